Context: an optimization exercise on an open-source flow, tuned for small area, a short achievable clock period and few clock cycles per item. The choices shown serve that exercise and are no tape-out recipe.
Where RTL was checked, it was by simulation tests only, not by an equivalence proof against the original.
The runs stand in the order in which they began. Some may have run side by side, so a run need not build on the results above it, and the first need not be the original design.
The series may have gaps, and a smaller design here may also do less where the tests do not look.
The RTL of runs 2 to 5, 10, 16 to 23, 27, 33 and 34 was laid out without a check of its function.

===== flow/run.sh =====
#!/bin/bash
# synth_recipe.tcl (not shown) runs the flow's synth.tcl, then flattens the netlist and writes it again
# the make line also repeats each setting of config.mk as NAME=value (left out here)
make -C /OpenROAD-flow-scripts/flow DESIGN_CONFIG=/design/flow/config.mk WORK_HOME=/design/flow/orfs CLKGATE_MAP_FILE= SYNTH_SCRIPT=/design/flow/synth_recipe.tcl finish

===== flow/config.mk =====
export PLATFORM = sky130hd
export DESIGN_NAME = sw_core
export DESIGN_NICKNAME = sw_core
export VERILOG_FILES = /design/flow/design.v
export SDC_FILE = /design/flow/constraint.sdc
export NUM_CORES = 4
export LEC_CHECK = 0
export CAP_MARGIN = 20
export CORE_MARGIN = 2
export CORE_UTILIZATION = 40
export SLEW_MARGIN = 20

===== flow/constraint.sdc =====
create_clock -name core_clock -period 13.0 [get_ports {clk}]
set_input_delay 2.6000 -clock core_clock [delete_from_list [all_inputs] [get_ports {clk}]]
set_output_delay 2.6000 -clock core_clock [all_outputs]
set_load 0.01 [all_outputs]

===== flow/design.v =====
`default_nettype none
package sw_pkg;
    localparam int REF_MAX_LEN  = 16;
    localparam int READ_MAX_LEN = 8;
    localparam int SCORE_W      = 10;
    typedef logic [1:0] base_t;
    typedef logic signed [SCORE_W-1:0] score_t;
    typedef logic [2*REF_MAX_LEN-1:0]  ref_seq_t;
    typedef logic [2*READ_MAX_LEN-1:0] read_seq_t;
    typedef logic [$clog2(REF_MAX_LEN):0]    ref_len_t;
    typedef logic [$clog2(READ_MAX_LEN):0]   read_len_t;
    typedef logic [$clog2(REF_MAX_LEN)-1:0]  ref_idx_t;
    typedef logic [$clog2(READ_MAX_LEN)-1:0] read_idx_t;
    localparam score_t MATCH_SCORE      = 5;
    localparam score_t MISMATCH_PENALTY = 2;
    localparam score_t GAP_OPEN         = 3;
    localparam score_t GAP_EXTEND       = 1;
    localparam logic [1:0] LD_IDLE   = 2'd0;
    localparam logic [1:0] LD_STREAM = 2'd1;
    localparam logic [1:0] LD_DRAIN  = 2'd2;
    localparam logic [1:0] LD_WAIT   = 2'd3;
endpackage
`default_nettype wire
`timescale 1ns/1ps
`default_nettype none
module sw_seq_loader (
    input  logic              clk,
    input  logic              rst,
    input  logic              i_valid,
    input  sw_pkg::ref_seq_t  i_ref_seq,
    input  sw_pkg::read_seq_t i_read_seq,
    input  sw_pkg::ref_len_t  i_ref_len,
    input  sw_pkg::read_len_t i_read_len,
    input  logic              i_scan_busy,
    output logic              o_ready,
    output logic              o_start,
    output logic              o_stream_valid,
    output sw_pkg::base_t     o_stream_base,
    output sw_pkg::read_seq_t o_read_seq,
    output sw_pkg::read_len_t o_read_len,
    output logic              o_scan_start
);
    logic [1:0] state;
    sw_pkg::ref_len_t   cnt;
    sw_pkg::ref_len_t   ref_len_q;
    sw_pkg::ref_seq_t   ref_shift;
    logic       last_base;
    logic       drain_done;
    assign last_base  = (cnt == ref_len_q - sw_pkg::ref_len_t'(1));
    assign drain_done = (cnt == sw_pkg::ref_len_t'(sw_pkg::READ_MAX_LEN - 1));
    assign o_ready        = (state == sw_pkg::LD_IDLE);
    assign o_stream_valid = (state == sw_pkg::LD_STREAM);
    assign o_stream_base  = ref_shift[1:0];
    assign o_start        = (state == sw_pkg::LD_STREAM) && (cnt == '0);
    assign o_scan_start   = (state == sw_pkg::LD_DRAIN) && drain_done;
    always_ff @(posedge clk or posedge rst) begin
        if (rst) begin
            state <= sw_pkg::LD_IDLE;
            cnt   <= '0;
        end else begin
            case (state)
                sw_pkg::LD_IDLE: begin
                    if (i_valid) begin
                        state <= sw_pkg::LD_STREAM;
                    end
                end
                sw_pkg::LD_STREAM: begin
                    if (last_base) begin
                        cnt   <= '0;
                        state <= sw_pkg::LD_DRAIN;
                    end else begin
                        cnt <= cnt + 1'b1;
                    end
                end
                sw_pkg::LD_DRAIN: begin
                    if (drain_done) begin
                        cnt   <= '0;
                        state <= sw_pkg::LD_WAIT;
                    end else begin
                        cnt <= cnt + 1'b1;
                    end
                end
                sw_pkg::LD_WAIT: begin
                    if (!i_scan_busy) begin
                        state <= sw_pkg::LD_IDLE;
                    end
                end
                default: state <= sw_pkg::LD_IDLE;
            endcase
        end
    end
    always_ff @(posedge clk) begin
        if (o_ready && i_valid) begin
            ref_shift  <= i_ref_seq;
            ref_len_q  <= i_ref_len;
            o_read_seq <= i_read_seq;
            o_read_len <= i_read_len;
        end else if (state == sw_pkg::LD_STREAM) begin
            ref_shift <= ref_shift >> 2;
        end
    end
endmodule
`default_nettype wire
`timescale 1ns/1ps
`default_nettype none
module sw_pe (
    input  logic             clk,
    input  logic             rst,
    input  logic             i_start,
    input  logic             i_row_en,
    input  logic             i_valid,
    input  sw_pkg::base_t    i_ref_base,
    input  sw_pkg::base_t    i_read_base,
    input  sw_pkg::score_t   i_top_h,
    input  sw_pkg::score_t   i_top_f,
    output logic             o_valid,
    output sw_pkg::base_t    o_ref_base,
    output sw_pkg::score_t   o_h,
    output sw_pkg::score_t   o_f,
    output sw_pkg::score_t   o_row_best,
    output sw_pkg::ref_idx_t o_row_best_col
);
    sw_pkg::score_t   e_q;
    sw_pkg::score_t   diag_q;
    sw_pkg::ref_idx_t col_q;
    sw_pkg::score_t   left_h;
    sw_pkg::score_t   left_e;
    sw_pkg::score_t   diag;
    sw_pkg::score_t   cur_best;
    sw_pkg::ref_idx_t cur_col;
    sw_pkg::score_t   h_diag;
    sw_pkg::score_t   e_new;
    sw_pkg::score_t   f_new;
    sw_pkg::score_t   h_new;
    logic     update;
    function automatic sw_pkg::score_t max2(input sw_pkg::score_t a, input sw_pkg::score_t b);
        max2 = (a > b) ? a : b;
    endfunction
    assign left_h   = i_start ? '0 : o_h;
    assign left_e   = i_start ? '0 : e_q;
    assign diag     = i_start ? '0 : diag_q;
    assign cur_best = i_start ? '0 : o_row_best;
    assign cur_col  = i_start ? '0 : col_q;
    assign h_diag = (i_ref_base == i_read_base) ? diag + sw_pkg::MATCH_SCORE : diag - sw_pkg::MISMATCH_PENALTY;
    assign e_new  = max2(max2(left_e - sw_pkg::GAP_EXTEND, left_h - sw_pkg::GAP_OPEN), '0);
    assign f_new  = max2(max2(i_top_f - sw_pkg::GAP_EXTEND, i_top_h - sw_pkg::GAP_OPEN), '0);
    assign h_new  = max2(max2(e_new, f_new), max2(h_diag, '0));
    assign update = i_valid && i_row_en;
    always_ff @(posedge clk or posedge rst) begin
        if (rst) begin
            o_valid <= 1'b0;
        end else begin
            o_valid <= i_valid;
        end
    end
    always_ff @(posedge clk) begin
        o_ref_base <= i_ref_base;
        diag_q     <= i_start ? '0 : i_top_h;
        if (i_start) begin
            o_h            <= '0;
            e_q            <= '0;
            o_f            <= '0;
            col_q          <= '0;
            o_row_best     <= '0;
            o_row_best_col <= '0;
        end
        if (update) begin
            o_h   <= h_new;
            e_q   <= e_new;
            o_f   <= f_new;
            col_q <= cur_col + 1'b1;
            if (h_new > cur_best) begin
                o_row_best     <= h_new;
                o_row_best_col <= cur_col;
            end
        end
    end
endmodule
`default_nettype wire
`timescale 1ns/1ps
`default_nettype none
module sw_pe_array (
    input  logic              clk,
    input  logic              rst,
    input  logic              i_start,
    input  logic              i_stream_valid,
    input  sw_pkg::base_t     i_stream_base,
    input  sw_pkg::read_seq_t i_read_seq,
    input  sw_pkg::read_len_t i_read_len,
    input  sw_pkg::read_idx_t i_row_sel,
    output sw_pkg::score_t    o_row_best,
    output sw_pkg::ref_idx_t  o_row_best_col
);
    logic     valid_link   [0:sw_pkg::READ_MAX_LEN];
    sw_pkg::base_t    base_link    [0:sw_pkg::READ_MAX_LEN];
    sw_pkg::score_t   h_link       [0:sw_pkg::READ_MAX_LEN];
    sw_pkg::score_t   f_link       [0:sw_pkg::READ_MAX_LEN];
    sw_pkg::score_t   row_best     [0:sw_pkg::READ_MAX_LEN-1];
    sw_pkg::ref_idx_t row_best_col [0:sw_pkg::READ_MAX_LEN-1];
    logic [sw_pkg::READ_MAX_LEN-1:0] row_en;
    assign valid_link[0] = i_stream_valid;
    assign base_link[0]  = i_stream_base;
    assign h_link[0] = '0;
    assign f_link[0] = '0;
    generate
        for (genvar j = 0; j < sw_pkg::READ_MAX_LEN; j++) begin : g_pe
            assign row_en[j] = (sw_pkg::read_len_t'(j) < i_read_len);
            sw_pe pe_inst (
                .clk            (clk),
                .rst            (rst),
                .i_start        (i_start),
                .i_row_en       (row_en[j]),
                .i_valid        (valid_link[j]),
                .i_ref_base     (base_link[j]),
                .i_read_base    (i_read_seq[2*j +: 2]),
                .i_top_h        (h_link[j]),
                .i_top_f        (f_link[j]),
                .o_valid        (valid_link[j+1]),
                .o_ref_base     (base_link[j+1]),
                .o_h            (h_link[j+1]),
                .o_f            (f_link[j+1]),
                .o_row_best     (row_best[j]),
                .o_row_best_col (row_best_col[j])
            );
        end
    endgenerate
    assign o_row_best     = row_best[i_row_sel];
    assign o_row_best_col = row_best_col[i_row_sel];
endmodule
`default_nettype wire
`timescale 1ns/1ps
`default_nettype none
module sw_max_select (
    input  logic              clk,
    input  logic              rst,
    input  logic              i_scan_start,
    input  sw_pkg::read_len_t i_read_len,
    input  sw_pkg::score_t    i_row_best,
    input  sw_pkg::ref_idx_t  i_row_best_col,
    input  logic              i_ready,
    output sw_pkg::read_idx_t o_row_sel,
    output logic              o_scan_busy,
    output logic              o_valid,
    output sw_pkg::score_t    o_score,
    output sw_pkg::read_idx_t o_row,
    output sw_pkg::ref_idx_t  o_column
);
    logic scanning;
    logic last_row;
    logic take;
    assign last_row = (sw_pkg::read_len_t'(o_row_sel) == i_read_len - sw_pkg::read_len_t'(1))
                   || (o_row_sel == sw_pkg::read_idx_t'(sw_pkg::READ_MAX_LEN - 1));
    assign take = (o_row_sel == '0) || (i_row_best > o_score);
    always_ff @(posedge clk or posedge rst) begin
        if (rst) begin
            scanning    <= 1'b0;
            o_scan_busy <= 1'b0;
            o_valid     <= 1'b0;
            o_row_sel   <= '0;
        end else begin
            if (i_scan_start) begin
                scanning    <= 1'b1;
                o_scan_busy <= 1'b1;
                o_row_sel   <= '0;
            end else if (scanning) begin
                if (last_row) begin
                    scanning <= 1'b0;
                    o_valid  <= 1'b1;
                end else begin
                    o_row_sel <= o_row_sel + 1'b1;
                end
            end
            if (o_valid && i_ready) begin
                o_valid     <= 1'b0;
                o_scan_busy <= 1'b0;
            end
        end
    end
    always_ff @(posedge clk) begin
        if (scanning && take) begin
            o_score  <= i_row_best;
            o_row    <= o_row_sel;
            o_column <= i_row_best_col;
        end
    end
endmodule
`default_nettype wire
`timescale 1ns/1ps
`default_nettype none
module sw_core (
    input  logic              clk,
    input  logic              rst,
    input  logic              i_valid,
    input  sw_pkg::ref_seq_t  i_ref_seq,
    input  sw_pkg::read_seq_t i_read_seq,
    input  sw_pkg::ref_len_t  i_ref_len,
    input  sw_pkg::read_len_t i_read_len,
    input  logic              i_ready,
    output logic              o_ready,
    output logic              o_valid,
    output sw_pkg::score_t    o_score,
    output sw_pkg::read_idx_t o_row,
    output sw_pkg::ref_idx_t  o_column
);
    logic      start;
    logic      stream_valid;
    sw_pkg::base_t     stream_base;
    sw_pkg::read_seq_t read_seq;
    sw_pkg::read_len_t read_len;
    logic      scan_start;
    logic      scan_busy;
    sw_pkg::read_idx_t row_sel;
    sw_pkg::score_t    row_best;
    sw_pkg::ref_idx_t  row_best_col;
    sw_seq_loader loader_inst (
        .clk            (clk),
        .rst            (rst),
        .i_valid        (i_valid),
        .i_ref_seq      (i_ref_seq),
        .i_read_seq     (i_read_seq),
        .i_ref_len      (i_ref_len),
        .i_read_len     (i_read_len),
        .i_scan_busy    (scan_busy),
        .o_ready        (o_ready),
        .o_start        (start),
        .o_stream_valid (stream_valid),
        .o_stream_base  (stream_base),
        .o_read_seq     (read_seq),
        .o_read_len     (read_len),
        .o_scan_start   (scan_start)
    );
    sw_pe_array array_inst (
        .clk            (clk),
        .rst            (rst),
        .i_start        (start),
        .i_stream_valid (stream_valid),
        .i_stream_base  (stream_base),
        .i_read_seq     (read_seq),
        .i_read_len     (read_len),
        .i_row_sel      (row_sel),
        .o_row_best     (row_best),
        .o_row_best_col (row_best_col)
    );
    sw_max_select select_inst (
        .clk            (clk),
        .rst            (rst),
        .i_scan_start   (scan_start),
        .i_read_len     (read_len),
        .i_row_best     (row_best),
        .i_row_best_col (row_best_col),
        .i_ready        (i_ready),
        .o_row_sel      (row_sel),
        .o_scan_busy    (scan_busy),
        .o_valid        (o_valid),
        .o_score        (o_score),
        .o_row          (o_row),
        .o_column       (o_column)
    );
endmodule
`default_nettype wire

==> flow_summary_export.csv, run 1 <==
group,metric,value,unit
clocking,numCtsBuffers,70,
synth,syn_area,41400,um2
critical_path,critPathRequiredTime,13.48,ns
critical_path,worst_setup_path_end_kind,"flip-flop",
clocking,cts.sink_count,542,
clocking,tritoncts_clock_tree,"done",
place,numPortBuffers,79,
critical_path,worstSetupStartpointType,"flip-flop",
grt,grt_start_max_net_pins,122,
sta,timing.fmax,83.92,MHz
sta,worst_slew_margin_rel,28.34,%
critical_path,cells_on_worst_reg2reg_path,53,
synth,postSynthCellCount,5062,
detailed_routing,wirelength,119900,um
detailed_routing,drtPass1Iterations,9,
critical_path,regToRegStartpoint,"loader_inst.state[1]",
detailed_routing,post_drt_wl_per_cell,18.39,um
sta,final-setup-viol-count,0,
critical_path,crit_path_max_fanout,55,
grt,vias_in_the_first_global_route,34890,
synth,seq_area_frac_synth,29.69,%
grt,grt_overflow,0,
synth,yosys_register_bits,542,
floorplanning,num_io_pins,80,
min_path,worstHoldPathType,"flip-flop to flip-flop",
clocking,cts-root-buf,"sky130_fd_sc_hd__clkbuf_16",
critical_path,critPathSlowestCell,"sky130_fd_sc_hd__buf_4",
sta,setup_total_negative_slack,0,ns
detailed_routing,detail-route-antenna-nets,0,
floorplanning,die-width,325.7,um
sta,timing.clock.skew,0.03779,ns
synth,postSynth.asyncResetShare,3.690,%
synth,synth_area_per_cell,8.180,um2
min_path,hold_depth,0,
cells_and_area,drive_above_1_share,7.105,%
grt,grt_usage,22.14,%
min_path,endpoint_worst_hold,"array_inst.g_pe[5].pe_inst.o_ref_base[0]",
grt,number_of_antenna_violations_at_the_first_check_in_global_routing,1,
detailed_routing,routed_via_density,5.624,
floorplanning,die_height,325.7,um
synth,synth-edff-count,134,
clocking,htree_levels,3,
critical_path,crit_top_cell,"sky130_fd_sc_hd__o21a_1",
floorplanning,effective_utilization_at_floorplan,40.18,%
cells_and_area,post-route-cell-area,46110,um2
floorplanning,die-area,106100,um2
critical_path,timing.setup.critical_path_class,"flip-flop to flip-flop",
synth,synth-main-ff-cell,"sky130_fd_sc_hd__dfxtp_1",
clocking,clock_path_buffers,3,
sta,worstMarginPinSlew,1.075,ns
cells_and_area,syn2layout_area_growth,11.37,%
cells_and_area,postLayoutCoreUtil,44.75,%
grt,grt_first_pass_wirelength,191200,um
detailed_routing,drt_first_iter_violations,2914,
clocking,clkLatencyLatePin,0.65,ns
detailed_routing,route.detailed.drc,0,
floorplanning,core.rowCount,118,
synth,synth.distinct_cells,94,
run_status,result_of_the_run,"no timing/DRC/antenna violations",
sta,final_max_slew_violation_count,0,
place,post_detail_place_hpwl,91530,um
clocking,cts.hold.buffers_added,0,
place,placer_congestion_estimate,0.9316,
place,dpl_cell_area,43760,um2
sta,fin_crit,11.92,ns
floorplanning,core_area,103100,um2
critical_path,r2r_slack,1.08,ns
clocking,clk_transition_reported_paths,0.06,ns
sta,rsz_0062_raised_after_global_routing,"no",
sta,final_hold_viol_count,0,
min_path,hp-start,"array_inst.g_pe[4].pe_inst.o_ref_base[0]",
critical_path,critical_path.reg2reg.endpoint,"array_inst.g_pe[2].pe_inst.o_row_best[7]",
cells_and_area,finish.net_count,5585,
job,max_cap_viol_count,0,
critical_path,arrival,12.40,ns
synth,ys.warnings.count,14,
detailed_routing,via_count,36660,
sta,finalCritPeriodShare,91.66,%
critical_path,critPathMaxStageDelay,0.51,ns
Yosys cell counts, types with 14 or more instances:
cell	n	area, um2
sky130_fd_sc_hd__a211oi_1	23	172.7
sky130_fd_sc_hd__a21o_1	75	563.0
sky130_fd_sc_hd__nand2_1	561	2106
sky130_fd_sc_hd__buf_1	37	138.9
sky130_fd_sc_hd__nor3b_1	16	120.1
sky130_fd_sc_hd__or3_1	54	337.8
sky130_fd_sc_hd__mux2i_1	140	1401
sky130_fd_sc_hd__o21ai_0	291	1456
sky130_fd_sc_hd__o31ai_1	46	345.3
sky130_fd_sc_hd__a311oi_1	14	122.6
sky130_fd_sc_hd__ha_1	444	5555
sky130_fd_sc_hd__a221oi_1	22	192.7
sky130_fd_sc_hd__xnor2_1	131	1147
sky130_fd_sc_hd__inv_1	331	1242
sky130_fd_sc_hd__mux2_2	87	979.7
sky130_fd_sc_hd__dfxtp_1	388	7767
sky130_fd_sc_hd__xor2_1	108	945.9
sky130_fd_sc_hd__nand3_1	128	640.6
sky130_fd_sc_hd__edfxtp_1	134	4024
sky130_fd_sc_hd__and3_1	39	244.0
sky130_fd_sc_hd__or4_1	14	105.1
sky130_fd_sc_hd__nand4_1	92	575.6
sky130_fd_sc_hd__a21oi_1	241	1206
sky130_fd_sc_hd__a211o_1	17	148.9
sky130_fd_sc_hd__nor4_1	42	262.8
sky130_fd_sc_hd__nor2_1	452	1697
sky130_fd_sc_hd__o22ai_1	29	181.4
sky130_fd_sc_hd__clkbuf_1	184	690.7
sky130_fd_sc_hd__a22o_1	38	332.8
sky130_fd_sc_hd__dfrtp_1	20	500.5
sky130_fd_sc_hd__o21a_1	118	885.9
sky130_fd_sc_hd__nor2b_1	59	369.1
sky130_fd_sc_hd__a31oi_1	40	250.2
sky130_fd_sc_hd__nor3_1	111	555.5
sky130_fd_sc_hd__nand2b_1	45	281.5
sky130_fd_sc_hd__and2_1	140	875.8
sky130_fd_sc_hd__o211ai_1	50	375.4
sky130_fd_sc_hd__or2_2	45	281.5
sky130_fd_sc_hd__a41oi_1	15	131.4
kinds of logic (layout without fill, tap and decap cells):
kind of cell    count (synthesis)  count (layout)  synth area share, %
mux                           227             227                5.751
fa+ha+maj                     444             444                13.42
flops                         542             542                29.69
buf+inv                       559             596                5.104
other cells                     2              41              0.01814
simple gates                 1839            1839                21.36
xor+xnor                      239             239                5.056
compound gates               1210            1210                19.61
layer usage:
metal  GRT usage, %  vias to the layer above  part of all wire [%]
li1               -                    18240                     -
met4          7.043                        0                   2.7
met3          2.405                      177                   5.0
met1          30.66                    17300                    47
met5              0                        -                     0
met2          36.01                      942                    45
repair_timing:
item	4_1_cts	5_1_grt
setup buffers	0	0
setup endpoints to repair	0	5
resized for setup	0	2
worst max-delay path by stage:
stage	from	to	depth (start not counted)
detailed placement	loader_inst.state[1]	array_inst.g_pe[2].pe_inst.o_row_best[7]	53
finish	loader_inst.state[1]	array_inst.g_pe[2].pe_inst.o_row_best[7]	53
global placement	loader_inst.state[1]	array_inst.g_pe[2].pe_inst.o_row_best[7]	53
global route	loader_inst.state[1]	array_inst.g_pe[1].pe_inst.o_row_best[0]	51
CTS	loader_inst.state[1]	array_inst.g_pe[2].pe_inst.o_row_best[7]	53
floorplan	loader_inst.state[1]	array_inst.g_pe[6].pe_inst.o_row_best[2]	65
state kept, by name, indices dropped and copies added (netlist names), 4 cells and up:
name                                    flops
loader_inst.o_read_len                      4
loader_inst.cnt                             5
array_inst.g_pe.pe_inst.e_q                80
array_inst.g_pe.pe_inst.o_f                60
array_inst.g_pe.pe_inst.o_h                80
loader_inst.o_read_seq                     16
select_inst.o_score                        10
array_inst.g_pe.pe_inst.o_row_best_col     32
loader_inst.ref_shift                      32
select_inst.o_column                        4
array_inst.g_pe.pe_inst.o_ref_base         14
array_inst.g_pe.pe_inst.diag_q             70
loader_inst.ref_len_q                       5
array_inst.g_pe.pe_inst.o_valid             7
array_inst.g_pe.pe_inst.col_q              32
array_inst.g_pe.pe_inst.o_row_best         80
placed cells by master (no fill, tap or decap), types with 15 or more instances in the layout:
| master | instances |
|---|---|
| sky130_fd_sc_hd__nand2_1 | 560 |
| sky130_fd_sc_hd__nor2_1 | 451 |
| sky130_fd_sc_hd__ha_1 | 444 |
| sky130_fd_sc_hd__dfxtp_1 | 388 |
| sky130_fd_sc_hd__inv_1 | 330 |
| sky130_fd_sc_hd__o21ai_0 | 289 |
| sky130_fd_sc_hd__a21oi_1 | 241 |
| sky130_fd_sc_hd__and2_1 | 140 |
| sky130_fd_sc_hd__mux2i_1 | 140 |
| sky130_fd_sc_hd__edfxtp_1 | 134 |
| sky130_fd_sc_hd__xnor2_1 | 131 |
| sky130_fd_sc_hd__nand3_1 | 128 |
| sky130_fd_sc_hd__o21a_1 | 118 |
| sky130_fd_sc_hd__nor3_1 | 111 |
| sky130_fd_sc_hd__xor2_1 | 108 |
| sky130_fd_sc_hd__nand4_1 | 92 |
| sky130_fd_sc_hd__mux2_2 | 87 |
| sky130_fd_sc_hd__clkdlybuf4s50_1 | 79 |
| sky130_fd_sc_hd__a21o_1 | 75 |
| sky130_fd_sc_hd__clkbuf_16 | 73 |
| sky130_fd_sc_hd__nor2b_1 | 59 |
| sky130_fd_sc_hd__or3_1 | 54 |
| sky130_fd_sc_hd__buf_4 | 54 |
| sky130_fd_sc_hd__o211ai_1 | 50 |
| sky130_fd_sc_hd__nand2b_1 | 45 |
| sky130_fd_sc_hd__or2_2 | 45 |
| sky130_fd_sc_hd__o31ai_1 | 43 |
| sky130_fd_sc_hd__nor4_1 | 42 |
| sky130_fd_sc_hd__conb_1 | 40 |
| sky130_fd_sc_hd__and3_1 | 39 |
| sky130_fd_sc_hd__a31oi_1 | 38 |
| sky130_fd_sc_hd__a22o_1 | 38 |
| sky130_fd_sc_hd__o22ai_1 | 29 |
| sky130_fd_sc_hd__a211oi_1 | 22 |
| sky130_fd_sc_hd__a221oi_1 | 22 |
| sky130_fd_sc_hd__dfrtp_1 | 20 |
| sky130_fd_sc_hd__a211o_1 | 17 |
| sky130_fd_sc_hd__clkbuf_1 | 17 |
| sky130_fd_sc_hd__nor3b_1 | 16 |
| sky130_fd_sc_hd__a41oi_1 | 15 |
critical path: cells and delay by family (launching register included):
family / cells / cell delay, ns
flip-flops: 1 / 0.39
multiplexers: 2 / 0.48
adder cells (fa/ha/maj): 6 / 1.86
XOR/XNOR: 1 / 0.19
AO/OA/AOI/OAI: 27 / 5.46
AND/OR/NAND/NOR: 12 / 1.98
buffers and inverters: 5 / 1.30
per-stage QoR:
step	setup WS (ns)	std cells	hold WS, ns
final	1.084	6518	0.3631
after global routing	0.1813	6517	0.3766
after CTS	0.7615	6517	0.3641
after detailed placement	0.8276	6388	0.3568
after global placement	0.8927	6387	0.3519
after floorplan	0.4361	5100	0.3487
final cells by class:
type	count	area, um2
Clock buffer	94	1946
Antenna cell	1	2.502
Clock inverter	35	377.9
Sequential cell	542	12290
Tap cell	1380	1727
Multi-Input combinational cell	3999	27270
Fill cell	10340	56940
Timing Repair Buffer	136	1251
Inverter	331	1242
Testbench counts, summed over its fixed seeds: cycles 47,160, jobs 1,600.
Power of run 1 is not shown: default switching activity piles up to over one toggle a cycle in this logic, so the estimate is an artifact.
==> run 2, diff against run 1 <==
==> flow/design.v (replaced) <==
`default_nettype none
package sw_pkg;
    localparam int REF_MAX_LEN  = 16;
    localparam int READ_MAX_LEN = 8;
    localparam int SW           = 6;
endpackage
`default_nettype wire
`timescale 1ns/1ps
`default_nettype none
module sw_seq_loader (
    input  logic        clk,
    input  logic        rst,
    input  logic        i_valid,
    input  logic [31:0] i_ref_seq,
    input  logic [15:0] i_read_seq,
    input  logic [4:0]  i_ref_len,
    input  logic [3:0]  i_read_len,
    input  logic        i_credit_ok,
    output logic        o_ready,
    output logic        o_start,
    output logic [7:0]  o_match,
    output logic [7:0]  o_row_en,
    output logic        o_first,
    output logic        o_last
);
    logic       run;
    logic [3:0] cnt;
    logic       active;
    logic [1:0] ref_base;
    assign o_start  = !run && i_valid && i_credit_ok;
    assign active   = run || o_start;
    assign ref_base = i_ref_seq[2*cnt +: 2];
    always_ff @(posedge clk or posedge rst) begin
        if (rst) begin
            run     <= 1'b0;
            cnt     <= '0;
            o_ready <= 1'b0;
            o_first <= 1'b0;
            o_last  <= 1'b0;
        end else begin
            o_first <= o_start;
            o_last  <= active && ({1'b0, cnt} + 5'd1 == i_ref_len);
            o_ready <= active && !o_ready && ({1'b0, cnt} + 5'd2 >= i_ref_len);
            if (o_ready) begin
                run <= 1'b0;
                cnt <= '0;
            end else if (active) begin
                run <= 1'b1;
                cnt <= cnt + 4'd1;
            end
        end
    end
    always_ff @(posedge clk) begin
        for (int r = 0; r < sw_pkg::READ_MAX_LEN; r++) begin
            o_match[r]  <= (ref_base == i_read_seq[2*r +: 2]);
            o_row_en[r] <= (4'(r) < i_read_len);
        end
    end
endmodule
`default_nettype wire
`timescale 1ns/1ps
`default_nettype none
module sw_pe #(
    parameter int ROW = 0
) (
    input  logic                  i_first,
    input  logic                  i_match,
    input  logic [sw_pkg::SW-1:0] i_left_h,
    input  logic [sw_pkg::SW-1:0] i_left_e,
    input  logic [sw_pkg::SW-1:0] i_diag,
    output logic [sw_pkg::SW-1:0] o_e,
    output logic [sw_pkg::SW-1:0] o_x,
    output logic [sw_pkg::SW-1:0] o_key
);
    localparam int W = sw_pkg::SW;
    function automatic logic gt(input logic [W-1:0] a, input logic [W-1:0] b);
        logic g;
        g = 1'b0;
        for (int i = 0; i < W; i++) begin
            g = (a[i] & ~b[i]) | (a[i] & g) | (~b[i] & g);
        end
        gt = g;
    endfunction
    function automatic logic [W-1:0] max2(input logic [W-1:0] a, input logic [W-1:0] b);
        max2 = gt(b, a) ? b : a;
    endfunction
    function automatic logic [W-1:0] subsat(input logic [W-1:0] a, input int k);
        logic [W-1:0] kk;
        logic [W-1:0] d;
        logic         b;
        kk = W'(k);
        b  = 1'b0;
        for (int i = 0; i < W; i++) begin
            d[i] = a[i] ^ kk[i] ^ b;
            b    = (~a[i] & (kk[i] | b)) | (kk[i] & b);
        end
        subsat = b ? '0 : d;
    endfunction
    function automatic logic [W-1:0] addc(input logic [W-1:0] a, input int k);
        logic [W-1:0] kk;
        logic [W-1:0] s;
        logic         c;
        kk = W'(k);
        c  = 1'b0;
        for (int i = 0; i < W; i++) begin
            s[i] = a[i] ^ kk[i] ^ c;
            c    = (a[i] & kk[i]) | (a[i] & c) | (kk[i] & c);
        end
        addc = s;
    endfunction
    logic [W-1:0] lh;
    logic [W-1:0] le;
    logic [W-1:0] dg;
    logic [W-1:0] d;
    assign lh = i_first ? '0 : i_left_h;
    assign le = i_first ? '0 : i_left_e;
    assign dg = i_first ? '0 : i_diag;
    assign o_e   = max2(subsat(le, 1), subsat(lh, 3));
    assign d     = i_match ? addc(dg, 5) : subsat(dg, 2);
    assign o_x   = max2(d, o_e);
    assign o_key = addc(o_x, ROW);
endmodule
`default_nettype wire
`timescale 1ns/1ps
`default_nettype none
module sw_pe_array (
    input  logic        clk,
    input  logic        rst,
    input  logic [7:0]  i_match,
    input  logic [7:0]  i_row_en,
    input  logic        i_first,
    input  logic        i_last,
    output logic [sw_pkg::SW*sw_pkg::READ_MAX_LEN-1:0] o_h,
    output logic        o_first,
    output logic        o_last
);
    localparam int N = sw_pkg::READ_MAX_LEN;
    localparam int W = sw_pkg::SW;
    function automatic logic gt(input logic [W-1:0] a, input logic [W-1:0] b);
        logic g;
        g = 1'b0;
        for (int i = 0; i < W; i++) begin
            g = (a[i] & ~b[i]) | (a[i] & g) | (~b[i] & g);
        end
        gt = g;
    endfunction
    function automatic logic [W-1:0] max2(input logic [W-1:0] a, input logic [W-1:0] b);
        max2 = gt(b, a) ? b : a;
    endfunction
    function automatic logic [W-1:0] subsat(input logic [W-1:0] a, input int k);
        logic [W-1:0] kk;
        logic [W-1:0] d;
        logic         b;
        kk = W'(k);
        b  = 1'b0;
        for (int i = 0; i < W; i++) begin
            d[i] = a[i] ^ kk[i] ^ b;
            b    = (~a[i] & (kk[i] | b)) | (kk[i] & b);
        end
        subsat = b ? '0 : d;
    endfunction
    logic [W-1:0] h_q [0:N-1];
    logic [W-1:0] e_q [0:N-1];
    logic [W-1:0] e_n [0:N-1];
    logic [W-1:0] x   [0:N-1];
    logic [W-1:0] key [0:N-1];
    logic [W-1:0] p   [1:N-1];
    logic [W-1:0] h_n [0:N-1];
    generate
        for (genvar r = 0; r < N; r++) begin : g_row
            logic [W-1:0] diag;
            if (r == 0) begin : g_top
                assign diag = '0;
            end else begin : g_below
                assign diag = h_q[r-1];
            end
            sw_pe #(.ROW(r)) pe_inst (
                .i_first  (i_first),
                .i_match  (i_match[r]),
                .i_left_h (h_q[r]),
                .i_left_e (e_q[r]),
                .i_diag   (diag),
                .o_e      (e_n[r]),
                .o_x      (x[r]),
                .o_key    (key[r])
            );
        end
    endgenerate
    logic [W-1:0] m23;
    logic [W-1:0] m45;
    logic [W-1:0] m456;
    assign p[1] = key[0];
    assign p[2] = max2(key[0], key[1]);
    assign m23  = max2(key[2], key[3]);
    assign m45  = max2(key[4], key[5]);
    assign m456 = max2(m45, key[6]);
    assign p[3] = max2(p[2], key[2]);
    assign p[4] = max2(p[2], m23);
    assign p[5] = max2(p[4], key[4]);
    assign p[6] = max2(p[4], m45);
    assign p[7] = max2(p[4], m456);
    assign h_n[0] = x[0];
    generate
        for (genvar r = 1; r < N; r++) begin : g_h
            assign h_n[r] = max2(x[r], subsat(p[r], r + 2));
        end
    endgenerate
    always_ff @(posedge clk or posedge rst) begin
        if (rst) begin
            o_last <= 1'b0;
        end else begin
            o_last <= i_last;
        end
    end
    always_ff @(posedge clk) begin
        o_first <= i_first;
        for (int r = 0; r < N; r++) begin
            e_q[r] <= e_n[r];
            h_q[r] <= i_row_en[r] ? h_n[r] : '0;
        end
    end
    generate
        for (genvar r = 0; r < N; r++) begin : g_out
            assign o_h[W*r +: W] = h_q[r];
        end
    endgenerate
endmodule
`default_nettype wire
`timescale 1ns/1ps
`default_nettype none
module sw_max_select (
    input  logic        clk,
    input  logic        rst,
    input  logic        i_start,
    input  logic [sw_pkg::SW*sw_pkg::READ_MAX_LEN-1:0] i_h,
    input  logic        i_first,
    input  logic        i_last,
    input  logic        i_ready,
    output logic        o_credit_ok,
    output logic        o_valid,
    output logic [9:0]  o_score,
    output logic [2:0]  o_row,
    output logic [3:0]  o_column
);
    localparam int N  = sw_pkg::READ_MAX_LEN;
    localparam int W  = sw_pkg::SW;
    localparam int DW = W + 3 + 4;
    function automatic logic gtn(input logic [W+2:0] a, input logic [W+2:0] b);
        logic g;
        g = 1'b0;
        for (int i = 0; i < W + 3; i++) begin
            g = (a[i] & ~b[i]) | (a[i] & g) | (~b[i] & g);
        end
        gtn = g;
    endfunction
    function automatic logic gt(input logic [W-1:0] a, input logic [W-1:0] b);
        logic g;
        g = 1'b0;
        for (int i = 0; i < W; i++) begin
            g = (a[i] & ~b[i]) | (a[i] & g) | (~b[i] & g);
        end
        gt = g;
    endfunction
    logic [W-1:0] s1 [0:3];
    logic [2:0]   r1 [0:3];
    logic [W-1:0] s2 [0:1];
    logic [2:0]   r2 [0:1];
    logic [W-1:0] cmax;
    logic [2:0]   crow;
    generate
        for (genvar i = 0; i < 4; i++) begin : g_l1
            logic lo;
            assign lo    = gt(i_h[W*(2*i+1) +: W], i_h[W*(2*i) +: W]);
            assign s1[i] = lo ? i_h[W*(2*i+1) +: W] : i_h[W*(2*i) +: W];
            assign r1[i] = lo ? 3'(2*i+1) : 3'(2*i);
        end
        for (genvar i = 0; i < 2; i++) begin : g_l2
            logic lo;
            assign lo    = gt(s1[2*i+1], s1[2*i]);
            assign s2[i] = lo ? s1[2*i+1] : s1[2*i];
            assign r2[i] = lo ? r1[2*i+1] : r1[2*i];
        end
    endgenerate
    logic lo3;
    assign lo3  = gt(s2[1], s2[0]);
    assign cmax = lo3 ? s2[1] : s2[0];
    assign crow = lo3 ? r2[1] : r2[0];
    logic [W-1:0] b_score;
    logic [2:0]   b_row;
    logic [3:0]   b_col;
    logic [3:0]   col;
    logic         win;
    logic [W-1:0] n_score;
    logic [2:0]   n_row;
    logic [3:0]   n_col;
    assign win     = i_first || gtn({cmax, ~crow}, {b_score, ~b_row});
    assign n_score = win ? cmax : b_score;
    assign n_row   = win ? crow : b_row;
    assign n_col   = win ? (i_first ? 4'd0 : col) : b_col;
    always_ff @(posedge clk) begin
        col     <= i_first ? 4'd1 : col + 4'd1;
        b_score <= n_score;
        b_row   <= n_row;
        b_col   <= n_col;
    end
    logic          take;
    logic [1:0]    inflight;
    logic          sk_valid;
    logic [DW-1:0] sk_data;
    logic [DW-1:0] o_data;
    logic [DW-1:0] n_data;
    assign take        = o_valid && i_ready;
    assign o_credit_ok = !inflight[1] || take;
    assign n_data      = {n_score, n_row, n_col};
    always_ff @(posedge clk or posedge rst) begin
        if (rst) begin
            inflight <= '0;
            o_valid  <= 1'b0;
            sk_valid <= 1'b0;
        end else begin
            inflight <= inflight + 2'(i_start) - 2'(take);
            if (!o_valid || take) begin
                o_valid  <= sk_valid || i_last;
                sk_valid <= sk_valid && i_last;
            end else if (i_last) begin
                sk_valid <= 1'b1;
            end
        end
    end
    always_ff @(posedge clk) begin
        if (!o_valid || take) begin
            o_data <= sk_valid ? sk_data : n_data;
        end
        if (sk_valid ? ((!o_valid || take) && i_last) : (o_valid && !take && i_last)) begin
            sk_data <= n_data;
        end
    end
    assign o_score  = {{(10 - W){1'b0}}, o_data[DW-1 -: W]};
    assign o_row    = o_data[6:4];
    assign o_column = o_data[3:0];
endmodule
`default_nettype wire
`timescale 1ns/1ps
`default_nettype none
module sw_core (
    input  logic        clk,
    input  logic        rst,
    input  logic        i_valid,
    input  logic [31:0] i_ref_seq,
    input  logic [15:0] i_read_seq,
    input  logic [4:0]  i_ref_len,
    input  logic [3:0]  i_read_len,
    input  logic        i_ready,
    output logic        o_ready,
    output logic        o_valid,
    output logic [9:0]  o_score,
    output logic [2:0]  o_row,
    output logic [3:0]  o_column
);
    logic        credit_ok;
    logic        start;
    logic [7:0]  match;
    logic [7:0]  row_en;
    logic        c_first;
    logic        c_last;
    logic [sw_pkg::SW*sw_pkg::READ_MAX_LEN-1:0] h;
    logic        h_first;
    logic        h_last;
    sw_seq_loader loader_inst (
        .clk         (clk),
        .rst         (rst),
        .i_valid     (i_valid),
        .i_ref_seq   (i_ref_seq),
        .i_read_seq  (i_read_seq),
        .i_ref_len   (i_ref_len),
        .i_read_len  (i_read_len),
        .i_credit_ok (credit_ok),
        .o_ready     (o_ready),
        .o_start     (start),
        .o_match     (match),
        .o_row_en    (row_en),
        .o_first     (c_first),
        .o_last      (c_last)
    );
    sw_pe_array array_inst (
        .clk      (clk),
        .rst      (rst),
        .i_match  (match),
        .i_row_en (row_en),
        .i_first  (c_first),
        .i_last   (c_last),
        .o_h      (h),
        .o_first  (h_first),
        .o_last   (h_last)
    );
    sw_max_select select_inst (
        .clk         (clk),
        .rst         (rst),
        .i_start     (start),
        .i_h         (h),
        .i_first     (h_first),
        .i_last      (h_last),
        .i_ready     (i_ready),
        .o_credit_ok (credit_ok),
        .o_valid     (o_valid),
        .o_score     (o_score),
        .o_row       (o_row),
        .o_column    (o_column)
    );
endmodule
`default_nettype wire
==> run 2 against run 1 <==
Still clean on timing, DRC and antenna. Final area is 59% lower. Sequential share of layout area is 7.3 points lower. Synthesized cell count is 56% lower. Global-route usage is 0.40 points higher. Critical path type unchanged.
==> flow_summary_export.csv, run 2 <==
group,metric,value,unit
run_status,result_of_the_run,"no timing/DRC/antenna violations",
critical_path,arrival,12.10,ns
grt,grt_first_pass_wirelength,80630,um
floorplanning,num_io_pins,80,
synth,syn_area,17310,um2
cells_and_area,finish.net_count,2427,
clocking,tritoncts_clock_tree,"done",
sta,fin_crit,11.75,ns
sta,final_hold_viol_count,0,
grt,number_of_antenna_violations_at_the_first_check_in_global_routing,0,
critical_path,worstPathBufferInverterCount,5,
cells_and_area,layout_common_cells,"237 x sky130_fd_sc_hd__nand2_1, 186 x sky130_fd_sc_hd__nor2_1, 173 x sky130_fd_sc_hd__inv_1",
detailed_routing,drtPass1Iterations,5,
place,dp_cells,2806,
synth,ys.warnings.count,26,
synth,seq_area_frac_synth,21.42,%
clocking,cts.sink_count,169,
place,placer_congestion_estimate,0.9404,
detailed_routing,route.detailed.drc,0,
place,post_detail_place_hpwl,39940,um
synth,synth-main-ff-cell,"sky130_fd_sc_hd__dfxtp_1",
critical_path,cpLargestDelayFamily,"compound AO/OA/AOI/OAI gates",
synth,synth-adder-area-share,12.93,%
grt,grt_usage,22.53,%
critical_path,timing.setup.critical_path_class,"flip-flop to flip-flop",
synth,postSynth.asyncResetShare,7.692,%
cells_and_area,postLayoutCoreUtil,44.62,%
sta,setup_total_negative_slack,0,ns
grt,vias_in_the_first_global_route,15370,
sta,worstMarginPinSlew,0.9416,ns
cells_and_area,insertedDiodeCount,0,
clocking,cts-root-buf,"sky130_fd_sc_hd__clkbuf_16",
synth,synth.area.top_cells,"sky130_fd_sc_hd__dfxtp_1 15%, sky130_fd_sc_hd__ha_1 9.1%, sky130_fd_sc_hd__nand2_1 5.1%, sky130_fd_sc_hd__edfxtp_1 4.5%, sky130_fd_sc_hd__mux2i_1 4.4%",
synth,synth.largest_area_cell,"sky130_fd_sc_hd__dfxtp_1",
synth,yosys_register_bits,169,
job,max_cap_viol_count,0,
clocking,clk_transition_reported_paths,0.08,ns
cells_and_area,stdcell_count,2838,
synth,synth_xor_xnor_area_share,1.821,%
detailed_routing,via_count,16490,
clocking,postCtsSetupRepairBufs,0,
synth,synth.distinct_cells,120,
place,numPortBuffers,75,
floorplanning,core.rowCount,76,
critical_path,critPathMaxStageDelay,0.63,ns
detailed_routing,wirelength,50950,um
sta,worst_slew_margin_rel,36.74,%
critical_path,crit_top_cell,"sky130_fd_sc_hd__ha_1",
synth,post-synth-top-count-cell,"sky130_fd_sc_hd__nand2_1",
floorplanning,die-area,44960,um2
clocking,clkLatencyLatePin,0.46,ns
sta,final-setup-viol-count,0,
synth,synth-edff-count,26,
detailed_routing,routed_via_density,5.809,
synth,synth_simple_gate_area_share,21.83,%
critical_path,crit_path_max_fanout,35,
detailed_routing,drt_first_iter_violations,1187,
synth,synth_top_area_share,15.03,%
sta,rsz_0062_raised_after_global_routing,"no",
critical_path,critPathSlowestCell,"sky130_fd_sc_hd__dfrtp_4",
sta,finalCritPeriodShare,90.38,%
critical_path,critPathRequiredTime,13.35,ns
floorplanning,core_area,42890,um2
synth,synth_compound_area_share,26.89,%
grt,grt_overflow,0,
clocking,htree_levels,4,
cells_and_area,largest_registers_in_the_final_layout,"array_inst.e_q: 48 flops, array_inst.h_q: 48 flops",
sta,timing.clock.skew,0.01758,ns
min_path,worstHoldPathType,"flip-flop to flip-flop",
sta,final_max_slew_violation_count,0,
critical_path,worstSetupStartpointType,"flip-flop",
clocking,clock_path_buffers,2,
floorplanning,die-width,212.0,um
synth,synth_comb_area_leader,"compound AO/OA/AOI/OAI gates",
synth,postSynthCellCount,2207,
cells_and_area,final_common_cell,"sky130_fd_sc_hd__nand2_1",
floorplanning,effective_utilization_at_floorplan,40.37,%
synth,synth.top_cells.by_count,"237 x sky130_fd_sc_hd__nand2_1, 186 x sky130_fd_sc_hd__nor2_1, 174 x sky130_fd_sc_hd__inv_1",
synth,synth_area_per_cell,7.844,um2
synth,synth.area.mux_share,9.078,%
detailed_routing,detail-route-antenna-nets,0,
detailed_routing,post_drt_wl_per_cell,17.95,um
cells_and_area,drive_above_1_share,8.034,%
critical_path,worst_setup_path_end_kind,"flip-flop",
grt,grt_start_max_net_pins,37,
sta,timing.fmax,85.11,MHz
cells_and_area,syn2layout_area_growth,10.53,%
floorplanning,die_height,212.0,um
clocking,numCtsBuffers,17,
-- run 2: cell types whose count changed in the layout (fill, tap and decap cells not counted), sizes merged, moves of 90 or more --
cell and change:
ha -318, edfxtp -108, inv -153, nor2 -266
dfxtp -258, nand2 -323, o21a -96, and2 -105
a21oi -93, nand3 -90, o21ai -188, xnor2 -120
-- run 2: cell families (layout without fill, tap and decap cells) --
kind of cell	after synthesis	count (layout)
simple gates	770	770
flops	169	169
xor+xnor	36	36
fa+ha+maj	191	191
buf+inv	251	294
other cells	1	4
compound gates	654	654
mux	135	135
-- run 2: final timing paths --
kind	slack (ns)	cells past startpoint	from	to
worst min-delay path	0.35	0	loader_inst.o_last	array_inst.o_last
worst max-delay path	1.25	48	loader_inst.o_first	array_inst.h_q[7][1]
min in group asynchronous	2.51	2	rst	loader_inst.o_last
worst max register to register	1.25	48	loader_inst.o_first	array_inst.h_q[7][1]
worst min register to register	0.35	0	loader_inst.o_last	array_inst.o_last
max in group asynchronous	10.10	2	rst	loader_inst.o_first
-- run 2: final cells by class --
type / count / area [um2]
Multi-Input combinational cell: 1790 / 12580
Inverter: 179 / 671.9
Clock inverter: 15 / 206.4
Clock buffer: 17 / 425.4
Sequential cell: 169 / 3712
Tap cell: 585 / 732.0
Fill cell: 4306 / 23750
Timing Repair Buffer: 83 / 810.8
-- run 2: what timing repair did --
action                                  in CTS  in global routing
hold buffers                                 0                  0
resized for setup                            0                  1
endpoints found under the setup margin       0                  4
hold endpoints to repair                     0                  0
-- run 2: per-stage QoR --
step	area (um2)	hold WS, ns	setup slack, ns
4_1_cts	19130	0.3520	1.280
3_5_place_dp	18500	0.3378	1.331
3_3_place_gp	18500	0.3339	1.700
6_report	19130	0.3519	1.250
2_1_floorplan	17320	0.3312	2.227
5_1_grt	19130	0.3595	0.06931
-- run 2: layer usage --
layer	wire length, um	up-vias	part of all wire (%)	global-route usage (%)
met1	23700	7769	47	30.06
met2	22920	505	45	36.85
met5	0	-	0	0
met4	1660	0	3.3	8.864
li1	-	8116	-	-
met3	2672	95	5.2	2.999
Power of run 2 is left out for the same reason.
==> run 3, diff against run 2 <==
--- a/flow/config.mk
+++ b/flow/config.mk
@@ -5,6 +5,7 @@
 export SDC_FILE = /design/flow/constraint.sdc
 export NUM_CORES = 4
 export LEC_CHECK = 0
+export ABC_AREA = 1
 export CAP_MARGIN = 20
 export CORE_MARGIN = 2
 export CORE_UTILIZATION = 40
==> run 3 against run 2 <==
Final area fell by 6.2%. Synthesized area down 6.8%. Sequential share of layout area is 1.3 points higher. Non-clock buffer count shrank 5. Global-route usage is 1.4 points lower. Final cell count is 14% higher. Worst setup slack improved by 2.8 ns. Fmax is 32% higher. Synthesized cell count rose by 20%. Die area down 6.7%. Wire length is 15% lower. Core utilization increased by 0.57 points. Critical path type unchanged.
==> flow_summary_export.csv, run 3 <==
group,metric,value,unit
sta,worstMarginPinSlew,1.039,ns
synth,postSynthCellCount,2638,
floorplanning,core_area,39730,um2
critical_path,critPathSlowestCell,"sky130_fd_sc_hd__buf_4",
synth,synth_simple_gate_area_share,35.02,%
floorplanning,effective_utilization_at_floorplan,40.60,%
synth,synth.distinct_cells,59,
cells_and_area,insertedDiodeCount,0,
detailed_routing,drt_first_iter_violations,995,
synth,postSynth.asyncResetShare,7.692,%
sta,timing.clock.skew,0.01053,ns
floorplanning,die-area,41950,um2
cells_and_area,stdcell_count,3239,
grt,number_of_antenna_violations_at_the_first_check_in_global_routing,0,
floorplanning,die_height,204.8,um
clocking,clkLatencyLatePin,0.46,ns
critical_path,worstSetupStartpointType,"flip-flop",
synth,seq_area_frac_synth,22.99,%
cells_and_area,final_common_cell,"sky130_fd_sc_hd__nand2_1",
detailed_routing,post_drt_wl_per_cell,13.40,um
critical_path,critPathMaxStageDelay,0.58,ns
cells_and_area,drive_above_1_share,7.001,%
clocking,tritoncts_clock_tree,"done",
clocking,clk_transition_reported_paths,0.08,ns
grt,grt_overflow,0,
place,post_detail_place_hpwl,34980,um
cells_and_area,syn2layout_area_growth,11.31,%
floorplanning,core.rowCount,73,
synth,synth-main-ff-cell,"sky130_fd_sc_hd__dfxtp_1",
synth,synth.top_cells.by_count,"797 x sky130_fd_sc_hd__nand2_1, 506 x sky130_fd_sc_hd__inv_1, 209 x sky130_fd_sc_hd__nand3_1",
synth,synth_comb_area_leader,"simple AND/OR/NAND/NOR gates",
floorplanning,die-width,204.8,um
floorplanning,num_io_pins,80,
critical_path,critPathRequiredTime,13.35,ns
critical_path,timing.setup.critical_path_class,"flip-flop to flip-flop",
detailed_routing,via_count,16200,
place,placer_congestion_estimate,0.9254,
synth,syn_area,16130,um2
synth,synth_area_per_cell,6.115,um2
grt,grt_start_max_net_pins,45,
sta,worst_slew_margin_rel,30.54,%
synth,synth.area.mux_share,0.06205,%
detailed_routing,route.detailed.drc,0,
place,numPortBuffers,75,
grt,grt_first_pass_wirelength,72020,um
run_status,result_of_the_run,"no timing/DRC/antenna violations",
min_path,hp-start,"select_inst.col[0]",
synth,synth_xor_xnor_area_share,1.629,%
cells_and_area,layout_common_cells,"797 x sky130_fd_sc_hd__nand2_1, 506 x sky130_fd_sc_hd__inv_1, 209 x sky130_fd_sc_hd__nand3_1",
clocking,postCtsSetupRepairBufs,0,
grt,vias_in_the_first_global_route,14930,
sta,timing.fmax,111.9,MHz
clocking,cts.sink_count,169,
synth,synth.largest_area_cell,"sky130_fd_sc_hd__nand2_1",
synth,synth.area.top_cells,"sky130_fd_sc_hd__nand2_1 19%, sky130_fd_sc_hd__dfxtp_1 16%, sky130_fd_sc_hd__inv_1 12%, sky130_fd_sc_hd__ha_1 9.8%, sky130_fd_sc_hd__nand3_1 6.5%",
synth,synth-edff-count,26,
cells_and_area,finish.net_count,2888,
clocking,cts.hold.buffers_added,0,
place,dp_cells,3207,
synth,yosys_register_bits,169,
synth,synth_top_area_share,18.55,%
detailed_routing,drtPass1Iterations,7,
cells_and_area,postLayoutCoreUtil,45.19,%
synth,post-synth-top-count-cell,"sky130_fd_sc_hd__nand2_1",
min_path,worstHoldPathType,"flip-flop to flip-flop",
clocking,cts-root-buf,"sky130_fd_sc_hd__clkbuf_16",
synth,synth_compound_area_share,16.51,%
job,max_cap_viol_count,0,
sta,final-setup-viol-count,0,
critical_path,critical_path.startpoint,"loader_inst.o_first",
detailed_routing,routed_via_density,5.002,
synth,synth-adder-area-share,9.960,%
cells_and_area,largest_registers_in_the_final_layout,"array_inst.e_q: 48 flops, array_inst.h_q: 48 flops",
critical_path,arrival,9.29,ns
clocking,htree_levels,4,
synth,ys.warnings.count,26,
critical_path,crit_path_max_fanout,44,
sta,rsz_0062_raised_after_global_routing,"no",
clocking,clock_path_buffers,2,
detailed_routing,wirelength,43390,um
sta,final_max_slew_violation_count,0,
sta,setup_total_negative_slack,0,ns
sta,fin_crit,8.934,ns
detailed_routing,detail-route-antenna-nets,0,
clocking,numCtsBuffers,17,
critical_path,worst_setup_path_end_kind,"flip-flop",
sta,finalCritPeriodShare,68.72,%
sta,final_hold_viol_count,0,
clocking,postCtsResizedCells,0,
grt,grt_usage,21.13,%
critical_path,regToRegStartpoint,"loader_inst.o_first",
critical_path,crit_top_cell,"sky130_fd_sc_hd__nand2_1",
==> run 3: final cells by class <==
class / instances / area, um2
inverter: 535 / 2011
multi-input combinational: 1900 / 10210
clock inverter: 14 / 168.9
clock buffer: 18 / 429.2
sequential: 169 / 3709
fill: 4143 / 21780
tap: 525 / 656.9
timing repair buffer: 78 / 773.2
==> run 3: path summary, 6_finish.rpt <==
check,endpoint,slack [ns],depth (start not counted)
setup / recovery,array_inst.h_q[7][1],4.07,75
hold / removal,select_inst.col[0],0.44,1
setup reg to reg,array_inst.h_q[7][1],4.07,75
hold reg to reg,select_inst.col[0],0.44,1
max in group asynchronous,loader_inst.o_ready,10.02,2
min in group asynchronous,select_inst.inflight[1],2.54,2
==> run 3: metal layers <==
layer  track usage, %  share of wire [%]  wire length, um  vias to the layer above
li1                 -                  -                -                     8504
met1            28.21                 48            20810                     7276
met2            35.12                 45            19520                      360
met3            2.943                4.8             2075                       62
met4            6.548                2.3              984                        0
met5                0                  0                0                        -
==> run 3: logic make-up (layout without fill, tap and decap cells) <==
| kind of cell | Yosys count | in the layout |
|---|---|---|
| AO/OA/AOI/OAI | 442 | 442 |
| other | 1 | 4 |
| adder cells (fa/ha/maj) | 129 | 129 |
| AND/OR/NAND/NOR | 1294 | 1294 |
| multiplexers | 1 | 1 |
| XOR/XNOR | 30 | 30 |
| flip-flops | 169 | 169 |
| buffers and inverters | 572 | 645 |
==> run 3: stage by stage <==
stage | setup slack, ns | instance area (um2) | hold slack, ns
finish | 4.066 | 17950 | 0.4367
global route | 2.877 | 17950 | 0.4738
CTS | 4.069 | 17950 | 0.4348
detailed placement | 4.089 | 17360 | 0.4168
global placement | 4.199 | 17360 | 0.4123
floorplan | 4.866 | 16140 | 0.3312
==> run 3: critical path, delay by kind of cell (launching register included) <==
family,cells,cell delay [ns]
flip-flops,1,0.41
buffers and inverters,12,1.59
AND/OR/NAND/NOR,44,3.65
adder cells (fa/ha/maj),10,1.84
AO/OA/AOI/OAI,8,1.05
XOR/XNOR,1,0.26
Power of run 3 is left out for the same reason.
==> run 4, diff against run 3 <==
--- a/flow/config.mk
+++ b/flow/config.mk
@@ -9,4 +9,5 @@
 export CAP_MARGIN = 20
 export CORE_MARGIN = 2
 export CORE_UTILIZATION = 40
+export SETUP_SLACK_MARGIN = 5
 export SLEW_MARGIN = 20
==> run 4 against run 3 <==
Still clean on timing, DRC and antenna. Global-route usage up 0.89 points. Clock-buffer cell count is the same. Register-to-register slack gained 1.1 ns. Core utilization increased by 6.6 points. Sequential cell count unchanged. Synthesized cell count unchanged. Non-clock buffer count grew 88. Final area increased by 15%. Via count is 5.4% higher.
==> flow_summary_export.csv, run 4 <==
group,metric,value,unit
floorplanning,die_height,204.8,um
critical_path,critPathMaxStageDelay,0.58,ns
clocking,clkLatencyLatePin,0.47,ns
synth,syn_area,16130,um2
floorplanning,die-area,41950,um2
floorplanning,core.rowCount,73,
synth,synth_top_area_share,18.55,%
sta,final.hold.worst_slack,0.3597,ns
sta,setup_total_negative_slack,0,ns
job,max_cap_viol_count,0,
critical_path,crit_path_max_fanout,7,
sta,timing.clock.skew,0.01453,ns
clocking,clock_path_buffers,2,
critical_path,critical_path.reg2reg.endpoint,"array_inst.h_q[7][4]",
cells_and_area,layout_common_cells,"683 x sky130_fd_sc_hd__nand2_1, 467 x sky130_fd_sc_hd__inv_1, 185 x sky130_fd_sc_hd__nand3_1",
place,post_detail_place_hpwl,35080,um
place,placer_congestion_estimate,0.9538,
synth,postSynthCellCount,2638,
clocking,tritoncts_clock_tree,"done",
detailed_routing,via_count,17080,
clocking,clk_transition_reported_paths,0.07,ns
sta,timing.fmax,127.8,MHz
run_status,result_of_the_run,"no timing/DRC/antenna violations",
critical_path,worst_setup_path_end_kind,"flip-flop",
synth,synth.distinct_cells,59,
synth,synth.largest_area_cell,"sky130_fd_sc_hd__nand2_1",
critical_path,crit_top_cell,"sky130_fd_sc_hd__nand2_1",
detailed_routing,wirelength,48620,um
critical_path,arrival,8.24,ns
detailed_routing,routed_via_density,5.116,
synth,post-synth-top-count-cell,"sky130_fd_sc_hd__nand2_1",
sta,final_max_slew_violation_count,0,
synth,synth-main-ff-cell,"sky130_fd_sc_hd__dfxtp_1",
critical_path,regToRegStartpoint,"loader_inst.o_first",
critical_path,critPathSlowestCell,"sky130_fd_sc_hd__dfrtp_4",
floorplanning,die-width,204.8,um
cells_and_area,drive_above_1_share,20.44,%
grt,number_of_antenna_violations_at_the_first_check_in_global_routing,0,
cells_and_area,syn2layout_area_growth,27.53,%
critical_path,cells_on_worst_reg2reg_path,75,
synth,yosys_register_bits,169,
sta,fin_crit,7.826,ns
grt,grt_start_max_net_pins,24,
min_path,hp-start,"loader_inst.o_last",
cells_and_area,finish.net_count,2987,
critical_path,critical_path.startpoint,"loader_inst.o_first",
detailed_routing,detail-route-antenna-nets,0,
cells_and_area,final_common_cell,"sky130_fd_sc_hd__nand2_1",
detailed_routing,drt_first_iter_violations,1009,
min_path,worstHoldPathType,"flip-flop to flip-flop",
grt,vias_in_the_first_global_route,15340,
cells_and_area,largest_registers_in_the_final_layout,"array_inst.e_q: 48 flops, array_inst.h_q: 48 flops",
sta,worstMarginPinSlew,1.048,ns
floorplanning,core_area,39730,um2
sta,final_hold_viol_count,0,
synth,synth.area.top_cells,"sky130_fd_sc_hd__nand2_1 19%, sky130_fd_sc_hd__dfxtp_1 16%, sky130_fd_sc_hd__inv_1 12%, sky130_fd_sc_hd__ha_1 9.8%, sky130_fd_sc_hd__nand3_1 6.5%",
clocking,cts.sink_count,169,
sta,worst_slew_margin_rel,29.96,%
clocking,numCtsBuffers,17,
grt,grt_overflow,0,
detailed_routing,post_drt_wl_per_cell,14.57,um
grt,grt_first_pass_wirelength,74360,um
synth,seq_area_frac_synth,22.99,%
grt,grt_usage,22.02,%
synth,ys.warnings.count,26,
clocking,htree_levels,4,
place,numPortBuffers,75,
synth,synth.top_cells.by_count,"797 x sky130_fd_sc_hd__nand2_1, 506 x sky130_fd_sc_hd__inv_1, 209 x sky130_fd_sc_hd__nand3_1",
critical_path,worstSetupStartpointType,"flip-flop",
clocking,cts-root-buf,"sky130_fd_sc_hd__clkbuf_16",
critical_path,timing.setup.critical_path_class,"flip-flop to flip-flop",
sta,final-setup-viol-count,0,
synth,postSynth.asyncResetShare,7.692,%
cells_and_area,nFillCells,3938,
synth,synth-edff-count,26,
critical_path,critPathRequiredTime,13.41,ns
critical_path,r2r_slack,5.17,ns
clocking,cts.hold.buffers_added,0,
cells_and_area,insertedDiodeCount,0,
detailed_routing,route.detailed.drc,0,
synth,synth_area_per_cell,6.115,um2
sta,finalCritPeriodShare,60.20,%
floorplanning,effective_utilization_at_floorplan,40.60,%
floorplanning,num_io_pins,80,
critical_path,worstSetupEndpoint,"array_inst.h_q[7][4]",
detailed_routing,drtPass1Iterations,5,
sta,rsz_0062_raised_after_global_routing,"yes",
[run 4: what timing repair did]
action                     4_1_cts  5_1_grt
hold endpoints to repair         0        0
setup endpoints to repair       27       27
gates cloned                     5       11
resized for setup               58      395
setup buffers                   17       65
pin swaps                        5      130
[run 4: worst min-delay path by stage]
stage	slack, ns	endpoint	depth (start not counted)
floorplan	0.33	array_inst.o_last	0
global placement	0.34	array_inst.o_last	0
detailed placement	0.34	array_inst.o_last	0
CTS	0.36	array_inst.o_last	0
global route	0.38	array_inst.o_last	0
finish	0.36	array_inst.o_last	0
[run 4: kinds of logic (layout without fill, tap and decap cells)]
| logic type | count (synthesis) | after routing | synth area share, % |
|---|---|---|---|
| simple gates | 1294 | 1301 | 35.02 |
| buf+inv | 572 | 736 | 13.80 |
| compound gates | 442 | 443 | 16.51 |
| flops | 169 | 169 | 22.99 |
| fa+ha+maj | 129 | 129 | 9.960 |
| xor+xnor | 30 | 30 | 1.629 |
| other cells | 1 | 4 | 0.02325 |
| mux | 1 | 1 | 0.06206 |
[run 4: final cells by class]
class                           instances  area (um2)  area share (%)
Timing Repair inverter                  3       36.28          0.1764
Multi-Input combinational cell       1908       11940           58.06
Timing Repair Buffer                  166        1608           7.816
Clock buffer                           18       429.2           2.086
Sequential cell                       169        3712           18.05
Inverter                              535        2032           9.878
Tap cell                              525       656.9           3.193
Clock inverter                         14       153.9          0.7481
[run 4: routing by layer]
layer	wire length (um)	up-vias	global-route usage, %
met5	0	-	0
met4	1258	0	7.298
met3	2651	87	4.311
met2	22700	441	36.93
met1	22010	7834	28.19
li1	-	8715	-
[run 4: metrics by stage]
| stage | util (%) | cell area [um2] | setup WS (ns) | instances |
|---|---|---|---|---|
| global placement | 43.68 | 17360 | 4.394 | 3207 |
| floorplan | - | 16150 | 5.062 | 2641 |
| finish | 51.77 | 20570 | 5.174 | 3338 |
| CTS | 46.30 | 18400 | 5.011 | 3261 |
| global route | 51.77 | 20570 | 4.710 | 3338 |
| detailed placement | 43.68 | 17360 | 4.119 | 3207 |
[run 4: critical path: cells and delay by family, from the launching register on]
kind	cells	cell delay, ns
AO/OA/AOI/OAI	7	0.87
XOR/XNOR	1	0.18
buffers and inverters	12	0.74
adder cells (fa/ha/maj)	10	1.55
AND/OR/NAND/NOR	45	3.82
flip-flops	1	0.58
Power of run 4 is left out for the same reason.
==> run 5, diff against run 4 <==
--- a/flow/config.mk
+++ b/flow/config.mk
@@ -5,7 +5,7 @@
 export SDC_FILE = /design/flow/constraint.sdc
 export NUM_CORES = 4
 export LEC_CHECK = 0
-export ABC_AREA = 1
+export ABC_AREA = 0
 export CAP_MARGIN = 20
 export CORE_MARGIN = 2
 export CORE_UTILIZATION = 40
==> run 5 against run 4 <==
Global-route usage rose by 2.5 points. Synthesized area rose by 7.3%. Register-to-register slack got worse by 2.1 ns. Fmax fell by 21%. Final area rose by 11%. Non-clock buffer count rose by 114. Synthesized cell count fell by 16%. Critical endpoint is now array_inst.h_q[7][3]. Wire length rose by 18%. Still clean. Via count rose by 4.5%. Clock-buffer cell count did not move. Critical path type unchanged. Final cell count fell by 9.0%. Worst setup slack got worse by 2.1 ns.
==> flow_summary_export.csv, run 5 <==
group,metric,value,unit
cells_and_area,syn2layout_area_growth,31.61,%
sta,timing.clock.skew,0.01116,ns
detailed_routing,drt_first_iter_violations,1476,
sta,worst_slew_margin_rel,13.08,%
grt,grt_start_max_net_pins,41,
clocking,cts-root-buf,"sky130_fd_sc_hd__clkbuf_16",
place,place_ws,1.773,ns
synth,synth_top_area_share,15.03,%
synth,yosys_register_bits,169,
cells_and_area,final_common_cell,"sky130_fd_sc_hd__nand2_1",
synth,synth.area.top_cells,"sky130_fd_sc_hd__dfxtp_1 15%, sky130_fd_sc_hd__ha_1 9.1%, sky130_fd_sc_hd__nand2_1 5.1%, sky130_fd_sc_hd__edfxtp_1 4.5%, sky130_fd_sc_hd__mux2i_1 4.4%",
grt,vias_in_the_first_global_route,16840,
sta,final-setup-viol-count,0,
floorplanning,core_area,42890,um2
clocking,htree_levels,4,
cells_and_area,finish.net_count,2628,
place,placer_congestion_estimate,0.9320,
clocking,numCtsBuffers,17,
floorplanning,die_height,212.0,um
critical_path,worstSetupStartpointType,"flip-flop",
synth,seq_area_frac_synth,21.42,%
cells_and_area,layout_common_cells,"227 x sky130_fd_sc_hd__nand2_1, 177 x sky130_fd_sc_hd__buf_4, 169 x sky130_fd_sc_hd__nor2_1",
critical_path,timing.setup.critical_path_class,"flip-flop to flip-flop",
sta,final_hold_viol_count,0,
place,dp_cells,2807,
detailed_routing,routed_via_density,5.874,
critical_path,critPathSlowestCell,"sky130_fd_sc_hd__dfrtp_2",
detailed_routing,detail-route-antenna-nets,0,
place,numPortBuffers,75,
floorplanning,effective_utilization_at_floorplan,40.37,%
synth,postSynthCellCount,2207,
cells_and_area,drive_above_1_share,26.53,%
synth,synth-edff-count,26,
clocking,clkLatencyLatePin,0.48,ns
place,post_detail_place_hpwl,39310,um
clocking,tritoncts_clock_tree,"done",
sta,fin_crit,9.906,ns
sta,worstMarginPinSlew,1.294,ns
cells_and_area,post-route-cell-area,22780,um2
critical_path,arrival,10.27,ns
synth,ys.warnings.count,26,
synth,synth.top_cells.by_count,"237 x sky130_fd_sc_hd__nand2_1, 186 x sky130_fd_sc_hd__nor2_1, 174 x sky130_fd_sc_hd__inv_1",
detailed_routing,via_count,17850,
synth,postSynth.asyncResetShare,7.692,%
critical_path,worst_setup_path_end_kind,"flip-flop",
critical_path,critPathMaxStageDelay,0.47,ns
grt,grt_usage,24.52,%
sta,setup_slack,3.094,ns
sta,timing.fmax,101.0,MHz
synth,synth.distinct_cells,120,
critical_path,crit_path_max_fanout,5,
cells_and_area,stdcell_count,3039,
detailed_routing,drtPass1Iterations,6,
critical_path,crit_top_cell,"sky130_fd_sc_hd__ha_4",
synth,synth.largest_area_cell,"sky130_fd_sc_hd__dfxtp_1",
sta,setup_total_negative_slack,0,ns
detailed_routing,post_drt_wl_per_cell,18.82,um
grt,grt_first_pass_wirelength,87310,um
grt,grt_overflow,0,
sta,finalCritPeriodShare,76.20,%
clocking,clk_transition_reported_paths,0.08,ns
cells_and_area,largest_registers_in_the_final_layout,"array_inst.e_q: 48 flops, array_inst.h_q: 48 flops",
sta,final_max_slew_violation_count,0,
place,dpl_cell_area,18990,um2
detailed_routing,wirelength,57210,um
cells_and_area,insertedDiodeCount,0,
floorplanning,core.rowCount,76,
synth,synth-main-ff-cell,"sky130_fd_sc_hd__dfxtp_1",
clocking,clock_path_buffers,2,
critical_path,critPathRequiredTime,13.36,ns
synth,syn_area,17310,um2
clocking,cts.sink_count,169,
floorplanning,die-area,44960,um2
job,max_cap_viol_count,0,
run_status,result_of_the_run,"no timing/DRC/antenna violations",
floorplanning,num_io_pins,80,
detailed_routing,route.detailed.drc,0,
synth,synth_area_per_cell,7.844,um2
sta,rsz_0062_raised_after_global_routing,"yes",
floorplanning,die-width,212.0,um
synth,post-synth-top-count-cell,"sky130_fd_sc_hd__nand2_1",
grt,number_of_antenna_violations_at_the_first_check_in_global_routing,0,
min_path,worstHoldPathType,"flip-flop to flip-flop",
[run 5: changes by cell type in the layout (fill, tap and decap cells not counted), sizes merged, moves of 62 or more]
cell | previous run | this run
a21oi | 71 | 150
buf | 87 | 201
inv | 545 | 188
maj3 | 3 | 65
mux2i | 1 | 81
nand2 | 883 | 240
nand2b | 0 | 67
nand3 | 218 | 39
o21ai | 238 | 113
[run 5: routing by layer]
| layer | global-route usage, % | vias up | routed length [um] |
|---|---|---|---|
| met3 | 4.165 | 184 | 3504 |
| met4 | 10.83 | 0 | 2554 |
| met2 | 40.88 | 684 | 26650 |
| met1 | 31.05 | 8452 | 24500 |
| li1 | - | 8532 | - |
| met5 | 0 | - | 0 |
[run 5: per-stage QoR]
step	util, %	hold slack (ns)
after global routing	53.13	0.3624
final	53.13	0.3574
after CTS	50.51	0.3602
after floorplan	-	0.3312
after detailed placement	44.27	0.3420
after global placement	44.27	0.3366
[run 5: layout make-up]
| cell class | instances | area (um2) |
|---|---|---|
| Fill cell | 3867 | 20100 |
| Tap cell | 585 | 732.0 |
| Sequential cell | 169 | 3711 |
| Multi-Input combinational cell | 1792 | 14490 |
| Clock buffer | 18 | 439.2 |
| Timing Repair Buffer | 280 | 2516 |
| Timing Repair inverter | 2 | 17.52 |
| Inverter | 179 | 706.9 |
| Clock inverter | 14 | 170.2 |
[run 5: worst paths after layout]
kind,from,end,slack (ns),depth (start not counted)
setup / recovery,loader_inst.o_first,array_inst.h_q[7][3],3.09,46
hold / removal,loader_inst.o_last,array_inst.o_last,0.36,0
setup reg to reg,loader_inst.o_first,array_inst.h_q[7][3],3.09,46
hold reg to reg,loader_inst.o_last,array_inst.o_last,0.36,0
max in group asynchronous,rst,loader_inst.o_first,10.11,2
min in group asynchronous,rst,loader_inst.cnt[1],2.47,2
[run 5: kinds of logic (layout without fill, tap and decap cells)]
kind of cell,count (synthesis),count (layout),share of synthesized area [%]
AO/OA/AOI/OAI,654,654,26.89
XOR/XNOR,36,36,1.821
adder cells (fa/ha/maj),191,191,12.93
buffers and inverters,251,493,5.999
flip-flops,169,169,21.42
multiplexers,135,135,9.078
other,1,4,0.02166
AND/OR/NAND/NOR,770,772,21.83
[run 5: critical path, delay by kind of cell (launching register included)]
| kind | cells | cell delay (ns) |
|---|---|---|
| AO/OA/AOI/OAI | 19 | 3.97 |
| flip-flops | 1 | 0.47 |
| buffers and inverters | 7 | 1.09 |
| adder cells (fa/ha/maj) | 8 | 1.57 |
| multiplexers | 4 | 0.93 |
| AND/OR/NAND/NOR | 8 | 1.73 |
[run 5: what timing repair did]
action / 4_1_cts / 5_1_grt
setup buffers: 135 / 56
cloned: 6 / 3
hold endpoints to repair: 0 / 0
setup endpoints to repair: 34 / 45
hold buffers: 0 / 0
gates resized for setup: 212 / 139
pin swaps: 88 / 93
Power of run 5 is left out for the same reason.
==> run 6, diff against run 5 <==
==> flow/design.v (replaced) <==
`default_nettype none
package sw_pkg;
    localparam int REF_MAX_LEN  = 16;
    localparam int READ_MAX_LEN = 8;
    localparam int SW           = 6;
endpackage
`default_nettype wire
`timescale 1ns/1ps
`default_nettype none
module sw_seq_loader (
    input  logic        clk,
    input  logic        rst,
    input  logic        i_valid,
    input  logic [31:0] i_ref_seq,
    input  logic [15:0] i_read_seq,
    input  logic [4:0]  i_ref_len,
    input  logic [3:0]  i_read_len,
    input  logic        i_credit_ok,
    output logic        o_ready,
    output logic        o_start,
    output logic [7:0]  o_match,
    output logic [3:0]  o_read_len,
    output logic        o_first,
    output logic        o_last
);
    logic       run;
    logic [3:0] cnt;
    logic       active;
    logic [1:0] ref_base;
    assign o_start  = !run && i_valid && i_credit_ok;
    assign active   = run || o_start;
    assign ref_base = i_ref_seq[2*cnt +: 2];
    always_ff @(posedge clk or posedge rst) begin
        if (rst) begin
            run     <= 1'b0;
            cnt     <= '0;
            o_ready <= 1'b0;
            o_first <= 1'b0;
            o_last  <= 1'b0;
        end else begin
            o_first <= o_start;
            o_last  <= active && ({1'b0, cnt} + 5'd1 == i_ref_len);
            o_ready <= active && !o_ready && ({1'b0, cnt} + 5'd2 >= i_ref_len);
            if (o_ready) begin
                run <= 1'b0;
                cnt <= '0;
            end else if (active) begin
                run <= 1'b1;
                cnt <= cnt + 4'd1;
            end
        end
    end
    always_ff @(posedge clk) begin
        for (int r = 0; r < sw_pkg::READ_MAX_LEN; r++) begin
            o_match[r] <= (ref_base == i_read_seq[2*r +: 2]);
        end
        o_read_len <= i_read_len;
    end
endmodule
`default_nettype wire
`timescale 1ns/1ps
`default_nettype none
module sw_pe #(
    parameter int ROW = 0
) (
    input  logic       i_first,
    input  logic       i_match,
    input  logic [5:0] i_left_ht,
    input  logic [5:0] i_left_e,
    input  logic [5:0] i_diag_ht,
    output logic [5:0] o_e,
    output logic [5:0] o_key,
    output logic [5:0] o_self
);
    function automatic logic gt(input logic [5:0] a, input logic [5:0] b);
        logic g;
        g = 1'b0;
        for (int i = 0; i < 6; i++) begin
            g = (a[i] & ~b[i]) | (a[i] & g) | (~b[i] & g);
        end
        gt = g;
    endfunction
    function automatic logic [5:0] subsat(input logic [5:0] a, input int k);
        subsat = (int'(a) > k) ? 6'(int'(a) - k) : 6'd0;
    endfunction
    logic [5:0] a;
    logic [5:0] b;
    logic [5:0] d;
    logic [5:0] a2;
    logic [5:0] b2;
    logic [5:0] d2;
    logic [5:0] a4;
    logic [5:0] b4;
    logic [5:0] d4;
    logic       a_gt_b;
    logic       d_ge_a;
    logic       d_ge_b;
    assign a = i_first ? 6'd0 : subsat(i_left_e, 1);
    assign b = i_first ? 6'd0 : subsat(i_left_ht, ROW + 7);
    generate
        if (ROW == 0) begin : g_top
            assign d = i_match ? 6'd5 : 6'd0;
        end else begin : g_below
            assign d = i_first ? (i_match ? 6'd5 : 6'd0)
                     : (i_match ? 6'(int'(i_diag_ht) - ROW + 2) : subsat(i_diag_ht, ROW + 5));
        end
    endgenerate
    assign a2 = 6'(int'(a) + ROW + 2);
    assign b2 = 6'(int'(b) + ROW + 2);
    assign d2 = 6'(int'(d) + ROW + 2);
    assign a4 = 6'(int'(a) + ROW + 4);
    assign b4 = 6'(int'(b) + ROW + 4);
    assign d4 = 6'(int'(d) + ROW + 4);
    assign a_gt_b = gt(a, b);
    assign d_ge_a = !gt(a, d);
    assign d_ge_b = !gt(b, d);
    assign o_e    = a_gt_b ? a : b;
    assign o_key  = (d_ge_a && d_ge_b) ? d2 : (a_gt_b ? a2 : b2);
    assign o_self = (d_ge_a && d_ge_b) ? d4 : (a_gt_b ? a4 : b4);
endmodule
`default_nettype wire
`timescale 1ns/1ps
`default_nettype none
module sw_pe_array (
    input  logic        clk,
    input  logic        rst,
    input  logic [7:0]  i_match,
    input  logic        i_first,
    input  logic        i_last,
    output logic [47:0] o_ht,
    output logic        o_first,
    output logic        o_last
);
    localparam int N = sw_pkg::READ_MAX_LEN;
    function automatic logic gt(input logic [5:0] a, input logic [5:0] b);
        logic g;
        g = 1'b0;
        for (int i = 0; i < 6; i++) begin
            g = (a[i] & ~b[i]) | (a[i] & g) | (~b[i] & g);
        end
        gt = g;
    endfunction
    function automatic logic [5:0] max2(input logic [5:0] a, input logic [5:0] b);
        max2 = gt(b, a) ? b : a;
    endfunction
    function automatic int ht_bits(input int r);
        ht_bits = $clog2(6 * r + 10);
    endfunction
    function automatic int e_bits(input int r);
        e_bits = $clog2(5 * r + 3);
    endfunction
    logic [5:0] ht   [0:N-1];
    logic [5:0] e    [0:N-1];
    logic [5:0] e_n  [0:N-1];
    logic [5:0] key  [0:N-1];
    logic [5:0] self [0:N-1];
    logic [5:0] p    [1:N-1];
    logic [5:0] ht_n [0:N-1];
    generate
        for (genvar r = 0; r < N; r++) begin : g_row
            localparam int HB = ht_bits(r);
            localparam int EB = e_bits(r);
            logic [HB-1:0] ht_q;
            logic [EB-1:0] e_q;
            logic [5:0]    diag;
            assign ht[r] = 6'(ht_q);
            assign e[r]  = 6'(e_q);
            if (r == 0) begin : g_top
                assign diag = '0;
            end else begin : g_below
                assign diag = ht[r-1];
            end
            sw_pe #(.ROW(r)) pe_inst (
                .i_first   (i_first),
                .i_match   (i_match[r]),
                .i_left_ht (ht[r]),
                .i_left_e  (e[r]),
                .i_diag_ht (diag),
                .o_e       (e_n[r]),
                .o_key     (key[r]),
                .o_self    (self[r])
            );
            always_ff @(posedge clk) begin
                ht_q <= HB'(ht_n[r]);
                e_q  <= EB'(e_n[r]);
            end
        end
    endgenerate
    logic [5:0] m23;
    logic [5:0] m45;
    logic [5:0] m456;
    assign p[1] = key[0];
    assign p[2] = max2(key[0], key[1]);
    assign m23  = max2(key[2], key[3]);
    assign m45  = max2(key[4], key[5]);
    assign m456 = max2(m45, key[6]);
    assign p[3] = max2(p[2], key[2]);
    assign p[4] = max2(p[2], m23);
    assign p[5] = max2(p[4], key[4]);
    assign p[6] = max2(p[4], m45);
    assign p[7] = max2(p[4], m456);
    assign ht_n[0] = self[0];
    generate
        for (genvar r = 1; r < N; r++) begin : g_h
            assign ht_n[r] = max2(self[r], p[r]);
        end
    endgenerate
    always_ff @(posedge clk or posedge rst) begin
        if (rst) begin
            o_last <= 1'b0;
        end else begin
            o_last <= i_last;
        end
    end
    always_ff @(posedge clk) begin
        o_first <= i_first;
    end
    generate
        for (genvar r = 0; r < N; r++) begin : g_out
            assign o_ht[6*r +: 6] = ht[r];
        end
    endgenerate
endmodule
`default_nettype wire
`timescale 1ns/1ps
`default_nettype none
module sw_max_select (
    input  logic        clk,
    input  logic        rst,
    input  logic        i_start,
    input  logic [47:0] i_ht,
    input  logic [3:0]  i_read_len,
    input  logic        i_first,
    input  logic        i_last,
    input  logic        i_ready,
    output logic        o_credit_ok,
    output logic        o_valid,
    output logic [9:0]  o_score,
    output logic [2:0]  o_row,
    output logic [3:0]  o_column
);
    localparam int N = sw_pkg::READ_MAX_LEN;
    function automatic logic gt(input logic [5:0] a, input logic [5:0] b);
        logic g;
        g = 1'b0;
        for (int i = 0; i < 6; i++) begin
            g = (a[i] & ~b[i]) | (a[i] & g) | (~b[i] & g);
        end
        gt = g;
    endfunction
    function automatic logic gt9(input logic [8:0] a, input logic [8:0] b);
        logic g;
        g = 1'b0;
        for (int i = 0; i < 9; i++) begin
            g = (a[i] & ~b[i]) | (a[i] & g) | (~b[i] & g);
        end
        gt9 = g;
    endfunction
    logic [7:0] row_en;
    always_ff @(posedge clk) begin
        for (int r = 0; r < N; r++) begin
            row_en[r] <= (4'(r) < i_read_len);
        end
    end
    logic [5:0] h [0:N-1];
    generate
        for (genvar r = 0; r < N; r++) begin : g_h
            assign h[r] = row_en[r] ? 6'(i_ht[6*r +: 6] - 6'(r + 4)) : 6'd0;
        end
    endgenerate
    logic [5:0] s1 [0:3];
    logic [2:0] r1 [0:3];
    logic [5:0] s2 [0:1];
    logic [2:0] r2 [0:1];
    logic [5:0] cmax;
    logic [2:0] crow;
    generate
        for (genvar i = 0; i < 4; i++) begin : g_l1
            logic lo;
            assign lo    = gt(h[2*i+1], h[2*i]);
            assign s1[i] = lo ? h[2*i+1] : h[2*i];
            assign r1[i] = lo ? 3'(2*i+1) : 3'(2*i);
        end
        for (genvar i = 0; i < 2; i++) begin : g_l2
            logic lo;
            assign lo    = gt(s1[2*i+1], s1[2*i]);
            assign s2[i] = lo ? s1[2*i+1] : s1[2*i];
            assign r2[i] = lo ? r1[2*i+1] : r1[2*i];
        end
    endgenerate
    logic lo3;
    assign lo3  = gt(s2[1], s2[0]);
    assign cmax = lo3 ? s2[1] : s2[0];
    assign crow = lo3 ? r2[1] : r2[0];
    logic [5:0]  b_score;
    logic [2:0]  b_row;
    logic [3:0]  b_col;
    logic        b_full;
    logic [3:0]  col;
    logic        win;
    logic [12:0] n_best;
    assign win    = i_first || gt9({cmax, ~crow}, {b_score, ~b_row});
    assign n_best = win ? {cmax, crow, (i_first ? 4'd0 : col)} : {b_score, b_row, b_col};
    logic        take;
    logic        out_free;
    logic [1:0]  inflight;
    logic [12:0] o_data;
    assign take        = o_valid && i_ready;
    assign out_free    = !o_valid || take;
    assign o_credit_ok = !inflight[1] || take;
    always_ff @(posedge clk or posedge rst) begin
        if (rst) begin
            inflight <= '0;
            o_valid  <= 1'b0;
            b_full   <= 1'b0;
        end else begin
            inflight <= inflight + 2'(i_start) - 2'(take);
            if (b_full) begin
                if (out_free) begin
                    o_valid <= 1'b1;
                    b_full  <= 1'b0;
                end
            end else if (i_last) begin
                if (out_free) begin
                    o_valid <= 1'b1;
                end else begin
                    b_full <= 1'b1;
                end
            end else if (take) begin
                o_valid <= 1'b0;
            end
        end
    end
    always_ff @(posedge clk) begin
        col <= i_first ? 4'd1 : col + 4'd1;
        if (!b_full) begin
            {b_score, b_row, b_col} <= n_best;
        end
        if (out_free) begin
            o_data <= b_full ? {b_score, b_row, b_col} : n_best;
        end
    end
    assign o_score  = {4'd0, o_data[12:7]};
    assign o_row    = o_data[6:4];
    assign o_column = o_data[3:0];
endmodule
`default_nettype wire
`timescale 1ns/1ps
`default_nettype none
module sw_core (
    input  logic        clk,
    input  logic        rst,
    input  logic        i_valid,
    input  logic [31:0] i_ref_seq,
    input  logic [15:0] i_read_seq,
    input  logic [4:0]  i_ref_len,
    input  logic [3:0]  i_read_len,
    input  logic        i_ready,
    output logic        o_ready,
    output logic        o_valid,
    output logic [9:0]  o_score,
    output logic [2:0]  o_row,
    output logic [3:0]  o_column
);
    logic        credit_ok;
    logic        start;
    logic [7:0]  match;
    logic [3:0]  c_read_len;
    logic        c_first;
    logic        c_last;
    logic [47:0] ht;
    logic        h_first;
    logic        h_last;
    sw_seq_loader loader_inst (
        .clk         (clk),
        .rst         (rst),
        .i_valid     (i_valid),
        .i_ref_seq   (i_ref_seq),
        .i_read_seq  (i_read_seq),
        .i_ref_len   (i_ref_len),
        .i_read_len  (i_read_len),
        .i_credit_ok (credit_ok),
        .o_ready     (o_ready),
        .o_start     (start),
        .o_match     (match),
        .o_read_len  (c_read_len),
        .o_first     (c_first),
        .o_last      (c_last)
    );
    sw_pe_array array_inst (
        .clk      (clk),
        .rst      (rst),
        .i_match  (match),
        .i_first  (c_first),
        .i_last   (c_last),
        .o_ht     (ht),
        .o_first  (h_first),
        .o_last   (h_last)
    );
    sw_max_select select_inst (
        .clk         (clk),
        .rst         (rst),
        .i_start     (start),
        .i_ht        (ht),
        .i_read_len  (c_read_len),
        .i_first     (h_first),
        .i_last      (h_last),
        .i_ready     (i_ready),
        .o_credit_ok (credit_ok),
        .o_valid     (o_valid),
        .o_score     (o_score),
        .o_row       (o_row),
        .o_column    (o_column)
    );
endmodule
`default_nettype wire
--- a/flow/config.mk
+++ b/flow/config.mk
@@ -9,5 +9,4 @@
 export CAP_MARGIN = 20
 export CORE_MARGIN = 2
 export CORE_UTILIZATION = 40
-export SETUP_SLACK_MARGIN = 5
 export SLEW_MARGIN = 20
==> run 6 against run 5 <==
First-iteration DRC count is 4.9% higher. Clock-buffer cell count decreased by 1. Core utilization is 8.5 points lower.
==> flow_summary_export.csv, run 6 <==
group,metric,value,unit
synth,yosys_register_bits,142,
synth,synth.largest_area_cell,"sky130_fd_sc_hd__dfxtp_1",
critical_path,crit_top_cell,"sky130_fd_sc_hd__mux2_2",
cells_and_area,regMostFlops,"array_inst.g_row.ht_q",
sta,worstMarginPinSlew,1.091,ns
detailed_routing,post_drt_wl_per_cell,17.63,um
min_path,hp-start,"loader_inst.o_last",
sta,final_max_slew_violation_count,0,
floorplanning,die-area,48070,um2
critical_path,cells_on_worst_reg2reg_path,29,
grt,grt_overflow,0,
cells_and_area,nFillCells,4514,
critical_path,timing.setup.critical_path_class,"flip-flop to flip-flop",
synth,syn_area,18530,um2
clocking,postCtsResizedCells,0,
critical_path,arrival,10.33,ns
grt,grt_first_pass_wirelength,88700,um
sta,final-setup-viol-count,0,
synth,synth-edff-count,26,
synth,synth.area.top_cells,"sky130_fd_sc_hd__dfxtp_1 11%, sky130_fd_sc_hd__ha_1 7.5%, sky130_fd_sc_hd__nand2_1 5.3%, sky130_fd_sc_hd__mux2i_1 5.2%, sky130_fd_sc_hd__a21oi_1 4.4%",
cells_and_area,finish.net_count,2659,
min_path,worstHoldPathType,"flip-flop to flip-flop",
clocking,postCtsSetupRepairBufs,0,
sta,setup_total_negative_slack,0,ns
critical_path,regToRegStartpoint,"loader_inst.o_first",
sta,fin_crit,9.953,ns
sta,final_hold_viol_count,0,
synth,synth.distinct_cells,105,
critical_path,critPathSlowestCell,"sky130_fd_sc_hd__inv_2",
detailed_routing,via_count,18630,
clocking,numCtsBuffers,17,
synth,synth_area_per_cell,7.476,um2
place,place_ws,3.207,ns
place,numPortBuffers,75,
place,placer_congestion_estimate,0.9210,
cells_and_area,final_common_cell,"sky130_fd_sc_hd__nand2_1",
clocking,cts-root-buf,"sky130_fd_sc_hd__clkbuf_16",
detailed_routing,route.detailed.drc,0,
detailed_routing,drt_first_iter_violations,1548,
detailed_routing,detail-route-antenna-nets,0,
clocking,clkLatencyLatePin,0.50,ns
cells_and_area,syn2layout_area_growth,9.667,%
floorplanning,num_io_pins,80,
sta,timing.fmax,100.5,MHz
synth,postSynthCellCount,2479,
critical_path,r2r_slack,3.05,ns
cells_and_area,largest_registers_in_the_final_layout,"array_inst.g_row.ht_q: 42 flops, array_inst.g_row.e_q: 36 flops, select_inst.o_data: 13 flops",
clocking,tritoncts_clock_tree,"done",
synth,post-synth-top-count-cell,"sky130_fd_sc_hd__nand2_1",
min_path,endpoint_worst_hold,"array_inst.o_last",
sta,setup_slack,3.047,ns
floorplanning,effective_utilization_at_floorplan,40.67,%
clocking,clock_path_buffers,2,
clocking,htree_levels,4,
synth,postSynth.asyncResetShare,9.155,%
synth,synth.top_cells.by_count,"264 x sky130_fd_sc_hd__nand2_1, 213 x sky130_fd_sc_hd__nor2_1, 163 x sky130_fd_sc_hd__a21oi_1",
synth,ys.warnings.count,27,
clocking,cts.hold.buffers_added,0,
min_path,hold_depth,0,
cells_and_area,insertedDiodeCount,0,
critical_path,critical_path.reg2reg.endpoint,"array_inst.g_row[7].ht_q[1]",
sta,timing.clock.skew,0.02378,ns
synth,synth-main-ff-cell,"sky130_fd_sc_hd__dfxtp_1",
job,max_cap_viol_count,0,
cells_and_area,ff_latch_area,3172,um2
critical_path,worst_setup_path_end_kind,"flip-flop",
run_status,result_of_the_run,"no timing/DRC/antenna violations",
place,post_detail_place_hpwl,42360,um
synth,synth_top_area_share,11.13,%
floorplanning,die_height,219.3,um
synth,seq_area_frac_synth,17.09,%
clocking,cts.sink_count,142,
grt,number_of_antenna_violations_at_the_first_check_in_global_routing,0,
sta,rsz_0062_raised_after_global_routing,"no",
grt,grt_start_max_net_pins,55,
cells_and_area,combined_area_of_the_multi_input_logic_cells,14350,um2
critical_path,worstSetupStartpointType,"flip-flop",
detailed_routing,routed_via_density,6.008,
detailed_routing,drtPass1Iterations,6,
critical_path,crit_path_max_fanout,51,
cells_and_area,largest_reg_flops,42,
floorplanning,core_area,45580,um2
floorplanning,core.rowCount,78,
clocking,clk_transition_reported_paths,0.08,ns
critical_path,critical_path.startpoint,"loader_inst.o_first",
critical_path,critPathMaxStageDelay,0.65,ns
sta,worst_slew_margin_rel,26.81,%
grt,vias_in_the_first_global_route,17630,
detailed_routing,wirelength,54660,um
sta,finalCritPeriodShare,76.56,%
cells_and_area,layout_common_cells,"264 x sky130_fd_sc_hd__nand2_1, 213 x sky130_fd_sc_hd__nor2_1, 163 x sky130_fd_sc_hd__a21oi_1",
grt,grt_usage,22.71,%
floorplanning,die-width,219.3,um
cells_and_area,drive_above_1_share,7.400,%
critical_path,critPathRequiredTime,13.37,ns
-- run 6: per-layer routing --
metal	GRT usage (%)	vias to the layer above	part of all wire [%]
met3	4.144	118	5.8
met5	0	-	0
met1	28.72	8765	45
li1	-	9105	-
met4	8.311	0	2.7
met2	38.43	638	47
-- run 6: per-stage QoR --
step                      area (um2)  instances  util [%]  hold slack [ns]
after floorplan                18550       2482         -           0.3312
after global placement         19690       3068     43.21           0.3383
after detailed placement       19690       3068     43.21           0.3426
after CTS                      20330       3100     44.60           0.3606
after global routing           20330       3100     44.60           0.3652
final                          20330       3100     44.60           0.3555
-- run 6: kinds of logic after synthesis --
group	synth area share (%)
adder cells (fa/ha/maj)	10.53
multiplexers	10.44
AND/OR/NAND/NOR	21.81
other	0.02023
AO/OA/AOI/OAI	27.39
flip-flops	17.09
XOR/XNOR	7.163
buffers and inverters	5.549
-- run 6: area by class of cell --
| class | instances | share of cell area, % |
|---|---|---|
| Sequential cell | 142 | 15.60 |
| Clock inverter | 15 | 1.016 |
| Multi-Input combinational cell | 2080 | 70.59 |
| Clock buffer | 17 | 2.093 |
| Inverter | 163 | 3.010 |
| Tap cell | 600 | 3.693 |
| Timing Repair Buffer | 83 | 3.989 |
-- run 6: critical path, delay by kind of cell (launching register included) --
family / cells / cell delay [ns]
compound gates: 10 / 2.42
fa+ha+maj: 4 / 1.41
buf+inv: 4 / 1.44
flops: 1 / 0.51
mux: 7 / 2.78
simple gates: 4 / 1.22
-- run 6: worst max-delay path by stage --
stage / endpoint / slack (ns)
2_1_floorplan: array_inst.g_row[7].ht_q[0] / 4.17
3_3_place_gp: array_inst.g_row[7].ht_q[2] / 3.48
3_5_place_dp: array_inst.g_row[7].ht_q[1] / 3.21
4_1_cts: array_inst.g_row[7].ht_q[1] / 3.19
5_1_grt: array_inst.g_row[7].ht_q[1] / 2.32
6_report: array_inst.g_row[7].ht_q[1] / 3.05
Testbench counts for the RTL of run 6, summed over its fixed seeds: cycles 19,587, jobs 1,600.
Power of run 6 is left out for the same reason.
==> run 7, diff against run 6 <==
--- a/flow/config.mk
+++ b/flow/config.mk
@@ -5,7 +5,7 @@
 export SDC_FILE = /design/flow/constraint.sdc
 export NUM_CORES = 4
 export LEC_CHECK = 0
-export ABC_AREA = 0
+export ABC_AREA = 1
 export CAP_MARGIN = 20
 export CORE_MARGIN = 2
 export CORE_UTILIZATION = 40
==> run 7 against run 6 <==
Still clean. First-iteration DRC count shrank 1.5%. Final cell count grew 20%. Final area shrank 3.4%. Wire length shrank 5.1%. Global-route usage shrank 0.055 points. Via count grew 1.7%. Synthesized cell count grew 23%. Non-clock buffer count shrank 6. Critical path depth grew 19. Clock-buffer cell count grew 2. Worst setup slack gained 3.0 ns. Sequential cell count is the same.
==> flow_summary_export.csv, run 7 <==
group,metric,value,unit
critical_path,critical_path.reg2reg.endpoint,"array_inst.g_row[7].ht_q[3]",
grt,grt_overflow,0,
cells_and_area,largest_registers_in_the_final_layout,"array_inst.g_row.ht_q: 42 flops, array_inst.g_row.e_q: 36 flops, select_inst.o_data: 13 flops",
synth,synth_area_per_cell,5.827,um2
grt,grt_first_pass_wirelength,86590,um
grt,grt_usage,22.66,%
critical_path,worst_setup_path_end_kind,"flip-flop",
floorplanning,die-area,46020,um2
clocking,cts.hold.buffers_added,0,
detailed_routing,route.detailed.drc,0,
cells_and_area,layout_common_cells,"955 x sky130_fd_sc_hd__nand2_1, 473 x sky130_fd_sc_hd__inv_1, 276 x sky130_fd_sc_hd__nand3_1",
clocking,tritoncts_clock_tree,"done",
sta,timing.fmax,143.6,MHz
floorplanning,core_area,43930,um2
synth,syn_area,17730,um2
cells_and_area,finish.net_count,3275,
detailed_routing,wirelength,51890,um
grt,grt_start_max_net_pins,55,
synth,synth.top_cells.by_count,"955 x sky130_fd_sc_hd__nand2_1, 473 x sky130_fd_sc_hd__inv_1, 276 x sky130_fd_sc_hd__nand3_1",
synth,synth-edff-count,26,
sta,finalCritPeriodShare,53.55,%
critical_path,crit_top_cell,"sky130_fd_sc_hd__nand2_1",
detailed_routing,drtPass1Iterations,6,
cells_and_area,regMostFlops,"array_inst.g_row.ht_q",
clocking,numCtsBuffers,17,
floorplanning,core.rowCount,77,
clocking,postCtsResizedCells,0,
sta,final-setup-viol-count,0,
sta,final_max_slew_violation_count,0,
run_status,result_of_the_run,"no timing/DRC/antenna violations",
place,placer_congestion_estimate,0.9152,
critical_path,critPathRequiredTime,13.36,ns
place,place_ws,6.122,ns
floorplanning,die_height,214.5,um
cells_and_area,syn2layout_area_growth,10.73,%
grt,vias_in_the_first_global_route,17640,
clocking,htree_levels,4,
synth,seq_area_frac_synth,17.87,%
critical_path,critPathSlowestCell,"sky130_fd_sc_hd__inv_4",
critical_path,cells_on_worst_reg2reg_path,48,
clocking,clkLatencyLatePin,0.47,ns
min_path,worstHoldPathType,"flip-flop to flip-flop",
synth,synth_top_area_share,20.22,%
floorplanning,num_io_pins,80,
detailed_routing,post_drt_wl_per_cell,13.99,um
job,max_cap_viol_count,0,
synth,ys.warnings.count,27,
floorplanning,die-width,214.5,um
cells_and_area,largest_reg_flops,42,
detailed_routing,via_count,18940,
critical_path,worstSetupEndpoint,"array_inst.g_row[7].ht_q[3]",
synth,post-synth-top-count-cell,"sky130_fd_sc_hd__nand2_1",
synth,synth.largest_area_cell,"sky130_fd_sc_hd__nand2_1",
clocking,postCtsSetupRepairBufs,0,
sta,setup_slack,6.038,ns
cells_and_area,ff_latch_area,3168,um2
critical_path,critPathMaxStageDelay,0.58,ns
critical_path,timing.setup.critical_path_class,"flip-flop to flip-flop",
critical_path,worstSetupStartpointType,"flip-flop",
synth,synth-main-ff-cell,"sky130_fd_sc_hd__dfxtp_1",
critical_path,critical_path.startpoint,"loader_inst.o_first",
sta,timing.clock.skew,0.009592,ns
sta,worstMarginPinSlew,0.9347,ns
place,post_detail_place_hpwl,42080,um
critical_path,r2r_slack,6.04,ns
cells_and_area,drive_above_1_share,7.285,%
detailed_routing,routed_via_density,5.107,
place,numPortBuffers,75,
critical_path,regToRegStartpoint,"loader_inst.o_first",
sta,fin_crit,6.962,ns
sta,worst_slew_margin_rel,37.62,%
detailed_routing,drt_first_iter_violations,1525,
cells_and_area,combined_area_of_the_multi_input_logic_cells,12390,um2
critical_path,arrival,7.32,ns
sta,setup_total_negative_slack,0,ns
clocking,clock_path_buffers,2,
synth,synth.area.top_cells,"sky130_fd_sc_hd__nand2_1 20%, sky130_fd_sc_hd__dfxtp_1 12%, sky130_fd_sc_hd__inv_1 10%, sky130_fd_sc_hd__ha_1 7.8%, sky130_fd_sc_hd__nand3_1 7.8%",
synth,postSynth.asyncResetShare,9.155,%
synth,yosys_register_bits,142,
critical_path,crit_path_max_fanout,54,
cells_and_area,nFillCells,4761,
synth,synth.distinct_cells,64,
detailed_routing,detail-route-antenna-nets,0,
clocking,cts-root-buf,"sky130_fd_sc_hd__clkbuf_16",
grt,number_of_antenna_violations_at_the_first_check_in_global_routing,0,
sta,final_hold_viol_count,0,
sta,rsz_0062_raised_after_global_routing,"no",
cells_and_area,insertedDiodeCount,0,
clocking,clk_transition_reported_paths,0.06,ns
cells_and_area,final_common_cell,"sky130_fd_sc_hd__nand2_1",
floorplanning,effective_utilization_at_floorplan,40.35,%
clocking,cts.sink_count,142,
synth,postSynthCellCount,3042,
-- run 7: critical path, delay by kind of cell (launching register included) --
family	cells	cell delay [ns]
flops	1	0.36
compound gates	10	1.54
simple gates	27	2.99
fa+ha+maj	1	0.25
buf+inv	10	1.66
-- run 7: worst min-delay path by stage --
stage,cells past startpoint,to,from
after floorplan,0,array_inst.o_last,loader_inst.o_last
after global placement,0,array_inst.o_last,loader_inst.o_last
after detailed placement,0,array_inst.o_last,loader_inst.o_last
after CTS,0,array_inst.o_last,loader_inst.o_last
after global routing,0,array_inst.o_last,loader_inst.o_last
final,0,array_inst.o_last,loader_inst.o_last
-- run 7: area by class of cell --
| class | count | share of cell area (%) |
|---|---|---|
| Clock buffer | 19 | 2.257 |
| Clock inverter | 13 | 0.9498 |
| Inverter | 514 | 9.842 |
| Multi-Input combinational cell | 2351 | 63.14 |
| Sequential cell | 142 | 16.14 |
| Tap cell | 592 | 3.774 |
| Timing Repair Buffer | 77 | 3.901 |
-- run 7: logic make-up after synthesis --
logic type | after synthesis | synth area share, %
other | 1 | 0.02115
and+or+nand+nor | 1669 | 41.34
adders and majority gates | 114 | 8.004
DFF | 142 | 17.87
buffers and inverters | 552 | 12.31
xor gates and xnor gates | 106 | 5.237
AOI/OAI and AO/OA | 458 | 15.22
-- run 7: routing by layer --
layer  global-route usage (%)  share of wire [%]
met4                    6.806                1.9
met2                    36.70                 44
met1                    30.77                 48
met3                    3.858                5.9
met5                        0                  0
-- run 7: per-stage QoR --
stage | utilization, % | hold WS, ns | instances | area (um2)
finish | 44.68 | 0.3491 | 3708 | 19630
global route | 44.68 | 0.3588 | 3708 | 19630
CTS | 44.67 | 0.3515 | 3708 | 19620
detailed placement | 43.24 | 0.3381 | 3676 | 18990
global placement | 43.24 | 0.3330 | 3676 | 18990
floorplan | - | 0.3312 | 3045 | 17740
Power of run 7 is left out for the same reason.
==> run 8, diff against run 7 <==
--- a/flow/config.mk
+++ b/flow/config.mk
@@ -8,5 +8,5 @@
 export ABC_AREA = 1
 export CAP_MARGIN = 20
 export CORE_MARGIN = 2
-export CORE_UTILIZATION = 40
+export CORE_UTILIZATION = 60
 export SLEW_MARGIN = 20
==> run 8 against run 7 <==
Core utilization rose by 22 points. Fmax rose by 1.0%. Die area fell by 33%. Worst setup slack improved by 0.071 ns. Critical path type unchanged. Critical endpoint is now array_inst.g_row[7].ht_q[2].
==> flow_summary_export.csv, run 8 <==
group,metric,value,unit
cells_and_area,final_common_cell,"sky130_fd_sc_hd__nand2_1",
clocking,numCtsBuffers,17,
critical_path,crit_top_cell,"sky130_fd_sc_hd__nand2_1",
clocking,cts.hold.buffers_added,0,
floorplanning,num_io_pins,80,
clocking,postCtsSetupRepairBufs,0,
detailed_routing,post_drt_wl_per_cell,14.54,um
critical_path,critPathRequiredTime,13.35,ns
clocking,cts-root-buf,"sky130_fd_sc_hd__clkbuf_16",
sta,final-setup-viol-count,0,
cells_and_area,stdcell_count,3501,
grt,grt_first_pass_wirelength,84700,um
critical_path,crit_path_max_fanout,54,
sta,setup_total_negative_slack,0,ns
synth,ys.warnings.count,27,
detailed_routing,drtPass1Iterations,8,
synth,synth_top_area_share,20.22,%
clocking,clk_transition_reported_paths,0.07,ns
sta,worstMarginPinSlew,0.9269,ns
sta,timing.clock.skew,0.01271,ns
min_path,worstHoldPathType,"flip-flop to flip-flop",
place,post_detail_place_hpwl,40280,um
sta,rsz_0062_raised_after_global_routing,"no",
floorplanning,core_area,28940,um2
critical_path,critPathMaxStageDelay,0.56,ns
detailed_routing,drt_first_iter_violations,1687,
synth,synth.area.top_cells,"sky130_fd_sc_hd__nand2_1 20%, sky130_fd_sc_hd__dfxtp_1 12%, sky130_fd_sc_hd__inv_1 10%, sky130_fd_sc_hd__ha_1 7.8%, sky130_fd_sc_hd__nand3_1 7.8%",
detailed_routing,wl_met1,22700,um
detailed_routing,wirelength,50890,um
synth,postSynthCellCount,3042,
critical_path,arrival,7.24,ns
clocking,cts.sink_count,142,
detailed_routing,highest-signal-layer,"met4",
detailed_routing,detail-route-antenna-nets,0,
cells_and_area,finish.net_count,3275,
sta,final_hold_viol_count,0,
synth,synth.largest_area_cell,"sky130_fd_sc_hd__nand2_1",
place,numPortBuffers,75,
clocking,clkLatencyLatePin,0.46,ns
critical_path,critPathSlowestCell,"sky130_fd_sc_hd__inv_4",
synth,post-synth-top-count-cell,"sky130_fd_sc_hd__nand2_1",
clocking,postCtsResizedCells,0,
synth,postSynth.asyncResetShare,9.155,%
cells_and_area,nFillCells,2776,
synth,synth.distinct_cells,64,
cells_and_area,largest_registers_in_the_final_layout,"array_inst.g_row.ht_q: 42 flops, array_inst.g_row.e_q: 36 flops, select_inst.o_data: 13 flops",
detailed_routing,via_count,19440,
synth,syn_area,17730,um2
clocking,tritoncts_clock_tree,"done",
clocking,htree_levels,4,
floorplanning,die-area,30940,um2
cells_and_area,syn2layout_area_growth,9.168,%
floorplanning,die-width,175.9,um
grt,grt_overflow,0,
cells_and_area,layout_common_cells,"955 x sky130_fd_sc_hd__nand2_1, 473 x sky130_fd_sc_hd__inv_1, 276 x sky130_fd_sc_hd__nand3_1",
detailed_routing,detailroute.wirelength.met3,4122,um
grt,grt_start_max_net_pins,55,
synth,synth.top_cells.by_count,"955 x sky130_fd_sc_hd__nand2_1, 473 x sky130_fd_sc_hd__inv_1, 276 x sky130_fd_sc_hd__nand3_1",
cells_and_area,regMostFlops,"array_inst.g_row.ht_q",
critical_path,worstSetupStartpointType,"flip-flop",
clocking,clock_path_buffers,2,
synth,yosys_register_bits,142,
synth,synth-main-ff-cell,"sky130_fd_sc_hd__dfxtp_1",
sta,finalCritPeriodShare,53.01,%
critical_path,worst_setup_path_end_kind,"flip-flop",
sta,fin_crit,6.891,ns
synth,synth_area_per_cell,5.827,um2
cells_and_area,largest_reg_flops,42,
job,max_cap_viol_count,0,
place,placer_congestion_estimate,1.037,
detailed_routing,met2_length,23060,um
place,dp_cells,3468,
detailed_routing,route.detailed.drc,0,
critical_path,timing.setup.critical_path_class,"flip-flop to flip-flop",
sta,timing.fmax,145.1,MHz
synth,synth-edff-count,26,
grt,vias_in_the_first_global_route,18070,
detailed_routing,routed_via_density,5.553,
cells_and_area,drive_above_1_share,7.285,%
grt,grt_usage,33.11,%
synth,seq_area_frac_synth,17.87,%
sta,final_max_slew_violation_count,0,
floorplanning,die_height,175.9,um
run_status,result_of_the_run,"no timing/DRC/antenna violations",
grt,number_of_antenna_violations_at_the_first_check_in_global_routing,0,
sta,worst_slew_margin_rel,38.14,%
floorplanning,core.rowCount,62,
floorplanning,effective_utilization_at_floorplan,61.26,%
[run 8: cell count changes in the layout (fill, tap and decap cells not counted), sizes merged]
cell,delta
clkbuf,-2
clkinvlp,-1
bufinv,-1
diode,+1
inv,+4
[run 8: worst paths after layout]
path / slack, ns / from / cells after the start / to
worst max-delay path: 6.11 / loader_inst.o_first / 54 / array_inst.g_row[7].ht_q[2]
worst min-delay path: 0.35 / loader_inst.o_last / 0 / array_inst.o_last
worst max register to register: 6.11 / loader_inst.o_first / 54 / array_inst.g_row[7].ht_q[2]
worst min register to register: 0.35 / loader_inst.o_last / 0 / array_inst.o_last
max in group asynchronous: 10.22 / rst / 2 / select_inst.o_valid
min in group asynchronous: 2.46 / rst / 2 / loader_inst.o_ready
[run 8: logic make-up after synthesis]
logic type,after synthesis,synth area share (%)
other,1,0.02115
AND/OR/NAND/NOR,1669,41.34
adder cells (fa/ha/maj),114,8.004
AO/OA/AOI/OAI,458,15.22
buffers and inverters,552,12.31
flip-flops,142,17.87
XOR/XNOR,106,5.237
[run 8: metrics by stage]
step	cell area (um2)	setup slack, ns	util (%)	hold WS, ns
floorplan	17740	7.656	-	0.3312
global placement	18730	6.294	64.75	0.3346
detailed placement	18730	6.268	64.75	0.3362
CTS	19340	6.222	66.86	0.3500
global route	19350	5.289	66.87	0.3574
finish	19350	6.109	66.88	0.3531
[run 8: worst max-delay path: cells and delay by family (launching register included)]
kind                     cells  cell delay, ns
AO/OA/AOI/OAI                7            1.06
adder cells (fa/ha/maj)      1            0.24
buffers and inverters       10            1.53
flip-flops                   1            0.36
AND/OR/NAND/NOR             36            3.54
[run 8: layer usage]
metal  up-vias  GRT usage, %
li1       9880             -
met1      8728         43.97
met2       741         54.74
met3        93         6.017
met4         0         9.952
met5         -             0
[run 8: cell type report]
cell class / count / area [um2] / share of cell area [%]
repair buffers: 77 / 765.7 / 3.957
flip-flops and latches: 142 / 3168 / 16.37
diodes: 1 / 2.502 / 0.01293
clock buffers: 17 / 425.4 / 2.198
multi-input cells: 2351 / 12390 / 64.04
well taps: 384 / 480.5 / 2.483
inverters: 514 / 1932 / 9.983
clock inverters: 15 / 185.2 / 0.9569
Power of run 8 is left out for the same reason.
==> run 9, diff against run 8 <==
--- a/flow/design.v
+++ b/flow/design.v
@@ -35,10 +35,8 @@
             run     <= 1'b0;
             cnt     <= '0;
             o_ready <= 1'b0;
-            o_first <= 1'b0;
             o_last  <= 1'b0;
         end else begin
-            o_first <= o_start;
             o_last  <= active && ({1'b0, cnt} + 5'd1 == i_ref_len);
             o_ready <= active && !o_ready && ({1'b0, cnt} + 5'd2 >= i_ref_len);
             if (o_ready) begin
@@ -51,6 +49,7 @@
         end
     end
     always_ff @(posedge clk) begin
+        o_first <= o_start;
         for (int r = 0; r < sw_pkg::READ_MAX_LEN; r++) begin
             o_match[r] <= (ref_base == i_read_seq[2*r +: 2]);
         end
@@ -86,37 +85,32 @@
     logic [5:0] a;
     logic [5:0] b;
     logic [5:0] d;
-    logic [5:0] a2;
-    logic [5:0] b2;
-    logic [5:0] d2;
-    logic [5:0] a4;
-    logic [5:0] b4;
-    logic [5:0] d4;
     logic       a_gt_b;
-    logic       d_ge_a;
-    logic       d_ge_b;
-    assign a = i_first ? 6'd0 : subsat(i_left_e, 1);
-    assign b = i_first ? 6'd0 : subsat(i_left_ht, ROW + 7);
+    logic       d_top;
+    logic       s_d;
+    logic       s_a;
+    logic       s_b;
+    assign a = subsat(i_left_e, 1);
+    assign b = subsat(i_left_ht, ROW + 7);
     generate
         if (ROW == 0) begin : g_top
             assign d = i_match ? 6'd5 : 6'd0;
         end else begin : g_below
-            assign d = i_first ? (i_match ? 6'd5 : 6'd0)
-                     : (i_match ? 6'(int'(i_diag_ht) - ROW + 2) : subsat(i_diag_ht, ROW + 5));
+            assign d = i_match ? 6'(int'(i_diag_ht) - ROW + 2) : subsat(i_diag_ht, ROW + 5);
         end
     endgenerate
-    assign a2 = 6'(int'(a) + ROW + 2);
-    assign b2 = 6'(int'(b) + ROW + 2);
-    assign d2 = 6'(int'(d) + ROW + 2);
-    assign a4 = 6'(int'(a) + ROW + 4);
-    assign b4 = 6'(int'(b) + ROW + 4);
-    assign d4 = 6'(int'(d) + ROW + 4);
     assign a_gt_b = gt(a, b);
-    assign d_ge_a = !gt(a, d);
-    assign d_ge_b = !gt(b, d);
-    assign o_e    = a_gt_b ? a : b;
-    assign o_key  = (d_ge_a && d_ge_b) ? d2 : (a_gt_b ? a2 : b2);
-    assign o_self = (d_ge_a && d_ge_b) ? d4 : (a_gt_b ? a4 : b4);
+    assign d_top  = !gt(a, d) && !gt(b, d);
+    assign s_d    = !i_first && d_top;
+    assign s_a    = !i_first && !d_top && a_gt_b;
+    assign s_b    = !i_first && !d_top && !a_gt_b;
+    assign o_e    = ({6{!i_first &&  a_gt_b}} & a) | ({6{!i_first && !a_gt_b}} & b);
+    assign o_key  = ({6{s_d}} & 6'(int'(d) + ROW + 2)) | ({6{s_a}} & 6'(int'(a) + ROW + 2))
+                  | ({6{s_b}} & 6'(int'(b) + ROW + 2))
+                  | ({6{i_first}} & (i_match ? 6'(ROW + 7) : 6'(ROW + 2)));
+    assign o_self = ({6{s_d}} & 6'(int'(d) + ROW + 4)) | ({6{s_a}} & 6'(int'(a) + ROW + 4))
+                  | ({6{s_b}} & 6'(int'(b) + ROW + 4))
+                  | ({6{i_first}} & (i_match ? 6'(ROW + 9) : 6'(ROW + 4)));
 endmodule
 `default_nettype wire
 `timescale 1ns/1ps
@@ -143,6 +137,33 @@
     function automatic logic [5:0] max2(input logic [5:0] a, input logic [5:0] b);
         max2 = gt(b, a) ? b : a;
     endfunction
+    function automatic logic [5:0] max3(input logic [5:0] a, input logic [5:0] b,
+                                        input logic [5:0] c);
+        logic ab;
+        logic ac;
+        logic bc;
+        ab = !gt(b, a);
+        ac = !gt(c, a);
+        bc = !gt(c, b);
+        max3 = ({6{ab && ac}} & a) | ({6{!ab && bc}} & b) | ({6{!ac && !bc}} & c);
+    endfunction
+    function automatic logic [5:0] max4(input logic [5:0] a, input logic [5:0] b,
+                                        input logic [5:0] c, input logic [5:0] d);
+        logic ab;
+        logic ac;
+        logic ad;
+        logic bc;
+        logic bd;
+        logic cd;
+        ab = !gt(b, a);
+        ac = !gt(c, a);
+        ad = !gt(d, a);
+        bc = !gt(c, b);
+        bd = !gt(d, b);
+        cd = !gt(d, c);
+        max4 = ({6{ab && ac && ad}} & a) | ({6{!ab && bc && bd}} & b)
+             | ({6{!ac && !bc && cd}} & c) | ({6{!ad && !bd && !cd}} & d);
+    endfunction
     function automatic int ht_bits(input int r);
         ht_bits = $clog2(6 * r + 10);
     endfunction
@@ -154,7 +175,6 @@
     logic [5:0] e_n  [0:N-1];
     logic [5:0] key  [0:N-1];
     logic [5:0] self [0:N-1];
-    logic [5:0] p    [1:N-1];
     logic [5:0] ht_n [0:N-1];
     generate
         for (genvar r = 0; r < N; r++) begin : g_row
@@ -186,25 +206,20 @@
             end
         end
     endgenerate
-    logic [5:0] m23;
+    logic [5:0] m0123;
     logic [5:0] m45;
     logic [5:0] m456;
-    assign p[1] = key[0];
-    assign p[2] = max2(key[0], key[1]);
-    assign m23  = max2(key[2], key[3]);
-    assign m45  = max2(key[4], key[5]);
-    assign m456 = max2(m45, key[6]);
-    assign p[3] = max2(p[2], key[2]);
-    assign p[4] = max2(p[2], m23);
-    assign p[5] = max2(p[4], key[4]);
-    assign p[6] = max2(p[4], m45);
-    assign p[7] = max2(p[4], m456);
+    assign m0123 = max4(key[0], key[1], key[2], key[3]);
+    assign m45   = max2(key[4], key[5]);
+    assign m456  = max3(key[4], key[5], key[6]);
     assign ht_n[0] = self[0];
-    generate
-        for (genvar r = 1; r < N; r++) begin : g_h
-            assign ht_n[r] = max2(self[r], p[r]);
-        end
-    endgenerate
+    assign ht_n[1] = max2(self[1], key[0]);
+    assign ht_n[2] = max3(self[2], key[0], key[1]);
+    assign ht_n[3] = max4(self[3], key[0], key[1], key[2]);
+    assign ht_n[4] = max2(self[4], m0123);
+    assign ht_n[5] = max3(self[5], m0123, key[4]);
+    assign ht_n[6] = max3(self[6], m0123, m45);
+    assign ht_n[7] = max3(self[7], m0123, m456);
     always_ff @(posedge clk or posedge rst) begin
         if (rst) begin
             o_last <= 1'b0;
@@ -292,6 +307,22 @@
     assign lo3  = gt(s2[1], s2[0]);
     assign cmax = lo3 ? s2[1] : s2[0];
     assign crow = lo3 ? r2[1] : r2[0];
+    logic [5:0]  c_max;
+    logic [2:0]  c_row;
+    logic        c_first;
+    logic        c_last;
+    always_ff @(posedge clk or posedge rst) begin
+        if (rst) begin
+            c_last <= 1'b0;
+        end else begin
+            c_last <= i_last;
+        end
+    end
+    always_ff @(posedge clk) begin
+        c_max   <= cmax;
+        c_row   <= crow;
+        c_first <= i_first;
+    end
     logic [5:0]  b_score;
     logic [2:0]  b_row;
     logic [3:0]  b_col;
@@ -299,8 +330,8 @@
     logic [3:0]  col;
     logic        win;
     logic [12:0] n_best;
-    assign win    = i_first || gt9({cmax, ~crow}, {b_score, ~b_row});
-    assign n_best = win ? {cmax, crow, (i_first ? 4'd0 : col)} : {b_score, b_row, b_col};
+    assign win    = c_first || gt9({c_max, ~c_row}, {b_score, ~b_row});
+    assign n_best = win ? {c_max, c_row, (c_first ? 4'd0 : col)} : {b_score, b_row, b_col};
     logic        take;
     logic        out_free;
     logic [1:0]  inflight;
@@ -320,7 +351,7 @@
                     o_valid <= 1'b1;
                     b_full  <= 1'b0;
                 end
-            end else if (i_last) begin
+            end else if (c_last) begin
                 if (out_free) begin
                     o_valid <= 1'b1;
                 end else begin
@@ -332,7 +363,7 @@
         end
     end
     always_ff @(posedge clk) begin
-        col <= i_first ? 4'd1 : col + 4'd1;
+        col <= c_first ? 4'd1 : col + 4'd1;
         if (!b_full) begin
             {b_score, b_row, b_col} <= n_best;
         end
--- a/flow/config.mk
+++ b/flow/config.mk
@@ -5,8 +5,8 @@
 export SDC_FILE = /design/flow/constraint.sdc
 export NUM_CORES = 4
 export LEC_CHECK = 0
-export ABC_AREA = 1
+export ABC_AREA = 0
 export CAP_MARGIN = 20
 export CORE_MARGIN = 2
-export CORE_UTILIZATION = 60
+export CORE_UTILIZATION = 40
 export SLEW_MARGIN = 20
==> run 9 against run 8 <==
Critical endpoint is now array_inst.g_row[7].ht_q[4]. Final cell count shrank 0.34%. Worst setup slack lost 1.1 ns. First-iteration DRC count grew 16%. Critical path type unchanged.
==> flow_summary_export.csv, run 9 <==
group,metric,value,unit
floorplanning,effective_utilization_at_floorplan,40.50,%
sta,timing.fmax,125.1,MHz
clocking,clock_path_buffers,2,
cells_and_area,insertedDiodeCount,0,
synth,synth_area_per_cell,7.597,um2
run_status,result_of_the_run,"no timing/DRC/antenna violations",
synth,seq_area_frac_synth,15.92,%
job,max_cap_viol_count,0,
cells_and_area,syn2layout_area_growth,7.873,%
clocking,tritoncts_clock_tree,"done",
clocking,htree_levels,4,
floorplanning,core.rowCount,84,
min_path,worstHoldPathType,"flip-flop to flip-flop",
synth,synth.top_cells.by_count,"244 x sky130_fd_sc_hd__nor2_1, 243 x sky130_fd_sc_hd__nand2_1, 195 x sky130_fd_sc_hd__a21oi_1",
critical_path,critPathRequiredTime,13.35,ns
cells_and_area,finish.net_count,2994,
sta,worst_slew_margin_rel,24.84,%
sta,timing.clock.skew,0.01683,ns
sta,rsz_0062_raised_after_global_routing,"no",
place,post_detail_place_hpwl,53000,um
detailed_routing,route.detailed.drc,0,
synth,postSynth.asyncResetShare,8.497,%
sta,final-setup-viol-count,0,
clocking,postCtsResizedCells,0,
sta,worstMarginPinSlew,1.096,ns
floorplanning,num_io_pins,80,
synth,yosys_register_bits,153,
detailed_routing,routed_via_density,6.153,
synth,synth.distinct_cells,134,
floorplanning,die-width,234.7,um
sta,setup_slack,5.004,ns
synth,synth.largest_area_cell,"sky130_fd_sc_hd__dfxtp_1",
critical_path,crit_path_max_fanout,15,
place,place_ws,5.145,ns
critical_path,worst_setup_path_end_kind,"flip-flop",
clocking,clk_transition_reported_paths,0.08,ns
cells_and_area,regMostFlops,"array_inst.g_row.ht_q",
grt,grt_usage,23.95,%
place,dp_cells,3457,
cells_and_area,layout_common_cells,"243 x sky130_fd_sc_hd__nor2_1, 243 x sky130_fd_sc_hd__nand2_1, 195 x sky130_fd_sc_hd__a21oi_1",
grt,grt_overflow,0,
clocking,postCtsSetupRepairBufs,0,
critical_path,arrival,8.35,ns
synth,synth_top_area_share,10.72,%
place,placer_congestion_estimate,0.9666,
grt,grt_first_pass_wirelength,108600,um
clocking,clkLatencyLatePin,0.49,ns
sta,final_max_slew_violation_count,0,
sta,setup_total_negative_slack,0,ns
critical_path,timing.setup.critical_path_class,"flip-flop to flip-flop",
synth,syn_area,21280,um2
grt,number_of_antenna_violations_at_the_first_check_in_global_routing,0,
clocking,cts.sink_count,153,
synth,synth-edff-count,26,
synth,synth-main-ff-cell,"sky130_fd_sc_hd__dfxtp_1",
critical_path,worstSetupStartpointType,"flip-flop",
clocking,cts-root-buf,"sky130_fd_sc_hd__clkbuf_16",
synth,postSynthCellCount,2801,
clocking,cts.hold.buffers_added,0,
cells_and_area,drive_above_1_share,7.783,%
cells_and_area,largest_registers_in_the_final_layout,"array_inst.g_row.ht_q: 42 flops, array_inst.g_row.e_q: 36 flops, select_inst.o_data: 13 flops",
synth,synth.area.top_cells,"sky130_fd_sc_hd__dfxtp_1 11%, sky130_fd_sc_hd__ha_1 8.5%, sky130_fd_sc_hd__xnor2_1 4.9%, sky130_fd_sc_hd__a21oi_1 4.6%, sky130_fd_sc_hd__nor2_1 4.3%",
clocking,numCtsBuffers,17,
sta,final_hold_viol_count,0,
sta,finalCritPeriodShare,61.51,%
floorplanning,die-area,55060,um2
grt,vias_in_the_first_global_route,20450,
synth,ys.warnings.count,25,
grt,grt_start_max_net_pins,39,
detailed_routing,drt_first_iter_violations,1954,
detailed_routing,post_drt_wl_per_cell,19.65,um
detailed_routing,detail-route-antenna-nets,0,
detailed_routing,drtPass1Iterations,5,
floorplanning,core_area,52550,um2
synth,post-synth-top-count-cell,"sky130_fd_sc_hd__nor2_1",
floorplanning,die_height,234.7,um
detailed_routing,wirelength,68560,um
cells_and_area,stdcell_count,3489,
cells_and_area,largest_reg_flops,42,
detailed_routing,via_count,21470,
place,numPortBuffers,75,
sta,fin_crit,7.996,ns
-- run 9: cell types whose count changed after synthesis, sizes merged, moves of 54 or more --
cell    previous run  this run
xnor2             45       119
inv              511       201
maj3               3        93
nand3            282        71
nand2b             0        54
a21oi             92       199
o21ai            238       170
mux2i              0        61
nand2           1048       244
-- run 9: final timing paths --
path | start | end | slack (ns) | cells past startpoint
setup / recovery | array_inst.g_row[4].ht_q[2] | array_inst.g_row[7].ht_q[4] | 5.00 | 23
hold / removal | array_inst.o_first | select_inst.c_first | 0.33 | 0
setup reg to reg | array_inst.g_row[4].ht_q[2] | array_inst.g_row[7].ht_q[4] | 5.00 | 23
hold reg to reg | array_inst.o_first | select_inst.c_first | 0.33 | 0
max in group asynchronous | rst | select_inst.o_valid | 10.24 | 2
min in group asynchronous | rst | loader_inst.cnt[1] | 2.44 | 2
-- run 9: final cells by class --
cell class | count | area [um2]
Tap cell | 688 | 860.8
Multi-Input combinational cell | 2330 | 16580
Clock inverter | 15 | 126.4
Inverter | 203 | 762.0
Sequential cell | 153 | 3392
Timing Repair Buffer | 83 | 810.8
Fill cell | 5331 | 29590
Clock buffer | 17 | 425.4
-- run 9: logic make-up after synthesis --
logic type | Yosys count | synth area share (%)
flops | 153 | 15.92
simple gates | 900 | 20.85
other cells | 1 | 0.01762
buf+inv | 321 | 6.238
xor+xnor | 181 | 7.614
mux | 102 | 5.656
compound gates | 905 | 30.67
fa+ha+maj | 238 | 13.04
-- run 9: critical path, stage by stage, from the launching register on --
cell                        delay [ns]
sky130_fd_sc_hd__dfxtp_1          0.65
sky130_fd_sc_hd__inv_1            0.14
sky130_fd_sc_hd__ha_1             0.24
sky130_fd_sc_hd__nand4bb_1        0.20
sky130_fd_sc_hd__o2111a_1         0.21
sky130_fd_sc_hd__a2bb2oi_1        0.70
sky130_fd_sc_hd__nand2_1          0.14
sky130_fd_sc_hd__maj3_2           0.33
sky130_fd_sc_hd__a22o_1           0.29
sky130_fd_sc_hd__a21oi_2          0.33
sky130_fd_sc_hd__mux2i_1          0.94
sky130_fd_sc_hd__o21ai_0          0.40
sky130_fd_sc_hd__a2111oi_2        0.54
sky130_fd_sc_hd__nor4_1           0.14
sky130_fd_sc_hd__maj3_2           0.36
sky130_fd_sc_hd__nand3_1          0.11
sky130_fd_sc_hd__o211ai_1         0.17
sky130_fd_sc_hd__maj3_2           0.38
sky130_fd_sc_hd__maj3_2           0.31
sky130_fd_sc_hd__maj3_2           0.31
sky130_fd_sc_hd__maj3_2           0.31
sky130_fd_sc_hd__maj3_2           0.39
sky130_fd_sc_hd__o2111ai_1        0.12
sky130_fd_sc_hd__o221ai_1         0.14
-- run 9: stage by stage --
stage | instance area [um2] | hold slack [ns] | utilization, %
after global placement | 22400 | 0.3171 | 42.63
final | 22960 | 0.3305 | 43.68
after detailed placement | 22400 | 0.3165 | 42.63
after global routing | 22960 | 0.3337 | 43.68
after CTS | 22950 | 0.3325 | 43.68
after floorplan | 21290 | 0.3096 | -
-- run 9: layer usage --
metal	up-vias	global-route usage, %	share of wire (%)	wire [um]
met5	-	0	0	0
li1	10370	-	-	-
met2	721	38.48	45	31120
met1	10250	31.56	45	30810
met3	129	4.312	6.4	4382
met4	0	9.896	3.3	2249
Testbench counts for the RTL of run 9, summed over its fixed seeds: cycles 19,677, jobs 1,600.
Power of run 9 is left out for the same reason.
==> run 10, diff against run 9 <==
--- a/flow/design.v
+++ b/flow/design.v
@@ -85,18 +85,42 @@
     logic [5:0] a;
     logic [5:0] b;
     logic [5:0] d;
+    logic [5:0] a2;
+    logic [5:0] b2;
+    logic [5:0] d2;
+    logic [5:0] a4;
+    logic [5:0] b4;
+    logic [5:0] d4;
+    logic       a_pos;
+    logic       b_pos;
+    logic       d_pos;
     logic       a_gt_b;
     logic       d_top;
     logic       s_d;
     logic       s_a;
     logic       s_b;
-    assign a = subsat(i_left_e, 1);
-    assign b = subsat(i_left_ht, ROW + 7);
+    assign a_pos = (i_left_e != 6'd0);
+    assign b_pos = (int'(i_left_ht) > ROW + 7);
+    assign a  = a_pos ? 6'(int'(i_left_e) - 1) : 6'd0;
+    assign b  = b_pos ? 6'(int'(i_left_ht) - ROW - 7) : 6'd0;
+    assign a2 = a_pos ? 6'(int'(i_left_e) + ROW + 1) : 6'(ROW + 2);
+    assign b2 = b_pos ? 6'(int'(i_left_ht) - 5) : 6'(ROW + 2);
+    assign a4 = a_pos ? 6'(int'(i_left_e) + ROW + 3) : 6'(ROW + 4);
+    assign b4 = b_pos ? 6'(int'(i_left_ht) - 3) : 6'(ROW + 4);
     generate
         if (ROW == 0) begin : g_top
-            assign d = i_match ? 6'd5 : 6'd0;
+            assign d_pos = 1'b0;
+            assign d  = i_match ? 6'd5 : 6'd0;
+            assign d2 = i_match ? 6'd7 : 6'd2;
+            assign d4 = i_match ? 6'd9 : 6'd4;
         end else begin : g_below
-            assign d = i_match ? 6'(int'(i_diag_ht) - ROW + 2) : subsat(i_diag_ht, ROW + 5);
+            assign d_pos = (int'(i_diag_ht) > ROW + 5);
+            assign d  = i_match ? 6'(int'(i_diag_ht) - ROW + 2)
+                      : (d_pos ? 6'(int'(i_diag_ht) - ROW - 5) : 6'd0);
+            assign d2 = i_match ? 6'(int'(i_diag_ht) + 4)
+                      : (d_pos ? 6'(int'(i_diag_ht) - 3) : 6'(ROW + 2));
+            assign d4 = i_match ? 6'(int'(i_diag_ht) + 6)
+                      : (d_pos ? 6'(int'(i_diag_ht) - 1) : 6'(ROW + 4));
         end
     endgenerate
     assign a_gt_b = gt(a, b);
@@ -105,11 +129,9 @@
     assign s_a    = !i_first && !d_top && a_gt_b;
     assign s_b    = !i_first && !d_top && !a_gt_b;
     assign o_e    = ({6{!i_first &&  a_gt_b}} & a) | ({6{!i_first && !a_gt_b}} & b);
-    assign o_key  = ({6{s_d}} & 6'(int'(d) + ROW + 2)) | ({6{s_a}} & 6'(int'(a) + ROW + 2))
-                  | ({6{s_b}} & 6'(int'(b) + ROW + 2))
+    assign o_key  = ({6{s_d}} & d2) | ({6{s_a}} & a2) | ({6{s_b}} & b2)
                   | ({6{i_first}} & (i_match ? 6'(ROW + 7) : 6'(ROW + 2)));
-    assign o_self = ({6{s_d}} & 6'(int'(d) + ROW + 4)) | ({6{s_a}} & 6'(int'(a) + ROW + 4))
-                  | ({6{s_b}} & 6'(int'(b) + ROW + 4))
+    assign o_self = ({6{s_d}} & d4) | ({6{s_a}} & a4) | ({6{s_b}} & b4)
                   | ({6{i_first}} & (i_match ? 6'(ROW + 9) : 6'(ROW + 4)));
 endmodule
 `default_nettype wire
@@ -283,30 +305,30 @@
             assign h[r] = row_en[r] ? 6'(i_ht[6*r +: 6] - 6'(r + 4)) : 6'd0;
         end
     endgenerate
-    logic [5:0] s1 [0:3];
-    logic [2:0] r1 [0:3];
-    logic [5:0] s2 [0:1];
-    logic [2:0] r2 [0:1];
-    logic [5:0] cmax;
-    logic [2:0] crow;
+    logic [5:0] g_max [0:1];
+    logic [1:0] g_idx [0:1];
     generate
-        for (genvar i = 0; i < 4; i++) begin : g_l1
-            logic lo;
-            assign lo    = gt(h[2*i+1], h[2*i]);
-            assign s1[i] = lo ? h[2*i+1] : h[2*i];
-            assign r1[i] = lo ? 3'(2*i+1) : 3'(2*i);
-        end
-        for (genvar i = 0; i < 2; i++) begin : g_l2
-            logic lo;
-            assign lo    = gt(s1[2*i+1], s1[2*i]);
-            assign s2[i] = lo ? s1[2*i+1] : s1[2*i];
-            assign r2[i] = lo ? r1[2*i+1] : r1[2*i];
+        for (genvar g = 0; g < 2; g++) begin : g_half
+            logic [5:0] v [0:3];
+            logic [3:0] w;
+            for (genvar i = 0; i < 4; i++) begin : g_v
+                assign v[i] = h[4*g + i];
+            end
+            assign w[0] = !gt(v[1], v[0]) && !gt(v[2], v[0]) && !gt(v[3], v[0]);
+            assign w[1] =  gt(v[1], v[0]) && !gt(v[2], v[1]) && !gt(v[3], v[1]);
+            assign w[2] =  gt(v[2], v[0]) &&  gt(v[2], v[1]) && !gt(v[3], v[2]);
+            assign w[3] =  gt(v[3], v[0]) &&  gt(v[3], v[1]) &&  gt(v[3], v[2]);
+            assign g_max[g] = ({6{w[0]}} & v[0]) | ({6{w[1]}} & v[1])
+                            | ({6{w[2]}} & v[2]) | ({6{w[3]}} & v[3]);
+            assign g_idx[g] = {w[2] | w[3], w[1] | w[3]};
         end
     endgenerate
-    logic lo3;
-    assign lo3  = gt(s2[1], s2[0]);
-    assign cmax = lo3 ? s2[1] : s2[0];
-    assign crow = lo3 ? r2[1] : r2[0];
+    logic [5:0] cmax;
+    logic [2:0] crow;
+    logic lo;
+    assign lo   = gt(g_max[1], g_max[0]);
+    assign cmax = lo ? g_max[1] : g_max[0];
+    assign crow = {lo, lo ? g_idx[1] : g_idx[0]};
     logic [5:0]  c_max;
     logic [2:0]  c_row;
     logic        c_first;
--- a/flow/config.mk
+++ b/flow/config.mk
@@ -5,7 +5,7 @@
 export SDC_FILE = /design/flow/constraint.sdc
 export NUM_CORES = 4
 export LEC_CHECK = 0
-export ABC_AREA = 0
+export ABC_AREA = 1
 export CAP_MARGIN = 20
 export CORE_MARGIN = 2
 export CORE_UTILIZATION = 40
==> run 10 against run 9 <==
Sequential share of layout area shrank 0.56 points. Global-route usage grew 1.8 points. Final area grew 3.9%. Critical path depth grew 15. Die area grew 3.0%. Register-to-register slack gained 2.1 ns. Worst hold slack lost 0.0024 ns. Worst setup slack gained 2.1 ns. Non-clock buffer count shrank 3. Sequential cell count is the same. Largest cell class unchanged.
==> flow_summary_export.csv, run 10 <==
group,metric,value,unit
sta,fin_crit,5.881,ns
floorplanning,num_io_pins,80,
critical_path,critPathSlowestCell,"sky130_fd_sc_hd__dfxtp_1",
critical_path,worst_setup_path_end_kind,"flip-flop",
detailed_routing,wirelength,73800,um
cells_and_area,insertedDiodeCount,0,
job,max_cap_viol_count,0,
floorplanning,effective_utilization_at_floorplan,40.59,%
place,placer_congestion_estimate,0.9692,
run_status,result_of_the_run,"no timing/DRC/antenna violations",
sta,rsz_0062_raised_after_global_routing,"no",
clocking,clkLatencyLatePin,0.50,ns
sta,final-setup-viol-count,0,
detailed_routing,routed_via_density,5.327,
clocking,postCtsSetupRepairBufs,0,
cells_and_area,largest_registers_in_the_final_layout,"array_inst.g_row.ht_q: 42 flops, array_inst.g_row.e_q: 36 flops, select_inst.o_data: 13 flops",
clocking,cts-root-buf,"sky130_fd_sc_hd__clkbuf_16",
synth,synth_top_area_share,19.26,%
cells_and_area,finish.net_count,4069,
sta,final_hold_viol_count,0,
cells_and_area,regMostFlops,"array_inst.g_row.ht_q",
synth,seq_area_frac_synth,15.45,%
clocking,clk_transition_reported_paths,0.08,ns
floorplanning,die-area,56710,um2
synth,postSynthCellCount,3807,
synth,synth.area.top_cells,"sky130_fd_sc_hd__nand2_1 19%, sky130_fd_sc_hd__dfxtp_1 10%, sky130_fd_sc_hd__ha_1 9.4%, sky130_fd_sc_hd__inv_1 9.3%, sky130_fd_sc_hd__nand3_1 8.1%",
grt,grt_overflow,0,
sta,finalCritPeriodShare,45.24,%
clocking,cts.sink_count,153,
floorplanning,core_area,54030,um2
synth,synth-edff-count,26,
sta,setup_total_negative_slack,0,ns
clocking,numCtsBuffers,17,
synth,postSynth.asyncResetShare,8.497,%
clocking,tritoncts_clock_tree,"done",
critical_path,critPathRequiredTime,13.39,ns
sta,worst_slew_margin_rel,25.38,%
grt,vias_in_the_first_global_route,22030,
cells_and_area,drive_above_1_share,6.482,%
critical_path,arrival,6.27,ns
critical_path,crit_top_cell,"sky130_fd_sc_hd__nand2_1",
critical_path,timing.setup.critical_path_class,"flip-flop to flip-flop",
floorplanning,core.rowCount,85,
critical_path,worstSetupStartpointType,"flip-flop",
detailed_routing,post_drt_wl_per_cell,16.21,um
detailed_routing,route.detailed.drc,0,
synth,synth.largest_area_cell,"sky130_fd_sc_hd__nand2_1",
grt,grt_first_pass_wirelength,117600,um
synth,synth-main-ff-cell,"sky130_fd_sc_hd__dfxtp_1",
cells_and_area,layout_common_cells,"1,125 x sky130_fd_sc_hd__nand2_1, 543 x sky130_fd_sc_hd__inv_1, 363 x sky130_fd_sc_hd__nor2_1",
clocking,clock_path_buffers,2,
detailed_routing,via_count,24250,
grt,grt_start_max_net_pins,41,
detailed_routing,detail-route-antenna-nets,0,
grt,grt_usage,25.72,%
clocking,postCtsResizedCells,0,
critical_path,crit_path_max_fanout,15,
sta,worstMarginPinSlew,1.109,ns
clocking,cts.hold.buffers_added,0,
critical_path,critPathMaxStageDelay,0.61,ns
place,post_detail_place_hpwl,59040,um
synth,synth_area_per_cell,5.760,um2
sta,timing.clock.skew,0.01302,ns
grt,number_of_antenna_violations_at_the_first_check_in_global_routing,0,
clocking,htree_levels,4,
min_path,worstHoldPathType,"flip-flop to flip-flop",
cells_and_area,final_common_cell,"sky130_fd_sc_hd__nand2_1",
sta,final_max_slew_violation_count,0,
floorplanning,die_height,238.1,um
cells_and_area,largest_reg_flops,42,
cells_and_area,nFillCells,5970,
detailed_routing,drt_first_iter_violations,2049,
sta,timing.fmax,170.0,MHz
detailed_routing,drtPass1Iterations,5,
floorplanning,die-width,238.1,um
synth,synth.distinct_cells,71,
synth,ys.warnings.count,25,
synth,post-synth-top-count-cell,"sky130_fd_sc_hd__nand2_1",
synth,synth.top_cells.by_count,"1,125 x sky130_fd_sc_hd__nand2_1, 543 x sky130_fd_sc_hd__inv_1, 363 x sky130_fd_sc_hd__nor2_1",
cells_and_area,syn2layout_area_growth,8.747,%
synth,syn_area,21930,um2
synth,yosys_register_bits,153,
place,numPortBuffers,75,
## run 10: changes by cell type after synthesis, sizes merged, moves of 88 or more
cell	delta
inv	+394
o21ai	+95
nand3	+303
maj3	-88
nor2	+156
nand2	+945
## run 10: worst paths after layout
| check | start | end | slack (ns) | cells after the start |
|---|---|---|---|---|
| worst max-delay path | array_inst.g_row[4].ht_q[0] | array_inst.g_row[6].ht_q[5] | 7.12 | 38 |
| worst min-delay path | array_inst.o_first | select_inst.c_first | 0.33 | 0 |
| worst max register to register | array_inst.g_row[4].ht_q[0] | array_inst.g_row[6].ht_q[5] | 7.12 | 38 |
| worst min register to register | array_inst.o_first | select_inst.c_first | 0.33 | 0 |
| max in group asynchronous | rst | select_inst.b_full | 10.24 | 2 |
| min in group asynchronous | rst | select_inst.inflight[1] | 2.43 | 2 |
## run 10: layout make-up
class	instances	area, um2	area share (%)
tap	696	870.8	3.652
timing repair buffer	80	788.3	3.306
multi-input combinational	2991	15900	66.66
clock buffer	17	425.4	1.784
sequential	153	3390	14.21
inverter	601	2266	9.502
clock inverter	15	211.5	0.8867
## run 10: logic make-up after synthesis
logic type | after synthesis | synth area share, %
DFF | 153 | 15.45
other | 1 | 0.01710
AOI/OAI and AO/OA | 608 | 16.56
and+or+nand+nor | 2112 | 42.23
xor gates and xnor gates | 98 | 4.034
buffers and inverters | 666 | 12.11
adders and majority gates | 169 | 9.586
## run 10: critical path, delay by kind of cell (launching register included)
family / cells / cell delay (ns)
flops: 1 / 0.61
buf+inv: 8 / 0.74
simple gates: 23 / 2.74
fa+ha+maj: 2 / 0.48
compound gates: 5 / 1.18
## run 10: per-stage QoR
stage / setup WS [ns] / util [%] / hold slack [ns] / std cells / cell area (um2)
6_report: 7.119 / 44.14 / 0.3281 / 4553 / 23850
5_1_grt: 6.469 / 44.14 / 0.3484 / 4553 / 23850
4_1_cts: 7.249 / 44.14 / 0.3319 / 4553 / 23850
3_5_place_dp: 7.280 / 42.96 / 0.3160 / 4521 / 23210
3_3_place_gp: 7.222 / 42.96 / 0.3122 / 4521 / 23210
2_1_floorplan: 8.729 / - / 0.3096 / 3810 / 21940
## run 10: layer usage
metal | wire [um] | track usage (%)
met1 | 34370 | 35.06
met2 | 33540 | 42.06
met3 | 3838 | 2.765
met4 | 2056 | 8.977
met5 | 0 | 0
Power of run 10 is left out for the same reason.
==> run 11, diff against run 10 <==
==> flow/design.v: back to that of run 9 <==
==> run 11 against run 10 <==
Sequential cell count did not move. Global-route usage down 1.9 points. Sequential share of layout area grew 0.94 points. Largest cell class unchanged.
==> flow_summary_export.csv, run 11 <==
group,metric,value,unit
clocking,tritoncts_clock_tree,"done",
detailed_routing,drt_first_iter_violations,1925,
place,post_detail_place_hpwl,49740,um
sta,timing.clock.skew,0.01799,ns
clocking,clock_path_buffers,2,
synth,synth.top_cells.by_count,"1,093 x sky130_fd_sc_hd__nand2_1, 493 x sky130_fd_sc_hd__inv_1, 307 x sky130_fd_sc_hd__nand3_1",
place,placer_congestion_estimate,0.9541,
clocking,postCtsSetupRepairBufs,0,
critical_path,critical_path.reg2reg.endpoint,"array_inst.g_row[6].ht_q[3]",
clocking,clk_transition_reported_paths,0.08,ns
place,numPortBuffers,75,
clocking,cts-root-buf,"sky130_fd_sc_hd__clkbuf_16",
detailed_routing,route.detailed.drc,0,
floorplanning,die-area,52860,um2
sta,finalCritPeriodShare,39.98,%
synth,ys.warnings.count,25,
cells_and_area,largest_registers_in_the_final_layout,"array_inst.g_row.ht_q: 42 flops, array_inst.g_row.e_q: 36 flops, select_inst.o_data: 13 flops",
cells_and_area,insertedDiodeCount,0,
clocking,postCtsResizedCells,0,
synth,synth.area.top_cells,"sky130_fd_sc_hd__nand2_1 20%, sky130_fd_sc_hd__dfxtp_1 11%, sky130_fd_sc_hd__inv_1 9.1%, sky130_fd_sc_hd__ha_1 8.9%, sky130_fd_sc_hd__nand3_1 7.5%",
critical_path,crit_top_cell,"sky130_fd_sc_hd__nand2_1",
sta,worstMarginPinSlew,1.018,ns
sta,final_max_slew_violation_count,0,
grt,globalRouteMet3Util,4.836,%
cells_and_area,drive_above_1_share,8.331,%
detailed_routing,wirelength,62810,um
critical_path,timing.setup.critical_path_class,"flip-flop to flip-flop",
grt,grt_util_met2,38.71,%
detailed_routing,detail-route-antenna-nets,0,
floorplanning,die-width,229.9,um
sta,fin_crit,5.197,ns
cells_and_area,layout_common_cells,"1,093 x sky130_fd_sc_hd__nand2_1, 492 x sky130_fd_sc_hd__inv_1, 307 x sky130_fd_sc_hd__nand3_1",
critical_path,worstSetupStartpointType,"flip-flop",
sta,final-setup-viol-count,0,
cells_and_area,syn2layout_area_growth,9.543,%
grt,use_met1,32.15,%
detailed_routing,drtPass1Iterations,6,
grt,vias_in_the_first_global_route,19750,
critical_path,worstSetupEndpoint,"array_inst.g_row[6].ht_q[3]",
grt,grt_usage,23.81,%
sta,final_hold_viol_count,0,
cells_and_area,largest_reg_flops,42,
synth,synth_area_per_cell,5.876,um2
detailed_routing,post_drt_wl_per_cell,14.91,um
critical_path,crit_path_max_fanout,12,
cells_and_area,finish.net_count,3734,
sta,setup_total_negative_slack,0,ns
grt,grt_first_pass_wirelength,102400,um
critical_path,cells_on_worst_reg2reg_path,36,
synth,seq_area_frac_synth,16.60,%
critical_path,worst_setup_path_end_kind,"flip-flop",
cells_and_area,final_common_cell,"sky130_fd_sc_hd__nand2_1",
critical_path,critPathMaxStageDelay,0.54,ns
floorplanning,die_height,229.9,um
grt,grt_overflow,0,
floorplanning,core.rowCount,82,
critical_path,critPathRequiredTime,13.38,ns
critical_path,critPathSlowestCell,"sky130_fd_sc_hd__dfxtp_1",
detailed_routing,routed_via_density,5.159,
critical_path,arrival,5.58,ns
sta,worst_slew_margin_rel,31.74,%
synth,synth-edff-count,26,
synth,syn_area,20410,um2
clocking,htree_levels,4,
synth,synth_top_area_share,20.10,%
detailed_routing,via_count,21730,
synth,synth-main-ff-cell,"sky130_fd_sc_hd__dfxtp_1",
sta,rsz_0062_raised_after_global_routing,"no",
synth,postSynthCellCount,3474,
job,max_cap_viol_count,0,
grt,number_of_antenna_violations_at_the_first_check_in_global_routing,0,
floorplanning,num_io_pins,80,
synth,postSynth.asyncResetShare,8.497,%
run_status,result_of_the_run,"no timing/DRC/antenna violations",
critical_path,regToRegStartpoint,"array_inst.g_row[0].ht_q[0]",
clocking,cts.hold.buffers_added,0,
grt,grt_start_max_net_pins,39,
floorplanning,effective_utilization_at_floorplan,40.60,%
grt,gr-max-usage-layer,"met2",
synth,post-synth-top-count-cell,"sky130_fd_sc_hd__nand2_1",
synth,yosys_register_bits,153,
clocking,cts.sink_count,153,
synth,synth.largest_area_cell,"sky130_fd_sc_hd__nand2_1",
cells_and_area,regMostFlops,"array_inst.g_row.ht_q",
clocking,numCtsBuffers,17,
min_path,worstHoldPathType,"flip-flop to flip-flop",
sta,timing.fmax,192.4,MHz
floorplanning,core_area,50270,um2
critical_path,r2r_slack,7.80,ns
clocking,clkLatencyLatePin,0.50,ns
critical_path,critical_path.startpoint,"array_inst.g_row[0].ht_q[0]",
synth,synth.distinct_cells,65,
==> run 11: cell count changes in the layout (fill, tap and decap cells not counted), sizes merged, moves of 22 or more <==
cell   previous run  this run
nand3           374       328
xor2             62        84
nor2            403       323
a21oi           127       101
o21ai           265       195
o22ai            95        56
inv             601       569
nand2          1189      1160
==> run 11: cell families (layout without fill, tap and decap cells) <==
logic type                 after synthesis  count (layout)  synth area share, %
and+or+nand+nor                       1964            1964                42.67
buffers and inverters                  615             679                11.92
AOI/OAI and AO/OA                      453             453                13.73
DFF                                    153             153                16.60
adders and majority gates              150             150                9.133
xor gates and xnor gates               137             137                5.878
other                                    1               4              0.01837
muxes                                    1               1              0.04904
==> run 11: worst max-delay path, delay by kind of cell, from the launching register on <==
kind / cells / cell delay [ns]
AND/OR/NAND/NOR: 21 / 2.42
adder cells (fa/ha/maj): 3 / 0.73
buffers and inverters: 8 / 0.66
flip-flops: 1 / 0.54
AO/OA/AOI/OAI: 3 / 0.49
XOR/XNOR: 1 / 0.19
==> run 11: how the worst min path moves through the flow <==
stage | start | endpoint | slack, ns | cells past startpoint
finish | array_inst.o_first | select_inst.c_first | 0.33 | 0
detailed placement | array_inst.o_first | select_inst.c_first | 0.31 | 0
CTS | array_inst.o_first | select_inst.c_first | 0.33 | 0
global placement | array_inst.o_first | select_inst.c_first | 0.31 | 0
global route | array_inst.o_first | select_inst.c_first | 0.35 | 0
floorplan | array_inst.o_first | select_inst.c_first | 0.31 | 0
==> run 11: cell type report <==
cell class                      instances  area, um2
Timing Repair Buffer                   79      780.7
Sequential cell                       153       3390
Fill cell                            5530      27910
Clock inverter                         15      180.2
Inverter                              568       2142
Multi-Input combinational cell       2709      14600
Tap cell                              672      840.8
Clock buffer                           17      425.4
==> run 11: routing by layer <==
layer / share of wire (%) / vias up
met4: 1.6 / 0
met3: 6.5 / 73
met5: 0 / -
met2: 45 / 636
met1: 47 / 9703
li1: - / 11320
==> run 11: stage by stage <==
stage               area (um2)  setup slack [ns]  instances  hold WS [ns]  util [%]
floorplan                20420             8.865       3477        0.3096         -
global placement         21760             8.012       4181        0.3104     43.28
detailed placement       21760             7.965       4181        0.3121     43.28
CTS                      22360             7.911       4213        0.3291     44.48
global route             22360             7.231       4213        0.3500     44.48
finish                   22360             7.803       4213        0.3289     44.48
Testbench counts for the RTL of run 11, summed over its fixed seeds: cycles 19,677, jobs 1,600.
Power of run 11 is left out for the same reason.
==> run 12, diff against run 11 <==
==> flow/flow/run.sh (new file) <==
#!/bin/bash
# The standard layout, with timing repair aiming for 8.5 ns of setup slack
bash standard.sh SETUP_SLACK_MARGIN=8.5 finish > standard.log 2>&1
==> flow/standard.sh (new file) <==
#!/bin/bash
# synth_recipe.tcl (not shown) runs the flow's synth.tcl, then flattens the netlist and writes it again
# the make line also repeats each setting of config.mk as NAME=value (left out here)
make -C /OpenROAD-flow-scripts/flow DESIGN_CONFIG=/design/flow/config.mk WORK_HOME=/design/flow/orfs CLKGATE_MAP_FILE= SYNTH_SCRIPT=/design/flow/synth_recipe.tcl "${@:-finish}"
removed: flow/run.sh
==> run 12 against run 11 <==
Sequential share of layout area decreased by 1.8 points. Synthesized area unchanged. Worst setup slack improved by 0.79 ns. Worst hold slack about the same. Global-route usage increased by 0.22 points. Critical path type unchanged. Critical endpoint is now array_inst.g_row[7].ht_q[1]. Highest routed layer is now met5.
==> flow_summary_export.csv, run 12 <==
group,metric,value,unit
synth,synth_xor_xnor_area_share,5.878,%
sta,fin_crit,4.410,ns
critical_path,crit_top_cell,"sky130_fd_sc_hd__nand2_1",
sta,rsz_0062_raised_after_global_routing,"yes",
clocking,htree_levels,4,
synth,ys.warnings.count,25,
min_path,worstHoldPathType,"flip-flop to flip-flop",
detailed_routing,via_count,23260,
critical_path,arrival,4.84,ns
sta,setup_total_negative_slack,0,ns
sta,final_max_slew_violation_count,0,
detailed_routing,post_drt_wl_per_cell,15.50,um
cells_and_area,largest_reg_flops,42,
floorplanning,core_area,50270,um2
place,placer_congestion_estimate,0.9541,
detailed_routing,wirelength,68340,um
cells_and_area,syn2layout_area_growth,28.53,%
synth,yosys_register_bits,153,
synth,synth.area.mux_share,0.04903,%
synth,postSynth.asyncResetShare,8.497,%
cells_and_area,regMostFlops,"array_inst.g_row.ht_q",
synth,synth_area_per_cell,5.876,um2
critical_path,worst_setup_path_end_kind,"flip-flop",
synth,syn_area,20410,um2
cells_and_area,final_common_cell,"sky130_fd_sc_hd__nand2_1",
run_status,result_of_the_run,"no timing/DRC/antenna violations",
cells_and_area,largest_registers_in_the_final_layout,"array_inst.g_row.ht_q: 42 flops, array_inst.g_row.e_q: 36 flops, select_inst.o_data: 13 flops",
job,max_cap_viol_count,0,
synth,synth.distinct_cells,65,
sta,final-setup-viol-count,0,
grt,number_of_antenna_violations_at_the_first_check_in_global_routing,2,
cells_and_area,stdcell_count,4408,
grt,grt_overflow,0,
critical_path,timing.setup.critical_path_class,"flip-flop to flip-flop",
floorplanning,core.rowCount,82,
synth,synth.top_cells.by_count,"1,093 x sky130_fd_sc_hd__nand2_1, 493 x sky130_fd_sc_hd__inv_1, 307 x sky130_fd_sc_hd__nand3_1",
synth,postSynthCellCount,3474,
cells_and_area,finish.net_count,3928,
sta,worst_slew_margin_rel,36.10,%
detailed_routing,highest-signal-layer,"met5",
place,post_detail_place_hpwl,49740,um
synth,synth.area.top_cells,"sky130_fd_sc_hd__nand2_1 20%, sky130_fd_sc_hd__dfxtp_1 11%, sky130_fd_sc_hd__inv_1 9.1%, sky130_fd_sc_hd__ha_1 8.9%, sky130_fd_sc_hd__nand3_1 7.5%",
sta,final_hold_viol_count,0,
detailed_routing,drtPass1Iterations,8,
synth,seq_area_frac_synth,16.60,%
sta,finalCritPeriodShare,33.92,%
detailed_routing,met2_length,30950,um
synth,synth-adder-area-share,9.133,%
critical_path,critPathSlowestCell,"sky130_fd_sc_hd__dfxtp_4",
sta,timing.fmax,226.8,MHz
sta,timing.clock.skew,0.02003,ns
detailed_routing,route.detailed.drc,0,
grt,grt_first_pass_wirelength,103500,um
clocking,numCtsBuffers,17,
synth,synth_top_area_share,20.10,%
clocking,tritoncts_clock_tree,"done",
cells_and_area,drive_above_1_share,23.67,%
clocking,cts.sink_count,153,
detailed_routing,detailroute.wirelength.met3,4854,um
critical_path,critPathRequiredTime,13.43,ns
critical_path,critPathMaxStageDelay,0.41,ns
floorplanning,effective_utilization_at_floorplan,40.60,%
sta,worstMarginPinSlew,0.9484,ns
floorplanning,die_height,229.9,um
clocking,clkLatencyLatePin,0.51,ns
clocking,cts-root-buf,"sky130_fd_sc_hd__clkbuf_16",
floorplanning,die-width,229.9,um
cells_and_area,layout_common_cells,"982 x sky130_fd_sc_hd__nand2_1, 444 x sky130_fd_sc_hd__inv_1, 250 x sky130_fd_sc_hd__nor2_1, 250 x sky130_fd_sc_hd__nand3_1, 170 x sky130_fd_sc_hd__buf_4",
place,dp_cells,4181,
place,numPortBuffers,75,
critical_path,worstSetupStartpointType,"flip-flop",
detailed_routing,wl_met1,30340,um
critical_path,cpLargestDelayFamily,"simple AND/OR/NAND/NOR gates",
detailed_routing,routed_via_density,5.277,
synth,synth_compound_area_share,13.73,%
critical_path,crit_path_max_fanout,8,
floorplanning,die-area,52860,um2
synth,synth-main-ff-cell,"sky130_fd_sc_hd__dfxtp_1",
floorplanning,num_io_pins,80,
synth,synth_comb_area_leader,"simple AND/OR/NAND/NOR gates",
grt,grt_usage,24.03,%
synth,synth-edff-count,26,
synth,synth.largest_area_cell,"sky130_fd_sc_hd__nand2_1",
synth,post-synth-top-count-cell,"sky130_fd_sc_hd__nand2_1",
critical_path,worstPathBufferInverterCount,7,
grt,grt_start_max_net_pins,39,
synth,synth_simple_gate_area_share,42.67,%
grt,vias_in_the_first_global_route,20230,
clocking,clock_path_buffers,2,
clocking,clk_transition_reported_paths,0.08,ns
detailed_routing,detail-route-antenna-nets,0,
detailed_routing,drt_first_iter_violations,1922,
run 12: cell counts after synthesis:
No cell type changed its count.
run 12: final timing paths:
kind                            cells past startpoint  slack (ns)                          end                   startpoint
max in group asynchronous                           2       10.24           loader_inst.o_last                          rst
worst min-delay path                                0        0.33          select_inst.c_first           array_inst.o_first
min in group asynchronous                           2        2.42          loader_inst.o_ready                          rst
worst min register to register                      0        0.33          select_inst.c_first           array_inst.o_first
worst max-delay path                               36        8.59  array_inst.g_row[7].ht_q[1]  array_inst.g_row[0].ht_q[1]
worst max register to register                     36        8.59  array_inst.g_row[7].ht_q[1]  array_inst.g_row[0].ht_q[1]
run 12: timing repair:
item                                    4_1_cts  5_1_grt
pin swaps                                    20      195
cloned                                        0        6
hold buffers                                  0        0
resized for setup                           109      534
setup buffers                                32      156
endpoints found under the setup margin       34       41
run 12: cell type report:
| cell class | instances | area, um2 |
|---|---|---|
| Antenna cell | 1 | 2.502 |
| Clock buffer | 17 | 425.4 |
| Clock inverter | 15 | 180.2 |
| Fill cell | 5155 | 24040 |
| Inverter | 568 | 2203 |
| Multi-Input combinational cell | 2715 | 16740 |
| Sequential cell | 153 | 3502 |
| Tap cell | 672 | 840.8 |
| Timing Repair Buffer | 267 | 2345 |
run 12: routing by layer:
metal | global-route usage (%) | vias up
li1 | - | 11740
met1 | 31.76 | 10500
met2 | 38.62 | 849
met3 | 5.667 | 177
met4 | 7.399 | 2
met5 | 0 | -
run 12: kinds of logic after synthesis:
family,after synthesis
buffers and inverters,615
other,1
AOI/OAI and AO/OA,453
xor gates and xnor gates,137
muxes,1
DFF,153
and+or+nand+nor,1964
adders and majority gates,150
run 12: through the flow:
step | hold slack [ns] | setup slack, ns | utilization (%) | instance area, um2
after floorplan | 0.3096 | 8.865 | - | 20420
after global placement | 0.3104 | 8.012 | 43.28 | 21760
after detailed placement | 0.3121 | 7.965 | 43.28 | 21760
after CTS | 0.3291 | 8.504 | 45.67 | 22960
after global routing | 0.3500 | 8.297 | 52.19 | 26240
final | 0.3289 | 8.590 | 52.19 | 26240
run 12: worst register-to-register path: cells and delay by family, from the launching register on:
| family | cells | cell delay [ns] |
|---|---|---|
| and+or+nand+nor | 23 | 2.05 |
| buffers and inverters | 7 | 0.86 |
| AOI/OAI and AO/OA | 4 | 0.71 |
| DFF | 1 | 0.41 |
| adders and majority gates | 2 | 0.31 |
Power of run 12 is left out for the same reason.
==> run 13, diff against run 12 <==
==> flow/flow/run.sh (replaced) <==
#!/bin/bash
# The standard layout, with timing repair aiming for 7 ns of setup slack
bash standard.sh SETUP_SLACK_MARGIN=7 finish > standard.log 2>&1
==> run 13 against run 12 <==
Critical path type unchanged. Non-clock buffer count shrank 188. Critical endpoint is now array_inst.g_row[6].ht_q[3]. Sequential share of layout area grew 1.8 points. Register-to-register slack lost 0.79 ns. Worst hold slack is essentially flat. Core utilization shrank 7.7 points. First-iteration DRC count grew 0.16%.
==> flow_summary_export.csv, run 13 <==
group,metric,value,unit
synth,synth.largest_area_cell,"sky130_fd_sc_hd__nand2_1",
critical_path,critPathSlowestCell,"sky130_fd_sc_hd__dfxtp_1",
detailed_routing,detail-route-antenna-nets,0,
clocking,clock_path_buffers,2,
synth,synth.area.top_cells,"sky130_fd_sc_hd__nand2_1 20%, sky130_fd_sc_hd__dfxtp_1 11%, sky130_fd_sc_hd__inv_1 9.1%, sky130_fd_sc_hd__ha_1 8.9%, sky130_fd_sc_hd__nand3_1 7.5%",
sta,setup_total_negative_slack,0,ns
synth,post-synth-top-count-cell,"sky130_fd_sc_hd__nand2_1",
synth,ys.warnings.count,25,
synth,postSynthCellCount,3474,
clocking,cts.sink_count,153,
synth,synth-adder-area-share,9.133,%
cells_and_area,layout_common_cells,"1,093 x sky130_fd_sc_hd__nand2_1, 492 x sky130_fd_sc_hd__inv_1, 307 x sky130_fd_sc_hd__nand3_1",
synth,synth_comb_area_leader,"simple AND/OR/NAND/NOR gates",
cells_and_area,largest_reg_flops,42,
floorplanning,core_area,50270,um2
detailed_routing,routed_via_density,5.159,
synth,synth_simple_gate_area_share,42.67,%
cells_and_area,largest_registers_in_the_final_layout,"array_inst.g_row.ht_q: 42 flops, array_inst.g_row.e_q: 36 flops, select_inst.o_data: 13 flops",
sta,timing.clock.skew,0.01799,ns
clocking,htree_levels,4,
cells_and_area,nFillCells,5530,
sta,final.hold.worst_slack,0.3289,ns
synth,seq_area_frac_synth,16.60,%
critical_path,critPathMaxStageDelay,0.54,ns
clocking,clk_transition_reported_paths,0.08,ns
critical_path,critPathRequiredTime,13.38,ns
critical_path,arrival,5.58,ns
clocking,tritoncts_clock_tree,"done",
grt,grt_start_max_net_pins,39,
grt,number_of_antenna_violations_at_the_first_check_in_global_routing,0,
critical_path,timing.setup.critical_path_class,"flip-flop to flip-flop",
place,post_detail_place_hpwl,49740,um
synth,postSynth.asyncResetShare,8.497,%
critical_path,crit_path_max_fanout,12,
detailed_routing,drtPass1Iterations,6,
critical_path,cells_on_worst_reg2reg_path,36,
detailed_routing,route.detailed.drc,0,
clocking,cts.hold.buffers_added,0,
cells_and_area,drive_above_1_share,8.331,%
grt,vias_in_the_first_global_route,19750,
detailed_routing,via_count,21730,
sta,worstMarginPinSlew,1.018,ns
synth,synth.top_cells.by_count,"1,093 x sky130_fd_sc_hd__nand2_1, 493 x sky130_fd_sc_hd__inv_1, 307 x sky130_fd_sc_hd__nand3_1",
synth,synth.area.mux_share,0.04903,%
critical_path,crit_top_cell,"sky130_fd_sc_hd__nand2_1",
synth,synth_top_area_share,20.10,%
min_path,hold_depth,0,
clocking,clkLatencyLatePin,0.50,ns
run_status,result_of_the_run,"no timing/DRC/antenna violations",
sta,worst_slew_margin_rel,31.74,%
floorplanning,die-width,229.9,um
synth,synth_xor_xnor_area_share,5.878,%
sta,final_hold_viol_count,0,
synth,synth.distinct_cells,65,
min_path,worstHoldPathType,"flip-flop to flip-flop",
cells_and_area,finish.net_count,3734,
cells_and_area,syn2layout_area_growth,9.543,%
synth,yosys_register_bits,153,
floorplanning,die-area,52860,um2
clocking,numCtsBuffers,17,
synth,synth_area_per_cell,5.876,um2
floorplanning,num_io_pins,80,
detailed_routing,drt_first_iter_violations,1925,
critical_path,worst_setup_path_end_kind,"flip-flop",
clocking,cts-root-buf,"sky130_fd_sc_hd__clkbuf_16",
synth,syn_area,20410,um2
place,placer_congestion_estimate,0.9541,
sta,finalCritPeriodShare,39.98,%
clocking,postCtsResizedCells,0,
grt,grt_first_pass_wirelength,102400,um
floorplanning,effective_utilization_at_floorplan,40.60,%
sta,fin_crit,5.197,ns
job,max_cap_viol_count,0,
detailed_routing,post_drt_wl_per_cell,14.91,um
place,numPortBuffers,75,
grt,grt_overflow,0,
cells_and_area,regMostFlops,"array_inst.g_row.ht_q",
grt,grt_usage,23.81,%
clocking,postCtsSetupRepairBufs,0,
critical_path,worstSetupStartpointType,"flip-flop",
floorplanning,die_height,229.9,um
sta,final_max_slew_violation_count,0,
sta,timing.fmax,192.4,MHz
floorplanning,core.rowCount,82,
synth,synth-edff-count,26,
detailed_routing,wirelength,62810,um
cells_and_area,insertedDiodeCount,0,
synth,synth-main-ff-cell,"sky130_fd_sc_hd__dfxtp_1",
cells_and_area,final_common_cell,"sky130_fd_sc_hd__nand2_1",
sta,rsz_0062_raised_after_global_routing,"no",
synth,synth_compound_area_share,13.73,%
sta,final-setup-viol-count,0,
==> run 13: path summary, 6_finish.rpt <==
| path | end | from | slack [ns] |
|---|---|---|---|
| worst max register to register | array_inst.g_row[6].ht_q[3] | array_inst.g_row[0].ht_q[0] | 7.80 |
| worst min-delay path | select_inst.c_first | array_inst.o_first | 0.33 |
| worst max-delay path | array_inst.g_row[6].ht_q[3] | array_inst.g_row[0].ht_q[0] | 7.80 |
| max in group asynchronous | loader_inst.run | rst | 10.24 |
| min in group asynchronous | loader_inst.o_ready | rst | 2.42 |
| worst min register to register | select_inst.c_first | array_inst.o_first | 0.33 |
==> run 13: area by class of cell <==
type	count	area [um2]	area share (%)
clock buffers	17	425.4	1.902
clock inverters	15	180.2	0.8057
inverters	568	2142	9.579
multi-input cells	2709	14600	65.30
flip-flops and latches	153	3390	15.16
well taps	672	840.8	3.760
repair buffers	79	780.7	3.492
==> run 13: metrics by stage <==
step	instance area, um2	setup WS (ns)	utilization, %	cells
3_5_place_dp	21760	7.965	43.28	4181
3_3_place_gp	21760	8.012	43.28	4181
4_1_cts	22360	7.911	44.48	4213
5_1_grt	22360	7.231	44.48	4213
2_1_floorplan	20420	8.865	-	3477
6_report	22360	7.803	44.48	4213
==> run 13: kinds of logic (layout without fill, tap and decap cells) <==
logic type	Yosys count	count (layout)
AO/OA/AOI/OAI	453	453
XOR/XNOR	137	137
adder cells (fa/ha/maj)	150	150
buffers and inverters	615	679
flip-flops	153	153
multiplexers	1	1
other	1	4
AND/OR/NAND/NOR	1964	1964
==> run 13: metal layers <==
metal  wire (um)  vias to the layer above  GRT usage [%]
li1            -                    11320              -
met1       29490                     9703          32.15
met2       28220                      636          38.71
met3        4086                       73          4.836
met4        1012                        0          5.786
met5           0                        -              0
==> run 13: critical path, delay by kind of cell (launching register included) <==
family | cells | cell delay (ns)
simple gates | 21 | 2.42
flops | 1 | 0.54
xor+xnor | 1 | 0.19
fa+ha+maj | 3 | 0.73
buf+inv | 8 | 0.66
compound gates | 3 | 0.49
Power of run 13 is left out for the same reason.
==> run 14, diff against run 13 <==
--- a/flow/design.v
+++ b/flow/design.v
@@ -65,9 +65,9 @@
     input  logic       i_first,
     input  logic       i_match,
     input  logic [5:0] i_left_ht,
-    input  logic [5:0] i_left_e,
+    input  logic [5:0] i_left_et,
     input  logic [5:0] i_diag_ht,
-    output logic [5:0] o_e,
+    output logic [5:0] o_et,
     output logic [5:0] o_key,
     output logic [5:0] o_self
 );
@@ -79,38 +79,33 @@
         end
         gt = g;
     endfunction
-    function automatic logic [5:0] subsat(input logic [5:0] a, input int k);
-        subsat = (int'(a) > k) ? 6'(int'(a) - k) : 6'd0;
-    endfunction
-    logic [5:0] a;
-    logic [5:0] b;
-    logic [5:0] d;
+    logic [5:0] a2;
+    logic [5:0] b2;
+    logic [5:0] d2;
     logic       a_gt_b;
     logic       d_top;
     logic       s_d;
     logic       s_a;
     logic       s_b;
-    assign a = subsat(i_left_e, 1);
-    assign b = subsat(i_left_ht, ROW + 7);
+    assign a2 = (int'(i_left_et) > ROW + 2) ? 6'(int'(i_left_et) - 1) : 6'(ROW + 2);
+    assign b2 = (int'(i_left_ht) > ROW + 7) ? 6'(int'(i_left_ht) - 5) : 6'(ROW + 2);
     generate
         if (ROW == 0) begin : g_top
-            assign d = i_match ? 6'd5 : 6'd0;
+            assign d2 = i_match ? 6'd7 : 6'd2;
         end else begin : g_below
-            assign d = i_match ? 6'(int'(i_diag_ht) - ROW + 2) : subsat(i_diag_ht, ROW + 5);
+            assign d2 = i_match ? 6'(int'(i_diag_ht) + 4)
+                      : ((int'(i_diag_ht) > ROW + 5) ? 6'(int'(i_diag_ht) - 3) : 6'(ROW + 2));
         end
     endgenerate
-    assign a_gt_b = gt(a, b);
-    assign d_top  = !gt(a, d) && !gt(b, d);
+    assign a_gt_b = gt(a2, b2);
+    assign d_top  = !gt(a2, d2) && !gt(b2, d2);
     assign s_d    = !i_first && d_top;
     assign s_a    = !i_first && !d_top && a_gt_b;
     assign s_b    = !i_first && !d_top && !a_gt_b;
-    assign o_e    = ({6{!i_first &&  a_gt_b}} & a) | ({6{!i_first && !a_gt_b}} & b);
-    assign o_key  = ({6{s_d}} & 6'(int'(d) + ROW + 2)) | ({6{s_a}} & 6'(int'(a) + ROW + 2))
-                  | ({6{s_b}} & 6'(int'(b) + ROW + 2))
+    assign o_et   = i_first ? 6'(ROW + 2) : (a_gt_b ? a2 : b2);
+    assign o_key  = ({6{s_d}} & d2) | ({6{s_a}} & a2) | ({6{s_b}} & b2)
                   | ({6{i_first}} & (i_match ? 6'(ROW + 7) : 6'(ROW + 2)));
-    assign o_self = ({6{s_d}} & 6'(int'(d) + ROW + 4)) | ({6{s_a}} & 6'(int'(a) + ROW + 4))
-                  | ({6{s_b}} & 6'(int'(b) + ROW + 4))
-                  | ({6{i_first}} & (i_match ? 6'(ROW + 9) : 6'(ROW + 4)));
+    assign o_self = o_key + 6'd2;
 endmodule
 `default_nettype wire
 `timescale 1ns/1ps
@@ -168,7 +163,7 @@
         ht_bits = $clog2(6 * r + 10);
     endfunction
     function automatic int e_bits(input int r);
-        e_bits = $clog2(5 * r + 3);
+        e_bits = $clog2(6 * r + 5);
     endfunction
     logic [5:0] ht   [0:N-1];
     logic [5:0] e    [0:N-1];
@@ -194,9 +189,9 @@
                 .i_first   (i_first),
                 .i_match   (i_match[r]),
                 .i_left_ht (ht[r]),
-                .i_left_e  (e[r]),
+                .i_left_et (e[r]),
                 .i_diag_ht (diag),
-                .o_e       (e_n[r]),
+                .o_et      (e_n[r]),
                 .o_key     (key[r]),
                 .o_self    (self[r])
             );
==> flow/run.sh (new file) <==
#!/bin/bash
# synth_recipe.tcl (not shown) runs the flow's synth.tcl, then flattens the netlist and writes it again
# the make line also repeats each setting of config.mk as NAME=value (left out here)
make -C /OpenROAD-flow-scripts/flow DESIGN_CONFIG=/design/flow/config.mk WORK_HOME=/design/flow/orfs CLKGATE_MAP_FILE= SYNTH_SCRIPT=/design/flow/synth_recipe.tcl finish
removed: flow/flow/run.sh
removed: flow/standard.sh
==> run 14 against run 13 <==
Still clean on timing, DRC and antenna. Critical path depth fell by 11. Sequential cell count rose by 4. Core utilization rose by 0.21 points.
==> flow_summary_export.csv, run 14 <==
group,metric,value,unit
clocking,numCtsBuffers,17,
grt,vias_in_the_first_global_route,16850,
synth,synth-adder-area-share,7.361,%
cells_and_area,drive_above_1_share,8.084,%
place,placer_congestion_estimate,0.9683,
cells_and_area,syn2layout_area_growth,10.97,%
clocking,clock_path_buffers,2,
synth,synth_top_area_share,20.82,%
cells_and_area,largest_registers_in_the_final_layout,"array_inst.g_row.ht_q: 42 flops, array_inst.g_row.e_q: 40 flops, select_inst.o_data: 13 flops",
floorplanning,effective_utilization_at_floorplan,40.27,%
synth,postSynthCellCount,2932,
detailed_routing,drt_first_iter_violations,1802,
detailed_routing,routed_via_density,5.223,
detailed_routing,route.detailed.drc,0,
critical_path,critPathMaxStageDelay,0.71,ns
critical_path,timing.setup.critical_path_class,"flip-flop to flip-flop",
detailed_routing,drtPass1Iterations,6,
cells_and_area,final_common_cell,"sky130_fd_sc_hd__nand2_1",
synth,synth_area_per_cell,5.890,um2
critical_path,critical_path.startpoint,"array_inst.g_row[0].ht_q[2]",
critical_path,crit_top_cell,"sky130_fd_sc_hd__nand2_1",
synth,synth_comb_area_leader,"simple AND/OR/NAND/NOR gates",
run_status,result_of_the_run,"no timing/DRC/antenna violations",
sta,finalCritPeriodShare,41.39,%
synth,synth.distinct_cells,69,
grt,number_of_antenna_violations_at_the_first_check_in_global_routing,0,
grt,grt_start_max_net_pins,51,
cells_and_area,layout_common_cells,"958 x sky130_fd_sc_hd__nand2_1, 432 x sky130_fd_sc_hd__inv_1, 261 x sky130_fd_sc_hd__nand3_1",
clocking,cts-root-buf,"sky130_fd_sc_hd__clkbuf_16",
cells_and_area,regMostFlops,"array_inst.g_row.ht_q",
floorplanning,num_io_pins,80,
place,numPortBuffers,75,
synth,synth_simple_gate_area_share,42.74,%
sta,timing.clock.skew,0.01233,ns
place,post_detail_place_hpwl,42230,um
synth,synth.largest_area_cell,"sky130_fd_sc_hd__nand2_1",
synth,synth-main-ff-cell,"sky130_fd_sc_hd__dfxtp_1",
clocking,cts.sink_count,157,
sta,worstMarginPinSlew,0.9149,ns
critical_path,crit_path_max_fanout,12,
sta,worst_slew_margin_rel,38.86,%
job,max_cap_viol_count,0,
critical_path,worst_setup_path_end_kind,"flip-flop",
synth,syn_area,17270,um2
synth,synth_compound_area_share,14.58,%
floorplanning,die-width,211.8,um
critical_path,regToRegStartpoint,"array_inst.g_row[0].ht_q[2]",
min_path,worstHoldPathType,"flip-flop to flip-flop",
grt,grt_usage,24.18,%
clocking,clk_transition_reported_paths,0.08,ns
sta,final_hold_viol_count,0,
critical_path,critPathSlowestCell,"sky130_fd_sc_hd__nor2_1",
cells_and_area,finish.net_count,3154,
synth,synth_xor_xnor_area_share,3.094,%
floorplanning,core_area,42890,um2
clocking,clkLatencyLatePin,0.48,ns
clocking,htree_levels,4,
critical_path,arrival,5.80,ns
sta,fin_crit,5.381,ns
sta,setup_total_negative_slack,0,ns
synth,seq_area_frac_synth,20.08,%
detailed_routing,post_drt_wl_per_cell,15.08,um
grt,grt_first_pass_wirelength,86750,um
floorplanning,core.rowCount,76,
detailed_routing,wirelength,54160,um
synth,postSynth.asyncResetShare,8.280,%
floorplanning,die-area,44850,um2
detailed_routing,detail-route-antenna-nets,0,
synth,ys.warnings.count,25,
clocking,tritoncts_clock_tree,"done",
clocking,postCtsResizedCells,0,
synth,synth.area.top_cells,"sky130_fd_sc_hd__nand2_1 21%, sky130_fd_sc_hd__dfxtp_1 14%, sky130_fd_sc_hd__inv_1 9.4%, sky130_fd_sc_hd__nand3_1 7.6%, sky130_fd_sc_hd__ha_1 7.2%",
detailed_routing,via_count,18760,
cells_and_area,largest_reg_flops,42,
sta,rsz_0062_raised_after_global_routing,"no",
critical_path,critPathRequiredTime,13.41,ns
critical_path,worstSetupEndpoint,"array_inst.g_row[7].ht_q[5]",
grt,grt_overflow,0,
critical_path,r2r_slack,7.62,ns
critical_path,cells_on_worst_reg2reg_path,25,
floorplanning,die_height,211.8,um
synth,synth.top_cells.by_count,"958 x sky130_fd_sc_hd__nand2_1, 433 x sky130_fd_sc_hd__inv_1, 261 x sky130_fd_sc_hd__nand3_1",
critical_path,worstSetupStartpointType,"flip-flop",
critical_path,critical_path.reg2reg.endpoint,"array_inst.g_row[7].ht_q[5]",
sta,timing.fmax,185.9,MHz
synth,post-synth-top-count-cell,"sky130_fd_sc_hd__nand2_1",
clocking,postCtsSetupRepairBufs,0,
clocking,cts.hold.buffers_added,0,
synth,synth.area.mux_share,0,%
synth,yosys_register_bits,157,
sta,final_max_slew_violation_count,0,
sta,final-setup-viol-count,0,
cells_and_area,insertedDiodeCount,0,
synth,synth-edff-count,26,
run 14: through the flow:
stage	util [%]	hold slack [ns]	area [um2]	worst slack (ns)	cells
finish	44.69	0.3383	19160	7.619	3591
global route	44.69	0.3519	19160	7.155	3591
CTS	44.62	0.3462	19140	7.680	3590
detailed placement	43.19	0.3132	18520	7.685	3558
global placement	43.19	0.3126	18520	7.963	3558
floorplan	-	0.3096	17280	9.305	2935
run 14: layer usage:
metal | GRT usage (%) | share of wire [%]
met2 | 38.46 | 44
met1 | 34.31 | 48
met5 | 0 | 0
met4 | 6.605 | 1.9
met3 | 2.997 | 6.1
run 14: final cells by class:
cell class / count / area, um2
sequential: 157 / 3470
multi-input combinational: 2253 / 11720
fill: 4516 / 23720
timing repair buffer: 80 / 808.3
tap: 585 / 732.0
clock buffer: 18 / 450.4
inverter: 484 / 1822
clock inverter: 14 / 163.9
run 14: worst min-delay path by stage:
stage	from	end	slack (ns)	cells after the start
after floorplan	array_inst.o_first	select_inst.c_first	0.31	0
after global placement	array_inst.o_first	select_inst.c_first	0.31	0
after detailed placement	array_inst.o_first	select_inst.c_first	0.31	0
after CTS	array_inst.o_first	select_inst.c_first	0.35	0
after global routing	array_inst.o_last	select_inst.c_last	0.35	0
final	array_inst.o_first	select_inst.c_first	0.34	0
run 14: worst max-delay path, delay by kind of cell (launching register included):
| family | cells | cell delay [ns] |
|---|---|---|
| AO/OA/AOI/OAI | 6 | 1.37 |
| flip-flops | 1 | 0.40 |
| buffers and inverters | 6 | 1.09 |
| AND/OR/NAND/NOR | 12 | 2.13 |
| adder cells (fa/ha/maj) | 1 | 0.29 |
run 14: kinds of logic after synthesis:
kind of cell               after synthesis
and+or+nand+nor                       1672
buffers and inverters                  525
AOI/OAI and AO/OA                      414
DFF                                    157
adders and majority gates              102
xor gates and xnor gates                61
other                                    1
Testbench counts for the RTL of run 14, summed over its fixed seeds: cycles 19,677, jobs 1,600.
Power of run 14 is left out for the same reason.
==> run 15, diff against run 14 <==
--- a/flow/design.v
+++ b/flow/design.v
@@ -79,6 +79,7 @@
         end
         gt = g;
     endfunction
+    localparam logic [5:0] KMASK = 6'((1 << $clog2(6 * ROW + 8)) - 1);
     logic [5:0] a2;
     logic [5:0] b2;
     logic [5:0] d2;
@@ -87,14 +88,14 @@
     logic       s_d;
     logic       s_a;
     logic       s_b;
-    assign a2 = (int'(i_left_et) > ROW + 2) ? 6'(int'(i_left_et) - 1) : 6'(ROW + 2);
-    assign b2 = (int'(i_left_ht) > ROW + 7) ? 6'(int'(i_left_ht) - 5) : 6'(ROW + 2);
+    assign a2 = KMASK & ((int'(i_left_et) > ROW + 2) ? 6'(int'(i_left_et) - 1) : 6'(ROW + 2));
+    assign b2 = KMASK & ((int'(i_left_ht) > ROW + 7) ? 6'(int'(i_left_ht) - 5) : 6'(ROW + 2));
     generate
         if (ROW == 0) begin : g_top
             assign d2 = i_match ? 6'd7 : 6'd2;
         end else begin : g_below
-            assign d2 = i_match ? 6'(int'(i_diag_ht) + 4)
-                      : ((int'(i_diag_ht) > ROW + 5) ? 6'(int'(i_diag_ht) - 3) : 6'(ROW + 2));
+            assign d2 = KMASK & (i_match ? 6'(int'(i_diag_ht) + 4)
+                      : ((int'(i_diag_ht) > ROW + 5) ? 6'(int'(i_diag_ht) - 3) : 6'(ROW + 2)));
         end
     endgenerate
     assign a_gt_b = gt(a2, b2);
@@ -275,7 +276,8 @@
     logic [5:0] h [0:N-1];
     generate
         for (genvar r = 0; r < N; r++) begin : g_h
-            assign h[r] = row_en[r] ? 6'(i_ht[6*r +: 6] - 6'(r + 4)) : 6'd0;
+            localparam logic [5:0] HMASK = 6'((1 << $clog2(5 * r + 6)) - 1);
+            assign h[r] = row_en[r] ? (HMASK & 6'(i_ht[6*r +: 6] - 6'(r + 4))) : 6'd0;
         end
     endgenerate
     logic [5:0] s1 [0:3];
==> run 15 against run 14 <==
Via count shrank 13%. Critical endpoint is now array_inst.g_row[6].ht_q[2]. Final area shrank 8.2%. Clock skew grew 0.0014 ns. Critical path type unchanged. Synthesized area decreased by 8.6%. Wire length is 19% lower. Synthesized cell count shrank 11%. Core utilization grew 0.61 points. Non-clock buffer count down 2.
==> flow_summary_export.csv, run 15 <==
group,metric,value,unit
run_status,result_of_the_run,"no timing/DRC/antenna violations",
sta,final-setup-viol-count,0,
floorplanning,die-width,202.6,um
synth,synth.area.top_cells,"sky130_fd_sc_hd__nand2_1 19%, sky130_fd_sc_hd__dfxtp_1 15%, sky130_fd_sc_hd__inv_1 9.1%, sky130_fd_sc_hd__ha_1 7.8%, sky130_fd_sc_hd__nand3_1 6.9%",
detailed_routing,wirelength,44080,um
detailed_routing,drtPass1Iterations,7,
floorplanning,effective_utilization_at_floorplan,40.65,%
grt,grt_first_pass_wirelength,73730,um
synth,seq_area_frac_synth,21.98,%
clocking,numCtsBuffers,17,
synth,synth.area.mux_share,0.07135,%
sta,timing.fmax,208.9,MHz
floorplanning,num_io_pins,80,
floorplanning,die-area,41060,um2
place,placer_congestion_estimate,0.9603,
synth,post-synth-top-count-cell,"sky130_fd_sc_hd__nand2_1",
cells_and_area,drive_above_1_share,8.355,%
synth,postSynthCellCount,2602,
sta,rsz_0062_raised_after_global_routing,"no",
clocking,cts.hold.buffers_added,0,
cells_and_area,final_common_cell,"sky130_fd_sc_hd__nand2_1",
synth,synth.distinct_cells,72,
critical_path,timing.setup.critical_path_class,"flip-flop to flip-flop",
sta,final_max_slew_violation_count,0,
clocking,htree_levels,4,
grt,vias_in_the_first_global_route,15210,
synth,synth_xor_xnor_area_share,3.441,%
synth,synth-main-ff-cell,"sky130_fd_sc_hd__dfxtp_1",
floorplanning,core_area,38830,um2
synth,synth.top_cells.by_count,"798 x sky130_fd_sc_hd__nand2_1, 384 x sky130_fd_sc_hd__inv_1, 216 x sky130_fd_sc_hd__nand3_1",
critical_path,crit_top_cell,"sky130_fd_sc_hd__nand2_1",
sta,worst_slew_margin_rel,36.39,%
critical_path,crit_path_max_fanout,8,
synth,synth_area_per_cell,6.065,um2
grt,grt_usage,21.83,%
place,numPortBuffers,75,
synth,syn_area,15780,um2
cells_and_area,largest_registers_in_the_final_layout,"array_inst.g_row.ht_q: 42 flops, array_inst.g_row.e_q: 40 flops, select_inst.o_data: 13 flops",
job,max_cap_viol_count,0,
sta,setup_total_negative_slack,0,ns
place,post_detail_place_hpwl,34850,um
floorplanning,die_height,202.6,um
detailed_routing,drt_first_iter_violations,1217,
critical_path,arrival,5.19,ns
cells_and_area,syn2layout_area_growth,11.45,%
cells_and_area,layout_common_cells,"798 x sky130_fd_sc_hd__nand2_1, 383 x sky130_fd_sc_hd__inv_1, 216 x sky130_fd_sc_hd__nand3_1",
clocking,cts-root-buf,"sky130_fd_sc_hd__clkbuf_16",
grt,number_of_antenna_violations_at_the_first_check_in_global_routing,0,
min_path,worstHoldPathType,"flip-flop to flip-flop",
cells_and_area,regMostFlops,"array_inst.g_row.ht_q",
clocking,clock_path_buffers,2,
floorplanning,core.rowCount,72,
clocking,tritoncts_clock_tree,"done",
clocking,clkLatencyLatePin,0.47,ns
critical_path,worstSetupStartpointType,"flip-flop",
sta,timing.clock.skew,0.01368,ns
sta,final_hold_viol_count,0,
synth,synth_simple_gate_area_share,38.87,%
cells_and_area,finish.net_count,2828,
synth,yosys_register_bits,157,
sta,worstMarginPinSlew,0.9483,ns
synth,synth-adder-area-share,8.103,%
clocking,clk_transition_reported_paths,0.07,ns
clocking,cts.sink_count,157,
synth,synth_compound_area_share,15.61,%
clocking,postCtsResizedCells,0,
synth,postSynth.asyncResetShare,8.280,%
detailed_routing,detail-route-antenna-nets,0,
sta,fin_crit,4.788,ns
synth,synth-edff-count,26,
detailed_routing,via_count,16360,
sta,finalCritPeriodShare,36.83,%
cells_and_area,insertedDiodeCount,0,
critical_path,worst_setup_path_end_kind,"flip-flop",
synth,ys.warnings.count,25,
clocking,postCtsSetupRepairBufs,0,
synth,synth.largest_area_cell,"sky130_fd_sc_hd__nand2_1",
critical_path,critPathSlowestCell,"sky130_fd_sc_hd__dfxtp_1",
grt,grt_overflow,0,
grt,grt_start_max_net_pins,39,
critical_path,critPathMaxStageDelay,0.48,ns
cells_and_area,largest_reg_flops,42,
synth,synth_top_area_share,18.98,%
detailed_routing,routed_via_density,5.114,
detailed_routing,route.detailed.drc,0,
synth,synth_comb_area_leader,"simple AND/OR/NAND/NOR gates",
critical_path,critPathRequiredTime,13.40,ns
detailed_routing,post_drt_wl_per_cell,13.78,um
## run 15: cell count changes in the layout (fill, tap and decap cells not counted), sizes merged, moves of 8 or more
cell   previous run  this run
nor2            273       225
nand3           286       237
a22oi            21        13
nand2          1026       851
inv             484       446
o21ai           183       192
## run 15: worst max-delay path: cells and delay by family, from the launching register on
kind	cells	cell delay (ns)
adder cells (fa/ha/maj)	1	0.45
AND/OR/NAND/NOR	19	1.98
flip-flops	1	0.48
buffers and inverters	3	0.51
AO/OA/AOI/OAI	5	1.29
## run 15: final timing paths
| path | from | to | slack (ns) | cells after the start |
|---|---|---|---|---|
| max | array_inst.g_row[5].ht_q[0] | array_inst.g_row[6].ht_q[2] | 8.21 | 28 |
| min | array_inst.o_first | select_inst.c_first | 0.34 | 0 |
| max reg2reg | array_inst.g_row[5].ht_q[0] | array_inst.g_row[6].ht_q[2] | 8.21 | 28 |
| min reg2reg | array_inst.o_first | select_inst.c_first | 0.34 | 0 |
| max in group asynchronous | rst | loader_inst.cnt[0] | 10.20 | 2 |
| min in group asynchronous | rst | loader_inst.run | 2.46 | 2 |
## run 15: per-stage QoR
step / instances / setup slack (ns) / util, % / area (um2) / hold WS [ns]
3_3_place_gp: 3167 / 8.428 / 43.82 / 17020 / 0.3128
5_1_grt: 3199 / 7.626 / 45.30 / 17590 / 0.3482
6_report: 3199 / 8.212 / 45.30 / 17590 / 0.3395
4_1_cts: 3199 / 8.320 / 45.30 / 17590 / 0.3447
2_1_floorplan: 2605 / 9.348 / - / 15790 / 0.3096
3_5_place_dp: 3167 / 8.355 / 43.82 / 17020 / 0.3220
## run 15: cell type report
cell class                      count  area (um2)
Sequential cell                   157        3470
Multi-Input combinational cell   1971       10450
Clock inverter                     13       118.9
Timing Repair Buffer               78       773.2
Inverter                          443        1678
Tap cell                          518       648.1
Clock buffer                       19       454.2
Fill cell                        4049       21240
## run 15: kinds of logic (layout without fill, tap and decap cells)
logic type,after synthesis,count (layout)
multiplexers,1,1
AND/OR/NAND/NOR,1393,1393
AO/OA/AOI/OAI,408,408
adder cells (fa/ha/maj),103,103
XOR/XNOR,62,62
other,1,4
flip-flops,157,157
buffers and inverters,477,553
## run 15: routing by layer
metal | GRT usage (%) | part of all wire [%] | wire [um]
met5 | 0 | 0 | 0
met3 | 4.238 | 6.2 | 2750
met2 | 35.16 | 44 | 19470
met1 | 28.99 | 47 | 20800
met4 | 7.977 | 2.4 | 1061
Testbench counts for the RTL of run 15, summed over its fixed seeds: cycles 19,677, jobs 1,600.
Power of run 15 is left out for the same reason.
==> run 16, diff against run 15 <==
--- a/flow/design.v
+++ b/flow/design.v
@@ -88,14 +88,13 @@
     logic       s_d;
     logic       s_a;
     logic       s_b;
-    assign a2 = KMASK & ((int'(i_left_et) > ROW + 2) ? 6'(int'(i_left_et) - 1) : 6'(ROW + 2));
+    assign a2 = KMASK & 6'(int'(i_left_et) - 1);
     assign b2 = KMASK & ((int'(i_left_ht) > ROW + 7) ? 6'(int'(i_left_ht) - 5) : 6'(ROW + 2));
     generate
         if (ROW == 0) begin : g_top
             assign d2 = i_match ? 6'd7 : 6'd2;
         end else begin : g_below
-            assign d2 = KMASK & (i_match ? 6'(int'(i_diag_ht) + 4)
-                      : ((int'(i_diag_ht) > ROW + 5) ? 6'(int'(i_diag_ht) - 3) : 6'(ROW + 2)));
+            assign d2 = KMASK & (i_match ? 6'(int'(i_diag_ht) + 4) : 6'(int'(i_diag_ht) - 3));
         end
     endgenerate
     assign a_gt_b = gt(a2, b2);
@@ -267,10 +266,14 @@
         end
         gt9 = g;
     endfunction
+    logic [3:0] read_len;
     logic [7:0] row_en;
     always_ff @(posedge clk) begin
+        read_len <= i_read_len;
+    end
+    always_comb begin
         for (int r = 0; r < N; r++) begin
-            row_en[r] <= (4'(r) < i_read_len);
+            row_en[r] = (4'(r) < read_len);
         end
     end
     logic [5:0] h [0:N-1];
==> run 16 against run 15 <==
Clock-buffer cell count fell by 1. Global-route usage rose by 1.0 points. Critical path type unchanged. Non-clock buffer count did not move. Synthesized cell count barely moved.
==> flow_summary_export.csv, run 16 <==
group,metric,value,unit
run_status,result_of_the_run,"no timing/DRC/antenna violations",
synth,postSynthCellCount,2600,
grt,number_of_antenna_violations_at_the_first_check_in_global_routing,0,
synth,synth_area_per_cell,6.063,um2
min_path,worstHoldPathType,"flip-flop to flip-flop",
synth,ys.warnings.count,25,
clocking,cts.hold.buffers_added,0,
synth,synth.top_cells.by_count,"846 x sky130_fd_sc_hd__nand2_1, 321 x sky130_fd_sc_hd__inv_1, 279 x sky130_fd_sc_hd__nand3_1",
sta,rsz_0062_raised_after_global_routing,"no",
synth,post-synth-top-count-cell,"sky130_fd_sc_hd__nand2_1",
grt,grt_usage,22.84,%
place,numPortBuffers,75,
cells_and_area,syn2layout_area_growth,11.33,%
clocking,htree_levels,4,
clocking,clkLatencyLatePin,0.46,ns
sta,fin_crit,4.657,ns
floorplanning,effective_utilization_at_floorplan,40.69,%
cells_and_area,finish.net_count,2809,
clocking,tritoncts_clock_tree,"done",
sta,worstMarginPinSlew,0.9588,ns
cells_and_area,ff_latch_area,3390,um2
cells_and_area,combined_area_of_the_multi_input_logic_cells,10600,um2
sta,timing.fmax,214.7,MHz
cells_and_area,layout_common_cells,"846 x sky130_fd_sc_hd__nand2_1, 321 x sky130_fd_sc_hd__inv_1, 279 x sky130_fd_sc_hd__nand3_1",
critical_path,critPathMaxStageDelay,0.62,ns
critical_path,crit_path_max_fanout,11,
critical_path,critPathRequiredTime,13.34,ns
critical_path,arrival,4.99,ns
detailed_routing,detail-route-antenna-nets,0,
clocking,postCtsResizedCells,0,
cells_and_area,insertedDiodeCount,0,
synth,syn_area,15760,um2
synth,seq_area_frac_synth,21.50,%
clocking,cts.sink_count,153,
grt,vias_in_the_first_global_route,15440,
place,placer_congestion_estimate,0.9487,
floorplanning,num_io_pins,80,
clocking,cts-root-buf,"sky130_fd_sc_hd__clkbuf_16",
detailed_routing,route.detailed.drc,0,
synth,synth-main-ff-cell,"sky130_fd_sc_hd__dfxtp_1",
sta,final_max_slew_violation_count,0,
cells_and_area,nFillCells,4126,
detailed_routing,post_drt_wl_per_cell,14.62,um
cells_and_area,largest_registers_in_the_final_layout,"array_inst.g_row.ht_q: 42 flops, array_inst.g_row.e_q: 40 flops, select_inst.o_data: 13 flops",
synth,synth_top_area_share,20.15,%
critical_path,worstSetupStartpointType,"flip-flop",
synth,synth.area.top_cells,"sky130_fd_sc_hd__nand2_1 20%, sky130_fd_sc_hd__dfxtp_1 14%, sky130_fd_sc_hd__nand3_1 8.9%, sky130_fd_sc_hd__inv_1 7.6%, sky130_fd_sc_hd__ha_1 6.9%",
clocking,numCtsBuffers,17,
sta,final-setup-viol-count,0,
critical_path,timing.setup.critical_path_class,"flip-flop to flip-flop",
critical_path,critical_path.startpoint,"array_inst.g_row[3].ht_q[2]",
cells_and_area,regMostFlops,"array_inst.g_row.ht_q",
clocking,postCtsSetupRepairBufs,0,
critical_path,cells_on_worst_reg2reg_path,30,
critical_path,critical_path.reg2reg.endpoint,"array_inst.g_row[5].ht_q[4]",
cells_and_area,largest_reg_flops,42,
critical_path,worst_setup_path_end_kind,"flip-flop",
cells_and_area,final_common_cell,"sky130_fd_sc_hd__nand2_1",
place,post_detail_place_hpwl,36440,um
detailed_routing,wirelength,46650,um
floorplanning,die_height,202.5,um
job,max_cap_viol_count,0,
synth,postSynth.asyncResetShare,8.497,%
synth,synth.distinct_cells,67,
clocking,clk_transition_reported_paths,0.07,ns
critical_path,worstSetupEndpoint,"array_inst.g_row[5].ht_q[4]",
grt,grt_first_pass_wirelength,77420,um
critical_path,regToRegStartpoint,"array_inst.g_row[3].ht_q[2]",
detailed_routing,routed_via_density,5.164,
clocking,clock_path_buffers,2,
synth,yosys_register_bits,153,
cells_and_area,drive_above_1_share,11.07,%
critical_path,critPathSlowestCell,"sky130_fd_sc_hd__dfxtp_1",
grt,grt_overflow,0,
detailed_routing,drt_first_iter_violations,1254,
floorplanning,die-area,41010,um2
sta,worst_slew_margin_rel,35.69,%
synth,synth-edff-count,26,
synth,synth.largest_area_cell,"sky130_fd_sc_hd__nand2_1",
detailed_routing,drtPass1Iterations,5,
floorplanning,die-width,202.5,um
critical_path,r2r_slack,8.34,ns
critical_path,crit_top_cell,"sky130_fd_sc_hd__nand2_1",
grt,grt_start_max_net_pins,46,
sta,finalCritPeriodShare,35.82,%
floorplanning,core.rowCount,72,
sta,timing.clock.skew,0.01378,ns
sta,final_hold_viol_count,0,
detailed_routing,via_count,16480,
sta,setup_total_negative_slack,0,ns
floorplanning,core_area,38740,um2
run 16: cell types whose count changed after synthesis, moves of 16 or more:
cell	change
sky130_fd_sc_hd__nand3_1	+63
sky130_fd_sc_hd__nand2_2	+21
sky130_fd_sc_hd__nand2_1	+48
sky130_fd_sc_hd__nor2_1	-16
sky130_fd_sc_hd__inv_2	+37
sky130_fd_sc_hd__inv_1	-63
sky130_fd_sc_hd__o21ai_0	-47
run 16: worst min-delay path by stage:
stage	from	endpoint	slack (ns)	cells past startpoint
finish	loader_inst.o_read_len[2]	select_inst.read_len[2]	0.33	0
global route	array_inst.o_first	select_inst.c_first	0.34	0
CTS	loader_inst.o_read_len[2]	select_inst.read_len[2]	0.33	0
detailed placement	loader_inst.o_read_len[2]	select_inst.read_len[2]	0.31	0
global placement	loader_inst.o_read_len[2]	select_inst.read_len[2]	0.31	0
floorplan	array_inst.o_first	select_inst.c_first	0.31	0
run 16: logic make-up after synthesis:
group           share of synthesized area, %
buf+inv                                11.31
xor+xnor                               3.532
simple gates                           43.05
flops                                  21.50
compound gates                         13.49
other cells                          0.02379
fa+ha+maj                              7.096
run 16: layout make-up:
class	count	share of cell area, %
repair buffers	78	4.406
clock buffers	18	2.502
inverters	412	8.827
clock inverters	14	0.8413
multi-input cells	1999	60.42
flip-flops and latches	153	19.31
well taps	518	3.693
run 16: per-layer routing:
| layer | vias up | part of all wire (%) | GRT usage (%) |
|---|---|---|---|
| met5 | - | 0 | 0 |
| met1 | 7458 | 47 | 30.95 |
| met4 | 0 | 2.5 | 7.821 |
| met2 | 484 | 45 | 37.49 |
| li1 | 8468 | - | - |
| met3 | 72 | 5.7 | 2.841 |
run 16: stage by stage:
| stage | setup slack (ns) | cells | util, % | hold slack (ns) | instance area (um2) |
|---|---|---|---|---|---|
| 2_1_floorplan | 9.348 | 2603 | - | 0.3096 | 15770 |
| 4_1_cts | 8.436 | 3192 | 45.30 | 0.3272 | 17550 |
| 5_1_grt | 7.896 | 3192 | 45.30 | 0.3397 | 17550 |
| 6_report | 8.343 | 3192 | 45.30 | 0.3273 | 17550 |
| 3_5_place_dp | 8.376 | 3160 | 43.79 | 0.3121 | 16960 |
| 3_3_place_gp | 8.397 | 3160 | 43.79 | 0.3124 | 16960 |
run 16: critical path: cells and delay by family (launching register included):
kind | cells | cell delay, ns
DFF | 1 | 0.62
adders and majority gates | 1 | 0.23
AOI/OAI and AO/OA | 4 | 0.98
and+or+nand+nor | 20 | 2.21
buffers and inverters | 5 | 0.48
Power of run 16 is left out for the same reason.
==> run 17, diff against run 16 <==
--- a/flow/config.mk
+++ b/flow/config.mk
@@ -8,5 +8,5 @@
 export ABC_AREA = 1
 export CAP_MARGIN = 20
 export CORE_MARGIN = 2
-export CORE_UTILIZATION = 40
+export CORE_UTILIZATION = 65
 export SLEW_MARGIN = 20
==> run 17 against run 16 <==
Fmax is 4.2% lower. Critical path depth is 2 higher. Register-to-register slack worse by 0.21 ns. Clock skew is 0.0016 ns higher. Non-clock buffer count is 1 higher. Sequential cell count stayed put. Global-route usage is 11 points higher.
==> flow_summary_export.csv, run 17 <==
group,metric,value,unit
clocking,cts.sink_count,153,
critical_path,critPathSlowestCell,"sky130_fd_sc_hd__nand2_1",
critical_path,critical_path.startpoint,"array_inst.g_row[1].ht_q[0]",
grt,grt_usage,33.53,%
critical_path,crit_top_cell,"sky130_fd_sc_hd__nand2_1",
grt,vias_in_the_first_global_route,15310,
synth,yosys_register_bits,153,
critical_path,arrival,5.18,ns
detailed_routing,drt_first_iter_violations,1923,
cells_and_area,regMostFlops,"array_inst.g_row.ht_q",
synth,ys.warnings.count,25,
synth,synth-edff-count,26,
cells_and_area,finish.net_count,2810,
sta,finalCritPeriodShare,37.41,%
sta,worstMarginPinSlew,0.8919,ns
floorplanning,effective_utilization_at_floorplan,66.75,%
cells_and_area,largest_reg_flops,42,
place,placer_congestion_estimate,0.9872,
synth,postSynthCellCount,2600,
cells_and_area,nFillCells,2086,
grt,grt_start_max_net_pins,46,
place,numPortBuffers,75,
sta,final_hold_viol_count,0,
job,max_cap_viol_count,0,
synth,syn_area,15760,um2
clocking,postCtsSetupRepairBufs,0,
sta,fin_crit,4.863,ns
floorplanning,die-area,25510,um2
grt,grt_first_pass_wirelength,71630,um
synth,synth-main-ff-cell,"sky130_fd_sc_hd__dfxtp_1",
detailed_routing,via_count,17010,
place,post_detail_place_hpwl,33690,um
clocking,clock_path_buffers,2,
clocking,tritoncts_clock_tree,"done",
cells_and_area,drive_above_1_share,11.10,%
grt,grt_overflow,0,
sta,final_max_slew_violation_count,0,
detailed_routing,post_drt_wl_per_cell,14.60,um
run_status,result_of_the_run,"no timing/DRC/antenna violations",
synth,postSynth.asyncResetShare,8.497,%
critical_path,timing.setup.critical_path_class,"flip-flop to flip-flop",
cells_and_area,largest_registers_in_the_final_layout,"array_inst.g_row.ht_q: 42 flops, array_inst.g_row.e_q: 40 flops, select_inst.o_data: 13 flops",
clocking,postCtsResizedCells,0,
synth,synth.area.top_cells,"sky130_fd_sc_hd__nand2_1 20%, sky130_fd_sc_hd__dfxtp_1 14%, sky130_fd_sc_hd__nand3_1 8.9%, sky130_fd_sc_hd__inv_1 7.6%, sky130_fd_sc_hd__ha_1 6.9%",
clocking,numCtsBuffers,17,
sta,setup_total_negative_slack,0,ns
synth,synth.largest_area_cell,"sky130_fd_sc_hd__nand2_1",
critical_path,critPathRequiredTime,13.32,ns
clocking,htree_levels,4,
critical_path,critPathMaxStageDelay,0.52,ns
critical_path,regToRegStartpoint,"array_inst.g_row[1].ht_q[0]",
sta,timing.clock.skew,0.01537,ns
critical_path,cells_on_worst_reg2reg_path,32,
floorplanning,die_height,159.7,um
detailed_routing,routed_via_density,5.680,
clocking,cts.hold.buffers_added,0,
floorplanning,num_io_pins,80,
cells_and_area,syn2layout_area_growth,10.25,%
critical_path,worstSetupStartpointType,"flip-flop",
synth,synth.distinct_cells,67,
detailed_routing,route.detailed.drc,0,
clocking,clkLatencyLatePin,0.44,ns
floorplanning,core_area,23610,um2
sta,rsz_0062_raised_after_global_routing,"no",
synth,seq_area_frac_synth,21.50,%
sta,final-setup-viol-count,0,
detailed_routing,drtPass1Iterations,6,
min_path,worstHoldPathType,"flip-flop to flip-flop",
floorplanning,die-width,159.7,um
clocking,clk_transition_reported_paths,0.08,ns
critical_path,worstSetupEndpoint,"array_inst.g_row[5].ht_q[4]",
sta,worst_slew_margin_rel,40.32,%
synth,synth_top_area_share,20.15,%
grt,number_of_antenna_violations_at_the_first_check_in_global_routing,0,
floorplanning,core.rowCount,56,
synth,post-synth-top-count-cell,"sky130_fd_sc_hd__nand2_1",
critical_path,worst_setup_path_end_kind,"flip-flop",
synth,synth.top_cells.by_count,"846 x sky130_fd_sc_hd__nand2_1, 321 x sky130_fd_sc_hd__inv_1, 279 x sky130_fd_sc_hd__nand3_1",
detailed_routing,detail-route-antenna-nets,0,
cells_and_area,insertedDiodeCount,0,
synth,synth_area_per_cell,6.063,um2
critical_path,critical_path.reg2reg.endpoint,"array_inst.g_row[5].ht_q[4]",
critical_path,r2r_slack,8.14,ns
sta,timing.fmax,205.6,MHz
clocking,cts-root-buf,"sky130_fd_sc_hd__clkbuf_16",
detailed_routing,wirelength,43720,um
critical_path,crit_path_max_fanout,13,
cells_and_area,final_common_cell,"sky130_fd_sc_hd__nand2_1",
cells_and_area,layout_common_cells,"846 x sky130_fd_sc_hd__nand2_1, 321 x sky130_fd_sc_hd__inv_1, 279 x sky130_fd_sc_hd__nand3_1",
## run 17: cell counts after synthesis
Identical to the previous run, type by type.
## run 17: worst min-delay path by stage
stage	start	end	slack [ns]	depth (start not counted)
2_1_floorplan	array_inst.o_first	select_inst.c_first	0.31	0
3_3_place_gp	array_inst.o_first	select_inst.c_first	0.31	0
3_5_place_dp	array_inst.o_first	select_inst.c_first	0.32	0
4_1_cts	loader_inst.o_read_len[2]	select_inst.read_len[2]	0.33	0
5_1_grt	loader_inst.o_read_len[0]	select_inst.read_len[0]	0.34	0
6_report	loader_inst.o_read_len[2]	select_inst.read_len[2]	0.33	0
## run 17: per-layer routing
metal / wire (um) / part of all wire, % / up-vias / GRT usage, %
met3: 3862 / 8.8 / 104 / 4.779
met2: 19440 / 44 / 770 / 54.41
met5: 0 / 0 / - / 0
met4: 1066 / 2.4 / 0 / 9.876
li1: - / - / 8469 / -
met1: 19350 / 44 / 7664 / 46.39
## run 17: worst max-delay path: cells and delay by family, from the launching register on
kind / cells / cell delay (ns)
compound gates: 3 / 0.50
fa+ha+maj: 1 / 0.23
buf+inv: 6 / 0.86
flops: 1 / 0.46
simple gates: 22 / 2.68
## run 17: layout make-up
type | instances | area [um2] | share of cell area [%]
Inverter | 412 | 1549 | 8.914
Multi-Input combinational cell | 1999 | 10600 | 61.01
Tap cell | 319 | 399.1 | 2.297
Clock inverter | 15 | 211.5 | 1.217
Sequential cell | 153 | 3390 | 19.50
Timing Repair Buffer | 79 | 800.8 | 4.608
Clock buffer | 17 | 425.4 | 2.448
## run 17: kinds of logic (layout without fill, tap and decap cells)
family | after synthesis | count (layout) | share of synthesized area [%]
simple gates | 1514 | 1514 | 43.05
buf+inv | 451 | 523 | 11.31
compound gates | 330 | 330 | 13.49
flops | 153 | 153 | 21.50
fa+ha+maj | 90 | 90 | 7.096
xor+xnor | 61 | 61 | 3.532
other cells | 1 | 4 | 0.02379
## run 17: metrics by stage
step                setup WS, ns  cells  area [um2]  util [%]  hold WS (ns)
global route               7.635   2994       17380     73.60        0.3406
CTS                        8.286   2993       17350     73.48        0.3317
floorplan                  9.348   2603       15770         -        0.3096
detailed placement         8.328   2961       16710     70.78        0.3178
global placement           8.413   2961       16710     70.78        0.3117
finish                     8.137   2994       17380     73.60        0.3300
Power of run 17 is left out for the same reason.
==> run 18, diff against run 17 <==
--- a/flow/config.mk
+++ b/flow/config.mk
@@ -8,5 +8,5 @@
 export ABC_AREA = 1
 export CAP_MARGIN = 20
 export CORE_MARGIN = 2
-export CORE_UTILIZATION = 65
+export CORE_UTILIZATION = 80
 export SLEW_MARGIN = 20
==> run 18 against run 17 <==
Still clean on timing, DRC and antenna. Global-route usage up 14 points. Synthesized area unchanged. Register-to-register slack worse by 0.39 ns. Clock-buffer cell count unchanged. Worst setup slack worse by 0.39 ns. First-iteration DRC count up 41%. Highest routed layer is now met5.
==> flow_summary_export.csv, run 18 <==
group,metric,value,unit
clocking,clock_path_buffers,2,
clocking,cts.hold.buffers_added,0,
clocking,clk_transition_reported_paths,0.08,ns
clocking,clkLatencyLatePin,0.46,ns
detailed_routing,routed_via_density,6.340,
detailed_routing,drt_first_iter_violations,2720,
sta,final_hold_viol_count,0,
grt,gr-max-usage-layer,"met2",
critical_path,arrival,5.64,ns
critical_path,critPathRequiredTime,13.39,ns
run_status,result_of_the_run,"no timing/DRC/antenna violations",
synth,yosys_register_bits,153,
detailed_routing,post_drt_wl_per_cell,16.94,um
critical_path,r2r_slack,7.75,ns
floorplanning,die_height,144.4,um
floorplanning,die-area,20840,um2
cells_and_area,insertedDiodeCount,0,
min_path,hold_depth,0,
place,numPortBuffers,75,
cells_and_area,final_common_cell,"sky130_fd_sc_hd__nand2_1",
detailed_routing,route.detailed.drc,0,
cells_and_area,layout_common_cells,"846 x sky130_fd_sc_hd__nand2_1, 321 x sky130_fd_sc_hd__inv_1, 279 x sky130_fd_sc_hd__nand3_1",
grt,grt_start_max_net_pins,45,
cells_and_area,largest_registers_in_the_final_layout,"array_inst.g_row.ht_q: 42 flops, array_inst.g_row.e_q: 40 flops, select_inst.o_data: 13 flops",
critical_path,critical_path.startpoint,"array_inst.g_row[1].e_q[1]",
critical_path,critPathMaxStageDelay,0.57,ns
floorplanning,effective_utilization_at_floorplan,81.26,%
clocking,postCtsSetupRepairBufs,0,
synth,post-synth-top-count-cell,"sky130_fd_sc_hd__nand2_1",
grt,use_met1,54.70,%
synth,synth.area.top_cells,"sky130_fd_sc_hd__nand2_1 20%, sky130_fd_sc_hd__dfxtp_1 14%, sky130_fd_sc_hd__nand3_1 8.9%, sky130_fd_sc_hd__inv_1 7.6%, sky130_fd_sc_hd__ha_1 6.9%",
cells_and_area,finish.net_count,2809,
grt,globalRouteMet3Util,13.21,%
sta,setup_total_negative_slack,0,ns
detailed_routing,detail-route-antenna-nets,0,
cells_and_area,postLayoutCoreUtil,89.11,%
place,dp_cells,2907,
synth,synth.largest_area_cell,"sky130_fd_sc_hd__nand2_1",
sta,worstMarginPinSlew,0.9718,ns
place,post_detail_place_hpwl,34660,um
floorplanning,die-width,144.4,um
sta,timing.fmax,190.3,MHz
grt,vias_in_the_first_global_route,17500,
grt,grt_util_met2,75.53,%
cells_and_area,drive_above_1_share,11.07,%
sta,finalCritPeriodShare,40.41,%
synth,synth-main-ff-cell,"sky130_fd_sc_hd__dfxtp_1",
synth,synth_top_area_share,20.15,%
detailed_routing,wirelength,49800,um
cells_and_area,largest_reg_flops,42,
sta,rsz_0062_raised_after_global_routing,"no",
clocking,cts-root-buf,"sky130_fd_sc_hd__clkbuf_16",
min_path,worstHoldPathType,"flip-flop to flip-flop",
cells_and_area,regMostFlops,"array_inst.g_row.ht_q",
synth,synth-edff-count,26,
critical_path,cells_on_worst_reg2reg_path,33,
critical_path,regToRegStartpoint,"array_inst.g_row[1].e_q[1]",
cells_and_area,stdcell_count,2939,
sta,worst_slew_margin_rel,34.81,%
grt,number_of_antenna_violations_at_the_first_check_in_global_routing,1,
clocking,numCtsBuffers,17,
clocking,tritoncts_clock_tree,"done",
critical_path,worstSetupEndpoint,"array_inst.g_row[6].ht_q[2]",
job,max_cap_viol_count,0,
critical_path,crit_path_max_fanout,12,
grt,grt_overflow,0,
cells_and_area,syn2layout_area_growth,9.660,%
sta,final-setup-viol-count,0,
sta,final.hold.worst_slack,0.3301,ns
grt,grt_first_pass_wirelength,79610,um
synth,ys.warnings.count,25,
synth,synth_area_per_cell,6.063,um2
synth,postSynthCellCount,2600,
detailed_routing,drtPass1Iterations,22,
critical_path,critPathSlowestCell,"sky130_fd_sc_hd__nor2_2",
synth,postSynth.asyncResetShare,8.497,%
clocking,postCtsResizedCells,0,
synth,syn_area,15760,um2
synth,synth.top_cells.by_count,"846 x sky130_fd_sc_hd__nand2_1, 321 x sky130_fd_sc_hd__inv_1, 279 x sky130_fd_sc_hd__nand3_1",
synth,seq_area_frac_synth,21.50,%
floorplanning,num_io_pins,80,
grt,grt_usage,47.08,%
floorplanning,core.rowCount,51,
place,placer_congestion_estimate,1.068,
clocking,htree_levels,4,
detailed_routing,via_count,18630,
critical_path,worstSetupStartpointType,"flip-flop",
floorplanning,core_area,19400,um2
critical_path,worst_setup_path_end_kind,"flip-flop",
sta,fin_crit,5.254,ns
critical_path,crit_top_cell,"sky130_fd_sc_hd__nand2_1",
sta,final_max_slew_violation_count,0,
synth,synth.distinct_cells,67,
sta,timing.clock.skew,0.01571,ns
critical_path,timing.setup.critical_path_class,"flip-flop to flip-flop",
clocking,cts.sink_count,153,
critical_path,critical_path.reg2reg.endpoint,"array_inst.g_row[6].ht_q[2]",
-- run 18: cell counts after synthesis --
No cell type changed its count.
-- run 18: routing by layer --
layer / vias up / share of wire, %
li1: 8473 / -
met1: 8127 / 36
met2: 1599 / 45
met3: 433 / 13
met4: 2 / 6.9
met5: - / 0.026
-- run 18: metrics by stage --
stage	worst slack [ns]	cell area, um2
2_1_floorplan	9.348	15770
3_3_place_gp	8.688	16650
3_5_place_dp	8.484	16650
4_1_cts	8.260	17290
5_1_grt	7.574	17290
6_report	7.746	17290
-- run 18: kinds of logic (layout without fill, tap and decap cells) --
family	count (synthesis)	in the layout	synth area share (%)
simple gates	1514	1514	43.05
flops	153	153	21.50
xor+xnor	61	61	3.532
fa+ha+maj	90	90	7.096
other cells	1	4	0.02379
compound gates	330	330	13.49
buf+inv	451	522	11.31
-- run 18: cell type report --
type / count / area, um2
repair buffers: 78 / 773.2
clock inverters: 15 / 214.0
fillers: 1050 / 2113
flip-flops and latches: 153 / 3390
multi-input cells: 1999 / 10600
well taps: 265 / 331.6
clock buffers: 17 / 425.4
inverters: 412 / 1549
-- run 18: worst min-delay path by stage --
stage	slack [ns]	end	startpoint
finish	0.33	select_inst.read_len[1]	loader_inst.o_read_len[1]
global route	0.34	select_inst.c_first	array_inst.o_first
CTS	0.33	select_inst.read_len[1]	loader_inst.o_read_len[1]
detailed placement	0.31	select_inst.read_len[2]	loader_inst.o_read_len[2]
global placement	0.31	select_inst.read_len[1]	loader_inst.o_read_len[1]
floorplan	0.31	select_inst.c_first	array_inst.o_first
-- run 18: critical path, delay by kind of cell (launching register included) --
| kind | cells | cell delay, ns |
|---|---|---|
| adders and majority gates | 1 | 0.20 |
| xor gates and xnor gates | 1 | 0.49 |
| DFF | 1 | 0.36 |
| AOI/OAI and AO/OA | 1 | 0.10 |
| buffers and inverters | 5 | 0.93 |
| and+or+nand+nor | 25 | 3.10 |
Power of run 18 is left out for the same reason.
==> run 19, diff against run 18 <==
--- a/flow/design.v
+++ b/flow/design.v
@@ -201,16 +201,20 @@
             end
         end
     endgenerate
+    logic [5:0] m01;
+    logic [5:0] m012;
     logic [5:0] m0123;
     logic [5:0] m45;
     logic [5:0] m456;
+    assign m01   = max2(key[0], key[1]);
+    assign m012  = max3(key[0], key[1], key[2]);
     assign m0123 = max4(key[0], key[1], key[2], key[3]);
     assign m45   = max2(key[4], key[5]);
     assign m456  = max3(key[4], key[5], key[6]);
     assign ht_n[0] = self[0];
     assign ht_n[1] = max2(self[1], key[0]);
-    assign ht_n[2] = max3(self[2], key[0], key[1]);
-    assign ht_n[3] = max4(self[3], key[0], key[1], key[2]);
+    assign ht_n[2] = max2(self[2], m01);
+    assign ht_n[3] = max2(self[3], m012);
     assign ht_n[4] = max2(self[4], m0123);
     assign ht_n[5] = max3(self[5], m0123, key[4]);
     assign ht_n[6] = max3(self[6], m0123, m45);
--- a/flow/config.mk
+++ b/flow/config.mk
@@ -8,5 +8,5 @@
 export ABC_AREA = 1
 export CAP_MARGIN = 20
 export CORE_MARGIN = 2
-export CORE_UTILIZATION = 80
+export CORE_UTILIZATION = 40
 export SLEW_MARGIN = 20
==> run 19 against run 18 <==
Fmax is 10% higher. Synthesized cell count shrank 3.5%. Register-to-register slack improved by 0.48 ns.
==> flow_summary_export.csv, run 19 <==
group,metric,value,unit
cells_and_area,largest_registers_in_the_final_layout,"array_inst.g_row.ht_q: 42 flops, array_inst.g_row.e_q: 40 flops, select_inst.o_data: 13 flops",
critical_path,regToRegStartpoint,"array_inst.g_row[6].ht_q[0]",
detailed_routing,routed_via_density,5.165,
synth,synth.area.top_cells,"sky130_fd_sc_hd__nand2_1 20%, sky130_fd_sc_hd__dfxtp_1 15%, sky130_fd_sc_hd__nand3_1 9.0%, sky130_fd_sc_hd__inv_1 7.9%, sky130_fd_sc_hd__ha_1 7.1%",
sta,setup_total_negative_slack,0,ns
grt,grt_usage,23.08,%
min_path,worstHoldPathType,"flip-flop to flip-flop",
min_path,hold_depth,0,
floorplanning,num_io_pins,80,
detailed_routing,post_drt_wl_per_cell,14.50,um
grt,grt_first_pass_wirelength,73730,um
critical_path,cells_on_worst_reg2reg_path,23,
clocking,cts.hold.buffers_added,0,
critical_path,worstPathBufferInverterCount,4,
clocking,postCtsResizedCells,0,
critical_path,timing.critical_path.depth,23,
synth,syn_area,15330,um2
cells_and_area,ff_latch_area,3390,um2
clocking,postCtsSetupRepairBufs,0,
synth,synth_area_per_cell,6.106,um2
cells_and_area,largest_reg_flops,42,
grt,grt_overflow,0,
sta,final_max_slew_violation_count,0,
detailed_routing,route.detailed.drc,0,
cells_and_area,finish.net_count,2723,
detailed_routing,via_count,16010,
sta,finalCritPeriodShare,36.69,%
sta,timing.clock.skew,0.01097,ns
floorplanning,die_height,199.8,um
place,placer_congestion_estimate,0.9440,
clocking,numCtsBuffers,17,
synth,yosys_register_bits,153,
cells_and_area,insertedDiodeCount,0,
floorplanning,core.rowCount,71,
floorplanning,die-area,39900,um2
synth,synth-main-ff-cell,"sky130_fd_sc_hd__dfxtp_1",
critical_path,timing.setup.critical_path_class,"flip-flop to flip-flop",
grt,number_of_antenna_violations_at_the_first_check_in_global_routing,0,
clocking,clock_path_buffers,2,
sta,final_hold_viol_count,0,
place,numPortBuffers,75,
floorplanning,die-width,199.8,um
detailed_routing,detail-route-antenna-nets,0,
critical_path,r2r_slack,8.23,ns
critical_path,arrival,5.17,ns
grt,vias_in_the_first_global_route,14810,
critical_path,worst_setup_path_end_kind,"flip-flop",
clocking,cts.sink_count,153,
floorplanning,core_area,37670,um2
synth,seq_area_frac_synth,22.11,%
critical_path,critPathMaxStageDelay,0.56,ns
critical_path,critPathRequiredTime,13.40,ns
critical_path,path_cells,"inv_1, ha_1, inv_1, o21ai_0, inv_1, o21ai_0, maj3_1, a21oi_1, o21a_1, a21oi_1, nand3_1, inv_1, nand2_1, nand3_1, ha_1, nand3_1, xnor2_1, nor2_1, a21oi_1, nand2_2, nand2_1, nand3_1, nand3_1",
synth,synth.largest_area_cell,"sky130_fd_sc_hd__nand2_1",
synth,synth.top_cells.by_count,"797 x sky130_fd_sc_hd__nand2_1, 324 x sky130_fd_sc_hd__inv_1, 275 x sky130_fd_sc_hd__nand3_1",
grt,grt_start_max_net_pins,42,
cells_and_area,stdcell_count,3099,
synth,synth_top_area_share,19.52,%
synth,post-synth-top-count-cell,"sky130_fd_sc_hd__nand2_1",
critical_path,worstSetupStartpointType,"flip-flop",
run_status,result_of_the_run,"no timing/DRC/antenna violations",
critical_path,crit_path_max_fanout,7,
cells_and_area,layout_common_cells,"797 x sky130_fd_sc_hd__nand2_1, 324 x sky130_fd_sc_hd__inv_1, 275 x sky130_fd_sc_hd__nand3_1",
clocking,htree_levels,4,
sta,timing.fmax,209.6,MHz
synth,ys.warnings.count,25,
cells_and_area,syn2layout_area_growth,11.75,%
synth,synth-edff-count,26,
job,max_cap_viol_count,0,
cells_and_area,nFillCells,3981,
critical_path,critPathSlowestCell,"sky130_fd_sc_hd__dfxtp_1",
sta,worst_slew_margin_rel,36.95,%
critical_path,critical_path.reg2reg.endpoint,"array_inst.g_row[7].ht_q[2]",
detailed_routing,drt_first_iter_violations,1368,
detailed_routing,wirelength,44940,um
critical_path,critical_path.startpoint,"array_inst.g_row[6].ht_q[0]",
critical_path,cpLargestDelayFamily,"simple AND/OR/NAND/NOR gates",
synth,postSynth.asyncResetShare,8.497,%
cells_and_area,final_common_cell,"sky130_fd_sc_hd__nand2_1",
detailed_routing,drtPass1Iterations,5,
clocking,clkLatencyLatePin,0.46,ns
critical_path,crit_top_cell,"sky130_fd_sc_hd__nand3_1",
sta,rsz_0062_raised_after_global_routing,"no",
clocking,clk_transition_reported_paths,0.07,ns
clocking,tritoncts_clock_tree,"done",
synth,synth.distinct_cells,68,
cells_and_area,regMostFlops,"array_inst.g_row.ht_q",
sta,worstMarginPinSlew,0.9399,ns
place,dp_cells,3067,
synth,postSynthCellCount,2510,
place,post_detail_place_hpwl,35810,um
floorplanning,effective_utilization_at_floorplan,40.69,%
cells_and_area,combined_area_of_the_multi_input_logic_cells,10320,um2
cells_and_area,drive_above_1_share,9.351,%
sta,final-setup-viol-count,0,
critical_path,worstSetupEndpoint,"array_inst.g_row[7].ht_q[2]",
clocking,cts-root-buf,"sky130_fd_sc_hd__clkbuf_16",
sta,fin_crit,4.770,ns
run 19: changes by cell type in the layout (fill, tap and decap cells not counted), moves of 5 or more:
| cell | delta |
|---|---|
| sky130_fd_sc_hd__a21oi_4 | -7 |
| sky130_fd_sc_hd__clkinv_8 | -6 |
| sky130_fd_sc_hd__inv_2 | -31 |
| sky130_fd_sc_hd__nand2_1 | -49 |
| sky130_fd_sc_hd__nand2_2 | -5 |
| sky130_fd_sc_hd__nand2_4 | -7 |
| sky130_fd_sc_hd__nor2_2 | -6 |
| sky130_fd_sc_hd__nor2_4 | -5 |
| sky130_fd_sc_hd__o21ai_0 | +6 |
| sky130_fd_sc_hd__o221ai_1 | -8 |
| sky130_fd_sc_hd__xor2_1 | +7 |
run 19: how the worst min path moves through the flow:
stage | from | to | slack (ns)
2_1_floorplan | array_inst.o_first | select_inst.c_first | 0.31
3_3_place_gp | loader_inst.o_read_len[1] | select_inst.read_len[1] | 0.31
3_5_place_dp | loader_inst.o_read_len[3] | select_inst.read_len[3] | 0.31
4_1_cts | array_inst.o_first | select_inst.c_first | 0.33
5_1_grt | loader_inst.o_read_len[0] | select_inst.read_len[0] | 0.33
6_report | array_inst.o_first | select_inst.c_first | 0.32
run 19: cells by family after synthesis:
family | after synthesis | synth area share, %
AND/OR/NAND/NOR | 1445 | 42.03
buffers and inverters | 418 | 10.66
AO/OA/AOI/OAI | 330 | 13.54
flip-flops | 153 | 22.11
adder cells (fa/ha/maj) | 91 | 7.371
XOR/XNOR | 72 | 4.261
other | 1 | 0.02447
run 19: worst register-to-register path, cell delays in order, from the launching register on:
cell and delay (ns):
sky130_fd_sc_hd__dfxtp_1 0.56, sky130_fd_sc_hd__inv_1 0.16, sky130_fd_sc_hd__ha_1 0.30, sky130_fd_sc_hd__inv_1 0.07
sky130_fd_sc_hd__o21ai_0 0.40, sky130_fd_sc_hd__inv_1 0.15, sky130_fd_sc_hd__o21ai_0 0.19, sky130_fd_sc_hd__maj3_1 0.18
sky130_fd_sc_hd__a21oi_1 0.07, sky130_fd_sc_hd__o21a_1 0.16, sky130_fd_sc_hd__a21oi_1 0.17, sky130_fd_sc_hd__nand3_1 0.14
sky130_fd_sc_hd__inv_1 0.13, sky130_fd_sc_hd__nand2_1 0.06, sky130_fd_sc_hd__nand3_1 0.28, sky130_fd_sc_hd__ha_1 0.26
sky130_fd_sc_hd__nand3_1 0.10, sky130_fd_sc_hd__xnor2_1 0.55, sky130_fd_sc_hd__nor2_1 0.10, sky130_fd_sc_hd__a21oi_1 0.17
sky130_fd_sc_hd__nand2_2 0.14, sky130_fd_sc_hd__nand2_1 0.18, sky130_fd_sc_hd__nand3_1 0.11, sky130_fd_sc_hd__nand3_1 0.10
run 19: cell type report:
class | instances | share of cell area [%]
Multi-Input combinational cell | 1942 | 60.23
Sequential cell | 153 | 19.79
Inverter | 383 | 8.423
Timing Repair Buffer | 78 | 4.515
Tap cell | 511 | 3.733
Clock buffer | 18 | 2.506
Clock inverter | 14 | 0.8036
run 19: layer usage:
metal,global-route usage [%],routed length [um],vias up
li1,-,-,8206
met1,31.91,21840,7295
met2,37.38,19580,460
met3,3.243,2726,46
met4,6.694,791,0
met5,0,0,-
run 19: metrics by stage:
stage / setup WS [ns] / cell area [um2] / hold slack, ns / util (%)
after global routing: 7.781 / 17130 / 0.3343 / 45.47
after floorplan: 9.305 / 15340 / 0.3096 / -
final: 8.230 / 17130 / 0.3244 / 45.47
after global placement: 8.431 / 16560 / 0.3112 / 43.97
after CTS: 8.300 / 17130 / 0.3273 / 45.47
after detailed placement: 8.348 / 16560 / 0.3121 / 43.97
Power of run 19 is left out for the same reason.
==> run 20, diff against run 19 <==
--- a/flow/config.mk
+++ b/flow/config.mk
@@ -9,4 +9,5 @@
 export CAP_MARGIN = 20
 export CORE_MARGIN = 2
 export CORE_UTILIZATION = 40
+export CTS_BUF_LIST = sky130_fd_sc_hd__clkbuf_8
 export SLEW_MARGIN = 20
==> run 20 against run 19 <==
Still clean on timing, DRC and antenna. First-iteration DRC count fell by 3.5%. Worst hold slack better by 0.0040 ns. Final area is 1.1% lower. Critical path type unchanged. Highest routed layer unchanged.
==> flow_summary_export.csv, run 20 <==
group,metric,value,unit
run_status,result_of_the_run,"no timing/DRC/antenna violations",
grt,number_of_antenna_violations_at_the_first_check_in_global_routing,0,
critical_path,worst_setup_path_end_kind,"flip-flop",
cells_and_area,combined_area_of_the_multi_input_logic_cells,10320,um2
floorplanning,die-area,39900,um2
place,post_detail_place_hpwl,35810,um
synth,synth_area_per_cell,6.106,um2
cells_and_area,finish.net_count,2723,
cells_and_area,largest_reg_flops,42,
detailed_routing,post_drt_wl_per_cell,14.49,um
detailed_routing,via_count,16070,
clocking,clock_path_buffers,2,
synth,post-synth-top-count-cell,"sky130_fd_sc_hd__nand2_1",
min_path,worstHoldPathType,"flip-flop to flip-flop",
sta,fin_crit,4.781,ns
grt,grt_usage,23.05,%
floorplanning,die-width,199.8,um
critical_path,timing.setup.critical_path_class,"flip-flop to flip-flop",
critical_path,arrival,5.24,ns
cells_and_area,final_common_cell,"sky130_fd_sc_hd__nand2_1",
synth,synth.largest_area_cell,"sky130_fd_sc_hd__nand2_1",
critical_path,critPathMaxStageDelay,0.56,ns
sta,timing.fmax,209.2,MHz
cells_and_area,syn2layout_area_growth,10.50,%
cells_and_area,layout_common_cells,"797 x sky130_fd_sc_hd__nand2_1, 325 x sky130_fd_sc_hd__inv_1, 275 x sky130_fd_sc_hd__nand3_1",
synth,syn_area,15330,um2
synth,synth.distinct_cells,68,
cells_and_area,regMostFlops,"array_inst.g_row.ht_q",
clocking,clkLatencyLatePin,0.52,ns
clocking,numCtsBuffers,17,
critical_path,crit_path_max_fanout,7,
sta,rsz_0062_raised_after_global_routing,"no",
synth,postSynthCellCount,2510,
synth,postSynth.asyncResetShare,8.497,%
synth,synth.area.top_cells,"sky130_fd_sc_hd__nand2_1 20%, sky130_fd_sc_hd__dfxtp_1 15%, sky130_fd_sc_hd__nand3_1 9.0%, sky130_fd_sc_hd__inv_1 7.9%, sky130_fd_sc_hd__ha_1 7.1%",
cells_and_area,drive_above_1_share,9.351,%
clocking,postCtsResizedCells,0,
critical_path,critPathSlowestCell,"sky130_fd_sc_hd__dfxtp_1",
detailed_routing,detail-route-antenna-nets,0,
detailed_routing,route.detailed.drc,0,
critical_path,worstSetupStartpointType,"flip-flop",
sta,setup_total_negative_slack,0,ns
floorplanning,effective_utilization_at_floorplan,40.69,%
detailed_routing,drtPass1Iterations,5,
cells_and_area,nFillCells,4006,
synth,synth-edff-count,26,
synth,ys.warnings.count,25,
sta,final-setup-viol-count,0,
floorplanning,die_height,199.8,um
grt,vias_in_the_first_global_route,14830,
synth,seq_area_frac_synth,22.11,%
critical_path,critPathRequiredTime,13.46,ns
synth,synth.top_cells.by_count,"797 x sky130_fd_sc_hd__nand2_1, 324 x sky130_fd_sc_hd__inv_1, 275 x sky130_fd_sc_hd__nand3_1",
grt,grt_start_max_net_pins,42,
critical_path,crit_top_cell,"sky130_fd_sc_hd__nand3_1",
sta,worstMarginPinSlew,0.9372,ns
floorplanning,core_area,37670,um2
grt,grt_first_pass_wirelength,73680,um
clocking,cts.sink_count,153,
synth,synth-main-ff-cell,"sky130_fd_sc_hd__dfxtp_1",
critical_path,path_cells,"inv_1, ha_1, inv_1, o21ai_0, inv_1, o21ai_0, maj3_1, a21oi_1, o21a_1, a21oi_1, nand3_1, inv_1, nand2_1, nand3_1, ha_1, nand3_1, xnor2_1, nor2_1, a21oi_1, nand2_2, nand2_1, nand3_1, nand3_1",
detailed_routing,routed_via_density,5.185,
place,placer_congestion_estimate,0.9440,
detailed_routing,wirelength,44910,um
floorplanning,num_io_pins,80,
cells_and_area,ff_latch_area,3390,um2
cells_and_area,largest_registers_in_the_final_layout,"array_inst.g_row.ht_q: 42 flops, array_inst.g_row.e_q: 40 flops, select_inst.o_data: 13 flops",
floorplanning,core.rowCount,71,
clocking,cts-root-buf,"sky130_fd_sc_hd__clkbuf_8",
grt,grt_overflow,0,
sta,timing.clock.skew,0.01744,ns
sta,final_hold_viol_count,0,
synth,yosys_register_bits,153,
cells_and_area,insertedDiodeCount,0,
clocking,clk_transition_reported_paths,0.09,ns
detailed_routing,drt_first_iter_violations,1320,
sta,final_max_slew_violation_count,0,
clocking,cts.hold.buffers_added,0,
job,max_cap_viol_count,0,
sta,worst_slew_margin_rel,37.13,%
synth,synth_top_area_share,19.52,%
sta,finalCritPeriodShare,36.77,%
place,numPortBuffers,75,
clocking,htree_levels,4,
clocking,postCtsSetupRepairBufs,0,
clocking,tritoncts_clock_tree,"done",
run 20: cell counts after synthesis:
Identical to the previous run, type by type.
run 20: metal layers:
metal / GRT usage (%) / vias up / share of wire, %
li1: - / 8202 / -
met1: 31.91 / 7344 / 49
met2: 37.29 / 482 / 43
met3: 3.192 / 39 / 6.2
met4: 6.722 / 0 / 1.7
met5: 0 / - / 0
run 20: cell families (layout without fill, tap and decap cells):
kind of cell | after synthesis | after routing | synth area share (%)
flops | 153 | 153 | 22.11
buf+inv | 418 | 493 | 10.66
simple gates | 1445 | 1445 | 42.03
compound gates | 330 | 330 | 13.54
other cells | 1 | 4 | 0.02447
fa+ha+maj | 91 | 91 | 7.371
xor+xnor | 72 | 72 | 4.261
run 20: cell type report:
| cell class | instances | area share [%] |
|---|---|---|
| clock inverter | 15 | 0.8348 |
| clock buffer | 17 | 1.382 |
| sequential | 153 | 20.01 |
| multi-input combinational | 1942 | 60.91 |
| tap | 511 | 3.775 |
| timing repair buffer | 78 | 4.566 |
| inverter | 383 | 8.518 |
run 20: path summary, 6_finish.rpt:
check | from | endpoint | depth (start not counted) | slack, ns
max | array_inst.g_row[6].ht_q[0] | array_inst.g_row[7].ht_q[4] | 23 | 8.22
min | array_inst.o_first | select_inst.c_first | 0 | 0.33
max reg2reg | array_inst.g_row[6].ht_q[0] | array_inst.g_row[7].ht_q[4] | 23 | 8.22
min reg2reg | array_inst.o_first | select_inst.c_first | 0 | 0.33
max in group asynchronous | rst | loader_inst.cnt[0] | 2 | 10.20
min in group asynchronous | rst | loader_inst.cnt[3] | 2 | 2.43
run 20: metrics by stage:
stage | instances | hold slack [ns] | instance area (um2) | utilization, % | setup WS [ns]
4_1_cts | 3099 | 0.3322 | 16940 | 44.96 | 8.290
3_3_place_gp | 3067 | 0.3112 | 16560 | 43.97 | 8.431
5_1_grt | 3099 | 0.3326 | 16940 | 44.96 | 7.768
6_report | 3099 | 0.3284 | 16940 | 44.96 | 8.219
2_1_floorplan | 2513 | 0.3096 | 15340 | - | 9.305
3_5_place_dp | 3067 | 0.3121 | 16560 | 43.97 | 8.348
run 20: worst max-delay path: cells and delay by family (launching register included):
kind,cells,cell delay (ns)
xor+xnor,1,0.56
compound gates,6,1.15
simple gates,9,1.21
buf+inv,4,0.51
flops,1,0.56
fa+ha+maj,3,0.75
Power of run 20 is left out for the same reason.
==> run 21, diff against run 20 <==
--- a/flow/design.v
+++ b/flow/design.v
@@ -159,6 +159,27 @@
         max4 = ({6{ab && ac && ad}} & a) | ({6{!ab && bc && bd}} & b)
              | ({6{!ac && !bc && cd}} & c) | ({6{!ad && !bd && !cd}} & d);
     endfunction
+    function automatic logic gt_p2(input logic [5:0] a, input logic [5:0] b);
+        logic g;
+        g = 1'b1;
+        for (int k = 5; k >= 0; k--) begin
+            g = !gt(6'(b >> (k + 1)), 6'(a >> (k + 1))) || (a[k] && !b[k] && g);
+        end
+        gt_p2 = g;
+    endfunction
+    function automatic logic [5:0] top2(input logic [5:0] k, input logic [5:0] m);
+        top2 = gt_p2(k, m) ? 6'(k + 6'd2) : m;
+    endfunction
+    function automatic logic [5:0] top3(input logic [5:0] k, input logic [5:0] m1,
+                                        input logic [5:0] m2);
+        logic s1;
+        logic s2;
+        logic m21;
+        s1  = gt_p2(k, m1);
+        s2  = gt_p2(k, m2);
+        m21 = gt(m2, m1);
+        top3 = ({6{s1 && s2}} & 6'(k + 6'd2)) | ({6{!s1 && !m21}} & m1) | ({6{!s2 && m21}} & m2);
+    endfunction
     function automatic int ht_bits(input int r);
         ht_bits = $clog2(6 * r + 10);
     endfunction
@@ -212,13 +233,13 @@
     assign m45   = max2(key[4], key[5]);
     assign m456  = max3(key[4], key[5], key[6]);
     assign ht_n[0] = self[0];
-    assign ht_n[1] = max2(self[1], key[0]);
-    assign ht_n[2] = max2(self[2], m01);
-    assign ht_n[3] = max2(self[3], m012);
-    assign ht_n[4] = max2(self[4], m0123);
-    assign ht_n[5] = max3(self[5], m0123, key[4]);
-    assign ht_n[6] = max3(self[6], m0123, m45);
-    assign ht_n[7] = max3(self[7], m0123, m456);
+    assign ht_n[1] = top2(key[1], key[0]);
+    assign ht_n[2] = top2(key[2], m01);
+    assign ht_n[3] = top2(key[3], m012);
+    assign ht_n[4] = top2(key[4], m0123);
+    assign ht_n[5] = top3(key[5], m0123, key[4]);
+    assign ht_n[6] = top3(key[6], m0123, m45);
+    assign ht_n[7] = top3(key[7], m0123, m456);
     always_ff @(posedge clk or posedge rst) begin
         if (rst) begin
             o_last <= 1'b0;
--- a/flow/config.mk
+++ b/flow/config.mk
@@ -9,5 +9,4 @@
 export CAP_MARGIN = 20
 export CORE_MARGIN = 2
 export CORE_UTILIZATION = 40
-export CTS_BUF_LIST = sky130_fd_sc_hd__clkbuf_8
 export SLEW_MARGIN = 20
==> run 21 against run 20 <==
Still clean. Register-to-register slack better by 0.04 ns. Clock-buffer cell count unchanged. Worst hold slack better by 0.0027 ns. Via count up 0.48%. Sequential share of layout area down 0.31 points. Final area up 1.6%. Synthesized cell count up 2.2%. Clock skew down 0.0071 ns. Core utilization up 0.61 points. Final cell count up 1.9%. Critical path type unchanged. Highest routed layer unchanged.
==> flow_summary_export.csv, run 21 <==
group,metric,value,unit
critical_path,worst_setup_path_end_kind,"flip-flop",
floorplanning,core_area,37760,um2
clocking,cts.sink_count,153,
critical_path,timing.setup.critical_path_class,"flip-flop to flip-flop",
place,post_detail_place_hpwl,34690,um
synth,postSynth.asyncResetShare,8.497,%
floorplanning,core.rowCount,71,
synth,synth-edff-count,26,
run_status,result_of_the_run,"no timing/DRC/antenna violations",
cells_and_area,syn2layout_area_growth,12.18,%
critical_path,critPathRequiredTime,13.34,ns
grt,grt_usage,22.77,%
grt,grt_first_pass_wirelength,72770,um
detailed_routing,detail-route-antenna-nets,0,
clocking,postCtsSetupRepairBufs,0,
synth,yosys_register_bits,153,
clocking,clock_path_buffers,2,
cells_and_area,regMostFlops,"array_inst.g_row.ht_q",
job,max_cap_viol_count,0,
cells_and_area,drive_above_1_share,7.968,%
synth,synth.area.top_cells,"sky130_fd_sc_hd__nand2_1 20%, sky130_fd_sc_hd__dfxtp_1 15%, sky130_fd_sc_hd__inv_1 9.2%, sky130_fd_sc_hd__nand3_1 8.5%, sky130_fd_sc_hd__ha_1 7.1%",
sta,final-setup-viol-count,0,
cells_and_area,largest_registers_in_the_final_layout,"array_inst.g_row.ht_q: 42 flops, array_inst.g_row.e_q: 40 flops, select_inst.o_data: 13 flops",
floorplanning,effective_utilization_at_floorplan,40.63,%
cells_and_area,final_common_cell,"sky130_fd_sc_hd__nand2_1",
cells_and_area,insertedDiodeCount,0,
synth,synth.largest_area_cell,"sky130_fd_sc_hd__nand2_1",
clocking,cts.hold.buffers_added,0,
floorplanning,die-width,199.8,um
cells_and_area,layout_common_cells,"815 x sky130_fd_sc_hd__nand2_1, 374 x sky130_fd_sc_hd__inv_1, 259 x sky130_fd_sc_hd__nand3_1",
clocking,numCtsBuffers,17,
floorplanning,die_height,199.8,um
clocking,htree_levels,4,
grt,vias_in_the_first_global_route,14660,
place,numPortBuffers,75,
sta,finalCritPeriodShare,36.48,%
synth,synth.distinct_cells,62,
cells_and_area,largest_reg_flops,42,
clocking,postCtsResizedCells,0,
synth,postSynthCellCount,2565,
detailed_routing,route.detailed.drc,0,
sta,timing.fmax,210.9,MHz
grt,grt_start_max_net_pins,51,
clocking,cts-root-buf,"sky130_fd_sc_hd__clkbuf_16",
sta,timing.clock.skew,0.01031,ns
critical_path,worstSetupStartpointType,"flip-flop",
critical_path,crit_path_max_fanout,10,
detailed_routing,via_count,16140,
sta,rsz_0062_raised_after_global_routing,"no",
critical_path,arrival,5.08,ns
critical_path,crit_top_cell,"sky130_fd_sc_hd__nand2_1",
synth,synth-main-ff-cell,"sky130_fd_sc_hd__dfxtp_1",
sta,worst_slew_margin_rel,28.90,%
synth,post-synth-top-count-cell,"sky130_fd_sc_hd__nand2_1",
synth,seq_area_frac_synth,22.09,%
place,placer_congestion_estimate,0.9682,
grt,grt_overflow,0,
floorplanning,num_io_pins,80,
synth,synth_top_area_share,19.94,%
clocking,clkLatencyLatePin,0.46,ns
synth,ys.warnings.count,25,
sta,worstMarginPinSlew,1.063,ns
synth,syn_area,15340,um2
detailed_routing,routed_via_density,5.110,
sta,final_hold_viol_count,0,
clocking,clk_transition_reported_paths,0.07,ns
detailed_routing,wirelength,44420,um
detailed_routing,drtPass1Iterations,5,
sta,setup_total_negative_slack,0,ns
floorplanning,die-area,39930,um2
critical_path,critPathSlowestCell,"sky130_fd_sc_hd__dfxtp_1",
grt,number_of_antenna_violations_at_the_first_check_in_global_routing,0,
clocking,tritoncts_clock_tree,"done",
critical_path,critPathMaxStageDelay,0.48,ns
sta,final_max_slew_violation_count,0,
sta,fin_crit,4.742,ns
cells_and_area,finish.net_count,2783,
synth,synth.top_cells.by_count,"815 x sky130_fd_sc_hd__nand2_1, 374 x sky130_fd_sc_hd__inv_1, 259 x sky130_fd_sc_hd__nand3_1",
detailed_routing,drt_first_iter_violations,1260,
detailed_routing,post_drt_wl_per_cell,14.06,um
min_path,worstHoldPathType,"flip-flop to flip-flop",
synth,synth_area_per_cell,5.980,um2
==> run 21: cell types whose count changed after synthesis, moves of 5 or more <==
cell and delta:
sky130_fd_sc_hd__a21oi_1 +11, sky130_fd_sc_hd__inv_1 +50, sky130_fd_sc_hd__inv_2 -23, sky130_fd_sc_hd__nand2_1 +18, sky130_fd_sc_hd__nand3_1 -16, sky130_fd_sc_hd__nand3_2 +5
sky130_fd_sc_hd__nor2_1 +42, sky130_fd_sc_hd__nor3_1 +7, sky130_fd_sc_hd__o21a_1 -5, sky130_fd_sc_hd__o21ai_0 +10
==> run 21: kinds of logic after synthesis <==
kind of cell / count (synthesis) / share of synthesized area (%)
XOR/XNOR: 73 / 4.266
buffers and inverters: 437 / 11.08
flip-flops: 153 / 22.09
adder cells (fa/ha/maj): 91 / 7.374
other: 1 / 0.02445
AO/OA/AOI/OAI: 323 / 12.55
AND/OR/NAND/NOR: 1487 / 42.62
==> run 21: worst paths after layout <==
| kind | slack (ns) | from | cells after the start | end |
|---|---|---|---|---|
| setup / recovery | 8.26 | array_inst.g_row[3].ht_q[0] | 33 | array_inst.g_row[7].ht_q[0] |
| hold / removal | 0.33 | array_inst.o_first | 0 | select_inst.c_first |
| setup reg to reg | 8.26 | array_inst.g_row[3].ht_q[0] | 33 | array_inst.g_row[7].ht_q[0] |
| hold reg to reg | 0.33 | array_inst.o_first | 0 | select_inst.c_first |
| max in group asynchronous | 10.13 | rst | 2 | loader_inst.cnt[0] |
| min in group asynchronous | 2.49 | rst | 2 | select_inst.c_last |
==> run 21: routing by layer <==
layer  track usage, %  up-vias  wire length [um]
li1                 -     8341                 -
met1            31.35     7187             21190
met2            35.76      522             19120
met3            3.444       94              2715
met4            8.944        0              1393
met5                0        -                 0
==> run 21: area by class of cell <==
class / count / area (um2)
Timing Repair Buffer: 79 / 780.7
Fill cell: 3990 / 20550
Clock inverter: 15 / 182.7
Clock buffer: 17 / 425.4
Inverter: 406 / 1526
Multi-Input combinational cell: 1978 / 10260
Tap cell: 511 / 639.4
Sequential cell: 153 / 3390
==> run 21: worst max-delay path: cells and delay by family, from the launching register on <==
family | cells | cell delay (ns)
adders and majority gates | 1 | 0.32
AOI/OAI and AO/OA | 2 | 0.46
DFF | 1 | 0.48
buffers and inverters | 5 | 0.75
and+or+nand+nor | 25 | 2.58
==> run 21: through the flow <==
| step | util (%) | worst slack (ns) | hold slack (ns) | cells | cell area, um2 |
|---|---|---|---|---|---|
| detailed placement | 43.96 | 8.375 | 0.3121 | 3127 | 16600 |
| CTS | 45.57 | 8.351 | 0.3340 | 3159 | 17210 |
| floorplan | - | 9.349 | 0.3096 | 2568 | 15350 |
| global route | 45.57 | 7.601 | 0.3353 | 3159 | 17210 |
| finish | 45.57 | 8.258 | 0.3311 | 3159 | 17210 |
| global placement | 43.96 | 8.418 | 0.3117 | 3127 | 16600 |
Power of run 21 is left out for the same reason.
==> run 22, diff against run 21 <==
--- a/flow/config.mk
+++ b/flow/config.mk
@@ -9,4 +9,6 @@
 export CAP_MARGIN = 20
 export CORE_MARGIN = 2
 export CORE_UTILIZATION = 40
+export CTS_BUF_LIST = sky130_fd_sc_hd__clkbuf_8
+export PLACE_DENSITY = 0.8
 export SLEW_MARGIN = 20
==> run 22 against run 21 <==
Register-to-register slack improved by 0.13 ns. Wire length fell by 9.2%. Global-route usage fell by 2.0 points. Synthesized cell count did not move. Via count fell by 1.3%. Fmax rose by 2.9%. Worst hold slack improved by 0.0042 ns. Final area fell by 1.2%.
==> flow_summary_export.csv, run 22 <==
group,metric,value,unit
run_status,result_of_the_run,"no timing/DRC/antenna violations",
place,placer_congestion_estimate,0.9661,
detailed_routing,drtPass1Iterations,8,
grt,number_of_antenna_violations_at_the_first_check_in_global_routing,0,
clocking,htree_levels,4,
clocking,cts.hold.buffers_added,0,
cells_and_area,finish.net_count,2783,
cells_and_area,regMostFlops,"array_inst.g_row.ht_q",
grt,grt_overflow,0,
floorplanning,num_io_pins,80,
critical_path,worstSetupStartpointType,"flip-flop",
clocking,postCtsSetupRepairBufs,0,
critical_path,crit_path_max_fanout,10,
synth,ys.warnings.count,25,
synth,postSynth.asyncResetShare,8.497,%
synth,yosys_register_bits,153,
critical_path,critical_path.reg2reg.endpoint,"array_inst.g_row[7].ht_q[3]",
min_path,worstHoldPathType,"flip-flop to flip-flop",
detailed_routing,post_drt_wl_per_cell,12.77,um
detailed_routing,detail-route-antenna-nets,0,
place,dp_cells,3127,
clocking,clock_path_buffers,2,
grt,grt_usage,20.78,%
sta,setup_slack,8.393,ns
synth,synth.area.top_cells,"sky130_fd_sc_hd__nand2_1 20%, sky130_fd_sc_hd__dfxtp_1 15%, sky130_fd_sc_hd__inv_1 9.2%, sky130_fd_sc_hd__nand3_1 8.5%, sky130_fd_sc_hd__ha_1 7.1%",
place,numPortBuffers,75,
detailed_routing,wirelength,40340,um
sta,rsz_0062_raised_after_global_routing,"no",
grt,grt_start_max_net_pins,47,
clocking,clkLatencyLatePin,0.50,ns
synth,post-synth-top-count-cell,"sky130_fd_sc_hd__nand2_1",
critical_path,arrival,4.98,ns
clocking,cts-root-buf,"sky130_fd_sc_hd__clkbuf_8",
critical_path,timing.setup.critical_path_class,"flip-flop to flip-flop",
clocking,cts.sink_count,153,
sta,worst_slew_margin_rel,32.74,%
floorplanning,core_area,37760,um2
critical_path,cells_on_worst_reg2reg_path,31,
floorplanning,core.rowCount,71,
detailed_routing,via_count,15940,
clocking,tritoncts_clock_tree,"done",
synth,synth.distinct_cells,62,
synth,postSynthCellCount,2565,
cells_and_area,stdcell_count,3159,
clocking,numCtsBuffers,17,
place,post_detail_place_hpwl,31590,um
critical_path,crit_top_cell,"sky130_fd_sc_hd__nand2_1",
cells_and_area,insertedDiodeCount,0,
place,place_ws,8.505,ns
sta,timing.clock.skew,0.02089,ns
sta,final_hold_viol_count,0,
cells_and_area,drive_above_1_share,8.006,%
critical_path,critPathRequiredTime,13.37,ns
critical_path,worst_setup_path_end_kind,"flip-flop",
job,max_cap_viol_count,0,
synth,synth_top_area_share,19.94,%
sta,fin_crit,4.607,ns
synth,synth.largest_area_cell,"sky130_fd_sc_hd__nand2_1",
synth,synth-edff-count,26,
floorplanning,die-width,199.8,um
min_path,hp-start,"loader_inst.o_read_len[2]",
place,dpl_cell_area,16600,um2
synth,syn_area,15340,um2
floorplanning,die_height,199.8,um
cells_and_area,largest_registers_in_the_final_layout,"array_inst.g_row.ht_q: 42 flops, array_inst.g_row.e_q: 40 flops, select_inst.o_data: 13 flops",
cells_and_area,syn2layout_area_growth,10.87,%
min_path,endpoint_worst_hold,"select_inst.read_len[2]",
critical_path,critPathSlowestCell,"sky130_fd_sc_hd__dfxtp_1",
floorplanning,die-area,39930,um2
grt,vias_in_the_first_global_route,14160,
sta,final_max_slew_violation_count,0,
cells_and_area,nFillCells,3914,
critical_path,r2r_slack,8.39,ns
critical_path,regToRegStartpoint,"array_inst.g_row[6].ht_q[0]",
cells_and_area,post-route-cell-area,17010,um2
detailed_routing,drt_first_iter_violations,1591,
synth,synth.top_cells.by_count,"815 x sky130_fd_sc_hd__nand2_1, 374 x sky130_fd_sc_hd__inv_1, 259 x sky130_fd_sc_hd__nand3_1",
grt,grt_first_pass_wirelength,67720,um
synth,seq_area_frac_synth,22.09,%
clocking,clk_transition_reported_paths,0.08,ns
detailed_routing,routed_via_density,5.045,
synth,synth-main-ff-cell,"sky130_fd_sc_hd__dfxtp_1",
clocking,postCtsResizedCells,0,
sta,finalCritPeriodShare,35.44,%
detailed_routing,route.detailed.drc,0,
synth,synth_area_per_cell,5.980,um2
sta,final-setup-viol-count,0,
min_path,hold_depth,0,
cells_and_area,final_common_cell,"sky130_fd_sc_hd__nand2_1",
floorplanning,effective_utilization_at_floorplan,40.63,%
sta,setup_total_negative_slack,0,ns
cells_and_area,largest_reg_flops,42,
sta,timing.fmax,217.1,MHz
critical_path,critPathMaxStageDelay,0.54,ns
cells_and_area,layout_common_cells,"815 x sky130_fd_sc_hd__nand2_1, 374 x sky130_fd_sc_hd__inv_1, 259 x sky130_fd_sc_hd__nand3_1",
sta,worstMarginPinSlew,1.005,ns
## run 22: cell type report
type,instances,area (um2),area share (%)
Sequential cell,153,3390,19.93
Timing Repair Buffer,79,780.7,4.591
Clock inverter,14,158.9,0.9344
Clock buffer,18,247.7,1.457
Multi-Input combinational cell,1978,10260,60.35
Inverter,406,1526,8.976
Tap cell,511,639.4,3.760
## run 22: logic make-up after synthesis
group,Yosys count,share of synthesized area [%]
fa+ha+maj,91,7.374
other cells,1,0.02445
xor+xnor,73,4.266
simple gates,1487,42.62
buf+inv,437,11.08
flops,153,22.09
compound gates,323,12.55
## run 22: how the worst max path moves through the flow
stage / start / endpoint / slack (ns)
floorplan: i_ref_seq[11] / loader_inst.o_match[0] / 9.35
global placement: array_inst.g_row[6].ht_q[0] / array_inst.g_row[7].ht_q[5] / 8.53
detailed placement: array_inst.g_row[6].ht_q[0] / array_inst.g_row[7].ht_q[0] / 8.50
CTS: array_inst.g_row[6].ht_q[0] / array_inst.g_row[7].ht_q[0] / 8.48
global route: array_inst.g_row[6].ht_q[0] / array_inst.g_row[7].ht_q[2] / 7.86
finish: array_inst.g_row[6].ht_q[0] / array_inst.g_row[7].ht_q[3] / 8.39
## run 22: metrics by stage
| step | util [%] | hold slack [ns] |
|---|---|---|
| 6_report | 45.04 | 0.3354 |
| 5_1_grt | 45.04 | 0.3421 |
| 4_1_cts | 45.04 | 0.3408 |
| 3_5_place_dp | 43.96 | 0.3143 |
| 3_3_place_gp | 43.96 | 0.3100 |
| 2_1_floorplan | - | 0.3096 |
## run 22: routing by layer
metal  up-vias  GRT usage (%)  part of all wire [%]  wire length [um]
li1       8335              -                     -                 -
met1      6950          28.23                    47             18770
met3        80          3.595                   7.3              2956
met2       571          33.08                    43             17410
met4         0          7.517                   3.0              1195
met5         -              0                     0                 0
## run 22: worst max-delay path, delay by kind of cell (launching register included)
kind | cells | cell delay, ns
buf+inv | 2 | 0.24
flops | 1 | 0.54
fa+ha+maj | 1 | 0.26
simple gates | 25 | 2.79
compound gates | 3 | 0.67
Power of run 22 is left out for the same reason.
==> run 23, diff against run 22 <==
--- a/flow/config.mk
+++ b/flow/config.mk
@@ -10,5 +10,5 @@
 export CORE_MARGIN = 2
 export CORE_UTILIZATION = 40
 export CTS_BUF_LIST = sky130_fd_sc_hd__clkbuf_8
-export PLACE_DENSITY = 0.8
+export PLACE_DENSITY = 0.45
 export SLEW_MARGIN = 20
==> run 23 against run 22 <==
Worst hold slack improved by 0.0041 ns. Global-route usage grew 2.6 points. Sequential share of layout area hardly changed. Sequential cell count did not move. Fmax shrank 1.8%. Core utilization grew 0.090 points. Synthesized area stayed put. Critical path type unchanged.
==> flow_summary_export.csv, run 23 <==
group,metric,value,unit
sta,timing.fmax,213.2,MHz
critical_path,crit_top_cell,"sky130_fd_sc_hd__nand2_1",
critical_path,regToRegStartpoint,"array_inst.g_row[1].ht_q[0]",
critical_path,worstSetupStartpointType,"flip-flop",
cells_and_area,layout_common_cells,"815 x sky130_fd_sc_hd__nand2_1, 374 x sky130_fd_sc_hd__inv_1, 259 x sky130_fd_sc_hd__nand3_1",
job,max_cap_viol_count,0,
detailed_routing,routed_via_density,5.038,
synth,synth_area_per_cell,5.980,um2
critical_path,critPathRequiredTime,13.43,ns
sta,worst_slew_margin_rel,36.11,%
cells_and_area,largest_reg_flops,42,
floorplanning,die-width,199.8,um
place,post_detail_place_hpwl,36510,um
synth,seq_area_frac_synth,22.09,%
floorplanning,num_io_pins,80,
sta,worstMarginPinSlew,0.9510,ns
critical_path,critPathMaxStageDelay,0.44,ns
synth,postSynthCellCount,2565,
synth,synth.largest_area_cell,"sky130_fd_sc_hd__nand2_1",
critical_path,cells_on_worst_reg2reg_path,32,
clocking,clk_transition_reported_paths,0.11,ns
sta,timing.clock.skew,0.02219,ns
grt,vias_in_the_first_global_route,14510,
detailed_routing,via_count,15920,
cells_and_area,final_common_cell,"sky130_fd_sc_hd__nand2_1",
sta,fin_crit,4.691,ns
synth,synth.top_cells.by_count,"815 x sky130_fd_sc_hd__nand2_1, 374 x sky130_fd_sc_hd__inv_1, 259 x sky130_fd_sc_hd__nand3_1",
cells_and_area,finish.net_count,2784,
detailed_routing,wirelength,45820,um
critical_path,crit_path_max_fanout,13,
floorplanning,core.rowCount,71,
grt,number_of_antenna_violations_at_the_first_check_in_global_routing,0,
critical_path,timing.setup.critical_path_class,"flip-flop to flip-flop",
detailed_routing,post_drt_wl_per_cell,14.50,um
sta,final_max_slew_violation_count,0,
detailed_routing,drtPass1Iterations,6,
clocking,tritoncts_clock_tree,"done",
detailed_routing,drt_first_iter_violations,1127,
synth,synth-edff-count,26,
cells_and_area,regMostFlops,"array_inst.g_row.ht_q",
floorplanning,die-area,39930,um2
clocking,cts-root-buf,"sky130_fd_sc_hd__clkbuf_8",
cells_and_area,syn2layout_area_growth,11.09,%
critical_path,r2r_slack,8.31,ns
grt,grt_overflow,0,
critical_path,arrival,5.13,ns
run_status,result_of_the_run,"no timing/DRC/antenna violations",
clocking,cts.hold.buffers_added,0,
floorplanning,effective_utilization_at_floorplan,40.63,%
synth,synth.area.top_cells,"sky130_fd_sc_hd__nand2_1 20%, sky130_fd_sc_hd__dfxtp_1 15%, sky130_fd_sc_hd__inv_1 9.2%, sky130_fd_sc_hd__nand3_1 8.5%, sky130_fd_sc_hd__ha_1 7.1%",
critical_path,worstSetupEndpoint,"array_inst.g_row[4].ht_q[5]",
detailed_routing,detail-route-antenna-nets,0,
cells_and_area,nFillCells,4087,
synth,post-synth-top-count-cell,"sky130_fd_sc_hd__nand2_1",
critical_path,critical_path.startpoint,"array_inst.g_row[1].ht_q[0]",
sta,final_hold_viol_count,0,
grt,grt_first_pass_wirelength,73950,um
synth,synth-main-ff-cell,"sky130_fd_sc_hd__dfxtp_1",
cells_and_area,largest_registers_in_the_final_layout,"array_inst.g_row.ht_q: 42 flops, array_inst.g_row.e_q: 40 flops, select_inst.o_data: 13 flops",
place,placer_congestion_estimate,0.9199,
detailed_routing,route.detailed.drc,0,
clocking,cts.sink_count,153,
clocking,htree_levels,4,
floorplanning,die_height,199.8,um
grt,grt_start_max_net_pins,51,
place,numPortBuffers,75,
synth,postSynth.asyncResetShare,8.497,%
synth,ys.warnings.count,25,
clocking,clkLatencyLatePin,0.51,ns
synth,synth_top_area_share,19.94,%
clocking,numCtsBuffers,17,
sta,setup_total_negative_slack,0,ns
min_path,worstHoldPathType,"flip-flop to flip-flop",
clocking,postCtsSetupRepairBufs,0,
clocking,postCtsResizedCells,0,
critical_path,worst_setup_path_end_kind,"flip-flop",
synth,yosys_register_bits,153,
sta,finalCritPeriodShare,36.08,%
sta,rsz_0062_raised_after_global_routing,"no",
synth,synth.distinct_cells,62,
sta,final-setup-viol-count,0,
clocking,clock_path_buffers,2,
critical_path,critical_path.reg2reg.endpoint,"array_inst.g_row[4].ht_q[5]",
grt,grt_usage,23.38,%
synth,syn_area,15340,um2
critical_path,critPathSlowestCell,"sky130_fd_sc_hd__dfxtp_1",
cells_and_area,insertedDiodeCount,0,
floorplanning,core_area,37760,um2
cells_and_area,drive_above_1_share,8.079,%
## run 23: how the worst min path moves through the flow
| stage | start | end | slack (ns) | cells after the start |
|---|---|---|---|---|
| 2_1_floorplan | array_inst.o_first | select_inst.c_first | 0.31 | 0 |
| 3_3_place_gp | array_inst.o_first | select_inst.c_first | 0.31 | 0 |
| 3_5_place_dp | loader_inst.o_read_len[3] | select_inst.read_len[3] | 0.32 | 0 |
| 4_1_cts | loader_inst.o_read_len[3] | select_inst.read_len[3] | 0.35 | 0 |
| 5_1_grt | loader_inst.o_read_len[3] | select_inst.read_len[3] | 0.35 | 0 |
| 6_report | array_inst.o_first | select_inst.c_first | 0.34 | 0 |
## run 23: per-stage QoR
step	utilization, %	cell area, um2	setup WS, ns	cells	hold WS, ns
finish	45.13	17040	8.309	3160	0.3395
global route	45.13	17040	7.813	3160	0.3546
CTS	45.05	17010	8.372	3159	0.3510
detailed placement	43.96	16600	8.393	3127	0.3189
global placement	43.96	16600	8.425	3127	0.3122
floorplan	-	15350	9.349	2568	0.3096
## run 23: cell type report
type | count | area, um2 | area share (%)
clock inverters | 15 | 176.4 | 1.035
well taps | 511 | 639.4 | 3.752
inverters | 406 | 1526 | 8.959
multi-input cells | 1978 | 10260 | 60.24
repair buffers | 80 | 808.3 | 4.744
clock buffers | 17 | 234.0 | 1.373
flip-flops and latches | 153 | 3390 | 19.89
## run 23: worst max-delay path: cells and delay by family (launching register included)
family | cells | cell delay (ns)
compound gates | 4 | 0.61
fa+ha+maj | 1 | 0.24
buf+inv | 4 | 0.49
flops | 1 | 0.44
simple gates | 23 | 2.81
## run 23: metal layers
layer | global-route usage (%) | wire [um]
met1 | 32.91 | 22730
met2 | 37.15 | 19730
met3 | 3.461 | 2392
met4 | 6.447 | 974
met5 | 0 | 0
## run 23: kinds of logic (layout without fill, tap and decap cells)
family / Yosys count / after routing / share of synthesized area [%]
AO/OA/AOI/OAI: 323 / 323 / 12.55
XOR/XNOR: 73 / 73 / 4.266
adder cells (fa/ha/maj): 91 / 91 / 7.374
buffers and inverters: 437 / 518 / 11.08
flip-flops: 153 / 153 / 22.09
other: 1 / 4 / 0.02445
AND/OR/NAND/NOR: 1487 / 1487 / 42.62
Power of run 23 is left out for the same reason.
==> run 24, diff against run 23 <==
--- a/flow/design.v
+++ b/flow/design.v
@@ -94,7 +94,7 @@
         if (ROW == 0) begin : g_top
             assign d2 = i_match ? 6'd7 : 6'd2;
         end else begin : g_below
-            assign d2 = KMASK & (i_match ? 6'(int'(i_diag_ht) + 4) : 6'(int'(i_diag_ht) - 3));
+            assign d2 = KMASK & (i_diag_ht + {!i_match, !i_match, !i_match, 1'b1, 1'b0, !i_match});
         end
     endgenerate
     assign a_gt_b = gt(a2, b2);
--- a/flow/config.mk
+++ b/flow/config.mk
@@ -10,5 +10,5 @@
 export CORE_MARGIN = 2
 export CORE_UTILIZATION = 40
 export CTS_BUF_LIST = sky130_fd_sc_hd__clkbuf_8
-export PLACE_DENSITY = 0.45
+export PLACE_DENSITY = 0.8
 export SLEW_MARGIN = 20
==> run 24 against run 23 <==
Still clean on timing, DRC and antenna. Clock skew shrank 0.0015 ns. Sequential cell count stayed put. Synthesized area shrank 4.6%. Non-clock buffer count fell by 2. Critical path type unchanged. Highest routed layer unchanged.
==> flow_summary_export.csv, run 24 <==
group,metric,value,unit
synth,synth-edff-count,26,
grt,grt_first_pass_wirelength,64870,um
clocking,cts.sink_count,153,
synth,syn_area,14630,um2
clocking,tritoncts_clock_tree,"done",
detailed_routing,drt_first_iter_violations,1359,
synth,synth_top_area_share,19.09,%
synth,synth.area.top_cells,"sky130_fd_sc_hd__nand2_1 19%, sky130_fd_sc_hd__dfxtp_1 16%, sky130_fd_sc_hd__inv_1 9.3%, sky130_fd_sc_hd__nand3_1 6.4%, sky130_fd_sc_hd__ha_1 6.2%",
critical_path,worstSetupStartpointType,"flip-flop",
synth,yosys_register_bits,153,
cells_and_area,largest_reg_flops,42,
cells_and_area,layout_common_cells,"744 x sky130_fd_sc_hd__nand2_1, 364 x sky130_fd_sc_hd__inv_1, 224 x sky130_fd_sc_hd__nor2_1",
critical_path,regToRegStartpoint,"array_inst.g_row[3].ht_q[0]",
sta,final_max_slew_violation_count,0,
sta,setup_total_negative_slack,0,ns
clocking,clock_path_buffers,2,
sta,fin_crit,4.824,ns
critical_path,critical_path.reg2reg.endpoint,"array_inst.g_row[6].ht_q[2]",
floorplanning,die_height,195.2,um
detailed_routing,detail-route-antenna-nets,0,
place,post_detail_place_hpwl,30220,um
cells_and_area,insertedDiodeCount,0,
critical_path,crit_path_max_fanout,11,
floorplanning,core_area,36350,um2
place,dpl_cell_area,15840,um2
floorplanning,num_io_pins,80,
job,max_cap_viol_count,0,
detailed_routing,routed_via_density,5.101,
min_path,hold_depth,0,
synth,synth.distinct_cells,57,
min_path,worstHoldPathType,"flip-flop to flip-flop",
clocking,postCtsResizedCells,0,
clocking,cts.hold.buffers_added,0,
synth,post-synth-top-count-cell,"sky130_fd_sc_hd__nand2_1",
detailed_routing,route.detailed.drc,0,
synth,seq_area_frac_synth,23.17,%
synth,synth_area_per_cell,6.009,um2
grt,number_of_antenna_violations_at_the_first_check_in_global_routing,0,
clocking,numCtsBuffers,17,
cells_and_area,drive_above_1_share,7.903,%
cells_and_area,ff_latch_area,3390,um2
cells_and_area,post-route-cell-area,16270,um2
critical_path,r2r_slack,8.18,ns
place,placer_congestion_estimate,0.9865,
floorplanning,core.rowCount,70,
cells_and_area,finish.net_count,2638,
synth,synth.largest_area_cell,"sky130_fd_sc_hd__nand2_1",
cells_and_area,combined_area_of_the_multi_input_logic_cells,9549,um2
detailed_routing,post_drt_wl_per_cell,12.91,um
cells_and_area,nFillCells,3699,
clocking,postCtsSetupRepairBufs,0,
cells_and_area,regMostFlops,"array_inst.g_row.ht_q",
critical_path,critPathSlowestCell,"sky130_fd_sc_hd__nand3_1",
critical_path,worst_setup_path_end_kind,"flip-flop",
grt,grt_start_max_net_pins,42,
sta,timing.clock.skew,0.02069,ns
grt,grt_overflow,0,
sta,finalCritPeriodShare,37.11,%
critical_path,cells_on_worst_reg2reg_path,30,
clocking,clk_transition_reported_paths,0.10,ns
run_status,result_of_the_run,"no timing/DRC/antenna violations",
detailed_routing,via_count,15230,
grt,grt_usage,20.30,%
critical_path,arrival,5.16,ns
detailed_routing,wirelength,38540,um
critical_path,critPathMaxStageDelay,0.57,ns
critical_path,crit_top_cell,"sky130_fd_sc_hd__nand2_1",
synth,synth.top_cells.by_count,"744 x sky130_fd_sc_hd__nand2_1, 364 x sky130_fd_sc_hd__inv_1, 224 x sky130_fd_sc_hd__nor2_1",
grt,vias_in_the_first_global_route,13740,
cells_and_area,syn2layout_area_growth,11.22,%
synth,ys.warnings.count,25,
detailed_routing,drtPass1Iterations,5,
synth,postSynthCellCount,2434,
cells_and_area,largest_registers_in_the_final_layout,"array_inst.g_row.ht_q: 42 flops, array_inst.g_row.e_q: 40 flops, select_inst.o_data: 13 flops",
floorplanning,die-area,38110,um2
min_path,hp-start,"loader_inst.o_read_len[0]",
floorplanning,effective_utilization_at_floorplan,40.24,%
clocking,cts-root-buf,"sky130_fd_sc_hd__clkbuf_8",
sta,final_hold_viol_count,0,
clocking,htree_levels,4,
place,numPortBuffers,75,
synth,synth-main-ff-cell,"sky130_fd_sc_hd__dfxtp_1",
sta,timing.fmax,207.3,MHz
min_path,endpoint_worst_hold,"select_inst.read_len[0]",
clocking,clkLatencyLatePin,0.47,ns
sta,final-setup-viol-count,0,
sta,rsz_0062_raised_after_global_routing,"no",
floorplanning,die-width,195.2,um
sta,worstMarginPinSlew,0.9310,ns
critical_path,critPathRequiredTime,13.34,ns
synth,postSynth.asyncResetShare,8.497,%
sta,worst_slew_margin_rel,37.55,%
critical_path,timing.setup.critical_path_class,"flip-flop to flip-flop",
cells_and_area,final_common_cell,"sky130_fd_sc_hd__nand2_1",
run 24: cell count changes in the layout (fill, tap and decap cells not counted), sizes merged, moves of 3 or more:
cell | before | now
o22ai | 26 | 30
nand3 | 279 | 202
nor3 | 13 | 16
ha | 87 | 72
nor2 | 248 | 253
o21ai | 160 | 191
o21bai | 3 | 10
or2 | 11 | 17
nand4 | 42 | 49
nand2 | 884 | 783
xor2 | 38 | 43
a21oi | 91 | 85
run 24: cells by family (layout without fill, tap and decap cells):
group / after synthesis / after routing / share of synthesized area, %
AO/OA/AOI/OAI: 359 / 359 / 14.45
XOR/XNOR: 79 / 79 / 4.731
adder cells (fa/ha/maj): 74 / 74 / 6.296
buffers and inverters: 439 / 520 / 11.62
flip-flops: 153 / 153 / 23.17
other: 1 / 4 / 0.02564
AND/OR/NAND/NOR: 1329 / 1329 / 39.71
run 24: per-stage QoR:
step | std cells | util [%] | worst slack [ns] | hold slack (ns)
floorplan | 2437 | - | 9.305 | 0.3096
global placement | 2954 | 43.57 | 8.408 | 0.3104
detailed placement | 2954 | 43.57 | 8.322 | 0.3121
CTS | 2986 | 44.75 | 8.274 | 0.3366
global route | 2986 | 44.75 | 7.568 | 0.3474
finish | 2986 | 44.75 | 8.176 | 0.3356
run 24: cell type report:
class | count | share of cell area (%)
well taps | 468 | 3.600
multi-input cells | 1845 | 58.70
inverters | 410 | 9.461
clock inverters | 15 | 1.208
clock buffers | 17 | 1.438
repair buffers | 78 | 4.753
flip-flops and latches | 153 | 20.84
run 24: worst max path at each step:
stage                                       end                        start  cells after the start  slack [ns]
global placement    array_inst.g_row[6].ht_q[1]  array_inst.g_row[3].ht_q[0]                     30        8.41
detailed placement  array_inst.g_row[6].ht_q[2]       loader_inst.o_match[3]                     29        8.32
global route        array_inst.g_row[6].ht_q[0]  array_inst.g_row[3].ht_q[0]                     30        7.57
finish              array_inst.g_row[6].ht_q[2]  array_inst.g_row[3].ht_q[0]                     30        8.18
floorplan                loader_inst.o_match[0]                 i_ref_seq[3]                      7        9.30
CTS                 array_inst.g_row[6].ht_q[2]       loader_inst.o_match[3]                     29        8.27
run 24: routing by layer:
layer	track usage, %	vias to the layer above	wire, um
met4	4.976	0	598
met5	0	-	0
met2	33.99	454	17410
li1	-	7926	-
met1	27.56	6809	18040
met3	2.781	44	2498
run 24: critical path, delay by kind of cell, from the launching register on:
kind	cells	cell delay [ns]
AO/OA/AOI/OAI	4	0.62
adder cells (fa/ha/maj)	1	0.22
buffers and inverters	3	0.43
flip-flops	1	0.51
AND/OR/NAND/NOR	22	2.88
Testbench counts for the RTL of run 24, summed over its fixed seeds: cycles 19,677, jobs 1,600.
Power of run 24 is left out for the same reason.
==> run 25, diff against run 24 <==
--- a/flow/config.mk
+++ b/flow/config.mk
@@ -10,5 +10,4 @@
 export CORE_MARGIN = 2
 export CORE_UTILIZATION = 40
 export CTS_BUF_LIST = sky130_fd_sc_hd__clkbuf_8
-export PLACE_DENSITY = 0.8
 export SLEW_MARGIN = 20
==> run 25 against run 24 <==
Still clean. Critical path depth is 1 lower. Final cell count stayed put. Clock skew is 0.0024 ns lower. Die area stayed put. Final area is 0.57% lower. Worst hold slack worse by 0.0017 ns. Register-to-register slack hardly changed. Global-route usage is 1.6 points higher. Sequential share of layout area is 0.12 points higher. Fmax is 0.25% higher. First-iteration DRC count is 21% lower.
==> flow_summary_export.csv, run 25 <==
group,metric,value,unit
detailed_routing,routed_via_density,5.138,
synth,synth-edff-count,26,
job,max_cap_viol_count,0,
synth,synth_top_area_share,19.09,%
critical_path,cells_on_worst_reg2reg_path,29,
sta,finalCritPeriodShare,37.02,%
sta,rsz_0062_raised_after_global_routing,"no",
detailed_routing,wirelength,41470,um
critical_path,critPathSlowestCell,"sky130_fd_sc_hd__nand3_1",
synth,synth.area.top_cells,"sky130_fd_sc_hd__nand2_1 19%, sky130_fd_sc_hd__dfxtp_1 16%, sky130_fd_sc_hd__inv_1 9.3%, sky130_fd_sc_hd__nand3_1 6.4%, sky130_fd_sc_hd__ha_1 6.2%",
clocking,clk_transition_reported_paths,0.09,ns
detailed_routing,drt_first_iter_violations,1080,
sta,timing.fmax,207.8,MHz
grt,grt_overflow,0,
critical_path,worst_setup_path_end_kind,"flip-flop",
cells_and_area,regMostFlops,"array_inst.g_row.ht_q",
sta,final-setup-viol-count,0,
floorplanning,die-area,38110,um2
critical_path,timing.setup.critical_path_class,"flip-flop to flip-flop",
sta,fin_crit,4.812,ns
synth,ys.warnings.count,25,
sta,setup_slack,8.188,ns
synth,synth.top_cells.by_count,"744 x sky130_fd_sc_hd__nand2_1, 364 x sky130_fd_sc_hd__inv_1, 224 x sky130_fd_sc_hd__nor2_1",
cells_and_area,drive_above_1_share,7.705,%
cells_and_area,layout_common_cells,"744 x sky130_fd_sc_hd__nand2_1, 367 x sky130_fd_sc_hd__inv_1, 224 x sky130_fd_sc_hd__nor2_1",
grt,grt_start_max_net_pins,41,
critical_path,critPathMaxStageDelay,0.53,ns
grt,grt_usage,21.87,%
critical_path,r2r_slack,8.19,ns
clocking,postCtsResizedCells,0,
clocking,htree_levels,4,
clocking,clock_path_buffers,2,
critical_path,worstSetupEndpoint,"array_inst.g_row[6].ht_q[2]",
sta,worst_slew_margin_rel,36.30,%
clocking,clkLatencyLatePin,0.51,ns
cells_and_area,final_common_cell,"sky130_fd_sc_hd__nand2_1",
synth,postSynth.asyncResetShare,8.497,%
clocking,cts.sink_count,153,
critical_path,critPathRequiredTime,13.39,ns
synth,synth-main-ff-cell,"sky130_fd_sc_hd__dfxtp_1",
cells_and_area,largest_reg_flops,42,
floorplanning,num_io_pins,80,
grt,number_of_antenna_violations_at_the_first_check_in_global_routing,0,
synth,synth.largest_area_cell,"sky130_fd_sc_hd__nand2_1",
sta,worstMarginPinSlew,0.9496,ns
floorplanning,core.rowCount,70,
place,post_detail_place_hpwl,32640,um
min_path,worstHoldPathType,"flip-flop to flip-flop",
cells_and_area,insertedDiodeCount,0,
synth,seq_area_frac_synth,23.17,%
detailed_routing,route.detailed.drc,0,
run_status,result_of_the_run,"no timing/DRC/antenna violations",
floorplanning,die_height,195.2,um
cells_and_area,largest_registers_in_the_final_layout,"array_inst.g_row.ht_q: 42 flops, array_inst.g_row.e_q: 40 flops, select_inst.o_data: 13 flops",
min_path,hold_depth,0,
synth,postSynthCellCount,2434,
place,dp_cells,2954,
clocking,tritoncts_clock_tree,"done",
synth,syn_area,14630,um2
cells_and_area,stdcell_count,2986,
cells_and_area,finish.net_count,2638,
synth,yosys_register_bits,153,
detailed_routing,drtPass1Iterations,8,
sta,final_max_slew_violation_count,0,
grt,vias_in_the_first_global_route,14210,
clocking,numCtsBuffers,17,
critical_path,crit_top_cell,"sky130_fd_sc_hd__nand2_1",
sta,timing.clock.skew,0.01827,ns
detailed_routing,via_count,15340,
critical_path,crit_path_max_fanout,11,
clocking,cts.hold.buffers_added,0,
sta,final_hold_viol_count,0,
critical_path,critical_path.reg2reg.endpoint,"array_inst.g_row[6].ht_q[2]",
sta,setup_total_negative_slack,0,ns
place,placer_congestion_estimate,0.9500,
synth,post-synth-top-count-cell,"sky130_fd_sc_hd__nand2_1",
place,numPortBuffers,75,
detailed_routing,post_drt_wl_per_cell,13.89,um
critical_path,arrival,5.20,ns
floorplanning,core_area,36350,um2
clocking,postCtsSetupRepairBufs,0,
place,place_ws,8.285,ns
floorplanning,effective_utilization_at_floorplan,40.24,%
clocking,cts-root-buf,"sky130_fd_sc_hd__clkbuf_8",
grt,grt_first_pass_wirelength,68680,um
critical_path,worstSetupStartpointType,"flip-flop",
cells_and_area,nFillCells,3804,
floorplanning,die-width,195.2,um
critical_path,regToRegStartpoint,"loader_inst.o_match[3]",
detailed_routing,detail-route-antenna-nets,0,
synth,synth.distinct_cells,57,
synth,synth_area_per_cell,6.009,um2
sta,final.hold.worst_slack,0.3339,ns
cells_and_area,syn2layout_area_growth,10.59,%
critical_path,critical_path.startpoint,"loader_inst.o_match[3]",
## run 25: cell counts after synthesis
No cell type changed its count.
## run 25: cell families after synthesis
family,count (synthesis),synth area share (%)
other cells,1,0.02564
compound gates,359,14.45
xor+xnor,79,4.731
flops,153,23.17
simple gates,1329,39.71
fa+ha+maj,74,6.296
buf+inv,439,11.62
## run 25: final cells by class
cell class	instances	area, um2	area share (%)
Sequential cell	153	3390	20.96
Clock buffer	17	234.0	1.447
Tap cell	468	585.6	3.620
Timing Repair Buffer	78	773.2	4.781
Multi-Input combinational cell	1845	9549	59.04
Clock inverter	15	103.9	0.6421
Inverter	410	1539	9.515
## run 25: metal layers
| layer | routed length (um) | track usage [%] | part of all wire [%] |
|---|---|---|---|
| met1 | 20010 | 29.44 | 48 |
| met2 | 18470 | 35.97 | 45 |
| met3 | 2016 | 2.832 | 4.9 |
| met4 | 976 | 7.718 | 2.4 |
| met5 | 0 | 0 | 0 |
## run 25: worst max-delay path, delay by kind of cell, from the launching register on
family	cells	cell delay, ns
buf+inv	3	0.39
fa+ha+maj	2	0.42
simple gates	21	2.94
compound gates	2	0.35
xor+xnor	1	0.18
flops	1	0.43
## run 25: worst min path at each step
| stage | startpoint | end | slack (ns) |
|---|---|---|---|
| 2_1_floorplan | array_inst.o_first | select_inst.c_first | 0.31 |
| 3_3_place_gp | array_inst.o_first | select_inst.c_first | 0.31 |
| 3_5_place_dp | array_inst.o_first | select_inst.c_first | 0.31 |
| 4_1_cts | array_inst.o_first | select_inst.c_first | 0.33 |
| 5_1_grt | loader_inst.o_read_len[2] | select_inst.read_len[2] | 0.33 |
| 6_report | array_inst.o_first | select_inst.c_first | 0.33 |
## run 25: metrics by stage
stage	instance area [um2]	utilization, %
2_1_floorplan	14640	-
3_3_place_gp	15840	43.57
3_5_place_dp	15840	43.57
4_1_cts	16170	44.50
5_1_grt	16170	44.50
6_report	16170	44.50
Power of run 25 is left out for the same reason.
==> run 26, diff against run 25 <==
--- a/flow/config.mk
+++ b/flow/config.mk
@@ -5,7 +5,7 @@
 export SDC_FILE = /design/flow/constraint.sdc
 export NUM_CORES = 4
 export LEC_CHECK = 0
-export ABC_AREA = 1
+export ABC_AREA = 0
 export CAP_MARGIN = 20
 export CORE_MARGIN = 2
 export CORE_UTILIZATION = 40
==> run 26 against run 25 <==
Sequential share of layout area decreased by 1.3 points. Register-to-register slack got worse by 1.6 ns. Worst setup slack got worse by 1.6 ns. Final cell count decreased by 15%. Core utilization increased by 0.12 points. Final area increased by 6.9%. Wire length increased by 17%. Synthesized cell count decreased by 19%. Still clean on timing, DRC and antenna.
==> flow_summary_export.csv, run 26 <==
group,metric,value,unit
run_status,result_of_the_run,"no timing/DRC/antenna violations",
sta,setup_slack,6.592,ns
grt,vias_in_the_first_global_route,14960,
synth,synth.distinct_cells,130,
cells_and_area,final_common_cell,"sky130_fd_sc_hd__nor2_1",
min_path,worstHoldPathType,"flip-flop to flip-flop",
critical_path,worstSetupStartpointType,"flip-flop",
cells_and_area,layout_common_cells,"187 x sky130_fd_sc_hd__nor2_1, 147 x sky130_fd_sc_hd__nand2_1, 116 x sky130_fd_sc_hd__a21oi_1",
synth,synth_simple_gate_area_share,21.61,%
place,dp_cells,2505,
critical_path,cells_on_worst_reg2reg_path,20,
detailed_routing,post_drt_wl_per_cell,19.20,um
synth,seq_area_frac_synth,21.58,%
detailed_routing,drtPass1Iterations,6,
synth,postSynthCellCount,1974,
grt,number_of_antenna_violations_at_the_first_check_in_global_routing,0,
synth,ys.warnings.count,25,
cells_and_area,syn2layout_area_growth,10.05,%
cells_and_area,regMostFlops,"array_inst.g_row.ht_q",
synth,synth-edff-count,26,
floorplanning,num_io_pins,80,
clocking,cts.hold.buffers_added,0,
synth,syn_area,15700,um2
synth,synth_area_per_cell,7.955,um2
critical_path,regToRegStartpoint,"array_inst.g_row[5].ht_q[0]",
sta,final_hold_viol_count,0,
detailed_routing,routed_via_density,6.124,
cells_and_area,largest_registers_in_the_final_layout,"array_inst.g_row.ht_q: 42 flops, array_inst.g_row.e_q: 40 flops, select_inst.o_data: 13 flops",
clocking,numCtsBuffers,17,
floorplanning,core.rowCount,72,
cells_and_area,postLayoutCoreUtil,44.62,%
sta,rsz_0062_raised_after_global_routing,"no",
detailed_routing,via_count,15540,
synth,synth_compound_area_share,30.98,%
sta,finalCritPeriodShare,49.29,%
place,placer_congestion_estimate,0.9461,
place,place_ws,6.820,ns
grt,grt_first_pass_wirelength,78430,um
floorplanning,die-width,202.1,um
sta,setup_total_negative_slack,0,ns
floorplanning,core_area,38740,um2
sta,worst_slew_margin_rel,30.80,%
critical_path,critical_path.reg2reg.endpoint,"array_inst.g_row[7].ht_q[4]",
cells_and_area,drive_above_1_share,9.658,%
synth,post-synth-top-count-cell,"sky130_fd_sc_hd__nor2_1",
sta,final-setup-viol-count,0,
sta,timing.clock.skew,0.02486,ns
clocking,clkLatencyLatePin,0.52,ns
sta,fin_crit,6.408,ns
cells_and_area,finish.net_count,2139,
floorplanning,effective_utilization_at_floorplan,40.54,%
critical_path,timing.setup.critical_path_class,"flip-flop to flip-flop",
synth,synth.area.mux_share,5.745,%
synth,synth-adder-area-share,7.928,%
floorplanning,die_height,202.1,um
critical_path,worstSetupEndpoint,"array_inst.g_row[7].ht_q[4]",
clocking,cts.sink_count,153,
grt,grt_start_max_net_pins,49,
synth,synth.largest_area_cell,"sky130_fd_sc_hd__dfxtp_1",
synth,synth_comb_area_leader,"compound AO/OA/AOI/OAI gates",
cells_and_area,largest_reg_flops,42,
clocking,tritoncts_clock_tree,"done",
clocking,htree_levels,4,
grt,grt_usage,23.62,%
synth,synth.top_cells.by_count,"187 x sky130_fd_sc_hd__nor2_1, 147 x sky130_fd_sc_hd__nand2_1, 116 x sky130_fd_sc_hd__a21oi_1",
critical_path,critPathRequiredTime,13.39,ns
synth,synth_xor_xnor_area_share,7.139,%
detailed_routing,drt_first_iter_violations,1490,
detailed_routing,detail-route-antenna-nets,0,
cells_and_area,insertedDiodeCount,0,
min_path,hp-start,"array_inst.o_first",
place,post_detail_place_hpwl,37110,um
clocking,cts-root-buf,"sky130_fd_sc_hd__clkbuf_8",
place,numPortBuffers,75,
detailed_routing,wirelength,48700,um
critical_path,worst_setup_path_end_kind,"flip-flop",
cells_and_area,stdcell_count,2537,
clocking,clk_transition_reported_paths,0.10,ns
clocking,postCtsSetupRepairBufs,0,
floorplanning,die-area,40860,um2
synth,postSynth.asyncResetShare,8.497,%
clocking,postCtsResizedCells,0,
clocking,clock_path_buffers,2,
grt,grt_overflow,0,
sta,timing.fmax,156.1,MHz
synth,synth-main-ff-cell,"sky130_fd_sc_hd__dfxtp_1",
synth,yosys_register_bits,153,
sta,worstMarginPinSlew,1.032,ns
critical_path,critical_path.startpoint,"array_inst.g_row[5].ht_q[0]",
synth,synth_top_area_share,14.53,%
detailed_routing,route.detailed.drc,0,
synth,synth.area.top_cells,"sky130_fd_sc_hd__dfxtp_1 15%, sky130_fd_sc_hd__ha_1 5.7%, sky130_fd_sc_hd__edfxtp_1 5.0%, sky130_fd_sc_hd__nor2_1 4.5%, sky130_fd_sc_hd__xnor2_1 3.7%",
critical_path,arrival,6.80,ns
critical_path,r2r_slack,6.59,ns
job,max_cap_viol_count,0,
critical_path,crit_path_max_fanout,12,
sta,final_max_slew_violation_count,0,
==> run 26: cell types whose count changed after synthesis, sizes merged, moves of 40 or more <==
cell    delta
nand3    -146
o21ai     -67
nor2      -63
inv      -297
a211oi    +40
nand4     -46
nand2    -634
nor3      +53
==> run 26: worst min-delay path by stage <==
stage | slack, ns | end | depth (start not counted)
floorplan | 0.31 | select_inst.c_first | 0
global placement | 0.31 | select_inst.c_first | 0
detailed placement | 0.31 | select_inst.read_len[0] | 0
CTS | 0.34 | select_inst.c_first | 0
global route | 0.35 | select_inst.read_len[1] | 0
finish | 0.34 | select_inst.c_first | 0
==> run 26: through the flow <==
step / hold slack [ns] / instance area, um2
after floorplan: 0.3096 / 15720
after global placement: 0.3101 / 16850
after detailed placement: 0.3121 / 16850
after CTS: 0.3383 / 17280
after global routing: 0.3524 / 17280
final: 0.3351 / 17280
==> run 26: final cells by class <==
class / instances / area (um2)
timing repair buffer: 86 / 833.3
tap: 518 / 648.1
clock buffer: 17 / 234.0
inverter: 114 / 435.4
sequential: 153 / 3390
multi-input combinational: 1634 / 11540
clock inverter: 15 / 201.4
fill: 3809 / 21450
==> run 26: cells by family after synthesis <==
group	Yosys count
and+or+nand+nor	666
buffers and inverters	190
muxes	73
adders and majority gates	106
DFF	153
AOI/OAI and AO/OA	657
other	1
xor gates and xnor gates	128
==> run 26: layer usage <==
metal	track usage, %	wire, um	vias up
li1	-	-	7523
met1	30.58	21560	7325
met2	39.57	22390	583
met3	3.708	3198	105
met4	8.916	1553	0
met5	0	0	-
==> run 26: worst max-delay path, stage by stage (launching register included) <==
cell and delay [ns]:
sky130_fd_sc_hd__dfxtp_1 0.67, sky130_fd_sc_hd__inv_1 0.16, sky130_fd_sc_hd__ha_1 0.29, sky130_fd_sc_hd__nor4bb_1 0.52, sky130_fd_sc_hd__a21o_1 0.14, sky130_fd_sc_hd__maj3_1 0.18
sky130_fd_sc_hd__a21oi_1 0.10, sky130_fd_sc_hd__o31ai_2 0.50, sky130_fd_sc_hd__a221o_1 0.26, sky130_fd_sc_hd__and3_1 0.45, sky130_fd_sc_hd__inv_8 0.08, sky130_fd_sc_hd__a222oi_1 0.46
sky130_fd_sc_hd__o31a_1 0.32, sky130_fd_sc_hd__nand2_1 0.23, sky130_fd_sc_hd__o32ai_2 0.41, sky130_fd_sc_hd__nor3_2 0.11, sky130_fd_sc_hd__o311ai_1 0.39, sky130_fd_sc_hd__a311oi_1 0.16
sky130_fd_sc_hd__o21a_2 0.29, sky130_fd_sc_hd__or2_4 0.26, sky130_fd_sc_hd__a221o_1 0.32
Power of run 26 is left out for the same reason.
==> run 27, diff against run 26 <==
--- a/flow/design.v
+++ b/flow/design.v
@@ -89,7 +89,13 @@
     logic       s_a;
     logic       s_b;
     assign a2 = KMASK & 6'(int'(i_left_et) - 1);
-    assign b2 = KMASK & ((int'(i_left_ht) > ROW + 7) ? 6'(int'(i_left_ht) - 5) : 6'(ROW + 2));
+    generate
+        if (ROW == 0) begin : g_b_top
+            assign b2 = KMASK & ((int'(i_left_ht) > ROW + 7) ? 6'(int'(i_left_ht) - 5) : 6'(ROW + 2));
+        end else begin : g_b
+            assign b2 = KMASK & 6'(int'(i_left_ht) - 5);
+        end
+    endgenerate
     generate
         if (ROW == 0) begin : g_top
             assign d2 = i_match ? 6'd7 : 6'd2;
@@ -102,7 +108,9 @@
     assign s_d    = !i_first && d_top;
     assign s_a    = !i_first && !d_top && a_gt_b;
     assign s_b    = !i_first && !d_top && !a_gt_b;
-    assign o_et   = i_first ? 6'(ROW + 2) : (a_gt_b ? a2 : b2);
+    logic [5:0] et;
+    assign et   = a_gt_b ? a2 : b2;
+    assign o_et = (i_first || !(int'(et) > ROW + 3)) ? 6'(ROW + 3) : et;
     assign o_key  = ({6{s_d}} & d2) | ({6{s_a}} & a2) | ({6{s_b}} & b2)
                   | ({6{i_first}} & (i_match ? 6'(ROW + 7) : 6'(ROW + 2)));
     assign o_self = o_key + 6'd2;
--- a/flow/config.mk
+++ b/flow/config.mk
@@ -5,7 +5,7 @@
 export SDC_FILE = /design/flow/constraint.sdc
 export NUM_CORES = 4
 export LEC_CHECK = 0
-export ABC_AREA = 0
+export ABC_AREA = 1
 export CAP_MARGIN = 20
 export CORE_MARGIN = 2
 export CORE_UTILIZATION = 40
==> run 27 against run 26 <==
Worst hold slack lost 0.012 ns. Critical path depth grew 14. Clock-buffer cell count is the same. Via count shrank 0.21%. Worst setup slack gained 1.6 ns. Global-route usage shrank 1.2 points. Wire length shrank 12%. Largest cell class unchanged.
==> flow_summary_export.csv, run 27 <==
group,metric,value,unit
cells_and_area,largest_registers_in_the_final_layout,"array_inst.g_row.ht_q: 42 flops, array_inst.g_row.e_q: 40 flops, select_inst.o_data: 13 flops",
critical_path,crit_path_max_fanout,11,
sta,rsz_0062_raised_after_global_routing,"no",
critical_path,worstSetupStartpointType,"flip-flop",
critical_path,critical_path.startpoint,"array_inst.g_row[4].ht_q[0]",
detailed_routing,wirelength,43030,um
cells_and_area,nFillCells,3874,
synth,synth.top_cells.by_count,"752 x sky130_fd_sc_hd__nand2_1, 314 x sky130_fd_sc_hd__inv_1, 210 x sky130_fd_sc_hd__nor2_1",
synth,synth_top_area_share,18.98,%
sta,finalCritPeriodShare,37.14,%
synth,seq_area_frac_synth,22.79,%
critical_path,critPathRequiredTime,13.37,ns
grt,number_of_antenna_violations_at_the_first_check_in_global_routing,1,
critical_path,critPathMaxStageDelay,0.65,ns
sta,setup_total_negative_slack,0,ns
clocking,numCtsBuffers,17,
detailed_routing,drt_first_iter_violations,1321,
cells_and_area,drive_above_1_share,9.944,%
floorplanning,die-area,38730,um2
job,max_cap_viol_count,0,
clocking,clk_transition_reported_paths,0.10,ns
floorplanning,num_io_pins,80,
cells_and_area,syn2layout_area_growth,10.23,%
synth,synth.distinct_cells,66,
synth,synth-edff-count,26,
place,numPortBuffers,75,
synth,synth.area.top_cells,"sky130_fd_sc_hd__nand2_1 19%, sky130_fd_sc_hd__dfxtp_1 15%, sky130_fd_sc_hd__inv_1 7.9%, sky130_fd_sc_hd__nand3_1 6.5%, sky130_fd_sc_hd__ha_1 5.6%",
synth,yosys_register_bits,153,
synth,synth-main-ff-cell,"sky130_fd_sc_hd__dfxtp_1",
synth,ys.warnings.count,25,
detailed_routing,post_drt_wl_per_cell,14.47,um
critical_path,worstPathBufferInverterCount,4,
grt,grt_overflow,0,
sta,timing.fmax,207.1,MHz
floorplanning,core_area,36610,um2
sta,worstMarginPinSlew,0.9477,ns
sta,worst_slew_margin_rel,36.43,%
clocking,postCtsSetupRepairBufs,0,
cells_and_area,regMostFlops,"array_inst.g_row.ht_q",
critical_path,crit_top_cell,"sky130_fd_sc_hd__nand2_1",
floorplanning,core.rowCount,70,
floorplanning,effective_utilization_at_floorplan,40.62,%
synth,synth.largest_area_cell,"sky130_fd_sc_hd__nand2_1",
critical_path,worst_setup_path_end_kind,"flip-flop",
critical_path,timing.critical_path.depth,34,
detailed_routing,drtPass1Iterations,7,
sta,final-setup-viol-count,0,
synth,syn_area,14870,um2
critical_path,regToRegStartpoint,"array_inst.g_row[4].ht_q[0]",
run_status,result_of_the_run,"no timing/DRC/antenna violations",
grt,grt_first_pass_wirelength,70750,um
detailed_routing,route.detailed.drc,0,
critical_path,worstSetupEndpoint,"array_inst.g_row[7].ht_q[4]",
grt,grt_usage,22.47,%
critical_path,critical_path.reg2reg.endpoint,"array_inst.g_row[7].ht_q[4]",
clocking,cts.sink_count,153,
floorplanning,die-width,196.8,um
critical_path,critPathSlowestCell,"sky130_fd_sc_hd__dfxtp_1",
place,placer_congestion_estimate,0.9601,
critical_path,r2r_slack,8.17,ns
synth,postSynthCellCount,2425,
clocking,tritoncts_clock_tree,"done",
sta,timing.clock.skew,0.01830,ns
clocking,cts-root-buf,"sky130_fd_sc_hd__clkbuf_8",
clocking,cts.hold.buffers_added,0,
sta,final_hold_viol_count,0,
grt,vias_in_the_first_global_route,14480,
critical_path,arrival,5.20,ns
sta,final_max_slew_violation_count,0,
sta,fin_crit,4.829,ns
floorplanning,die_height,196.8,um
critical_path,cells_on_worst_reg2reg_path,34,
cells_and_area,final_common_cell,"sky130_fd_sc_hd__nand2_1",
clocking,postCtsResizedCells,0,
critical_path,timing.setup.critical_path_class,"flip-flop to flip-flop",
place,post_detail_place_hpwl,34540,um
synth,post-synth-top-count-cell,"sky130_fd_sc_hd__nand2_1",
cells_and_area,largest_reg_flops,42,
detailed_routing,detail-route-antenna-nets,0,
critical_path,cpLargestDelayFamily,"simple AND/OR/NAND/NOR gates",
clocking,clkLatencyLatePin,0.49,ns
cells_and_area,finish.net_count,2618,
detailed_routing,routed_via_density,5.215,
clocking,htree_levels,4,
clocking,clock_path_buffers,2,
synth,postSynth.asyncResetShare,8.497,%
cells_and_area,layout_common_cells,"752 x sky130_fd_sc_hd__nand2_1, 316 x sky130_fd_sc_hd__inv_1, 210 x sky130_fd_sc_hd__nor2_1",
min_path,worstHoldPathType,"flip-flop to flip-flop",
synth,synth_area_per_cell,6.132,um2
grt,grt_start_max_net_pins,39,
detailed_routing,via_count,15500,
## run 27: worst min path at each step
| stage | from | to | slack [ns] | cells past startpoint |
|---|---|---|---|---|
| finish | loader_inst.o_read_len[3] | select_inst.read_len[3] | 0.32 | 0 |
| global route | loader_inst.o_read_len[3] | select_inst.read_len[3] | 0.32 | 0 |
| CTS | loader_inst.o_read_len[3] | select_inst.read_len[3] | 0.32 | 0 |
| detailed placement | loader_inst.o_read_len[1] | select_inst.read_len[1] | 0.32 | 0 |
| global placement | array_inst.o_first | select_inst.c_first | 0.31 | 0 |
| floorplan | array_inst.o_first | select_inst.c_first | 0.31 | 0 |
## run 27: final cells by class
class,instances,area [um2],share of cell area [%]
Antenna cell,1,2.502,0.01527
Inverter,379,1428,8.710
Clock inverter,15,120.1,0.7328
Timing Repair Buffer,78,773.2,4.718
Tap cell,468,585.6,3.573
Clock buffer,17,234.0,1.427
Sequential cell,153,3388,20.67
Multi-Input combinational cell,1862,9859,60.15
## run 27: kinds of logic (layout without fill, tap and decap cells)
| kind of cell | after synthesis | count (layout) | synth area share (%) |
|---|---|---|---|
| AND/OR/NAND/NOR | 1352 | 1352 | 40.58 |
| buffers and inverters | 413 | 489 | 10.98 |
| AO/OA/AOI/OAI | 347 | 347 | 14.30 |
| flip-flops | 153 | 153 | 22.79 |
| XOR/XNOR | 91 | 91 | 5.638 |
| adder cells (fa/ha/maj) | 68 | 68 | 5.688 |
| other | 1 | 5 | 0.02522 |
## run 27: routing by layer
| metal | GRT usage [%] | up-vias | share of wire (%) |
|---|---|---|---|
| met5 | 0 | - | 0 |
| met4 | 6.767 | 0 | 2.5 |
| met3 | 3.696 | 86 | 6.1 |
| met2 | 37.13 | 501 | 44 |
| met1 | 30.04 | 6987 | 47 |
| li1 | - | 7930 | - |
## run 27: through the flow
stage	utilization, %	instance area, um2	cells	setup slack, ns	hold WS [ns]
after floorplan	-	14880	2428	9.306	0.3096
after global placement	43.80	16030	2940	8.338	0.3137
after detailed placement	43.80	16030	2940	8.236	0.3157
after CTS	44.76	16390	2972	8.207	0.3235
after global routing	44.77	16390	2973	7.729	0.3238
final	44.77	16390	2973	8.171	0.3232
## run 27: worst reg2reg max path: cells and delay by family, from the launching register on
kind                       cells  cell delay, ns
and+or+nand+nor               28            3.04
adders and majority gates      1            0.28
xor gates and xnor gates       1            0.34
buffers and inverters          4            0.42
DFF                            1            0.65
Power of run 27 is left out for the same reason.
==> run 28, diff against run 27 <==
--- a/flow/design.v
+++ b/flow/design.v
@@ -89,13 +89,7 @@
     logic       s_a;
     logic       s_b;
     assign a2 = KMASK & 6'(int'(i_left_et) - 1);
-    generate
-        if (ROW == 0) begin : g_b_top
-            assign b2 = KMASK & ((int'(i_left_ht) > ROW + 7) ? 6'(int'(i_left_ht) - 5) : 6'(ROW + 2));
-        end else begin : g_b
-            assign b2 = KMASK & 6'(int'(i_left_ht) - 5);
-        end
-    endgenerate
+    assign b2 = KMASK & ((int'(i_left_ht) > ROW + 7) ? 6'(int'(i_left_ht) - 5) : 6'(ROW + 2));
     generate
         if (ROW == 0) begin : g_top
             assign d2 = i_match ? 6'd7 : 6'd2;
@@ -108,9 +102,7 @@
     assign s_d    = !i_first && d_top;
     assign s_a    = !i_first && !d_top && a_gt_b;
     assign s_b    = !i_first && !d_top && !a_gt_b;
-    logic [5:0] et;
-    assign et   = a_gt_b ? a2 : b2;
-    assign o_et = (i_first || !(int'(et) > ROW + 3)) ? 6'(ROW + 3) : et;
+    assign o_et   = i_first ? 6'(ROW + 2) : (a_gt_b ? a2 : b2);
     assign o_key  = ({6{s_d}} & d2) | ({6{s_a}} & a2) | ({6{s_b}} & b2)
                   | ({6{i_first}} & (i_match ? 6'(ROW + 7) : 6'(ROW + 2)));
     assign o_self = o_key + 6'd2;
--- a/flow/config.mk
+++ b/flow/config.mk
@@ -8,6 +8,6 @@
 export ABC_AREA = 1
 export CAP_MARGIN = 20
 export CORE_MARGIN = 2
-export CORE_UTILIZATION = 40
+export CORE_UTILIZATION = 50
 export CTS_BUF_LIST = sky130_fd_sc_hd__clkbuf_8
 export SLEW_MARGIN = 20
==> run 28 against run 27 <==
Clock-buffer cell count stayed put. Clock skew is 0.0024 ns lower. Synthesized area is 1.6% lower. Non-clock buffer count is 1 higher. Critical endpoint is now array_inst.g_row[6].ht_q[4]. Largest cell class unchanged.
==> flow_summary_export.csv, run 28 <==
group,metric,value,unit
place,numPortBuffers,75,
run_status,result_of_the_run,"no timing/DRC/antenna violations",
sta,rsz_0062_raised_after_global_routing,"no",
cells_and_area,finish.net_count,2639,
cells_and_area,layout_common_cells,"744 x sky130_fd_sc_hd__nand2_1, 364 x sky130_fd_sc_hd__inv_1, 224 x sky130_fd_sc_hd__nor2_1",
synth,synth_xor_xnor_area_share,4.731,%
synth,synth-adder-area-share,6.297,%
cells_and_area,stdcell_count,2903,
synth,seq_area_frac_synth,23.17,%
sta,timing.clock.skew,0.01595,ns
sta,setup_total_negative_slack,0,ns
cells_and_area,regMostFlops,"array_inst.g_row.ht_q",
detailed_routing,wl_met1,19780,um
critical_path,worstSetupStartpointType,"flip-flop",
synth,synth_compound_area_share,14.45,%
grt,grt_usage,26.90,%
floorplanning,effective_utilization_at_floorplan,50.82,%
cells_and_area,nFillCells,2903,
clocking,clock_path_buffers,2,
sta,worst_slew_margin_rel,39.92,%
place,post_detail_place_hpwl,32330,um
detailed_routing,route.detailed.drc,0,
sta,final-setup-viol-count,0,
sta,final_hold_viol_count,0,
detailed_routing,drt_first_iter_violations,1381,
synth,ys.warnings.count,25,
detailed_routing,post_drt_wl_per_cell,14.07,um
cells_and_area,final_common_cell,"sky130_fd_sc_hd__nand2_1",
synth,synth.largest_area_cell,"sky130_fd_sc_hd__nand2_1",
synth,synth.area.mux_share,0,%
detailed_routing,via_count,15390,
detailed_routing,routed_via_density,5.302,
synth,synth_simple_gate_area_share,39.71,%
cells_and_area,insertedDiodeCount,0,
clocking,postCtsSetupRepairBufs,0,
clocking,cts.hold.buffers_added,0,
floorplanning,core.rowCount,62,
grt,grt_first_pass_wirelength,67830,um
critical_path,critPathRequiredTime,13.38,ns
cells_and_area,ff_latch_area,3390,um2
critical_path,arrival,5.26,ns
synth,synth-main-ff-cell,"sky130_fd_sc_hd__dfxtp_1",
synth,synth-edff-count,26,
grt,vias_in_the_first_global_route,13980,
synth,synth_comb_area_leader,"simple AND/OR/NAND/NOR gates",
cells_and_area,drive_above_1_share,7.940,%
critical_path,worst_setup_path_end_kind,"flip-flop",
min_path,worstHoldPathType,"flip-flop to flip-flop",
job,max_cap_viol_count,0,
cells_and_area,largest_registers_in_the_final_layout,"array_inst.g_row.ht_q: 42 flops, array_inst.g_row.e_q: 40 flops, select_inst.o_data: 13 flops",
detailed_routing,wirelength,40840,um
clocking,postCtsResizedCells,0,
floorplanning,die_height,175.0,um
place,dp_cells,2870,
clocking,numCtsBuffers,17,
synth,synth.area.top_cells,"sky130_fd_sc_hd__nand2_1 19%, sky130_fd_sc_hd__dfxtp_1 16%, sky130_fd_sc_hd__inv_1 9.3%, sky130_fd_sc_hd__nand3_1 6.4%, sky130_fd_sc_hd__ha_1 6.2%",
detailed_routing,highest-signal-layer,"met4",
synth,yosys_register_bits,153,
floorplanning,core_area,28780,um2
place,placer_congestion_estimate,0.9353,
critical_path,critPathSlowestCell,"sky130_fd_sc_hd__dfxtp_1",
detailed_routing,met2_length,17960,um
synth,synth_area_per_cell,6.009,um2
clocking,clk_transition_reported_paths,0.11,ns
place,dpl_cell_area,15730,um2
detailed_routing,drtPass1Iterations,9,
synth,synth.distinct_cells,57,
cells_and_area,combined_area_of_the_multi_input_logic_cells,9549,um2
clocking,cts.sink_count,153,
clocking,htree_levels,4,
critical_path,timing.setup.critical_path_class,"flip-flop to flip-flop",
detailed_routing,detail-route-antenna-nets,0,
sta,worstMarginPinSlew,0.9012,ns
cells_and_area,post-route-cell-area,16180,um2
grt,grt_overflow,0,
floorplanning,die-width,175.0,um
synth,synth.top_cells.by_count,"744 x sky130_fd_sc_hd__nand2_1, 364 x sky130_fd_sc_hd__inv_1, 224 x sky130_fd_sc_hd__nor2_1",
grt,number_of_antenna_violations_at_the_first_check_in_global_routing,0,
critical_path,critPathMaxStageDelay,0.49,ns
clocking,clkLatencyLatePin,0.50,ns
grt,grt_start_max_net_pins,41,
synth,syn_area,14630,um2
floorplanning,num_io_pins,80,
sta,final_max_slew_violation_count,0,
cells_and_area,largest_reg_flops,42,
sta,finalCritPeriodShare,37.50,%
detailed_routing,detailroute.wirelength.met3,2478,um
clocking,cts-root-buf,"sky130_fd_sc_hd__clkbuf_8",
synth,post-synth-top-count-cell,"sky130_fd_sc_hd__nand2_1",
sta,fin_crit,4.875,ns
sta,timing.fmax,205.1,MHz
floorplanning,die-area,30630,um2
synth,postSynth.asyncResetShare,8.497,%
synth,postSynthCellCount,2434,
clocking,tritoncts_clock_tree,"done",
synth,synth_top_area_share,19.09,%
critical_path,crit_path_max_fanout,11,
cells_and_area,syn2layout_area_growth,10.65,%
critical_path,crit_top_cell,"sky130_fd_sc_hd__nand2_1",
[run 28: stage by stage]
step	worst slack, ns	utilization (%)	hold WS, ns
after floorplan	9.305	-	0.3096
after global placement	8.249	54.66	0.3124
after detailed placement	8.267	54.66	0.3128
after CTS	8.237	56.14	0.3338
after global routing	7.683	56.23	0.3404
final	8.125	56.23	0.3387
[run 28: cell families (layout without fill, tap and decap cells)]
| kind of cell | after synthesis | after routing |
|---|---|---|
| AO/OA/AOI/OAI | 359 | 359 |
| XOR/XNOR | 79 | 79 |
| adder cells (fa/ha/maj) | 74 | 74 |
| buffers and inverters | 439 | 521 |
| flip-flops | 153 | 153 |
| other | 1 | 4 |
| AND/OR/NAND/NOR | 1329 | 1329 |
[run 28: critical path: cells and delay by family, from the launching register on]
kind	cells	cell delay, ns
buffers and inverters	5	0.58
AOI/OAI and AO/OA	4	0.89
DFF	1	0.49
and+or+nand+nor	20	2.55
adders and majority gates	1	0.23
[run 28: area by class of cell]
| class | instances | share of cell area (%) |
|---|---|---|
| inverters | 410 | 9.510 |
| repair buffers | 79 | 4.933 |
| clock inverters | 15 | 1.191 |
| well taps | 384 | 2.969 |
| multi-input cells | 1845 | 59.01 |
| clock buffers | 17 | 1.446 |
| flip-flops and latches | 153 | 20.94 |
[run 28: worst paths after layout]
check / from / endpoint / slack [ns] / depth (start not counted)
max: array_inst.g_row[2].ht_q[1] / array_inst.g_row[6].ht_q[4] / 8.12 / 30
min: array_inst.o_first / select_inst.c_first / 0.34 / 0
max reg2reg: array_inst.g_row[2].ht_q[1] / array_inst.g_row[6].ht_q[4] / 8.12 / 30
min reg2reg: array_inst.o_first / select_inst.c_first / 0.34 / 0
max in group asynchronous: rst / loader_inst.cnt[1] / 10.19 / 2
min in group asynchronous: rst / select_inst.o_valid / 2.43 / 2
[run 28: routing by layer]
layer,up-vias,track usage [%]
li1,7934,-
met1,6894,37.19
met2,515,43.71
met3,48,4.265
met4,0,6.840
met5,-,0
Testbench counts for the RTL of run 28, summed over its fixed seeds: cycles 19,677, jobs 1,600.
Power of run 28 is left out for the same reason.
==> run 29, diff against run 28 <==
--- a/flow/config.mk
+++ b/flow/config.mk
@@ -8,6 +8,6 @@
 export ABC_AREA = 1
 export CAP_MARGIN = 20
 export CORE_MARGIN = 2
-export CORE_UTILIZATION = 50
+export CORE_UTILIZATION = 58
 export CTS_BUF_LIST = sky130_fd_sc_hd__clkbuf_8
 export SLEW_MARGIN = 20
==> run 29 against run 28 <==
Die area down 13%. Via count increased by 1.2%. Non-clock buffer count decreased by 1. Sequential cell count unchanged. Critical path type unchanged. Wire length down 3.5%. First-iteration DRC count increased by 19%. Worst setup slack worse by 0.034 ns. Critical path depth fell by 1. Core utilization rose by 8.3 points. Synthesized area unchanged.
==> flow_summary_export.csv, run 29 <==
group,metric,value,unit
critical_path,worstSetupStartpointType,"flip-flop",
grt,gr-max-usage-layer,"met2",
sta,fin_crit,4.909,ns
min_path,worstHoldPathType,"flip-flop to flip-flop",
cells_and_area,stdcell_count,2848,
clocking,clock_path_buffers,2,
grt,globalRouteMet3Util,5.373,%
detailed_routing,drt_first_iter_violations,1649,
place,placer_congestion_estimate,1.013,
clocking,htree_levels,4,
critical_path,critical_path.reg2reg.endpoint,"array_inst.g_row[6].ht_q[2]",
sta,final_max_slew_violation_count,0,
critical_path,timing.setup.critical_path_class,"flip-flop to flip-flop",
critical_path,critical_path.startpoint,"loader_inst.o_match[3]",
grt,grt_first_pass_wirelength,65450,um
detailed_routing,via_count,15580,
synth,seq_area_frac_synth,23.17,%
sta,final-setup-viol-count,0,
grt,grt_util_met2,49.00,%
critical_path,worst_setup_path_end_kind,"flip-flop",
clocking,cts-root-buf,"sky130_fd_sc_hd__clkbuf_8",
place,dp_cells,2816,
cells_and_area,syn2layout_area_growth,10.14,%
clocking,clk_transition_reported_paths,0.12,ns
clocking,tritoncts_clock_tree,"done",
synth,synth-edff-count,26,
detailed_routing,route.detailed.drc,0,
sta,final_hold_viol_count,0,
synth,synth.distinct_cells,57,
cells_and_area,drive_above_1_share,7.863,%
grt,grt_usage,29.87,%
synth,synth.area.mux_share,0,%
synth,post-synth-top-count-cell,"sky130_fd_sc_hd__nand2_1",
floorplanning,die-width,162.8,um
grt,grt_overflow,0,
grt,number_of_antenna_violations_at_the_first_check_in_global_routing,0,
cells_and_area,finish.net_count,2638,
sta,timing.clock.skew,0.02707,ns
grt,use_met1,40.62,%
run_status,result_of_the_run,"no timing/DRC/antenna violations",
critical_path,crit_top_cell,"sky130_fd_sc_hd__nand2_1",
sta,rsz_0062_raised_after_global_routing,"no",
synth,postSynth.asyncResetShare,8.497,%
detailed_routing,drtPass1Iterations,8,
min_path,endpoint_worst_hold,"select_inst.read_len[0]",
cells_and_area,layout_common_cells,"744 x sky130_fd_sc_hd__nand2_1, 364 x sky130_fd_sc_hd__inv_1, 224 x sky130_fd_sc_hd__nor2_1",
synth,synth_area_per_cell,6.009,um2
critical_path,crit_path_max_fanout,11,
floorplanning,num_io_pins,80,
synth,postSynthCellCount,2434,
synth,synth-adder-area-share,6.297,%
synth,yosys_register_bits,153,
critical_path,critPathSlowestCell,"sky130_fd_sc_hd__nand3_1",
detailed_routing,routed_via_density,5.471,
clocking,numCtsBuffers,17,
cells_and_area,largest_reg_flops,42,
detailed_routing,wirelength,39420,um
critical_path,r2r_slack,8.09,ns
synth,synth_compound_area_share,14.45,%
synth,synth_comb_area_leader,"simple AND/OR/NAND/NOR gates",
critical_path,regToRegStartpoint,"loader_inst.o_match[3]",
floorplanning,core_area,24960,um2
synth,synth_xor_xnor_area_share,4.731,%
min_path,hp-start,"loader_inst.o_read_len[0]",
synth,synth_top_area_share,19.09,%
synth,synth.top_cells.by_count,"744 x sky130_fd_sc_hd__nand2_1, 364 x sky130_fd_sc_hd__inv_1, 224 x sky130_fd_sc_hd__nor2_1",
place,post_detail_place_hpwl,31120,um
grt,grt_start_max_net_pins,43,
synth,ys.warnings.count,25,
place,numPortBuffers,75,
synth,synth_simple_gate_area_share,39.71,%
cells_and_area,regMostFlops,"array_inst.g_row.ht_q",
cells_and_area,insertedDiodeCount,0,
detailed_routing,detail-route-antenna-nets,0,
clocking,cts.hold.buffers_added,0,
critical_path,critPathRequiredTime,13.36,ns
synth,syn_area,14630,um2
floorplanning,core.rowCount,58,
synth,synth-main-ff-cell,"sky130_fd_sc_hd__dfxtp_1",
critical_path,cells_on_worst_reg2reg_path,29,
sta,timing.fmax,203.7,MHz
clocking,clkLatencyLatePin,0.49,ns
detailed_routing,post_drt_wl_per_cell,13.84,um
clocking,postCtsResizedCells,0,
critical_path,critPathMaxStageDelay,0.51,ns
floorplanning,effective_utilization_at_floorplan,58.59,%
synth,synth.area.top_cells,"sky130_fd_sc_hd__nand2_1 19%, sky130_fd_sc_hd__dfxtp_1 16%, sky130_fd_sc_hd__inv_1 9.3%, sky130_fd_sc_hd__nand3_1 6.4%, sky130_fd_sc_hd__ha_1 6.2%",
sta,finalCritPeriodShare,37.77,%
job,max_cap_viol_count,0,
clocking,postCtsSetupRepairBufs,0,
synth,synth.largest_area_cell,"sky130_fd_sc_hd__nand2_1",
sta,worstMarginPinSlew,0.9449,ns
critical_path,arrival,5.27,ns
cells_and_area,final_common_cell,"sky130_fd_sc_hd__nand2_1",
min_path,hold_depth,0,
clocking,cts.sink_count,153,
grt,vias_in_the_first_global_route,14080,
floorplanning,die-area,26500,um2
cells_and_area,largest_registers_in_the_final_layout,"array_inst.g_row.ht_q: 42 flops, array_inst.g_row.e_q: 40 flops, select_inst.o_data: 13 flops",
sta,worst_slew_margin_rel,36.62,%
floorplanning,die_height,162.8,um
sta,setup_total_negative_slack,0,ns
## run 29: through the flow
step	hold WS (ns)	utilization [%]	area (um2)	setup slack, ns
after floorplan	0.3096	-	14640	9.305
after global placement	0.3114	62.74	15660	8.367
after detailed placement	0.3154	62.74	15660	8.200
after CTS	0.3419	64.52	16110	8.190
after global routing	0.3481	64.52	16110	7.693
final	0.3301	64.52	16110	8.091
## run 29: area by class of cell
class,count,area (um2)
sequential,153,3388
clock buffer,17,234.0
tap,330,412.9
fill,2445,8856
clock inverter,15,211.5
inverter,410,1539
multi-input combinational,1845,9549
timing repair buffer,78,773.2
## run 29: logic make-up after synthesis
family	count (synthesis)
and+or+nand+nor	1329
buffers and inverters	439
AOI/OAI and AO/OA	359
DFF	153
xor gates and xnor gates	79
adders and majority gates	74
other	1
## run 29: per-layer routing
metal	vias to the layer above	share of wire [%]
met5	-	0
met4	0	1.6
met3	68	7.5
met2	582	44
met1	6990	47
li1	7942	-
## run 29: how the worst max path moves through the flow
stage / to / cells after the start
final: array_inst.g_row[6].ht_q[2] / 29
after global routing: array_inst.g_row[6].ht_q[0] / 30
after CTS: array_inst.g_row[6].ht_q[2] / 29
after detailed placement: array_inst.g_row[6].ht_q[2] / 29
after global placement: array_inst.g_row[6].ht_q[0] / 29
after floorplan: loader_inst.o_match[0] / 7
## run 29: critical path: cells and delay by family (launching register included)
family	cells	cell delay [ns]
xor gates and xnor gates	1	0.19
DFF	1	0.44
buffers and inverters	3	0.41
AOI/OAI and AO/OA	2	0.36
adders and majority gates	2	0.43
and+or+nand+nor	21	2.97
Power of run 29 is left out for the same reason.
==> run 30, diff against run 29 <==
--- a/flow/design.v
+++ b/flow/design.v
@@ -114,9 +114,12 @@
     input  logic        clk,
     input  logic        rst,
     input  logic [7:0]  i_match,
+    input  logic [3:0]  i_read_len,
     input  logic        i_first,
     input  logic        i_last,
-    output logic [47:0] o_ht,
+    output logic [23:0] o_ht_top,
+    output logic [23:0] o_ht_bot,
+    output logic [3:0]  o_read_len,
     output logic        o_first,
     output logic        o_last
 );
@@ -129,19 +132,6 @@
         end
         gt = g;
     endfunction
-    function automatic logic [5:0] max2(input logic [5:0] a, input logic [5:0] b);
-        max2 = gt(b, a) ? b : a;
-    endfunction
-    function automatic logic [5:0] max3(input logic [5:0] a, input logic [5:0] b,
-                                        input logic [5:0] c);
-        logic ab;
-        logic ac;
-        logic bc;
-        ab = !gt(b, a);
-        ac = !gt(c, a);
-        bc = !gt(c, b);
-        max3 = ({6{ab && ac}} & a) | ({6{!ab && bc}} & b) | ({6{!ac && !bc}} & c);
-    endfunction
     function automatic logic [5:0] max4(input logic [5:0] a, input logic [5:0] b,
                                         input logic [5:0] c, input logic [5:0] d);
         logic ab;
@@ -167,18 +157,64 @@
         end
         gt_p2 = g;
     endfunction
-    function automatic logic [5:0] top2(input logic [5:0] k, input logic [5:0] m);
-        top2 = gt_p2(k, m) ? 6'(k + 6'd2) : m;
+    function automatic logic [5:0] top2(input logic [5:0] k, input logic [5:0] a);
+        top2 = gt_p2(k, a) ? 6'(k + 6'd2) : a;
     endfunction
-    function automatic logic [5:0] top3(input logic [5:0] k, input logic [5:0] m1,
-                                        input logic [5:0] m2);
-        logic s1;
-        logic s2;
-        logic m21;
-        s1  = gt_p2(k, m1);
-        s2  = gt_p2(k, m2);
-        m21 = gt(m2, m1);
-        top3 = ({6{s1 && s2}} & 6'(k + 6'd2)) | ({6{!s1 && !m21}} & m1) | ({6{!s2 && m21}} & m2);
+    function automatic logic [5:0] top3(input logic [5:0] k, input logic [5:0] a,
+                                        input logic [5:0] b);
+        logic sa;
+        logic sb;
+        logic ba;
+        sa = gt_p2(k, a);
+        sb = gt_p2(k, b);
+        ba = gt(b, a);
+        top3 = ({6{sa && sb}} & 6'(k + 6'd2)) | ({6{!sa && !ba}} & a) | ({6{!sb && ba}} & b);
+    endfunction
+    function automatic logic [5:0] top4(input logic [5:0] k, input logic [5:0] a,
+                                        input logic [5:0] b, input logic [5:0] c);
+        logic sa;
+        logic sb;
+        logic sc;
+        logic ba;
+        logic ca;
+        logic cb;
+        sa = gt_p2(k, a);
+        sb = gt_p2(k, b);
+        sc = gt_p2(k, c);
+        ba = gt(b, a);
+        ca = gt(c, a);
+        cb = gt(c, b);
+        top4 = ({6{sa && sb && sc}} & 6'(k + 6'd2)) | ({6{!sa && !ba && !ca}} & a)
+             | ({6{!sb && ba && !cb}} & b) | ({6{!sc && ca && cb}} & c);
+    endfunction
+    function automatic logic [5:0] top5(input logic [5:0] k, input logic [5:0] a,
+                                        input logic [5:0] b, input logic [5:0] c,
+                                        input logic [5:0] d);
+        logic sa;
+        logic sb;
+        logic sc;
+        logic sd;
+        logic ba;
+        logic ca;
+        logic da;
+        logic cb;
+        logic db;
+        logic dc;
+        sa = gt_p2(k, a);
+        sb = gt_p2(k, b);
+        sc = gt_p2(k, c);
+        sd = gt_p2(k, d);
+        ba = gt(b, a);
+        ca = gt(c, a);
+        da = gt(d, a);
+        cb = gt(c, b);
+        db = gt(d, b);
+        dc = gt(d, c);
+        top5 = ({6{sa && sb && sc && sd}} & 6'(k + 6'd2))
+             | ({6{!sa && !ba && !ca && !da}} & a)
+             | ({6{!sb && ba && !cb && !db}} & b)
+             | ({6{!sc && ca && cb && !dc}} & c)
+             | ({6{!sd && da && db && dc}} & d);
     endfunction
     function automatic int ht_bits(input int r);
         ht_bits = $clog2(6 * r + 10);
@@ -186,6 +222,12 @@
     function automatic int e_bits(input int r);
         e_bits = $clog2(6 * r + 5);
     endfunction
+    logic [3:0] match_u;
+    logic       first_u;
+    logic       last_u;
+    logic [3:0] read_len_u;
+    logic [5:0] m_u;
+    logic [5:0] d3_u;
     logic [5:0] ht   [0:N-1];
     logic [5:0] e    [0:N-1];
     logic [5:0] e_n  [0:N-1];
@@ -199,16 +241,27 @@
             logic [HB-1:0] ht_q;
             logic [EB-1:0] e_q;
             logic [5:0]    diag;
+            logic          first;
+            logic          match;
             assign ht[r] = 6'(ht_q);
             assign e[r]  = 6'(e_q);
             if (r == 0) begin : g_top
                 assign diag = '0;
+            end else if (r == N / 2) begin : g_mid
+                assign diag = d3_u;
             end else begin : g_below
                 assign diag = ht[r-1];
             end
+            if (r < N / 2) begin : g_hi
+                assign first = i_first;
+                assign match = i_match[r];
+            end else begin : g_lo
+                assign first = first_u;
+                assign match = match_u[r - N / 2];
+            end
             sw_pe #(.ROW(r)) pe_inst (
-                .i_first   (i_first),
-                .i_match   (i_match[r]),
+                .i_first   (first),
+                .i_match   (match),
                 .i_left_ht (ht[r]),
                 .i_left_et (e[r]),
                 .i_diag_ht (diag),
@@ -222,39 +275,37 @@
             end
         end
     endgenerate
-    logic [5:0] m01;
-    logic [5:0] m012;
-    logic [5:0] m0123;
-    logic [5:0] m45;
-    logic [5:0] m456;
-    assign m01   = max2(key[0], key[1]);
-    assign m012  = max3(key[0], key[1], key[2]);
-    assign m0123 = max4(key[0], key[1], key[2], key[3]);
-    assign m45   = max2(key[4], key[5]);
-    assign m456  = max3(key[4], key[5], key[6]);
     assign ht_n[0] = self[0];
     assign ht_n[1] = top2(key[1], key[0]);
-    assign ht_n[2] = top2(key[2], m01);
-    assign ht_n[3] = top2(key[3], m012);
-    assign ht_n[4] = top2(key[4], m0123);
-    assign ht_n[5] = top3(key[5], m0123, key[4]);
-    assign ht_n[6] = top3(key[6], m0123, m45);
-    assign ht_n[7] = top3(key[7], m0123, m456);
+    assign ht_n[2] = top3(key[2], key[0], key[1]);
+    assign ht_n[3] = top4(key[3], key[0], key[1], key[2]);
     always_ff @(posedge clk or posedge rst) begin
         if (rst) begin
-            o_last <= 1'b0;
+            last_u <= 1'b0;
         end else begin
-            o_last <= i_last;
+            last_u <= i_last;
         end
     end
     always_ff @(posedge clk) begin
-        o_first <= i_first;
+        match_u    <= i_match[7:4];
+        first_u    <= i_first;
+        read_len_u <= i_read_len;
+        m_u        <= max4(key[0], key[1], key[2], key[3]);
+        d3_u       <= ht[3];
     end
+    assign ht_n[4] = top2(key[4], m_u);
+    assign ht_n[5] = top3(key[5], m_u, key[4]);
+    assign ht_n[6] = top4(key[6], m_u, key[4], key[5]);
+    assign ht_n[7] = top5(key[7], m_u, key[4], key[5], key[6]);
     generate
-        for (genvar r = 0; r < N; r++) begin : g_out
-            assign o_ht[6*r +: 6] = ht[r];
+        for (genvar r = 0; r < N / 2; r++) begin : g_out
+            assign o_ht_top[6*r +: 6] = ht[r];
+            assign o_ht_bot[6*r +: 6] = ht[r + N / 2];
         end
     endgenerate
+    assign o_read_len = read_len_u;
+    assign o_first    = first_u;
+    assign o_last     = last_u;
 endmodule
 `default_nettype wire
 `timescale 1ns/1ps
@@ -263,7 +314,8 @@
     input  logic        clk,
     input  logic        rst,
     input  logic        i_start,
-    input  logic [47:0] i_ht,
+    input  logic [23:0] i_ht_top,
+    input  logic [23:0] i_ht_bot,
     input  logic [3:0]  i_read_len,
     input  logic        i_first,
     input  logic        i_last,
@@ -291,62 +343,62 @@
         end
         gt9 = g;
     endfunction
-    logic [3:0] read_len;
-    logic [7:0] row_en;
-    always_ff @(posedge clk) begin
-        read_len <= i_read_len;
-    end
-    always_comb begin
-        for (int r = 0; r < N; r++) begin
-            row_en[r] = (4'(r) < read_len);
-        end
-    end
+    function automatic logic [5:0] h_of(input logic [5:0] ht, input int r, input logic en);
+        h_of = en ? (6'((1 << $clog2(5 * r + 6)) - 1) & 6'(ht - 6'(r + 4))) : 6'd0;
+    endfunction
+    function automatic logic [7:0] max4i(input logic [5:0] a, input logic [5:0] b,
+                                         input logic [5:0] c, input logic [5:0] d);
+        logic       lo0;
+        logic       lo1;
+        logic       lo2;
+        logic [5:0] s0;
+        logic [5:0] s1;
+        lo0 = gt(b, a);
+        lo1 = gt(d, c);
+        s0  = lo0 ? b : a;
+        s1  = lo1 ? d : c;
+        lo2 = gt(s1, s0);
+        max4i = lo2 ? {s1, 1'b1, lo1} : {s0, 1'b0, lo0};
+    endfunction
     logic [5:0] h [0:N-1];
     generate
-        for (genvar r = 0; r < N; r++) begin : g_h
-            localparam logic [5:0] HMASK = 6'((1 << $clog2(5 * r + 6)) - 1);
-            assign h[r] = row_en[r] ? (HMASK & 6'(i_ht[6*r +: 6] - 6'(r + 4))) : 6'd0;
-        end
-    endgenerate
-    logic [5:0] s1 [0:3];
-    logic [2:0] r1 [0:3];
-    logic [5:0] s2 [0:1];
-    logic [2:0] r2 [0:1];
-    logic [5:0] cmax;
-    logic [2:0] crow;
-    generate
-        for (genvar i = 0; i < 4; i++) begin : g_l1
-            logic lo;
-            assign lo    = gt(h[2*i+1], h[2*i]);
-            assign s1[i] = lo ? h[2*i+1] : h[2*i];
-            assign r1[i] = lo ? 3'(2*i+1) : 3'(2*i);
-        end
-        for (genvar i = 0; i < 2; i++) begin : g_l2
-            logic lo;
-            assign lo    = gt(s1[2*i+1], s1[2*i]);
-            assign s2[i] = lo ? s1[2*i+1] : s1[2*i];
-            assign r2[i] = lo ? r1[2*i+1] : r1[2*i];
+        for (genvar r = 0; r < N / 2; r++) begin : g_h
+            assign h[r]         = h_of(i_ht_top[6*r +: 6], r, 4'(r) < i_read_len);
+            assign h[r + N / 2] = h_of(i_ht_bot[6*r +: 6], r + N / 2, 4'(r + N / 2) < read_len_v);
         end
     endgenerate
-    logic lo3;
-    assign lo3  = gt(s2[1], s2[0]);
-    assign cmax = lo3 ? s2[1] : s2[0];
-    assign crow = lo3 ? r2[1] : r2[0];
+    logic [5:0] t_max;
+    logic [1:0] t_row;
+    logic [3:0] read_len_v;
+    logic       first_v;
+    logic       last_v;
+    logic [7:0] top_m;
+    logic [7:0] bot_m;
+    logic       lo;
+    assign top_m = max4i(h[0], h[1], h[2], h[3]);
+    assign bot_m = max4i(h[4], h[5], h[6], h[7]);
+    assign lo    = gt(bot_m[7:2], t_max);
     logic [5:0]  c_max;
     logic [2:0]  c_row;
     logic        c_first;
     logic        c_last;
     always_ff @(posedge clk or posedge rst) begin
         if (rst) begin
+            last_v <= 1'b0;
             c_last <= 1'b0;
         end else begin
-            c_last <= i_last;
+            last_v <= i_last;
+            c_last <= last_v;
         end
     end
     always_ff @(posedge clk) begin
-        c_max   <= cmax;
-        c_row   <= crow;
-        c_first <= i_first;
+        t_max      <= top_m[7:2];
+        t_row      <= top_m[1:0];
+        read_len_v <= i_read_len;
+        first_v    <= i_first;
+        c_max      <= lo ? bot_m[7:2] : t_max;
+        c_row      <= lo ? {1'b1, bot_m[1:0]} : {1'b0, t_row};
+        c_first    <= first_v;
     end
     logic [5:0]  b_score;
     logic [2:0]  b_row;
@@ -424,7 +476,9 @@
     logic [3:0]  c_read_len;
     logic        c_first;
     logic        c_last;
-    logic [47:0] ht;
+    logic [23:0] ht_top;
+    logic [23:0] ht_bot;
+    logic [3:0]  h_read_len;
     logic        h_first;
     logic        h_last;
     sw_seq_loader loader_inst (
@@ -447,9 +501,12 @@
         .clk      (clk),
         .rst      (rst),
         .i_match  (match),
+        .i_read_len (c_read_len),
         .i_first  (c_first),
         .i_last   (c_last),
-        .o_ht     (ht),
+        .o_ht_top (ht_top),
+        .o_ht_bot (ht_bot),
+        .o_read_len (h_read_len),
         .o_first  (h_first),
         .o_last   (h_last)
     );
@@ -457,8 +514,9 @@
         .clk         (clk),
         .rst         (rst),
         .i_start     (start),
-        .i_ht        (ht),
-        .i_read_len  (c_read_len),
+        .i_ht_top    (ht_top),
+        .i_ht_bot    (ht_bot),
+        .i_read_len  (h_read_len),
         .i_first     (h_first),
         .i_last      (h_last),
         .i_ready     (i_ready),
--- a/flow/config.mk
+++ b/flow/config.mk
@@ -8,6 +8,7 @@
 export ABC_AREA = 1
 export CAP_MARGIN = 20
 export CORE_MARGIN = 2
-export CORE_UTILIZATION = 58
+export CORE_UTILIZATION = 40
 export CTS_BUF_LIST = sky130_fd_sc_hd__clkbuf_8
+export CTS_CLUSTER_SIZE = 10
 export SLEW_MARGIN = 20
==> run 30 against run 29 <==
Still clean on timing, DRC and antenna. Synthesized area grew 6.9%. Worst hold slack gained 0.0012 ns. Register-to-register slack gained 0.99 ns. Via count grew 3.9%. Worst setup slack gained 0.85 ns. Clock skew shrank 0.0083 ns. Critical path type is now flip-flop to output pin. Critical endpoint is now o_ready. Highest routed layer unchanged.
==> flow_summary_export.csv, run 30 <==
group,metric,value,unit
detailed_routing,drt_first_iter_violations,1316,
clocking,postCtsResizedCells,0,
cells_and_area,post-route-cell-area,17370,um2
sta,timing.fmax,246.3,MHz
clocking,cts.hold.buffers_added,0,
critical_path,arrival,1.46,ns
grt,grt_overflow,0,
detailed_routing,via_count,16180,
clocking,clock_path_buffers,2,
clocking,clkLatencyLatePin,0.52,ns
sta,final-setup-viol-count,0,
synth,synth_top_area_share,18.93,%
synth,synth-adder-area-share,5.893,%
detailed_routing,detail-route-antenna-nets,0,
place,post_detail_place_hpwl,37370,um
min_path,hp-start,"loader_inst.o_read_len[3]",
sta,fin_crit,4.061,ns
clocking,tritoncts_clock_tree,"done",
run_status,result_of_the_run,"no timing/DRC/antenna violations",
synth,synth.top_cells.by_count,"788 x sky130_fd_sc_hd__nand2_1, 364 x sky130_fd_sc_hd__inv_1, 235 x sky130_fd_sc_hd__nor2_1",
detailed_routing,wirelength,47370,um
clocking,numCtsBuffers,17,
floorplanning,die-width,201.7,um
cells_and_area,layout_common_cells,"788 x sky130_fd_sc_hd__nand2_1, 364 x sky130_fd_sc_hd__inv_1, 235 x sky130_fd_sc_hd__nor2_1",
critical_path,timing.setup.critical_path_class,"flip-flop to output pin",
critical_path,critical_path.reg2reg.endpoint,"array_inst.m_u[0]",
cells_and_area,regMostFlops,"array_inst.g_row.ht_q",
critical_path,r2r_slack,9.08,ns
synth,synth_area_per_cell,6.138,um2
synth,synth.area.mux_share,0,%
clocking,postCtsSetupRepairBufs,0,
sta,timing.clock.skew,0.01879,ns
synth,yosys_register_bits,180,
grt,number_of_antenna_violations_at_the_first_check_in_global_routing,0,
detailed_routing,routed_via_density,5.135,
synth,synth.distinct_cells,64,
floorplanning,core_area,38650,um2
sta,worst_slew_margin_rel,34.11,%
clocking,cts-root-buf,"sky130_fd_sc_hd__clkbuf_8",
place,dpl_cell_area,16940,um2
place,placer_congestion_estimate,0.9416,
synth,seq_area_frac_synth,25.17,%
detailed_routing,drtPass1Iterations,7,
critical_path,worstSetupStartpointType,"flip-flop",
detailed_routing,route.detailed.drc,0,
critical_path,critPathSlowestCell,"sky130_fd_sc_hd__clkdlybuf4s50_1",
cells_and_area,drive_above_1_share,7.973,%
floorplanning,effective_utilization_at_floorplan,40.44,%
floorplanning,die-area,40670,um2
sta,rsz_0062_raised_after_global_routing,"no",
sta,final.hold.worst_slack,0.3312,ns
cells_and_area,largest_registers_in_the_final_layout,"array_inst.g_row.ht_q: 42 flops, array_inst.g_row.e_q: 40 flops, select_inst.o_data: 13 flops",
clocking,clk_transition_reported_paths,0.11,ns
grt,grt_start_max_net_pins,39,
sta,setup_total_negative_slack,0,ns
detailed_routing,post_drt_wl_per_cell,15.03,um
sta,worstMarginPinSlew,0.9823,ns
synth,synth-edff-count,26,
critical_path,crit_path_max_fanout,3,
critical_path,regToRegStartpoint,"array_inst.g_row[2].ht_q[1]",
sta,finalCritPeriodShare,31.24,%
critical_path,cpLargestDelayFamily,"buffers and inverters",
synth,syn_area,15630,um2
min_path,endpoint_worst_hold,"array_inst.read_len_u[3]",
clocking,htree_levels,4,
synth,synth_compound_area_share,12.56,%
cells_and_area,largest_reg_flops,42,
sta,final_max_slew_violation_count,0,
floorplanning,die_height,201.7,um
synth,postSynthCellCount,2546,
cells_and_area,nFillCells,4029,
synth,synth.area.top_cells,"sky130_fd_sc_hd__nand2_1 19%, sky130_fd_sc_hd__dfxtp_1 18%, sky130_fd_sc_hd__inv_1 8.7%, sky130_fd_sc_hd__nand3_1 7.0%, sky130_fd_sc_hd__ha_1 5.8%",
floorplanning,core.rowCount,72,
grt,grt_first_pass_wirelength,76790,um
critical_path,critPathMaxStageDelay,0.56,ns
synth,post-synth-top-count-cell,"sky130_fd_sc_hd__nand2_1",
critical_path,cells_on_worst_reg2reg_path,24,
synth,postSynth.asyncResetShare,7.778,%
job,max_cap_viol_count,0,
synth,synth_simple_gate_area_share,40.86,%
critical_path,path_cells,"clkdlybuf4s50_1",
sta,final_hold_viol_count,0,
synth,synth.largest_area_cell,"sky130_fd_sc_hd__nand2_1",
place,numPortBuffers,75,
synth,synth_xor_xnor_area_share,4.980,%
critical_path,worst_setup_path_end_kind,"output pin",
min_path,worstHoldPathType,"flip-flop to flip-flop",
grt,grt_usage,23.28,%
floorplanning,num_io_pins,80,
min_path,hold_depth,0,
critical_path,critPathRequiredTime,10.40,ns
critical_path,worstPathBufferInverterCount,1,
synth,synth_comb_area_leader,"simple AND/OR/NAND/NOR gates",
cells_and_area,finish.net_count,2754,
synth,ys.warnings.count,21,
synth,synth-main-ff-cell,"sky130_fd_sc_hd__dfxtp_1",
cells_and_area,final_common_cell,"sky130_fd_sc_hd__nand2_1",
cells_and_area,syn2layout_area_growth,11.14,%
clocking,cts.sink_count,180,
cells_and_area,postLayoutCoreUtil,44.94,%
grt,vias_in_the_first_global_route,15190,
cells_and_area,insertedDiodeCount,0,
-- run 30: layer usage --
| layer | up-vias | wire length (um) | part of all wire [%] | GRT usage, % |
|---|---|---|---|---|
| met4 | 0 | 1025 | 2.2 | 7.195 |
| met2 | 466 | 22740 | 48 | 40.31 |
| li1 | 8275 | - | - | - |
| met1 | 7370 | 21010 | 44 | 30.09 |
| met5 | - | 0 | 0 | 0 |
| met3 | 73 | 2592 | 5.5 | 2.996 |
-- run 30: final cells by class --
cell class / count / area (um2) / area share (%)
tap: 518 / 648.1 / 3.732
sequential: 180 / 3934 / 22.65
inverter: 400 / 1504 / 8.659
clock inverter: 15 / 190.2 / 1.095
clock buffer: 17 / 234.0 / 1.347
timing repair buffer: 81 / 795.8 / 4.582
multi-input combinational: 1941 / 10060 / 57.94
-- run 30: stage by stage --
| step | setup WS [ns] | instances |
|---|---|---|
| 2_1_floorplan | 9.305 | 2549 |
| 3_3_place_gp | 8.480 | 3120 |
| 3_5_place_dp | 8.428 | 3120 |
| 4_1_cts | 8.905 | 3152 |
| 5_1_grt | 8.693 | 3152 |
| 6_report | 8.939 | 3152 |
-- run 30: worst max-delay path by stage --
stage / slack [ns] / cells after the start / endpoint / start
2_1_floorplan: 9.30 / 7 / loader_inst.o_match[0] / i_ref_seq[2]
5_1_grt: 8.69 / 20 / array_inst.m_u[1] / loader_inst.o_match[3]
4_1_cts: 8.91 / 1 / o_ready / loader_inst.o_ready
6_report: 8.94 / 1 / o_ready / loader_inst.o_ready
3_3_place_gp: 8.48 / 8 / loader_inst.o_match[2] / i_ref_seq[2]
3_5_place_dp: 8.43 / 8 / loader_inst.o_match[5] / i_ref_seq[2]
-- run 30: logic make-up (layout without fill, tap and decap cells) --
family	Yosys count	count (layout)
AOI/OAI and AO/OA	333	333
xor gates and xnor gates	88	88
adders and majority gates	74	74
buffers and inverters	428	513
DFF	180	180
other	1	4
and+or+nand+nor	1442	1442
Testbench counts for the RTL of run 30, summed over its fixed seeds: cycles 19,808, jobs 1,600.
Power of run 30 is left out for the same reason.
==> run 31, diff against run 30 <==
--- a/flow/config.mk
+++ b/flow/config.mk
@@ -9,6 +9,5 @@
 export CAP_MARGIN = 20
 export CORE_MARGIN = 2
 export CORE_UTILIZATION = 40
-export CTS_BUF_LIST = sky130_fd_sc_hd__clkbuf_8
-export CTS_CLUSTER_SIZE = 10
+export CTS_BUF_LIST = sky130_fd_sc_hd__clkbuf_8 sky130_fd_sc_hd__clkbuf_16
 export SLEW_MARGIN = 20
==> run 31 against run 30 <==
Still clean. Clock-buffer cell count did not move. Non-clock buffer count did not move. Die area did not move. Register-to-register slack hardly changed. Final area increased by 1.1%. Critical endpoint is now loader_inst.o_match[5].
==> flow_summary_export.csv, run 31 <==
group,metric,value,unit
detailed_routing,post_drt_wl_per_cell,15.07,um
sta,final_hold_viol_count,0,
critical_path,worstSetupStartpointType,"input pin",
critical_path,worstSetupEndpoint,"loader_inst.o_match[5]",
synth,synth-edff-count,26,
place,numPortBuffers,75,
critical_path,r2r_slack,9.09,ns
cells_and_area,finish.net_count,2754,
clocking,postCtsSetupRepairBufs,0,
detailed_routing,via_count,16220,
job,max_cap_viol_count,0,
synth,post-synth-top-count-cell,"sky130_fd_sc_hd__nand2_1",
cells_and_area,syn2layout_area_growth,12.36,%
grt,globalRouteMet3Util,2.948,%
synth,synth-main-ff-cell,"sky130_fd_sc_hd__dfxtp_1",
floorplanning,core.rowCount,72,
grt,use_met1,30.25,%
cells_and_area,layout_common_cells,"788 x sky130_fd_sc_hd__nand2_1, 364 x sky130_fd_sc_hd__inv_1, 235 x sky130_fd_sc_hd__nor2_1",
clocking,cts-root-buf,"sky130_fd_sc_hd__clkbuf_16",
critical_path,crit_path_max_fanout,8,
synth,synth_area_per_cell,6.138,um2
critical_path,critical_path.reg2reg.endpoint,"array_inst.m_u[0]",
grt,grt_first_pass_wirelength,77090,um
cells_and_area,regMostFlops,"array_inst.g_row.ht_q",
sta,worstMarginPinSlew,0.9873,ns
critical_path,cpLargestDelayFamily,"simple AND/OR/NAND/NOR gates",
sta,timing.clock.skew,0.01340,ns
synth,ys.warnings.count,21,
critical_path,critPathRequiredTime,13.41,ns
cells_and_area,nFillCells,4014,
floorplanning,die-area,40670,um2
cells_and_area,final_common_cell,"sky130_fd_sc_hd__nand2_1",
floorplanning,die_height,201.7,um
critical_path,timing.setup.critical_path_class,"input pin to flip-flop",
synth,synth.area.top_cells,"sky130_fd_sc_hd__nand2_1 19%, sky130_fd_sc_hd__dfxtp_1 18%, sky130_fd_sc_hd__inv_1 8.7%, sky130_fd_sc_hd__nand3_1 7.0%, sky130_fd_sc_hd__ha_1 5.8%",
sta,timing.fmax,247.2,MHz
min_path,worstHoldPathType,"flip-flop to flip-flop",
cells_and_area,drive_above_1_share,7.973,%
grt,grt_util_met2,40.41,%
floorplanning,core_area,38650,um2
critical_path,cells_on_worst_reg2reg_path,21,
critical_path,critPathMaxStageDelay,0.50,ns
detailed_routing,routed_via_density,5.145,
grt,vias_in_the_first_global_route,15230,
sta,final_max_slew_violation_count,0,
sta,rsz_0062_raised_after_global_routing,"no",
clocking,tritoncts_clock_tree,"done",
grt,grt_overflow,0,
sta,fin_crit,4.045,ns
cells_and_area,combined_area_of_the_multi_input_logic_cells,10060,um2
clocking,htree_levels,4,
sta,final-setup-viol-count,0,
detailed_routing,drtPass1Iterations,5,
cells_and_area,ff_latch_area,3934,um2
synth,seq_area_frac_synth,25.17,%
synth,synth.largest_area_cell,"sky130_fd_sc_hd__nand2_1",
clocking,cts.hold.buffers_added,0,
synth,syn_area,15630,um2
synth,postSynth.asyncResetShare,7.778,%
critical_path,timing.critical_path.depth,8,
critical_path,path_cells,"clkdlybuf4s50_1, o21ai_0, o22ai_1, o211ai_1, nand3_1, xnor2_1, nand2_1, inv_1",
floorplanning,die-width,201.7,um
critical_path,worst_setup_path_end_kind,"flip-flop",
critical_path,worstPathBufferInverterCount,2,
detailed_routing,drt_first_iter_violations,1336,
synth,synth_top_area_share,18.93,%
synth,synth.distinct_cells,64,
place,post_detail_place_hpwl,37370,um
synth,synth.top_cells.by_count,"788 x sky130_fd_sc_hd__nand2_1, 364 x sky130_fd_sc_hd__inv_1, 235 x sky130_fd_sc_hd__nor2_1",
grt,number_of_antenna_violations_at_the_first_check_in_global_routing,0,
critical_path,regToRegStartpoint,"array_inst.g_row[2].ht_q[0]",
run_status,result_of_the_run,"no timing/DRC/antenna violations",
detailed_routing,wirelength,47510,um
critical_path,arrival,4.46,ns
grt,grt_usage,23.40,%
detailed_routing,route.detailed.drc,0,
clocking,cts.sink_count,180,
place,placer_congestion_estimate,0.9416,
synth,yosys_register_bits,180,
grt,gr-max-usage-layer,"met2",
floorplanning,effective_utilization_at_floorplan,40.44,%
clocking,clk_transition_reported_paths,0.08,ns
critical_path,critPathSlowestCell,"sky130_fd_sc_hd__nand3_1",
sta,worst_slew_margin_rel,33.78,%
critical_path,critical_path.startpoint,"i_ref_seq[2]",
cells_and_area,largest_registers_in_the_final_layout,"array_inst.g_row.ht_q: 42 flops, array_inst.g_row.e_q: 40 flops, select_inst.o_data: 13 flops",
clocking,numCtsBuffers,17,
clocking,postCtsResizedCells,0,
detailed_routing,detail-route-antenna-nets,0,
grt,grt_start_max_net_pins,39,
sta,finalCritPeriodShare,31.11,%
clocking,clkLatencyLatePin,0.47,ns
floorplanning,num_io_pins,80,
sta,setup_total_negative_slack,0,ns
cells_and_area,largest_reg_flops,42,
cells_and_area,insertedDiodeCount,0,
synth,postSynthCellCount,2546,
clocking,clock_path_buffers,2,
[run 31: metrics by stage]
step | hold slack, ns | setup slack, ns | utilization [%] | std cells | instance area, um2
6_report | 0.3277 | 8.955 | 45.44 | 3152 | 17560
5_1_grt | 0.3402 | 8.705 | 45.44 | 3152 | 17560
4_1_cts | 0.3303 | 8.911 | 45.44 | 3152 | 17560
3_5_place_dp | 0.3121 | 8.428 | 43.84 | 3120 | 16940
3_3_place_gp | 0.3108 | 8.480 | 43.84 | 3120 | 16940
2_1_floorplan | 0.3096 | 9.305 | - | 2549 | 15640
[run 31: worst register-to-register path, cell delays in order, from the launching register on]
cell and delay, ns:
sky130_fd_sc_hd__dfxtp_1 0.47, sky130_fd_sc_hd__inv_1 0.15, sky130_fd_sc_hd__ha_1 0.23, sky130_fd_sc_hd__or2_1 0.25
sky130_fd_sc_hd__a21oi_2 0.25, sky130_fd_sc_hd__inv_1 0.09, sky130_fd_sc_hd__nor2_1 0.09, sky130_fd_sc_hd__nor3_1 0.06
sky130_fd_sc_hd__o21ai_1 0.20, sky130_fd_sc_hd__nand2_2 0.14, sky130_fd_sc_hd__o21ai_1 0.23, sky130_fd_sc_hd__nand2_1 0.09
sky130_fd_sc_hd__nand2_1 0.30, sky130_fd_sc_hd__inv_1 0.23, sky130_fd_sc_hd__nand2_1 0.13, sky130_fd_sc_hd__nand2_1 0.07
sky130_fd_sc_hd__nor2_1 0.12, sky130_fd_sc_hd__nand2_1 0.09, sky130_fd_sc_hd__nand3_1 0.21, sky130_fd_sc_hd__nor2_1 0.13
sky130_fd_sc_hd__nand3_1 0.09, sky130_fd_sc_hd__nand4_1 0.14
[run 31: metal layers]
metal / vias to the layer above / share of wire [%]
met5: - / 0
met2: 431 / 48
li1: 8284 / -
met4: 0 / 2.5
met3: 88 / 4.9
met1: 7413 / 45
[run 31: worst min-delay path by stage]
stage / start / to / slack (ns) / depth (start not counted)
finish: loader_inst.o_read_len[3] / array_inst.read_len_u[3] / 0.33 / 0
global route: loader_inst.o_read_len[3] / array_inst.read_len_u[3] / 0.34 / 0
detailed placement: select_inst.first_v / select_inst.c_first / 0.31 / 0
floorplan: loader_inst.o_match[4] / array_inst.match_u[0] / 0.31 / 0
global placement: select_inst.first_v / select_inst.c_first / 0.31 / 0
CTS: select_inst.first_v / select_inst.c_first / 0.33 / 0
[run 31: kinds of logic (layout without fill, tap and decap cells)]
| logic type | Yosys count | in the layout | synth area share (%) |
|---|---|---|---|
| and+or+nand+nor | 1442 | 1442 | 40.86 |
| buffers and inverters | 428 | 513 | 10.51 |
| AOI/OAI and AO/OA | 333 | 333 | 12.56 |
| DFF | 180 | 180 | 25.17 |
| xor gates and xnor gates | 88 | 88 | 4.980 |
| adders and majority gates | 74 | 74 | 5.893 |
| other | 1 | 4 | 0.02400 |
[run 31: final cells by class]
type | instances | share of cell area, %
multi-input combinational | 1941 | 57.30
sequential | 180 | 22.40
inverter | 400 | 8.565
timing repair buffer | 81 | 4.532
tap | 518 | 3.691
clock buffer | 17 | 2.423
clock inverter | 15 | 1.083
Power of run 31 is left out for the same reason.
==> run 32, diff against run 31 <==
--- a/flow/config.mk
+++ b/flow/config.mk
@@ -9,5 +9,5 @@
 export CAP_MARGIN = 20
 export CORE_MARGIN = 2
 export CORE_UTILIZATION = 40
-export CTS_BUF_LIST = sky130_fd_sc_hd__clkbuf_8 sky130_fd_sc_hd__clkbuf_16
+export CTS_BUF_LIST = sky130_fd_sc_hd__clkbuf_8
 export SLEW_MARGIN = 20
==> run 32 against run 31 <==
Clock-buffer cell count did not move. First-iteration DRC count fell by 1.5%. Fmax fell by 0.40%. Synthesized area did not move. Die area did not move. Largest cell class unchanged.
==> flow_summary_export.csv, run 32 <==
group,metric,value,unit
clocking,cts.sink_count,180,
floorplanning,effective_utilization_at_floorplan,40.44,%
synth,ys.warnings.count,21,
clocking,clk_transition_reported_paths,0.11,ns
critical_path,timing.setup.critical_path_class,"flip-flop to output pin",
critical_path,critPathSlowestCell,"sky130_fd_sc_hd__clkdlybuf4s50_1",
clocking,cts.hold.buffers_added,0,
sta,fin_crit,4.061,ns
clocking,postCtsSetupRepairBufs,0,
synth,syn_area,15630,um2
synth,synth-edff-count,26,
detailed_routing,drtPass1Iterations,7,
synth,synth_area_per_cell,6.138,um2
grt,number_of_antenna_violations_at_the_first_check_in_global_routing,0,
clocking,cts-root-buf,"sky130_fd_sc_hd__clkbuf_8",
detailed_routing,post_drt_wl_per_cell,15.03,um
synth,synth-main-ff-cell,"sky130_fd_sc_hd__dfxtp_1",
min_path,hp-start,"loader_inst.o_read_len[3]",
sta,final_max_slew_violation_count,0,
sta,worst_slew_margin_rel,34.11,%
sta,final-setup-viol-count,0,
cells_and_area,largest_reg_flops,42,
clocking,postCtsResizedCells,0,
critical_path,worstSetupStartpointType,"flip-flop",
critical_path,critical_path.startpoint,"loader_inst.o_ready",
synth,synth.top_cells.by_count,"788 x sky130_fd_sc_hd__nand2_1, 364 x sky130_fd_sc_hd__inv_1, 235 x sky130_fd_sc_hd__nor2_1",
cells_and_area,drive_above_1_share,7.973,%
cells_and_area,final_common_cell,"sky130_fd_sc_hd__nand2_1",
cells_and_area,post-route-cell-area,17370,um2
grt,grt_first_pass_wirelength,76790,um
cells_and_area,nFillCells,4029,
cells_and_area,finish.net_count,2754,
synth,postSynth.asyncResetShare,7.778,%
critical_path,worstPathBufferInverterCount,1,
synth,post-synth-top-count-cell,"sky130_fd_sc_hd__nand2_1",
floorplanning,die-width,201.7,um
place,placer_congestion_estimate,0.9416,
place,dpl_cell_area,16940,um2
critical_path,critPathRequiredTime,10.40,ns
detailed_routing,drt_first_iter_violations,1316,
synth,postSynthCellCount,2546,
critical_path,crit_path_max_fanout,3,
critical_path,critPathMaxStageDelay,0.56,ns
clocking,htree_levels,4,
detailed_routing,detail-route-antenna-nets,0,
floorplanning,num_io_pins,80,
synth,synth.distinct_cells,64,
cells_and_area,syn2layout_area_growth,11.14,%
synth,synth.largest_area_cell,"sky130_fd_sc_hd__nand2_1",
critical_path,timing.critical_path.depth,1,
detailed_routing,wirelength,47370,um
sta,timing.fmax,246.3,MHz
critical_path,cells_on_worst_reg2reg_path,24,
critical_path,r2r_slack,9.08,ns
grt,grt_start_max_net_pins,39,
floorplanning,core_area,38650,um2
clocking,clkLatencyLatePin,0.52,ns
sta,rsz_0062_raised_after_global_routing,"no",
floorplanning,core.rowCount,72,
synth,yosys_register_bits,180,
job,max_cap_viol_count,0,
synth,synth.area.top_cells,"sky130_fd_sc_hd__nand2_1 19%, sky130_fd_sc_hd__dfxtp_1 18%, sky130_fd_sc_hd__inv_1 8.7%, sky130_fd_sc_hd__nand3_1 7.0%, sky130_fd_sc_hd__ha_1 5.8%",
critical_path,worst_setup_path_end_kind,"output pin",
cells_and_area,regMostFlops,"array_inst.g_row.ht_q",
synth,synth_top_area_share,18.93,%
critical_path,path_cells,"clkdlybuf4s50_1",
grt,grt_overflow,0,
grt,grt_usage,23.28,%
sta,setup_total_negative_slack,0,ns
critical_path,cpLargestDelayFamily,"buffers and inverters",
cells_and_area,insertedDiodeCount,0,
sta,timing.clock.skew,0.01879,ns
cells_and_area,layout_common_cells,"788 x sky130_fd_sc_hd__nand2_1, 364 x sky130_fd_sc_hd__inv_1, 235 x sky130_fd_sc_hd__nor2_1",
floorplanning,die-area,40670,um2
clocking,tritoncts_clock_tree,"done",
run_status,result_of_the_run,"no timing/DRC/antenna violations",
sta,worstMarginPinSlew,0.9823,ns
min_path,worstHoldPathType,"flip-flop to flip-flop",
detailed_routing,route.detailed.drc,0,
sta,finalCritPeriodShare,31.24,%
detailed_routing,via_count,16180,
grt,vias_in_the_first_global_route,15190,
cells_and_area,combined_area_of_the_multi_input_logic_cells,10060,um2
sta,final_hold_viol_count,0,
clocking,clock_path_buffers,2,
cells_and_area,ff_latch_area,3934,um2
min_path,hold_depth,0,
place,post_detail_place_hpwl,37370,um
synth,seq_area_frac_synth,25.17,%
critical_path,regToRegStartpoint,"array_inst.g_row[2].ht_q[1]",
detailed_routing,routed_via_density,5.135,
clocking,numCtsBuffers,17,
cells_and_area,largest_registers_in_the_final_layout,"array_inst.g_row.ht_q: 42 flops, array_inst.g_row.e_q: 40 flops, select_inst.o_data: 13 flops",
place,numPortBuffers,75,
floorplanning,die_height,201.7,um
critical_path,arrival,1.46,ns
## run 32: cell counts after synthesis
Identical to the previous run, type by type.
## run 32: worst paths after layout
kind | end
max in group asynchronous | loader_inst.cnt[3]
worst min register to register | array_inst.read_len_u[3]
worst min-delay path | array_inst.read_len_u[3]
worst max register to register | array_inst.m_u[0]
worst max-delay path | o_ready
min in group asynchronous | select_inst.o_valid
## run 32: per-stage QoR
step	hold WS, ns	utilization [%]	instances	setup slack (ns)
after global placement	0.3108	43.84	3120	8.480
after global routing	0.3453	44.94	3152	8.693
after detailed placement	0.3121	43.84	3120	8.428
final	0.3312	44.94	3152	8.939
after floorplan	0.3096	-	2549	9.305
after CTS	0.3385	44.94	3152	8.905
## run 32: logic make-up (layout without fill, tap and decap cells)
group | count (synthesis) | count (layout) | share of synthesized area [%]
xor gates and xnor gates | 88 | 88 | 4.980
DFF | 180 | 180 | 25.17
adders and majority gates | 74 | 74 | 5.893
other | 1 | 4 | 0.02400
AOI/OAI and AO/OA | 333 | 333 | 12.56
buffers and inverters | 428 | 513 | 10.51
and+or+nand+nor | 1442 | 1442 | 40.86
## run 32: final cells by class
type	count	share of cell area [%]
clock buffer	17	1.347
clock inverter	15	1.095
inverter	400	8.659
multi-input combinational	1941	57.94
sequential	180	22.65
tap	518	3.732
timing repair buffer	81	4.582
## run 32: routing by layer
metal	global-route usage [%]	share of wire [%]
met5	0	0
met4	7.195	2.2
met3	2.996	5.5
met2	40.31	48
met1	30.09	44
Power of run 32 is left out for the same reason.
==> run 33, diff against run 32 <==
--- a/flow/design.v
+++ b/flow/design.v
@@ -119,7 +119,6 @@
     input  logic        i_last,
     output logic [23:0] o_ht_top,
     output logic [23:0] o_ht_bot,
-    output logic [3:0]  o_read_len,
     output logic        o_first,
     output logic        o_last
 );
@@ -275,10 +274,11 @@
             end
         end
     endgenerate
-    assign ht_n[0] = self[0];
-    assign ht_n[1] = top2(key[1], key[0]);
-    assign ht_n[2] = top3(key[2], key[0], key[1]);
-    assign ht_n[3] = top4(key[3], key[0], key[1], key[2]);
+    logic [5:0] ht_c [0:N-1];
+    assign ht_c[0] = self[0];
+    assign ht_c[1] = top2(key[1], key[0]);
+    assign ht_c[2] = top3(key[2], key[0], key[1]);
+    assign ht_c[3] = top4(key[3], key[0], key[1], key[2]);
     always_ff @(posedge clk or posedge rst) begin
         if (rst) begin
             last_u <= 1'b0;
@@ -293,17 +293,25 @@
         m_u        <= max4(key[0], key[1], key[2], key[3]);
         d3_u       <= ht[3];
     end
-    assign ht_n[4] = top2(key[4], m_u);
-    assign ht_n[5] = top3(key[5], m_u, key[4]);
-    assign ht_n[6] = top4(key[6], m_u, key[4], key[5]);
-    assign ht_n[7] = top5(key[7], m_u, key[4], key[5], key[6]);
+    assign ht_c[4] = top2(key[4], m_u);
+    assign ht_c[5] = top3(key[5], m_u, key[4]);
+    assign ht_c[6] = top4(key[6], m_u, key[4], key[5]);
+    assign ht_c[7] = top5(key[7], m_u, key[4], key[5], key[6]);
+    generate
+        for (genvar r = 0; r < N; r++) begin : g_en
+            if (r < N / 2) begin : g_hi
+                assign ht_n[r] = (4'(r) < i_read_len) ? ht_c[r] : 6'(r + 4);
+            end else begin : g_lo
+                assign ht_n[r] = (4'(r) < read_len_u) ? ht_c[r] : 6'(r + 4);
+            end
+        end
+    endgenerate
     generate
         for (genvar r = 0; r < N / 2; r++) begin : g_out
             assign o_ht_top[6*r +: 6] = ht[r];
             assign o_ht_bot[6*r +: 6] = ht[r + N / 2];
         end
     endgenerate
-    assign o_read_len = read_len_u;
     assign o_first    = first_u;
     assign o_last     = last_u;
 endmodule
@@ -316,7 +324,6 @@
     input  logic        i_start,
     input  logic [23:0] i_ht_top,
     input  logic [23:0] i_ht_bot,
-    input  logic [3:0]  i_read_len,
     input  logic        i_first,
     input  logic        i_last,
     input  logic        i_ready,
@@ -343,8 +350,8 @@
         end
         gt9 = g;
     endfunction
-    function automatic logic [5:0] h_of(input logic [5:0] ht, input int r, input logic en);
-        h_of = en ? (6'((1 << $clog2(5 * r + 6)) - 1) & 6'(ht - 6'(r + 4))) : 6'd0;
+    function automatic logic [5:0] h_of(input logic [5:0] ht, input int r);
+        h_of = 6'((1 << $clog2(5 * r + 6)) - 1) & 6'(ht - 6'(r + 4));
     endfunction
     function automatic logic [7:0] max4i(input logic [5:0] a, input logic [5:0] b,
                                          input logic [5:0] c, input logic [5:0] d);
@@ -363,13 +370,12 @@
     logic [5:0] h [0:N-1];
     generate
         for (genvar r = 0; r < N / 2; r++) begin : g_h
-            assign h[r]         = h_of(i_ht_top[6*r +: 6], r, 4'(r) < i_read_len);
-            assign h[r + N / 2] = h_of(i_ht_bot[6*r +: 6], r + N / 2, 4'(r + N / 2) < read_len_v);
+            assign h[r]         = h_of(i_ht_top[6*r +: 6], r);
+            assign h[r + N / 2] = h_of(i_ht_bot[6*r +: 6], r + N / 2);
         end
     endgenerate
     logic [5:0] t_max;
     logic [1:0] t_row;
-    logic [3:0] read_len_v;
     logic       first_v;
     logic       last_v;
     logic [7:0] top_m;
@@ -394,7 +400,6 @@
     always_ff @(posedge clk) begin
         t_max      <= top_m[7:2];
         t_row      <= top_m[1:0];
-        read_len_v <= i_read_len;
         first_v    <= i_first;
         c_max      <= lo ? bot_m[7:2] : t_max;
         c_row      <= lo ? {1'b1, bot_m[1:0]} : {1'b0, t_row};
@@ -478,7 +483,6 @@
     logic        c_last;
     logic [23:0] ht_top;
     logic [23:0] ht_bot;
-    logic [3:0]  h_read_len;
     logic        h_first;
     logic        h_last;
     sw_seq_loader loader_inst (
@@ -506,7 +510,6 @@
         .i_last   (c_last),
         .o_ht_top (ht_top),
         .o_ht_bot (ht_bot),
-        .o_read_len (h_read_len),
         .o_first  (h_first),
         .o_last   (h_last)
     );
@@ -516,7 +519,6 @@
         .i_start     (start),
         .i_ht_top    (ht_top),
         .i_ht_bot    (ht_bot),
-        .i_read_len  (h_read_len),
         .i_first     (h_first),
         .i_last      (h_last),
         .i_ready     (i_ready),
==> run 33 against run 32 <==
Worst hold slack better by 0.0094 ns. Worst setup slack worse by 0.13 ns. Critical path depth is 21 higher. Register-to-register slack worse by 0.27 ns. Still clean on timing, DRC and antenna. Clock-buffer cell count stayed put. Wire length is 3.2% lower. Core utilization is 0.38 points lower. Sequential cell count is 4 lower. Synthesized area is 0.82% lower. Fmax is 3.0% lower.
==> flow_summary_export.csv, run 33 <==
group,metric,value,unit
run_status,result_of_the_run,"no timing/DRC/antenna violations",
min_path,hold_depth,0,
floorplanning,num_io_pins,80,
sta,worstMarginPinSlew,0.9244,ns
critical_path,critPathMaxStageDelay,0.49,ns
sta,final_hold_viol_count,0,
clocking,htree_levels,4,
grt,grt_usage,22.62,%
critical_path,regToRegStartpoint,"array_inst.match_u[0]",
synth,syn_area,15500,um2
critical_path,r2r_slack,8.81,ns
clocking,cts-root-buf,"sky130_fd_sc_hd__clkbuf_8",
sta,timing.fmax,238.8,MHz
detailed_routing,met2_length,22120,um
floorplanning,effective_utilization_at_floorplan,40.29,%
job,max_cap_viol_count,0,
sta,final_max_slew_violation_count,0,
cells_and_area,drive_above_1_share,5.847,%
clocking,clk_transition_reported_paths,0.11,ns
min_path,hp-start,"loader_inst.o_match[4]",
synth,postSynthCellCount,2571,
synth,synth.top_cells.by_count,"851 x sky130_fd_sc_hd__nand2_1, 390 x sky130_fd_sc_hd__inv_1, 238 x sky130_fd_sc_hd__nand3_1",
detailed_routing,drt_first_iter_violations,1200,
detailed_routing,wl_met1,20330,um
grt,grt_overflow,0,
sta,fin_crit,4.188,ns
cells_and_area,postLayoutCoreUtil,44.56,%
synth,postSynth.asyncResetShare,7.955,%
critical_path,timing.setup.critical_path_class,"flip-flop to flip-flop",
critical_path,crit_path_max_fanout,5,
critical_path,critPathSlowestCell,"sky130_fd_sc_hd__dfxtp_1",
floorplanning,die_height,200.8,um
detailed_routing,route.detailed.drc,0,
clocking,postCtsSetupRepairBufs,0,
critical_path,timing.critical_path.depth,22,
cells_and_area,insertedDiodeCount,0,
grt,grt_first_pass_wirelength,75520,um
place,post_detail_place_hpwl,36170,um
place,numPortBuffers,75,
synth,synth.area.top_cells,"sky130_fd_sc_hd__nand2_1 21%, sky130_fd_sc_hd__dfxtp_1 18%, sky130_fd_sc_hd__inv_1 9.4%, sky130_fd_sc_hd__nand3_1 7.7%, sky130_fd_sc_hd__ha_1 5.8%",
detailed_routing,drtPass1Iterations,7,
clocking,clock_path_buffers,2,
synth,ys.warnings.count,23,
synth,seq_area_frac_synth,24.86,%
cells_and_area,final_common_cell,"sky130_fd_sc_hd__nand2_1",
critical_path,arrival,4.64,ns
synth,synth-edff-count,26,
floorplanning,core_area,38470,um2
sta,final.hold.worst_slack,0.3406,ns
floorplanning,core.rowCount,72,
critical_path,cpLargestDelayFamily,"simple AND/OR/NAND/NOR gates",
sta,setup_total_negative_slack,0,ns
critical_path,path_cells,"inv_1, ha_1, ha_1, nor2_1, o21bai_1, xnor2_1, nand2_1, nand3_1, nand3_1, nand2_1, nor2_1, nor2_1, inv_1, nand2_1, a21oi_1, o21ai_1, nand2_1, nor2_1, nand2_1, o21ai_0, nor3_1, nand2_1",
synth,synth_top_area_share,20.61,%
grt,vias_in_the_first_global_route,15460,
grt,grt_start_max_net_pins,43,
cells_and_area,largest_reg_flops,42,
synth,synth_area_per_cell,6.028,um2
clocking,tritoncts_clock_tree,"done",
synth,synth.largest_area_cell,"sky130_fd_sc_hd__nand2_1",
critical_path,cells_on_worst_reg2reg_path,22,
synth,post-synth-top-count-cell,"sky130_fd_sc_hd__nand2_1",
clocking,cts.hold.buffers_added,0,
critical_path,critPathRequiredTime,13.45,ns
clocking,clkLatencyLatePin,0.51,ns
detailed_routing,highest-signal-layer,"met4",
synth,synth.distinct_cells,53,
synth,synth-main-ff-cell,"sky130_fd_sc_hd__dfxtp_1",
detailed_routing,routed_via_density,5.159,
sta,worst_slew_margin_rel,37.90,%
sta,final-setup-viol-count,0,
detailed_routing,post_drt_wl_per_cell,14.47,um
critical_path,critical_path.startpoint,"array_inst.match_u[0]",
grt,number_of_antenna_violations_at_the_first_check_in_global_routing,1,
synth,yosys_register_bits,176,
critical_path,worstPathBufferInverterCount,2,
cells_and_area,regMostFlops,"array_inst.g_row.ht_q",
critical_path,crit_top_cell,"sky130_fd_sc_hd__nand2_1",
detailed_routing,wirelength,45840,um
detailed_routing,detail-route-antenna-nets,0,
clocking,cts.sink_count,176,
critical_path,worst_setup_path_end_kind,"flip-flop",
sta,finalCritPeriodShare,32.21,%
cells_and_area,syn2layout_area_growth,10.59,%
clocking,postCtsResizedCells,0,
sta,timing.clock.skew,0.02133,ns
floorplanning,die-width,200.8,um
clocking,numCtsBuffers,17,
cells_and_area,finish.net_count,2771,
min_path,worstHoldPathType,"flip-flop to flip-flop",
place,placer_congestion_estimate,0.9133,
cells_and_area,largest_registers_in_the_final_layout,"array_inst.g_row.ht_q: 42 flops, array_inst.g_row.e_q: 40 flops, select_inst.o_data: 13 flops",
floorplanning,die-area,40340,um2
detailed_routing,via_count,16350,
critical_path,worstSetupStartpointType,"flip-flop",
detailed_routing,detailroute.wirelength.met3,2204,um
cells_and_area,layout_common_cells,"851 x sky130_fd_sc_hd__nand2_1, 392 x sky130_fd_sc_hd__inv_1, 238 x sky130_fd_sc_hd__nand3_1",
sta,rsz_0062_raised_after_global_routing,"no",
[run 33: logic make-up after synthesis]
group           after synthesis  share of synthesized area, %
compound gates              332                         12.42
xor+xnor                     87                         4.916
fa+ha+maj                    73                         5.877
buf+inv                     448                         11.30
flops                       176                         24.86
other cells                   1                       0.02420
simple gates               1454                         40.59
[run 33: per-stage QoR]
| step | setup WS (ns) | std cells | instance area (um2) |
|---|---|---|---|
| after global routing | 8.481 | 3169 | 17140 |
| after CTS | 8.905 | 3169 | 17140 |
| after global placement | 8.701 | 3137 | 16750 |
| final | 8.812 | 3169 | 17140 |
| after floorplan | 9.306 | 2574 | 15510 |
| after detailed placement | 8.672 | 3137 | 16750 |
[run 33: worst paths after layout]
kind / to
max: array_inst.g_row[7].ht_q[1]
min: array_inst.match_u[0]
max reg2reg: array_inst.g_row[7].ht_q[1]
min reg2reg: array_inst.match_u[0]
max in group asynchronous: loader_inst.cnt[2]
min in group asynchronous: select_inst.o_valid
[run 33: metal layers]
layer / vias up / GRT usage, %
met3: 103 / 3.084
met5: - / 0
met1: 7408 / 28.27
li1: 8344 / -
met4: 0 / 7.910
met2: 493 / 39.83
[run 33: cell type report]
class	instances	area (um2)
Fill cell	4145	21330
Multi-Input combinational cell	1950	9905
Sequential cell	176	3854
Inverter	413	1555
Timing Repair Buffer	80	788.3
Tap cell	518	648.1
Clock buffer	17	234.0
Clock inverter	15	156.4
[run 33: worst register-to-register path, delay by kind of cell (launching register included)]
kind	cells	cell delay [ns]
compound gates	4	0.59
xor+xnor	1	0.31
fa+ha+maj	2	0.43
buf+inv	2	0.39
flops	1	0.49
simple gates	13	1.94
Power of run 33 is left out for the same reason.
==> run 34, diff against run 33 <==
--- a/flow/design.v
+++ b/flow/design.v
@@ -119,6 +119,7 @@
     input  logic        i_last,
     output logic [23:0] o_ht_top,
     output logic [23:0] o_ht_bot,
+    output logic [3:0]  o_read_len,
     output logic        o_first,
     output logic        o_last
 );
@@ -274,11 +275,10 @@
             end
         end
     endgenerate
-    logic [5:0] ht_c [0:N-1];
-    assign ht_c[0] = self[0];
-    assign ht_c[1] = top2(key[1], key[0]);
-    assign ht_c[2] = top3(key[2], key[0], key[1]);
-    assign ht_c[3] = top4(key[3], key[0], key[1], key[2]);
+    assign ht_n[0] = self[0];
+    assign ht_n[1] = top2(key[1], key[0]);
+    assign ht_n[2] = top3(key[2], key[0], key[1]);
+    assign ht_n[3] = top4(key[3], key[0], key[1], key[2]);
     always_ff @(posedge clk or posedge rst) begin
         if (rst) begin
             last_u <= 1'b0;
@@ -293,25 +293,17 @@
         m_u        <= max4(key[0], key[1], key[2], key[3]);
         d3_u       <= ht[3];
     end
-    assign ht_c[4] = top2(key[4], m_u);
-    assign ht_c[5] = top3(key[5], m_u, key[4]);
-    assign ht_c[6] = top4(key[6], m_u, key[4], key[5]);
-    assign ht_c[7] = top5(key[7], m_u, key[4], key[5], key[6]);
-    generate
-        for (genvar r = 0; r < N; r++) begin : g_en
-            if (r < N / 2) begin : g_hi
-                assign ht_n[r] = (4'(r) < i_read_len) ? ht_c[r] : 6'(r + 4);
-            end else begin : g_lo
-                assign ht_n[r] = (4'(r) < read_len_u) ? ht_c[r] : 6'(r + 4);
-            end
-        end
-    endgenerate
+    assign ht_n[4] = top2(key[4], m_u);
+    assign ht_n[5] = top3(key[5], m_u, key[4]);
+    assign ht_n[6] = top4(key[6], m_u, key[4], key[5]);
+    assign ht_n[7] = top5(key[7], m_u, key[4], key[5], key[6]);
     generate
         for (genvar r = 0; r < N / 2; r++) begin : g_out
             assign o_ht_top[6*r +: 6] = ht[r];
             assign o_ht_bot[6*r +: 6] = ht[r + N / 2];
         end
     endgenerate
+    assign o_read_len = read_len_u;
     assign o_first    = first_u;
     assign o_last     = last_u;
 endmodule
@@ -324,6 +316,7 @@
     input  logic        i_start,
     input  logic [23:0] i_ht_top,
     input  logic [23:0] i_ht_bot,
+    input  logic [3:0]  i_read_len,
     input  logic        i_first,
     input  logic        i_last,
     input  logic        i_ready,
@@ -350,8 +343,8 @@
         end
         gt9 = g;
     endfunction
-    function automatic logic [5:0] h_of(input logic [5:0] ht, input int r);
-        h_of = 6'((1 << $clog2(5 * r + 6)) - 1) & 6'(ht - 6'(r + 4));
+    function automatic logic [5:0] h_of(input logic [5:0] ht, input int r, input logic en);
+        h_of = en ? (6'((1 << $clog2(5 * r + 6)) - 1) & 6'(ht - 6'(r + 4))) : 6'd0;
     endfunction
     function automatic logic [7:0] max4i(input logic [5:0] a, input logic [5:0] b,
                                          input logic [5:0] c, input logic [5:0] d);
@@ -370,12 +363,13 @@
     logic [5:0] h [0:N-1];
     generate
         for (genvar r = 0; r < N / 2; r++) begin : g_h
-            assign h[r]         = h_of(i_ht_top[6*r +: 6], r);
-            assign h[r + N / 2] = h_of(i_ht_bot[6*r +: 6], r + N / 2);
+            assign h[r]         = h_of(i_ht_top[6*r +: 6], r, 4'(r) < i_read_len);
+            assign h[r + N / 2] = h_of(i_ht_bot[6*r +: 6], r + N / 2, 4'(r + N / 2) < read_len_v);
         end
     endgenerate
     logic [5:0] t_max;
     logic [1:0] t_row;
+    logic [3:0] read_len_v;
     logic       first_v;
     logic       last_v;
     logic [7:0] top_m;
@@ -391,20 +385,20 @@
     always_ff @(posedge clk or posedge rst) begin
         if (rst) begin
             last_v <= 1'b0;
-            c_last <= 1'b0;
         end else begin
             last_v <= i_last;
-            c_last <= last_v;
         end
     end
     always_ff @(posedge clk) begin
         t_max      <= top_m[7:2];
         t_row      <= top_m[1:0];
+        read_len_v <= i_read_len;
         first_v    <= i_first;
-        c_max      <= lo ? bot_m[7:2] : t_max;
-        c_row      <= lo ? {1'b1, bot_m[1:0]} : {1'b0, t_row};
-        c_first    <= first_v;
     end
+    assign c_max   = lo ? bot_m[7:2] : t_max;
+    assign c_row   = lo ? {1'b1, bot_m[1:0]} : {1'b0, t_row};
+    assign c_first = first_v;
+    assign c_last  = last_v;
     logic [5:0]  b_score;
     logic [2:0]  b_row;
     logic [3:0]  b_col;
@@ -483,6 +477,7 @@
     logic        c_last;
     logic [23:0] ht_top;
     logic [23:0] ht_bot;
+    logic [3:0]  h_read_len;
     logic        h_first;
     logic        h_last;
     sw_seq_loader loader_inst (
@@ -510,6 +505,7 @@
         .i_last   (c_last),
         .o_ht_top (ht_top),
         .o_ht_bot (ht_bot),
+        .o_read_len (h_read_len),
         .o_first  (h_first),
         .o_last   (h_last)
     );
@@ -519,6 +515,7 @@
         .i_start     (start),
         .i_ht_top    (ht_top),
         .i_ht_bot    (ht_bot),
+        .i_read_len  (h_read_len),
         .i_first     (h_first),
         .i_last      (h_last),
         .i_ready     (i_ready),
==> run 34 against run 33 <==
Global-route usage increased by 0.13 points. Final cell count is 9.2% lower. Critical path depth increased by 18. Sequential share of layout area up 0.62 points. Worst setup slack worse by 0.74 ns. Register-to-register slack got worse by 0.74 ns. Final area is 6.3% lower. Sequential cell count shrank 7. Synthesized cell count down 9.4%. Largest cell class unchanged. Fmax decreased by 15%. Critical path type unchanged. Die area shrank 6.9%. Clock skew up 0.0020 ns.
==> flow_summary_export.csv, run 34 <==
group,metric,value,unit
clocking,numCtsBuffers,17,
critical_path,critPathSlowestCell,"sky130_fd_sc_hd__dfxtp_1",
run_status,result_of_the_run,"no timing/DRC/antenna violations",
cells_and_area,stdcell_count,2876,
synth,synth.area.mux_share,0,%
synth,syn_area,14410,um2
critical_path,cpLargestDelayFamily,"simple AND/OR/NAND/NOR gates",
detailed_routing,drt_first_iter_violations,1291,
floorplanning,die-width,193.8,um
sta,timing.clock.skew,0.02338,ns
synth,postSynthCellCount,2330,
critical_path,worstPathBufferInverterCount,5,
cells_and_area,post-route-cell-area,16050,um2
floorplanning,core.rowCount,69,
sta,setup_total_negative_slack,0,ns
cells_and_area,nFillCells,3725,
synth,ys.warnings.count,21,
cells_and_area,drive_above_1_share,4.058,%
job,max_cap_viol_count,0,
synth,synth-edff-count,26,
critical_path,critPathMaxStageDelay,0.46,ns
detailed_routing,detail-route-antenna-nets,0,
critical_path,timing.critical_path.depth,40,
synth,synth_compound_area_share,18.21,%
synth,synth_top_area_share,18.06,%
cells_and_area,ff_latch_area,3709,um2
critical_path,timing.setup.critical_path_class,"flip-flop to flip-flop",
min_path,worstHoldPathType,"flip-flop to flip-flop",
cells_and_area,combined_area_of_the_multi_input_logic_cells,8999,um2
synth,synth_xor_xnor_area_share,5.530,%
synth,synth_comb_area_leader,"simple AND/OR/NAND/NOR gates",
min_path,endpoint_worst_hold,"array_inst.read_len_u[1]",
cells_and_area,largest_reg_flops,42,
cells_and_area,syn2layout_area_growth,11.38,%
grt,grt_overflow,0,
sta,fin_crit,4.932,ns
floorplanning,core_area,35570,um2
critical_path,r2r_slack,8.07,ns
detailed_routing,route.detailed.drc,0,
cells_and_area,layout_common_cells,"567 x sky130_fd_sc_hd__nand2_1, 392 x sky130_fd_sc_hd__inv_1, 284 x sky130_fd_sc_hd__nor2_1",
critical_path,worstSetupStartpointType,"flip-flop",
clocking,cts.sink_count,169,
place,dpl_cell_area,15650,um2
clocking,tritoncts_clock_tree,"done",
floorplanning,die_height,193.8,um
floorplanning,die-area,37570,um2
synth,post-synth-top-count-cell,"sky130_fd_sc_hd__nand2_1",
floorplanning,effective_utilization_at_floorplan,40.52,%
synth,seq_area_frac_synth,25.73,%
place,numPortBuffers,75,
synth,postSynth.asyncResetShare,7.692,%
grt,grt_first_pass_wirelength,70090,um
clocking,postCtsResizedCells,0,
clocking,postCtsSetupRepairBufs,0,
sta,final-setup-viol-count,0,
detailed_routing,drtPass1Iterations,6,
place,placer_congestion_estimate,0.9620,
sta,timing.fmax,202.7,MHz
clocking,cts.hold.buffers_added,0,
cells_and_area,largest_registers_in_the_final_layout,"array_inst.g_row.ht_q: 42 flops, array_inst.g_row.e_q: 40 flops, select_inst.o_data: 13 flops",
detailed_routing,post_drt_wl_per_cell,15.15,um
grt,number_of_antenna_violations_at_the_first_check_in_global_routing,0,
min_path,hp-start,"loader_inst.o_read_len[1]",
critical_path,arrival,5.17,ns
synth,synth-adder-area-share,7.067,%
cells_and_area,regMostFlops,"array_inst.g_row.ht_q",
cells_and_area,final_common_cell,"sky130_fd_sc_hd__nand2_1",
critical_path,crit_path_max_fanout,13,
clocking,clkLatencyLatePin,0.51,ns
critical_path,worst_setup_path_end_kind,"flip-flop",
clocking,cts-root-buf,"sky130_fd_sc_hd__clkbuf_8",
critical_path,critical_path.reg2reg.endpoint,"select_inst.o_data[4]",
sta,worst_slew_margin_rel,36.27,%
clocking,htree_levels,4,
sta,finalCritPeriodShare,37.94,%
floorplanning,num_io_pins,80,
synth,synth.largest_area_cell,"sky130_fd_sc_hd__dfxtp_1",
critical_path,regToRegStartpoint,"array_inst.g_row[7].ht_q[0]",
detailed_routing,wirelength,43570,um
grt,grt_start_max_net_pins,32,
detailed_routing,via_count,15070,
synth,synth.area.top_cells,"sky130_fd_sc_hd__dfxtp_1 18%, sky130_fd_sc_hd__nand2_1 15%, sky130_fd_sc_hd__inv_1 10%, sky130_fd_sc_hd__nor2_1 7.4%, sky130_fd_sc_hd__ha_1 6.2%",
synth,synth-main-ff-cell,"sky130_fd_sc_hd__dfxtp_1",
synth,synth_simple_gate_area_share,31.50,%
critical_path,cells_on_worst_reg2reg_path,40,
synth,synth.top_cells.by_count,"567 x sky130_fd_sc_hd__nand2_1, 392 x sky130_fd_sc_hd__inv_1, 284 x sky130_fd_sc_hd__nor2_1",
sta,final_hold_viol_count,0,
place,post_detail_place_hpwl,34520,um
sta,rsz_0062_raised_after_global_routing,"no",
place,dp_cells,2844,
synth,synth_area_per_cell,6.186,um2
sta,final_max_slew_violation_count,0,
grt,vias_in_the_first_global_route,14040,
synth,synth.distinct_cells,61,
clocking,clock_path_buffers,2,
cells_and_area,finish.net_count,2534,
grt,grt_usage,22.75,%
cells_and_area,insertedDiodeCount,0,
critical_path,critPathRequiredTime,13.24,ns
detailed_routing,routed_via_density,5.240,
synth,yosys_register_bits,169,
min_path,hold_depth,0,
sta,worstMarginPinSlew,0.9559,ns
clocking,clk_transition_reported_paths,0.10,ns
critical_path,crit_top_cell,"sky130_fd_sc_hd__nand2_1",
-- run 34: cells by family after synthesis --
kind of cell / count (synthesis)
adder cells (fa/ha/maj): 84
AO/OA/AOI/OAI: 447
flip-flops: 169
AND/OR/NAND/NOR: 1091
XOR/XNOR: 91
buffers and inverters: 447
other: 1
-- run 34: final cells by class --
type                            instances  area share (%)
Inverter                              414           9.680
Clock buffer                           17           1.458
Timing Repair Buffer                   83           5.051
Multi-Input combinational cell       1717           56.06
Tap cell                              461           3.593
Clock inverter                         15           1.060
Sequential cell                       169           23.10
-- run 34: worst max path at each step --
stage / startpoint / to / slack (ns)
final: array_inst.g_row[7].ht_q[0] / select_inst.o_data[4] / 8.07
after global routing: array_inst.g_row[7].ht_q[0] / select_inst.o_data[4] / 7.41
after CTS: array_inst.g_row[7].ht_q[0] / select_inst.o_data[4] / 8.07
after detailed placement: array_inst.g_row[7].ht_q[0] / select_inst.o_data[4] / 8.09
after global placement: array_inst.g_row[7].ht_q[0] / select_inst.o_data[4] / 8.10
after floorplan: array_inst.g_row[6].ht_q[1] / select_inst.b_score[2] / 9.07
-- run 34: per-layer routing --
layer  part of all wire [%]  up-vias  GRT usage, %
met5                      0        -             0
met4                    2.5        0         6.874
met3                    6.0       87         3.131
met2                     47      508         38.43
met1                     45     6788         30.17
li1                       -     7686             -
-- run 34: stage by stage --
stage               hold WS, ns  util [%]  setup WS (ns)
floorplan                0.3096         -          9.068
global placement         0.3112     43.98          8.099
detailed placement       0.3132     44.00          8.092
CTS                      0.3349     45.13          8.073
global route             0.3455     45.13          7.406
finish                   0.3354     45.13          8.068
Power of run 34 is left out for the same reason.
==> run 35, diff against run 34 <==
--- a/flow/design.v
+++ b/flow/design.v
@@ -385,8 +385,10 @@
     always_ff @(posedge clk or posedge rst) begin
         if (rst) begin
             last_v <= 1'b0;
+            c_last <= 1'b0;
         end else begin
             last_v <= i_last;
+            c_last <= last_v;
         end
     end
     always_ff @(posedge clk) begin
@@ -394,11 +396,10 @@
         t_row      <= top_m[1:0];
         read_len_v <= i_read_len;
         first_v    <= i_first;
+        c_max      <= lo ? bot_m[7:2] : t_max;
+        c_row      <= lo ? {1'b1, bot_m[1:0]} : {1'b0, t_row};
+        c_first    <= first_v;
     end
-    assign c_max   = lo ? bot_m[7:2] : t_max;
-    assign c_row   = lo ? {1'b1, bot_m[1:0]} : {1'b0, t_row};
-    assign c_first = first_v;
-    assign c_last  = last_v;
     logic [5:0]  b_score;
     logic [2:0]  b_row;
     logic [3:0]  b_col;
--- a/flow/config.mk
+++ b/flow/config.mk
@@ -9,5 +9,4 @@
 export CAP_MARGIN = 20
 export CORE_MARGIN = 2
 export CORE_UTILIZATION = 40
-export CTS_BUF_LIST = sky130_fd_sc_hd__clkbuf_8
 export SLEW_MARGIN = 20
==> run 35 against run 34 <==
Register-to-register slack better by 1.0 ns. Synthesized area is 8.4% higher. Clock-buffer cell count unchanged. Final area grew 9.4%. Critical endpoint is now loader_inst.o_match[5]. Largest cell class unchanged.
==> flow_summary_export.csv, run 35 <==
group,metric,value,unit
cells_and_area,largest_registers_in_the_final_layout,"array_inst.g_row.ht_q: 42 flops, array_inst.g_row.e_q: 40 flops, select_inst.o_data: 13 flops",
clocking,tritoncts_clock_tree,"done",
sta,fin_crit,4.045,ns
detailed_routing,drt_first_iter_violations,1336,
grt,grt_usage,23.40,%
place,numPortBuffers,75,
cells_and_area,nFillCells,4014,
floorplanning,die_height,201.7,um
synth,seq_area_frac_synth,25.17,%
detailed_routing,drtPass1Iterations,5,
sta,setup_total_negative_slack,0,ns
sta,worst_slew_margin_rel,33.78,%
synth,synth_xor_xnor_area_share,4.980,%
clocking,numCtsBuffers,17,
place,post_detail_place_hpwl,37370,um
clocking,cts-root-buf,"sky130_fd_sc_hd__clkbuf_16",
synth,ys.warnings.count,21,
synth,synth.top_cells.by_count,"788 x sky130_fd_sc_hd__nand2_1, 364 x sky130_fd_sc_hd__inv_1, 235 x sky130_fd_sc_hd__nor2_1",
critical_path,critPathMaxStageDelay,0.50,ns
critical_path,critPathSlowestCell,"sky130_fd_sc_hd__nand3_1",
detailed_routing,routed_via_density,5.145,
grt,grt_first_pass_wirelength,77090,um
place,dpl_cell_area,16940,um2
sta,final-setup-viol-count,0,
critical_path,timing.setup.critical_path_class,"input pin to flip-flop",
synth,postSynth.asyncResetShare,7.778,%
cells_and_area,finish.net_count,2754,
grt,grt_start_max_net_pins,39,
floorplanning,die-width,201.7,um
critical_path,path_cells,"clkdlybuf4s50_1, o21ai_0, o22ai_1, o211ai_1, nand3_1, xnor2_1, nand2_1, inv_1",
synth,synth-edff-count,26,
critical_path,worstPathBufferInverterCount,2,
sta,rsz_0062_raised_after_global_routing,"no",
cells_and_area,layout_common_cells,"788 x sky130_fd_sc_hd__nand2_1, 364 x sky130_fd_sc_hd__inv_1, 235 x sky130_fd_sc_hd__nor2_1",
synth,synth_simple_gate_area_share,40.86,%
clocking,cts.hold.buffers_added,0,
clocking,clock_path_buffers,2,
cells_and_area,largest_reg_flops,42,
clocking,htree_levels,4,
synth,synth.area.mux_share,0,%
synth,synth.distinct_cells,64,
clocking,clkLatencyLatePin,0.47,ns
synth,synth_top_area_share,18.93,%
sta,timing.clock.skew,0.01340,ns
cells_and_area,regMostFlops,"array_inst.g_row.ht_q",
synth,syn_area,15630,um2
sta,timing.fmax,247.2,MHz
clocking,postCtsResizedCells,0,
floorplanning,core_area,38650,um2
sta,final_max_slew_violation_count,0,
cells_and_area,post-route-cell-area,17560,um2
critical_path,critPathRequiredTime,13.41,ns
clocking,cts.sink_count,180,
sta,final.hold.worst_slack,0.3277,ns
cells_and_area,final_common_cell,"sky130_fd_sc_hd__nand2_1",
synth,synth.area.top_cells,"sky130_fd_sc_hd__nand2_1 19%, sky130_fd_sc_hd__dfxtp_1 18%, sky130_fd_sc_hd__inv_1 8.7%, sky130_fd_sc_hd__nand3_1 7.0%, sky130_fd_sc_hd__ha_1 5.8%",
synth,synth_area_per_cell,6.138,um2
grt,vias_in_the_first_global_route,15230,
detailed_routing,post_drt_wl_per_cell,15.07,um
critical_path,worst_setup_path_end_kind,"flip-flop",
synth,synth_compound_area_share,12.56,%
synth,post-synth-top-count-cell,"sky130_fd_sc_hd__nand2_1",
sta,final_hold_viol_count,0,
floorplanning,num_io_pins,80,
synth,synth_comb_area_leader,"simple AND/OR/NAND/NOR gates",
floorplanning,core.rowCount,72,
floorplanning,die-area,40670,um2
cells_and_area,insertedDiodeCount,0,
synth,yosys_register_bits,180,
critical_path,timing.critical_path.depth,8,
cells_and_area,drive_above_1_share,7.973,%
sta,finalCritPeriodShare,31.11,%
detailed_routing,wirelength,47510,um
synth,postSynthCellCount,2546,
run_status,result_of_the_run,"no timing/DRC/antenna violations",
min_path,hold_depth,0,
min_path,worstHoldPathType,"flip-flop to flip-flop",
critical_path,cpLargestDelayFamily,"simple AND/OR/NAND/NOR gates",
detailed_routing,via_count,16220,
detailed_routing,detail-route-antenna-nets,0,
critical_path,cells_on_worst_reg2reg_path,21,
critical_path,worstSetupStartpointType,"input pin",
critical_path,crit_path_max_fanout,8,
grt,grt_overflow,0,
synth,synth-main-ff-cell,"sky130_fd_sc_hd__dfxtp_1",
floorplanning,effective_utilization_at_floorplan,40.44,%
grt,number_of_antenna_violations_at_the_first_check_in_global_routing,0,
critical_path,arrival,4.46,ns
clocking,clk_transition_reported_paths,0.08,ns
job,max_cap_viol_count,0,
detailed_routing,route.detailed.drc,0,
sta,worstMarginPinSlew,0.9873,ns
cells_and_area,syn2layout_area_growth,12.36,%
synth,synth-adder-area-share,5.893,%
clocking,postCtsSetupRepairBufs,0,
synth,synth.largest_area_cell,"sky130_fd_sc_hd__nand2_1",
place,placer_congestion_estimate,0.9416,
-- run 35: cell count changes after synthesis, moves of 28 or more --
| cell | change |
|---|---|
| sky130_fd_sc_hd__inv_1 | -28 |
| sky130_fd_sc_hd__nand2_1 | +221 |
| sky130_fd_sc_hd__nand2_2 | +40 |
| sky130_fd_sc_hd__nand4_1 | +32 |
| sky130_fd_sc_hd__a21oi_1 | -45 |
| sky130_fd_sc_hd__nand3_1 | +75 |
| sky130_fd_sc_hd__nor2_1 | -49 |
-- run 35: cells by family (layout without fill, tap and decap cells) --
logic type               count (synthesis)  in the layout
AND/OR/NAND/NOR                       1442           1442
buffers and inverters                  428            513
AO/OA/AOI/OAI                          333            333
flip-flops                             180            180
XOR/XNOR                                88             88
adder cells (fa/ha/maj)                 74             74
other                                    1              4
-- run 35: through the flow --
step	util (%)	setup WS, ns	std cells
final	45.44	8.955	3152
after global routing	45.44	8.705	3152
after global placement	43.84	8.480	3120
after detailed placement	43.84	8.428	3120
after CTS	45.44	8.911	3152
after floorplan	-	9.305	2549
-- run 35: worst paths after layout --
path / start / to / slack [ns]
max: i_ref_seq[2] / loader_inst.o_match[5] / 8.96
min: loader_inst.o_read_len[3] / array_inst.read_len_u[3] / 0.33
max reg2reg: array_inst.g_row[2].ht_q[0] / array_inst.m_u[0] / 9.09
min reg2reg: loader_inst.o_read_len[3] / array_inst.read_len_u[3] / 0.33
max in group asynchronous: rst / loader_inst.cnt[3] / 10.19
min in group asynchronous: rst / select_inst.o_valid / 2.46
-- run 35: area by class of cell --
cell class	count	area, um2	share of cell area, %
clock buffers	17	425.4	2.423
flip-flops and latches	180	3934	22.40
well taps	518	648.1	3.691
multi-input cells	1941	10060	57.30
repair buffers	81	795.8	4.532
clock inverters	15	190.2	1.083
inverters	400	1504	8.565
-- run 35: per-layer routing --
layer	wire [um]	GRT usage (%)	vias to the layer above	share of wire (%)
met4	1207	7.537	0	2.5
met2	22700	40.41	431	48
met5	0	0	-	0
met3	2308	2.948	88	4.9
li1	-	-	8284	-
met1	21300	30.25	7413	45
Testbench counts for the RTL of run 35, summed over its fixed seeds: cycles 19,808, jobs 1,600.
Power of run 35 is left out for the same reason.
==> run 36, diff against run 35 <==
==> flow/flow/run.sh (new file) <==
#!/bin/bash
# The standard layout, with timing repair aiming for more setup slack
bash standard.sh SETUP_SLACK_MARGIN=9.3 finish > standard.log 2>&1
==> flow/standard.sh (new file) <==
#!/bin/bash
# synth_recipe.tcl (not shown) runs the flow's synth.tcl, then flattens the netlist and writes it again
# the make line also repeats each setting of config.mk as NAME=value (left out here)
make -C /OpenROAD-flow-scripts/flow DESIGN_CONFIG=/design/flow/config.mk WORK_HOME=/design/flow/orfs CLKGATE_MAP_FILE= SYNTH_SCRIPT=/design/flow/synth_recipe.tcl "${@:-finish}"
--- a/flow/config.mk
+++ b/flow/config.mk
@@ -9,4 +9,5 @@
 export CAP_MARGIN = 20
 export CORE_MARGIN = 2
 export CORE_UTILIZATION = 40
+export CTS_BUF_LIST = sky130_fd_sc_hd__clkbuf_8
 export SLEW_MARGIN = 20
removed: flow/run.sh
==> run 36 against run 35 <==
Die area did not move. Wire length up 1.7%. Clock skew rose by 0.0052 ns. Non-clock buffer count is 48 higher. First-iteration DRC count decreased by 9.9%. Worst setup slack improved by 0.37 ns. Synthesized cell count stayed put. Synthesized area did not move. Final area rose by 5.7%. Clock-buffer cell count unchanged. Highest routed layer unchanged. Via count is 2.0% higher.
==> flow_summary_export.csv, run 36 <==
group,metric,value,unit
critical_path,regToRegStartpoint,"array_inst.match_u[1]",
detailed_routing,drt_first_iter_violations,1204,
synth,synth-edff-count,26,
synth,postSynth.asyncResetShare,7.778,%
min_path,worstHoldPathType,"flip-flop to flip-flop",
floorplanning,core.rowCount,72,
detailed_routing,post_drt_wl_per_cell,15.10,um
cells_and_area,largest_registers_in_the_final_layout,"array_inst.g_row.ht_q: 42 flops, array_inst.g_row.e_q: 40 flops, select_inst.o_data: 13 flops",
floorplanning,effective_utilization_at_floorplan,40.44,%
synth,synth_top_area_share,18.93,%
synth,syn_area,15630,um2
sta,final_hold_viol_count,0,
grt,grt_first_pass_wirelength,76970,um
cells_and_area,finish.net_count,2802,
run_status,result_of_the_run,"no timing/DRC/antenna violations",
grt,vias_in_the_first_global_route,15210,
grt,use_met1,30.15,%
clocking,cts-root-buf,"sky130_fd_sc_hd__clkbuf_8",
detailed_routing,drtPass1Iterations,5,
cells_and_area,stdcell_count,3200,
clocking,htree_levels,4,
sta,setup_total_negative_slack,0,ns
synth,synth.area.mux_share,0,%
grt,globalRouteMet3Util,3.029,%
sta,timing.fmax,272.4,MHz
sta,timing.clock.skew,0.01861,ns
critical_path,r2r_slack,9.46,ns
clocking,cts.sink_count,180,
cells_and_area,combined_area_of_the_multi_input_logic_cells,10870,um2
detailed_routing,routed_via_density,5.168,
synth,synth_xor_xnor_area_share,4.980,%
critical_path,timing.setup.critical_path_class,"flip-flop to output pin",
detailed_routing,wirelength,48310,um
critical_path,critPathMaxStageDelay,0.41,ns
min_path,hp-start,"loader_inst.o_match[7]",
critical_path,critPathSlowestCell,"sky130_fd_sc_hd__edfxtp_1",
clocking,cts.hold.buffers_added,0,
synth,yosys_register_bits,180,
place,dpl_cell_area,16940,um2
clocking,clk_transition_reported_paths,0.12,ns
clocking,clkLatencyLatePin,0.51,ns
synth,synth-adder-area-share,5.893,%
critical_path,cpLargestDelayFamily,"flip-flops",
sta,worstMarginPinSlew,0.9780,ns
critical_path,worstPathBufferInverterCount,1,
floorplanning,core_area,38650,um2
place,placer_congestion_estimate,0.9416,
critical_path,path_cells,"buf_2",
cells_and_area,regMostFlops,"array_inst.g_row.ht_q",
grt,gr-max-usage-layer,"met2",
sta,worst_slew_margin_rel,34.40,%
synth,synth.largest_area_cell,"sky130_fd_sc_hd__nand2_1",
grt,number_of_antenna_violations_at_the_first_check_in_global_routing,0,
synth,seq_area_frac_synth,25.17,%
cells_and_area,post-route-cell-area,18570,um2
critical_path,crit_path_max_fanout,1,
critical_path,worstSetupStartpointType,"flip-flop",
synth,synth_simple_gate_area_share,40.86,%
cells_and_area,largest_reg_flops,42,
synth,synth_comb_area_leader,"simple AND/OR/NAND/NOR gates",
grt,grt_overflow,0,
grt,grt_util_met2,40.38,%
cells_and_area,syn2layout_area_growth,18.80,%
place,dp_cells,3120,
critical_path,cells_on_worst_reg2reg_path,26,
job,max_cap_viol_count,0,
synth,synth_area_per_cell,6.138,um2
detailed_routing,detail-route-antenna-nets,0,
sta,final_max_slew_violation_count,0,
synth,synth.top_cells.by_count,"788 x sky130_fd_sc_hd__nand2_1, 364 x sky130_fd_sc_hd__inv_1, 235 x sky130_fd_sc_hd__nor2_1",
clocking,numCtsBuffers,17,
cells_and_area,insertedDiodeCount,0,
synth,synth-main-ff-cell,"sky130_fd_sc_hd__dfxtp_1",
synth,post-synth-top-count-cell,"sky130_fd_sc_hd__nand2_1",
cells_and_area,drive_above_1_share,14.99,%
cells_and_area,nFillCells,3924,
floorplanning,die_height,201.7,um
critical_path,critPathRequiredTime,10.40,ns
sta,rsz_0062_raised_after_global_routing,"yes",
critical_path,critical_path.startpoint,"select_inst.o_data[7]",
clocking,tritoncts_clock_tree,"done",
synth,synth.area.top_cells,"sky130_fd_sc_hd__nand2_1 19%, sky130_fd_sc_hd__dfxtp_1 18%, sky130_fd_sc_hd__inv_1 8.7%, sky130_fd_sc_hd__nand3_1 7.0%, sky130_fd_sc_hd__ha_1 5.8%",
cells_and_area,ff_latch_area,3986,um2
critical_path,worst_setup_path_end_kind,"output pin",
cells_and_area,final_common_cell,"sky130_fd_sc_hd__nand2_1",
sta,final-setup-viol-count,0,
critical_path,timing.critical_path.depth,1,
cells_and_area,layout_common_cells,"768 x sky130_fd_sc_hd__nand2_1, 353 x sky130_fd_sc_hd__inv_1, 216 x sky130_fd_sc_hd__nor2_1",
synth,synth_compound_area_share,12.56,%
sta,fin_crit,3.671,ns
critical_path,critical_path.reg2reg.endpoint,"array_inst.g_row[6].ht_q[4]",
floorplanning,die-width,201.7,um
critical_path,worstSetupEndpoint,"o_score[0]",
grt,grt_usage,23.34,%
critical_path,arrival,1.07,ns
place,post_detail_place_hpwl,37370,um
clocking,clock_path_buffers,2,
detailed_routing,via_count,16540,
detailed_routing,route.detailed.drc,0,
grt,grt_start_max_net_pins,39,
floorplanning,die-area,40670,um2
floorplanning,num_io_pins,80,
synth,ys.warnings.count,21,
place,numPortBuffers,75,
sta,finalCritPeriodShare,28.24,%
synth,postSynthCellCount,2546,
synth,synth.distinct_cells,64,
==> run 36: cell counts after synthesis <==
Identical to the previous run, type by type.
==> run 36: worst min-delay path by stage <==
stage / end / cells past startpoint
floorplan: array_inst.match_u[0] / 0
global placement: select_inst.c_first / 0
detailed placement: select_inst.c_first / 0
CTS: select_inst.c_first / 0
global route: array_inst.read_len_u[3] / 0
finish: array_inst.match_u[3] / 0
==> run 36: per-stage QoR <==
stage | hold WS (ns) | util (%) | setup WS (ns)
after floorplan | 0.3096 | - | 9.305
after global placement | 0.3108 | 43.84 | 8.480
after detailed placement | 0.3121 | 43.84 | 8.428
after CTS | 0.3385 | 45.00 | 9.225
after global routing | 0.3455 | 48.04 | 9.221
final | 0.3277 | 48.04 | 9.329
==> run 36: cells by family (layout without fill, tap and decap cells) <==
kind of cell | after synthesis | in the layout
AND/OR/NAND/NOR | 1442 | 1442
buffers and inverters | 428 | 561
AO/OA/AOI/OAI | 333 | 333
flip-flops | 180 | 180
XOR/XNOR | 88 | 88
adder cells (fa/ha/maj) | 74 | 74
other | 1 | 4
==> run 36: final cells by class <==
type                    count  share of cell area [%]
clock inverters            15                   1.024
flip-flops and latches    180                   21.47
well taps                 518                   3.491
multi-input cells        1941                   58.53
inverters                 400                   8.175
clock buffers              17                   1.260
repair buffers            129                   6.052
==> run 36: timing repair <==
item | 4_1_cts | 5_1_grt
pin swaps | 1 | 38
hold endpoints to repair | 0 | 0
gates resized for setup | 76 | 201
setup endpoints to repair | 43 | 66
setup buffers | 2 | 46
==> run 36: per-layer routing <==
metal	up-vias	part of all wire, %
met1	7605	44
li1	8383	-
met3	90	5.1
met5	-	0
met4	0	2.4
met2	461	48
Power of run 36 is left out for the same reason.

re-timing with driven ports:
In the flow no input, the clock included, has a driving cell. The finished layouts below were timed again as built, in two steps.
Step 1 assumes that a clkbuf_16 drives the clock port and a buf_2 every other input.
Step 2 also shifts input and output timing later by t, the mid clock arrival at the registers, as if the neighbouring blocks saw the same clock.
Three values: no drivers, after step 1, after step 2; two values: the first two.
| run | t (ns) | slack for setup (ns) | worst setup path after step 2 | clock arrival spread, ns | worst slew at a driven data input, ns |
|---|---|---|---|---|---|
| run 1 | 0.701 | 1.084 / 1.084 / 1.084 | register to register | 0.039 / 0.039 | 0.06 |
| run 2 | 0.508 | 1.250 / 1.250 / 1.250 | register to register | 0.017 / 0.017 | 0.05 |
| run 3 | 0.508 | 4.066 / 4.066 / 4.066 | register to register | 0.011 / 0.011 | 0.08 |
| run 4 | 0.524 | 5.174 / 5.174 / 5.174 | register to register | 0.014 / 0.015 | 0.08 |
| run 5 | 0.528 | 3.094 / 3.094 / 3.094 | register to register | 0.012 / 0.013 | 0.04 |
| run 6 | 0.549 | 3.047 / 3.047 / 3.047 | register to register | 0.023 / 0.024 | 0.06 |
| run 7 | 0.526 | 6.038 / 6.038 / 6.038 | register to register | 0.010 / 0.009 | 0.05 |
| run 8 | 0.506 | 6.109 / 6.109 / 6.109 | register to register | 0.013 / 0.013 | 0.04 |
| run 9 | 0.544 | 5.004 / 5.004 / 5.004 | register to register | 0.017 / 0.017 | 0.05 |
| run 10 | 0.551 | 7.119 / 7.119 / 7.119 | register to register | 0.013 / 0.014 | 0.07 |
| run 11 | 0.557 | 7.803 / 7.803 / 7.803 | register to register | 0.018 / 0.018 | 0.09 |
| run 12 | 0.558 | 8.590 / 8.590 / 8.426 | input to register | 0.020 / 0.020 | 0.08 |
| run 13 | 0.557 | 7.803 / 7.803 / 7.803 | register to register | 0.018 / 0.018 | 0.09 |
| run 14 | 0.528 | 7.619 / 7.619 / 7.619 | register to register | 0.013 / 0.013 | 0.04 |
| run 15 | 0.514 | 8.212 / 8.212 / 8.212 | register to register | 0.014 / 0.013 | 0.04 |
| run 16 | 0.504 | 8.343 / 8.343 / 8.343 | register to register | 0.014 / 0.013 | 0.05 |
| run 17 | 0.491 | 8.137 / 8.137 / 8.137 | register to register | 0.015 / 0.016 | 0.04 |
| run 18 | 0.508 | 7.746 / 7.746 / 7.746 | register to register | 0.016 / 0.016 | 0.06 |
| run 19 | 0.508 | 8.230 / 8.230 / 8.230 | register to register | 0.011 / 0.011 | 0.04 |
| run 20 | 0.557 | 8.219 / 8.219 / 8.219 | register to register | 0.017 / 0.017 | 0.04 |
| run 21 | 0.506 | 8.258 / 8.258 / 8.258 | register to register | 0.012 / 0.011 | 0.05 |
| run 22 | 0.538 | 8.393 / 8.393 / 8.393 | register to register | 0.023 / 0.023 | 0.05 |
| run 23 | 0.553 | 8.309 / 8.309 / 8.309 | register to register | 0.023 / 0.023 | 0.04 |
| run 24 | 0.512 | 8.176 / 8.176 / 8.176 | register to register | 0.021 / 0.021 | 0.05 |
| run 25 | 0.549 | 8.188 / 8.188 / 8.188 | register to register | 0.019 / 0.018 | 0.05 |
| run 26 | 0.554 | 6.592 / 6.592 / 6.592 | register to register | 0.026 / 0.026 | 0.04 |
| run 27 | 0.532 | 8.171 / 8.171 / 8.171 | register to register | 0.021 / 0.021 | 0.08 |
| run 28 | 0.546 | 8.125 / 8.125 / 8.125 | register to register | 0.018 / 0.017 | 0.04 |
| run 29 | 0.528 | 8.091 / 8.091 / 8.091 | register to register | 0.028 / 0.029 | 0.04 |
| run 30 | 0.560 | 8.939 / 8.889 / 8.475 | input to register | 0.020 / 0.020 | 0.05 |
| run 31 | 0.514 | 8.955 / 8.946 / 8.465 | input to register | 0.014 / 0.014 | 0.05 |
| run 32 | 0.560 | 8.939 / 8.889 / 8.475 | input to register | 0.020 / 0.020 | 0.05 |
| run 33 | 0.545 | 8.812 / 8.812 / 8.636 | input to register | 0.022 / 0.022 | 0.06 |
| run 34 | 0.541 | 8.068 / 8.068 / 8.068 | register to register | 0.023 / 0.024 | 0.06 |
| run 35 | 0.514 | 8.955 / 8.946 / 8.465 | input to register | 0.014 / 0.014 | 0.05 |
| run 36 | 0.550 | 9.329 / 9.279 / 8.787 | input to register | 0.020 / 0.020 | 0.05 |
After both steps setup and hold are still met in every run listed. The setup slack of run 36, which loses most, moves by -0.050 ns with the drivers and by -0.542 ns with both steps.
